Context: an optimization exercise on an open-source flow, tuned for small area, a short achievable clock period and few clock cycles per item. The choices shown serve that exercise and are no tape-out recipe.
Where RTL was checked, it was by simulation tests only, not by an equivalence proof against the original.
Runs are listed by start time; runs that overlapped did not see each other's results, and the first one shown may already differ from the original design.
The series may have gaps, and a smaller design here may also do less where the tests do not look.
No functional check of the RTL was part of runs 7, 12 and 13.

[flow/config.mk]
export PLATFORM = sky130hd
export DESIGN_NAME = scheduled_led_soft_ramp_dimmer_core
export DESIGN_NICKNAME = scheduled_led_soft_ramp_dimmer_core
export VERILOG_FILES = /design/flow/design.v
export SDC_FILE = /design/flow/constraint.sdc
export NUM_CORES = 4
export LEC_CHECK = 0
export CAP_MARGIN = 20
export CORE_MARGIN = 2
export CORE_UTILIZATION = 40
export SLEW_MARGIN = 20
[flow/constraint.sdc]
create_clock -name core_clock -period 10.0 [get_ports {clk_i}]
set_input_delay 2.0000 -clock core_clock [delete_from_list [all_inputs] [get_ports {clk_i}]]
set_output_delay 2.0000 -clock core_clock [all_outputs]
set_load 0.01 [all_outputs]
[flow/design.v]
`default_nettype none
package sld_pkg;
  localparam int ChanCount   = 3;
  localparam int OutChannels = 3;
  localparam int MaskW       = 3;
  localparam int ChanIdxW    = (ChanCount > 1) ? $clog2(ChanCount) : 1;
  localparam int DutyW    = 10;
  localparam int PeriodW  = 11;
  localparam int SecondW  = 17;
  localparam int HourW    = 5;
  localparam int MinuteW  = 6;
  localparam int SecW     = 6;
  localparam int CfgIdxW  = 3;
  localparam int CfgDataW = 17;
  localparam int DivW     = DutyW + 1;
  localparam int DivSteps = DivW;
  localparam int DivCntW  = $clog2(DivSteps);
  localparam logic [DivW-1:0]    PeriodOffset  = 11'd430;
  localparam logic [PeriodW-1:0] PeriodBias    = 11'd10;
  localparam logic [PeriodW-1:0] StartPeriod   = 11'd9;
  localparam logic [SecondW-1:0] SecsPerHour   = 17'd3600;
  localparam logic [SecondW-1:0] SecsPerMinute = 17'd60;
  localparam logic [DutyW-1:0]   DivisorReset  = 10'd10;
  localparam logic [DutyW-1:0]   StepReset     = 10'd10;
  localparam logic FuncTime   = 1'b0;
  localparam logic FuncExpiry = 1'b1;
  typedef enum logic [CfgIdxW-1:0] {
    CFG_TARGET_CH1   = 3'd0,
    CFG_TARGET_CH2   = 3'd1,
    CFG_TARGET_CH3   = 3'd2,
    CFG_WIN_START    = 3'd3,
    CFG_WIN_STOP     = 3'd4,
    CFG_SMOOTH       = 3'd5,
    CFG_DIVISOR      = 3'd6,
    CFG_RAMP_STEP    = 3'd7
  } cfg_idx_e;
  typedef struct packed {
    logic               func;
    logic [HourW-1:0]   time_hour;
    logic [MinuteW-1:0] time_minute;
    logic [SecW-1:0]    time_second;
    logic [MaskW-1:0]   expired_mask;
  } sld_in_t;
  typedef struct packed {
    logic [DutyW-1:0]   duty_ch1;
    logic [DutyW-1:0]   duty_ch2;
    logic [DutyW-1:0]   duty_ch3;
    logic [PeriodW-1:0] period_ch1;
    logic [PeriodW-1:0] period_ch2;
    logic [PeriodW-1:0] period_ch3;
    logic               ramp_timer_on;
    logic               pwm_on;
    logic               window_active;
  } sld_out_t;
  typedef struct packed {
    logic load;
    logic apply;
    logic div_start;
    logic div_step;
    logic div_last;
    logic emit;
  } sld_cmd_t;
  typedef struct packed {
    logic pend_any;
    logic out_free;
  } sld_stat_t;
endpackage
`default_nettype wire
`default_nettype none
import sld_pkg::*;
module sld_ctrl (
  input  logic      clk_i,
  input  logic      rst_ni,
  input  logic      in_valid_i,
  output logic      in_ready_o,
  input  sld_pkg::sld_stat_t stat_i,
  output sld_pkg::sld_cmd_t  cmd_o
);
  typedef enum logic [4:0] {
    ST_IDLE  = 5'b00001,
    ST_APPLY = 5'b00010,
    ST_SEL   = 5'b00100,
    ST_DIV   = 5'b01000,
    ST_EMIT  = 5'b10000
  } state_e;
  state_e               state_q, state_d;
  logic [DivCntW-1:0]   cnt_q, cnt_d;
  always_comb begin
    state_d    = state_q;
    cnt_d      = cnt_q;
    cmd_o      = '0;
    in_ready_o = 1'b0;
    unique case (state_q)
      ST_IDLE: begin
        in_ready_o = 1'b1;
        if (in_valid_i) begin
          cmd_o.load = 1'b1;
          state_d    = ST_APPLY;
        end
      end
      ST_APPLY: begin
        cmd_o.apply = 1'b1;
        state_d     = ST_SEL;
      end
      ST_SEL: begin
        if (stat_i.pend_any) begin
          cmd_o.div_start = 1'b1;
          cnt_d           = '0;
          state_d         = ST_DIV;
        end else begin
          state_d = ST_EMIT;
        end
      end
      ST_DIV: begin
        cmd_o.div_step = 1'b1;
        if (cnt_q == DivCntW'(DivSteps - 1)) begin
          cmd_o.div_last = 1'b1;
          state_d        = ST_SEL;
        end else begin
          cnt_d = cnt_q + DivCntW'(1);
        end
      end
      ST_EMIT: begin
        if (stat_i.out_free) begin
          cmd_o.emit = 1'b1;
          state_d    = ST_IDLE;
        end
      end
      default: begin
        state_d = ST_IDLE;
      end
    endcase
  end
  always_ff @(posedge clk_i or negedge rst_ni) begin
    if (!rst_ni) begin
      state_q <= ST_IDLE;
      cnt_q   <= '0;
    end else begin
      state_q <= state_d;
      cnt_q   <= cnt_d;
    end
  end
endmodule
`default_nettype wire
`default_nettype none
import sld_pkg::*;
module sld_datapath (
  input  logic                clk_i,
  input  logic                rst_ni,
  input  logic                cfg_we_i,
  input  logic [CfgIdxW-1:0]  cfg_idx_i,
  input  logic [CfgDataW-1:0] cfg_wdata_i,
  input  sld_pkg::sld_in_t             in_data_i,
  input  sld_pkg::sld_cmd_t            cmd_i,
  output sld_pkg::sld_stat_t           stat_o,
  input  logic                out_ready_i,
  output logic                out_valid_o,
  output sld_pkg::sld_out_t            out_data_o
);
  logic [OutChannels-1:0][DutyW-1:0]   tgt_q;
  logic [OutChannels-1:0][DutyW-1:0]   tgt_d;
  logic [SecondW-1:0] win_start_q, win_start_d;
  logic [SecondW-1:0] win_stop_q, win_stop_d;
  logic               smooth_q, smooth_d;
  logic [DutyW-1:0]   divisor_q, divisor_d;
  logic [DutyW-1:0]   step_q, step_d;
  logic               powered_q, powered_d;
  logic [ChanCount-1:0][DutyW-1:0]   cur_q;
  logic [ChanCount-1:0][DutyW-1:0]   cur_d;
  logic [ChanCount-1:0][DutyW-1:0]   dst_q;
  logic [ChanCount-1:0][DutyW-1:0]   dst_d;
  logic [ChanCount-1:0][PeriodW-1:0] per_q;
  logic [ChanCount-1:0][PeriodW-1:0] per_d;
  logic [ChanCount-1:0][DutyW-1:0]   app_q;
  logic [ChanCount-1:0][DutyW-1:0]   app_d;
  logic [ChanCount-1:0] done_q, done_d;
  logic [ChanCount-1:0] pend_q, pend_d;
  logic               run_q, run_d;
  logic               oen_q, oen_d;
  sld_pkg::sld_in_t            itm_q, itm_d;
  logic [ChanIdxW-1:0] ch_q, ch_d;
  logic [DutyW-1:0]   rem_q, rem_d;
  logic [DivW-1:0]    quo_q, quo_d;
  logic               out_valid_q, out_valid_d;
  sld_pkg::sld_out_t           out_data_q, out_data_d;
  logic [SecondW-1:0] now_sec;
  logic               in_window;
  logic [ChanIdxW-1:0] sel_ch;
  logic [DutyW-1:0]   divisor_eff;
  logic [DivW-1:0]    trial, trial_diff;
  logic               trial_ge;
  logic [DutyW-1:0]   step_rem;
  logic [DivW-1:0]    step_quo;
  logic [ChanCount-1:0][DutyW-1:0]   tgt_ch;
  logic [OutChannels-1:0][DutyW-1:0]   duty_v;
  logic [OutChannels-1:0][PeriodW-1:0] per_v;
  assign now_sec = SecondW'(itm_q.time_hour) * SecsPerHour
                 + SecondW'(itm_q.time_minute) * SecsPerMinute
                 + SecondW'(itm_q.time_second);
  assign in_window = (now_sec >= win_start_q) && (now_sec < win_stop_q);
  always_comb begin
    for (int i = 0; i < ChanCount; i++) begin
      tgt_ch[i] = (i < OutChannels) ? tgt_q[i] : '0;
    end
  end
  always_comb begin
    sel_ch = '0;
    for (int i = ChanCount - 1; i >= 0; i--) begin
      if (pend_q[i]) begin
        sel_ch = ChanIdxW'(i);
      end
    end
  end
  assign divisor_eff = (divisor_q == '0) ? DutyW'(1) : divisor_q;
  assign trial       = {rem_q, quo_q[DivW-1]};
  assign trial_ge    = trial >= {1'b0, divisor_eff};
  assign trial_diff  = trial - {1'b0, divisor_eff};
  assign step_rem    = trial_ge ? trial_diff[DutyW-1:0] : trial[DutyW-1:0];
  assign step_quo    = {quo_q[DivW-2:0], trial_ge};
  always_comb begin
    for (int j = 0; j < OutChannels; j++) begin
      if (j < ChanCount) begin
        duty_v[j] = oen_q ? app_q[j] : '0;
        per_v[j]  = per_q[j];
      end else begin
        duty_v[j] = '0;
        per_v[j]  = '0;
      end
    end
  end
  always_comb begin
    logic [DutyW:0] c;
    logic [DutyW:0] d;
    logic [DutyW:0] st;
    logic           all_fin;
    tgt_d       = tgt_q;
    win_start_d = win_start_q;
    win_stop_d  = win_stop_q;
    smooth_d    = smooth_q;
    divisor_d   = divisor_q;
    step_d      = step_q;
    powered_d   = powered_q;
    cur_d       = cur_q;
    dst_d       = dst_q;
    per_d       = per_q;
    app_d       = app_q;
    done_d      = done_q;
    pend_d      = pend_q;
    run_d       = run_q;
    oen_d       = oen_q;
    itm_d       = itm_q;
    ch_d        = ch_q;
    rem_d       = rem_q;
    quo_d       = quo_q;
    out_valid_d = out_valid_q;
    out_data_d  = out_data_q;
    st          = {1'b0, step_q};
    c           = '0;
    d           = '0;
    all_fin     = 1'b1;
    if (cfg_we_i) begin
      unique case (cfg_idx_i)
        CFG_TARGET_CH1: tgt_d[0]    = cfg_wdata_i[DutyW-1:0];
        CFG_TARGET_CH2: tgt_d[1]    = cfg_wdata_i[DutyW-1:0];
        CFG_TARGET_CH3: tgt_d[2]    = cfg_wdata_i[DutyW-1:0];
        CFG_WIN_START:  win_start_d = cfg_wdata_i[SecondW-1:0];
        CFG_WIN_STOP:   win_stop_d  = cfg_wdata_i[SecondW-1:0];
        CFG_SMOOTH:     smooth_d    = cfg_wdata_i[0];
        CFG_DIVISOR:    divisor_d   = cfg_wdata_i[DutyW-1:0];
        CFG_RAMP_STEP:  step_d      = cfg_wdata_i[DutyW-1:0];
        default: ;
      endcase
    end
    if (cmd_i.load) begin
      itm_d  = in_data_i;
      pend_d = '0;
    end
    if (cmd_i.apply) begin
      if (itm_q.func == FuncTime) begin
        if (in_window && !powered_q) begin
          powered_d = 1'b1;
          if (smooth_q) begin
            for (int i = 0; i < ChanCount; i++) begin
              cur_d[i]  = '0;
              per_d[i]  = StartPeriod;
              done_d[i] = 1'b0;
              dst_d[i]  = tgt_ch[i];
            end
            run_d = 1'b1;
          end else begin
            run_d = 1'b0;
            for (int i = 0; i < ChanCount; i++) begin
              app_d[i] = tgt_ch[i];
            end
            oen_d = 1'b1;
          end
        end else if (!in_window && powered_q) begin
          powered_d = 1'b0;
          if (smooth_q) begin
            for (int i = 0; i < ChanCount; i++) begin
              if (cur_q[i] == dst_q[i]) begin
                cur_d[i] = tgt_ch[i];
              end
              dst_d[i]  = '0;
              done_d[i] = 1'b1;
            end
            run_d = 1'b1;
          end else begin
            run_d = 1'b0;
            oen_d = 1'b0;
            for (int i = 0; i < ChanCount; i++) begin
              app_d[i] = '0;
            end
          end
        end
      end else if (run_q) begin
        for (int i = 0; i < ChanCount; i++) begin
          if (i < MaskW && itm_q.expired_mask[i]) begin
            c = {1'b0, cur_q[i]};
            d = {1'b0, dst_q[i]};
            if (powered_q) begin
              if (c < d) begin
                c = ((c + st) > d) ? d : (c + st);
              end
              if (c < d) begin
                pend_d[i] = 1'b1;
              end else begin
                done_d[i] = 1'b1;
              end
            end else begin
              if (c != '0) begin
                c = (c < st) ? '0 : (c - st);
              end
              if (c > d) begin
                pend_d[i] = 1'b1;
              end else begin
                done_d[i] = 1'b0;
              end
            end
            cur_d[i] = c[DutyW-1:0];
            app_d[i] = c[DutyW-1:0];
            oen_d    = 1'b1;
          end
          if (powered_q ? !done_d[i] : done_d[i]) begin
            all_fin = 1'b0;
          end
        end
        if (all_fin) begin
          run_d = 1'b0;
          if (!powered_q) begin
            oen_d = 1'b0;
            for (int i = 0; i < ChanCount; i++) begin
              app_d[i] = '0;
            end
          end
        end
      end
    end
    if (cmd_i.div_start) begin
      ch_d         = sel_ch;
      pend_d[sel_ch] = 1'b0;
      rem_d        = '0;
      quo_d        = {1'b0, cur_q[sel_ch]} + PeriodOffset;
    end
    if (cmd_i.div_step) begin
      rem_d = step_rem;
      quo_d = step_quo;
      if (cmd_i.div_last) begin
        per_d[ch_q] = PeriodW'(step_quo) + PeriodBias;
      end
    end
    if (cmd_i.emit) begin
      out_valid_d              = 1'b1;
      out_data_d.duty_ch1      = duty_v[0];
      out_data_d.duty_ch2      = duty_v[1];
      out_data_d.duty_ch3      = duty_v[2];
      out_data_d.period_ch1    = per_v[0];
      out_data_d.period_ch2    = per_v[1];
      out_data_d.period_ch3    = per_v[2];
      out_data_d.ramp_timer_on = run_q;
      out_data_d.pwm_on        = oen_q;
      out_data_d.window_active = powered_q;
    end else if (out_ready_i) begin
      out_valid_d = 1'b0;
    end
  end
  always_ff @(posedge clk_i or negedge rst_ni) begin
    if (!rst_ni) begin
      for (int i = 0; i < OutChannels; i++) begin
        tgt_q[i] <= '0;
      end
      win_start_q <= '0;
      win_stop_q  <= '0;
      smooth_q    <= 1'b0;
      divisor_q   <= DivisorReset;
      step_q      <= StepReset;
      powered_q   <= 1'b0;
      for (int i = 0; i < ChanCount; i++) begin
        cur_q[i] <= '0;
        dst_q[i] <= '0;
        per_q[i] <= StartPeriod;
        app_q[i] <= '0;
      end
      done_q      <= '0;
      pend_q      <= '0;
      run_q       <= 1'b0;
      oen_q       <= 1'b0;
      ch_q        <= '0;
      out_valid_q <= 1'b0;
    end else begin
      tgt_q       <= tgt_d;
      win_start_q <= win_start_d;
      win_stop_q  <= win_stop_d;
      smooth_q    <= smooth_d;
      divisor_q   <= divisor_d;
      step_q      <= step_d;
      powered_q   <= powered_d;
      cur_q       <= cur_d;
      dst_q       <= dst_d;
      per_q       <= per_d;
      app_q       <= app_d;
      done_q      <= done_d;
      pend_q      <= pend_d;
      run_q       <= run_d;
      oen_q       <= oen_d;
      ch_q        <= ch_d;
      out_valid_q <= out_valid_d;
    end
  end
  always_ff @(posedge clk_i) begin
    itm_q      <= itm_d;
    rem_q      <= rem_d;
    quo_q      <= quo_d;
    out_data_q <= out_data_d;
  end
  assign stat_o.pend_any = |pend_q;
  assign stat_o.out_free = !out_valid_q || out_ready_i;
  assign out_valid_o     = out_valid_q;
  assign out_data_o      = out_data_q;
endmodule
`default_nettype wire
`default_nettype none
import sld_pkg::*;
module scheduled_led_soft_ramp_dimmer_core (
  input  logic                clk_i,
  input  logic                rst_ni,
  input  logic                cfg_we_i,
  input  logic [CfgIdxW-1:0]  cfg_idx_i,
  input  logic [CfgDataW-1:0] cfg_wdata_i,
  input  logic                in_valid_i,
  output logic                in_ready_o,
  input  logic [20:0]         in_data_i,
  output logic                out_valid_o,
  input  logic                out_ready_i,
  output logic [65:0]         out_data_o
);
  sld_pkg::sld_cmd_t  cmd;
  sld_pkg::sld_stat_t stat;
  sld_pkg::sld_in_t   in_data;
  sld_pkg::sld_out_t  out_data;
  assign in_data    = in_data_i;
  assign out_data_o = out_data;
  sld_ctrl u_ctrl (
    .clk_i      (clk_i),
    .rst_ni     (rst_ni),
    .in_valid_i (in_valid_i),
    .in_ready_o (in_ready_o),
    .stat_i     (stat),
    .cmd_o      (cmd)
  );
  sld_datapath u_datapath (
    .clk_i       (clk_i),
    .rst_ni      (rst_ni),
    .cfg_we_i    (cfg_we_i),
    .cfg_idx_i   (cfg_idx_i),
    .cfg_wdata_i (cfg_wdata_i),
    .in_data_i   (in_data),
    .cmd_i       (cmd),
    .stat_o      (stat),
    .out_ready_i (out_ready_i),
    .out_valid_o (out_valid_o),
    .out_data_o  (out_data)
  );
endmodule
`default_nettype wire
[flow/run.sh]
#!/bin/bash
# synth_recipe.tcl (not shown) runs the flow's synth.tcl, then flattens the netlist and writes it again
# the make line also repeats each setting of config.mk as NAME=value (left out here)
make -C /OpenROAD-flow-scripts/flow DESIGN_CONFIG=/design/flow/config.mk WORK_HOME=/design/flow/orfs CLKGATE_MAP_FILE= SYNTH_SCRIPT=/design/flow/synth_recipe.tcl finish
==> impl_results.md, run 1 <==
* EDFF count, synth at 108
* Count leader, synth: ha_1
* GPL Wtd Cong at 0.946
* Top Ports at 114
* Number of core rows at 88
* Core area at 0.0578 mm²
* Grt ovf at 0
* DR WL/cell at 21.6 µm
* Final worst path period share at 86.0%
* Die Span X at 246 µm
* RR Startpoint: u_datapath.itm_q[9]$_DFFE_PP_
* Initial Util at 40.5%
* Number of synthesized register bits at 337
* Slowest stage cell, crit path: and2_1
* Root buffer cell: clkbuf_16
* Post-DP HPWL at 54,200 µm
* Clock Sink Count at 337
* Max-cap viol count at 0
* Crit path setup slack, layout at 1400 ps
* Gate count of the mapped netlist at 2,442
* Filler cells at 5,436
* Detailed-router iteration count before antenna repair at 6
* GRT Total Usage at 23.6%
* Post-synth top cells: 278 x ha_1, 239 x nand2_1, 218 x dfrtp_1
* Syn_nets at 2,788
* Worst Setup SP: u_datapath.itm_q[9]$_DFFE_PP_
* Post-synth top flop: dfrtp_1
* Fraction of layout cells with a size suffix above 1 at 8.24%
* Nets at 2,877
* Worst-skew pair later-pin latency at 540 ps
* Worst Path Max Fanout at 13
* Die height at 246 µm
* Least-Margin Pin Slew at 1070 ps
* Pins Over Slew Limit at 0
* Clock Skew at 24.2 ps
* Worst slew margin at 27.6%
* First-pass GRT wire length at 111,000 µm
* Hold Fails Final Rpt at 0
* Post-CTS Hold Fix Bufs at 0
* Port buffer count at 113
* Critical path type: reg2reg
* Cts repair resizes at 0
* Setup tns final at 0 ps
* Mean Syn Cell Area at 9.59 µm²
* Postcts setup bufs at 0
* Crit path largest cell delay at 630 ps
* Dpl ws at 1520 ps
* Critical Path RT at 10,460 ps
* Critical Path Start Type: register
* Vias in the first global route at 18,900
* H-tree levels at 2
* WP data arrival at 9060 ps
* Clock slew at reported path FFs at 60 ps
* Clock Path Buffers at 3
* Share of the synthesized area in the top cell type at 23.3%
* Largest cells by area after synthesis: dfrtp_1 23%, ha_1 15%, edfxtp_1 14%
* Fin crit period at 8600 ps
* Layout overhead on the synthesized area at 13.8%
* Fraction of registers with async set/reset at 68.0%
* Netlist cell types at 85
* CP most frequent cell: fa_1
* CP Capture Type: register
* Antenna violations before repair at 5
* Seq/Total Area, Yosys at 38.4%
* Post-DR vias/cell at 5.79
* DR DRC count at 0
* RSZ-0062 raised after global routing: no
* Outcome: no timing/DRC/antenna violations
* Yosys warning count at 2
* Setup-failing EPs final at 0
* Min-delay src: u_datapath.per_q[13]$_DFF_PN0_
* Initial DRC count at 1,764
* CTS Buf Count at 37
* DR vias at 19,300
* Routed Antenna Nets at 0
* Synth area leader: dfrtp_1
* Clock tree from TritonCTS: built
* Die area at 0.0605 mm²
* Max Freq at 116 MHz
* Post-Syn Area at 0.0234 mm²
* Hold Crit Class: reg2reg
* Final WL at 72,000 µm
* Largest net degree at the start of global routing at 95
-- per-layer routing --
layer,up-vias,track usage (%),part of all wire (%)
met2,677,38.6,46
met4,0,7.18,2.9
met3,117,3.27,6.6
met5,-,0,0
met1,9443,32.3,45
li1,9042,-,-
-- sequential cells by signal, summed over array words and instances (netlist names), 3 cells and up --
signal and cells:
u_datapath.step_q 10, u_datapath.quo_q 11, u_datapath.win_start_q 17, u_ctrl.cnt_q 4
u_datapath.dst_q 30, u_datapath.rem_q 10, u_datapath.per_q 33, u_datapath.cur_q 30
u_datapath.pend_q 3, u_datapath.out_data_q 66, u_datapath.win_stop_q 17, u_datapath.app_q 30
u_datapath.itm_q 21, u_datapath.tgt_q 30, u_datapath.done_q 3, u_ctrl.state_q 5
u_datapath.divisor_q 10
-- final timing paths --
kind                            depth (start not counted)  slack [ps]                                     to
worst max-delay path                                   28        1400       u_datapath.app_q[29]$_DFFE_PN0P_
worst min-delay path                                    0         450    u_datapath.out_data_q[16]$_DFFE_PP_
worst max register to register                         28        1400       u_datapath.app_q[29]$_DFFE_PN0P_
worst min register to register                          0         450    u_datapath.out_data_q[16]$_DFFE_PP_
max in group asynchronous                               2        7110  u_datapath.win_stop_q[16]$_DFFE_PN0P_
min in group asynchronous                               1        1460        u_datapath.dst_q[3]$_DFFE_PN0P_
-- critical path: cells and delay by family (launching register included) --
kind | cells | cell delay (ps)
flip-flops | 1 | 440
adder cells (fa/ha/maj) | 7 | 3120
buffers and inverters | 2 | 100
AO/OA/AOI/OAI | 14 | 3220
AND/OR/NAND/NOR | 5 | 1630
-- cell type report --
class / instances / area [µm²] / area share, %
diodes: 2 / 5.00 / 0.0188
clock buffers: 47 / 995 / 3.73
clock inverters: 21 / 226 / 0.850
inverters: 187 / 702 / 2.63
multi-input cells: 1830 / 13400 / 50.4
flip-flops and latches: 337 / 8990 / 33.7
well taps: 765 / 957 / 3.59
repair buffers: 138 / 1350 / 5.07
-- metrics by stage --
step / utilization [%] / cell area (µm²) / instances / hold WS [ps]
2_1_floorplan: - / 23400 / 2442 / 423
3_3_place_gp: 43.9 / 25400 / 3254 / 439
3_5_place_dp: 43.9 / 25400 / 3254 / 440
4_1_cts: 46.0 / 26600 / 3322 / 452
5_1_grt: 46.1 / 26600 / 3325 / 465
6_report: 46.1 / 26600 / 3327 / 449
-- kinds of logic (layout without fill, tap and decap cells) --
| kind of cell | count (synthesis) | count (layout) | share of synthesized area (%) |
|---|---|---|---|
| adders and majority gates | 300 | 300 | 16.7 |
| AOI/OAI and AO/OA | 636 | 636 | 17.9 |
| xor gates and xnor gates | 79 | 79 | 2.95 |
| DFF | 337 | 337 | 38.4 |
| other | 0 | 2 | 0 |
| and+or+nand+nor | 708 | 708 | 14.5 |
| muxes | 107 | 107 | 5.03 |
| buffers and inverters | 275 | 393 | 4.49 |
-- placed cells by master (no fill, tap or decap), types with 30 or more instances in the layout --
cell type / n
xnor2_1: 53
a21oi_1: 126
a211oi_1: 30
a21o_1: 51
o21ai_0: 182
nor2b_1: 39
mux2_2: 85
nor4_1: 30
inv_1: 185
clkbuf_16: 38
ha_1: 278
dfrtp_1: 217
o21a_1: 31
edfxtp_1: 108
and2_1: 38
nor2_1: 141
nor3_1: 54
nand2_1: 239
clkdlybuf4s50_1: 112
nand3_1: 47
Testbench counts, summed over its fixed seeds: cycles 50,616, items 3,822.
Power of run 1 is not shown: default switching activity piles up to over one toggle a cycle in this logic, so the estimate is an artifact.
==> run 2, diff against run 1 <==
==> flow/design.v (replaced) <==
`default_nettype none
package sld_pkg;
  localparam int ChanCount   = 3;
  localparam int OutChannels = 3;
  localparam int MaskW       = 3;
  localparam int ChanIdxW    = (ChanCount > 1) ? $clog2(ChanCount) : 1;
  localparam int DutyW    = 10;
  localparam int PeriodW  = 11;
  localparam int SecondW  = 17;
  localparam int HourW    = 5;
  localparam int MinuteW  = 6;
  localparam int SecW     = 6;
  localparam int CfgIdxW  = 3;
  localparam int CfgDataW = 17;
  localparam int DivW     = DutyW + 1;
  localparam int DivSteps = DivW;
  localparam int DivCntW  = $clog2(DivSteps);
  localparam logic [DivW-1:0]    PeriodOffset  = 11'd430;
  localparam logic [PeriodW-1:0] PeriodBias    = 11'd10;
  localparam logic [PeriodW-1:0] StartPeriod   = 11'd9;
  localparam logic [SecondW-1:0] SecsPerHour   = 17'd3600;
  localparam logic [SecondW-1:0] SecsPerMinute = 17'd60;
  localparam logic [DutyW-1:0]   DivisorReset  = 10'd10;
  localparam logic [DutyW-1:0]   StepReset     = 10'd10;
  localparam logic FuncTime   = 1'b0;
  localparam logic FuncExpiry = 1'b1;
  typedef enum logic [CfgIdxW-1:0] {
    CFG_TARGET_CH1   = 3'd0,
    CFG_TARGET_CH2   = 3'd1,
    CFG_TARGET_CH3   = 3'd2,
    CFG_WIN_START    = 3'd3,
    CFG_WIN_STOP     = 3'd4,
    CFG_SMOOTH       = 3'd5,
    CFG_DIVISOR      = 3'd6,
    CFG_RAMP_STEP    = 3'd7
  } cfg_idx_e;
  typedef struct packed {
    logic               func;
    logic [HourW-1:0]   time_hour;
    logic [MinuteW-1:0] time_minute;
    logic [SecW-1:0]    time_second;
    logic [MaskW-1:0]   expired_mask;
  } sld_in_t;
  typedef struct packed {
    logic [DutyW-1:0]   duty_ch1;
    logic [DutyW-1:0]   duty_ch2;
    logic [DutyW-1:0]   duty_ch3;
    logic [PeriodW-1:0] period_ch1;
    logic [PeriodW-1:0] period_ch2;
    logic [PeriodW-1:0] period_ch3;
    logic               ramp_timer_on;
    logic               pwm_on;
    logic               window_active;
  } sld_out_t;
  typedef struct packed {
    logic load;
    logic apply;
    logic div_start;
    logic div_step;
    logic div_last;
    logic emit;
  } sld_cmd_t;
  typedef struct packed {
    logic pend_any;
    logic out_free;
  } sld_stat_t;
endpackage
`default_nettype wire
`default_nettype none
module sld_tracker (
  input  logic        clk_i,
  input  logic        rst_ni,
  input  logic        inval_i,     
  input  logic [9:0]  v_i,         
  input  logic [9:0]  d_i,         
  input  logic        upd_i,       
  input  logic [9:0]  addend_i,    
  input  logic [10:0] qadd_i,      
  output logic        valid_o,
  output logic [10:0] per_o        
);
  logic [9:0]  r_q;
  logic [10:0] q_q;
  logic        valid_q, busy_q;
  logic [3:0]  cnt_q;
  logic [10:0] x, xs;
  logic        ge;
  logic [10:0] qn;
  assign x  = busy_q ? {r_q, q_q[10]} : ({1'b0, r_q} + {1'b0, addend_i});
  assign ge = x >= {1'b0, d_i};
  assign xs = x - {1'b0, d_i};
  assign qn = q_q + qadd_i + {10'd0, ge};
  assign per_o   = qn + 11'd10;
  assign valid_o = valid_q;
  always_ff @(posedge clk_i or negedge rst_ni) begin
    if (!rst_ni) begin
      valid_q <= 1'b0;
      busy_q  <= 1'b0;
      cnt_q   <= '0;
    end else if (inval_i) begin
      valid_q <= 1'b0;
      busy_q  <= 1'b0;
    end else if (busy_q) begin
      cnt_q <= cnt_q + 4'd1;
      if (cnt_q == 4'd10) begin
        busy_q  <= 1'b0;
        valid_q <= 1'b1;
      end
    end else if (!valid_q) begin
      busy_q <= 1'b1;
      cnt_q  <= '0;
    end
  end
  always_ff @(posedge clk_i) begin
    if (!inval_i) begin
      if (busy_q) begin
        r_q <= ge ? xs[9:0] : x[9:0];
        q_q <= {q_q[9:0], ge};
      end else if (!valid_q) begin
        r_q <= '0;
        q_q <= {1'b0, v_i} + 11'd430;
      end else if (upd_i) begin
        r_q <= ge ? xs[9:0] : x[9:0];
        q_q <= qn;
      end
    end
  end
endmodule
`default_nettype wire
`default_nettype none
import sld_pkg::*;
module scheduled_led_soft_ramp_dimmer_core (
  input  logic                clk_i,
  input  logic                rst_ni,
  input  logic                cfg_we_i,
  input  logic [CfgIdxW-1:0]  cfg_idx_i,
  input  logic [CfgDataW-1:0] cfg_wdata_i,
  input  logic                in_valid_i,
  output logic                in_ready_o,
  input  logic [20:0]         in_data_i,
  output logic                out_valid_o,
  input  logic                out_ready_i,
  output logic [65:0]         out_data_o
);
  logic [2:0][9:0] tgt_q;
  logic [16:0]     wstart_q, wstop_q;
  logic            smooth_q;
  logic [9:0]      dv_q;      
  logic [9:0]      step_q;
  always_ff @(posedge clk_i or negedge rst_ni) begin
    if (!rst_ni) begin
      tgt_q    <= '0;
      wstart_q <= '0;
      wstop_q  <= '0;
      smooth_q <= 1'b0;
      dv_q     <= DivisorReset;
      step_q   <= StepReset;
    end else if (cfg_we_i) begin
      case (cfg_idx_i)
        3'd0: tgt_q[0] <= cfg_wdata_i[9:0];
        3'd1: tgt_q[1] <= cfg_wdata_i[9:0];
        3'd2: tgt_q[2] <= cfg_wdata_i[9:0];
        3'd3: wstart_q <= cfg_wdata_i;
        3'd4: wstop_q  <= cfg_wdata_i;
        3'd5: smooth_q <= cfg_wdata_i[0];
        3'd6: dv_q     <= (cfg_wdata_i[9:0] == 10'd0) ? 10'd1 : cfg_wdata_i[9:0];
        default: step_q <= cfg_wdata_i[9:0];
      endcase
    end
  end
  logic wr_div, wr_step;
  logic [2:0] wr_tgt;
  assign wr_div  = cfg_we_i && (cfg_idx_i == 3'd6);
  assign wr_step = cfg_we_i && (cfg_idx_i == 3'd7);
  assign wr_tgt  = {cfg_we_i && (cfg_idx_i == 3'd2),
                    cfg_we_i && (cfg_idx_i == 3'd1),
                    cfg_we_i && (cfg_idx_i == 3'd0)};
  logic [16:0] now_sec;
  logic        in_win;
  logic [4:0]  ent_in;      
  logic [4:0]  e0_q, e1_q;
  logic [1:0]  cnt_q;
  logic        take, go;
  assign now_sec = {12'd0, in_data_i[19:15]} * 17'd3600
                 + {11'd0, in_data_i[14:9]} * 17'd60
                 + {11'd0, in_data_i[8:3]};
  assign in_win  = (now_sec >= wstart_q) && (now_sec < wstop_q);
  assign ent_in  = {in_data_i[20], in_data_i[2:0], in_win};
  assign in_ready_o = !cnt_q[1];
  assign take       = in_valid_i && !cnt_q[1];
  always_ff @(posedge clk_i or negedge rst_ni) begin
    if (!rst_ni) begin
      cnt_q <= '0;
    end else begin
      cnt_q <= cnt_q + {1'b0, take} - {1'b0, go};
    end
  end
  always_ff @(posedge clk_i) begin
    if (go) begin
      e0_q <= (cnt_q[1]) ? e1_q : ent_in;
      if (take) e1_q <= ent_in;
    end else if (take) begin
      if (cnt_q == 2'd0) e0_q <= ent_in;
      else               e1_q <= ent_in;
    end
  end
  logic       h_func, h_win;
  logic [2:0] h_mask;
  assign h_func = e0_q[4];
  assign h_mask = e0_q[3:1];
  assign h_win  = e0_q[0];
  logic [9:0] sq_q, sr_q;
  logic       svalid_q, sbusy_q;
  logic [3:0] scnt_q;
  logic [10:0] s_x, s_xs;
  logic        s_ge;
  assign s_x  = {sr_q, sq_q[9]};
  assign s_ge = s_x >= {1'b0, dv_q};
  assign s_xs = s_x - {1'b0, dv_q};
  always_ff @(posedge clk_i or negedge rst_ni) begin
    if (!rst_ni) begin
      svalid_q <= 1'b0;
      sbusy_q  <= 1'b0;
      scnt_q   <= '0;
    end else if (wr_div || wr_step) begin
      svalid_q <= 1'b0;
      sbusy_q  <= 1'b0;
    end else if (sbusy_q) begin
      scnt_q <= scnt_q + 4'd1;
      if (scnt_q == 4'd9) begin
        sbusy_q  <= 1'b0;
        svalid_q <= 1'b1;
      end
    end else if (!svalid_q) begin
      sbusy_q <= 1'b1;
      scnt_q  <= '0;
    end
  end
  always_ff @(posedge clk_i) begin
    if (!(wr_div || wr_step)) begin
      if (sbusy_q) begin
        sr_q <= s_ge ? s_xs[9:0] : s_x[9:0];
        sq_q <= {sq_q[8:0], s_ge};
      end else if (!svalid_q) begin
        sr_q <= '0;
        sq_q <= step_q;
      end
    end
  end
  logic            powered_q, run_q, oen_q;
  logic [2:0][9:0] cur_q, dst_q, app_q;
  logic [2:0][10:0] per_q;
  logic [2:0]      done_q;
  logic            powered_d, run_d, oen_d;
  logic [2:0][9:0] cur_d, dst_d, app_d;
  logic [2:0][10:0] per_d;
  logic [2:0]      done_d;
  logic [2:0]       t_valid, t_inval, t_upd;
  logic [2:0][9:0]  t_v;
  logic [2:0][10:0] t_per;
  logic [9:0]       addend;
  logic [10:0]      qadd;
  assign addend = powered_q ? sr_q : (dv_q - sr_q);
  assign qadd   = powered_q ? {1'b0, sq_q} : ~{1'b0, sq_q};
  logic [2:0]       at_dst, moving, need;
  logic [2:0][10:0] up_sum;
  logic [2:0]       up_clamp, dn_zero;
  logic             stall;
  always_comb begin
    for (int i = 0; i < 3; i++) begin
      at_dst[i]   = cur_q[i] == dst_q[i];
      moving[i]   = powered_q ? !at_dst[i] : (cur_q[i] != 10'd0);
      up_sum[i]   = {1'b0, cur_q[i]} + {1'b0, step_q};
      up_clamp[i] = up_sum[i] >= {1'b0, dst_q[i]};
      dn_zero[i]  = cur_q[i] <= step_q;
      t_v[i]      = (powered_q && at_dst[i]) ? tgt_q[i] : cur_q[i];
    end
  end
  assign need  = h_mask & moving & ~(t_valid & {3{svalid_q}});
  assign stall = h_func && run_q && (need != 3'b0);
  assign go    = (cnt_q != 2'd0) && (!out_valid_o || out_ready_i) && !stall;
  always_comb begin
    logic all_fin;
    powered_d = powered_q;
    run_d     = run_q;
    oen_d     = oen_q;
    cur_d     = cur_q;
    dst_d     = dst_q;
    app_d     = app_q;
    per_d     = per_q;
    done_d    = done_q;
    t_inval   = {3{wr_div}} | wr_tgt;
    t_upd     = '0;
    all_fin   = 1'b1;
    if (go) begin
      if (!h_func) begin
        if (h_win && !powered_q) begin
          powered_d = 1'b1;
          if (smooth_q) begin
            for (int i = 0; i < 3; i++) begin
              cur_d[i]  = '0;
              per_d[i]  = StartPeriod;
              done_d[i] = 1'b0;
              dst_d[i]  = tgt_q[i];
            end
            run_d   = 1'b1;
            t_inval = 3'b111;
          end else begin
            run_d = 1'b0;
            app_d = tgt_q;
            oen_d = 1'b1;
            t_inval = t_inval | at_dst;
          end
        end else if (!h_win && powered_q) begin
          powered_d = 1'b0;
          if (smooth_q) begin
            for (int i = 0; i < 3; i++) begin
              if (at_dst[i]) cur_d[i] = tgt_q[i];
              dst_d[i]  = '0;
              done_d[i] = 1'b1;
            end
            run_d = 1'b1;
          end else begin
            run_d = 1'b0;
            oen_d = 1'b0;
            app_d = '0;
            t_inval = t_inval | at_dst;
          end
        end
      end else if (run_q) begin
        for (int i = 0; i < 3; i++) begin
          if (h_mask[i]) begin
            if (powered_q) begin
              if (up_clamp[i]) begin
                cur_d[i]  = dst_q[i];
                done_d[i] = 1'b1;
                if (!at_dst[i]) t_inval[i] = 1'b1;
              end else begin
                cur_d[i] = up_sum[i][9:0];
                per_d[i] = t_per[i];
                t_upd[i] = 1'b1;
              end
            end else begin
              if (dn_zero[i]) begin
                cur_d[i]  = '0;
                done_d[i] = 1'b0;
                if (moving[i]) t_inval[i] = 1'b1;
              end else begin
                cur_d[i] = cur_q[i] - step_q;
                per_d[i] = t_per[i];
                t_upd[i] = 1'b1;
              end
            end
            app_d[i] = cur_d[i];
            oen_d    = 1'b1;
          end
          if (powered_q ? !done_d[i] : done_d[i]) all_fin = 1'b0;
        end
        if (all_fin) begin
          run_d = 1'b0;
          if (!powered_q) begin
            oen_d = 1'b0;
            app_d = '0;
          end
        end
      end
    end
  end
  always_ff @(posedge clk_i or negedge rst_ni) begin
    if (!rst_ni) begin
      powered_q <= 1'b0;
      run_q     <= 1'b0;
      oen_q     <= 1'b0;
      cur_q     <= '0;
      dst_q     <= '0;
      app_q     <= '0;
      per_q     <= {3{StartPeriod}};
      done_q    <= '0;
    end else begin
      powered_q <= powered_d;
      run_q     <= run_d;
      oen_q     <= oen_d;
      cur_q     <= cur_d;
      dst_q     <= dst_d;
      app_q     <= app_d;
      per_q     <= per_d;
      done_q    <= done_d;
    end
  end
  for (genvar i = 0; i < 3; i++) begin : g_trk
    sld_tracker u_trk (
      .clk_i    (clk_i),
      .rst_ni   (rst_ni),
      .inval_i  (t_inval[i]),
      .v_i      (t_v[i]),
      .d_i      (dv_q),
      .upd_i    (t_upd[i]),
      .addend_i (addend),
      .qadd_i   (qadd),
      .valid_o  (t_valid[i]),
      .per_o    (t_per[i])
    );
  end
  logic out_valid_q;
  always_ff @(posedge clk_i or negedge rst_ni) begin
    if (!rst_ni)          out_valid_q <= 1'b0;
    else if (go)          out_valid_q <= 1'b1;
    else if (out_ready_i) out_valid_q <= 1'b0;
  end
  assign out_valid_o = out_valid_q;
  assign out_data_o  = {app_q[0], app_q[1], app_q[2],
                        per_q[0], per_q[1], per_q[2],
                        run_q, oen_q, powered_q};
endmodule
`default_nettype wire
==> run 2 against run 1 <==
Clock-buffer cell count up 1. Final cell count grew 27%. Still clean on timing, DRC and antenna. Worst setup slack better by 190 ps. Area after synthesis up 21%. Register-to-register slack improved by 190 ps. Routed wire length up 27%. Sequential cell count down 3. Non-clock buffer count increased by 13. Critical path type unchanged. Critical endpoint is now g_trk[0].u_trk.q_q[10]$_DFFE_PP_. Via count is 26% higher. Largest cell class unchanged.
==> impl_results.md, run 2 <==
* Cts repair resizes at 0 (unchanged)
* Die area at 0.0731 mm² (was 0.0605 mm²)
* Setup tns final at 0 ps (unchanged)
* Crit path largest cell delay at 790 ps (was 630 ps)
* GRT Total Usage at 24.6% (was 23.6%)
* Die height at 270 µm (was 246 µm)
* Commonest non-fill, non-tap cells in the layout: 310 x nand2_1, 303 x ha_1, 245 x inv_1, 229 x dfrtp_1, 193 x o21ai_0 (was 278 x ha_1, 239 x nand2_1, 217 x dfrtp_1, 185 x inv_1, 182 x o21ai_0)
* Slowest stage cell, crit path: o31ai_1 (was and2_1)
* Detailed-router iteration count before antenna repair at 6 (unchanged)
* Registers with the most flip-flops: g_trk.u_trk.q_q (33), per_q (33) (was u_datapath.out_data_q (66), u_datapath.per_q (33))
* Grt ovf at 0 (unchanged)
* Number of synthesized register bits at 334 (was 337)
* Gate count of the mapped netlist at 3,188 (was 2,442)
* CTS Buf Count at 40 (was 37)
* RSZ-0062 raised after global routing: no (unchanged)
* Die Span X at 270 µm (was 246 µm)
* Core area at 0.0701 mm² (was 0.0578 mm²)
* DR WL/cell at 21.7 µm (was 21.6 µm)
* Clock Skew at 34.2 ps (was 24.2 ps)
* Post-CTS Hold Fix Bufs at 0 (unchanged)
* Clock Sink Count at 334 (was 337)
* Nets at 3,623 (was 2,877)
* Initial DRC count at 2,172 (was 1,764)
* Hold Fails Final Rpt at 0 (unchanged)
* Largest net degree at the start of global routing at 68 (was 95)
* Mean Syn Cell Area at 8.90 µm² (was 9.59 µm²)
* Worst slew margin at 31.5% (was 27.6%)
* Postcts setup bufs at 0 (unchanged)
* GPL Wtd Cong at 0.934 (was 0.946)
* Netlist cell types at 89 (was 85)
* Vias in the first global route at 23,600 (was 18,900)
* Fin crit period at 8400 ps (was 8600 ps)
* Layout overhead on the synthesized area at 11.9% (was 13.8%)
* Multi-input logic area at 0.0181 mm² (was 0.0134 mm²)
* Top delay family on crit path: compound AO/OA/AOI/OAI gates (unchanged)
* Pins Over Slew Limit at 0 (unchanged)
* Hold Crit Class: reg2reg (unchanged)
* Routed Antenna Nets at 0 (unchanged)
* Setup-failing EPs final at 0 (unchanged)
* Critical path type: reg2reg (unchanged)
* Max Freq at 119 MHz (was 116 MHz)
* Seq/Total Area, Yosys at 31.1% (was 38.4%)
* Final worst path period share at 84.0% (was 86.0%)
* Post-DP HPWL at 68,400 µm (was 54,200 µm)
* Post-Syn Area at 0.0284 mm² (was 0.0234 mm²)
* Fraction of registers with async set/reset at 72.2% (was 68.0%)
* WP data arrival at 8720 ps (was 9060 ps)
* Commonest non-fill, non-tap cell in the layout: nand2_1 (was ha_1)
* Clock slew at reported path FFs at 60 ps (about the same)
* Initial Util at 40.5% (about the same)
* Number of core rows at 97 (was 88)
* Worst-skew pair later-pin latency at 590 ps (was 540 ps)
* Clock tree from TritonCTS: built (unchanged)
* Final WL at 91,300 µm (was 72,000 µm)
* Post-DR vias/cell at 5.79 (about the same)
* Outcome: no timing/DRC/antenna violations (unchanged)
* Count leader, synth: nand2_1 (was ha_1)
* Critical Path Start Type: register (unchanged)
* FF+latch area at 0.00884 mm² (was 0.00899 mm²)
* Yosys warning count at 2 (unchanged)
* Filler cells at 6,970 (was 5,436)
* Buf+Inv Stages, Crit Path at 2 (unchanged)
* Max-cap viol count at 0 (unchanged)
* Fraction of layout cells with a size suffix above 1 at 7.55% (was 8.24%)
* Largest cells by area after synthesis: dfrtp_1 20%, ha_1 13%, edfxtp_1 9.8% (was dfrtp_1 23%, ha_1 15%, edfxtp_1 14%)
* Least-Margin Pin Slew at 1000 ps (was 1070 ps)
* Worst Path Max Fanout at 9 (was 13)
* Share of the synthesized area in the top cell type at 20.4% (was 23.3%)
* CP Capture Type: register (unchanged)
* DR DRC count at 0 (unchanged)
* Critical Path RT at 10,310 ps (was 10,460 ps)
* Post-synth top flop: dfrtp_1 (unchanged)
* Antenna violations before repair at 4 (was 5)
* Post-synth top cells: 311 x nand2_1, 303 x ha_1, 245 x inv_1 (was 278 x ha_1, 239 x nand2_1, 218 x dfrtp_1)
* Root buffer cell: clkbuf_16 (unchanged)
* Syn_nets at 3,572 (was 2,788)
* Clock Path Buffers at 3 (unchanged)
* EDFF count, synth at 93 (was 108)
* H-tree levels at 2 (unchanged)
* Port buffer count at 113 (unchanged)
* Synth area leader: dfrtp_1 (unchanged)
* Top Ports at 114 (unchanged)
* DR vias at 24,400 (was 19,300)
* First-pass GRT wire length at 141,000 µm (was 111,000 µm)
## run 2: path summary, 6_finish.rpt
kind                                               endpoint                   from  cells after the start  slack [ps]
setup / recovery           g_trk[0].u_trk.q_q[10]$_DFFE_PP_    dv_q[1]$_DFFE_PN1P_                     32        1600
hold / removal                        per_q[14]$_DFFE_PN1P_  per_q[14]$_DFFE_PN1P_                      2         460
setup reg to reg           g_trk[0].u_trk.q_q[10]$_DFFE_PP_    dv_q[1]$_DFFE_PN1P_                     32        1600
hold reg to reg                       per_q[14]$_DFFE_PN1P_  per_q[14]$_DFFE_PN1P_                      2         460
max in group asynchronous             powered_q$_DFFE_PN0P_                 rst_ni                      3        6720
min in group asynchronous             app_q[12]$_DFFE_PN0P_                 rst_ni                      1        1340
## run 2: kinds of logic after synthesis
kind of cell             count (synthesis)  synth area share (%)
multiplexers                           142                  5.33
AO/OA/AOI/OAI                          838                  19.5
AND/OR/NAND/NOR                        933                  16.1
adder cells (fa/ha/maj)                338                  15.8
flip-flops                             334                  31.1
XOR/XNOR                               214                  6.60
buffers and inverters                  389                  5.52
## run 2: area by class of cell
type                    instances  area share [%]
clock inverters                25           0.733
diodes                          3          0.0236
flip-flops and latches        334            27.8
repair buffers                151            4.47
inverters                     247            2.92
well taps                     940            3.70
multi-input cells            2465            56.9
clock buffers                  48            3.44
## run 2: through the flow
| stage | area, µm² | setup slack, ps | hold slack [ps] | cells | util, % |
|---|---|---|---|---|---|
| finish | 31800 | 1600 | 459 | 4213 | 45.3 |
| global route | 31800 | 977 | 480 | 4211 | 45.3 |
| CTS | 31700 | 1730 | 462 | 4210 | 45.3 |
| detailed placement | 30400 | 1770 | 451 | 4137 | 43.4 |
| global placement | 30400 | 1920 | 454 | 4137 | 43.4 |
| floorplan | 28400 | 2520 | 443 | 3188 | - |
## run 2: per-layer routing
layer  routed length, µm  up-vias  global-route usage (%)
met1               40400    11800                    33.5
met5                  13        -                       0
met3                5840      140                    3.78
met4                2800        2                    7.33
met2               42300      775                    40.4
li1                    -    11700                       -
## run 2: tightest hold or removal path, stage by stage (launching register included)
cell and delay (ps):
dfstp_2 370, inv_1 40, a2bb2oi_1 50
Testbench counts for the RTL of run 2, summed over its fixed seeds: cycles 4,728, items 3,822.
Power of run 2 is left out for the same reason.
==> run 3, diff against run 2 <==
--- a/flow/design.v
+++ b/flow/design.v
@@ -71,41 +71,60 @@
   input  logic        clk_i,
   input  logic        rst_ni,
   input  logic        inval_i,     
+  input  logic        ld0_i,       
   input  logic [9:0]  v_i,         
   input  logic [9:0]  d_i,         
+  input  logic        d_gt430_i,   
   input  logic        upd_i,       
-  input  logic [9:0]  addend_i,    
+  input  logic        up_i,        
+  input  logic [9:0]  opa_i,       
+  input  logic [9:0]  opb_i,       
   input  logic [10:0] qadd_i,      
   output logic        valid_o,
   output logic [10:0] per_o        
 );
   logic [9:0]  r_q;
   logic [10:0] q_q;
-  logic        valid_q, busy_q;
+  logic        valid_q, busy_q, fin_q;
   logic [3:0]  cnt_q;
-  logic [10:0] x, xs;
+  logic [10:0] trial, a_sum, b_sum, b_x, b_y, qa, qn;
   logic        ge;
-  logic [10:0] qn;
-  assign x  = busy_q ? {r_q, q_q[10]} : ({1'b0, r_q} + {1'b0, addend_i});
-  assign ge = x >= {1'b0, d_i};
-  assign xs = x - {1'b0, d_i};
-  assign qn = q_q + qadd_i + {10'd0, ge};
-  assign per_o   = qn + 11'd10;
+  logic [9:0]  rn;
+  assign trial = {r_q, q_q[10]};
+  assign a_sum = {1'b0, r_q} + {1'b0, opa_i} + {10'd0, !up_i};
+  assign b_x   = busy_q ? trial : {1'b0, r_q};
+  assign b_y   = busy_q ? ~{1'b0, d_i} : {1'b1, opb_i};
+  assign b_sum = b_x + b_y + {10'd0, busy_q || !up_i};
+  assign ge    = !b_sum[10];
+  assign rn    = ge ? b_sum[9:0] : (busy_q ? trial[9:0] : a_sum[9:0]);
+  assign qa    = fin_q ? 11'd10 : qadd_i;
+  assign qn    = q_q + qa + {10'd0, ge && !fin_q};
+  assign per_o   = qn;
   assign valid_o = valid_q;
   always_ff @(posedge clk_i or negedge rst_ni) begin
     if (!rst_ni) begin
       valid_q <= 1'b0;
       busy_q  <= 1'b0;
+      fin_q   <= 1'b0;
       cnt_q   <= '0;
     end else if (inval_i) begin
       valid_q <= 1'b0;
       busy_q  <= 1'b0;
+      fin_q   <= 1'b0;
+    end else if (ld0_i) begin
+      valid_q <= d_gt430_i;
+      busy_q  <= !d_gt430_i;
+      fin_q   <= 1'b0;
+      cnt_q   <= '0;
     end else if (busy_q) begin
       cnt_q <= cnt_q + 4'd1;
       if (cnt_q == 4'd10) begin
-        busy_q  <= 1'b0;
-        valid_q <= 1'b1;
+        busy_q <= 1'b0;
+        fin_q  <= 1'b1;
       end
+    end else if (fin_q) begin
+      fin_q   <= 1'b0;
+      valid_q <= 1'b1;
     end else if (!valid_q) begin
       busy_q <= 1'b1;
       cnt_q  <= '0;
@@ -113,14 +132,19 @@
   end
   always_ff @(posedge clk_i) begin
     if (!inval_i) begin
-      if (busy_q) begin
-        r_q <= ge ? xs[9:0] : x[9:0];
+      if (ld0_i) begin
+        r_q <= d_gt430_i ? 10'd430 : 10'd0;
+        q_q <= d_gt430_i ? 11'd10 : 11'd430;
+      end else if (busy_q) begin
+        r_q <= rn;
         q_q <= {q_q[9:0], ge};
+      end else if (fin_q) begin
+        q_q <= qn;
       end else if (!valid_q) begin
         r_q <= '0;
         q_q <= {1'b0, v_i} + 11'd430;
       end else if (upd_i) begin
-        r_q <= ge ? xs[9:0] : x[9:0];
+        r_q <= rn;
         q_q <= qn;
       end
     end
@@ -168,71 +192,84 @@
       endcase
     end
   end
-  logic wr_div, wr_step;
+  logic       wr_div, wr_step;
   logic [2:0] wr_tgt;
   assign wr_div  = cfg_we_i && (cfg_idx_i == 3'd6);
   assign wr_step = cfg_we_i && (cfg_idx_i == 3'd7);
   assign wr_tgt  = {cfg_we_i && (cfg_idx_i == 3'd2),
                     cfg_we_i && (cfg_idx_i == 3'd1),
                     cfg_we_i && (cfg_idx_i == 3'd0)};
-  logic [16:0] now_sec;
-  logic        in_win;
-  logic [4:0]  ent_in;      
-  logic [4:0]  e0_q, e1_q;
+  logic [20:0] e0_q, e1_q;
   logic [1:0]  cnt_q;
-  logic        take, go;
-  assign now_sec = {12'd0, in_data_i[19:15]} * 17'd3600
-                 + {11'd0, in_data_i[14:9]} * 17'd60
-                 + {11'd0, in_data_i[8:3]};
-  assign in_win  = (now_sec >= wstart_q) && (now_sec < wstop_q);
-  assign ent_in  = {in_data_i[20], in_data_i[2:0], in_win};
+  logic        take, adv, go;
+  logic        pv_q;
+  logic [4:0]  p_q;
   assign in_ready_o = !cnt_q[1];
   assign take       = in_valid_i && !cnt_q[1];
+  assign adv        = (cnt_q != 2'd0) && (!pv_q || go);
   always_ff @(posedge clk_i or negedge rst_ni) begin
     if (!rst_ni) begin
       cnt_q <= '0;
+      pv_q  <= 1'b0;
     end else begin
-      cnt_q <= cnt_q + {1'b0, take} - {1'b0, go};
+      cnt_q <= cnt_q + {1'b0, take} - {1'b0, adv};
+      if (adv)     pv_q <= 1'b1;
+      else if (go) pv_q <= 1'b0;
     end
   end
   always_ff @(posedge clk_i) begin
-    if (go) begin
-      e0_q <= (cnt_q[1]) ? e1_q : ent_in;
-      if (take) e1_q <= ent_in;
+    if (adv) begin
+      e0_q <= (cnt_q[1]) ? e1_q : in_data_i;
+      if (take) e1_q <= in_data_i;
     end else if (take) begin
-      if (cnt_q == 2'd0) e0_q <= ent_in;
-      else               e1_q <= ent_in;
+      if (cnt_q == 2'd0) e0_q <= in_data_i;
+      else               e1_q <= in_data_i;
     end
   end
-  logic       h_func, h_win;
-  logic [2:0] h_mask;
-  assign h_func = e0_q[4];
-  assign h_mask = e0_q[3:1];
-  assign h_win  = e0_q[0];
-  logic [9:0] sq_q, sr_q;
-  logic       svalid_q, sbusy_q;
-  logic [3:0] scnt_q;
+  logic [16:0] now_sec;
+  logic        e_win;
+  assign now_sec = {12'd0, e0_q[19:15]} * 17'd3600
+                 + {11'd0, e0_q[14:9]} * 17'd60
+                 + {11'd0, e0_q[8:3]};
+  assign e_win   = (now_sec >= wstart_q) && (now_sec < wstop_q);
+  always_ff @(posedge clk_i) begin
+    if (adv) p_q <= {e0_q[20], e0_q[2:0], e_win};
+  end
+  logic        h_func, h_win;
+  logic [2:0]  h_mask;
+  assign h_func = p_q[4];
+  assign h_mask = p_q[3:1];
+  assign h_win  = p_q[0];
+  logic [9:0]  sq_q, sr_q, sm_q;
+  logic        svalid_q, sbusy_q, sfin_q;
+  logic [3:0]  scnt_q;
   logic [10:0] s_x, s_xs;
   logic        s_ge;
-  assign s_x  = {sr_q, sq_q[9]};
-  assign s_ge = s_x >= {1'b0, dv_q};
+  assign s_x  = sbusy_q ? {sr_q, sq_q[9]} : (sfin_q ? {1'b0, sr_q} : {1'b0, step_q});
   assign s_xs = s_x - {1'b0, dv_q};
+  assign s_ge = s_x >= {1'b0, dv_q};
   always_ff @(posedge clk_i or negedge rst_ni) begin
     if (!rst_ni) begin
       svalid_q <= 1'b0;
       sbusy_q  <= 1'b0;
+      sfin_q   <= 1'b0;
       scnt_q   <= '0;
     end else if (wr_div || wr_step) begin
       svalid_q <= 1'b0;
       sbusy_q  <= 1'b0;
+      sfin_q   <= 1'b0;
     end else if (sbusy_q) begin
       scnt_q <= scnt_q + 4'd1;
       if (scnt_q == 4'd9) begin
-        sbusy_q  <= 1'b0;
-        svalid_q <= 1'b1;
+        sbusy_q <= 1'b0;
+        sfin_q  <= 1'b1;
       end
+    end else if (sfin_q) begin
+      sfin_q   <= 1'b0;
+      svalid_q <= 1'b1;
     end else if (!svalid_q) begin
-      sbusy_q <= 1'b1;
+      sbusy_q <= s_ge;
+      sfin_q  <= !s_ge;
       scnt_q  <= '0;
     end
   end
@@ -241,44 +278,50 @@
       if (sbusy_q) begin
         sr_q <= s_ge ? s_xs[9:0] : s_x[9:0];
         sq_q <= {sq_q[8:0], s_ge};
+      end else if (sfin_q) begin
+        sm_q <= s_xs[9:0];
       end else if (!svalid_q) begin
-        sr_q <= '0;
-        sq_q <= step_q;
+        sr_q <= s_ge ? 10'd0 : step_q;
+        sq_q <= s_ge ? step_q : 10'd0;
       end
     end
   end
-  logic            powered_q, run_q, oen_q;
-  logic [2:0][9:0] cur_q, dst_q, app_q;
+  logic             powered_q, run_q, oen_q;
+  logic [2:0][9:0]  cur_q, dst_q, app_q;
   logic [2:0][10:0] per_q;
-  logic [2:0]      done_q;
-  logic            powered_d, run_d, oen_d;
-  logic [2:0][9:0] cur_d, dst_d, app_d;
+  logic [2:0]       done_q, mv_q;
+  logic             powered_d, run_d, oen_d;
+  logic [2:0][9:0]  cur_d, dst_d, app_d;
   logic [2:0][10:0] per_d;
-  logic [2:0]      done_d;
+  logic [2:0]       done_d, mv_d;
   logic [2:0]       t_valid, t_inval, t_upd;
+  logic             t_ld0;
   logic [2:0][9:0]  t_v;
   logic [2:0][10:0] t_per;
-  logic [9:0]       addend;
+  logic [9:0]       opa, opb;
   logic [10:0]      qadd;
-  assign addend = powered_q ? sr_q : (dv_q - sr_q);
-  assign qadd   = powered_q ? {1'b0, sq_q} : ~{1'b0, sq_q};
-  logic [2:0]       at_dst, moving, need;
+  logic             d_gt430;
+  assign opa     = powered_q ? sr_q : ~sm_q;
+  assign opb     = powered_q ? sm_q : ~sr_q;
+  assign qadd    = powered_q ? {1'b0, sq_q} : ~{1'b0, sq_q};
+  assign d_gt430 = dv_q > 10'd430;
+  logic [2:0]       at_dst, tgt_nz, cur_nz;
   logic [2:0][10:0] up_sum;
   logic [2:0]       up_clamp, dn_zero;
   logic             stall;
   always_comb begin
     for (int i = 0; i < 3; i++) begin
       at_dst[i]   = cur_q[i] == dst_q[i];
-      moving[i]   = powered_q ? !at_dst[i] : (cur_q[i] != 10'd0);
+      tgt_nz[i]   = tgt_q[i] != 10'd0;
+      cur_nz[i]   = cur_q[i] != 10'd0;
       up_sum[i]   = {1'b0, cur_q[i]} + {1'b0, step_q};
       up_clamp[i] = up_sum[i] >= {1'b0, dst_q[i]};
       dn_zero[i]  = cur_q[i] <= step_q;
       t_v[i]      = (powered_q && at_dst[i]) ? tgt_q[i] : cur_q[i];
     end
   end
-  assign need  = h_mask & moving & ~(t_valid & {3{svalid_q}});
-  assign stall = h_func && run_q && (need != 3'b0);
-  assign go    = (cnt_q != 2'd0) && (!out_valid_o || out_ready_i) && !stall;
+  assign stall = h_func && run_q && ((h_mask & mv_q & ~(t_valid & {3{svalid_q}})) != 3'b0);
+  assign go    = pv_q && (!out_valid_o || out_ready_i) && !stall;
   always_comb begin
     logic all_fin;
     powered_d = powered_q;
@@ -289,7 +332,9 @@
     app_d     = app_q;
     per_d     = per_q;
     done_d    = done_q;
+    mv_d      = mv_q;
     t_inval   = {3{wr_div}} | wr_tgt;
+    t_ld0     = 1'b0;
     t_upd     = '0;
     all_fin   = 1'b1;
     if (go) begin
@@ -303,12 +348,13 @@
               done_d[i] = 1'b0;
               dst_d[i]  = tgt_q[i];
             end
-            run_d   = 1'b1;
-            t_inval = 3'b111;
+            mv_d  = tgt_nz;
+            run_d = 1'b1;
+            t_ld0 = 1'b1;
           end else begin
-            run_d = 1'b0;
-            app_d = tgt_q;
-            oen_d = 1'b1;
+            run_d   = 1'b0;
+            app_d   = tgt_q;
+            oen_d   = 1'b1;
             t_inval = t_inval | at_dst;
           end
         end else if (!h_win && powered_q) begin
@@ -318,12 +364,13 @@
               if (at_dst[i]) cur_d[i] = tgt_q[i];
               dst_d[i]  = '0;
               done_d[i] = 1'b1;
+              mv_d[i]   = at_dst[i] ? tgt_nz[i] : cur_nz[i];
             end
             run_d = 1'b1;
           end else begin
-            run_d = 1'b0;
-            oen_d = 1'b0;
-            app_d = '0;
+            run_d   = 1'b0;
+            oen_d   = 1'b0;
+            app_d   = '0;
             t_inval = t_inval | at_dst;
           end
         end
@@ -332,9 +379,10 @@
           if (h_mask[i]) begin
             if (powered_q) begin
               if (up_clamp[i]) begin
-                cur_d[i]  = dst_q[i];
-                done_d[i] = 1'b1;
-                if (!at_dst[i]) t_inval[i] = 1'b1;
+                cur_d[i]   = dst_q[i];
+                done_d[i]  = 1'b1;
+                mv_d[i]    = 1'b0;
+                t_inval[i] = mv_q[i];
               end else begin
                 cur_d[i] = up_sum[i][9:0];
                 per_d[i] = t_per[i];
@@ -342,9 +390,10 @@
               end
             end else begin
               if (dn_zero[i]) begin
-                cur_d[i]  = '0;
-                done_d[i] = 1'b0;
-                if (moving[i]) t_inval[i] = 1'b1;
+                cur_d[i]   = '0;
+                done_d[i]  = 1'b0;
+                mv_d[i]    = 1'b0;
+                t_inval[i] = mv_q[i];
               end else begin
                 cur_d[i] = cur_q[i] - step_q;
                 per_d[i] = t_per[i];
@@ -376,6 +425,7 @@
       app_q     <= '0;
       per_q     <= {3{StartPeriod}};
       done_q    <= '0;
+      mv_q      <= '0;
     end else begin
       powered_q <= powered_d;
       run_q     <= run_d;
@@ -385,20 +435,25 @@
       app_q     <= app_d;
       per_q     <= per_d;
       done_q    <= done_d;
+      mv_q      <= mv_d;
     end
   end
   for (genvar i = 0; i < 3; i++) begin : g_trk
     sld_tracker u_trk (
-      .clk_i    (clk_i),
-      .rst_ni   (rst_ni),
-      .inval_i  (t_inval[i]),
-      .v_i      (t_v[i]),
-      .d_i      (dv_q),
-      .upd_i    (t_upd[i]),
-      .addend_i (addend),
-      .qadd_i   (qadd),
-      .valid_o  (t_valid[i]),
-      .per_o    (t_per[i])
+      .clk_i     (clk_i),
+      .rst_ni    (rst_ni),
+      .inval_i   (t_inval[i]),
+      .ld0_i     (t_ld0),
+      .v_i       (t_v[i]),
+      .d_i       (dv_q),
+      .d_gt430_i (d_gt430),
+      .upd_i     (t_upd[i]),
+      .up_i      (powered_q),
+      .opa_i     (opa),
+      .opb_i     (opb),
+      .qadd_i    (qadd),
+      .valid_o   (t_valid[i]),
+      .per_o     (t_per[i])
     );
   end
   logic out_valid_q;
==> run 3 against run 2 <==
Sequential share of layout area grew 2.8 points. Worst setup slack improved by 1700 ps. Maximum frequency up 25%. Final cell count increased by 4.2%. Highest routed layer is now met4. Critical path depth shrank 8. Final area up 7.6%. Still clean on timing, DRC and antenna. Global-route usage is 0.054 points lower. Hold slack worse by 36 ps.
==> impl_results.md, run 3 <==
* DR vias at 25,700 (was 24,400)
* Seq/Total Area, Yosys at 34.2% (was 31.1%)
* RR Startpoint: powered_q$_DFFE_PN0P_ (was dv_q[1]$_DFFE_PN1P_)
* Max Freq at 148 MHz (was 119 MHz)
* Fraction of registers with async set/reset at 64.0% (was 72.2%)
* Path depth of the worst reg2reg path at 24 (was 32)
* Clock Sink Count at 389 (was 334)
* Post-synth top cells: 278 x o21ai_0, 275 x ha_1, 239 x dfrtp_1 (was 311 x nand2_1, 303 x ha_1, 245 x inv_1)
* Largest net degree at the start of global routing at 71 (was 68)
* Max-cap viol count at 0 (unchanged)
* Die height at 280 µm (was 270 µm)
* Routed Antenna Nets at 0 (unchanged)
* Detailed-router iteration count before antenna repair at 6 (unchanged)
* Core area at 0.0758 mm² (was 0.0701 mm²)
* Hold path depth at 0 (was 2)
* Die Span X at 280 µm (was 270 µm)
* DR DRC count at 0 (unchanged)
* Outcome: no timing/DRC/antenna violations (unchanged)
* Min-delay src: e0_q[20]$_DFFE_PP_ (was per_q[14]$_DFFE_PN1P_)
* Post-synth top flop: dfrtp_1 (unchanged)
* Number of synthesized register bits at 389 (was 334)
* Postcts setup bufs at 0 (unchanged)
* Hold Fails Final Rpt at 0 (unchanged)
* CP Capture Type: register (unchanged)
* Pins Over Slew Limit at 0 (unchanged)
* Worst slew margin at 18.6% (was 31.5%)
* Least-Margin Pin Slew at 1210 ps (was 1000 ps)
* RSZ-0062 raised after global routing: no (unchanged)
* Layout overhead on the synthesized area at 11.9% (about the same)
* Initial Util at 40.3% (was 40.5%)
* DR WL/cell at 22.1 µm (was 21.7 µm)
* FF+latch area at 0.0105 mm² (was 0.00884 mm²)
* Die area at 0.0786 mm² (was 0.0731 mm²)
* Commonest non-fill, non-tap cells in the layout: 276 x o21ai_0, 275 x ha_1, 238 x nand2_1, 237 x dfrtp_1, 221 x nor2_1 (was 310 x nand2_1, 303 x ha_1, 245 x inv_1, 229 x dfrtp_1, 193 x o21ai_0)
* Fin crit period at 6750 ps (was 8400 ps)
* Number of core rows at 101 (was 97)
* Setup tns final at 0 ps (unchanged)
* Nets at 3,735 (was 3,623)
* Post-DP HPWL at 70,600 µm (was 68,400 µm)
* Netlist cell types at 86 (was 89)
* Worst-skew pair later-pin latency at 600 ps (was 590 ps)
* First-pass GRT wire length at 149,000 µm (was 141,000 µm)
* Grt ovf at 0 (unchanged)
* H-tree levels at 2 (unchanged)
* Crit path setup slack, layout at 3250 ps (was 1600 ps)
* Post-Syn Area at 0.0305 mm² (was 0.0284 mm²)
* Setup-failing EPs final at 0 (unchanged)
* Filler cells at 7,333 (was 6,970)
* Worst r2r dst: g_trk[0].u_trk.q_q[10]$_SDFFCE_PP0P_ (was g_trk[0].u_trk.q_q[10]$_DFFE_PP_)
* GRT Total Usage at 24.6% (about the same)
* Initial DRC count at 2,449 (was 2,172)
* Critical path type: reg2reg (unchanged)
* Yosys warning count at 2 (unchanged)
* Synth area leader: dfrtp_1 (unchanged)
* Largest cells by area after synthesis: dfrtp_1 20%, edfxtp_1 14%, ha_1 11% (was dfrtp_1 20%, ha_1 13%, edfxtp_1 9.8%)
* Count leader, synth: o21ai_0 (was nand2_1)
* Worst Path Max Fanout at 36 (was 9)
* Final WL at 97,200 µm (was 91,300 µm)
* Dpl ws at 3300 ps (was 1770 ps)
* Post-CTS Hold Fix Bufs at 0 (unchanged)
* Multi-input logic area at 0.0186 mm² (was 0.0181 mm²)
* GPL Wtd Cong at 0.961 (was 0.934)
* Vias in the first global route at 24,500 (was 23,600)
* Root buffer cell: clkbuf_16 (unchanged)
* Mean Syn Cell Area at 9.11 µm² (was 8.90 µm²)
* Gate count of the mapped netlist at 3,352 (was 3,188)
* Critical Path Start Type: register (unchanged)
* Clock Skew at 30.7 ps (was 34.2 ps)
* Fraction of layout cells with a size suffix above 1 at 8.41% (was 7.55%)
* Clock tree from TritonCTS: built (unchanged)
* EDFF count, synth at 140 (was 93)
* Cts repair resizes at 0 (unchanged)
* R2r setup slk at 3250 ps (was 1600 ps)
* CTS Buf Count at 49 (was 40)
* Post-DR vias/cell at 5.85 (was 5.79)
* Final worst path period share at 67.5% (was 84.0%)
* Hold WS at 423 ps (was 459 ps)
* Critical Path RT at 10,340 ps (was 10,310 ps)
* Fin util at 45.1% (was 45.3%)
* Clock Path Buffers at 3 (unchanged)
* Hold endpoint: p_q[4]$_DFFE_PP_ (was per_q[14]$_DFFE_PN1P_)
* Top Ports at 114 (unchanged)
* Commonest non-fill, non-tap cell in the layout: o21ai_0 (was nand2_1)
* Port buffer count at 113 (unchanged)
* Syn_nets at 3,713 (was 3,572)
* Registers with the most flip-flops: g_trk.u_trk.q_q (33), per_q (33) (unchanged)
* Hold Crit Class: reg2reg (unchanged)
* WP data arrival at 7080 ps (was 8720 ps)
* Antenna violations before repair at 0 (was 4)
* Clock slew at reported path FFs at 60 ps (about the same)
* Share of the synthesized area in the top cell type at 19.6% (was 20.4%)
-- run 3: cell types whose count changed in the layout (fill, tap and decap cells not counted), sizes merged, moves of 27 or more --
cell | before | now
nand2 | 312 | 238
o21ai | 226 | 297
nor2 | 176 | 225
edfxtp | 93 | 140
a211oi | 30 | 69
mux2 | 74 | 112
mux2i | 68 | 104
inv | 250 | 218
ha | 303 | 275
a21oi | 185 | 212
-- run 3: layout make-up --
type                    instances  share of cell area [%]
diodes                          2                  0.0146
clock buffers                  67                    4.03
clock inverters                22                   0.795
inverters                     219                    2.41
multi-input cells            2560                    54.3
flip-flops and latches        389                    30.6
well taps                     978                    3.58
repair buffers                155                    4.27
-- run 3: how the worst max path moves through the flow --
stage                                                end                            start  depth (start not counted)  slack, ps
detailed placement  g_trk[0].u_trk.q_q[10]$_SDFFCE_PP0P_            powered_q$_DFFE_PN0P_                         24       3300
global placement    g_trk[1].u_trk.q_q[10]$_SDFFCE_PP0P_  g_trk[1].u_trk.busy_q$_DFF_PN0_                         26       3400
finish              g_trk[0].u_trk.q_q[10]$_SDFFCE_PP0P_            powered_q$_DFFE_PN0P_                         24       3250
global route        g_trk[0].u_trk.q_q[10]$_SDFFCE_PP0P_            powered_q$_DFFE_PN0P_                         24       2670
floorplan           g_trk[1].u_trk.q_q[10]$_SDFFCE_PP0P_            powered_q$_DFFE_PN0P_                         30       3220
CTS                 g_trk[1].u_trk.q_q[10]$_SDFFCE_PP0P_  g_trk[1].u_trk.busy_q$_DFF_PN0_                         26       3250
-- run 3: logic make-up (layout without fill, tap and decap cells) --
group	after synthesis	count (layout)	synth area share, %
AOI/OAI and AO/OA	910	910	18.8
and+or+nand+nor	905	905	14.2
buffers and inverters	403	463	5.22
DFF	389	389	34.2
adders and majority gates	315	315	13.9
muxes	216	216	7.54
xor gates and xnor gates	214	214	6.14
other	0	2	0
-- run 3: layer usage --
metal  wire [µm]  GRT usage [%]
met5           0              0
met1       44300           35.7
met2       41300           36.8
met3        8330           4.34
met4        3270           8.19
-- run 3: through the flow --
step,instances,instance area (µm²)
after floorplan,3352,30500
final,4392,34200
after detailed placement,4300,32500
after CTS,4389,34100
after global placement,4299,32500
after global routing,4390,34200
-- run 3: worst max-delay path, cell delays in order, from the launching register on --
cell and delay (ps):
dfrtp_4 660, o21ai_0 510, o21ai_0 190, fa_1 450
fa_1 480, nor2b_1 120, o21ai_0 100, a21boi_0 170
o21ai_0 130, a21oi_1 270, mux2i_1 270, nand2_1 490
nand2b_1 270, fa_1 220, inv_1 60, fa_1 430
a21o_1 180, a21oi_1 210, o21ai_0 160, o41ai_1 450
o21ai_0 210, xnor2_1 220, nor2_1 60, o22ai_1 120
nor2_1 50
Testbench counts for the RTL of run 3, summed over its fixed seeds: cycles 4,559, items 3,822.
Power of run 3 is left out for the same reason.
==> run 4, diff against run 3 <==
--- a/flow/config.mk
+++ b/flow/config.mk
@@ -8,4 +8,5 @@
 export CAP_MARGIN = 20
 export CORE_MARGIN = 2
 export CORE_UTILIZATION = 40
+export SETUP_SLACK_MARGIN = 5
 export SLEW_MARGIN = 20
==> run 4 against run 3 <==
Worst setup slack better by 1300 ps. Still clean on timing, DRC and antenna. Highest routed layer is now met5. Sequential share of layout area is 1.4 points lower. Largest cell class unchanged. Core utilization is 2.3 points higher. Routed wire length is 5.0% higher. Critical path depth is 1 higher. Hold slack worse by 9.5 ps. Sequential cell count stayed put. First-iteration DRC count is 5.9% higher. Register-to-register slack better by 1300 ps. Die area stayed put.
==> impl_results.md, run 4 <==
* Outcome: no timing/DRC/antenna violations (unchanged)
* Syn_nets at 3,713 (unchanged)
* Hold Crit Class: reg2reg (unchanged)
* Initial DRC count at 2,593 (was 2,449)
* R2r setup slk at 4550 ps (was 3250 ps)
* Netlist cell types at 86 (unchanged)
* Combinational family with the most area after synthesis: compound AO/OA/AOI/OAI gates (unchanged)
* Worst Path Max Fanout at 5 (was 36)
* Placed standard-cell area at 0.0326 mm² (was 0.0325 mm²)
* Post-synth top flop: dfrtp_1 (unchanged)
* Port buffer count at 113 (unchanged)
* Number of core rows at 101 (unchanged)
* GRT Total Usage at 25.3% (was 24.6%)
* Post-synth top cells: 278 x o21ai_0, 275 x ha_1, 239 x dfrtp_1 (unchanged)
* Vias in the first global route at 24,800 (was 24,500)
* Setup-failing EPs final at 0 (unchanged)
* Filler cells at 7,151 (was 7,333)
* Routed Antenna Nets at 0 (unchanged)
* Critical path type: reg2reg (unchanged)
* CP most frequent cell: fa_2 (was o21ai_0)
* Clock slew at reported path FFs at 60 ps (about the same)
* Largest cells by area after synthesis: dfrtp_1 20%, edfxtp_1 14%, ha_1 11% (unchanged)
* Detailed-router iteration count before antenna repair at 7 (was 6)
* Clock tree from TritonCTS: built (unchanged)
* Largest net degree at the start of global routing at 86 (was 71)
* Critical Path Start Type: register (unchanged)
* FF+latch area at 0.0105 mm² (about the same)
* Post-DR vias/cell at 5.91 (was 5.85)
* DR vias at 26,600 (was 25,700)
* Compound-gate portion of the synthesized area at 18.8% (unchanged)
* Number of synthesized register bits at 389 (unchanged)
* Mux cell area share after synthesis at 7.54% (unchanged)
* Antenna violations before repair at 6 (was 0)
* Max Freq at 184 MHz (was 148 MHz)
* Core area at 0.0758 mm² (unchanged)
* Fraction of layout cells with a size suffix above 1 at 14.7% (was 8.41%)
* Post-Syn Area at 0.0305 mm² (unchanged)
* EDFF count, synth at 140 (unchanged)
* Final worst path period share at 54.5% (was 67.5%)
* Nets at 3,840 (was 3,735)
* Critical Path RT at 10,340 ps (about the same)
* Dpl ws at 3020 ps (was 3300 ps)
* Placed Instances at 4,297 (was 4,300)
* Layout overhead on the synthesized area at 17.6% (was 11.9%)
* Synth area leader: dfrtp_1 (unchanged)
* Commonest non-fill, non-tap cell in the layout: ha_1 (was o21ai_0)
* Yosys warning count at 2 (unchanged)
* CTS Buf Count at 49 (unchanged)
* Count leader, synth: o21ai_0 (unchanged)
* Top Ports at 114 (unchanged)
* Commonest non-fill, non-tap cells in the layout: 261 x ha_1, 247 x o21ai_0, 231 x nand2_1, 231 x dfrtp_1, 221 x nor2_1 (was 276 x o21ai_0, 275 x ha_1, 238 x nand2_1, 237 x dfrtp_1, 221 x nor2_1)
* Adder-cell share of the synthesized area at 13.9% (unchanged)
* Initial Util at 40.3% (unchanged)
* Pins Over Slew Limit at 0 (unchanged)
* GPL Wtd Cong at 0.980 (was 0.961)
* Post-DP HPWL at 71,300 µm (was 70,600 µm)
* Clock Skew at 25.6 ps (was 30.7 ps)
* Post-Layout Cell Count at 4,498 (was 4,392)
* CP Capture Type: register (unchanged)
* Root buffer cell: clkbuf_16 (unchanged)
* Buf+Inv Stages, Crit Path at 2 (was 1)
* DR WL/cell at 22.7 µm (was 22.1 µm)
* First-pass GRT wire length at 152,000 µm (was 149,000 µm)
* Gate count of the mapped netlist at 3,352 (unchanged)
* Grt ovf at 0 (unchanged)
* # diodes at 0 (was 2)
* Top delay family on crit path: compound AO/OA/AOI/OAI gates (unchanged)
* Mean Syn Cell Area at 9.11 µm² (unchanged)
* Final WL at 102,000 µm (was 97,200 µm)
* Die height at 280 µm (unchanged)
* Registers with the most flip-flops: g_trk.u_trk.q_q (33), per_q (33) (unchanged)
* Seq/Total Area, Yosys at 34.2% (unchanged)
* Setup tns final at 0 ps (unchanged)
* Final Cell Area at 0.0359 mm² (was 0.0342 mm²)
* Clock Path Buffers at 3 (unchanged)
* Die Span X at 280 µm (unchanged)
* Clock Sink Count at 389 (unchanged)
* Die area at 0.0786 mm² (unchanged)
* Fraction of registers with async set/reset at 64.0% (unchanged)
* Slowest stage cell, crit path: dfrtp_4 (unchanged)
* WP data arrival at 5790 ps (was 7080 ps)
* Hold Fails Final Rpt at 0 (unchanged)
* Crit path setup slack, layout at 4550 ps (was 3250 ps)
* H-tree levels at 2 (unchanged)
* Worst slew margin at 27.7% (was 18.6%)
* Simple-Gate Fraction of Synth Area at 14.2% (unchanged)
* Worst-skew pair later-pin latency at 630 ps (was 600 ps)
* Post-synthesis xor/xnor area fraction at 6.14% (unchanged)
* Fin crit period at 5450 ps (was 6750 ps)
* Multi-input logic area at 0.0192 mm² (was 0.0186 mm²)
* Crit path largest cell delay at 550 ps (was 660 ps)
* Max-cap viol count at 0 (unchanged)
* DR DRC count at 0 (unchanged)
* Share of the synthesized area in the top cell type at 19.6% (unchanged)
* RSZ-0062 raised after global routing: yes (was no)
* Least-Margin Pin Slew at 1080 ps (was 1210 ps)
==> run 4: worst register-to-register path: cells and delay by family, from the launching register on <==
family | cells | cell delay, ps
xor+xnor | 1 | 100
flops | 1 | 550
mux | 1 | 270
simple gates | 4 | 370
compound gates | 13 | 2370
fa+ha+maj | 4 | 1310
buf+inv | 2 | 190
==> run 4: area by class of cell <==
cell class	instances	area share (%)
Inverter	219	2.48
Timing Repair Buffer	257	7.08
Clock inverter	26	0.651
Tap cell	978	3.41
Clock buffer	66	3.79
Multi-Input combinational cell	2562	53.4
Timing Repair inverter	1	0.0244
Sequential cell	389	29.1
==> run 4: cells by family after synthesis <==
| group | count (synthesis) |
|---|---|
| buffers and inverters | 403 |
| XOR/XNOR | 214 |
| multiplexers | 216 |
| AND/OR/NAND/NOR | 905 |
| flip-flops | 389 |
| adder cells (fa/ha/maj) | 315 |
| AO/OA/AOI/OAI | 910 |
==> run 4: what timing repair did <==
action / CTS / global route
endpoints found under the setup margin: 157 / 117
resized for setup: 88 / 73
setup buffers: 44 / 53
gates cloned: 7 / 4
hold buffers: 0 / 0
pin swaps: 50 / 36
==> run 4: layer usage <==
| metal | share of wire (%) | wire (µm) | up-vias | global-route usage [%] |
|---|---|---|---|---|
| met5 | 0.012 | 12 | - | 0 |
| met4 | 3.4 | 3520 | 2 | 8.14 |
| met3 | 8.5 | 8710 | 190 | 4.10 |
| met2 | 43 | 44100 | 1099 | 38.4 |
| met1 | 45 | 45700 | 12900 | 36.5 |
| li1 | - | - | 12300 | - |
==> run 4: worst paths after layout <==
path,endpoint,cells past startpoint,startpoint
min in group asynchronous,g_trk[0].u_trk.cnt_q[1]$_DFFE_PN0P_,1,rst_ni
hold / removal,p_q[2]$_DFFE_PP_,0,e0_q[1]$_DFFE_PP_
setup / recovery,g_trk[2].u_trk.q_q[10]$_SDFFCE_PP0P_,25,powered_q$_DFFE_PN0P_
hold reg to reg,p_q[2]$_DFFE_PP_,0,e0_q[1]$_DFFE_PP_
setup reg to reg,g_trk[2].u_trk.q_q[10]$_SDFFCE_PP0P_,25,powered_q$_DFFE_PN0P_
max in group asynchronous,wstop_q[16]$_DFFE_PN0P_,2,rst_ni
==> run 4: per-stage QoR <==
step / hold slack, ps / utilization (%)
2_1_floorplan: 400 / -
3_3_place_gp: 401 / 43.0
3_5_place_dp: 406 / 43.0
4_1_cts: 424 / 46.4
5_1_grt: 427 / 47.4
6_report: 414 / 47.4
Power of run 4 is left out for the same reason.
==> run 5, diff against run 4 <==
--- a/flow/design.v
+++ b/flow/design.v
@@ -87,7 +87,7 @@
   logic [10:0] q_q;
   logic        valid_q, busy_q, fin_q;
   logic [3:0]  cnt_q;
-  logic [10:0] trial, a_sum, b_sum, b_x, b_y, qa, qn;
+  logic [10:0] trial, a_sum, b_sum, b_x, b_y, qa, q0, q1;
   logic        ge;
   logic [9:0]  rn;
   assign trial = {r_q, q_q[10]};
@@ -98,8 +98,9 @@
   assign ge    = !b_sum[10];
   assign rn    = ge ? b_sum[9:0] : (busy_q ? trial[9:0] : a_sum[9:0]);
   assign qa    = fin_q ? 11'd10 : qadd_i;
-  assign qn    = q_q + qa + {10'd0, ge && !fin_q};
-  assign per_o   = qn;
+  assign q0    = q_q + qa;
+  assign q1    = q_q + qa + 11'd1;
+  assign per_o   = (ge && !fin_q) ? q1 : q0;
   assign valid_o = valid_q;
   always_ff @(posedge clk_i or negedge rst_ni) begin
     if (!rst_ni) begin
@@ -139,13 +140,13 @@
         r_q <= rn;
         q_q <= {q_q[9:0], ge};
       end else if (fin_q) begin
-        q_q <= qn;
+        q_q <= q0;
       end else if (!valid_q) begin
         r_q <= '0;
         q_q <= {1'b0, v_i} + 11'd430;
       end else if (upd_i) begin
         r_q <= rn;
-        q_q <= qn;
+        q_q <= per_o;
       end
     end
   end
@@ -201,24 +202,33 @@
                     cfg_we_i && (cfg_idx_i == 3'd0)};
   logic [20:0] e0_q, e1_q;
   logic [1:0]  cnt_q;
-  logic        take, adv, go;
-  logic        pv_q;
-  logic [4:0]  p_q;
+  logic        take, adv1, adv2, go;
+  logic        pv1_q, pv2_q;
+  logic [3:0]  p1_q;        
+  logic [12:0] hh1_q;       
+  logic [11:0] ms1_q;       
+  logic [4:0]  p2_q;        
+  logic [16:0] now_sec;
+  assign now_sec = {hh1_q, 4'd0} + {5'd0, ms1_q};
   assign in_ready_o = !cnt_q[1];
   assign take       = in_valid_i && !cnt_q[1];
-  assign adv        = (cnt_q != 2'd0) && (!pv_q || go);
+  assign adv2       = pv1_q && (!pv2_q || go);
+  assign adv1       = (cnt_q != 2'd0) && (!pv1_q || adv2);
   always_ff @(posedge clk_i or negedge rst_ni) begin
     if (!rst_ni) begin
       cnt_q <= '0;
-      pv_q  <= 1'b0;
+      pv1_q <= 1'b0;
+      pv2_q <= 1'b0;
     end else begin
-      cnt_q <= cnt_q + {1'b0, take} - {1'b0, adv};
-      if (adv)     pv_q <= 1'b1;
-      else if (go) pv_q <= 1'b0;
+      cnt_q <= cnt_q + {1'b0, take} - {1'b0, adv1};
+      if (adv1)      pv1_q <= 1'b1;
+      else if (adv2) pv1_q <= 1'b0;
+      if (adv2)      pv2_q <= 1'b1;
+      else if (go)   pv2_q <= 1'b0;
     end
   end
   always_ff @(posedge clk_i) begin
-    if (adv) begin
+    if (adv1) begin
       e0_q <= (cnt_q[1]) ? e1_q : in_data_i;
       if (take) e1_q <= in_data_i;
     end else if (take) begin
@@ -226,28 +236,31 @@
       else               e1_q <= in_data_i;
     end
   end
-  logic [16:0] now_sec;
-  logic        e_win;
-  assign now_sec = {12'd0, e0_q[19:15]} * 17'd3600
-                 + {11'd0, e0_q[14:9]} * 17'd60
-                 + {11'd0, e0_q[8:3]};
-  assign e_win   = (now_sec >= wstart_q) && (now_sec < wstop_q);
   always_ff @(posedge clk_i) begin
-    if (adv) p_q <= {e0_q[20], e0_q[2:0], e_win};
+    if (adv1) begin
+      p1_q <= {e0_q[20], e0_q[2:0]};
+      hh1_q <= {8'd0, e0_q[19:15]} * 13'd225;
+      ms1_q <= {6'd0, e0_q[14:9]} * 12'd60 + {6'd0, e0_q[8:3]};
+    end
+    if (adv2) begin
+      p2_q <= {p1_q, (now_sec >= wstart_q) && (now_sec < wstop_q)};
+    end
   end
   logic        h_func, h_win;
   logic [2:0]  h_mask;
-  assign h_func = p_q[4];
-  assign h_mask = p_q[3:1];
-  assign h_win  = p_q[0];
-  logic [9:0]  sq_q, sr_q, sm_q;
+  assign h_func = p2_q[4];
+  assign h_mask = p2_q[3:1];
+  assign h_win  = p2_q[0];
+  logic [9:0]  sa_q, sb_q, sq_q;
   logic        svalid_q, sbusy_q, sfin_q;
   logic [3:0]  scnt_q;
   logic [10:0] s_x, s_xs;
   logic        s_ge;
-  assign s_x  = sbusy_q ? {sr_q, sq_q[9]} : (sfin_q ? {1'b0, sr_q} : {1'b0, step_q});
+  logic        powered_q, powered_d, flip;
+  assign s_x  = sbusy_q ? {sa_q, sq_q[9]} : (sfin_q ? {1'b0, sa_q} : {1'b0, step_q});
   assign s_xs = s_x - {1'b0, dv_q};
   assign s_ge = s_x >= {1'b0, dv_q};
+  assign flip = powered_d != powered_q;
   always_ff @(posedge clk_i or negedge rst_ni) begin
     if (!rst_ni) begin
       svalid_q <= 1'b0;
@@ -276,21 +289,27 @@
   always_ff @(posedge clk_i) begin
     if (!(wr_div || wr_step)) begin
       if (sbusy_q) begin
-        sr_q <= s_ge ? s_xs[9:0] : s_x[9:0];
+        sa_q <= s_ge ? s_xs[9:0] : s_x[9:0];
         sq_q <= {sq_q[8:0], s_ge};
       end else if (sfin_q) begin
-        sm_q <= s_xs[9:0];
+        sa_q <= powered_d ? sa_q : ~s_xs[9:0];
+        sb_q <= powered_d ? s_xs[9:0] : ~sa_q;
+        sq_q <= powered_d ? sq_q : ~sq_q;
       end else if (!svalid_q) begin
-        sr_q <= s_ge ? 10'd0 : step_q;
+        sa_q <= s_ge ? 10'd0 : step_q;
         sq_q <= s_ge ? step_q : 10'd0;
+      end else if (flip) begin
+        sa_q <= ~sb_q;
+        sb_q <= ~sa_q;
+        sq_q <= ~sq_q;
       end
     end
   end
-  logic             powered_q, run_q, oen_q;
+  logic             run_q, oen_q;
   logic [2:0][9:0]  cur_q, dst_q, app_q;
   logic [2:0][10:0] per_q;
   logic [2:0]       done_q, mv_q;
-  logic             powered_d, run_d, oen_d;
+  logic             run_d, oen_d;
   logic [2:0][9:0]  cur_d, dst_d, app_d;
   logic [2:0][10:0] per_d;
   logic [2:0]       done_d, mv_d;
@@ -298,32 +317,35 @@
   logic             t_ld0;
   logic [2:0][9:0]  t_v;
   logic [2:0][10:0] t_per;
-  logic [9:0]       opa, opb;
-  logic [10:0]      qadd;
   logic             d_gt430;
-  assign opa     = powered_q ? sr_q : ~sm_q;
-  assign opb     = powered_q ? sm_q : ~sr_q;
-  assign qadd    = powered_q ? {1'b0, sq_q} : ~{1'b0, sq_q};
   assign d_gt430 = dv_q > 10'd430;
   logic [2:0]       at_dst, tgt_nz, cur_nz;
-  logic [2:0][10:0] up_sum;
+  logic [2:0][9:0]  up_sum, dn_dif;
+  logic [2:0][11:0] up_gap;
   logic [2:0]       up_clamp, dn_zero;
+  logic [2:0]       done_up, done_dn;
+  logic             fin_up, fin_dn;
   logic             stall;
   always_comb begin
     for (int i = 0; i < 3; i++) begin
       at_dst[i]   = cur_q[i] == dst_q[i];
       tgt_nz[i]   = tgt_q[i] != 10'd0;
       cur_nz[i]   = cur_q[i] != 10'd0;
-      up_sum[i]   = {1'b0, cur_q[i]} + {1'b0, step_q};
-      up_clamp[i] = up_sum[i] >= {1'b0, dst_q[i]};
+      up_sum[i]   = cur_q[i] + step_q;
+      up_gap[i]   = {2'b0, cur_q[i]} + {2'b0, step_q} - {2'b0, dst_q[i]};
+      up_clamp[i] = !up_gap[i][11];
+      dn_dif[i]   = cur_q[i] - step_q;
       dn_zero[i]  = cur_q[i] <= step_q;
       t_v[i]      = (powered_q && at_dst[i]) ? tgt_q[i] : cur_q[i];
     end
   end
+  assign done_up = done_q | (h_mask & up_clamp);
+  assign done_dn = done_q & ~(h_mask & dn_zero);
+  assign fin_up  = &done_up;
+  assign fin_dn  = ~|done_dn;
   assign stall = h_func && run_q && ((h_mask & mv_q & ~(t_valid & {3{svalid_q}})) != 3'b0);
-  assign go    = pv_q && (!out_valid_o || out_ready_i) && !stall;
+  assign go    = pv2_q && (!out_valid_o || out_ready_i) && !stall;
   always_comb begin
-    logic all_fin;
     powered_d = powered_q;
     run_d     = run_q;
     oen_d     = oen_q;
@@ -336,7 +358,6 @@
     t_inval   = {3{wr_div}} | wr_tgt;
     t_ld0     = 1'b0;
     t_upd     = '0;
-    all_fin   = 1'b1;
     if (go) begin
       if (!h_func) begin
         if (h_win && !powered_q) begin
@@ -380,22 +401,20 @@
             if (powered_q) begin
               if (up_clamp[i]) begin
                 cur_d[i]   = dst_q[i];
-                done_d[i]  = 1'b1;
                 mv_d[i]    = 1'b0;
                 t_inval[i] = mv_q[i];
               end else begin
-                cur_d[i] = up_sum[i][9:0];
+                cur_d[i] = up_sum[i];
                 per_d[i] = t_per[i];
                 t_upd[i] = 1'b1;
               end
             end else begin
               if (dn_zero[i]) begin
                 cur_d[i]   = '0;
-                done_d[i]  = 1'b0;
                 mv_d[i]    = 1'b0;
                 t_inval[i] = mv_q[i];
               end else begin
-                cur_d[i] = cur_q[i] - step_q;
+                cur_d[i] = dn_dif[i];
                 per_d[i] = t_per[i];
                 t_upd[i] = 1'b1;
               end
@@ -403,14 +422,12 @@
             app_d[i] = cur_d[i];
             oen_d    = 1'b1;
           end
-          if (powered_q ? !done_d[i] : done_d[i]) all_fin = 1'b0;
         end
-        if (all_fin) begin
-          run_d = 1'b0;
-          if (!powered_q) begin
-            oen_d = 1'b0;
-            app_d = '0;
-          end
+        done_d = powered_q ? done_up : done_dn;
+        if (powered_q ? fin_up : fin_dn) run_d = 1'b0;
+        if (!powered_q && fin_dn) begin
+          oen_d = 1'b0;
+          app_d = '0;
         end
       end
     end
@@ -449,9 +466,9 @@
       .d_gt430_i (d_gt430),
       .upd_i     (t_upd[i]),
       .up_i      (powered_q),
-      .opa_i     (opa),
-      .opb_i     (opb),
-      .qadd_i    (qadd),
+      .opa_i     (sa_q),
+      .opb_i     (sb_q),
+      .qadd_i    ({!powered_q, sq_q}),
       .valid_o   (t_valid[i]),
       .per_o     (t_per[i])
     );
==> run 5 against run 4 <==
Area after synthesis up 7.6%. Critical path depth shrank 12. Global-route usage shrank 1.5 points. Synthesized cell count up 9.2%. Hold slack improved by 4.5 ps. Sequential cell count is 29 higher. Via count up 3.2%. Still clean on timing, DRC and antenna. Core utilization shrank 2.1 points. Die area up 7.5%. Clock-buffer cell count fell by 4. Highest routed layer unchanged. Non-clock buffer count is 83 lower.
==> impl_results.md, run 5 <==
* Min-delay src: p1_q[3]$_DFFE_PP_ (was e0_q[1]$_DFFE_PP_)
* Hold endpoint: p2_q[4]$_DFFE_PP_ (was p_q[2]$_DFFE_PP_)
* Largest net degree at the start of global routing at 169 (was 86)
* RSZ-0062 raised after global routing: no (was yes)
* Share of the synthesized area in the top cell type at 18.3% (was 19.6%)
* Seq/Total Area, Yosys at 34.4% (was 34.2%)
* Registers with the most flip-flops: g_trk.u_trk.q_q (33), per_q (33) (unchanged)
* Worst slew margin at 29.9% (was 27.7%)
* Clock Skew at 26.0 ps (was 25.6 ps)
* Number of synthesized register bits at 418 (was 389)
* WP data arrival at 5170 ps (was 5790 ps)
* Setup-failing EPs final at 0 (unchanged)
* DR WL/cell at 21.3 µm (was 22.7 µm)
* Post-Layout Cell Count at 4,808 (was 4,498)
* Core area at 0.0817 mm² (was 0.0758 mm²)
* Post-CTS Hold Fix Bufs at 0 (unchanged)
* CTS Buf Count at 50 (was 49)
* Syn_nets at 4,042 (was 3,713)
* Layout overhead on the synthesized area at 12.5% (was 17.6%)
* Mean Syn Cell Area at 8.98 µm² (was 9.11 µm²)
* Path depth of the worst reg2reg path at 13 (was 25)
* Number of core rows at 105 (was 101)
* Outcome: no timing/DRC/antenna violations (unchanged)
* Netlist cell types at 98 (was 86)
* Clock Sink Count at 418 (was 389)
* Commonest non-fill, non-tap cell in the layout: nand2_1 (was ha_1)
* R2r setup slk at 5140 ps (was 4550 ps)
* Mux cell area share after synthesis at 5.40% (was 7.54%)
* Gate count of the mapped netlist at 3,661 (was 3,352)
* Synth area leader: dfrtp_1 (unchanged)
* Filler cells at 7,950 (was 7,151)
* Count leader, synth: nand2_1 (was o21ai_0)
* Commonest non-fill, non-tap cells in the layout: 348 x nand2_1, 335 x o21ai_0, 276 x nor2_1, 272 x ha_1, 261 x a21oi_1 (was 261 x ha_1, 247 x o21ai_0, 231 x nand2_1, 231 x dfrtp_1, 221 x nor2_1)
* Hold path depth at 0 (unchanged)
* Buf+Inv Stages, Crit Path at 4 (was 2)
* Slowest stage cell, crit path: dfrtp_1 (was dfrtp_4)
* Fraction of layout cells with a size suffix above 1 at 8.92% (was 14.7%)
* Simple-Gate Fraction of Synth Area at 14.8% (was 14.2%)
* Post-DP HPWL at 75,900 µm (was 71,300 µm)
* Crit path largest cell delay at 630 ps (was 550 ps)
* Initial DRC count at 2,423 (was 2,593)
* Port buffer count at 113 (unchanged)
* Post-Syn Area at 0.0329 mm² (was 0.0305 mm²)
* Vias in the first global route at 26,400 (was 24,800)
* Adder-cell share of the synthesized area at 14.2% (was 13.9%)
* Initial Util at 40.2% (was 40.3%)
* Post-synth top flop: dfrtp_1 (unchanged)
* EDFF count, synth at 168 (was 140)
* Die area at 0.0845 mm² (was 0.0786 mm²)
* Critical Path Start Type: register (unchanged)
* RR Startpoint: step_q[4]$_DFFE_PN0P_ (was powered_q$_DFFE_PN0P_)
* Worst-skew pair later-pin latency at 630 ps (about the same)
* Hold Crit Class: reg2reg (unchanged)
* Critical Path Stages at 13 (was 25)
* Routed Antenna Nets at 0 (unchanged)
* Die Span X at 291 µm (was 280 µm)
* Crit-path cells: inv_1 -> fa_1 -> inv_1 -> ha_1 -> a21o_1 -> a2111oi_0 -> o221ai_1 -> buf_4 -> o211a_1 -> nor2_1 -> o21ai_0 -> a21boi_1 -> buf_4
* Critical Path RT at 10,310 ps (was 10,340 ps)
* Clock tree from TritonCTS: built (unchanged)
* Root buffer cell: clkbuf_16 (unchanged)
* Post-synth top cells: 349 x nand2_1, 335 x o21ai_0, 279 x nor2_1 (was 278 x o21ai_0, 275 x ha_1, 239 x dfrtp_1)
* Grt ovf at 0 (unchanged)
* Final worst path period share at 48.6% (was 54.5%)
* Critical path type: reg2reg (unchanged)
* Antenna violations before repair at 4 (was 6)
* Detailed-router iteration count before antenna repair at 5 (was 7)
* Worst r2r dst: g_trk[0].u_trk.r_q[8]$_DFFE_PP_ (was g_trk[2].u_trk.q_q[10]$_SDFFCE_PP0P_)
* GPL Wtd Cong at 0.931 (was 0.980)
* Max-cap viol count at 0 (unchanged)
* Clock Path Buffers at 3 (unchanged)
* DR vias at 27,400 (was 26,600)
* Yosys warning count at 2 (unchanged)
* Final WL at 102,000 µm (about the same)
* H-tree levels at 2 (unchanged)
* GRT Total Usage at 23.8% (was 25.3%)
* Top Ports at 114 (unchanged)
* Clock slew at reported path FFs at 60 ps (about the same)
* Post-synthesis xor/xnor area fraction at 6.21% (was 6.14%)
* Nets at 4,075 (was 3,840)
* Fin crit period at 4860 ps (was 5450 ps)
* Compound-gate portion of the synthesized area at 19.9% (was 18.8%)
* Largest cells by area after synthesis: dfrtp_1 18%, edfxtp_1 15%, ha_1 10% (was dfrtp_1 20%, edfxtp_1 14%, ha_1 11%)
* Post-DR vias/cell at 5.71 (was 5.91)
* Combinational family with the most area after synthesis: compound AO/OA/AOI/OAI gates (unchanged)
* DR DRC count at 0 (unchanged)
* Die height at 291 µm (was 280 µm)
* Setup tns final at 0 ps (unchanged)
* Max Freq at 206 MHz (was 184 MHz)
* First-pass GRT wire length at 158,000 µm (was 152,000 µm)
* Fraction of registers with async set/reset at 59.8% (was 64.0%)
* Placed Instances at 4,707 (was 4,297)
* CP Capture Type: register (unchanged)
* Top delay family on crit path: compound AO/OA/AOI/OAI gates (unchanged)
* Worst Path Max Fanout at 17 (was 5)
* Hold Fails Final Rpt at 0 (unchanged)
* Pins Over Slew Limit at 0 (unchanged)
* Least-Margin Pin Slew at 1050 ps (was 1080 ps)
## run 5: cell types whose count changed after synthesis, moves of 20 or more
cell | previous run | this run
a211oi_1 | 67 | 29
a21oi_1 | 212 | 263
buf_2 | 38 | 18
clkbuf_1 | 121 | 154
edfxtp_1 | 140 | 168
fa_1 | 40 | 63
inv_1 | 215 | 238
mux2i_1 | 104 | 59
nand2_1 | 238 | 349
nand3_1 | 106 | 61
nor2_1 | 224 | 279
o21ai_0 | 278 | 335
## run 5: worst reg2reg max path, delay by kind of cell (launching register included)
family,cells,cell delay (ps)
buffers and inverters,4,920
adder cells (fa/ha/maj),2,940
AND/OR/NAND/NOR,1,480
flip-flops,1,630
AO/OA/AOI/OAI,6,1580
## run 5: stage by stage
| stage | hold WS [ps] | cell area (µm²) | worst slack [ps] | util (%) |
|---|---|---|---|---|
| 6_report | 418 | 37000 | 5140 | 45.2 |
| 5_1_grt | 425 | 36900 | 5020 | 45.2 |
| 4_1_cts | 419 | 36900 | 5040 | 45.1 |
| 3_5_place_dp | 405 | 35100 | 3720 | 43.0 |
| 3_3_place_gp | 401 | 35100 | 3780 | 42.9 |
| 2_1_floorplan | 400 | 32900 | 5000 | - |
## run 5: repair_timing
action	4_1_cts	5_1_grt
setup endpoints to repair	22	49
setup buffers	0	4
resized for setup	5	8
## run 5: cells by family after synthesis
logic type | Yosys count
AOI/OAI and AO/OA | 1046
xor gates and xnor gates | 233
adders and majority gates | 335
buffers and inverters | 432
DFF | 418
muxes | 164
and+or+nand+nor | 1033
## run 5: layer usage
layer  track usage (%)  vias to the layer above  wire (µm)  part of all wire, %
met3              3.10                      195       6860                  6.7
met2              37.0                      921      45500                   44
met1              33.7                    13100      46100                   45
met4              8.83                        4       3980                  3.9
li1                  -                    13200          -                    -
met5                 0                        -         23                0.022
## run 5: area by class of cell
type / count / area, µm² / share of cell area [%]
Clock inverter: 31 / 358 / 0.968
Inverter: 239 / 905 / 2.45
Multi-Input combinational cell: 2811 / 20000 / 54.2
Clock buffer: 62 / 1360 / 3.68
Timing Repair Buffer: 174 / 1640 / 4.43
Antenna cell: 3 / 7.51 / 0.0203
Sequential cell: 418 / 11300 / 30.6
Tap cell: 1070 / 1340 / 3.62
## run 5: worst max-delay path by stage
stage | start | end
2_1_floorplan | out_ready_i | cnt_q[1]$_DFF_PN0_
3_3_place_gp | out_ready_i | g_trk[2].u_trk.r_q[0]$_SDFFCE_PP0P_
3_5_place_dp | out_ready_i | g_trk[2].u_trk.r_q[0]$_SDFFCE_PP0P_
4_1_cts | out_ready_i | g_trk[2].u_trk.r_q[1]$_DFFE_PP_
5_1_grt | g_trk[0].u_trk.busy_q$_DFF_PN0_ | g_trk[0].u_trk.q_q[8]$_DFFE_PP_
6_report | step_q[4]$_DFFE_PN0P_ | g_trk[0].u_trk.r_q[8]$_DFFE_PP_
Testbench counts for the RTL of run 5, summed over its fixed seeds: cycles 4,607, items 3,822.
Power of run 5 is left out for the same reason.
==> run 6, diff against run 5 <==
--- a/flow/design.v
+++ b/flow/design.v
@@ -309,6 +309,7 @@
   logic [2:0][9:0]  cur_q, dst_q, app_q;
   logic [2:0][10:0] per_q;
   logic [2:0]       done_q, mv_q;
+  logic [2:0]       tz_q, tz_d;    
   logic             run_d, oen_d;
   logic [2:0][9:0]  cur_d, dst_d, app_d;
   logic [2:0][10:0] per_d;
@@ -336,14 +337,17 @@
       up_clamp[i] = !up_gap[i][11];
       dn_dif[i]   = cur_q[i] - step_q;
       dn_zero[i]  = cur_q[i] <= step_q;
-      t_v[i]      = (powered_q && at_dst[i]) ? tgt_q[i] : cur_q[i];
+      t_v[i]      = tz_q[i] ? 10'd0 : (powered_q && at_dst[i]) ? tgt_q[i] : cur_q[i];
     end
   end
   assign done_up = done_q | (h_mask & up_clamp);
   assign done_dn = done_q & ~(h_mask & dn_zero);
   assign fin_up  = &done_up;
   assign fin_dn  = ~|done_dn;
-  assign stall = h_func && run_q && ((h_mask & mv_q & ~(t_valid & {3{svalid_q}})) != 3'b0);
+  logic [2:0] need, need_tz;
+  assign need    = (h_func && run_q) ? (h_mask & mv_q) : 3'b0;
+  assign need_tz = pv2_q ? (need & tz_q) : 3'b0;
+  assign stall   = (need & ~(t_valid & ~tz_q & {3{svalid_q}})) != 3'b0;
   assign go    = pv2_q && (!out_valid_o || out_ready_i) && !stall;
   always_comb begin
     powered_d = powered_q;
@@ -355,7 +359,9 @@
     per_d     = per_q;
     done_d    = done_q;
     mv_d      = mv_q;
-    t_inval   = {3{wr_div}} | wr_tgt;
+    t_inval   = {3{wr_div}} | wr_tgt | need_tz;
+    tz_d      = tz_q & ~need_tz;
+    if (wr_div) tz_d = {3{!powered_q}};
     t_ld0     = 1'b0;
     t_upd     = '0;
     if (go) begin
@@ -372,11 +378,13 @@
             mv_d  = tgt_nz;
             run_d = 1'b1;
             t_ld0 = 1'b1;
+            tz_d  = '0;
           end else begin
             run_d   = 1'b0;
             app_d   = tgt_q;
             oen_d   = 1'b1;
-            t_inval = t_inval | at_dst;
+            t_inval = t_inval | at_dst | tz_q;
+            tz_d    = '0;
           end
         end else if (!h_win && powered_q) begin
           powered_d = 1'b0;
@@ -443,6 +451,7 @@
       per_q     <= {3{StartPeriod}};
       done_q    <= '0;
       mv_q      <= '0;
+      tz_q      <= '0;
     end else begin
       powered_q <= powered_d;
       run_q     <= run_d;
@@ -453,6 +462,7 @@
       per_q     <= per_d;
       done_q    <= done_d;
       mv_q      <= mv_d;
+      tz_q      <= tz_d;
     end
   end
   for (genvar i = 0; i < 3; i++) begin : g_trk
@@ -460,7 +470,7 @@
       .clk_i     (clk_i),
       .rst_ni    (rst_ni),
       .inval_i   (t_inval[i]),
-      .ld0_i     (t_ld0),
+      .ld0_i     (t_ld0 && (!tz_q[i] || d_gt430)),
       .v_i       (t_v[i]),
       .d_i       (dv_q),
       .d_gt430_i (d_gt430),
==> run 6 against run 5 <==
Synthesized cell count down 0.11%. Die area up 0.39%. Via count up 2.2%. Final area up 0.49%. Clock skew up 11 ps. Hold slack worse by 1.6 ps. Final cell count up 0.15%. Clock-buffer cell count down 6.
==> impl_results.md, run 6 <==
* Post-synth top cells: 306 x nor2_1, 295 x nand2_1, 292 x a21oi_1 (was 349 x nand2_1, 335 x o21ai_0, 279 x nor2_1)
* CTS Buf Count at 48 (was 50)
* Post-DR vias/cell at 5.82 (was 5.71)
* Synth area leader: dfrtp_1 (unchanged)
* Post-Syn Area at 0.0330 mm² (was 0.0329 mm²)
* Top Ports at 114 (unchanged)
* Vias in the first global route at 27,100 (was 26,400)
* Gate count of the mapped netlist at 3,657 (was 3,661)
* Number of core rows at 105 (unchanged)
* Largest net degree at the start of global routing at 148 (was 169)
* Commonest non-fill, non-tap cells in the layout: 305 x nor2_1, 293 x nand2_1, 287 x a21oi_1, 281 x o21ai_0, 272 x ha_1 (was 348 x nand2_1, 335 x o21ai_0, 276 x nor2_1, 272 x ha_1, 261 x a21oi_1)
* CP Capture Type: register (unchanged)
* Netlist cell types at 97 (was 98)
* Fraction of registers with async set/reset at 60.1% (was 59.8%)
* Clock Path Buffers at 3 (unchanged)
* Final Cell Area at 0.0371 mm² (was 0.0370 mm²)
* Least-Margin Pin Slew at 1050 ps (about the same)
* Filler cells at 8,001 (was 7,950)
* Die Span X at 291 µm (about the same)
* Final WL at 105,000 µm (was 102,000 µm)
* Fin crit period at 4840 ps (was 4860 ps)
* Root buffer cell: clkbuf_16 (unchanged)
* H-tree levels at 2 (unchanged)
* Hold Fails Final Rpt at 0 (unchanged)
* Fin util at 45.4% (was 45.2%)
* Share of the synthesized area in the top cell type at 18.4% (was 18.3%)
* Commonest non-fill, non-tap cell in the layout: nor2_1 (was nand2_1)
* Grt ovf at 0 (unchanged)
* Setup-failing EPs final at 0 (unchanged)
* Outcome: no timing/DRC/antenna violations (unchanged)
* Max-cap viol count at 0 (unchanged)
* DR DRC count at 0 (unchanged)
* DR WL/cell at 21.8 µm (was 21.3 µm)
* Syn_nets at 4,038 (was 4,042)
* Worst slew margin at 29.5% (was 29.9%)
* Seq/Total Area, Yosys at 34.5% (was 34.4%)
* Final worst path period share at 48.4% (was 48.6%)
* Critical path type: in2reg (was reg2reg)
* Post-synth top flop: dfrtp_1 (unchanged)
* Detailed-router iteration count before antenna repair at 6 (was 5)
* Setup tns final at 0 ps (unchanged)
* Clock Sink Count at 421 (was 418)
* Count leader, synth: nor2_1 (was nand2_1)
* RSZ-0062 raised after global routing: yes (was no)
* GPL Wtd Cong at 0.957 (was 0.931)
* Initial DRC count at 2,542 (was 2,423)
* Clock Skew at 36.6 ps (was 26.0 ps)
* Initial Util at 40.3% (was 40.2%)
* Post-DP HPWL at 77,200 µm (was 75,900 µm)
* Clock tree from TritonCTS: built (unchanged)
* Nets at 4,085 (was 4,075)
* Critical Path Start Type: primary input (was register)
* First-pass GRT wire length at 162,000 µm (was 158,000 µm)
* DR vias at 28,000 (was 27,400)
* Routed Antenna Nets at 0 (unchanged)
* Hold Crit Class: reg2reg (unchanged)
* Yosys warning count at 2 (unchanged)
* GRT Total Usage at 24.3% (was 23.8%)
* Port buffer count at 113 (unchanged)
* Layout overhead on the synthesized area at 12.6% (was 12.5%)
* Die area at 0.0848 mm² (was 0.0845 mm²)
* Mean Syn Cell Area at 9.02 µm² (was 8.98 µm²)
* Registers with the most flip-flops: g_trk.u_trk.q_q (33), per_q (33) (unchanged)
* Worst Path Max Fanout at 8 (was 17)
* Largest cells by area after synthesis: dfrtp_1 18%, edfxtp_1 15%, ha_1 10% (unchanged)
* Max Freq at 207 MHz (was 206 MHz)
* Placed standard-cell area at 0.0353 mm² (was 0.0351 mm²)
* Number of synthesized register bits at 421 (was 418)
* Pins Over Slew Limit at 0 (unchanged)
* WP data arrival at 5160 ps (was 5170 ps)
* Critical Path RT at 10,320 ps (was 10,310 ps)
* Antenna violations before repair at 3 (was 4)
* Die height at 291 µm (about the same)
* Clock slew at reported path FFs at 60 ps (about the same)
* Fraction of layout cells with a size suffix above 1 at 8.49% (was 8.92%)
* Worst-skew pair later-pin latency at 640 ps (was 630 ps)
* Core area at 0.0818 mm² (was 0.0817 mm²)
* EDFF count, synth at 168 (unchanged)
[run 6: final timing paths]
path | start | end | slack, ps | depth (start not counted)
min in group asynchronous | rst_ni | app_q[13]$_DFFE_PN0P_ | 1440 | 1
max in group asynchronous | rst_ni | g_trk[0].u_trk.busy_q$_DFF_PN0_ | 7150 | 2
hold reg to reg | p1_q[1]$_DFFE_PP_ | p2_q[2]$_DFFE_PP_ | 420 | 0
setup reg to reg | step_q[1]$_DFFE_PN1P_ | g_trk[2].u_trk.q_q[10]$_SDFFCE_PP0P_ | 5200 | 11
setup / recovery | out_ready_i | g_trk[2].u_trk.q_q[10]$_SDFFCE_PP0P_ | 5160 | 9
hold / removal | p1_q[1]$_DFFE_PP_ | p2_q[2]$_DFFE_PP_ | 420 | 0
[run 6: cell type report]
type / count / area [µm²] / share of cell area [%]
Clock inverter: 34 / 507 / 1.36
Tap cell: 1070 / 1340 / 3.61
Timing Repair Buffer: 164 / 1540 / 4.14
Antenna cell: 1 / 2.50 / 0.00674
Multi-Input combinational cell: 2792 / 20000 / 54.0
Clock buffer: 56 / 1270 / 3.43
Inverter: 277 / 1050 / 2.82
Sequential cell: 421 / 11400 / 30.7
[run 6: through the flow]
stage,hold slack [ps],setup WS [ps],std cells
2_1_floorplan,400,5450,3657
3_3_place_gp,407,3980,4721
3_5_place_dp,405,3900,4722
4_1_cts,418,5010,4812
5_1_grt,425,4950,4814
6_report,417,5160,4815
[run 6: logic make-up after synthesis]
group | count (synthesis) | synth area share [%]
multiplexers | 150 | 4.90
buffers and inverters | 444 | 5.17
adder cells (fa/ha/maj) | 335 | 14.1
XOR/XNOR | 210 | 5.58
AND/OR/NAND/NOR | 1028 | 15.0
flip-flops | 421 | 34.5
AO/OA/AOI/OAI | 1069 | 20.7
[run 6: worst max-delay path: stages]
cell and delay [ps]:
clkdlybuf4s50_1 440, nand2b_1 270, nand2_1 190, nor4_2 500
a21oi_1 120, or3_1 410, a311o_1 550, a31oi_2 430
buf_4 240
[run 6: layer usage]
metal	routed length (µm)	vias to the layer above	global-route usage [%]
met1	47000	13500	34.2
met3	7350	187	3.67
li1	-	13300	-
met5	0	-	0
met4	3840	0	8.75
met2	46700	1030	38.0
[run 6: what timing repair did]
action / 4_1_cts / 5_1_grt
hold endpoints to repair: 0 / 0
resized for setup: 5 / 13
hold buffers: 0 / 0
endpoints found under the setup margin: 29 / 67
setup buffers: 0 / 2
Testbench counts for the RTL of run 6, summed over its fixed seeds: cycles 4,547, items 3,822.
Power of run 6 is left out for the same reason.
==> run 7, diff against run 6 <==
--- a/flow/design.v
+++ b/flow/design.v
@@ -87,20 +87,21 @@
   logic [10:0] q_q;
   logic        valid_q, busy_q, fin_q;
   logic [3:0]  cnt_q;
-  logic [10:0] trial, a_sum, b_sum, b_x, b_y, qa, q0, q1;
-  logic        ge;
-  logic [9:0]  rn;
-  assign trial = {r_q, q_q[10]};
+  logic [10:0] trial, a_sum, b_sum, d_sum, qa, q0, q1;
+  logic        ge, dge;
+  logic [9:0]  rn, dn;
   assign a_sum = {1'b0, r_q} + {1'b0, opa_i} + {10'd0, !up_i};
-  assign b_x   = busy_q ? trial : {1'b0, r_q};
-  assign b_y   = busy_q ? ~{1'b0, d_i} : {1'b1, opb_i};
-  assign b_sum = b_x + b_y + {10'd0, busy_q || !up_i};
+  assign b_sum = {1'b0, r_q} + {1'b1, opb_i} + {10'd0, !up_i};
   assign ge    = !b_sum[10];
-  assign rn    = ge ? b_sum[9:0] : (busy_q ? trial[9:0] : a_sum[9:0]);
+  assign rn    = ge ? b_sum[9:0] : a_sum[9:0];
+  assign trial = {r_q, q_q[10]};
+  assign d_sum = trial - {1'b0, d_i};
+  assign dge   = !d_sum[10];
+  assign dn    = dge ? d_sum[9:0] : trial[9:0];
   assign qa    = fin_q ? 11'd10 : qadd_i;
   assign q0    = q_q + qa;
   assign q1    = q_q + qa + 11'd1;
-  assign per_o   = (ge && !fin_q) ? q1 : q0;
+  assign per_o   = ge ? q1 : q0;
   assign valid_o = valid_q;
   always_ff @(posedge clk_i or negedge rst_ni) begin
     if (!rst_ni) begin
@@ -132,15 +133,15 @@
     end
   end
   always_ff @(posedge clk_i) begin
-    if (!inval_i) begin
+    begin
       if (ld0_i) begin
         r_q <= d_gt430_i ? 10'd430 : 10'd0;
         q_q <= d_gt430_i ? 11'd10 : 11'd430;
       end else if (busy_q) begin
-        r_q <= rn;
-        q_q <= {q_q[9:0], ge};
+        r_q <= dn;
+        q_q <= {q_q[9:0], dge};
       end else if (fin_q) begin
-        q_q <= q0;
+        q_q <= q0;    
       end else if (!valid_q) begin
         r_q <= '0;
         q_q <= {1'b0, v_i} + 11'd430;
@@ -406,6 +407,7 @@
       end else if (run_q) begin
         for (int i = 0; i < 3; i++) begin
           if (h_mask[i]) begin
+            t_upd[i] = mv_q[i];
             if (powered_q) begin
               if (up_clamp[i]) begin
                 cur_d[i]   = dst_q[i];
@@ -414,7 +416,6 @@
               end else begin
                 cur_d[i] = up_sum[i];
                 per_d[i] = t_per[i];
-                t_upd[i] = 1'b1;
               end
             end else begin
               if (dn_zero[i]) begin
@@ -424,7 +425,6 @@
               end else begin
                 cur_d[i] = dn_dif[i];
                 per_d[i] = t_per[i];
-                t_upd[i] = 1'b1;
               end
             end
             app_d[i] = cur_d[i];
==> flow/flow/run.sh (new file) <==
#!/bin/bash
set -euo pipefail
bash standard.sh finish SETUP_SLACK_MARGIN=6 > make.log 2>&1
==> flow/standard.sh (new file) <==
#!/bin/bash
# synth_recipe.tcl (not shown) runs the flow's synth.tcl, then flattens the netlist and writes it again
# the make line also repeats each setting of config.mk as NAME=value (left out here)
make -C /OpenROAD-flow-scripts/flow DESIGN_CONFIG=/design/flow/config.mk WORK_HOME=/design/flow/orfs CLKGATE_MAP_FILE= SYNTH_SCRIPT=/design/flow/synth_recipe.tcl "${@:-finish}"
--- a/flow/config.mk
+++ b/flow/config.mk
@@ -8,5 +8,4 @@
 export CAP_MARGIN = 20
 export CORE_MARGIN = 2
 export CORE_UTILIZATION = 40
-export SETUP_SLACK_MARGIN = 5
 export SLEW_MARGIN = 20
removed: flow/run.sh
==> run 7 against run 6 <==
Final cell count up 5.5%. Routed wire length is 8.4% higher. Maximum frequency increased by 19%. Die area rose by 2.6%. Register-to-register slack gained 750 ps. Critical path depth rose by 14.
==> impl_results.md, run 7 <==
* Outcome: no timing/DRC/antenna violations (unchanged)
* Post-synth top flop: dfrtp_1 (unchanged)
* Clock Path Buffers at 3 (unchanged)
* Slowest stage cell, crit path: edfxtp_1 (was a311o_1)
* Crit-path cells: ha_2 -> inv_1 -> fa_2 -> nor2b_1 -> o21ai_1 -> a21boi_1 -> buf_4 -> buf_4 -> buf_4 -> buf_4 -> buf_4 -> buf_4 -> buf_4 -> buf_4 -> buf_4 -> buf_4 -> nor2_4 -> ha_1 -> and4_4 -> a211oi_2 -> a31oi_2 -> a211oi_2 -> nor3_2 (was clkdlybuf4s50_1 -> nand2b_1 -> nand2_1 -> nor4_2 -> a21oi_1 -> or3_1 -> a311o_1 -> a31oi_2 -> buf_4)
* Fraction of layout cells with a size suffix above 1 at 11.5% (was 8.49%)
* Layout overhead on the synthesized area at 16.1% (was 12.6%)
* WP data arrival at 4410 ps (was 5160 ps)
* Crit path setup slack, layout at 5950 ps (was 5160 ps)
* CTS Buf Count at 51 (was 48)
* Yosys warning count at 2 (unchanged)
* DR WL/cell at 22.4 µm (was 21.8 µm)
* Filler cells at 8,065 (was 8,001)
* Crit path largest cell delay at 420 ps (was 550 ps)
* Port buffer count at 113 (unchanged)
* Mean Syn Cell Area at 8.97 µm² (was 9.02 µm²)
* Syn_nets at 4,187 (was 4,038)
* Antenna violations before repair at 5 (was 3)
* Post-DP HPWL at 82,300 µm (was 77,200 µm)
* Dpl ws at 4770 ps (was 3900 ps)
* Clock slew at reported path FFs at 60 ps (about the same)
* Netlist cell types at 93 (was 97)
* Count leader, synth: nand2_1 (was nor2_1)
* Buf+Inv Stages, Crit Path at 11 (was 2)
* Post-CTS Hold Fix Bufs at 0 (unchanged)
* Post-synth top cells: 378 x nand2_1, 302 x ha_1, 295 x nor2_1 (was 306 x nor2_1, 295 x nand2_1, 292 x a21oi_1)
* Initial DRC count at 2,695 (was 2,542)
* Root buffer cell: clkbuf_16 (unchanged)
* Setup-failing EPs final at 0 (unchanged)
* Commonest non-fill, non-tap cells in the layout: 369 x nand2_1, 301 x ha_1, 289 x nor2_1, 281 x a21oi_1, 234 x inv_1 (was 305 x nor2_1, 293 x nand2_1, 287 x a21oi_1, 281 x o21ai_0, 272 x ha_1)
* Commonest non-fill, non-tap cell in the layout: nand2_1 (was nor2_1)
* Top Ports at 114 (unchanged)
* Gate count of the mapped netlist at 3,773 (was 3,657)
* Number of core rows at 106 (was 105)
* Setup tns final at 0 ps (unchanged)
* Die Span X at 295 µm (was 291 µm)
* Least-Margin Pin Slew at 1000 ps (was 1050 ps)
* Number of synthesized register bits at 421 (unchanged)
* Worst slew margin at 33.3% (was 29.5%)
* Detailed-router iteration count before antenna repair at 5 (was 6)
* Registers with the most flip-flops: g_trk.u_trk.q_q (33), per_q (33) (unchanged)
* Fin crit period at 4050 ps (was 4840 ps)
* Top delay family on crit path: buffers and inverters (was simple AND/OR/NAND/NOR gates)
* Clock tree from TritonCTS: built (unchanged)
* Critical Path Start Type: register (was primary input)
* Worst-skew pair later-pin latency at 620 ps (was 640 ps)
* Post-Layout Cell Count at 5,079 (was 4,815)
* Fraction of registers with async set/reset at 60.1% (unchanged)
* Initial Util at 40.5% (was 40.3%)
* CP Capture Type: register (unchanged)
* Placed Instances at 4,898 (was 4,722)
* Largest net degree at the start of global routing at 75 (was 148)
* Worst Path Max Fanout at 2 (was 8)
* Clock Sink Count at 421 (unchanged)
* EDFF count, synth at 168 (unchanged)
* Post-DR vias/cell at 5.81 (was 5.82)
* Largest cells by area after synthesis: dfrtp_1 18%, edfxtp_1 15%, ha_1 11% (was dfrtp_1 18%, edfxtp_1 15%, ha_1 10%)
* Max-cap viol count at 0 (unchanged)
* DR vias at 29,500 (was 28,000)
* # diodes at 0 (was 1)
* Final worst path period share at 40.5% (was 48.4%)
* Critical Path RT at 10,360 ps (was 10,320 ps)
* DR DRC count at 0 (unchanged)
* GRT Total Usage at 25.7% (was 24.3%)
* First-pass GRT wire length at 171,000 µm (was 162,000 µm)
* Grt ovf at 0 (unchanged)
* Post-Syn Area at 0.0339 mm² (was 0.0330 mm²)
* Pins Over Slew Limit at 0 (unchanged)
* Max Freq at 247 MHz (was 207 MHz)
* Hold Crit Class: reg2reg (unchanged)
* Final WL at 114,000 µm (was 105,000 µm)
* Synth area leader: dfrtp_1 (unchanged)
* Critical path type: reg2reg (was in2reg)
* Die area at 0.0870 mm² (was 0.0848 mm²)
* Die height at 295 µm (was 291 µm)
* Share of the synthesized area in the top cell type at 18.0% (was 18.4%)
* Seq/Total Area, Yosys at 33.6% (was 34.5%)
* Core area at 0.0837 mm² (was 0.0818 mm²)
* Hold Fails Final Rpt at 0 (unchanged)
* Vias in the first global route at 28,200 (was 27,100)
* Clock Skew at 15.7 ps (was 36.6 ps)
* RSZ-0062 raised after global routing: yes (unchanged)
* H-tree levels at 2 (unchanged)
* CP most frequent cell: buf_4
* GPL Wtd Cong at 0.935 (was 0.957)
* Nets at 4,316 (was 4,085)
* Routed Antenna Nets at 0 (unchanged)
[run 7: worst reg2reg max path, stage by stage, from the launching register on]
cell	delay (ps)
edfxtp_1	420
ha_2	200
inv_1	80
fa_2	220
nor2b_1	50
o21ai_1	190
a21boi_1	120
buf_4	150
buf_4	120
buf_4	120
buf_4	120
buf_4	130
buf_4	120
buf_4	120
buf_4	120
buf_4	120
buf_4	130
nor2_4	110
ha_1	240
and4_4	200
a211oi_2	220
a31oi_2	130
a211oi_2	260
nor3_2	110
[run 7: what timing repair did]
action | 4_1_cts | 5_1_grt
setup buffers | 37 | 42
resized for setup | 68 | 83
pin swaps | 15 | 41
cloned | 2 | 4
setup endpoints to repair | 343 | 243
[run 7: path summary, 6_finish.rpt]
kind                            slack [ps]               endpoint                from  cells after the start
worst max-delay path                  5950      p2_q[0]$_DFFE_PP_  hh1_q[5]$_DFFE_PP_                     23
worst min-delay path                   420      p2_q[4]$_DFFE_PP_   p1_q[3]$_DFFE_PP_                      0
worst max register to register        5950      p2_q[0]$_DFFE_PP_  hh1_q[5]$_DFFE_PP_                     23
worst min register to register         420      p2_q[4]$_DFFE_PP_   p1_q[3]$_DFFE_PP_                      0
max in group asynchronous             7260  cur_q[27]$_DFFE_PN0P_              rst_ni                      2
min in group asynchronous             1310  scnt_q[3]$_DFFE_PN0P_              rst_ni                      1
[run 7: final cells by class]
cell class / count / area (µm²) / share of cell area [%]
multi-input cells: 2938 / 21500 / 54.7
flip-flops and latches: 421 / 11400 / 29.0
repair buffers: 243 / 2320 / 5.90
well taps: 1134 / 1420 / 3.61
clock buffers: 67 / 1410 / 3.58
inverters: 247 / 950 / 2.42
clock inverters: 29 / 310 / 0.789
[run 7: metrics by stage]
step	area [µm²]	hold WS (ps)	utilization [%]
6_report	39300	419	47.0
3_3_place_gp	36200	402	43.3
5_1_grt	39300	427	47.0
4_1_cts	38500	419	46.0
2_1_floorplan	33900	400	-
3_5_place_dp	36200	405	43.3
[run 7: logic make-up after synthesis]
kind of cell    count (synthesis)  share of synthesized area [%]
simple gates                 1062                           14.5
compound gates               1108                           20.8
xor+xnor                      235                           6.10
flops                         421                           33.6
buf+inv                       417                           4.73
mux                           162                           5.14
fa+ha+maj                     368                           15.1
[run 7: per-layer routing]
| metal | vias up | global-route usage, % | share of wire, % |
|---|---|---|---|
| met1 | 14200 | 35.0 | 42 |
| met3 | 272 | 3.73 | 8.2 |
| met4 | 2 | 11.2 | 4.9 |
| li1 | 13900 | - | - |
| met5 | - | 0 | 0.011 |
| met2 | 1222 | 40.7 | 45 |
Power of run 7 is not shown: the default activity estimate is doubtful for this run.
==> run 8, diff against run 7 <==
--- a/flow/design.v
+++ b/flow/design.v
@@ -201,57 +201,54 @@
   assign wr_tgt  = {cfg_we_i && (cfg_idx_i == 3'd2),
                     cfg_we_i && (cfg_idx_i == 3'd1),
                     cfg_we_i && (cfg_idx_i == 3'd0)};
-  logic [20:0] e0_q, e1_q;
-  logic [1:0]  cnt_q;
+  logic [20:0] e0_q;
+  logic        ev_q, pv1_q;
+  logic [1:0]  qc_q;        
   logic        take, adv1, adv2, go;
-  logic        pv1_q, pv2_q;
   logic [3:0]  p1_q;        
-  logic [12:0] hh1_q;       
-  logic [11:0] ms1_q;       
-  logic [4:0]  p2_q;        
-  logic [16:0] now_sec;
-  assign now_sec = {hh1_q, 4'd0} + {5'd0, ms1_q};
-  assign in_ready_o = !cnt_q[1];
-  assign take       = in_valid_i && !cnt_q[1];
-  assign adv2       = pv1_q && (!pv2_q || go);
-  assign adv1       = (cnt_q != 2'd0) && (!pv1_q || adv2);
+  logic [16:0] n1_q;        
+  logic [12:0] hh;          
+  logic [9:0]  mm;          
+  logic [4:0]  qa_q, qb_q;  
+  logic [4:0]  q_in;
+  assign hh = {e0_q[19:15], 8'd0} - {3'd0, e0_q[19:15], 5'd0} + {8'd0, e0_q[19:15]};
+  assign mm = {e0_q[14:9], 4'd0} - {4'd0, e0_q[14:9]};
+  assign adv2       = pv1_q && !qc_q[1];
+  assign adv1       = ev_q && (!pv1_q || !qc_q[1]);
+  assign in_ready_o = !ev_q || !pv1_q || !qc_q[1];
+  assign take       = in_valid_i && in_ready_o;
   always_ff @(posedge clk_i or negedge rst_ni) begin
     if (!rst_ni) begin
-      cnt_q <= '0;
+      ev_q  <= 1'b0;
       pv1_q <= 1'b0;
-      pv2_q <= 1'b0;
+      qc_q  <= '0;
     end else begin
-      cnt_q <= cnt_q + {1'b0, take} - {1'b0, adv1};
+      if (take)      ev_q <= 1'b1;
+      else if (adv1) ev_q <= 1'b0;
       if (adv1)      pv1_q <= 1'b1;
       else if (adv2) pv1_q <= 1'b0;
-      if (adv2)      pv2_q <= 1'b1;
-      else if (go)   pv2_q <= 1'b0;
-    end
-  end
-  always_ff @(posedge clk_i) begin
-    if (adv1) begin
-      e0_q <= (cnt_q[1]) ? e1_q : in_data_i;
-      if (take) e1_q <= in_data_i;
-    end else if (take) begin
-      if (cnt_q == 2'd0) e0_q <= in_data_i;
-      else               e1_q <= in_data_i;
+      qc_q <= qc_q + {1'b0, adv2} - {1'b0, go};
     end
   end
+  assign q_in = {p1_q, (n1_q >= wstart_q) && (n1_q < wstop_q)};
   always_ff @(posedge clk_i) begin
+    if (take) e0_q <= in_data_i;
     if (adv1) begin
       p1_q <= {e0_q[20], e0_q[2:0]};
-      hh1_q <= {8'd0, e0_q[19:15]} * 13'd225;
-      ms1_q <= {6'd0, e0_q[14:9]} * 12'd60 + {6'd0, e0_q[8:3]};
+      n1_q <= {hh, 4'd0} + {5'd0, mm, 2'd0} + {11'd0, e0_q[8:3]};
     end
-    if (adv2) begin
-      p2_q <= {p1_q, (now_sec >= wstart_q) && (now_sec < wstop_q)};
+    if (go) begin
+      qa_q <= qc_q[1] ? qb_q : q_in;
+    end else if (adv2 && qc_q == 2'd0) begin
+      qa_q <= q_in;
     end
+    if (adv2 && (qc_q == 2'd1) && !go) qb_q <= q_in;
   end
   logic        h_func, h_win;
   logic [2:0]  h_mask;
-  assign h_func = p2_q[4];
-  assign h_mask = p2_q[3:1];
-  assign h_win  = p2_q[0];
+  assign h_func = qa_q[4];
+  assign h_mask = qa_q[3:1];
+  assign h_win  = qa_q[0];
   logic [9:0]  sa_q, sb_q, sq_q;
   logic        svalid_q, sbusy_q, sfin_q;
   logic [3:0]  scnt_q;
@@ -347,9 +344,9 @@
   assign fin_dn  = ~|done_dn;
   logic [2:0] need, need_tz;
   assign need    = (h_func && run_q) ? (h_mask & mv_q) : 3'b0;
-  assign need_tz = pv2_q ? (need & tz_q) : 3'b0;
+  assign need_tz = (qc_q != 2'd0) ? (need & tz_q) : 3'b0;
   assign stall   = (need & ~(t_valid & ~tz_q & {3{svalid_q}})) != 3'b0;
-  assign go    = pv2_q && (!out_valid_o || out_ready_i) && !stall;
+  assign go    = (qc_q != 2'd0) && (!out_valid_o || out_ready_i) && !stall;
   always_comb begin
     powered_d = powered_q;
     run_d     = run_q;
==> flow/run.sh (new file) <==
#!/bin/bash
# synth_recipe.tcl (not shown) runs the flow's synth.tcl, then flattens the netlist and writes it again
# the make line also repeats each setting of config.mk as NAME=value (left out here)
make -C /OpenROAD-flow-scripts/flow DESIGN_CONFIG=/design/flow/config.mk WORK_HOME=/design/flow/orfs CLKGATE_MAP_FILE= SYNTH_SCRIPT=/design/flow/synth_recipe.tcl finish
--- a/flow/config.mk
+++ b/flow/config.mk
@@ -8,4 +8,5 @@
 export CAP_MARGIN = 20
 export CORE_MARGIN = 2
 export CORE_UTILIZATION = 40
+export SETUP_SLACK_MARGIN = 5
 export SLEW_MARGIN = 20
removed: flow/flow/run.sh
removed: flow/standard.sh
==> run 8 against run 7 <==
Largest cell class unchanged. Die area decreased by 4.2%. Clock-buffer cell count increased by 3. Maximum frequency decreased by 17%. First-iteration DRC count decreased by 12%. Final area decreased by 7.6%. Critical path depth decreased by 12. Area after synthesis decreased by 4.3%. Clock skew increased by 19 ps. Highest routed layer is now met4. Final cell count decreased by 5.4%. Non-clock buffer count decreased by 78. Synthesized cell count decreased by 3.2%. Core utilization decreased by 1.8 points.
==> impl_results.md, run 8 <==
* Outcome: no timing/DRC/antenna violations (unchanged)
* Multi-input logic area at 0.0202 mm² (was 0.0215 mm²)
* Pins Over Slew Limit at 0 (unchanged)
* Post-DP HPWL at 79,500 µm (was 82,300 µm)
* Least-Margin Pin Slew at 1100 ps (was 1000 ps)
* Post-synth top flop: dfrtp_1 (unchanged)
* Count leader, synth: nand2_1 (unchanged)
* Hold WS at 419 ps (about the same)
* Synth area leader: dfrtp_1 (unchanged)
* Fraction of registers with async set/reset at 63.6% (was 60.1%)
* Placed Instances at 4,711 (was 4,898)
* Max-cap viol count at 0 (unchanged)
* Die area at 0.0833 mm² (was 0.0870 mm²)
* DR WL/cell at 22.1 µm (was 22.4 µm)
* Worst-skew pair later-pin latency at 630 ps (was 620 ps)
* Initial DRC count at 2,372 (was 2,695)
* Root buffer cell: clkbuf_16 (unchanged)
* Max Freq at 204 MHz (was 247 MHz)
* Final WL at 106,000 µm (was 114,000 µm)
* Path depth of the worst reg2reg path at 11 (was 23)
* Hold Fails Final Rpt at 0 (unchanged)
* Grt ovf at 0 (unchanged)
* FF+latch area at 0.0107 mm² (was 0.0114 mm²)
* CP Capture Type: register (unchanged)
* EDFF count, synth at 145 (was 168)
* Die height at 289 µm (was 295 µm)
* Clock tree from TritonCTS: built (unchanged)
* Antenna violations before repair at 3 (was 5)
* Seq/Total Area, Yosys at 33.0% (was 33.6%)
* Number of synthesized register bits at 398 (was 421)
* Core area at 0.0804 mm² (was 0.0837 mm²)
* H-tree levels at 2 (unchanged)
* Final worst path period share at 49.1% (was 40.5%)
* Post-Layout Cell Count at 4,804 (was 5,079)
* Crit path setup slack, layout at 5090 ps (was 5950 ps)
* R2r setup slk at 5090 ps (was 5950 ps)
* GRT Total Usage at 25.3% (was 25.7%)
* RSZ-0062 raised after global routing: yes (unchanged)
* GPL Wtd Cong at 0.939 (was 0.935)
* Registers with the most flip-flops: g_trk.u_trk.q_q (33), per_q (33) (unchanged)
* Fraction of layout cells with a size suffix above 1 at 7.69% (was 11.5%)
* Routed Antenna Nets at 0 (unchanged)
* Critical path type: reg2reg (unchanged)
* Detailed-router iteration count before antenna repair at 5 (unchanged)
* Clock Path Buffers at 3 (unchanged)
* Top Ports at 114 (unchanged)
* Hold endpoint: p1_q[0]$_DFFE_PP_ (was p2_q[4]$_DFFE_PP_)
* WP data arrival at 5420 ps (was 4410 ps)
* Gate count of the mapped netlist at 3,652 (was 3,773)
* Worst slew margin at 26.7% (was 33.3%)
* Number of core rows at 104 (was 106)
* Worst Setup SP: step_q[1]$_DFFE_PN1P_ (was hh1_q[5]$_DFFE_PP_)
* CTS Buf Count at 48 (was 51)
* DR vias at 28,000 (was 29,500)
* Largest net degree at the start of global routing at 73 (was 75)
* Post-DR vias/cell at 5.83 (was 5.81)
* Port buffer count at 113 (unchanged)
* Min-delay src: e0_q[0]$_DFFE_PP_ (was p1_q[3]$_DFFE_PP_)
* Yosys warning count at 2 (unchanged)
* DR DRC count at 0 (unchanged)
* Post-Syn Area at 0.0324 mm² (was 0.0339 mm²)
* Share of the synthesized area in the top cell type at 18.8% (was 18.0%)
* Critical Path RT at 10,510 ps (was 10,360 ps)
* Critical Path Start Type: register (unchanged)
* Post-synth top cells: 336 x nand2_1, 286 x nor2_1, 282 x ha_1 (was 378 x nand2_1, 302 x ha_1, 295 x nor2_1)
* Netlist cell types at 97 (was 93)
* Die Span X at 289 µm (was 295 µm)
* Dpl ws at 4460 ps (was 4770 ps)
* Commonest non-fill, non-tap cells in the layout: 335 x nand2_1, 284 x nor2_1, 282 x ha_1, 274 x a21oi_1, 270 x o21ai_0 (was 369 x nand2_1, 301 x ha_1, 289 x nor2_1, 281 x a21oi_1, 234 x inv_1)
* Largest cells by area after synthesis: dfrtp_1 19%, edfxtp_1 13%, ha_1 11% (was dfrtp_1 18%, edfxtp_1 15%, ha_1 11%)
* Layout overhead on the synthesized area at 12.0% (was 16.1%)
* Nets at 4,086 (was 4,316)
* Clock slew at reported path FFs at 60 ps (about the same)
* Setup-failing EPs final at 0 (unchanged)
* Vias in the first global route at 26,800 (was 28,200)
* Filler cells at 7,944 (was 8,065)
* Commonest non-fill, non-tap cell in the layout: nand2_1 (unchanged)
* Clock Skew at 34.8 ps (was 15.7 ps)
* Mean Syn Cell Area at 8.88 µm² (was 8.97 µm²)
* Hold path depth at 0 (unchanged)
* Syn_nets at 4,035 (was 4,187)
* First-pass GRT wire length at 163,000 µm (was 171,000 µm)
* Initial Util at 40.3% (was 40.5%)
* Hold Crit Class: reg2reg (unchanged)
* Fin crit period at 4910 ps (was 4050 ps)
* Worst Path Max Fanout at 21 (was 2)
* Postcts setup bufs at 0 (was 37)
* Worst r2r dst: app_q[19]$_DFFE_PN0P_ (was p2_q[0]$_DFFE_PP_)
* RR Startpoint: step_q[1]$_DFFE_PN1P_ (was hh1_q[5]$_DFFE_PP_)
* Setup tns final at 0 ps (unchanged)
* Clock Sink Count at 398 (was 421)
==> run 8: cell count changes in the layout (fill, tap and decap cells not counted), sizes merged, moves of 19 or more <==
cell,before,now
nand2,378,337
edfxtp,168,145
ha,302,282
buf,128,53
xnor2,173,154
nor3,81,106
o21ai,303,282
==> run 8: logic make-up (layout without fill, tap and decap cells) <==
| kind of cell | after synthesis | in the layout | share of synthesized area (%) |
|---|---|---|---|
| multiplexers | 162 | 162 | 5.35 |
| XOR/XNOR | 214 | 214 | 5.78 |
| adder cells (fa/ha/maj) | 337 | 337 | 14.3 |
| AND/OR/NAND/NOR | 1070 | 1070 | 15.7 |
| other | 0 | 1 | 0 |
| AO/OA/AOI/OAI | 1059 | 1059 | 21.0 |
| flip-flops | 398 | 398 | 33.0 |
| buffers and inverters | 412 | 503 | 4.94 |
==> run 8: layer usage <==
metal | vias to the layer above | share of wire [%] | track usage (%)
met4 | 0 | 3.4 | 8.47
met2 | 977 | 46 | 41.3
met5 | - | 0 | 0
met3 | 198 | 6.6 | 3.37
met1 | 13500 | 43 | 34.5
li1 | 13300 | - | -
==> run 8: layout make-up <==
class                   count  share of cell area [%]
multi-input cells        2842                    55.7
flip-flops and latches    398                    29.5
repair buffers            165                    4.20
clock buffers              70                    3.76
well taps                1060                    3.65
inverters                 248                    2.56
clock inverters            20                   0.607
diodes                      1                 0.00689
==> run 8: critical path, stage by stage, from the launching register on <==
cell,delay [ps]
dfstp_2,870
inv_1,470
fa_1,580
a21oi_1,200
o21bai_2,130
a221oi_4,380
a2111oi_1,150
a211o_1,380
or3_4,590
a31oi_4,640
mux2i_1,160
a41o_1,220
==> run 8: worst max-delay path by stage <==
stage	slack (ps)	end
after floorplan	5200	sa_q[0]$_DFFE_PP_
after global placement	4550	g_trk[1].u_trk.q_q[1]$_SDFFCE_PP1P_
after detailed placement	4460	g_trk[1].u_trk.q_q[1]$_SDFFCE_PP1P_
after CTS	5100	g_trk[1].u_trk.q_q[4]$_SDFFCE_PP0P_
after global routing	4910	app_q[19]$_DFFE_PN0P_
final	5090	app_q[19]$_DFFE_PN0P_
==> run 8: what timing repair did <==
item | in CTS | in global routing
resized for setup | 0 | 1
hold buffers | 0 | 0
setup endpoints to repair | 0 | 13
==> run 8: metrics by stage <==
step                      util (%)  cell area [µm²]
after floorplan                  -            32400
after global placement        43.1            34700
after detailed placement      43.1            34700
after CTS                     45.1            36300
after global routing          45.1            36300
final                         45.1            36300
Testbench counts for the RTL of run 8, summed over its fixed seeds: cycles 4,547, items 3,822.
Power of run 8 is not shown: the default activity estimate is doubtful for this run.
==> run 9, diff against run 8 <==
==> flow/flow/run.sh (new file) <==
#!/bin/bash
set -euo pipefail
bash standard.sh finish SETUP_SLACK_MARGIN=7 > make.log 2>&1
==> flow/standard.sh (new file) <==
#!/bin/bash
# synth_recipe.tcl (not shown) runs the flow's synth.tcl, then flattens the netlist and writes it again
# the make line also repeats each setting of config.mk as NAME=value (left out here)
make -C /OpenROAD-flow-scripts/flow DESIGN_CONFIG=/design/flow/config.mk WORK_HOME=/design/flow/orfs CLKGATE_MAP_FILE= SYNTH_SCRIPT=/design/flow/synth_recipe.tcl "${@:-finish}"
--- a/flow/config.mk
+++ b/flow/config.mk
@@ -8,5 +8,4 @@
 export CAP_MARGIN = 20
 export CORE_MARGIN = 2
 export CORE_UTILIZATION = 40
-export SETUP_SLACK_MARGIN = 5
 export SLEW_MARGIN = 20
removed: flow/run.sh
==> run 9 against run 8 <==
Still clean. Hold slack lost 0.72 ps. Clock skew grew 29 ps. Final area grew 26%. Maximum frequency grew 32%. Clock-buffer cell count grew 2. Global-route usage grew 3.6 points. Highest routed layer is now met5.
==> impl_results.md, run 9 <==
* Outcome: no timing/DRC/antenna violations (unchanged)
* Die height at 289 µm (unchanged)
* CP Capture Type: register (unchanged)
* Setup-failing EPs final at 0 (unchanged)
* Root buffer cell: clkbuf_16 (unchanged)
* Multi-input logic area at 0.0247 mm² (was 0.0202 mm²)
* RR Startpoint: step_q[1]$_DFFE_PN1P_ (unchanged)
* Port buffer count at 113 (unchanged)
* Buf+Inv Stages, Crit Path at 8 (was 1)
* Routed Antenna Nets at 0 (unchanged)
* Clock Sink Count at 398 (unchanged)
* Registers with the most flip-flops: g_trk.u_trk.q_q (33), per_q (33) (unchanged)
* Hold Fails Final Rpt at 0 (unchanged)
* Top delay family on crit path: simple AND/OR/NAND/NOR gates (was compound AO/OA/AOI/OAI gates)
* Gate count of the mapped netlist at 3,652 (unchanged)
* Crit path largest cell delay at 550 ps (was 870 ps)
* Post-synthesis xor/xnor area fraction at 5.78% (unchanged)
* Post-CTS Hold Fix Bufs at 0 (unchanged)
* Max Freq at 268 MHz (was 204 MHz)
* Core area at 0.0804 mm² (unchanged)
* Final Cell Area at 0.0458 mm² (was 0.0363 mm²)
* Initial DRC count at 3,442 (was 2,372)
* Commonest non-fill, non-tap cells in the layout: 312 x buf_4, 270 x nand2_1, 247 x ha_1, 238 x nor2_1, 214 x inv_1 (was 335 x nand2_1, 284 x nor2_1, 282 x ha_1, 274 x a21oi_1, 270 x o21ai_0)
* Number of synthesized register bits at 398 (unchanged)
* Largest net degree at the start of global routing at 115 (was 73)
* Hold Crit Class: reg2reg (unchanged)
* DR vias at 32,000 (was 28,000)
* Number of core rows at 104 (unchanged)
* Largest cells by area after synthesis: dfrtp_1 19%, edfxtp_1 13%, ha_1 11% (unchanged)
* Critical Path RT at 10,540 ps (was 10,510 ps)
* Placed Instances at 4,709 (was 4,711)
* Share of the synthesized area in the top cell type at 18.8% (unchanged)
* Worst Path Max Fanout at 4 (was 21)
* Max-cap viol count at 0 (unchanged)
* Final worst path period share at 37.3% (was 49.1%)
* Combinational family with the most area after synthesis: compound AO/OA/AOI/OAI gates (unchanged)
* Yosys warning count at 2 (unchanged)
* WP data arrival at 4270 ps (was 5420 ps)
* Fraction of registers with async set/reset at 63.6% (unchanged)
* Placed standard-cell area at 0.0353 mm² (was 0.0347 mm²)
* Clock tree from TritonCTS: built (unchanged)
* Clock Skew at 63.6 ps (was 34.8 ps)
* Commonest non-fill, non-tap cell in the layout: buf_4 (was nand2_1)
* Die Span X at 289 µm (unchanged)
* Initial Util at 40.3% (unchanged)
* Simple-Gate Fraction of Synth Area at 15.7% (unchanged)
* Worst Setup SP: step_q[1]$_DFFE_PN1P_ (unchanged)
* Pins Over Slew Limit at 0 (unchanged)
* First-pass GRT wire length at 184,000 µm (was 163,000 µm)
* Post-DP HPWL at 80,100 µm (was 79,500 µm)
* Synth area leader: dfrtp_1 (unchanged)
* Vias in the first global route at 29,900 (was 26,800)
* Min-delay src: e0_q[0]$_DFFE_PP_ (unchanged)
* Critical Path Start Type: register (unchanged)
* Nets at 4,586 (was 4,086)
* Seq/Total Area, Yosys at 33.0% (unchanged)
* Post-synth top cells: 336 x nand2_1, 286 x nor2_1, 282 x ha_1 (unchanged)
* Least-Margin Pin Slew at 1140 ps (was 1100 ps)
* Netlist cell types at 97 (unchanged)
* Setup tns final at 0 ps (unchanged)
* Filler cells at 6,756 (was 7,944)
* EDFF count, synth at 145 (unchanged)
* Adder-cell share of the synthesized area at 14.3% (unchanged)
* Post-Layout Cell Count at 5,307 (was 4,804)
* Compound-gate portion of the synthesized area at 21.0% (unchanged)
* Slowest stage cell, crit path: dfstp_2 (unchanged)
* Mean Syn Cell Area at 8.88 µm² (unchanged)
* Critical path type: reg2reg (unchanged)
* Worst-skew pair later-pin latency at 650 ps (was 630 ps)
* DR WL/cell at 24.3 µm (was 22.1 µm)
* Crit-path cells: buf_6 -> clkinvlp_4 -> buf_12 -> buf_12 -> buf_8 -> ha_4 -> nand4_1 -> or4_4 -> nand3_2 -> a211o_4 -> buf_6 -> a31oi_4 -> or3_4 -> buf_6 -> a31oi_4 -> buf_12 -> mux2i_1 -> a41o_1 (was inv_1 -> fa_1 -> a21oi_1 -> o21bai_2 -> a221oi_4 -> a2111oi_1 -> a211o_1 -> or3_4 -> a31oi_4 -> mux2i_1 -> a41o_1)
* DR DRC count at 0 (unchanged)
* Fin crit period at 3730 ps (was 4910 ps)
* Antenna violations before repair at 6 (was 3)
* GPL Wtd Cong at 0.926 (was 0.939)
* FF+latch area at 0.0107 mm² (about the same)
* H-tree levels at 2 (unchanged)
* Syn_nets at 4,035 (unchanged)
* RSZ-0062 raised after global routing: yes (unchanged)
* Post-synth top flop: dfrtp_1 (unchanged)
* Worst slew margin at 24.3% (was 26.7%)
* Die area at 0.0833 mm² (unchanged)
* Layout overhead on the synthesized area at 41.2% (was 12.0%)
* CTS Buf Count at 50 (was 48)
* Mux cell area share after synthesis at 5.35% (unchanged)
* Count leader, synth: nand2_1 (unchanged)
* Post-Syn Area at 0.0324 mm² (unchanged)
* Grt ovf at 0 (unchanged)
* Fraction of layout cells with a size suffix above 1 at 35.5% (was 7.69%)
* Post-DR vias/cell at 6.03 (was 5.83)
* GRT Total Usage at 28.9% (was 25.3%)
* Detailed-router iteration count before antenna repair at 6 (was 5)
* Clock Path Buffers at 3 (unchanged)
* Final WL at 129,000 µm (was 106,000 µm)
* Clock slew at reported path FFs at 60 ps (about the same)
* Top Ports at 114 (unchanged)
## run 9: cell counts after synthesis
No cell type changed its count.
## run 9: cells by family after synthesis
group | count (synthesis)
AO/OA/AOI/OAI | 1059
buffers and inverters | 412
multiplexers | 162
flip-flops | 398
AND/OR/NAND/NOR | 1070
adder cells (fa/ha/maj) | 337
XOR/XNOR | 214
## run 9: final cells by class
cell class	instances	area share, %
antenna	2	0.0109
inverter	248	2.18
sequential	398	23.5
clock buffer	72	3.29
timing repair buffer	631	13.5
clock inverter	22	0.601
multi-input combinational	2874	54.0
tap	1060	2.90
## run 9: what timing repair did
item                       in CTS  in global routing
setup buffers                 272                176
gates resized for setup       911                502
pin swaps                     199                230
cloned                         41                 13
setup endpoints to repair     649                482
## run 9: final timing paths
check                                        endpoint  slack (ps)  depth (start not counted)
max in group asynchronous          sfin_q$_DFFE_PN0P_        7370                          2
worst min register to register      p1_q[0]$_DFFE_PP_         420                          0
worst max register to register  app_q[19]$_DFFE_PN0P_        6270                         18
worst max-delay path            app_q[19]$_DFFE_PN0P_        6270                         18
worst min-delay path                p1_q[0]$_DFFE_PP_         420                          0
min in group asynchronous       cur_q[25]$_DFFE_PN0P_        1350                          1
## run 9: layer usage
metal | wire length (µm) | GRT usage, %
met1 | 50300 | 38.0
met3 | 12800 | 5.98
met5 | 49 | 0
met2 | 57700 | 45.2
met4 | 7890 | 14.0
## run 9: metrics by stage
| stage | worst slack, ps | hold slack (ps) | util, % |
|---|---|---|---|
| global placement | 4440 | 400 | 43.8 |
| detailed placement | 4340 | 407 | 43.8 |
| finish | 6270 | 418 | 56.9 |
| CTS | 6270 | 420 | 52.5 |
| global route | 6190 | 425 | 56.9 |
| floorplan | 5910 | 400 | - |
Power of run 9 is not shown: the default activity estimate is doubtful for this run.
==> run 10, diff against run 9 <==
==> flow/flow/run.sh (replaced) <==
#!/bin/bash
set -euo pipefail
bash standard.sh finish SETUP_SLACK_MARGIN=6 > make.log 2>&1
==> run 10 against run 9 <==
Core utilization is 10 points lower. Global-route usage decreased by 3.0 points. Clock-buffer cell count unchanged. Maximum frequency decreased by 6.1%. First-iteration DRC count is 30% lower. Hold slack gained 7.5 ps. Sequential share of layout area rose by 5.1 points. Critical path type is now in2reg.
==> impl_results.md, run 10 <==
* Root buffer cell: clkbuf_16 (unchanged)
* Hold Fails Final Rpt at 0 (unchanged)
* Mean Syn Cell Area at 8.88 µm² (unchanged)
* Max Freq at 252 MHz (was 268 MHz)
* Least-Margin Pin Slew at 1040 ps (was 1140 ps)
* Final WL at 109,000 µm (was 129,000 µm)
* Crit path largest cell delay at 600 ps (was 550 ps)
* Fraction of layout cells with a size suffix above 1 at 11.2% (was 35.5%)
* Clock Path Buffers at 3 (unchanged)
* Hold Crit Class: reg2reg (unchanged)
* Grt ovf at 0 (unchanged)
* Routed Antenna Nets at 0 (unchanged)
* Clock Skew at 27.1 ps (was 63.6 ps)
* Detailed-router iteration count before antenna repair at 5 (was 6)
* Post-Layout Cell Count at 4,871 (was 5,307)
* WP data arrival at 4230 ps (was 4270 ps)
* Setup-failing EPs final at 0 (unchanged)
* Post-DP HPWL at 79,800 µm (was 80,100 µm)
* Setup tns final at 0 ps (unchanged)
* Syn_nets at 4,035 (unchanged)
* Post-synth top flop: dfrtp_1 (unchanged)
* H-tree levels at 2 (unchanged)
* First-pass GRT wire length at 166,000 µm (was 184,000 µm)
* Post-DR vias/cell at 5.87 (was 6.03)
* Clock tree from TritonCTS: built (unchanged)
* Critical path type: in2reg (was reg2reg)
* Placed Instances at 4,712 (was 4,709)
* DR DRC count at 0 (unchanged)
* Die height at 289 µm (unchanged)
* Met2 Track Usage GR at 41.7% (was 45.2%)
* Vias in the first global route at 27,200 (was 29,900)
* GR Util met1 at 34.8% (was 38.0%)
* Post-synth top cells: 336 x nand2_1, 286 x nor2_1, 282 x ha_1 (unchanged)
* Worst Path Max Fanout at 12 (was 4)
* Fin crit period at 3970 ps (was 3730 ps)
* Layout overhead on the synthesized area at 15.6% (was 41.2%)
* Largest net degree at the start of global routing at 148 (was 115)
* Top Ports at 114 (unchanged)
* DR WL/cell at 22.3 µm (was 24.3 µm)
* Initial Util at 40.3% (unchanged)
* Top delay family on crit path: simple AND/OR/NAND/NOR gates (unchanged)
* DR vias at 28,600 (was 32,000)
* Nets at 4,152 (was 4,586)
* GRT Total Usage at 25.9% (was 28.9%)
* Post-Syn Area at 0.0324 mm² (unchanged)
* RSZ-0062 raised after global routing: yes (unchanged)
* Largest cells by area after synthesis: dfrtp_1 19%, edfxtp_1 13%, ha_1 11% (unchanged)
* Port buffer count at 113 (unchanged)
* Seq/Total Area, Yosys at 33.0% (unchanged)
* Crit-path cells: dlygate4sd2_1 -> nand2b_4 -> o221ai_2 -> or4_4 -> bufbuf_16 -> nor2_1 -> nor2_1 -> o21ai_2 (was buf_6 -> clkinvlp_4 -> buf_12 -> buf_12 -> buf_8 -> ha_4 -> nand4_1 -> or4_4 -> nand3_2 -> a211o_4 -> buf_6 -> a31oi_4 -> or3_4 -> buf_6 -> a31oi_4 -> buf_12 -> mux2i_1 -> a41o_1)
* CP Capture Type: register (unchanged)
* Fraction of registers with async set/reset at 63.6% (unchanged)
* Initial DRC count at 2,424 (was 3,442)
* CTS Buf Count at 49 (was 50)
* Registers with the most flip-flops: g_trk.u_trk.q_q (33), per_q (33) (unchanged)
* Yosys warning count at 2 (unchanged)
* Pins Over Slew Limit at 0 (unchanged)
* Worst slew margin at 30.5% (was 24.3%)
* Grt peak-use layer: met2 (unchanged)
* Clock slew at reported path FFs at 60 ps (about the same)
* Commonest non-fill, non-tap cells in the layout: 330 x nand2_1, 282 x ha_1, 275 x nor2_1, 271 x a21oi_1, 262 x o21ai_0 (was 312 x buf_4, 270 x nand2_1, 247 x ha_1, 238 x nor2_1, 214 x inv_1)
* Hold WS at 426 ps (was 418 ps)
* Number of synthesized register bits at 398 (unchanged)
* Antenna violations before repair at 4 (was 6)
* Gate count of the mapped netlist at 3,652 (unchanged)
* CP most frequent cell: nor2_1
* Count leader, synth: nand2_1 (unchanged)
* Post-CTS Hold Fix Bufs at 0 (unchanged)
* Netlist cell types at 97 (unchanged)
* Commonest non-fill, non-tap cell in the layout: nand2_1 (was buf_4)
* Buf+Inv Stages, Crit Path at 2 (was 8)
* Synth area leader: dfrtp_1 (unchanged)
* Critical Path Start Type: primary input (was register)
* GPL Wtd Cong at 0.950 (was 0.926)
* Number of core rows at 104 (unchanged)
* Die Span X at 289 µm (unchanged)
* M3 GR Usage at 3.64% (was 5.98%)
* EDFF count, synth at 145 (unchanged)
* Final worst path period share at 39.7% (was 37.3%)
* Max-cap viol count at 0 (unchanged)
* Core area at 0.0804 mm² (unchanged)
* Critical Path RT at 10,260 ps (was 10,540 ps)
* Die area at 0.0833 mm² (unchanged)
* Share of the synthesized area in the top cell type at 18.8% (unchanged)
* Clock Sink Count at 398 (unchanged)
* Outcome: no timing/DRC/antenna violations (unchanged)
* Worst-skew pair later-pin latency at 630 ps (was 650 ps)
* Slowest stage cell, crit path: or4_4 (was dfstp_2)
-- run 10: cell counts after synthesis --
No cell type changed its count.
-- run 10: logic make-up (layout without fill, tap and decap cells) --
logic type | count (synthesis) | after routing | share of synthesized area (%)
XOR/XNOR | 214 | 214 | 5.78
AND/OR/NAND/NOR | 1070 | 1072 | 15.7
multiplexers | 162 | 162 | 5.35
flip-flops | 398 | 398 | 33.0
buffers and inverters | 412 | 564 | 4.94
adder cells (fa/ha/maj) | 337 | 337 | 14.3
other | 0 | 3 | 0
AO/OA/AOI/OAI | 1059 | 1061 | 21.0
-- run 10: timing repair --
item | CTS | global route
resized for setup | 65 | 58
setup buffers | 37 | 23
cloned | 5 | 1
pin swaps | 14 | 9
setup endpoints to repair | 249 | 152
-- run 10: cell type report --
class                   count  area [µm²]
fillers                  7763       42900
multi-input cells        2846       20700
flip-flops and latches    398       10700
repair buffers            226        2210
clock buffers              72        1430
well taps                1060        1330
inverters                 248         965
clock inverters            18         163
diodes                      3        7.51
-- run 10: layer usage --
layer / vias to the layer above / routed length (µm)
met5: - / 0
met4: 0 / 5010
met3: 235 / 7820
met2: 1078 / 49800
met1: 13800 / 46200
li1: 13500 / -
-- run 10: per-stage QoR --
stage | utilization [%] | worst slack [ps] | instance area, µm²
final | 46.6 | 6030 | 37500
after global routing | 46.6 | 5920 | 37500
after CTS | 46.1 | 5980 | 37000
after detailed placement | 43.2 | 4810 | 34700
after global placement | 43.2 | 4880 | 34700
after floorplan | - | 5930 | 32500
-- run 10: worst paths after layout --
kind,slack (ps),start,end,cells past startpoint
setup / recovery,6030,out_ready_i,g_trk[1].u_trk.r_q[5]$_DFFE_PP_,8
hold / removal,430,e0_q[1]$_DFFE_PP_,p1_q[1]$_DFFE_PP_,0
setup reg to reg,6100,step_q[4]$_DFFE_PN0P_,app_q[28]$_DFFE_PN0P_,15
hold reg to reg,430,e0_q[1]$_DFFE_PP_,p1_q[1]$_DFFE_PP_,0
max in group asynchronous,7260,rst_ni,per_q[21]$_DFFE_PN0P_,2
min in group asynchronous,1420,rst_ni,cur_q[7]$_DFFE_PN0P_,1
Power of run 10 is not shown: the default activity estimate is doubtful for this run.
==> run 11, diff against run 10 <==
==> flow/flow/run.sh (replaced) <==
#!/bin/bash
set -euo pipefail
bash standard.sh finish SETUP_SLACK_MARGIN=6.5 > make.log 2>&1
==> run 11 against run 10 <==
Hold slack worse by 4.9 ps. Sequential cell count stayed put. Routed wire length is 8.1% higher. Clock skew is 2.8 ps higher. Critical path type is now reg2reg. Critical endpoint is now app_q[29]$_DFFE_PN0P_.
==> impl_results.md, run 11 <==
* DR DRC count at 0 (unchanged)
* Multi-input logic area at 0.0230 mm² (was 0.0207 mm²)
* Worst slew margin at 11.8% (was 30.5%)
* Fin crit period at 3720 ps (was 3970 ps)
* Pins Over Slew Limit at 0 (unchanged)
* Clock tree from TritonCTS: built (unchanged)
* Commonest non-fill, non-tap cells in the layout: 317 x nand2_1, 268 x ha_1, 254 x nor2_1, 237 x a21oi_1, 227 x inv_1 (was 330 x nand2_1, 282 x ha_1, 275 x nor2_1, 271 x a21oi_1, 262 x o21ai_0)
* Critical path type: reg2reg (was in2reg)
* FF+latch area at 0.0107 mm² (about the same)
* Post-synth top flop: dfrtp_1 (unchanged)
* Post-CTS Hold Fix Bufs at 0 (unchanged)
* RSZ-0062 raised after global routing: yes (unchanged)
* Share of the synthesized area in the top cell type at 18.8% (unchanged)
* Commonest non-fill, non-tap cell in the layout: nand2_1 (unchanged)
* Registers with the most flip-flops: g_trk.u_trk.q_q (33), per_q (33) (unchanged)
* Number of synthesized register bits at 398 (unchanged)
* Critical Path RT at 10,500 ps (was 10,260 ps)
* Max-cap viol count at 0 (unchanged)
* Post-synth top cells: 336 x nand2_1, 286 x nor2_1, 282 x ha_1 (unchanged)
* Clock Sink Count at 398 (unchanged)
* Layout overhead on the synthesized area at 29.4% (was 15.6%)
* Crit path setup slack, layout at 6280 ps (was 6030 ps)
* Placed standard-cell area at 0.0350 mm² (was 0.0347 mm²)
* Fraction of registers with async set/reset at 63.6% (unchanged)
* First-pass GRT wire length at 173,000 µm (was 166,000 µm)
* Final Cell Area at 0.0420 mm² (was 0.0375 mm²)
* Number of core rows at 104 (unchanged)
* Worst-skew pair later-pin latency at 620 ps (was 630 ps)
* Final WL at 118,000 µm (was 109,000 µm)
* Count leader, synth: nand2_1 (unchanged)
* WP data arrival at 4220 ps (was 4230 ps)
* Post-DR vias/cell at 5.92 (was 5.87)
* Top Ports at 114 (unchanged)
* Gate count of the mapped netlist at 3,652 (unchanged)
* Netlist cell types at 97 (unchanged)
* Synth area leader: dfrtp_1 (unchanged)
* Port buffer count at 113 (unchanged)
* Clock slew at reported path FFs at 60 ps (about the same)
* DR vias at 30,100 (was 28,600)
* Initial DRC count at 2,642 (was 2,424)
* H-tree levels at 2 (unchanged)
* Nets at 4,359 (was 4,152)
* Yosys warning count at 2 (unchanged)
* Vias in the first global route at 28,300 (was 27,200)
* Initial Util at 40.3% (unchanged)
* Dpl ws at 4760 ps (was 4810 ps)
* Syn_nets at 4,035 (unchanged)
* Routed Antenna Nets at 0 (unchanged)
* Largest cells by area after synthesis: dfrtp_1 19%, edfxtp_1 13%, ha_1 11% (unchanged)
* Fraction of layout cells with a size suffix above 1 at 23.9% (was 11.2%)
* Seq/Total Area, Yosys at 33.0% (unchanged)
* GRT Total Usage at 26.9% (was 25.9%)
* Hold Fails Final Rpt at 0 (unchanged)
* Grt ovf at 0 (unchanged)
* Max Freq at 269 MHz (was 252 MHz)
* Largest net degree at the start of global routing at 151 (was 148)
* Hold Crit Class: reg2reg (unchanged)
* Die height at 289 µm (unchanged)
* Clock Path Buffers at 3 (unchanged)
* Outcome: no timing/DRC/antenna violations (unchanged)
* Post-DP HPWL at 78,800 µm (was 79,800 µm)
* Filler cells at 7,296 (was 7,763)
* Setup tns final at 0 ps (unchanged)
* Final worst path period share at 37.2% (was 39.7%)
* Die Span X at 289 µm (unchanged)
* Critical Path Start Type: register (was primary input)
* Worst Path Max Fanout at 7 (was 12)
* Post-Syn Area at 0.0324 mm² (unchanged)
* Least-Margin Pin Slew at 1300 ps (was 1040 ps)
* Core area at 0.0804 mm² (unchanged)
* Antenna violations before repair at 7 (was 4)
* Root buffer cell: clkbuf_16 (unchanged)
* Detailed-router iteration count before antenna repair at 5 (unchanged)
* Mean Syn Cell Area at 8.88 µm² (unchanged)
* CTS Buf Count at 49 (unchanged)
* Clock Skew at 30.0 ps (was 27.1 ps)
* EDFF count, synth at 145 (unchanged)
* Setup-failing EPs final at 0 (unchanged)
* GPL Wtd Cong at 0.936 (was 0.950)
* CP Capture Type: register (unchanged)
* Die area at 0.0833 mm² (unchanged)
* DR WL/cell at 23.2 µm (was 22.3 µm)
-- run 11: cell counts after synthesis --
No cell type changed its count.
-- run 11: area by class of cell --
cell class / instances / share of cell area [%]
Inverter: 248 / 2.34
Clock buffer: 64 / 3.33
Clock inverter: 28 / 0.659
Sequential cell: 398 / 25.6
Tap cell: 1060 / 3.16
Multi-Input combinational cell: 2860 / 54.7
Timing Repair Buffer: 419 / 10.2
Antenna cell: 1 / 0.00596
-- run 11: stage by stage --
stage	std cells	hold WS, ps	utilization, %
5_1_grt	5077	425	52.2
3_5_place_dp	4709	406	43.5
3_3_place_gp	4709	407	43.5
2_1_floorplan	3652	400	-
4_1_cts	4978	420	49.2
6_report	5078	421	52.2
-- run 11: layer usage --
metal  global-route usage (%)  part of all wire [%]  vias to the layer above
li1                         -                     -                    13900
met1                     36.4                    42                    14700
met2                     42.3                    46                     1198
met3                     4.28                   7.2                      273
met4                     12.4                   4.9                        2
met5                        0                 0.011                        -
-- run 11: worst paths after layout --
kind                                             from                      end  slack, ps  cells past startpoint
worst max-delay path            step_q[1]$_DFFE_PN1P_    app_q[29]$_DFFE_PN0P_       6280                     14
worst min-delay path                e0_q[1]$_DFFE_PP_        p1_q[1]$_DFFE_PP_        420                      0
worst max register to register  step_q[1]$_DFFE_PN1P_    app_q[29]$_DFFE_PN0P_       6280                     14
worst min register to register      e0_q[1]$_DFFE_PP_        p1_q[1]$_DFFE_PP_        420                      0
max in group asynchronous                      rst_ni    step_q[0]$_DFFE_PN0P_       7080                      2
min in group asynchronous                      rst_ni  wstop_q[14]$_DFFE_PN0P_       1420                      1
-- run 11: cell families (layout without fill, tap and decap cells) --
logic type      after synthesis  after routing  synth area share, %
simple gates               1070           1082                 15.7
compound gates             1059           1065                 21.0
buf+inv                     412            759                 4.94
flops                       398            398                 33.0
fa+ha+maj                   337            337                 14.3
xor+xnor                    214            214                 5.78
mux                         162            162                 5.35
other cells                   0              1                    0
-- run 11: critical path, stage by stage (launching register included) --
cell and delay, ps:
dfstp_4 690, buf_4 140, clkinvlp_4 60, buf_6 140, fa_2 370, a21oi_4 170, o21bai_4 100, a221oi_4 340
a2111oi_4 130, a211o_2 350, or3_4 430, buf_4 170, buf_6 110, a32oi_4 280, a21oi_2 90
-- run 11: what timing repair did --
action                     CTS  global route
setup buffers              149            91
cloned                      28             8
pin swaps                   86           121
setup endpoints to repair  433           346
gates resized for setup    412           343
Power of run 11 is not shown: the default activity estimate is doubtful for this run.
==> run 12, diff against run 11 <==
--- a/flow/design.v
+++ b/flow/design.v
@@ -69,86 +69,35 @@
 `default_nettype none
 module sld_tracker (
   input  logic        clk_i,
-  input  logic        rst_ni,
-  input  logic        inval_i,     
-  input  logic        ld0_i,       
-  input  logic [9:0]  v_i,         
-  input  logic [9:0]  d_i,         
-  input  logic        d_gt430_i,   
+  input  logic        ld_i,        
+  input  logic        ldz_i,       
+  input  logic [9:0]  ldr_i,
+  input  logic [10:0] ldp_i,
   input  logic        upd_i,       
   input  logic        up_i,        
   input  logic [9:0]  opa_i,       
   input  logic [9:0]  opb_i,       
   input  logic [10:0] qadd_i,      
-  output logic        valid_o,
   output logic [10:0] per_o        
 );
   logic [9:0]  r_q;
-  logic [10:0] q_q;
-  logic        valid_q, busy_q, fin_q;
-  logic [3:0]  cnt_q;
-  logic [10:0] trial, a_sum, b_sum, d_sum, qa, q0, q1;
-  logic        ge, dge;
-  logic [9:0]  rn, dn;
+  logic [10:0] p_q;
+  logic [10:0] a_sum, b_sum;
+  logic        ge;
   assign a_sum = {1'b0, r_q} + {1'b0, opa_i} + {10'd0, !up_i};
   assign b_sum = {1'b0, r_q} + {1'b1, opb_i} + {10'd0, !up_i};
   assign ge    = !b_sum[10];
-  assign rn    = ge ? b_sum[9:0] : a_sum[9:0];
-  assign trial = {r_q, q_q[10]};
-  assign d_sum = trial - {1'b0, d_i};
-  assign dge   = !d_sum[10];
-  assign dn    = dge ? d_sum[9:0] : trial[9:0];
-  assign qa    = fin_q ? 11'd10 : qadd_i;
-  assign q0    = q_q + qa;
-  assign q1    = q_q + qa + 11'd1;
-  assign per_o   = ge ? q1 : q0;
-  assign valid_o = valid_q;
-  always_ff @(posedge clk_i or negedge rst_ni) begin
-    if (!rst_ni) begin
-      valid_q <= 1'b0;
-      busy_q  <= 1'b0;
-      fin_q   <= 1'b0;
-      cnt_q   <= '0;
-    end else if (inval_i) begin
-      valid_q <= 1'b0;
-      busy_q  <= 1'b0;
-      fin_q   <= 1'b0;
-    end else if (ld0_i) begin
-      valid_q <= d_gt430_i;
-      busy_q  <= !d_gt430_i;
-      fin_q   <= 1'b0;
-      cnt_q   <= '0;
-    end else if (busy_q) begin
-      cnt_q <= cnt_q + 4'd1;
-      if (cnt_q == 4'd10) begin
-        busy_q <= 1'b0;
-        fin_q  <= 1'b1;
-      end
-    end else if (fin_q) begin
-      fin_q   <= 1'b0;
-      valid_q <= 1'b1;
-    end else if (!valid_q) begin
-      busy_q <= 1'b1;
-      cnt_q  <= '0;
-    end
-  end
+  assign per_o = p_q + qadd_i + {10'd0, ge};
   always_ff @(posedge clk_i) begin
-    begin
-      if (ld0_i) begin
-        r_q <= d_gt430_i ? 10'd430 : 10'd0;
-        q_q <= d_gt430_i ? 11'd10 : 11'd430;
-      end else if (busy_q) begin
-        r_q <= dn;
-        q_q <= {q_q[9:0], dge};
-      end else if (fin_q) begin
-        q_q <= q0;    
-      end else if (!valid_q) begin
-        r_q <= '0;
-        q_q <= {1'b0, v_i} + 11'd430;
-      end else if (upd_i) begin
-        r_q <= rn;
-        q_q <= per_o;
-      end
+    if (ldz_i) begin
+      r_q <= 10'd430;
+      p_q <= 11'd10;
+    end else if (ld_i) begin
+      r_q <= ldr_i;
+      p_q <= ldp_i;
+    end else if (upd_i) begin
+      r_q <= ge ? b_sum[9:0] : a_sum[9:0];
+      p_q <= per_o;
     end
   end
 endmodule
@@ -312,8 +261,9 @@
   logic [2:0][9:0]  cur_d, dst_d, app_d;
   logic [2:0][10:0] per_d;
   logic [2:0]       done_d, mv_d;
-  logic [2:0]       t_valid, t_inval, t_upd;
-  logic             t_ld0;
+  logic [2:0]       t_valid_q, t_upd, t_ldz, t_ld, kill;
+  logic [2:0]       t_drop, t_drop_q;   
+  logic             sw_on0;             
   logic [2:0][9:0]  t_v;
   logic [2:0][10:0] t_per;
   logic             d_gt430;
@@ -345,7 +295,7 @@
   logic [2:0] need, need_tz;
   assign need    = (h_func && run_q) ? (h_mask & mv_q) : 3'b0;
   assign need_tz = (qc_q != 2'd0) ? (need & tz_q) : 3'b0;
-  assign stall   = (need & ~(t_valid & ~tz_q & {3{svalid_q}})) != 3'b0;
+  assign stall   = (need & ~(t_valid_q & ~tz_q & {3{svalid_q}})) != 3'b0;
   assign go    = (qc_q != 2'd0) && (!out_valid_o || out_ready_i) && !stall;
   always_comb begin
     powered_d = powered_q;
@@ -357,10 +307,10 @@
     per_d     = per_q;
     done_d    = done_q;
     mv_d      = mv_q;
-    t_inval   = {3{wr_div}} | wr_tgt | need_tz;
+    t_drop    = '0;
     tz_d      = tz_q & ~need_tz;
     if (wr_div) tz_d = {3{!powered_q}};
-    t_ld0     = 1'b0;
+    sw_on0    = 1'b0;
     t_upd     = '0;
     if (go) begin
       if (!h_func) begin
@@ -375,13 +325,13 @@
             end
             mv_d  = tgt_nz;
             run_d = 1'b1;
-            t_ld0 = 1'b1;
-            tz_d  = '0;
+            sw_on0 = 1'b1;
+            tz_d   = '0;
           end else begin
             run_d   = 1'b0;
             app_d   = tgt_q;
             oen_d   = 1'b1;
-            t_inval = t_inval | at_dst | tz_q;
+            t_drop  = at_dst | tz_q;
             tz_d    = '0;
           end
         end else if (!h_win && powered_q) begin
@@ -398,7 +348,7 @@
             run_d   = 1'b0;
             oen_d   = 1'b0;
             app_d   = '0;
-            t_inval = t_inval | at_dst;
+            t_drop  = at_dst;
           end
         end
       end else if (run_q) begin
@@ -409,7 +359,7 @@
               if (up_clamp[i]) begin
                 cur_d[i]   = dst_q[i];
                 mv_d[i]    = 1'b0;
-                t_inval[i] = mv_q[i];
+                t_drop[i] = mv_q[i];
               end else begin
                 cur_d[i] = up_sum[i];
                 per_d[i] = t_per[i];
@@ -418,7 +368,7 @@
               if (dn_zero[i]) begin
                 cur_d[i]   = '0;
                 mv_d[i]    = 1'b0;
-                t_inval[i] = mv_q[i];
+                t_drop[i] = mv_q[i];
               end else begin
                 cur_d[i] = dn_dif[i];
                 per_d[i] = t_per[i];
@@ -449,6 +399,7 @@
       done_q    <= '0;
       mv_q      <= '0;
       tz_q      <= '0;
+      t_drop_q  <= '0;
     end else begin
       powered_q <= powered_d;
       run_q     <= run_d;
@@ -460,23 +411,88 @@
       done_q    <= done_d;
       mv_q      <= mv_d;
       tz_q      <= tz_d;
+      t_drop_q  <= t_drop;
+    end
+  end
+  logic [2:0]  need_rb, v_zero, zsel, dsel, dtgt_q, dtgt_d, du_wr;
+  logic        du_idle, du_start, du_zero;
+  logic        dbusy_q, dfin_q;
+  logic [3:0]  dcnt_q;
+  logic [9:0]  dr_q, dv_sel;
+  logic [10:0] dq_q, d_trial, d_sum, d_p;
+  logic        d_ge;
+  always_comb begin
+    for (int i = 0; i < 3; i++) v_zero[i] = tz_q[i] || (t_v[i] == 10'd0);
+  end
+  assign kill    = {3{wr_div}} | wr_tgt | need_tz | t_drop_q | (sw_on0 ? ~tz_q : 3'b0);
+  assign need_rb = ~t_valid_q & ~dtgt_q;
+  assign du_idle = !dbusy_q && !dfin_q;
+  assign zsel    = need_rb & v_zero;
+  assign du_zero = zsel != 3'b0;
+  assign dsel    = du_zero   ? zsel :
+                   need_rb[0] ? 3'b001 :
+                   need_rb[1] ? 3'b010 : 3'b100;
+  assign du_start = du_idle && !wr_div && (need_rb != 3'b0) && !(du_zero && d_gt430);
+  assign dv_sel  = du_zero ? 10'd0 : need_rb[0] ? t_v[0] : need_rb[1] ? t_v[1] : t_v[2];
+  assign du_wr   = dfin_q ? (dtgt_q & ~kill) : 3'b0;
+  assign t_ldz = ((sw_on0 && d_gt430) ? ~tz_q : 3'b0)
+               | ((du_idle && d_gt430) ? (zsel & ~kill) : 3'b0);
+  assign t_ld  = du_wr;
+  always_comb begin
+    dtgt_d = dtgt_q & ~kill;
+    if (wr_div || dfin_q)     dtgt_d = '0;
+    else if (du_start)        dtgt_d = dsel & ~kill;
+  end
+  assign d_trial = {dr_q, dq_q[10]};
+  assign d_sum   = d_trial - {1'b0, dv_q};
+  assign d_ge    = !d_sum[10];
+  assign d_p     = dq_q + 11'd10;
+  always_ff @(posedge clk_i or negedge rst_ni) begin
+    if (!rst_ni) begin
+      t_valid_q <= '0;
+      dtgt_q    <= '0;
+      dbusy_q   <= 1'b0;
+      dfin_q    <= 1'b0;
+      dcnt_q    <= '0;
+    end else begin
+      t_valid_q <= (t_valid_q & ~kill) | t_ldz | t_ld;
+      dtgt_q    <= dtgt_d;
+      if (wr_div || dtgt_d == 3'b0) begin
+        dbusy_q <= 1'b0;
+        dfin_q  <= 1'b0;
+      end else if (du_start) begin
+        dbusy_q <= 1'b1;
+        dcnt_q  <= '0;
+      end else if (dbusy_q) begin
+        dcnt_q <= dcnt_q + 4'd1;
+        if (dcnt_q == 4'd10) begin
+          dbusy_q <= 1'b0;
+          dfin_q  <= 1'b1;
+        end
+      end
+    end
+  end
+  always_ff @(posedge clk_i) begin
+    if (du_start) begin
+      dr_q <= '0;
+      dq_q <= {1'b0, dv_sel} + 11'd430;
+    end else if (dbusy_q) begin
+      dr_q <= d_ge ? d_sum[9:0] : d_trial[9:0];
+      dq_q <= {dq_q[9:0], d_ge};
     end
   end
   for (genvar i = 0; i < 3; i++) begin : g_trk
     sld_tracker u_trk (
       .clk_i     (clk_i),
-      .rst_ni    (rst_ni),
-      .inval_i   (t_inval[i]),
-      .ld0_i     (t_ld0 && (!tz_q[i] || d_gt430)),
-      .v_i       (t_v[i]),
-      .d_i       (dv_q),
-      .d_gt430_i (d_gt430),
+      .ld_i      (t_ld[i]),
+      .ldz_i     (t_ldz[i]),
+      .ldr_i     (dr_q),
+      .ldp_i     (d_p),
       .upd_i     (t_upd[i]),
       .up_i      (powered_q),
       .opa_i     (sa_q),
       .opb_i     (sb_q),
       .qadd_i    ({!powered_q, sq_q}),
-      .valid_o   (t_valid[i]),
       .per_o     (t_per[i])
     );
   end
==> run 12 against run 11 <==
Critical path type unchanged. Worst setup slack worse by 1100 ps. Highest routed layer is now met4. Still clean on timing, DRC and antenna. Final area is 0.68% higher. Sequential cell count is 15 higher. Global-route usage is 1.7 points higher. Sequential share of layout area is 0.83 points lower. Synthesized cell count is 3.9% lower.
==> impl_results.md, run 12 <==
* Die height at 282 µm (was 289 µm)
* Netlist cell types at 92 (was 97)
* Routed Antenna Nets at 0 (unchanged)
* Syn_nets at 3,864 (was 4,035)
* CTS Buf Count at 48 (was 49)
* Largest cells by area after synthesis: dfrtp_1 19%, ha_1 10%, edfxtp_1 9.0% (was dfrtp_1 19%, edfxtp_1 13%, ha_1 11%)
* Worst slew margin at 24.9% (was 11.8%)
* Layout overhead on the synthesized area at 36.6% (was 29.4%)
* Hold path depth at 0 (unchanged)
* Root buffer cell: clkbuf_16 (unchanged)
* FF+latch area at 0.0105 mm² (was 0.0107 mm²)
* DR DRC count at 0 (unchanged)
* Vias in the first global route at 27,900 (was 28,300)
* Hold Crit Class: reg2reg (unchanged)
* Post-synth top cells: 398 x nand2_1, 275 x nor2_1, 262 x inv_1 (was 336 x nand2_1, 286 x nor2_1, 282 x ha_1)
* EDFF count, synth at 93 (was 145)
* Clock tree from TritonCTS: built (unchanged)
* Least-Margin Pin Slew at 1120 ps (was 1300 ps)
* Setup tns final at 0 ps (unchanged)
* Crit path largest cell delay at 440 ps (was 690 ps)
* Fraction of layout cells with a size suffix above 1 at 28.7% (was 23.9%)
* H-tree levels at 2 (unchanged)
* Hold Fails Final Rpt at 0 (unchanged)
* Clock Skew at 49.8 ps (was 30.0 ps)
* Max Freq at 207 MHz (was 269 MHz)
* Synth area leader: dfrtp_1 (unchanged)
* Count leader, synth: nand2_1 (unchanged)
* Setup-failing EPs final at 0 (unchanged)
* Pins Over Slew Limit at 0 (unchanged)
* Worst Path Max Fanout at 3 (was 7)
* Hold endpoint: p1_q[0]$_DFFE_PP_ (was p1_q[1]$_DFFE_PP_)
* Top Ports at 114 (unchanged)
* Die area at 0.0796 mm² (was 0.0833 mm²)
* Final worst path period share at 48.2% (was 37.2%)
* Max-cap viol count at 0 (unchanged)
* CP most frequent cell: fa_2
* Commonest non-fill, non-tap cell in the layout: nand2_1 (unchanged)
* Grt ovf at 0 (unchanged)
* Buf+Inv Stages, Crit Path at 7 (was 5)
* Initial Util at 40.6% (was 40.3%)
* Port buffer count at 113 (unchanged)
* Critical Path RT at 10,470 ps (was 10,500 ps)
* Share of the synthesized area in the top cell type at 19.2% (was 18.8%)
* Critical Path Start Type: register (unchanged)
* RR Startpoint: powered_q$_DFF_PN0_ (was step_q[1]$_DFFE_PN1P_)
* Nets at 4,290 (was 4,359)
* Fin util at 55.4% (was 52.2%)
* Path depth of the worst reg2reg path at 24 (was 14)
* DR WL/cell at 24.8 µm (was 23.2 µm)
* RSZ-0062 raised after global routing: yes (unchanged)
* Fin crit period at 4820 ps (was 3720 ps)
* Detailed-router iteration count before antenna repair at 6 (was 5)
* Critical path type: reg2reg (unchanged)
* Min-delay src: e0_q[0]$_DFFE_PP_ (was e0_q[1]$_DFFE_PP_)
* Clock slew at reported path FFs at 60 ps (about the same)
* WP data arrival at 5290 ps (was 4220 ps)
* Post-DR vias/cell at 6.08 (was 5.92)
* R2r setup slk at 5180 ps (was 6280 ps)
* Number of synthesized register bits at 413 (was 398)
* Post-Syn Area at 0.0309 mm² (was 0.0324 mm²)
* Mean Syn Cell Area at 8.81 µm² (was 8.88 µm²)
* Gate count of the mapped netlist at 3,511 (was 3,652)
* Final WL at 124,000 µm (was 118,000 µm)
* GRT Total Usage at 28.6% (was 26.9%)
* Registers with the most flip-flops: g_trk.u_trk.p_q (33), per_q (33) (was g_trk.u_trk.q_q (33), per_q (33))
* Yosys warning count at 2 (unchanged)
* Crit-path cells: buf_12 -> inv_12 -> buf_16 -> buf_12 -> fa_2 -> fa_2 -> a21o_1 -> a21oi_2 -> o21bai_1 -> a2111o_1 -> a41oi_4 -> inv_4 -> fa_2 -> inv_2 -> fa_2 -> nor2b_1 -> o21ai_1 -> a21boi_1 -> o21ai_2 -> a21o_1 -> a311oi_1 -> buf_4 -> mux2i_1 -> mux2_4 (was buf_4 -> clkinvlp_4 -> buf_6 -> fa_2 -> a21oi_4 -> o21bai_4 -> a221oi_4 -> a2111oi_4 -> a211o_2 -> or3_4 -> buf_4 -> buf_6 -> a32oi_4 -> a21oi_2)
* Die Span X at 282 µm (was 289 µm)
* Multi-input logic area at 0.0225 mm² (was 0.0230 mm²)
* Top delay family on crit path: compound AO/OA/AOI/OAI gates (unchanged)
* Largest net degree at the start of global routing at 83 (was 151)
* Worst Setup SP: powered_q$_DFF_PN0_ (was step_q[1]$_DFFE_PN1P_)
* Worst-skew pair later-pin latency at 630 ps (was 620 ps)
* Outcome: no timing/DRC/antenna violations (unchanged)
* Filler cells at 6,565 (was 7,296)
* First-pass GRT wire length at 173,000 µm (about the same)
* GPL Wtd Cong at 0.975 (was 0.936)
* Post-synth top flop: dfrtp_1 (unchanged)
* Post-DP HPWL at 76,700 µm (was 78,800 µm)
* DR vias at 30,500 (was 30,100)
* Fraction of registers with async set/reset at 59.8% (was 63.6%)
* CP Capture Type: register (unchanged)
* Slowest stage cell, crit path: a2111o_1 (was dfstp_4)
* Core area at 0.0762 mm² (was 0.0804 mm²)
* Antenna violations before repair at 7 (unchanged)
* Commonest non-fill, non-tap cells in the layout: 365 x nand2_1, 244 x inv_1, 243 x buf_4, 242 x nor2_1, 231 x ha_1 (was 317 x nand2_1, 268 x ha_1, 254 x nor2_1, 237 x a21oi_1, 227 x inv_1)
* Worst r2r dst: per_q[32]$_DFFE_PN0P_ (was app_q[29]$_DFFE_PN0P_)
* Seq/Total Area, Yosys at 33.8% (was 33.0%)
* Initial DRC count at 2,868 (was 2,642)
* Number of core rows at 101 (was 104)
* Clock Sink Count at 413 (was 398)
* Clock Path Buffers at 3 (unchanged)
* Post-CTS Hold Fix Bufs at 0 (unchanged)
-- run 12: metrics by stage --
step	worst slack (ps)	area, µm²	hold slack [ps]	instances
after floorplan	4950	31900	400	3511
after global placement	4330	33700	413	4535
after detailed placement	4260	33700	405	4536
after CTS	5310	38700	419	4828
after global routing	5020	42200	429	5007
final	5180	42200	417	5009
-- run 12: metal layers --
metal / GRT usage, % / vias to the layer above / wire [µm]
met5: 0 / - / 0
met4: 14.7 / 0 / 8660
met2: 45.0 / 1638 / 54400
met3: 4.68 / 492 / 12600
li1: - / 13600 / -
met1: 37.9 / 14700 / 48600
-- run 12: kinds of logic after synthesis --
kind of cell | after synthesis | synth area share, %
multiplexers | 176 | 6.06
flip-flops | 413 | 33.8
AND/OR/NAND/NOR | 1039 | 15.4
XOR/XNOR | 166 | 4.70
AO/OA/AOI/OAI | 986 | 21.0
adder cells (fa/ha/maj) | 307 | 13.8
buffers and inverters | 424 | 5.28
-- run 12: worst max-delay path by stage --
stage	cells past startpoint	slack [ps]	endpoint
floorplan	25	4950	per_q[32]$_DFFE_PN0P_
global placement	21	4330	g_trk[1].u_trk.p_q[10]$_SDFFE_PP0P_
detailed placement	22	4260	per_q[32]$_DFFE_PN0P_
CTS	23	5310	per_q[32]$_DFFE_PN0P_
global route	24	5020	per_q[32]$_DFFE_PN0P_
finish	24	5180	per_q[32]$_DFFE_PN0P_
-- run 12: layout make-up --
class	instances	share of cell area (%)
multi-input combinational	2696	53.3
clock inverter	22	0.818
timing repair buffer	514	12.3
tap	1030	3.05
inverter	264	2.49
clock buffer	68	3.26
sequential	413	24.8
antenna	2	0.0118
-- run 12: repair_timing --
action	CTS	global route
pin swaps	147	299
setup buffers	184	160
resized for setup	438	424
cloned	18	19
setup endpoints to repair	416	310
-- run 12: worst register-to-register path, delay by kind of cell (launching register included) --
family,cells,cell delay [ps]
compound gates,10,1920
fa+ha+maj,4,1320
buf+inv,7,700
flops,1,380
mux,2,370
simple gates,1,50
Power of run 12 is not shown: the default activity estimate is doubtful for this run.
==> run 13, diff against run 12 <==
==> flow/flow/run.sh (replaced) <==
#!/bin/bash
set -euo pipefail
bash standard.sh finish SETUP_SLACK_MARGIN=6 > make.log 2>&1
==> run 13 against run 12 <==
Critical path type unchanged. Still clean on timing, DRC and antenna. Via count fell by 8.7%. Hold slack improved by 4.9 ps. Final area fell by 12%.
==> impl_results.md, run 13 <==
* Outcome: no timing/DRC/antenna violations (unchanged)
* Crit path largest cell delay at 450 ps (was 440 ps)
* # diodes at 0 (was 2)
* Combinational family with the most area after synthesis: compound AO/OA/AOI/OAI gates (unchanged)
* Mux cell area share after synthesis at 6.06% (unchanged)
* Clock Skew at 40.3 ps (was 49.8 ps)
* Initial DRC count at 2,627 (was 2,868)
* Die area at 0.0796 mm² (unchanged)
* Post-synthesis xor/xnor area fraction at 4.70% (unchanged)
* Fraction of layout cells with a size suffix above 1 at 15.2% (was 28.7%)
* Hold Fails Final Rpt at 0 (unchanged)
* Nets at 4,031 (was 4,290)
* Simple-Gate Fraction of Synth Area at 15.4% (unchanged)
* Post-Syn Area at 0.0309 mm² (unchanged)
* Die height at 282 µm (unchanged)
* Antenna violations before repair at 3 (was 7)
* First-pass GRT wire length at 163,000 µm (was 173,000 µm)
* Clock slew at reported path FFs at 60 ps (about the same)
* FF+latch area at 0.0105 mm² (about the same)
* Routed Antenna Nets at 0 (unchanged)
* Registers with the most flip-flops: g_trk.u_trk.p_q (33), per_q (33) (unchanged)
* CTS Buf Count at 49 (was 48)
* Detailed-router iteration count before antenna repair at 6 (unchanged)
* Setup tns final at 0 ps (unchanged)
* Synth area leader: dfrtp_1 (unchanged)
* Clock Path Buffers at 3 (unchanged)
* Placed Instances at 4,550 (was 4,536)
* Hold Crit Class: reg2reg (unchanged)
* EDFF count, synth at 93 (unchanged)
* Pins Over Slew Limit at 0 (unchanged)
* Commonest non-fill, non-tap cell in the layout: nand2_1 (unchanged)
* Slowest stage cell, crit path: edfxtp_1 (was a2111o_1)
* Number of core rows at 101 (unchanged)
* Multi-input logic area at 0.0201 mm² (was 0.0225 mm²)
* Placed standard-cell area at 0.0334 mm² (was 0.0337 mm²)
* Fraction of registers with async set/reset at 59.8% (unchanged)
* Netlist cell types at 92 (unchanged)
* Gate count of the mapped netlist at 3,511 (unchanged)
* Syn_nets at 3,864 (unchanged)
* Post-synth top flop: dfrtp_1 (unchanged)
* Layout overhead on the synthesized area at 19.5% (was 36.6%)
* Critical path type: reg2reg (unchanged)
* Max Freq at 218 MHz (was 207 MHz)
* Max-cap viol count at 0 (unchanged)
* Fin crit period at 4580 ps (was 4820 ps)
* DR vias at 27,800 (was 30,500)
* Post-Layout Cell Count at 4,749 (was 5,009)
* Worst slew margin at 28.0% (was 24.9%)
* Post-CTS Hold Fix Bufs at 0 (unchanged)
* Post-DP HPWL at 77,200 µm (was 76,700 µm)
* GRT Total Usage at 26.8% (was 28.6%)
* Mean Syn Cell Area at 8.81 µm² (unchanged)
* Port buffer count at 113 (unchanged)
* GPL Wtd Cong at 0.947 (was 0.975)
* Clock tree from TritonCTS: built (unchanged)
* DR WL/cell at 23.0 µm (was 24.8 µm)
* Core area at 0.0762 mm² (unchanged)
* Initial Util at 40.6% (unchanged)
* Number of synthesized register bits at 413 (unchanged)
* Clock Sink Count at 413 (unchanged)
* Seq/Total Area, Yosys at 33.8% (unchanged)
* Crit-path cells: fa_2 -> fa_2 -> a21o_1 -> a21oi_2 -> o21bai_1 -> a2111o_1 -> a41oi_4 -> inv_4 -> fa_2 -> inv_2 -> fa_2 -> nor2b_1 -> o21ai_1 -> a21boi_1 -> o21ai_2 -> a2111oi_2 -> a311oi_1 -> buf_4 -> mux2i_1 -> mux2_2 (was buf_12 -> inv_12 -> buf_16 -> buf_12 -> fa_2 -> fa_2 -> a21o_1 -> a21oi_2 -> o21bai_1 -> a2111o_1 -> a41oi_4 -> inv_4 -> fa_2 -> inv_2 -> fa_2 -> nor2b_1 -> o21ai_1 -> a21boi_1 -> o21ai_2 -> a21o_1 -> a311oi_1 -> buf_4 -> mux2i_1 -> mux2_4)
* Yosys warning count at 2 (unchanged)
* WP data arrival at 5080 ps (was 5290 ps)
* Filler cells at 7,306 (was 6,565)
* Top Ports at 114 (unchanged)
* Final Cell Area at 0.0370 mm² (was 0.0422 mm²)
* Setup-failing EPs final at 0 (unchanged)
* Share of the synthesized area in the top cell type at 19.2% (unchanged)
* Largest cells by area after synthesis: dfrtp_1 19%, ha_1 10%, edfxtp_1 9.0% (unchanged)
* CP most frequent cell: fa_2 (unchanged)
* CP Capture Type: register (unchanged)
* Post-synth top cells: 398 x nand2_1, 275 x nor2_1, 262 x inv_1 (unchanged)
* Worst-skew pair later-pin latency at 640 ps (was 630 ps)
* Final WL at 109,000 µm (was 124,000 µm)
* Die Span X at 282 µm (unchanged)
* Final worst path period share at 45.8% (was 48.2%)
* Vias in the first global route at 26,400 (was 27,900)
* Post-DR vias/cell at 5.86 (was 6.08)
* Critical Path RT at 10,500 ps (was 10,470 ps)
* Fin util at 48.5% (was 55.4%)
* Commonest non-fill, non-tap cells in the layout: 382 x nand2_1, 263 x nor2_1, 252 x inv_1, 249 x ha_1, 232 x o21ai_0 (was 365 x nand2_1, 244 x inv_1, 243 x buf_4, 242 x nor2_1, 231 x ha_1)
* DR DRC count at 0 (unchanged)
* Adder-cell share of the synthesized area at 13.8% (unchanged)
* Least-Margin Pin Slew at 1080 ps (was 1120 ps)
* Worst Path Max Fanout at 3 (unchanged)
* Count leader, synth: nand2_1 (unchanged)
* RSZ-0062 raised after global routing: yes (unchanged)
* Root buffer cell: clkbuf_16 (unchanged)
* Compound-gate portion of the synthesized area at 21.0% (unchanged)
* H-tree levels at 2 (unchanged)
* Largest net degree at the start of global routing at 84 (was 83)
* Grt ovf at 0 (unchanged)
* Critical Path Start Type: register (unchanged)
-- run 13: final timing paths --
kind | to | slack (ps) | start | cells after the start
worst min-delay path | p1_q[2]$_DFFE_PP_ | 420 | e0_q[2]$_DFFE_PP_ | 0
worst max-delay path | per_q[32]$_DFFE_PN0P_ | 5420 | sb_q[0]$_DFFE_PP_ | 20
max in group asynchronous | per_q[2]$_DFFE_PN0P_ | 6730 | rst_ni | 3
worst min register to register | p1_q[2]$_DFFE_PP_ | 420 | e0_q[2]$_DFFE_PP_ | 0
worst max register to register | per_q[32]$_DFFE_PN0P_ | 5420 | sb_q[0]$_DFFE_PP_ | 20
min in group asynchronous | dst_q[11]$_DFFE_PN0P_ | 1360 | rst_ni | 1
-- run 13: worst max-delay path: cells and delay by family, from the launching register on --
| family | cells | cell delay (ps) |
|---|---|---|
| flip-flops | 1 | 450 |
| multiplexers | 2 | 310 |
| AO/OA/AOI/OAI | 10 | 1970 |
| AND/OR/NAND/NOR | 1 | 50 |
| buffers and inverters | 3 | 320 |
| adder cells (fa/ha/maj) | 4 | 1340 |
-- run 13: cells by family after synthesis --
logic type,Yosys count
and+or+nand+nor,1039
adders and majority gates,307
buffers and inverters,424
DFF,413
muxes,176
xor gates and xnor gates,166
AOI/OAI and AO/OA,986
-- run 13: timing repair --
item                                    CTS  global route
gates cloned                              3             7
setup buffers                            45            52
resized for setup                       123           115
endpoints found under the setup margin  284           207
pin swaps                                45            60
-- run 13: routing by layer --
layer	track usage, %	up-vias	share of wire (%)
li1	-	13100	-
met3	4.53	234	7.6
met5	0	-	0.0064
met2	42.5	1095	45
met1	35.9	13400	42
met4	11.8	2	4.7
-- run 13: layout make-up --
type / instances / share of cell area (%)
inverters: 264 / 2.75
well taps: 1030 / 3.49
clock inverters: 28 / 0.870
clock buffers: 64 / 3.66
flip-flops and latches: 413 / 28.3
repair buffers: 266 / 6.44
multi-input cells: 2684 / 54.5
-- run 13: stage by stage --
step / hold slack, ps / worst slack [ps]
after CTS: 427 / 5460
after floorplan: 400 / 4950
final: 422 / 5420
after global placement: 418 / 4340
after detailed placement: 411 / 4230
after global routing: 436 / 5240
Power of run 13 is not shown: the default activity estimate is doubtful for this run.
==> run 14, diff against run 13 <==
--- a/flow/design.v
+++ b/flow/design.v
@@ -82,12 +82,14 @@
 );
   logic [9:0]  r_q;
   logic [10:0] p_q;
-  logic [10:0] a_sum, b_sum;
+  logic [10:0] a_sum, b_sum, p0, p1;
   logic        ge;
   assign a_sum = {1'b0, r_q} + {1'b0, opa_i} + {10'd0, !up_i};
   assign b_sum = {1'b0, r_q} + {1'b1, opb_i} + {10'd0, !up_i};
   assign ge    = !b_sum[10];
-  assign per_o = p_q + qadd_i + {10'd0, ge};
+  assign p0    = p_q + qadd_i;
+  assign p1    = p_q + qadd_i + 11'd1;
+  assign per_o = ge ? p1 : p0;
   always_ff @(posedge clk_i) begin
     if (ldz_i) begin
       r_q <= 10'd430;
--- a/flow/config.mk
+++ b/flow/config.mk
@@ -7,5 +7,5 @@
 export LEC_CHECK = 0
 export CAP_MARGIN = 20
 export CORE_MARGIN = 2
-export CORE_UTILIZATION = 40
+export CORE_UTILIZATION = 60
 export SLEW_MARGIN = 20
==> run 14 against run 13 <==
Final area shrank 3.7%. Clock skew shrank 7.6 ps. Via count rose by 1.1%. First-iteration DRC count up 15%. Register-to-register slack improved by 600 ps. Synthesized cell count shrank 2.0%. Routed wire length decreased by 2.0%. Non-clock buffer count is 52 lower. Sequential cell count stayed put. Critical path depth down 5. Clock-buffer cell count rose by 4. Critical path type unchanged.
==> impl_results.md, run 14 <==
* Fraction of layout cells with a size suffix above 1 at 13.0% (was 15.2%)
* CTS Buf Count at 48 (was 49)
* Detailed-router iteration count before antenna repair at 6 (unchanged)
* Netlist cell types at 101 (was 92)
* Die Span X at 231 µm (was 282 µm)
* Final Cell Area at 0.0356 mm² (was 0.0370 mm²)
* Post-DP HPWL at 76,100 µm (was 77,200 µm)
* Top Ports at 114 (unchanged)
* Max Freq at 251 MHz (was 218 MHz)
* WP data arrival at 4450 ps (was 5080 ps)
* Largest cells by area after synthesis: dfrtp_1 19%, ha_1 10%, edfxtp_1 9.0% (unchanged)
* Synth area leader: dfrtp_1 (unchanged)
* Hold Fails Final Rpt at 0 (unchanged)
* Registers with the most flip-flops: g_trk.u_trk.p_q (33), per_q (33) (unchanged)
* Setup tns final at 0 ps (unchanged)
* Count leader, synth: nand2_1 (unchanged)
* Vias in the first global route at 27,300 (was 26,400)
* Max-cap viol count at 0 (unchanged)
* Die height at 231 µm (was 282 µm)
* Antenna violations before repair at 3 (unchanged)
* Outcome: no timing/DRC/antenna violations (unchanged)
* Worst-skew pair later-pin latency at 620 ps (was 640 ps)
* EDFF count, synth at 93 (unchanged)
* Share of the synthesized area in the top cell type at 19.2% (about the same)
* Root buffer cell: clkbuf_16 (unchanged)
* Hold Crit Class: reg2reg (unchanged)
* CP Capture Type: register (unchanged)
* Critical Path RT at 10,470 ps (was 10,500 ps)
* Least-Margin Pin Slew at 1050 ps (was 1080 ps)
* GRT Total Usage at 39.5% (was 26.8%)
* DR vias at 28,100 (was 27,800)
* Crit path setup slack, layout at 6020 ps (was 5420 ps)
* First-pass GRT wire length at 162,000 µm (was 163,000 µm)
* Commonest non-fill, non-tap cell in the layout: nand2_1 (unchanged)
* Final WL at 107,000 µm (was 109,000 µm)
* Clock slew at reported path FFs at 60 ps (about the same)
* Final worst path period share at 39.8% (was 45.8%)
* Clock Skew at 32.7 ps (was 40.3 ps)
* Critical path type: reg2reg (unchanged)
* Routed Antenna Nets at 0 (unchanged)
* Worst slew margin at 30.0% (was 28.0%)
* Dpl ws at 4570 ps (was 4230 ps)
* Clock tree from TritonCTS: built (unchanged)
* Largest net degree at the start of global routing at 113 (was 84)
* Fraction of registers with async set/reset at 59.8% (unchanged)
* Post-synth top cells: 387 x nand2_1, 257 x ha_1, 244 x nor2_1 (was 398 x nand2_1, 275 x nor2_1, 262 x inv_1)
* Number of synthesized register bits at 413 (unchanged)
* Core area at 0.0512 mm² (was 0.0762 mm²)
* Port buffer count at 113 (unchanged)
* Placed standard-cell area at 0.0327 mm² (was 0.0334 mm²)
* Critical Path Start Type: register (unchanged)
* Seq/Total Area, Yosys at 33.8% (about the same)
* Initial DRC count at 3,018 (was 2,627)
* H-tree levels at 2 (unchanged)
* GPL Wtd Cong at 1.00 (was 0.947)
* Fin crit period at 3980 ps (was 4580 ps)
* Clock Path Buffers at 3 (unchanged)
* Nets at 3,910 (was 4,031)
* Post-DR vias/cell at 6.58 (was 5.86)
* Mean Syn Cell Area at 8.99 µm² (was 8.81 µm²)
* Layout overhead on the synthesized area at 15.1% (was 19.5%)
* Post-Syn Area at 0.0309 mm² (about the same)
* Post-synth top flop: dfrtp_1 (unchanged)
* Initial Util at 60.4% (was 40.6%)
* Die area at 0.0534 mm² (was 0.0796 mm²)
* Syn_nets at 3,798 (was 3,864)
* Gate count of the mapped netlist at 3,442 (was 3,511)
* Pins Over Slew Limit at 0 (unchanged)
* DR DRC count at 0 (unchanged)
* DR WL/cell at 25.0 µm (was 23.0 µm)
* Commonest non-fill, non-tap cells in the layout: 382 x nand2_1, 256 x ha_1, 238 x nor2_1, 235 x dfrtp_1, 224 x inv_1 (was 382 x nand2_1, 263 x nor2_1, 252 x inv_1, 249 x ha_1, 232 x o21ai_0)
* Post-CTS Hold Fix Bufs at 0 (unchanged)
* R2r setup slk at 6020 ps (was 5420 ps)
* Clock Sink Count at 413 (unchanged)
* RSZ-0062 raised after global routing: yes (unchanged)
* Grt ovf at 0 (unchanged)
* Setup-failing EPs final at 0 (unchanged)
* Number of core rows at 83 (was 101)
* Yosys warning count at 2 (unchanged)
* Worst Path Max Fanout at 7 (was 3)
run 14: path summary, 6_finish.rpt:
path / cells after the start / from / end
worst max-delay path: 15 / step_q[1]$_DFFE_PN1P_ / cur_q[2]$_DFFE_PN0P_
worst min-delay path: 0 / e0_q[0]$_DFFE_PP_ / p1_q[0]$_DFFE_PP_
worst max register to register: 15 / step_q[1]$_DFFE_PN1P_ / cur_q[2]$_DFFE_PN0P_
worst min register to register: 0 / e0_q[0]$_DFFE_PP_ / p1_q[0]$_DFFE_PP_
max in group asynchronous: 2 / rst_ni / app_q[29]$_DFFE_PN0P_
min in group asynchronous: 1 / rst_ni / per_q[16]$_DFFE_PN0P_
run 14: layer usage:
| metal | vias up | GRT usage (%) | wire length [µm] |
|---|---|---|---|
| met5 | - | 0 | 13 |
| met4 | 2 | 22.6 | 7350 |
| met3 | 452 | 8.24 | 10200 |
| met2 | 1541 | 63.4 | 48400 |
| met1 | 13600 | 49.7 | 40900 |
| li1 | 12600 | - | - |
run 14: layout make-up:
class / count / area [µm²]
fillers: 4076 / 15600
inverters: 231 / 883
multi-input cells: 2646 / 19700
clock inverters: 22 / 231
clock buffers: 68 / 1440
diodes: 1 / 2.50
repair buffers: 214 / 2090
flip-flops and latches: 413 / 10500
well taps: 680 / 851
run 14: logic make-up (layout without fill, tap and decap cells):
logic type                 Yosys count  after routing  synth area share, %
AOI/OAI and AO/OA                  964            967                 20.5
xor gates and xnor gates           231            231                 6.58
adders and majority gates          310            310                 13.8
buffers and inverters              387            535                 4.96
DFF                                413            413                 33.8
muxes                              176            176                 6.12
other                                0              1                    0
and+or+nand+nor                    961            962                 14.3
run 14: per-stage QoR:
step | hold slack [ps] | std cells | util [%]
finish | 416 | 4275 | 69.5
global route | 425 | 4274 | 69.5
CTS | 422 | 4247 | 68.4
detailed placement | 407 | 4125 | 63.9
global placement | 407 | 4125 | 63.9
floorplan | 400 | 3442 | -
run 14: timing repair:
| action | CTS | global route |
|---|---|---|
| gates cloned | 4 | 4 |
| pin swaps | 12 | 31 |
| setup endpoints to repair | 292 | 182 |
| setup buffers | 28 | 22 |
| resized for setup | 70 | 97 |
run 14: worst max-delay path: stages (launching register included):
cell	delay, ps
dfstp_4	700
clkinvlp_4	150
buf_6	140
fa_1	530
inv_1	50
ha_1	280
and3b_1	180
o21a_1	190
o211ai_1	200
a211oi_2	100
nor3_2	290
buf_6	200
mux2_2	350
a22oi_2	200
o21ai_0	110
a21boi_0	150
Testbench counts for the RTL of run 14, summed over its fixed seeds: cycles 4,579, items 3,822.
Power of run 14 is not shown: the default activity estimate is doubtful for this run.
==> run 15, diff against run 14 <==
--- a/flow/config.mk
+++ b/flow/config.mk
@@ -7,5 +7,5 @@
 export LEC_CHECK = 0
 export CAP_MARGIN = 20
 export CORE_MARGIN = 2
-export CORE_UTILIZATION = 60
+export CORE_UTILIZATION = 40
 export SLEW_MARGIN = 20
==> run 15 against run 14 <==
Synthesized cell count stayed put. Critical path depth is 2 lower. Clock-buffer cell count is 8 lower. Hold slack better by 2.2 ps. Core utilization is 23 points lower. Die area is 49% higher. Via count is 5.2% lower. Largest cell class unchanged. Global-route usage is 14 points lower. Routed wire length is 4.8% lower. Sequential cell count stayed put.
==> impl_results.md, run 15 <==
* R2r setup slk at 6010 ps (was 6020 ps)
* Clock tree from TritonCTS: built (unchanged)
* Root buffer cell: clkbuf_16 (unchanged)
* GPL Wtd Cong at 0.938 (was 1.00)
* H-tree levels at 2 (unchanged)
* CP Capture Type: register (unchanged)
* Die Span X at 282 µm (was 231 µm)
* Worst Path Max Fanout at 8 (was 7)
* Setup tns final at 0 ps (unchanged)
* Top Ports at 114 (unchanged)
* DR vias at 26,700 (was 28,100)
* DR DRC count at 0 (unchanged)
* Post-DP HPWL at 72,800 µm (was 76,100 µm)
* Gate count of the mapped netlist at 3,442 (unchanged)
* Fraction of registers with async set/reset at 59.8% (unchanged)
* Post-Syn Area at 0.0309 mm² (unchanged)
* First-pass GRT wire length at 153,000 µm (was 162,000 µm)
* Final WL at 102,000 µm (was 107,000 µm)
* Initial DRC count at 2,187 (was 3,018)
* DR WL/cell at 22.0 µm (was 25.0 µm)
* Critical Path Start Type: register (unchanged)
* Path depth of the worst reg2reg path at 13 (was 15)
* Max-cap viol count at 0 (unchanged)
* Detailed-router iteration count before antenna repair at 5 (was 6)
* Seq/Total Area, Yosys at 33.8% (unchanged)
* Mean Syn Cell Area at 8.99 µm² (unchanged)
* Share of the synthesized area in the top cell type at 19.2% (unchanged)
* Commonest non-fill, non-tap cell in the layout: nand2_1 (unchanged)
* Routed Antenna Nets at 0 (unchanged)
* Core area at 0.0763 mm² (was 0.0512 mm²)
* Fin crit period at 3990 ps (was 3980 ps)
* Count leader, synth: nand2_1 (unchanged)
* WP data arrival at 4480 ps (was 4450 ps)
* Nets at 3,907 (was 3,910)
* Final Cell Area at 0.0357 mm² (was 0.0356 mm²)
* Number of synthesized register bits at 413 (unchanged)
* RR Startpoint: step_q[7]$_DFFE_PN0P_ (was step_q[1]$_DFFE_PN1P_)
* EDFF count, synth at 93 (unchanged)
* Placed standard-cell area at 0.0332 mm² (was 0.0327 mm²)
* Initial Util at 40.5% (was 60.4%)
* Post-DR vias/cell at 5.77 (was 6.58)
* Clock slew at reported path FFs at 60 ps (about the same)
* Vias in the first global route at 25,300 (was 27,300)
* Max Freq at 251 MHz (about the same)
* Clock Path Buffers at 3 (unchanged)
* Netlist cell types at 101 (unchanged)
* Clock Sink Count at 413 (unchanged)
* RSZ-0062 raised after global routing: yes (unchanged)
* Layout overhead on the synthesized area at 15.5% (was 15.1%)
* Worst-skew pair later-pin latency at 610 ps (was 620 ps)
* Registers with the most flip-flops: g_trk.u_trk.p_q (33), per_q (33) (unchanged)
* Clock Skew at 16.3 ps (was 32.7 ps)
* Worst r2r dst: run_q$_DFFE_PN0P_ (was cur_q[2]$_DFFE_PN0P_)
* Post-synth top cells: 387 x nand2_1, 257 x ha_1, 244 x nor2_1 (unchanged)
* Outcome: no timing/DRC/antenna violations (unchanged)
* Setup-failing EPs final at 0 (unchanged)
* Largest net degree at the start of global routing at 146 (was 113)
* Antenna violations before repair at 7 (was 3)
* Critical path type: reg2reg (unchanged)
* Syn_nets at 3,798 (unchanged)
* Final worst path period share at 39.9% (was 39.8%)
* Synth area leader: dfrtp_1 (unchanged)
* GRT Total Usage at 25.1% (was 39.5%)
* Hold Fails Final Rpt at 0 (unchanged)
* Pins Over Slew Limit at 0 (unchanged)
* Least-Margin Pin Slew at 1160 ps (was 1050 ps)
* Port buffer count at 113 (unchanged)
* Die height at 282 µm (was 231 µm)
* Die area at 0.0796 mm² (was 0.0534 mm²)
* Commonest non-fill, non-tap cells in the layout: 382 x nand2_1, 257 x ha_1, 240 x nor2_1, 233 x dfrtp_1, 230 x o21ai_0 (was 382 x nand2_1, 256 x ha_1, 238 x nor2_1, 235 x dfrtp_1, 224 x inv_1)
* Crit path to: run_q$_DFFE_PN0P_ (was cur_q[2]$_DFFE_PN0P_)
* Worst Setup SP: step_q[7]$_DFFE_PN0P_ (was step_q[1]$_DFFE_PN1P_)
* Critical Path RT at 10,490 ps (was 10,470 ps)
* Worst slew margin at 22.1% (was 30.0%)
* Hold Crit Class: reg2reg (unchanged)
* Grt ovf at 0 (unchanged)
* CTS Buf Count at 50 (was 48)
* Largest cells by area after synthesis: dfrtp_1 19%, ha_1 10%, edfxtp_1 9.0% (unchanged)
* Number of core rows at 101 (was 83)
* Yosys warning count at 2 (unchanged)
* Post-CTS Hold Fix Bufs at 0 (unchanged)
* Min-delay src: e0_q[3]$_DFFE_PP_ (was e0_q[0]$_DFFE_PP_)
* Post-synth top flop: dfrtp_1 (unchanged)
* Fraction of layout cells with a size suffix above 1 at 11.6% (was 13.0%)
[run 15: cell counts after synthesis]
No cell type changed its count.
[run 15: through the flow]
step | setup WS (ps) | instances | hold slack, ps | utilization, %
CTS | 6000 | 4599 | 419 | 46.4
global placement | 4680 | 4474 | 402 | 43.4
floorplan | 6010 | 3442 | 400 | -
finish | 6010 | 4625 | 419 | 46.8
global route | 5860 | 4624 | 421 | 46.8
detailed placement | 4690 | 4474 | 405 | 43.5
[run 15: worst min path at each step]
stage / end / slack, ps / depth (start not counted)
3_5_place_dp: p1_q[2]$_DFFE_PP_ / 410 / 0
4_1_cts: p1_q[2]$_DFFE_PP_ / 420 / 0
6_report: n1_q[0]$_DFFE_PP_ / 420 / 0
5_1_grt: n1_q[0]$_DFFE_PP_ / 420 / 0
3_3_place_gp: n1_q[1]$_DFFE_PP_ / 400 / 0
2_1_floorplan: n1_q[0]$_DFFE_PP_ / 400 / 0
[run 15: area by class of cell]
cell class / count / area [µm²]
timing repair buffer: 210 / 2000
antenna: 2 / 5.00
clock inverter: 34 / 393
sequential: 413 / 10500
inverter: 231 / 887
tap: 1030 / 1290
fill: 7369 / 40600
clock buffer: 60 / 1330
multi-input combinational: 2645 / 19400
[run 15: what timing repair did]
action / CTS / global route
setup endpoints to repair: 266 / 118
pin swaps: 7 / 4
endpoints found under the hold margin: 0 / 0
setup buffers: 29 / 22
cloned: 2 / 2
resized for setup: 53 / 44
[run 15: logic make-up (layout without fill, tap and decap cells)]
| kind of cell | Yosys count | count (layout) | synth area share (%) |
|---|---|---|---|
| and+or+nand+nor | 961 | 962 | 14.3 |
| adders and majority gates | 310 | 310 | 13.8 |
| AOI/OAI and AO/OA | 964 | 966 | 20.5 |
| buffers and inverters | 387 | 535 | 4.96 |
| DFF | 413 | 413 | 33.8 |
| muxes | 176 | 176 | 6.12 |
| other | 0 | 2 | 0 |
| xor gates and xnor gates | 231 | 231 | 6.58 |
[run 15: routing by layer]
metal	wire length (µm)	track usage, %	up-vias
met5	76	0	-
met4	3340	7.96	12
met3	8750	4.49	196
met2	45300	39.8	993
met1	44200	34.7	12900
li1	-	-	12600
[run 15: critical path: stages, from the launching register on]
cell and delay (ps):
dfrtp_1 320, buf_4 280, inv_1 320, fa_1 620, inv_1 40, ha_1 280, o211a_1 200, nand3_1 90
o21a_1 230, a21oi_2 430, a21oi_1 200, a2111oi_2 470, o221ai_1 190, a22o_1 200
Power of run 15 is not shown: the default activity estimate is doubtful for this run.
==> run 16, diff against run 15 <==
==> flow/flow/run.sh (replaced) <==
#!/bin/bash
set -euo pipefail
bash standard.sh finish SETUP_SLACK_MARGIN=5.5 > make.log 2>&1
==> run 16 against run 15 <==
First-iteration DRC count increased by 8.2%. Sequential cell count unchanged. Die area unchanged. Hold slack improved by 5.9 ps. Synthesized cell count unchanged. Via count decreased by 0.25%. Sequential share of layout area increased by 0.39 points. Register-to-register slack got worse by 320 ps. Non-clock buffer count decreased by 33. Final cell count decreased by 0.80%. Critical path type is now in2reg. Critical endpoint is now g_trk[2].u_trk.r_q[4]$_SDFFE_PP0P_. Largest cell class unchanged.
==> impl_results.md, run 16 <==
* Max Freq at 230 MHz (was 251 MHz)
* Filler cells at 7,375 (was 7,369)
* GPL Wtd Cong at 0.939 (was 0.938)
* Syn_nets at 3,798 (unchanged)
* H-tree levels at 2 (unchanged)
* Detailed-router iteration count before antenna repair at 6 (was 5)
* Antenna violations before repair at 4 (was 7)
* Path depth of the worst reg2reg path at 11 (was 13)
* Hold Crit Class: reg2reg (unchanged)
* Top Ports at 114 (unchanged)
* Worst slew margin at 16.6% (was 22.1%)
* Die Span X at 282 µm (unchanged)
* Setup tns final at 0 ps (unchanged)
* Yosys warning count at 2 (unchanged)
* Gate count of the mapped netlist at 3,442 (unchanged)
* Mean Syn Cell Area at 8.99 µm² (unchanged)
* Die area at 0.0796 mm² (unchanged)
* Grt ovf at 0 (unchanged)
* Post-synth top flop: dfrtp_1 (unchanged)
* Clock tree from TritonCTS: built (unchanged)
* Initial DRC count at 2,366 (was 2,187)
* Largest cells by area after synthesis: dfrtp_1 19%, ha_1 10%, edfxtp_1 9.0% (unchanged)
* FF+latch area at 0.0104 mm² (was 0.0105 mm²)
* Post-Syn Area at 0.0309 mm² (unchanged)
* WP data arrival at 4820 ps (was 4480 ps)
* Seq/Total Area, Yosys at 33.8% (unchanged)
* Netlist cell types at 101 (unchanged)
* First-pass GRT wire length at 155,000 µm (was 153,000 µm)
* Commonest non-fill, non-tap cells in the layout: 385 x nand2_1, 256 x ha_1, 241 x nor2_1, 236 x dfrtp_1, 231 x o21ai_0 (was 382 x nand2_1, 257 x ha_1, 240 x nor2_1, 233 x dfrtp_1, 230 x o21ai_0)
* Setup-failing EPs final at 0 (unchanged)
* Fraction of registers with async set/reset at 59.8% (unchanged)
* DR WL/cell at 22.0 µm (about the same)
* Largest net degree at the start of global routing at 110 (was 146)
* DR vias at 26,600 (was 26,700)
* Clock Skew at 36.5 ps (was 16.3 ps)
* Number of core rows at 101 (unchanged)
* Die height at 282 µm (unchanged)
* Count leader, synth: nand2_1 (unchanged)
* Outcome: no timing/DRC/antenna violations (unchanged)
* DR DRC count at 0 (unchanged)
* GRT Total Usage at 25.2% (was 25.1%)
* Core area at 0.0763 mm² (unchanged)
* Final WL at 101,000 µm (was 102,000 µm)
* Fraction of layout cells with a size suffix above 1 at 9.87% (was 11.6%)
* Routed Antenna Nets at 0 (unchanged)
* Multi-input logic area at 0.0192 mm² (was 0.0194 mm²)
* # diodes at 0 (was 2)
* Clock Path Buffers at 3 (unchanged)
* Least-Margin Pin Slew at 1250 ps (was 1160 ps)
* EDFF count, synth at 93 (unchanged)
* Critical Path Start Type: primary input (was register)
* Synth area leader: dfrtp_1 (unchanged)
* Hold path depth at 0 (unchanged)
* Max-cap viol count at 0 (unchanged)
* Post-DR vias/cell at 5.80 (was 5.77)
* Critical Path RT at 10,470 ps (was 10,490 ps)
* Critical path type: in2reg (was reg2reg)
* Fin util at 46.1% (was 46.8%)
* Initial Util at 40.5% (unchanged)
* Post-synth top cells: 387 x nand2_1, 257 x ha_1, 244 x nor2_1 (unchanged)
* Clock Sink Count at 413 (unchanged)
* Post-CTS Hold Fix Bufs at 0 (unchanged)
* Final worst path period share at 43.6% (was 39.9%)
* Layout overhead on the synthesized area at 13.8% (was 15.5%)
* CTS Buf Count at 51 (was 50)
* Fin crit period at 4360 ps (was 3990 ps)
* Root buffer cell: clkbuf_16 (unchanged)
* Hold Fails Final Rpt at 0 (unchanged)
* Worst-skew pair later-pin latency at 620 ps (was 610 ps)
* Nets at 3,872 (was 3,907)
* Registers with the most flip-flops: g_trk.u_trk.p_q (33), per_q (33) (unchanged)
* Commonest non-fill, non-tap cell in the layout: nand2_1 (unchanged)
* Share of the synthesized area in the top cell type at 19.2% (unchanged)
* Post-DP HPWL at 73,500 µm (was 72,800 µm)
* Port buffer count at 113 (unchanged)
* Number of synthesized register bits at 413 (unchanged)
* CP Capture Type: register (unchanged)
* RSZ-0062 raised after global routing: no (was yes)
* Worst Path Max Fanout at 17 (was 8)
* Vias in the first global route at 25,400 (was 25,300)
* Clock slew at reported path FFs at 60 ps (about the same)
* Pins Over Slew Limit at 0 (unchanged)
-- run 16: cell count changes in the layout (fill, tap and decap cells not counted), sizes merged --
cell / previous run / this run
buf: 98 / 65
clkinv: 22 / 16
dlymetal6s2s: 1 / 0
inv: 227 / 230
clkinvlp: 8 / 3
clkbuf: 61 / 72
dlygate4sd2: 2 / 0
diode: 2 / 0
a21oi: 233 / 232
bufinv: 8 / 5
a211o: 10 / 9
clkdlybuf4s50: 108 / 112
and2: 15 / 14
-- run 16: worst paths after layout --
check                                       start                                  to  slack [ps]
worst max-delay path                 cfg_idx_i[1]  g_trk[2].u_trk.r_q[4]$_SDFFE_PP0P_        5640
worst min-delay path            e0_q[3]$_DFFE_PP_                   n1_q[0]$_DFFE_PP_         420
worst max register to register  qa_q[0]$_DFFE_PP_  g_trk[2].u_trk.p_q[0]$_SDFFE_PP0P_        5690
worst min register to register  e0_q[3]$_DFFE_PP_                   n1_q[0]$_DFFE_PP_         420
max in group asynchronous                  rst_ni               scnt_q[3]$_DFFE_PN0P_        7080
min in group asynchronous                  rst_ni                app_q[0]$_DFFE_PN0P_        1490
-- run 16: timing repair --
action	4_1_cts	5_1_grt
endpoints found under the setup margin	91	107
setup buffers	5	9
resized for setup	9	10
pin swaps	0	4
-- run 16: metal layers --
layer / part of all wire, % / GRT usage (%) / up-vias
li1: - / - / 12500
met1: 43 / 34.8 / 12800
met2: 45 / 40.2 / 1105
met3: 8.9 / 4.72 / 186
met4: 3.0 / 7.38 / 2
met5: 0.013 / 0 / -
-- run 16: logic make-up (layout without fill, tap and decap cells) --
group	Yosys count	after routing	share of synthesized area (%)
AO/OA/AOI/OAI	964	964	20.5
flip-flops	413	413	33.8
buffers and inverters	387	503	4.96
XOR/XNOR	231	231	6.58
adder cells (fa/ha/maj)	310	310	13.8
multiplexers	176	176	6.12
AND/OR/NAND/NOR	961	961	14.3
-- run 16: final cells by class --
type                       count  share of cell area [%]
inverter                     231                    2.47
clock buffer                  72                    4.32
sequential                   413                    29.7
multi-input combinational   2642                    54.5
clock inverter                23                   0.761
tap                         1030                    3.66
timing repair buffer         177                    4.64
-- run 16: through the flow --
stage                     cell area, µm²  hold WS [ps]  cells  setup slack [ps]
final                              35200           424   4588              5640
after global routing               35200           438   4588              5500
after detailed placement           33200           413   4479              4580
after global placement             33200           411   4479              4600
after CTS                          35100           426   4579              5540
after floorplan                    30900           400   3442              5600
-- run 16: worst max-delay path, cell delays in order --
cell             delay [ps]
clkdlybuf4s50_1         590
nand2_1                 240
nor2_1                  140
a211oi_1                450
o31a_1                  340
and3_1                  750
a211oi_1                100
a21oi_1                 160
nor2_1                   50
Power of run 16 is not shown: the default activity estimate is doubtful for this run.
==> run 17, diff against run 16 <==
--- a/flow/design.v
+++ b/flow/design.v
@@ -232,7 +232,7 @@
     end else if (!svalid_q) begin
       sbusy_q <= s_ge;
       sfin_q  <= !s_ge;
-      scnt_q  <= '0;
+      scnt_q  <= (step_q[9:6] == 4'd0) ? 4'd4 : 4'd0;
     end
   end
   always_ff @(posedge clk_i) begin
@@ -246,7 +246,7 @@
         sq_q <= powered_d ? sq_q : ~sq_q;
       end else if (!svalid_q) begin
         sa_q <= s_ge ? 10'd0 : step_q;
-        sq_q <= s_ge ? step_q : 10'd0;
+        sq_q <= !s_ge ? 10'd0 : (step_q[9:6] == 4'd0) ? {step_q[5:0], 4'd0} : step_q;
       end else if (flip) begin
         sa_q <= ~sb_q;
         sb_q <= ~sa_q;
@@ -464,7 +464,7 @@
         dfin_q  <= 1'b0;
       end else if (du_start) begin
         dbusy_q <= 1'b1;
-        dcnt_q  <= '0;
+        dcnt_q  <= du_zero ? 4'd2 : 4'd0;
       end else if (dbusy_q) begin
         dcnt_q <= dcnt_q + 4'd1;
         if (dcnt_q == 4'd10) begin
@@ -477,7 +477,7 @@
   always_ff @(posedge clk_i) begin
     if (du_start) begin
       dr_q <= '0;
-      dq_q <= {1'b0, dv_sel} + 11'd430;
+      dq_q <= du_zero ? {9'd430, 2'd0} : {1'b0, dv_sel} + 11'd430;
     end else if (dbusy_q) begin
       dr_q <= d_ge ? d_sum[9:0] : d_trial[9:0];
       dq_q <= {dq_q[9:0], d_ge};
==> flow/flow/run.sh (replaced) <==
#!/bin/bash
set -euo pipefail
bash standard.sh finish SETUP_SLACK_MARGIN=6 > make.log 2>&1
==> run 17 against run 16 <==
Still clean. Final area is 2.4% higher. Area after synthesis is 1.5% lower. Via count is 0.71% higher. Clock-buffer cell count is 7 lower. Critical path depth is 8 higher. Maximum frequency is 11% higher. Critical path type is now reg2reg. Largest cell class unchanged.
==> impl_results.md, run 17 <==
* Hold Fails Final Rpt at 0 (unchanged)
* DR DRC count at 0 (unchanged)
* Fin crit period at 3940 ps (was 4360 ps)
* Placed standard-cell area at 0.0327 mm² (was 0.0332 mm²)
* Largest cells by area after synthesis: dfrtp_1 19%, ha_1 11%, edfxtp_1 9.2% (was dfrtp_1 19%, ha_1 10%, edfxtp_1 9.0%)
* Clock Sink Count at 413 (unchanged)
* RSZ-0062 raised after global routing: yes (was no)
* Path depth of the worst reg2reg path at 17 (was 11)
* RR Startpoint: step_q[1]$_DFFE_PN1P_ (was qa_q[0]$_DFFE_PP_)
* Max-cap viol count at 0 (unchanged)
* Fraction of layout cells with a size suffix above 1 at 12.6% (was 9.87%)
* Pins Over Slew Limit at 0 (unchanged)
* EDFF count, synth at 93 (unchanged)
* Post-synth top flop: dfrtp_1 (unchanged)
* Gate count of the mapped netlist at 3,407 (was 3,442)
* Commonest non-fill, non-tap cells in the layout: 320 x nand2_1, 255 x ha_1, 251 x nor2_1, 242 x a21oi_1, 240 x inv_1 (was 385 x nand2_1, 256 x ha_1, 241 x nor2_1, 236 x dfrtp_1, 231 x o21ai_0)
* Seq/Total Area, Yosys at 34.3% (was 33.8%)
* Critical Path Start Type: register (was primary input)
* Setup tns final at 0 ps (unchanged)
* Die Span X at 280 µm (was 282 µm)
* Final worst path period share at 39.4% (was 43.6%)
* Worst Path Max Fanout at 10 (was 17)
* Final WL at 104,000 µm (was 101,000 µm)
* DR WL/cell at 22.8 µm (was 22.0 µm)
* Final Cell Area at 0.0360 mm² (was 0.0352 mm²)
* Synth area leader: dfrtp_1 (unchanged)
* Clock Skew at 50.0 ps (was 36.5 ps)
* Slowest stage cell, crit path: dfstp_4 (was and3_1)
* Vias in the first global route at 25,400 (about the same)
* Core area at 0.0757 mm² (was 0.0763 mm²)
* CTS Buf Count at 51 (unchanged)
* Worst Setup SP: step_q[1]$_DFFE_PN1P_ (was cfg_idx_i[1])
* Routed Antenna Nets at 0 (unchanged)
* Filler cells at 7,188 (was 7,375)
* Crit path largest cell delay at 680 ps (was 750 ps)
* Initial DRC count at 2,469 (was 2,366)
* Critical Path RT at 10,510 ps (was 10,470 ps)
* CP most frequent cell: buf_6
* Die height at 280 µm (was 282 µm)
* Clock tree from TritonCTS: built (unchanged)
* Mean Syn Cell Area at 8.95 µm² (was 8.99 µm²)
* Antenna violations before repair at 6 (was 4)
* H-tree levels at 2 (unchanged)
* Crit path to: app_q[9]$_DFFE_PN0P_ (was g_trk[2].u_trk.r_q[4]$_SDFFE_PP0P_)
* Root buffer cell: clkbuf_16 (unchanged)
* Clock slew at reported path FFs at 70 ps (was 60 ps)
* Number of synthesized register bits at 413 (unchanged)
* Least-Margin Pin Slew at 1150 ps (was 1250 ps)
* GPL Wtd Cong at 0.963 (was 0.939)
* Netlist cell types at 87 (was 101)
* Critical path type: reg2reg (was in2reg)
* Post-DR vias/cell at 5.89 (was 5.80)
* FF+latch area at 0.0105 mm² (was 0.0104 mm²)
* Multi-input logic area at 0.0193 mm² (was 0.0192 mm²)
* Yosys warning count at 2 (unchanged)
* Worst r2r dst: app_q[9]$_DFFE_PN0P_ (was g_trk[2].u_trk.p_q[0]$_SDFFE_PP0P_)
* Post-DP HPWL at 72,400 µm (was 73,500 µm)
* Max Freq at 254 MHz (was 230 MHz)
* Post-Syn Area at 0.0305 mm² (was 0.0309 mm²)
* GRT Total Usage at 26.0% (was 25.2%)
* First-pass GRT wire length at 156,000 µm (was 155,000 µm)
* Die area at 0.0784 mm² (was 0.0796 mm²)
* Detailed-router iteration count before antenna repair at 7 (was 6)
* Top Ports at 114 (unchanged)
* Share of the synthesized area in the top cell type at 19.5% (was 19.2%)
* Grt ovf at 0 (unchanged)
* Outcome: no timing/DRC/antenna violations (unchanged)
* Hold Crit Class: reg2reg (unchanged)
* Port buffer count at 113 (unchanged)
* Syn_nets at 3,763 (was 3,798)
* WP data arrival at 4450 ps (was 4820 ps)
* # diodes at 0 (unchanged)
* Commonest non-fill, non-tap cell in the layout: nand2_1 (unchanged)
* CP Capture Type: register (unchanged)
* Fraction of registers with async set/reset at 59.8% (unchanged)
* DR vias at 26,800 (was 26,600)
* Setup-failing EPs final at 0 (unchanged)
* Post-CTS Hold Fix Bufs at 0 (unchanged)
* Number of core rows at 101 (unchanged)
* Post-synth top cells: 328 x nand2_1, 258 x a21oi_1, 258 x nor2_1 (was 387 x nand2_1, 257 x ha_1, 244 x nor2_1)
* R2r setup slk at 6060 ps (was 5690 ps)
* Largest net degree at the start of global routing at 160 (was 110)
* Worst-skew pair later-pin latency at 630 ps (was 620 ps)
* Registers with the most flip-flops: g_trk.u_trk.p_q (33), per_q (33) (unchanged)
* Nets at 3,890 (was 3,872)
* Clock Path Buffers at 3 (unchanged)
* Worst slew margin at 23.4% (was 16.6%)
* Crit-path cells: clkinvlp_4 -> buf_6 -> buf_6 -> fa_1 -> inv_1 -> ha_1 -> and3b_1 -> o21a_1 -> o21a_1 -> o211ai_1 -> a22o_2 -> buf_6 -> buf_16 -> o21ai_0 -> a2bb2o_4 -> a22oi_2 -> a21oi_1 (was clkdlybuf4s50_1 -> nand2_1 -> nor2_1 -> a211oi_1 -> o31a_1 -> and3_1 -> a211oi_1 -> a21oi_1 -> nor2_1)
* Layout overhead on the synthesized area at 18.2% (was 13.8%)
* Count leader, synth: nand2_1 (unchanged)
* Initial Util at 40.3% (was 40.5%)
[run 17: area by class of cell]
cell class / instances / area share [%]
clock inverters: 31 / 1.06
multi-input cells: 2591 / 53.6
inverters: 249 / 2.68
flip-flops and latches: 413 / 29.0
clock buffers: 65 / 3.89
repair buffers: 228 / 6.34
well taps: 978 / 3.40
[run 17: worst max-delay path, delay by kind of cell, from the launching register on]
| family | cells | cell delay (ps) |
|---|---|---|
| AND/OR/NAND/NOR | 1 | 140 |
| buffers and inverters | 6 | 730 |
| flip-flops | 1 | 680 |
| AO/OA/AOI/OAI | 8 | 1520 |
| adder cells (fa/ha/maj) | 2 | 780 |
[run 17: per-layer routing]
layer	track usage, %	vias up	routed length, µm
met3	4.11	215	7600
met5	0	-	13
met1	35.6	13000	45200
li1	-	12500	-
met2	41.1	1026	46900
met4	10.3	2	4130
[run 17: cell families (layout without fill, tap and decap cells)]
kind of cell | after synthesis | count (layout) | share of synthesized area, %
buffers and inverters | 407 | 573 | 5.16
adder cells (fa/ha/maj) | 310 | 310 | 14.0
XOR/XNOR | 206 | 206 | 5.92
flip-flops | 413 | 413 | 34.3
multiplexers | 180 | 180 | 6.22
AO/OA/AOI/OAI | 956 | 958 | 20.2
AND/OR/NAND/NOR | 935 | 937 | 14.2
[run 17: what timing repair did]
item                                    in CTS  in global routing
endpoints found under the setup margin     250                194
pin swaps                                   18                 32
gates cloned                                 5                  5
resized for setup                          119                115
setup buffers                               40                 22
[run 17: worst min path at each step]
| stage | cells after the start | slack [ps] | from | end |
|---|---|---|---|---|
| 2_1_floorplan | 0 | 400 | e0_q[3]$_DFFE_PP_ | n1_q[0]$_DFFE_PP_ |
| 3_3_place_gp | 0 | 400 | e0_q[0]$_DFFE_PP_ | p1_q[0]$_DFFE_PP_ |
| 3_5_place_dp | 0 | 410 | e0_q[0]$_DFFE_PP_ | p1_q[0]$_DFFE_PP_ |
| 4_1_cts | 0 | 420 | e0_q[0]$_DFFE_PP_ | p1_q[0]$_DFFE_PP_ |
| 5_1_grt | 0 | 420 | e0_q[0]$_DFFE_PP_ | p1_q[0]$_DFFE_PP_ |
| 6_report | 0 | 420 | e0_q[0]$_DFFE_PP_ | p1_q[0]$_DFFE_PP_ |
[run 17: metrics by stage]
step / util [%] / std cells / worst slack (ps) / hold slack [ps]
final: 47.6 / 4555 / 6060 / 418
after global routing: 47.6 / 4555 / 5860 / 425
after CTS: 46.7 / 4528 / 5990 / 420
after detailed placement: 43.2 / 4387 / 4270 / 406
after global placement: 43.2 / 4387 / 4350 / 404
after floorplan: - / 3407 / 6000 / 400
Testbench counts for the RTL of run 17, summed over its fixed seeds: cycles 4,549, items 3,822.
Power of run 17 is not shown: the default activity estimate is doubtful for this run.
==> run 18, diff against run 17 <==
==> flow/flow/run.sh (replaced) <==
#!/bin/bash
set -euo pipefail
bash standard.sh finish SETUP_SLACK_MARGIN=6 \
  'BUFFER_PORTS_ARGS=-buffer_cell sky130_fd_sc_hd__buf_2' > make.log 2>&1
--- a/flow/config.mk
+++ b/flow/config.mk
@@ -8,4 +8,5 @@
 export CAP_MARGIN = 20
 export CORE_MARGIN = 2
 export CORE_UTILIZATION = 40
+export CTS_BUF_LIST = sky130_fd_sc_hd__clkbuf_4 sky130_fd_sc_hd__clkbuf_8
 export SLEW_MARGIN = 20
==> run 18 against run 17 <==
Global-route usage rose by 0.19 points. Via count rose by 0.37%. Register-to-register slack about the same. Worst setup slack worse by 60 ps. Core utilization is 1.3 points lower. Critical endpoint is now dcnt_q[1]$_DFFE_PN0P_.
==> impl_results.md, run 18 <==
* Outcome: no timing/DRC/antenna violations (unchanged)
* R2r setup slk at 6050 ps (was 6060 ps)
* Post-DP HPWL at 73,300 µm (was 72,400 µm)
* Critical Path RT at 10,560 ps (was 10,510 ps)
* Slowest stage cell, crit path: a211oi_1 (was dfstp_4)
* GRT Total Usage at 26.2% (was 26.0%)
* Initial DRC count at 2,462 (was 2,469)
* Antenna violations before repair at 4 (was 6)
* Root buffer cell: clkbuf_8 (was clkbuf_16)
* Post-DR vias/cell at 5.87 (was 5.89)
* Core area at 0.0757 mm² (unchanged)
* Number of core rows at 101 (unchanged)
* Hold endpoint: n1_q[0]$_DFFE_PP_ (was p1_q[0]$_DFFE_PP_)
* Clock tree from TritonCTS: built (unchanged)
* Fraction of layout cells with a size suffix above 1 at 16.1% (was 12.6%)
* DR DRC count at 0 (unchanged)
* Largest net degree at the start of global routing at 73 (was 160)
* Pins Over Slew Limit at 0 (unchanged)
* H-tree levels at 3 (was 2)
* Largest cells by area after synthesis: dfrtp_1 19%, ha_1 11%, edfxtp_1 9.2% (unchanged)
* Top Ports at 114 (unchanged)
* Crit path largest cell delay at 400 ps (was 680 ps)
* DR vias at 26,900 (was 26,800)
* Clock Sink Count at 413 (unchanged)
* Count leader, synth: nand2_1 (unchanged)
* Post-Syn Area at 0.0305 mm² (unchanged)
* Hold path depth at 0 (unchanged)
* Max Freq at 250 MHz (was 254 MHz)
* CTS Buf Count at 78 (was 51)
* Post-synth top flop: dfrtp_1 (unchanged)
* Clock Skew at 73.6 ps (was 50.0 ps)
* Min-delay src: e0_q[3]$_DFFE_PP_ (was e0_q[0]$_DFFE_PP_)
* Initial Util at 40.3% (unchanged)
* Fin crit period at 4000 ps (was 3940 ps)
* Netlist cell types at 87 (unchanged)
* Setup tns final at 0 ps (unchanged)
* Clock slew at reported path FFs at 60 ps (was 70 ps)
* Layout overhead on the synthesized area at 15.0% (was 18.2%)
* CP Capture Type: register (unchanged)
* Clock Path Buffers at 3 (unchanged)
* Fraction of registers with async set/reset at 59.8% (unchanged)
* Filler cells at 7,276 (was 7,188)
* WP data arrival at 4560 ps (was 4450 ps)
* CP most frequent cell: a211oi_1 (was buf_6)
* Registers with the most flip-flops: g_trk.u_trk.p_q (33), per_q (33) (unchanged)
* Path depth of the worst reg2reg path at 16 (was 17)
* Worst r2r dst: dcnt_q[1]$_DFFE_PN0P_ (was app_q[9]$_DFFE_PN0P_)
* Die height at 280 µm (unchanged)
* Hold Crit Class: reg2reg (unchanged)
* Commonest non-fill, non-tap cell in the layout: nand2_1 (unchanged)
* Detailed-router iteration count before antenna repair at 6 (was 7)
* Die Span X at 280 µm (unchanged)
* EDFF count, synth at 93 (unchanged)
* Commonest non-fill, non-tap cells in the layout: 323 x nand2_1, 256 x ha_1, 251 x nor2_1, 243 x a21oi_1, 241 x inv_1 (was 320 x nand2_1, 255 x ha_1, 251 x nor2_1, 242 x a21oi_1, 240 x inv_1)
* Worst Path Max Fanout at 10 (unchanged)
* Mean Syn Cell Area at 8.95 µm² (unchanged)
* RSZ-0062 raised after global routing: yes (unchanged)
* Max-cap viol count at 0 (unchanged)
* Critical Path Start Type: primary input (was register)
* Final WL at 105,000 µm (was 104,000 µm)
* FF+latch area at 0.0105 mm² (about the same)
* First-pass GRT wire length at 156,000 µm (about the same)
* Grt ovf at 0 (unchanged)
* Routed Antenna Nets at 0 (unchanged)
* Yosys warning count at 2 (unchanged)
* Post-synth top cells: 328 x nand2_1, 258 x a21oi_1, 258 x nor2_1 (unchanged)
* Crit-path cells: buf_2 -> nor2b_2 -> a211oi_1 -> and4_1 -> nand2_1 -> o21a_1 -> a211oi_1 -> a2111oi_2 -> nor3_4 -> buf_12 -> nor2_1 -> o22a_1 (was clkinvlp_4 -> buf_6 -> buf_6 -> fa_1 -> inv_1 -> ha_1 -> and3b_1 -> o21a_1 -> o21a_1 -> o211ai_1 -> a22o_2 -> buf_6 -> buf_16 -> o21ai_0 -> a2bb2o_4 -> a22oi_2 -> a21oi_1)
* Least-Margin Pin Slew at 1120 ps (was 1150 ps)
* Setup-failing EPs final at 0 (unchanged)
* Syn_nets at 3,763 (unchanged)
* Die area at 0.0784 mm² (unchanged)
* Multi-input logic area at 0.0192 mm² (was 0.0193 mm²)
* Vias in the first global route at 25,700 (was 25,400)
* Port buffer count at 113 (unchanged)
* Hold Fails Final Rpt at 0 (unchanged)
* DR WL/cell at 22.8 µm (about the same)
* Final worst path period share at 40.0% (was 39.4%)
* Critical path type: in2reg (was reg2reg)
* Number of synthesized register bits at 413 (unchanged)
* Synth area leader: dfrtp_1 (unchanged)
* Share of the synthesized area in the top cell type at 19.5% (unchanged)
* Seq/Total Area, Yosys at 34.3% (unchanged)
* RR Startpoint: powered_q$_DFF_PN0_ (was step_q[1]$_DFFE_PN1P_)
* Gate count of the mapped netlist at 3,407 (unchanged)
* Nets at 3,894 (was 3,890)
* Worst-skew pair later-pin latency at 700 ps (was 630 ps)
* GPL Wtd Cong at 0.964 (was 0.963)
* Worst slew margin at 25.2% (was 23.4%)
run 18: cell counts after synthesis:
No cell type changed its count.
run 18: kinds of logic (layout without fill, tap and decap cells):
group / count (synthesis) / count (layout) / share of synthesized area, %
XOR/XNOR: 206 / 206 / 5.92
AO/OA/AOI/OAI: 956 / 959 / 20.2
multiplexers: 180 / 180 / 6.22
other: 0 / 3 / 0
AND/OR/NAND/NOR: 935 / 936 / 14.2
flip-flops: 413 / 413 / 34.3
buffers and inverters: 407 / 599 / 5.16
adder cells (fa/ha/maj): 310 / 310 / 14.0
run 18: stage by stage:
step	cell area [µm²]	setup WS [ps]	hold slack (ps)	std cells	utilization (%)
after floorplan	30500	6000	400	3407	-
after global placement	32100	4830	411	4385	42.4
after detailed placement	32100	4730	406	4385	42.4
after CTS	34300	6000	419	4553	45.3
after global routing	35100	5910	433	4583	46.3
final	35100	6000	417	4584	46.3
run 18: per-layer routing:
layer / vias up / GRT usage [%] / wire, µm
li1: 12500 / - / -
met1: 13000 / 35.3 / 45000
met2: 1074 / 41.2 / 46600
met3: 278 / 4.25 / 7780
met4: 0 / 12.0 / 5200
met5: - / 0 / 0
run 18: how the worst max path moves through the flow:
stage	endpoint	slack [ps]	cells past startpoint	from
after CTS	g_trk[1].u_trk.p_q[8]$_SDFFE_PP0P_	6000	12	cfg_idx_i[0]
after global routing	dcnt_q[1]$_DFFE_PN0P_	5910	16	powered_q$_DFF_PN0_
after floorplan	g_trk[0].u_trk.p_q[10]$_SDFFE_PP0P_	6000	14	powered_q$_DFF_PN0_
final	dcnt_q[1]$_DFFE_PN0P_	6000	12	out_ready_i
after global placement	g_trk[0].u_trk.p_q[6]$_SDFFE_PP0P_	4830	16	powered_q$_DFF_PN0_
after detailed placement	g_trk[0].u_trk.p_q[6]$_SDFFE_PP0P_	4730	16	powered_q$_DFF_PN0_
run 18: layout make-up:
type	count	share of cell area, %
Sequential cell	413	29.8
Multi-Input combinational cell	2591	54.8
Inverter	249	2.75
Timing Repair Buffer	205	4.17
Tap cell	978	3.49
Antenna cell	3	0.0214
Clock inverter	23	0.685
Clock buffer	122	4.27
run 18: worst max-delay path, delay by kind of cell:
family                 cells  cell delay, ps
AOI/OAI and AO/OA          5            1370
buffers and inverters      2             230
and+or+nand+nor            5             940
run 18: what timing repair did:
item,CTS,global route
endpoints found under the setup margin,226,207
hold buffers,0,0
cloned,3,4
gates resized for setup,67,120
pin swaps,9,33
setup buffers,20,24
Power of run 18 is not shown: the default activity estimate is doubtful for this run.
==> run 19, diff against run 18 <==
--- a/flow/config.mk
+++ b/flow/config.mk
@@ -8,5 +8,4 @@
 export CAP_MARGIN = 20
 export CORE_MARGIN = 2
 export CORE_UTILIZATION = 40
-export CTS_BUF_LIST = sky130_fd_sc_hd__clkbuf_4 sky130_fd_sc_hd__clkbuf_8
 export SLEW_MARGIN = 20
==> run 19 against run 18 <==
Maximum frequency is 1.6% higher. First-iteration DRC count rose by 3.0%. Die area unchanged. Hold slack about the same. Synthesized cell count stayed put. Global-route usage fell by 0.26 points. Non-clock buffer count decreased by 8. Clock-buffer cell count is 51 lower. Critical path depth unchanged. Sequential share of layout area up 0.21 points. Critical endpoint unchanged. Highest routed layer is now met5.
==> impl_results.md, run 19 <==
* Outcome: no timing/DRC/antenna violations (unchanged)
* Worst Path Max Fanout at 10 (unchanged)
* GR Util met1 at 35.3% (about the same)
* Gate count of the mapped netlist at 3,407 (unchanged)
* Port buffer count at 113 (unchanged)
* Post-Syn Area at 0.0305 mm² (unchanged)
* Fraction of registers with async set/reset at 59.8% (unchanged)
* Post-DR vias/cell at 5.91 (was 5.87)
* Clock tree from TritonCTS: built (unchanged)
* R2r setup slk at 6090 ps (was 6050 ps)
* Max Freq at 254 MHz (was 250 MHz)
* Routed Antenna Nets at 0 (unchanged)
* Detailed-router iteration count before antenna repair at 6 (unchanged)
* Grt peak-use layer: met2 (unchanged)
* RSZ-0062 raised after global routing: yes (unchanged)
* Hold endpoint: n1_q[0]$_DFFE_PP_ (unchanged)
* CP Capture Type: register (unchanged)
* Root buffer cell: clkbuf_16 (was clkbuf_8)
* Critical Path Start Type: primary input (unchanged)
* DR vias at 26,700 (was 26,900)
* Fin crit period at 3930 ps (was 4000 ps)
* Max-cap viol count at 0 (unchanged)
* Die Span X at 280 µm (unchanged)
* Commonest non-fill, non-tap cells in the layout: 324 x nand2_1, 256 x ha_1, 250 x nor2_1, 246 x a21oi_1, 241 x inv_1 (was 323 x nand2_1, 256 x ha_1, 251 x nor2_1, 243 x a21oi_1, 241 x inv_1)
* Clock Path Buffers at 3 (unchanged)
* Least-Margin Pin Slew at 1120 ps (about the same)
* GRT Total Usage at 25.9% (was 26.2%)
* GPL Wtd Cong at 0.964 (unchanged)
* DR DRC count at 0 (unchanged)
* Post-synth top cells: 328 x nand2_1, 258 x a21oi_1, 258 x nor2_1 (unchanged)
* Number of core rows at 101 (unchanged)
* Die area at 0.0784 mm² (unchanged)
* Hold Fails Final Rpt at 0 (unchanged)
* Met2 Track Usage GR at 40.8% (was 41.2%)
* Multi-input logic area at 0.0191 mm² (was 0.0192 mm²)
* Post-DP HPWL at 73,300 µm (unchanged)
* Critical Path RT at 10,500 ps (was 10,560 ps)
* First-pass GRT wire length at 156,000 µm (about the same)
* Registers with the most flip-flops: g_trk.u_trk.p_q (33), per_q (33) (unchanged)
* Setup-failing EPs final at 0 (unchanged)
* H-tree levels at 2 (was 3)
* Hold path depth at 0 (unchanged)
* Filler cells at 7,257 (was 7,276)
* Seq/Total Area, Yosys at 34.3% (unchanged)
* Nets at 3,857 (was 3,894)
* WP data arrival at 4430 ps (was 4560 ps)
* Post-synth top flop: dfrtp_1 (unchanged)
* Die height at 280 µm (unchanged)
* Worst slew margin at 24.9% (was 25.2%)
* FF+latch area at 0.0105 mm² (unchanged)
* Worst-skew pair later-pin latency at 630 ps (was 700 ps)
* DR WL/cell at 22.8 µm (about the same)
* Mean Syn Cell Area at 8.95 µm² (unchanged)
* Commonest non-fill, non-tap cell in the layout: nand2_1 (unchanged)
* Clock Sink Count at 413 (unchanged)
* Number of synthesized register bits at 413 (unchanged)
* Layout overhead on the synthesized area at 14.2% (was 15.0%)
* EDFF count, synth at 93 (unchanged)
* Critical path type: in2reg (unchanged)
* Final WL at 103,000 µm (was 105,000 µm)
* Pins Over Slew Limit at 0 (unchanged)
* Initial Util at 40.3% (unchanged)
* Initial DRC count at 2,536 (was 2,462)
* Setup tns final at 0 ps (unchanged)
* Share of the synthesized area in the top cell type at 19.5% (unchanged)
* RR Startpoint: powered_q$_DFF_PN0_ (unchanged)
* Netlist cell types at 87 (unchanged)
* Clock Skew at 46.9 ps (was 73.6 ps)
* Vias in the first global route at 25,600 (was 25,700)
* CTS Buf Count at 51 (was 78)
* Syn_nets at 3,763 (unchanged)
* Synth area leader: dfrtp_1 (unchanged)
* Antenna violations before repair at 5 (was 4)
* Clock slew at reported path FFs at 60 ps (about the same)
* Final worst path period share at 39.3% (was 40.0%)
* Top Ports at 114 (unchanged)
* Largest net degree at the start of global routing at 73 (unchanged)
* M3 GR Usage at 3.83% (was 4.25%)
* Worst r2r dst: g_trk[2].u_trk.p_q[5]$_SDFFE_PP0P_ (was dcnt_q[1]$_DFFE_PN0P_)
* Path depth of the worst reg2reg path at 15 (was 16)
* Hold Crit Class: reg2reg (unchanged)
* Count leader, synth: nand2_1 (unchanged)
* Grt ovf at 0 (unchanged)
* Yosys warning count at 2 (unchanged)
* Min-delay src: e0_q[3]$_DFFE_PP_ (unchanged)
* Fraction of layout cells with a size suffix above 1 at 14.1% (was 16.1%)
* Core area at 0.0757 mm² (unchanged)
* Largest cells by area after synthesis: dfrtp_1 19%, ha_1 11%, edfxtp_1 9.2% (unchanged)
## run 19: cell counts after synthesis
Identical to the previous run, type by type.
## run 19: how the worst max path moves through the flow
| stage | from | endpoint | slack, ps | cells after the start |
|---|---|---|---|---|
| floorplan | powered_q$_DFF_PN0_ | g_trk[0].u_trk.p_q[10]$_SDFFE_PP0P_ | 6000 | 14 |
| global placement | powered_q$_DFF_PN0_ | g_trk[0].u_trk.p_q[6]$_SDFFE_PP0P_ | 4830 | 16 |
| detailed placement | powered_q$_DFF_PN0_ | g_trk[0].u_trk.p_q[6]$_SDFFE_PP0P_ | 4730 | 16 |
| CTS | sfin_q$_DFFE_PN0P_ | sa_q[0]$_DFFE_PP_ | 5980 | 15 |
| global route | step_q[1]$_DFFE_PN1P_ | app_q[21]$_DFFE_PN0P_ | 5930 | 13 |
| finish | out_ready_i | dcnt_q[1]$_DFFE_PN0P_ | 6070 | 12 |
## run 19: cell type report
| class | count | share of cell area [%] |
|---|---|---|
| flip-flops and latches | 413 | 30.0 |
| well taps | 978 | 3.51 |
| multi-input cells | 2589 | 54.9 |
| inverters | 249 | 2.76 |
| repair buffers | 197 | 3.90 |
| clock inverters | 25 | 0.683 |
| diodes | 5 | 0.0359 |
| clock buffers | 71 | 4.17 |
## run 19: cell families (layout without fill, tap and decap cells)
kind of cell	after synthesis	count (layout)	synth area share, %
AO/OA/AOI/OAI	956	957	20.2
adder cells (fa/ha/maj)	310	310	14.0
XOR/XNOR	206	206	5.92
buffers and inverters	407	542	5.16
AND/OR/NAND/NOR	935	936	14.2
other	0	5	0
multiplexers	180	180	6.22
flip-flops	413	413	34.3
## run 19: per-layer routing
metal  wire, µm  vias up
li1           -    12400
met1      44200    12900
met2      46000     1092
met3       7880      254
met4       4950        2
met5         13        -
## run 19: per-stage QoR
stage	cells	utilization, %	worst slack [ps]	hold slack, ps	cell area [µm²]
final	4527	46.0	6070	417	34800
after CTS	4506	45.3	5980	419	34300
after global routing	4524	46.0	5930	434	34800
after floorplan	3407	-	6000	400	30500
after detailed placement	4385	42.4	4730	406	32100
after global placement	4385	42.4	4830	411	32100
## run 19: what timing repair did
action / CTS / global route
cloned: 2 / 1
setup endpoints to repair: 229 / 201
setup buffers: 23 / 15
gates resized for setup: 65 / 99
pin swaps: 5 / 19
hold buffers: 0 / 0
## run 19: worst max-delay path, stage by stage
cell and delay (ps):
buf_2 80, nor2b_2 70, a211oi_1 280, and4_2 370, nand2_1 220, o21a_2 360, a211oi_2 340, a2111oi_4 110
nor3_4 220, buf_12 150, nor2_1 40, o22a_1 180
Power of run 19 is not shown: the default activity estimate is doubtful for this run.
==> run 20, diff against run 19 <==
==> flow/flow/run.sh (replaced) <==
#!/bin/bash
set -euo pipefail
bash standard.sh finish SETUP_SLACK_MARGIN=6.25 \
  'BUFFER_PORTS_ARGS=-buffer_cell sky130_fd_sc_hd__buf_2' > make.log 2>&1
==> run 20 against run 19 <==
Routed wire length up 2.0%. Sequential share of layout area down 1.3 points. Final cell count up 1.7%. Non-clock buffer count up 79. Die area unchanged. Maximum frequency up 3.7%. Register-to-register slack better by 120 ps. Critical path depth up 3. Final area up 4.6%. Sequential cell count unchanged. Hold slack better by 6.0 ps. Critical path type is now reg2reg. Critical endpoint is now cur_q[8]$_DFFE_PN0P_. Largest cell class unchanged.
==> impl_results.md, run 20 <==
* Outcome: no timing/DRC/antenna violations (unchanged)
* First-pass GRT wire length at 156,000 µm (about the same)
* Layout overhead on the synthesized area at 19.5% (was 14.2%)
* Fraction of registers with async set/reset at 59.8% (unchanged)
* Final worst path period share at 37.9% (was 39.3%)
* Met2 wire len at 46,500 µm (was 46,000 µm)
* Die height at 280 µm (unchanged)
* Core area at 0.0757 mm² (unchanged)
* RR Startpoint: step_q[1]$_DFFE_PN1P_ (was powered_q$_DFF_PN0_)
* Least-Margin Pin Slew at 1160 ps (was 1120 ps)
* CP Capture Type: register (unchanged)
* Gate count of the mapped netlist at 3,407 (unchanged)
* Post-synth top cells: 328 x nand2_1, 258 x a21oi_1, 258 x nor2_1 (unchanged)
* Min-delay src: e0_q[3]$_DFFE_PP_ (unchanged)
* Top Ports at 114 (unchanged)
* Met3 wirelength from detailed routing at 8370 µm (was 7880 µm)
* Largest net degree at the start of global routing at 82 (was 73)
* GRT Total Usage at 25.9% (about the same)
* Initial Util at 40.3% (unchanged)
* Post-Syn Area at 0.0305 mm² (unchanged)
* Clock Path Buffers at 3 (unchanged)
* DR WL/cell at 22.8 µm (about the same)
* Clock Skew at 53.4 ps (was 46.9 ps)
* # diodes at 0 (was 5)
* Root buffer cell: clkbuf_16 (unchanged)
* Routed Antenna Nets at 0 (unchanged)
* Post-CTS Hold Fix Bufs at 0 (unchanged)
* Number of core rows at 101 (unchanged)
* Count leader, synth: nand2_1 (unchanged)
* Clock slew at reported path FFs at 60 ps (about the same)
* EDFF count, synth at 93 (unchanged)
* Share of the synthesized area in the top cell type at 19.5% (unchanged)
* Seq/Total Area, Yosys at 34.3% (unchanged)
* Worst-skew pair later-pin latency at 650 ps (was 630 ps)
* Wl on met1 at 46,600 µm (was 44,200 µm)
* Max Freq at 264 MHz (was 254 MHz)
* Die area at 0.0784 mm² (unchanged)
* Grt ovf at 0 (unchanged)
* Critical Path RT at 10,480 ps (was 10,500 ps)
* GPL Wtd Cong at 0.969 (was 0.964)
* Die Span X at 280 µm (unchanged)
* Worst Path Max Fanout at 5 (was 10)
* Netlist cell types at 87 (unchanged)
* Mean Syn Cell Area at 8.95 µm² (unchanged)
* Clock Sink Count at 413 (unchanged)
* Clock tree from TritonCTS: built (unchanged)
* Largest cells by area after synthesis: dfrtp_1 19%, ha_1 11%, edfxtp_1 9.2% (unchanged)
* Filler cells at 7,098 (was 7,257)
* Post-synth top flop: dfrtp_1 (unchanged)
* Fin crit period at 3790 ps (was 3930 ps)
* Number of synthesized register bits at 413 (unchanged)
* WP data arrival at 4270 ps (was 4430 ps)
* H-tree levels at 2 (unchanged)
* Final WL at 105,000 µm (was 103,000 µm)
* Port buffer count at 113 (unchanged)
* Vias in the first global route at 25,400 (was 25,600)
* Initial DRC count at 2,431 (was 2,536)
* Commonest non-fill, non-tap cells in the layout: 318 x nand2_1, 256 x ha_1, 246 x nor2_1, 241 x inv_1, 232 x dfrtp_1 (was 324 x nand2_1, 256 x ha_1, 250 x nor2_1, 246 x a21oi_1, 241 x inv_1)
* Fin util at 48.1% (was 46.0%)
* Commonest non-fill, non-tap cell in the layout: nand2_1 (unchanged)
* Final Cell Area at 0.0364 mm² (was 0.0348 mm²)
* DR DRC count at 0 (unchanged)
* Critical path type: reg2reg (was in2reg)
* Crit path setup slack, layout at 6210 ps (was 6070 ps)
* DR vias at 27,000 (was 26,700)
* Yosys warning count at 2 (unchanged)
* Dpl ws at 5090 ps (was 4730 ps)
* Worst slew margin at 22.2% (was 24.9%)
* CTS Buf Count at 51 (unchanged)
* Syn_nets at 3,763 (unchanged)
* Registers with the most flip-flops: g_trk.u_trk.p_q (33), per_q (33) (unchanged)
* Max-cap viol count at 0 (unchanged)
* DR top layer: met5 (unchanged)
* Post-DR vias/cell at 5.86 (was 5.91)
* Nets at 3,940 (was 3,857)
* Hold Fails Final Rpt at 0 (unchanged)
* Placed standard-cell area at 0.0322 mm² (was 0.0321 mm²)
* Hold Crit Class: reg2reg (unchanged)
* Fraction of layout cells with a size suffix above 1 at 19.3% (was 14.1%)
* RSZ-0062 raised after global routing: yes (unchanged)
* Worst Setup SP: step_q[1]$_DFFE_PN1P_ (was out_ready_i)
* Critical Path Start Type: register (was primary input)
* Setup tns final at 0 ps (unchanged)
* Synth area leader: dfrtp_1 (unchanged)
* Detailed-router iteration count before antenna repair at 5 (was 6)
* Setup-failing EPs final at 0 (unchanged)
* Pins Over Slew Limit at 0 (unchanged)
* Post-DP HPWL at 72,300 µm (was 73,300 µm)
* Antenna violations before repair at 2 (was 5)
run 20: kinds of logic after synthesis:
family | after synthesis | synth area share [%]
AOI/OAI and AO/OA | 956 | 20.2
xor gates and xnor gates | 206 | 5.92
adders and majority gates | 310 | 14.0
buffers and inverters | 407 | 5.16
DFF | 413 | 34.3
muxes | 180 | 6.22
and+or+nand+nor | 935 | 14.2
run 20: critical path: stages (launching register included):
cell and delay, ps:
dfstp_4 670, clkinvlp_4 160, buf_6 170, fa_1 520
inv_1 40, ha_1 270, and3b_1 160, o21a_1 170
o21a_1 170, o211ai_1 250, a22o_4 240, buf_4 120
mux2i_1 160, o21ai_1 160, a221oi_1 310, a21oi_1 70
run 20: worst paths after layout:
path                       depth (start not counted)               endpoint  slack [ps]
hold / removal                                     0      n1_q[0]$_DFFE_PP_         420
hold reg to reg                                    0      n1_q[0]$_DFFE_PP_         420
setup reg to reg                                  15   cur_q[8]$_DFFE_PN0P_        6210
setup / recovery                                  15   cur_q[8]$_DFFE_PN0P_        6210
max in group asynchronous                          3  step_q[0]$_DFFE_PN0P_        6710
min in group asynchronous                          1  per_q[27]$_DFFE_PN0P_        1340
run 20: repair_timing:
item                                    in CTS  in global routing
endpoints found under the setup margin     245                209
pin swaps                                   46                 88
resized for setup                          170                150
cloned                                       7                  9
setup buffers                               48                 61
run 20: through the flow:
step	instances	hold slack, ps
2_1_floorplan	3407	400
5_1_grt	4605	429
4_1_cts	4535	426
6_report	4605	423
3_3_place_gp	4384	401
3_5_place_dp	4384	412
run 20: cell type report:
type                    count  area, µm²  area share, %
repair buffers            276       2100           5.76
clock buffers              73       1490           4.10
well taps                 978       1220           3.36
multi-input cells        2593      19900           54.5
inverters                 249        966           2.65
clock inverters            23        320          0.879
flip-flops and latches    413      10500           28.7
run 20: layer usage:
| metal | up-vias | global-route usage (%) |
|---|---|---|
| met3 | 205 | 4.01 |
| met1 | 13100 | 36.8 |
| met2 | 1099 | 40.2 |
| met5 | - | 0 |
| met4 | 4 | 8.67 |
| li1 | 12600 | - |
Power of run 20 is not shown: the default activity estimate is doubtful for this run.
==> run 21, diff against run 20 <==
==> flow/flow/run.sh (replaced) <==
#!/bin/bash
set -euo pipefail
bash standard.sh finish SETUP_SLACK_MARGIN=6 \
  'BUFFER_PORTS_ARGS=-buffer_cell sky130_fd_sc_hd__buf_1' > make.log 2>&1
==> run 21 against run 20 <==
Still clean. Routed wire length fell by 1.4%. Non-clock buffer count fell by 70. First-iteration DRC count fell by 4.2%. Critical endpoint is now app_q[8]$_DFFE_PN0P_.
==> impl_results.md, run 21 <==
* Outcome: no timing/DRC/antenna violations (unchanged)
* # diodes at 0 (unchanged)
* Initial Util at 40.3% (unchanged)
* Die area at 0.0784 mm² (unchanged)
* WP data arrival at 4460 ps (was 4270 ps)
* Worst-skew pair later-pin latency at 620 ps (was 650 ps)
* Routed Antenna Nets at 0 (unchanged)
* Final worst path period share at 40.0% (was 37.9%)
* Initial DRC count at 2,329 (was 2,431)
* First-pass GRT wire length at 156,000 µm (about the same)
* Synth area leader: dfrtp_1 (unchanged)
* Fraction of registers with async set/reset at 59.8% (unchanged)
* Hold Crit Class: reg2reg (unchanged)
* Max-cap viol count at 0 (unchanged)
* Post-DP HPWL at 73,500 µm (was 72,300 µm)
* Pins Over Slew Limit at 0 (unchanged)
* Seq/Total Area, Yosys at 34.3% (unchanged)
* FF+latch area at 0.0105 mm² (about the same)
* Worst Path Max Fanout at 29 (was 5)
* R2r setup slk at 6000 ps (was 6210 ps)
* Fin crit period at 4000 ps (was 3790 ps)
* Die Span X at 280 µm (unchanged)
* Post-synth top flop: dfrtp_1 (unchanged)
* GPL Wtd Cong at 0.978 (was 0.969)
* Share of the synthesized area in the top cell type at 19.5% (unchanged)
* Vias in the first global route at 25,700 (was 25,400)
* Post-DR vias/cell at 5.88 (was 5.86)
* Least-Margin Pin Slew at 1120 ps (was 1160 ps)
* Layout overhead on the synthesized area at 13.8% (was 19.5%)
* Worst r2r dst: app_q[8]$_DFFE_PN0P_ (was cur_q[8]$_DFFE_PN0P_)
* Netlist cell types at 87 (unchanged)
* Final WL at 104,000 µm (was 105,000 µm)
* CP most frequent cell: a21oi_2 (was o21a_1)
* Clock tree from TritonCTS: built (unchanged)
* Detailed-router iteration count before antenna repair at 5 (unchanged)
* Die height at 280 µm (unchanged)
* Clock Path Buffers at 3 (unchanged)
* CP Capture Type: register (unchanged)
* Core area at 0.0757 mm² (unchanged)
* GR Util met1 at 35.0% (was 36.8%)
* Multi-input logic area at 0.0191 mm² (was 0.0199 mm²)
* Commonest non-fill, non-tap cells in the layout: 325 x nand2_1, 257 x ha_1, 251 x nor2_1, 246 x a21oi_1, 242 x inv_1 (was 318 x nand2_1, 256 x ha_1, 246 x nor2_1, 241 x inv_1, 232 x dfrtp_1)
* RR Startpoint: step_q[5]$_DFFE_PN0P_ (was step_q[1]$_DFFE_PN1P_)
* Antenna violations before repair at 2 (unchanged)
* Max Freq at 250 MHz (was 264 MHz)
* Fraction of layout cells with a size suffix above 1 at 10.8% (was 19.3%)
* Slowest stage cell, crit path: inv_1 (was dfstp_4)
* Count leader, synth: nand2_1 (unchanged)
* Top Ports at 114 (unchanged)
* DR vias at 26,700 (was 27,000)
* Critical Path RT at 10,460 ps (was 10,480 ps)
* Grt peak-use layer: met2 (unchanged)
* Syn_nets at 3,763 (unchanged)
* Crit path to: app_q[8]$_DFFE_PN0P_ (was cur_q[8]$_DFFE_PN0P_)
* Filler cells at 7,337 (was 7,098)
* EDFF count, synth at 93 (unchanged)
* Number of core rows at 101 (unchanged)
* DR WL/cell at 22.9 µm (was 22.8 µm)
* Largest cells by area after synthesis: dfrtp_1 19%, ha_1 11%, edfxtp_1 9.2% (unchanged)
* Path depth of the worst reg2reg path at 14 (was 15)
* Post-CTS Hold Fix Bufs at 0 (unchanged)
* Hold Fails Final Rpt at 0 (unchanged)
* Port buffer count at 113 (unchanged)
* Fin util at 45.8% (was 48.1%)
* Worst slew margin at 25.5% (was 22.2%)
* Mean Syn Cell Area at 8.95 µm² (unchanged)
* Grt ovf at 0 (unchanged)
* Clock Skew at 40.3 ps (was 53.4 ps)
* Root buffer cell: clkbuf_16 (unchanged)
* RSZ-0062 raised after global routing: yes (unchanged)
* Clock Sink Count at 413 (unchanged)
* Commonest non-fill, non-tap cell in the layout: nand2_1 (unchanged)
* Met2 Track Usage GR at 40.9% (was 40.2%)
* Nets at 3,868 (was 3,940)
* Critical Path Start Type: register (unchanged)
* Worst Setup SP: step_q[5]$_DFFE_PN0P_ (was step_q[1]$_DFFE_PN1P_)
* Post-synth top cells: 328 x nand2_1, 258 x a21oi_1, 258 x nor2_1 (unchanged)
* Largest net degree at the start of global routing at 139 (was 82)
* Setup-failing EPs final at 0 (unchanged)
* GRT Total Usage at 26.0% (was 25.9%)
* Number of synthesized register bits at 413 (unchanged)
* M3 GR Usage at 4.67% (was 4.01%)
* Gate count of the mapped netlist at 3,407 (unchanged)
* Critical path type: reg2reg (unchanged)
* DR DRC count at 0 (unchanged)
* Crit path largest cell delay at 610 ps (was 670 ps)
* CTS Buf Count at 50 (was 51)
* Post-Syn Area at 0.0305 mm² (unchanged)
* H-tree levels at 2 (unchanged)
* Yosys warning count at 2 (unchanged)
* Crit-path cells: inv_1 -> ha_1 -> nand3_1 -> o21ai_0 -> a2111oi_2 -> buf_4 -> o41ai_2 -> a21oi_2 -> a21oi_4 -> buf_8 -> a21oi_2 -> buf_6 -> nor2_1 -> a21oi_1 (was clkinvlp_4 -> buf_6 -> fa_1 -> inv_1 -> ha_1 -> and3b_1 -> o21a_1 -> o21a_1 -> o211ai_1 -> a22o_4 -> buf_4 -> mux2i_1 -> o21ai_1 -> a221oi_1 -> a21oi_1)
* Registers with the most flip-flops: g_trk.u_trk.p_q (33), per_q (33) (unchanged)
* Clock slew at reported path FFs at 60 ps (about the same)
* Setup tns final at 0 ps (unchanged)
## run 21: cell counts after synthesis
Identical to the previous run, type by type.
## run 21: worst min-delay path by stage
stage | startpoint | slack, ps | end | cells past startpoint
2_1_floorplan | e0_q[3]$_DFFE_PP_ | 400 | n1_q[0]$_DFFE_PP_ | 0
3_3_place_gp | e0_q[20]$_DFFE_PP_ | 410 | p1_q[3]$_DFFE_PP_ | 0
3_5_place_dp | e0_q[2]$_DFFE_PP_ | 410 | p1_q[2]$_DFFE_PP_ | 0
4_1_cts | e0_q[2]$_DFFE_PP_ | 420 | p1_q[2]$_DFFE_PP_ | 0
5_1_grt | e0_q[2]$_DFFE_PP_ | 430 | p1_q[2]$_DFFE_PP_ | 0
6_report | e0_q[2]$_DFFE_PP_ | 420 | p1_q[2]$_DFFE_PP_ | 0
## run 21: worst max-delay path: cells and delay by family (launching register included)
kind | cells | cell delay [ps]
AOI/OAI and AO/OA | 7 | 1550
adders and majority gates | 1 | 450
buffers and inverters | 4 | 1230
DFF | 1 | 370
and+or+nand+nor | 2 | 250
## run 21: repair_timing
action | in CTS | in global routing
resized for setup | 68 | 70
endpoints found under the setup margin | 217 | 186
gates cloned | 3 | 4
endpoints found under the hold margin | 0 | 0
pin swaps | 8 | 17
setup buffers | 21 | 18
## run 21: cells by family after synthesis
family | count (synthesis) | share of synthesized area (%)
compound gates | 956 | 20.2
flops | 413 | 34.3
buf+inv | 407 | 5.16
fa+ha+maj | 310 | 14.0
simple gates | 935 | 14.2
mux | 180 | 6.22
xor+xnor | 206 | 5.92
## run 21: metrics by stage
step / hold WS [ps] / worst slack [ps] / std cells / instance area [µm²]
floorplan: 400 / 6000 / 3407 / 30500
global placement: 409 / 4870 / 4392 / 32000
detailed placement: 406 / 4870 / 4392 / 32000
CTS: 416 / 5970 / 4509 / 34200
global route: 435 / 5860 / 4531 / 34700
finish: 423 / 6000 / 4531 / 34700
## run 21: cell type report
| cell class | count | share of cell area [%] |
|---|---|---|
| inverters | 249 | 2.75 |
| repair buffers | 206 | 3.53 |
| flip-flops and latches | 413 | 30.2 |
| clock inverters | 37 | 1.24 |
| clock buffers | 56 | 3.70 |
| well taps | 978 | 3.53 |
| multi-input cells | 2592 | 55.1 |
## run 21: routing by layer
layer  up-vias  part of all wire (%)
li1      12500                     -
met1     12900                    43
met4         2                   4.8
met3       253                   7.7
met2      1020                    44
met5         -                 0.013
Power of run 21 is not shown: the default activity estimate is doubtful for this run.
==> run 22, diff against run 21 <==
==> flow/flow/run.sh (replaced) <==
#!/bin/bash
set -euo pipefail
bash standard.sh finish SETUP_SLACK_MARGIN=6 \
  'BUFFER_PORTS_ARGS=-buffer_cell sky130_fd_sc_hd__buf_2' > make.log 2>&1
--- a/flow/config.mk
+++ b/flow/config.mk
@@ -8,4 +8,5 @@
 export CAP_MARGIN = 20
 export CORE_MARGIN = 2
 export CORE_UTILIZATION = 40
+export PLACE_DENSITY = 0.75
 export SLEW_MARGIN = 20
==> run 22 against run 21 <==
Routed wire length decreased by 2.3%. Global-route usage is 1.1 points lower. Highest routed layer unchanged. Area after synthesis did not move. Synthesized cell count unchanged. Clock skew fell by 3.3 ps. Still clean on timing, DRC and antenna. First-iteration DRC count is 24% higher. Register-to-register slack gained 20 ps. Die area is the same. Core utilization is 0.071 points higher.
==> impl_results.md, run 22 <==
* Hold Fails Final Rpt at 0 (unchanged)
* Post-Syn Area at 0.0305 mm² (unchanged)
* Clock Path Buffers at 3 (unchanged)
* Clock slew at reported path FFs at 70 ps (was 60 ps)
* Post-synth top flop: dfrtp_1 (unchanged)
* Die area at 0.0784 mm² (unchanged)
* Top Ports at 114 (unchanged)
* Clock Sink Count at 413 (unchanged)
* Commonest non-fill, non-tap cell in the layout: nand2_1 (unchanged)
* Layout overhead on the synthesized area at 13.9% (was 13.8%)
* Final worst path period share at 39.8% (was 40.0%)
* Slowest stage cell, crit path: dfstp_2 (was inv_1)
* Synth area leader: dfrtp_1 (unchanged)
* Root buffer cell: clkbuf_16 (unchanged)
* Fraction of registers with async set/reset at 59.8% (unchanged)
* Netlist cell types at 87 (unchanged)
* GRT Total Usage at 24.9% (was 26.0%)
* DR vias at 27,300 (was 26,700)
* Hold Crit Class: reg2reg (unchanged)
* Worst Path Max Fanout at 8 (was 29)
* WP data arrival at 4470 ps (was 4460 ps)
* Placed Instances at 4,384 (was 4,392)
* Port buffer count at 113 (unchanged)
* GPL Wtd Cong at 0.993 (was 0.978)
* Final WL at 101,000 µm (was 104,000 µm)
* CTS Buf Count at 48 (was 50)
* Core area at 0.0757 mm² (unchanged)
* Critical Path Stages at 17 (was 14)
* Setup tns final at 0 ps (unchanged)
* Fin util at 45.9% (was 45.8%)
* DR DRC count at 0 (unchanged)
* Critical path type: reg2reg (unchanged)
* Worst slew margin at 29.6% (was 25.5%)
* DR WL/cell at 22.4 µm (was 22.9 µm)
* Post-synth top cells: 328 x nand2_1, 258 x a21oi_1, 258 x nor2_1 (unchanged)
* Count leader, synth: nand2_1 (unchanged)
* Path depth of the worst reg2reg path at 17 (was 14)
* Clock tree from TritonCTS: built (unchanged)
* RSZ-0062 raised after global routing: yes (unchanged)
* Mean Syn Cell Area at 8.95 µm² (unchanged)
* CP most frequent cell: buf_4 (was a21oi_2)
* Antenna violations before repair at 9 (was 2)
* Gate count of the mapped netlist at 3,407 (unchanged)
* Max-cap viol count at 0 (unchanged)
* Routed Antenna Nets at 0 (unchanged)
* Fin crit period at 3980 ps (was 4000 ps)
* Largest cells by area after synthesis: dfrtp_1 19%, ha_1 11%, edfxtp_1 9.2% (unchanged)
* Share of the synthesized area in the top cell type at 19.5% (unchanged)
* Die Span X at 280 µm (unchanged)
* Vias in the first global route at 25,800 (was 25,700)
* Commonest non-fill, non-tap cells in the layout: 325 x nand2_1, 256 x ha_1, 252 x nor2_1, 244 x a21oi_1, 241 x inv_1 (was 325 x nand2_1, 257 x ha_1, 251 x nor2_1, 246 x a21oi_1, 242 x inv_1)
* Buf+Inv Stages, Crit Path at 5 (was 4)
* Yosys warning count at 2 (unchanged)
* Clock Skew at 37.0 ps (was 40.3 ps)
* Initial DRC count at 2,893 (was 2,329)
* Max Freq at 251 MHz (was 250 MHz)
* Syn_nets at 3,763 (unchanged)
* Crit-path cells: clkinvlp_4 -> buf_4 -> fa_1 -> inv_1 -> ha_1 -> and3b_1 -> o21a_1 -> o21a_1 -> o211ai_1 -> a211oi_1 -> buf_4 -> nor2_4 -> buf_4 -> mux2i_1 -> o21ai_0 -> a221oi_1 -> a21oi_1 (was inv_1 -> ha_1 -> nand3_1 -> o21ai_0 -> a2111oi_2 -> buf_4 -> o41ai_2 -> a21oi_2 -> a21oi_4 -> buf_8 -> a21oi_2 -> buf_6 -> nor2_1 -> a21oi_1)
* CP Capture Type: register (unchanged)
* Pins Over Slew Limit at 0 (unchanged)
* Number of synthesized register bits at 413 (unchanged)
* Initial Util at 40.3% (unchanged)
* Worst-skew pair later-pin latency at 620 ps (about the same)
* Fraction of layout cells with a size suffix above 1 at 14.0% (was 10.8%)
* Nets at 3,858 (was 3,868)
* EDFF count, synth at 93 (unchanged)
* Seq/Total Area, Yosys at 34.3% (unchanged)
* Die height at 280 µm (unchanged)
* Number of core rows at 101 (unchanged)
* H-tree levels at 2 (unchanged)
* First-pass GRT wire length at 152,000 µm (was 156,000 µm)
* Post-DR vias/cell at 6.04 (was 5.88)
* Outcome: no timing/DRC/antenna violations (unchanged)
* Top delay family on crit path: compound AO/OA/AOI/OAI gates (unchanged)
* Critical Path RT at 10,490 ps (was 10,460 ps)
* Grt ovf at 0 (unchanged)
* Crit path largest cell delay at 600 ps (was 610 ps)
* Critical Path Start Type: register (unchanged)
* Post-DP HPWL at 71,700 µm (was 73,500 µm)
* Largest net degree at the start of global routing at 126 (was 139)
* Hold path depth at 0 (unchanged)
* Post-CTS Hold Fix Bufs at 0 (unchanged)
* Registers with the most flip-flops: g_trk.u_trk.p_q (33), per_q (33) (unchanged)
* Detailed-router iteration count before antenna repair at 6 (was 5)
* Setup-failing EPs final at 0 (unchanged)
* Post-Layout Cell Count at 4,523 (was 4,531)
* Filler cells at 7,085 (was 7,337)
* Least-Margin Pin Slew at 1050 ps (was 1120 ps)
==> run 22: worst paths after layout <==
kind                                  startpoint  slack, ps               endpoint
max                        step_q[1]$_DFFE_PN1P_       6020  cur_q[13]$_DFFE_PN0P_
min                            e0_q[3]$_DFFE_PP_        420      n1_q[0]$_DFFE_PP_
max reg2reg                step_q[1]$_DFFE_PN1P_       6020  cur_q[13]$_DFFE_PN0P_
min reg2reg                    e0_q[3]$_DFFE_PP_        420      n1_q[0]$_DFFE_PP_
max in group asynchronous                 rst_ni       6950  tgt_q[19]$_DFFE_PN0P_
min in group asynchronous                 rst_ni       1260  per_q[12]$_DFFE_PN0P_
==> run 22: what timing repair did <==
action | 4_1_cts | 5_1_grt
setup endpoints to repair | 203 | 198
endpoints found under the hold margin | 0 | 0
resized for setup | 65 | 70
setup buffers | 30 | 7
gates cloned | 1 | 6
pin swaps | 5 | 13
==> run 22: logic make-up after synthesis <==
| group | Yosys count | synth area share [%] |
|---|---|---|
| simple gates | 935 | 14.2 |
| buf+inv | 407 | 5.16 |
| fa+ha+maj | 310 | 14.0 |
| compound gates | 956 | 20.2 |
| xor+xnor | 206 | 5.92 |
| flops | 413 | 34.3 |
| mux | 180 | 6.22 |
==> run 22: per-stage QoR <==
stage	worst slack (ps)	instance area (µm²)	hold WS, ps
floorplan	6000	30500	400
global placement	5030	32100	401
detailed placement	4910	32100	407
CTS	6000	34200	422
global route	5850	34700	430
finish	6020	34700	421
==> run 22: area by class of cell <==
| class | count | area [µm²] | share of cell area, % |
|---|---|---|---|
| Antenna cell | 3 | 7.51 | 0.0216 |
| Clock buffer | 67 | 1470 | 4.23 |
| Clock inverter | 23 | 206 | 0.595 |
| Inverter | 249 | 961 | 2.77 |
| Multi-Input combinational cell | 2591 | 19000 | 54.8 |
| Sequential cell | 413 | 10500 | 30.1 |
| Tap cell | 978 | 1220 | 3.52 |
| Timing Repair Buffer | 199 | 1390 | 4.00 |
==> run 22: layer usage <==
layer	global-route usage, %	share of wire, %	vias to the layer above
li1	-	-	12500
met1	32.4	40	13100
met2	38.6	44	1429
met3	5.93	11	352
met4	12.2	5.8	4
met5	0	0.026	-
Power of run 22 is not shown: the default activity estimate is doubtful for this run.
==> run 23, diff against run 22 <==
--- a/flow/config.mk
+++ b/flow/config.mk
@@ -5,8 +5,7 @@
 export SDC_FILE = /design/flow/constraint.sdc
 export NUM_CORES = 4
 export LEC_CHECK = 0
-export CAP_MARGIN = 20
+export CAP_MARGIN = 5
 export CORE_MARGIN = 2
 export CORE_UTILIZATION = 40
-export PLACE_DENSITY = 0.75
-export SLEW_MARGIN = 20
+export SLEW_MARGIN = 5
==> run 23 against run 22 <==
Maximum frequency is 1.3% higher. Final cell count hardly changed. Synthesized cell count stayed put. Worst setup slack better by 50 ps. Clock-buffer cell count is 4 higher. Sequential cell count stayed put. Critical path type is now in2reg.
==> impl_results.md, run 23 <==
* Outcome: no timing/DRC/antenna violations (unchanged)
* Multi-input logic area at 0.0191 mm² (was 0.0190 mm²)
* First-pass GRT wire length at 156,000 µm (was 152,000 µm)
* Buf+Inv Stages, Crit Path at 2 (was 5)
* Core area at 0.0757 mm² (unchanged)
* Hold Fails Final Rpt at 0 (unchanged)
* Combinational family with the most area after synthesis: compound AO/OA/AOI/OAI gates (unchanged)
* Post-DR vias/cell at 5.90 (was 6.04)
* Fraction of registers with async set/reset at 59.8% (unchanged)
* Layout overhead on the synthesized area at 14.2% (was 13.9%)
* H-tree levels at 2 (unchanged)
* Critical path type: in2reg (was reg2reg)
* Fin crit period at 3930 ps (was 3980 ps)
* Seq/Total Area, Yosys at 34.3% (unchanged)
* Synth area leader: dfrtp_1 (unchanged)
* Number of core rows at 101 (unchanged)
* Commonest non-fill, non-tap cell in the layout: nand2_1 (unchanged)
* Die Span X at 280 µm (unchanged)
* Gate count of the mapped netlist at 3,407 (unchanged)
* Final WL at 103,000 µm (was 101,000 µm)
* Crit-path cells: buf_2 -> nor2b_2 -> a211oi_1 -> and4_2 -> nand2_1 -> o21a_2 -> a211oi_2 -> a2111oi_4 -> nor3_4 -> buf_12 -> nor2_1 -> o22a_1 (was clkinvlp_4 -> buf_4 -> fa_1 -> inv_1 -> ha_1 -> and3b_1 -> o21a_1 -> o21a_1 -> o211ai_1 -> a211oi_1 -> buf_4 -> nor2_4 -> buf_4 -> mux2i_1 -> o21ai_0 -> a221oi_1 -> a21oi_1)
* Clock Sink Count at 413 (unchanged)
* RSZ-0062 raised after global routing: yes (unchanged)
* Fraction of layout cells with a size suffix above 1 at 14.1% (was 14.0%)
* Clock tree from TritonCTS: built (unchanged)
* Yosys warning count at 2 (unchanged)
* Die height at 280 µm (unchanged)
* DR DRC count at 0 (unchanged)
* Die area at 0.0784 mm² (unchanged)
* Crit path largest cell delay at 360 ps (was 600 ps)
* Registers with the most flip-flops: g_trk.u_trk.p_q (33), per_q (33) (unchanged)
* Post-synthesis xor/xnor area fraction at 5.92% (unchanged)
* Mux cell area share after synthesis at 6.22% (unchanged)
* Critical Path Start Type: primary input (was register)
* Pins Over Slew Limit at 0 (unchanged)
* Post-Syn Area at 0.0305 mm² (unchanged)
* Post-DP HPWL at 73,300 µm (was 71,700 µm)
* Number of synthesized register bits at 413 (unchanged)
* Count leader, synth: nand2_1 (unchanged)
* Clock slew at reported path FFs at 60 ps (was 70 ps)
* Routed Antenna Nets at 0 (unchanged)
* Initial Util at 40.3% (unchanged)
* Commonest non-fill, non-tap cells in the layout: 324 x nand2_1, 256 x ha_1, 250 x nor2_1, 246 x a21oi_1, 241 x inv_1 (was 325 x nand2_1, 256 x ha_1, 252 x nor2_1, 244 x a21oi_1, 241 x inv_1)
* GRT Total Usage at 25.9% (was 24.9%)
* Hold Crit Class: reg2reg (unchanged)
* Port buffer count at 113 (unchanged)
* Least-Margin Pin Slew at 1200 ps (was 1050 ps)
* Mean Syn Cell Area at 8.95 µm² (unchanged)
* Largest cells by area after synthesis: dfrtp_1 19%, ha_1 11%, edfxtp_1 9.2% (unchanged)
* Post-CTS Hold Fix Bufs at 0 (unchanged)
* Vias in the first global route at 25,600 (was 25,800)
* Worst Path Max Fanout at 10 (was 8)
* DR WL/cell at 22.8 µm (was 22.4 µm)
* Top delay family on crit path: compound AO/OA/AOI/OAI gates (unchanged)
* Post-synth top flop: dfrtp_1 (unchanged)
* Setup-failing EPs final at 0 (unchanged)
* Netlist cell types at 87 (unchanged)
* Clock Path Buffers at 3 (unchanged)
* FF+latch area at 0.0105 mm² (about the same)
* Critical Path RT at 10,500 ps (was 10,490 ps)
* Antenna violations before repair at 5 (was 9)
* Compound-gate portion of the synthesized area at 20.2% (unchanged)
* Syn_nets at 3,763 (unchanged)
* Adder-cell share of the synthesized area at 14.0% (unchanged)
* Max-cap viol count at 0 (unchanged)
* Detailed-router iteration count before antenna repair at 6 (unchanged)
* Post-synth top cells: 328 x nand2_1, 258 x a21oi_1, 258 x nor2_1 (unchanged)
* EDFF count, synth at 93 (unchanged)
* Nets at 3,857 (was 3,858)
* Filler cells at 7,257 (was 7,085)
* GPL Wtd Cong at 0.964 (was 0.993)
* Slowest stage cell, crit path: and4_2 (was dfstp_2)
* Worst slew margin at 19.7% (was 29.6%)
* WP data arrival at 4430 ps (was 4470 ps)
* Final worst path period share at 39.3% (was 39.8%)
* Setup tns final at 0 ps (unchanged)
* CP Capture Type: register (unchanged)
* Max Freq at 254 MHz (was 251 MHz)
* Clock Skew at 47.8 ps (was 37.0 ps)
* CTS Buf Count at 51 (was 48)
* DR vias at 26,700 (was 27,300)
* Worst-skew pair later-pin latency at 630 ps (was 620 ps)
* Top Ports at 114 (unchanged)
* Simple-Gate Fraction of Synth Area at 14.2% (unchanged)
* Grt ovf at 0 (unchanged)
* Initial DRC count at 2,544 (was 2,893)
* Share of the synthesized area in the top cell type at 19.5% (unchanged)
* Root buffer cell: clkbuf_16 (unchanged)
* Largest net degree at the start of global routing at 73 (was 126)
## run 23: cell counts after synthesis
No cell type changed its count.
## run 23: cell families after synthesis
| group | Yosys count |
|---|---|
| AO/OA/AOI/OAI | 956 |
| XOR/XNOR | 206 |
| adder cells (fa/ha/maj) | 310 |
| buffers and inverters | 407 |
| flip-flops | 413 |
| multiplexers | 180 |
| AND/OR/NAND/NOR | 935 |
## run 23: worst reg2reg max path, stage by stage (launching register included)
cell and delay, ps:
dfrtp_2 380, buf_12 120, clkinv_4 90, buf_12 180, fa_1 510, fa_1 430
a21o_1 180, a21oi_1 220, o21bai_1 170, a2111oi_4 450, o41ai_4 180, and4_2 330
nand3_1 100, xor2_1 200, a21oi_1 90, a21o_1 190
## run 23: what timing repair did
action                     4_1_cts  5_1_grt
pin swaps                        5       19
setup endpoints to repair      229      201
cloned                           2        1
setup buffers                   23       15
gates resized for setup         65       99
## run 23: final timing paths
kind                                     start                                 end  slack, ps  depth (start not counted)
setup / recovery                   out_ready_i               dcnt_q[1]$_DFFE_PN0P_       6070                         12
hold / removal               e0_q[3]$_DFFE_PP_                   n1_q[0]$_DFFE_PP_        420                          0
setup reg to reg           powered_q$_DFF_PN0_  g_trk[2].u_trk.p_q[5]$_SDFFE_PP0P_       6080                         15
hold reg to reg              e0_q[3]$_DFFE_PP_                   n1_q[0]$_DFFE_PP_        420                          0
max in group asynchronous               rst_ni               per_q[15]$_DFFE_PN0P_       6630                          3
min in group asynchronous               rst_ni               per_q[12]$_DFFE_PN0P_       1390                          1
## run 23: through the flow
stage          cell area [µm²]  std cells  hold slack [ps]  util (%)  worst slack (ps)
3_5_place_dp             32100       4385              406      42.4              4730
2_1_floorplan            30500       3407              400         -              6000
3_3_place_gp             32100       4385              411      42.4              4830
4_1_cts                  34300       4506              419      45.3              5980
6_report                 34800       4527              417      46.0              6070
5_1_grt                  34800       4524              434      46.0              5930
## run 23: cell type report
class	count	area share (%)
timing repair buffer	197	3.90
sequential	413	30.0
inverter	249	2.76
antenna	5	0.0359
clock buffer	71	4.17
clock inverter	25	0.683
tap	978	3.52
multi-input combinational	2589	54.9
## run 23: per-layer routing
metal | share of wire [%] | global-route usage [%]
met4 | 4.6 | 11.4
met3 | 7.4 | 3.83
met1 | 43 | 35.3
met5 | 0.013 | 0
met2 | 45 | 40.8
Power of run 23 is not shown: the default activity estimate is doubtful for this run.
==> run 24, diff against run 23 <==
--- a/flow/design.v
+++ b/flow/design.v
@@ -459,19 +459,17 @@
     end else begin
       t_valid_q <= (t_valid_q & ~kill) | t_ldz | t_ld;
       dtgt_q    <= dtgt_d;
-      if (wr_div || dtgt_d == 3'b0) begin
+      if (wr_div || dfin_q || (dbusy_q && dtgt_q == 3'b0)) begin
         dbusy_q <= 1'b0;
         dfin_q  <= 1'b0;
       end else if (du_start) begin
         dbusy_q <= 1'b1;
-        dcnt_q  <= du_zero ? 4'd2 : 4'd0;
-      end else if (dbusy_q) begin
-        dcnt_q <= dcnt_q + 4'd1;
-        if (dcnt_q == 4'd10) begin
-          dbusy_q <= 1'b0;
-          dfin_q  <= 1'b1;
-        end
+      end else if (dbusy_q && dcnt_q == 4'd10) begin
+        dbusy_q <= 1'b0;
+        dfin_q  <= 1'b1;
       end
+      if (du_start)     dcnt_q <= du_zero ? 4'd2 : 4'd0;
+      else if (dbusy_q) dcnt_q <= dcnt_q + 4'd1;
     end
   end
   always_ff @(posedge clk_i) begin
--- a/flow/config.mk
+++ b/flow/config.mk
@@ -5,7 +5,7 @@
 export SDC_FILE = /design/flow/constraint.sdc
 export NUM_CORES = 4
 export LEC_CHECK = 0
-export CAP_MARGIN = 5
+export CAP_MARGIN = 20
 export CORE_MARGIN = 2
 export CORE_UTILIZATION = 40
-export SLEW_MARGIN = 5
+export SLEW_MARGIN = 20
==> run 24 against run 23 <==
Global-route usage rose by 0.18 points. Sequential share of layout area fell by 0.44 points. Via count rose by 1.4%. First-iteration DRC count fell by 4.0%. Largest cell class unchanged. Sequential cell count unchanged. Still clean on timing, DRC and antenna. Non-clock buffer count increased by 22. Final cell count grew 2.7%. Core utilization increased by 0.37 points. Die area is 1.4% higher.
==> impl_results.md, run 24 <==
* Outcome: no timing/DRC/antenna violations (unchanged)
* Netlist cell types at 91 (was 87)
* Clock slew at reported path FFs at 60 ps (about the same)
* Number of core rows at 101 (unchanged)
* Fin crit period at 4000 ps (was 3930 ps)
* DR DRC count at 0 (unchanged)
* R2r setup slk at 6000 ps (was 6080 ps)
* Die height at 282 µm (was 280 µm)
* Compound-gate portion of the synthesized area at 20.1% (was 20.2%)
* Mean Syn Cell Area at 8.93 µm² (was 8.95 µm²)
* Hold Crit Class: reg2reg (unchanged)
* Fin util at 46.4% (was 46.0%)
* H-tree levels at 2 (unchanged)
* Adder-cell share of the synthesized area at 13.8% (was 14.0%)
* CP Capture Type: register (unchanged)
* Min-delay src: e0_q[4]$_DFFE_PP_ (was e0_q[3]$_DFFE_PP_)
* Crit path largest cell delay at 960 ps (was 360 ps)
* Share of the synthesized area in the top cell type at 19.2% (was 19.5%)
* Count leader, synth: nand2_1 (unchanged)
* Worst slew margin at 19.1% (was 19.7%)
* Clock Sink Count at 413 (unchanged)
* Simple-Gate Fraction of Synth Area at 14.7% (was 14.2%)
* Mux cell area share after synthesis at 6.41% (was 6.22%)
* Yosys warning count at 2 (unchanged)
* Pins Over Slew Limit at 0 (unchanged)
* Critical path type: reg2reg (was in2reg)
* Met2 Track Usage GR at 39.5% (was 40.8%)
* Top Ports at 114 (unchanged)
* Hold path depth at 0 (unchanged)
* Core area at 0.0762 mm² (was 0.0757 mm²)
* Post-synth top cells: 407 x nand2_1, 269 x o21ai_0, 257 x ha_1 (was 328 x nand2_1, 258 x a21oi_1, 258 x nor2_1)
* Initial Util at 40.6% (was 40.3%)
* Syn_nets at 3,819 (was 3,763)
* Least-Margin Pin Slew at 1200 ps (about the same)
* Grt ovf at 0 (unchanged)
* Final WL at 106,000 µm (was 103,000 µm)
* Port buffer count at 113 (unchanged)
* Commonest non-fill, non-tap cell in the layout: nand2_1 (unchanged)
* Filler cells at 7,366 (was 7,257)
* DR WL/cell at 22.9 µm (was 22.8 µm)
* Detailed-router iteration count before antenna repair at 6 (unchanged)
* EDFF count, synth at 93 (unchanged)
* Hold Fails Final Rpt at 0 (unchanged)
* Largest cells by area after synthesis: dfrtp_1 19%, ha_1 10%, edfxtp_1 9.0% (was dfrtp_1 19%, ha_1 11%, edfxtp_1 9.2%)
* Placed Instances at 4,491 (was 4,385)
* Root buffer cell: clkbuf_16 (unchanged)
* Fraction of registers with async set/reset at 59.8% (unchanged)
* Synth area leader: dfrtp_1 (unchanged)
* Top delay family on crit path: compound AO/OA/AOI/OAI gates (unchanged)
* Commonest non-fill, non-tap cells in the layout: 402 x nand2_1, 264 x o21ai_0, 254 x ha_1, 231 x dfrtp_1, 227 x a21oi_1 (was 324 x nand2_1, 256 x ha_1, 250 x nor2_1, 246 x a21oi_1, 241 x inv_1)
* Final worst path period share at 40.0% (was 39.3%)
* Slowest stage cell, crit path: a21oi_1 (was and4_2)
* M3 GR Usage at 4.44% (was 3.83%)
* DR vias at 27,100 (was 26,700)
* Post-CTS Hold Fix Bufs at 0 (unchanged)
* Crit-path cells: inv_1 -> buf_12 -> ha_2 -> buf_6 -> nor2_1 -> or3_1 -> a21oi_1 -> o21ai_1 -> buf_4 -> a221oi_1 -> a21oi_1 (was buf_2 -> nor2b_2 -> a211oi_1 -> and4_2 -> nand2_1 -> o21a_2 -> a211oi_2 -> a2111oi_4 -> nor3_4 -> buf_12 -> nor2_1 -> o22a_1)
* CTS Buf Count at 51 (unchanged)
* Antenna violations before repair at 3 (was 5)
* Nets at 3,931 (was 3,857)
* Initial DRC count at 2,442 (was 2,544)
* Post-Syn Area at 0.0309 mm² (was 0.0305 mm²)
* Layout overhead on the synthesized area at 14.2% (about the same)
* Critical Path RT at 10,500 ps (about the same)
* Die area at 0.0795 mm² (was 0.0784 mm²)
* Worst Path Max Fanout at 45 (was 10)
* Worst-skew pair later-pin latency at 640 ps (was 630 ps)
* First-pass GRT wire length at 158,000 µm (was 156,000 µm)
* GPL Wtd Cong at 0.961 (was 0.964)
* Grt peak-use layer: met2 (unchanged)
* Post-DR vias/cell at 5.83 (was 5.90)
* Die Span X at 282 µm (was 280 µm)
* WP data arrival at 4510 ps (was 4430 ps)
* Largest net degree at the start of global routing at 81 (was 73)
* Clock Path Buffers at 3 (unchanged)
* Registers with the most flip-flops: g_trk.u_trk.p_q (33), per_q (33) (unchanged)
* CP most frequent cell: a21oi_1
* Path depth of the worst reg2reg path at 11 (was 15)
* Combinational family with the most area after synthesis: compound AO/OA/AOI/OAI gates (unchanged)
* Critical Path Start Type: register (was primary input)
* Max-cap viol count at 0 (unchanged)
* Clock tree from TritonCTS: built (unchanged)
* Post-Layout Cell Count at 4,649 (was 4,527)
* Routed Antenna Nets at 0 (unchanged)
* Post-synthesis xor/xnor area fraction at 6.23% (was 5.92%)
* Worst r2r dst: app_q[9]$_DFFE_PN0P_ (was g_trk[2].u_trk.p_q[5]$_SDFFE_PP0P_)
* Buf+Inv Stages, Crit Path at 4 (was 2)
* GR Util met1 at 35.5% (was 35.3%)
* Vias in the first global route at 25,500 (was 25,600)
* Seq/Total Area, Yosys at 33.8% (was 34.3%)
* Number of synthesized register bits at 413 (unchanged)
* RR Startpoint: powered_q$_DFF_PN0_ (unchanged)
* Fraction of layout cells with a size suffix above 1 at 15.0% (was 14.1%)
* Clock Skew at 39.3 ps (was 47.8 ps)
* Max Freq at 250 MHz (was 254 MHz)
* Gate count of the mapped netlist at 3,463 (was 3,407)
* Post-DP HPWL at 75,900 µm (was 73,300 µm)
* Post-synth top flop: dfrtp_1 (unchanged)
* Setup-failing EPs final at 0 (unchanged)
* RSZ-0062 raised after global routing: yes (unchanged)
* Hold endpoint: n1_q[1]$_DFFE_PP_ (was n1_q[0]$_DFFE_PP_)
* GRT Total Usage at 26.1% (was 25.9%)
* Setup tns final at 0 ps (unchanged)
run 24: cell types whose count changed after synthesis, sizes merged, moves of 16 or more:
cell and delta:
mux2i -32, o211ai +20, nor2 -34, a21oi -29, mux2 +36, nand3 -28, nand2 +79, inv -17
o21ai +49, o22ai -16, a221oi -23, a211oi +16
run 24: how the worst max path moves through the flow:
stage	cells after the start	from	to	slack, ps
after floorplan	8	out_ready_i	sa_q[0]$_DFFE_PP_	6000
after global placement	11	out_ready_i	g_trk[1].u_trk.r_q[7]$_SDFFE_PP1P_	4810
after detailed placement	11	out_ready_i	g_trk[1].u_trk.r_q[7]$_SDFFE_PP1P_	4740
after CTS	13	step_q[4]$_DFFE_PN0P_	app_q[10]$_DFFE_PN0P_	5910
after global routing	14	step_q[1]$_DFFE_PN1P_	app_q[17]$_DFFE_PN0P_	5940
final	11	powered_q$_DFF_PN0_	app_q[9]$_DFFE_PN0P_	6000
run 24: cells by family (layout without fill, tap and decap cells):
group           after synthesis  in the layout
simple gates                978            979
mux                         184            184
other cells                   0              1
flops                       413            413
xor+xnor                    220            220
buf+inv                     393            545
compound gates              965            967
fa+ha+maj                   310            310
run 24: final cells by class:
type                    instances  area [µm²]  share of cell area (%)
diodes                          1        2.50                 0.00708
clock buffers                  58        1330                    3.77
clock inverters                38         437                    1.24
inverters                     230         890                    2.52
multi-input cells            2660       19400                    55.0
flip-flops and latches        413       10500                    29.6
well taps                    1030        1290                    3.65
repair buffers                219        1490                    4.22
run 24: stage by stage:
stage | instance area, µm² | worst slack [ps] | hold WS (ps)
after floorplan | 30900 | 6000 | 400
after global placement | 32600 | 4810 | 402
after detailed placement | 32600 | 4740 | 405
after CTS | 34700 | 5910 | 419
after global routing | 35300 | 5940 | 422
final | 35300 | 6000 | 419
run 24: routing by layer:
metal,up-vias,part of all wire [%]
li1,12700,-
met1,13000,43
met2,1120,43
met3,285,7.9
met4,2,5.8
met5,-,0.012
run 24: repair_timing:
action,in CTS,in global routing
pin swaps,4,12
setup endpoints to repair,182,179
gates cloned,1,3
gates resized for setup,47,51
setup buffers,17,39
Testbench counts for the RTL of run 24, summed over its fixed seeds: cycles 4,549, items 3,822.
Power of run 24 is not shown: the default activity estimate is doubtful for this run.
==> run 25, diff against run 24 <==
==> flow/flow/run.sh (replaced) <==
#!/bin/bash
set -euo pipefail
bash standard.sh finish SETUP_SLACK_MARGIN=6.25 \
  'BUFFER_PORTS_ARGS=-buffer_cell sky130_fd_sc_hd__buf_2' > make.log 2>&1
==> run 25 against run 24 <==
Critical path type unchanged. Die area unchanged. Non-clock buffer count up 50. Critical endpoint is now per_q[2]$_DFFE_PN0P_. Routed wire length up 3.7%. Now fails the layout checks on max-capacitance violations, max-slew violations.
==> impl_results.md, run 25 <==
* Outcome: failed layout checks (was no timing/DRC/antenna violations)
* Layout check failures: max-capacitance violations, max-slew violations
* Least-Margin Pin Slew at 1540 ps (was 1200 ps)
* Setup-failing EPs final at 0 (unchanged)
* Syn_nets at 3,819 (unchanged)
* Post-DR vias/cell at 5.88 (was 5.83)
* Top Ports at 114 (unchanged)
* Post-Syn Area at 0.0309 mm² (unchanged)
* Crit path setup slack, layout at 6220 ps (was 6000 ps)
* Share of the synthesized area in the top cell type at 19.2% (unchanged)
* CTS Buf Count at 49 (was 51)
* Count leader, synth: nand2_1 (unchanged)
* Critical Path RT at 10,470 ps (was 10,500 ps)
* Commonest non-fill, non-tap cell in the layout: nand2_1 (unchanged)
* Clock slew at reported path FFs at 60 ps (about the same)
* Synth area leader: dfrtp_1 (unchanged)
* Crit path largest cell delay at 610 ps (was 960 ps)
* Fraction of layout cells with a size suffix above 1 at 17.9% (was 15.0%)
* H-tree levels at 2 (unchanged)
* Worst Path Max Fanout at 9 (was 45)
* Simple-Gate Fraction of Synth Area at 14.7% (unchanged)
* RSZ-0062 raised after global routing: yes (unchanged)
* Post-Layout Cell Count at 4,702 (was 4,649)
* Core area at 0.0762 mm² (unchanged)
* Post-synthesis xor/xnor area fraction at 6.23% (unchanged)
* Die height at 282 µm (unchanged)
* Yosys warning count at 2 (unchanged)
* Die area at 0.0795 mm² (unchanged)
* Critical Path Start Type: register (unchanged)
* Routed Antenna Nets at 0 (unchanged)
* First-pass GRT wire length at 161,000 µm (was 158,000 µm)
* Die Span X at 282 µm (unchanged)
* Initial Util at 40.6% (unchanged)
* Vias in the first global route at 25,800 (was 25,500)
* Worst r2r dst: per_q[2]$_DFFE_PN0P_ (was app_q[9]$_DFFE_PN0P_)
* WP data arrival at 4260 ps (was 4510 ps)
* Detailed-router iteration count before antenna repair at 6 (unchanged)
* Registers with the most flip-flops: g_trk.u_trk.p_q (33), per_q (33) (unchanged)
* Number of synthesized register bits at 413 (unchanged)
* Seq/Total Area, Yosys at 33.8% (unchanged)
* Crit-path cells: clkinvlp_4 -> buf_12 -> fa_1 -> inv_1 -> ha_1 -> nand4b_1 -> a21oi_1 -> o31a_1 -> o21ai_2 -> buf_6 -> a21o_1 -> nand3_4 -> a211o_4 -> a22o_1 (was inv_1 -> buf_12 -> ha_2 -> buf_6 -> nor2_1 -> or3_1 -> a21oi_1 -> o21ai_1 -> buf_4 -> a221oi_1 -> a21oi_1)
* Filler cells at 7,236 (was 7,366)
* Clock Sink Count at 413 (unchanged)
* Placed Instances at 4,486 (was 4,491)
* GPL Wtd Cong at 0.959 (was 0.961)
* Worst slew margin at -2.69% (was 19.1%)
* Port buffer count at 113 (unchanged)
* Crit path to: per_q[2]$_DFFE_PN0P_ (was app_q[9]$_DFFE_PN0P_)
* RR Startpoint: step_q[1]$_DFFE_PN1P_ (was powered_q$_DFF_PN0_)
* Number of core rows at 101 (unchanged)
* Setup tns final at 0 ps (unchanged)
* Slowest stage cell, crit path: dfstp_2 (was a21oi_1)
* DR WL/cell at 23.5 µm (was 22.9 µm)
* Gate count of the mapped netlist at 3,463 (unchanged)
* Max Freq at 264 MHz (was 250 MHz)
* Final WL at 110,000 µm (was 106,000 µm)
* Fraction of registers with async set/reset at 59.8% (unchanged)
* Pins Over Slew Limit at 7 (was 0)
* Antenna violations before repair at 0 (was 3)
* Critical path type: reg2reg (unchanged)
* CP Capture Type: register (unchanged)
* Grt ovf at 0 (unchanged)
* Netlist cell types at 91 (unchanged)
* EDFF count, synth at 93 (unchanged)
* Commonest non-fill, non-tap cells in the layout: 400 x nand2_1, 259 x o21ai_0, 250 x ha_1, 229 x dfrtp_1, 219 x inv_1 (was 402 x nand2_1, 264 x o21ai_0, 254 x ha_1, 231 x dfrtp_1, 227 x a21oi_1)
* Final worst path period share at 37.8% (was 40.0%)
* Mux cell area share after synthesis at 6.41% (unchanged)
* R2r setup slk at 6220 ps (was 6000 ps)
* Initial DRC count at 2,701 (was 2,442)
* Post-synth top cells: 407 x nand2_1, 269 x o21ai_0, 257 x ha_1 (unchanged)
* Clock Path Buffers at 3 (unchanged)
* Worst-skew pair later-pin latency at 640 ps (about the same)
* Hold Fails Final Rpt at 0 (unchanged)
* DR DRC count at 0 (unchanged)
* Fin crit period at 3780 ps (was 4000 ps)
* # diodes at 0 (was 1)
* Path depth of the worst reg2reg path at 14 (was 11)
* Combinational family with the most area after synthesis: compound AO/OA/AOI/OAI gates (unchanged)
* Clock Skew at 59.7 ps (was 39.3 ps)
* Clock tree from TritonCTS: built (unchanged)
* GRT Total Usage at 26.8% (was 26.1%)
* Compound-gate portion of the synthesized area at 20.1% (unchanged)
* Mean Syn Cell Area at 8.93 µm² (unchanged)
* Worst Setup SP: step_q[1]$_DFFE_PN1P_ (was powered_q$_DFF_PN0_)
* Layout overhead on the synthesized area at 17.3% (was 14.2%)
* Hold Crit Class: reg2reg (unchanged)
* Post-synth top flop: dfrtp_1 (unchanged)
* Nets at 3,987 (was 3,931)
* Largest cells by area after synthesis: dfrtp_1 19%, ha_1 10%, edfxtp_1 9.0% (unchanged)
* Dpl ws at 4920 ps (was 4740 ps)
* Post-DP HPWL at 75,500 µm (was 75,900 µm)
* Adder-cell share of the synthesized area at 13.8% (unchanged)
* Max-cap viol count at 1 (was 0)
* Root buffer cell: clkbuf_16 (unchanged)
* DR vias at 27,600 (was 27,100)
* Largest net degree at the start of global routing at 154 (was 81)
-- run 25: worst min-delay path by stage --
stage                                  from                end  slack, ps  cells after the start
after floorplan           e0_q[3]$_DFFE_PP_  n1_q[0]$_DFFE_PP_        400                      0
after global placement    e0_q[4]$_DFFE_PP_  n1_q[1]$_DFFE_PP_        410                      0
after detailed placement  e0_q[4]$_DFFE_PP_  n1_q[1]$_DFFE_PP_        410                      0
after CTS                 e0_q[4]$_DFFE_PP_  n1_q[1]$_DFFE_PP_        420                      0
after global routing      e0_q[0]$_DFFE_PP_  p1_q[0]$_DFFE_PP_        430                      0
final                     e0_q[4]$_DFFE_PP_  n1_q[1]$_DFFE_PP_        420                      0
-- run 25: per-layer routing --
metal	global-route usage (%)	wire length [µm]	share of wire, %
met5	0	0	0
met4	14.4	6700	6.1
met3	4.43	9850	8.9
met2	40.5	47400	43
met1	36.6	46500	42
-- run 25: timing repair --
action,4_1_cts,5_1_grt
setup buffers,47,61
setup endpoints to repair,258,229
gates resized for setup,109,76
pin swaps,18,42
gates cloned,8,8
hold buffers,0,0
-- run 25: final cells by class --
cell class	count	area, µm²	area share (%)
clock buffers	58	1340	3.71
multi-input cells	2668	19900	54.8
inverters	230	897	2.47
well taps	1030	1290	3.55
flip-flops and latches	413	10500	28.9
repair buffers	269	1980	5.45
clock inverters	34	435	1.20
-- run 25: through the flow --
step	area (µm²)	utilization (%)	hold slack, ps
detailed placement	32600	42.8	408
global placement	32600	42.8	408
floorplan	31000	-	400
finish	36300	47.6	420
global route	36300	47.6	428
CTS	35300	46.3	424
-- run 25: cells by family after synthesis --
| kind of cell | Yosys count |
|---|---|
| compound gates | 965 |
| xor+xnor | 220 |
| fa+ha+maj | 310 |
| buf+inv | 393 |
| flops | 413 |
| mux | 184 |
| simple gates | 978 |
-- run 25: worst max-delay path, delay by kind of cell, from the launching register on --
family	cells	cell delay, ps
flops	1	610
buf+inv	4	490
simple gates	2	280
compound gates	6	1400
fa+ha+maj	2	820
Power of run 25 is not shown: the default activity estimate is doubtful for this run.
==> run 26, diff against run 25 <==
--- a/flow/design.v
+++ b/flow/design.v
@@ -459,17 +459,19 @@
     end else begin
       t_valid_q <= (t_valid_q & ~kill) | t_ldz | t_ld;
       dtgt_q    <= dtgt_d;
-      if (wr_div || dfin_q || (dbusy_q && dtgt_q == 3'b0)) begin
+      if (wr_div || dtgt_d == 3'b0) begin
         dbusy_q <= 1'b0;
         dfin_q  <= 1'b0;
       end else if (du_start) begin
         dbusy_q <= 1'b1;
-      end else if (dbusy_q && dcnt_q == 4'd10) begin
-        dbusy_q <= 1'b0;
-        dfin_q  <= 1'b1;
+        dcnt_q  <= du_zero ? 4'd2 : 4'd0;
+      end else if (dbusy_q) begin
+        dcnt_q <= dcnt_q + 4'd1;
+        if (dcnt_q == 4'd10) begin
+          dbusy_q <= 1'b0;
+          dfin_q  <= 1'b1;
+        end
       end
-      if (du_start)     dcnt_q <= du_zero ? 4'd2 : 4'd0;
-      else if (dbusy_q) dcnt_q <= dcnt_q + 4'd1;
     end
   end
   always_ff @(posedge clk_i) begin
==> flow/flow/run.sh (replaced) <==
#!/bin/bash
set -euo pipefail
bash standard.sh floorplan SETUP_SLACK_MARGIN=3 \
  'BUFFER_PORTS_ARGS=-buffer_cell sky130_fd_sc_hd__buf_2' > make_floorplan.log 2>&1
bash standard.sh finish SETUP_SLACK_MARGIN=6 \
  'BUFFER_PORTS_ARGS=-buffer_cell sky130_fd_sc_hd__buf_2' > make.log 2>&1
==> run 26 against run 25 <==
The run now finishes clean. Largest cell class unchanged. Area after synthesis fell by 1.4%. Via count is 4.5% lower. Maximum frequency is 4.1% lower. Critical endpoint is now dcnt_q[2]$_DFFE_PN0P_. Sequential cell count stayed put.
==> impl_results.md, run 26 <==
* Critical path type: in2reg (was reg2reg)
* DR vias at 26,400 (was 27,600)
* Max Freq at 253 MHz (was 264 MHz)
* Buf+Inv Stages, Crit Path at 3 (was 4)
* Post-Syn Area at 0.0305 mm² (was 0.0309 mm²)
* Netlist cell types at 87 (was 91)
* Worst-skew pair later-pin latency at 630 ps (was 640 ps)
* Post-synth top cells: 328 x nand2_1, 258 x a21oi_1, 258 x nor2_1 (was 407 x nand2_1, 269 x o21ai_0, 257 x ha_1)
* Post-synth top flop: dfrtp_1 (unchanged)
* Critical Path RT at 10,520 ps (was 10,470 ps)
* Yosys warning count at 2 (unchanged)
* Clock tree from TritonCTS: built (unchanged)
* Clock Path Buffers at 3 (unchanged)
* Simple-Gate Fraction of Synth Area at 14.2% (was 14.7%)
* Worst slew margin at 28.0% (was -2.69%)
* Least-Margin Pin Slew at 1080 ps (was 1540 ps)
* Crit path largest cell delay at 450 ps (was 610 ps)
* Hold Fails Final Rpt at 0 (unchanged)
* Filler cells at 7,327 (was 7,236)
* Post-synthesis xor/xnor area fraction at 5.92% (was 6.23%)
* Max-cap viol count at 0 (was 1)
* Critical Path Start Type: primary input (was register)
* Commonest non-fill, non-tap cell in the layout: nand2_1 (unchanged)
* Crit path setup slack, layout at 6060 ps (was 6220 ps)
* Setup-failing EPs final at 0 (unchanged)
* Syn_nets at 3,763 (was 3,819)
* Layout overhead on the synthesized area at 13.8% (was 17.3%)
* Worst Path Max Fanout at 10 (was 9)
* Outcome: no timing/DRC/antenna violations (was failed layout checks)
* Fraction of layout cells with a size suffix above 1 at 13.8% (was 17.9%)
* DR DRC count at 0 (unchanged)
* Worst r2r dst: app_q[0]$_DFFE_PN0P_ (was per_q[2]$_DFFE_PN0P_)
* Nets at 3,863 (was 3,987)
* Hold path depth at 0 (unchanged)
* Pins Over Slew Limit at 0 (was 7)
* R2r setup slk at 6110 ps (was 6220 ps)
* Hold Crit Class: reg2reg (unchanged)
* Routed Antenna Nets at 0 (unchanged)
* Compound-gate portion of the synthesized area at 20.2% (was 20.1%)
* H-tree levels at 2 (unchanged)
* RSZ-0062 raised after global routing: yes (unchanged)
* GRT Total Usage at 25.3% (was 26.8%)
* Combinational family with the most area after synthesis: compound AO/OA/AOI/OAI gates (unchanged)
* Gate count of the mapped netlist at 3,407 (was 3,463)
* Slowest stage cell, crit path: a2111oi_4 (was dfstp_2)
* Detailed-router iteration count before antenna repair at 6 (unchanged)
* Clock slew at reported path FFs at 60 ps (about the same)
* Share of the synthesized area in the top cell type at 19.5% (was 19.2%)
* Seq/Total Area, Yosys at 34.3% (was 33.8%)
* Setup tns final at 0 ps (unchanged)
* Synth area leader: dfrtp_1 (unchanged)
* Clock Skew at 53.2 ps (was 59.7 ps)
* Initial Util at 40.3% (was 40.6%)
* DR WL/cell at 22.3 µm (was 23.5 µm)
* Largest cells by area after synthesis: dfrtp_1 19%, ha_1 11%, edfxtp_1 9.2% (was dfrtp_1 19%, ha_1 10%, edfxtp_1 9.0%)
* Hold WS at 433 ps (was 420 ps)
* Fraction of registers with async set/reset at 59.8% (unchanged)
* Die height at 280 µm (was 282 µm)
* Post-CTS Hold Fix Bufs at 0 (unchanged)
* Mux cell area share after synthesis at 6.22% (was 6.41%)
* Antenna violations before repair at 5 (was 0)
* Post-DP HPWL at 72,500 µm (was 75,500 µm)
* CP most frequent cell: nand2_1
* Clock Sink Count at 413 (unchanged)
* Min-delay src: e0_q[2]$_DFFE_PP_ (was e0_q[4]$_DFFE_PP_)
* Vias in the first global route at 25,300 (was 25,800)
* FF+latch area at 0.0105 mm² (about the same)
* First-pass GRT wire length at 153,000 µm (was 161,000 µm)
* Number of synthesized register bits at 413 (unchanged)
* Mean Syn Cell Area at 8.95 µm² (was 8.93 µm²)
* WP data arrival at 4460 ps (was 4260 ps)
* Largest net degree at the start of global routing at 150 (was 154)
* Initial DRC count at 2,434 (was 2,701)
* Core area at 0.0757 mm² (was 0.0762 mm²)
* Final WL at 101,000 µm (was 110,000 µm)
* Count leader, synth: nand2_1 (unchanged)
* Top Ports at 114 (unchanged)
* EDFF count, synth at 93 (unchanged)
* Adder-cell share of the synthesized area at 14.0% (was 13.8%)
* Multi-input logic area at 0.0190 mm² (was 0.0199 mm²)
* Hold endpoint: p1_q[2]$_DFFE_PP_ (was n1_q[1]$_DFFE_PP_)
* Number of core rows at 101 (unchanged)
* Dpl ws at 4880 ps (was 4920 ps)
* Commonest non-fill, non-tap cells in the layout: 327 x nand2_1, 255 x ha_1, 252 x nor2_1, 244 x a21oi_1, 242 x inv_1 (was 400 x nand2_1, 259 x o21ai_0, 250 x ha_1, 229 x dfrtp_1, 219 x inv_1)
* Final worst path period share at 39.4% (was 37.8%)
* CP Capture Type: register (unchanged)
* Port buffer count at 113 (unchanged)
* Registers with the most flip-flops: g_trk.u_trk.p_q (33), per_q (33) (unchanged)
* Post-DR vias/cell at 5.83 (was 5.88)
* Fin crit period at 3940 ps (was 3780 ps)
* Root buffer cell: clkbuf_16 (unchanged)
* GPL Wtd Cong at 0.950 (was 0.959)
* Path depth of the worst reg2reg path at 16 (was 14)
* Top delay family on crit path: compound AO/OA/AOI/OAI gates (unchanged)
* Die area at 0.0784 mm² (was 0.0795 mm²)
* Crit-path cells: buf_2 -> nor2b_2 -> a211oi_2 -> and4_1 -> nand2_1 -> o21a_1 -> nand2_1 -> a2111oi_4 -> nor3_4 -> buf_12 -> buf_4 -> o31ai_1 (was clkinvlp_4 -> buf_12 -> fa_1 -> inv_1 -> ha_1 -> nand4b_1 -> a21oi_1 -> o31a_1 -> o21ai_2 -> buf_6 -> a21o_1 -> nand3_4 -> a211o_4 -> a22o_1)
* Fin util at 45.8% (was 47.6%)
* CTS Buf Count at 49 (unchanged)
* Die Span X at 280 µm (was 282 µm)
* Grt ovf at 0 (unchanged)
* RR Startpoint: step_q[1]$_DFFE_PN1P_ (unchanged)
## run 26: cell count changes after synthesis, moves of 19 or more
cell / before / now
a221oi_1: 16 / 38
o21ai_0: 269 / 240
a21oi_1: 230 / 258
mux2i_1: 72 / 104
mux2_2: 111 / 76
nand2_1: 407 / 328
inv_1: 228 / 247
nor2_1: 223 / 258
nand3_1: 55 / 83
## run 26: layout make-up
type                    instances  area share (%)
well taps                     978            3.53
clock buffers                  72            3.98
flip-flops and latches        413            30.1
inverters                     249            2.77
diodes                          2          0.0144
repair buffers                205            3.81
multi-input cells            2589            54.9
clock inverters                18           0.898
## run 26: cell families (layout without fill, tap and decap cells)
| group | after synthesis | count (layout) |
|---|---|---|
| adders and majority gates | 310 | 310 |
| and+or+nand+nor | 935 | 936 |
| other | 0 | 2 |
| muxes | 180 | 180 |
| xor gates and xnor gates | 206 | 206 |
| buffers and inverters | 407 | 544 |
| AOI/OAI and AO/OA | 956 | 957 |
| DFF | 413 | 413 |
## run 26: how the worst max path moves through the flow
stage	start	to	slack [ps]	depth (start not counted)
detailed placement	cfg_idx_i[0]	g_trk[1].u_trk.p_q[8]$_SDFFE_PP0P_	4880	10
finish	out_ready_i	dcnt_q[2]$_DFFE_PN0P_	6060	12
floorplan	out_ready_i	sa_q[0]$_DFFE_PP_	5640	9
CTS	step_q[1]$_DFFE_PN1P_	sa_q[0]$_DFFE_PP_	5980	15
global route	cur_q[1]$_DFFE_PN0P_	dq_q[2]$_DFFE_PP_	5910	10
global placement	cfg_idx_i[0]	g_trk[1].u_trk.p_q[8]$_SDFFE_PP0P_	4910	10
## run 26: through the flow
step	instance area [µm²]	std cells
2_1_floorplan	30500	3407
3_3_place_gp	32100	4383
3_5_place_dp	32100	4385
4_1_cts	34100	4495
5_1_grt	34700	4526
6_report	34700	4526
## run 26: what timing repair did
item / CTS / global route
pin swaps: 4 / 15
hold endpoints to repair: 0 / 0
setup buffers: 20 / 27
cloned: 0 / 2
resized for setup: 47 / 76
setup endpoints to repair: 216 / 197
## run 26: routing by layer
metal  vias up  wire (µm)  share of wire (%)  global-route usage, %
li1      12500          -                  -                      -
met4         0       4530                4.5                   10.8
met3       233       7760                7.7                   4.54
met5         -          0                  0                      0
met1     12800      43500                 43                   34.2
met2       946      45300                 45                   39.9
Testbench counts for the RTL of run 26, summed over its fixed seeds: cycles 4,549, items 3,822.
Power of run 26 is not shown: the default activity estimate is doubtful for this run.
==> run 27, diff against run 26 <==
==> flow/flow/run.sh (replaced) <==
#!/bin/bash
set -euo pipefail
bash standard.sh floorplan SETUP_SLACK_MARGIN=0 \
  'BUFFER_PORTS_ARGS=-buffer_cell sky130_fd_sc_hd__buf_2' > make_floorplan.log 2>&1
bash standard.sh finish SETUP_SLACK_MARGIN=6 \
  'BUFFER_PORTS_ARGS=-buffer_cell sky130_fd_sc_hd__buf_2' > make.log 2>&1
==> run 27 against run 26 <==
Via count stayed put. Critical path depth did not move. Still clean. Final area unchanged. Highest routed layer unchanged.
==> impl_results.md, run 27 <==
* Placed standard-cell area at 0.0321 mm² (unchanged)
* Yosys warning count at 2 (unchanged)
* Crit-path cells: buf_2 -> nor2b_2 -> a211oi_2 -> and4_1 -> nand2_1 -> o21a_1 -> nand2_1 -> a2111oi_4 -> nor3_4 -> buf_12 -> buf_4 -> o31ai_1 (unchanged)
* Antenna violations before repair at 5 (unchanged)
* Fraction of registers with async set/reset at 59.8% (unchanged)
* Final Cell Area at 0.0347 mm² (unchanged)
* Max Freq at 253 MHz (unchanged)
* Hold WS at 433 ps (unchanged)
* Critical Path RT at 10,520 ps (about the same)
* Number of core rows at 101 (unchanged)
* Nets at 3,863 (unchanged)
* Post-synth top cells: 328 x nand2_1, 258 x a21oi_1, 258 x nor2_1 (unchanged)
* Hold Fails Final Rpt at 0 (unchanged)
* Gate count of the mapped netlist at 3,407 (unchanged)
* Grt ovf at 0 (unchanged)
* Buf+Inv Stages, Crit Path at 3 (unchanged)
* Pins Over Slew Limit at 0 (unchanged)
* CP most frequent cell: nand2_1 (unchanged)
* CP Capture Type: register (unchanged)
* Least-Margin Pin Slew at 1080 ps (unchanged)
* Largest cells by area after synthesis: dfrtp_1 19%, ha_1 11%, edfxtp_1 9.2% (unchanged)
* EDFF count, synth at 93 (unchanged)
* Initial DRC count at 2,434 (unchanged)
* Post-DR vias/cell at 5.83 (unchanged)
* Setup-failing EPs final at 0 (unchanged)
* Top Ports at 114 (unchanged)
* Clock Skew at 53.2 ps (unchanged)
* Share of the synthesized area in the top cell type at 19.5% (unchanged)
* Worst slew margin at 28.0% (unchanged)
* Fin util at 45.8% (unchanged)
* Initial Util at 40.3% (unchanged)
* Count leader, synth: nand2_1 (unchanged)
* Die Span X at 280 µm (unchanged)
* Final WL at 101,000 µm (unchanged)
* Die height at 280 µm (unchanged)
* GRT Total Usage at 25.3% (unchanged)
* Vias in the first global route at 25,300 (unchanged)
* RSZ-0062 raised after global routing: yes (unchanged)
* Largest net degree at the start of global routing at 150 (unchanged)
* Max-cap viol count at 0 (unchanged)
* CTS Buf Count at 49 (unchanged)
* Commonest non-fill, non-tap cell in the layout: nand2_1 (unchanged)
* H-tree levels at 2 (unchanged)
* Crit path largest cell delay at 450 ps (about the same)
* DR vias at 26,400 (unchanged)
* GPL Wtd Cong at 0.950 (unchanged)
* Mean Syn Cell Area at 8.95 µm² (unchanged)
* Hold Crit Class: reg2reg (unchanged)
* Critical path type: in2reg (unchanged)
* Core area at 0.0757 mm² (unchanged)
* Worst Path Max Fanout at 10 (unchanged)
* Post-Syn Area at 0.0305 mm² (unchanged)
* Die area at 0.0784 mm² (unchanged)
* Port buffer count at 113 (unchanged)
* Final worst path period share at 39.4% (unchanged)
* Seq/Total Area, Yosys at 34.3% (unchanged)
* Post-DP HPWL at 72,500 µm (unchanged)
* Outcome: no timing/DRC/antenna violations (unchanged)
* Worst-skew pair later-pin latency at 630 ps (about the same)
* Clock tree from TritonCTS: built (unchanged)
* Synth area leader: dfrtp_1 (unchanged)
* Registers with the most flip-flops: g_trk.u_trk.p_q (33), per_q (33) (unchanged)
* Routed Antenna Nets at 0 (unchanged)
* Slowest stage cell, crit path: a2111oi_4 (unchanged)
* Root buffer cell: clkbuf_16 (unchanged)
* First-pass GRT wire length at 153,000 µm (unchanged)
* Clock Path Buffers at 3 (unchanged)
* Fraction of layout cells with a size suffix above 1 at 13.8% (unchanged)
* Commonest non-fill, non-tap cells in the layout: 327 x nand2_1, 255 x ha_1, 252 x nor2_1, 244 x a21oi_1, 242 x inv_1 (unchanged)
* Fin crit period at 3940 ps (unchanged)
* DR DRC count at 0 (unchanged)
* Number of synthesized register bits at 413 (unchanged)
* Post-synth top flop: dfrtp_1 (unchanged)
* WP data arrival at 4460 ps (about the same)
* Layout overhead on the synthesized area at 13.8% (unchanged)
* Clock slew at reported path FFs at 60 ps (about the same)
* Critical Path Start Type: primary input (unchanged)
* Setup tns final at 0 ps (unchanged)
* Syn_nets at 3,763 (unchanged)
* Detailed-router iteration count before antenna repair at 6 (unchanged)
* Top delay family on crit path: compound AO/OA/AOI/OAI gates (unchanged)
* Netlist cell types at 87 (unchanged)
* Clock Sink Count at 413 (unchanged)
* DR WL/cell at 22.3 µm (unchanged)
[run 27: cell counts in the layout (fill, tap and decap cells not counted)]
No cell type changed its count.
[run 27: what timing repair did]
action | CTS | global route
setup buffers | 20 | 27
hold buffers | 0 | 0
setup endpoints to repair | 216 | 197
gates resized for setup | 47 | 76
pin swaps | 4 | 15
gates cloned | 0 | 2
[run 27: metal layers]
layer / vias up / global-route usage, % / wire length [µm]
li1: 12500 / - / -
met1: 12800 / 34.2 / 43500
met2: 946 / 39.9 / 45300
met3: 233 / 4.54 / 7760
met4: 0 / 10.8 / 4530
met5: - / 0 / 0
[run 27: worst register-to-register path: stages, from the launching register on]
cell and delay [ps]:
dfstp_2 620, clkinvlp_4 160, buf_4 180, fa_1 530, inv_1 40, ha_1 270, and3b_1 160, o21a_1 160
o21a_1 160, o211ai_1 280, buf_4 180, a22o_2 300, nand2_1 100, o211ai_1 100, o31ai_1 120, a22oi_1 340
a21oi_1 110
[run 27: area by class of cell]
cell class                 instances  area (µm²)
clock inverter                    18         312
inverter                         249         960
clock buffer                      72        1380
fill                            7327       41000
multi-input combinational       2589       19000
timing repair buffer             205        1320
sequential                       413       10500
tap                              978        1220
antenna                            2        5.00
[run 27: cell families (layout without fill, tap and decap cells)]
family / after synthesis / in the layout / share of synthesized area [%]
other: 0 / 2 / 0
and+or+nand+nor: 935 / 936 / 14.2
AOI/OAI and AO/OA: 956 / 957 / 20.2
adders and majority gates: 310 / 310 / 14.0
muxes: 180 / 180 / 6.22
DFF: 413 / 413 / 34.3
buffers and inverters: 407 / 544 / 5.16
xor gates and xnor gates: 206 / 206 / 5.92
[run 27: path summary, 6_finish.rpt]
kind	startpoint	end	slack [ps]	cells after the start
setup / recovery	out_ready_i	dcnt_q[2]$_DFFE_PN0P_	6060	12
max in group asynchronous	rst_ni	per_q[4]$_DFFE_PN0P_	7250	2
hold / removal	e0_q[2]$_DFFE_PP_	p1_q[2]$_DFFE_PP_	430	0
hold reg to reg	e0_q[2]$_DFFE_PP_	p1_q[2]$_DFFE_PP_	430	0
setup reg to reg	step_q[1]$_DFFE_PN1P_	app_q[0]$_DFFE_PN0P_	6110	16
min in group asynchronous	rst_ni	app_q[22]$_DFFE_PN0P_	1400	1
[run 27: per-stage QoR]
| stage | setup slack, ps | cells |
|---|---|---|
| 2_1_floorplan | 5640 | 3407 |
| 3_3_place_gp | 4910 | 4383 |
| 3_5_place_dp | 4880 | 4385 |
| 4_1_cts | 5980 | 4495 |
| 5_1_grt | 5910 | 4526 |
| 6_report | 6060 | 4526 |
Power of run 27 is not shown: the default activity estimate is doubtful for this run.

re-timing with driven ports:
In the flow no input, the clock included, has a driving cell. The finished layouts below were timed again as built, in two steps.
Step 1, drivers: a clkbuf_16 drives clk_i and a buf_2 each remaining input, both assumed.
Step 2 moves the port delays by t, midway between the first and last clock arrival at a register: inputs arrive t later, outputs are due t later. That takes back most of the time a late clock gives input paths.
a / b / c = ideal / step 1 / step 2; a / b = the first two.
run	t (ns)	setup WS [ns]	worst setup path after step 2
run 1	0.584	1.401 / 1.401 / 1.401	register to register
run 2	0.638	1.595 / 1.595 / 1.595	register to register
run 3	0.651	3.254 / 3.254 / 3.254	register to register
run 4	0.685	4.553 / 4.553 / 4.553	register to register
run 5	0.680	5.138 / 5.138 / 4.677	input to register
run 6	0.677	5.164 / 5.197 / 4.523	input to register
run 7	0.682	5.949 / 5.949 / 5.382	input to register
run 8	0.682	5.090 / 5.090 / 4.524	input to register
run 9	0.688	6.269 / 6.269 / 5.641	input to register
run 10	0.687	6.026 / 6.006 / 5.386	input to register
run 11	0.672	6.282 / 6.282 / 5.689	input to register
run 12	0.674	5.180 / 5.180 / 5.180	register to register
run 13	0.684	5.421 / 5.421 / 5.391	input to register
run 14	0.664	6.019 / 6.019 / 5.488	input to register
run 15	0.671	6.013 / 5.956 / 5.432	input to register
run 16	0.669	5.645 / 5.663 / 4.995	input to register
run 17	0.671	6.065 / 6.065 / 5.440	input to register
run 18	0.734	6.005 / 6.050 / 5.315	input to register
run 19	0.668	6.068 / 6.090 / 5.444	input to register
run 20	0.697	6.210 / 6.210 / 5.648	input to register
run 21	0.665	5.998 / 5.998 / 5.471	input to register
run 22	0.669	6.018 / 6.018 / 5.451	input to register
run 23	0.668	6.068 / 6.079 / 5.443	input to register
run 24	0.682	5.997 / 5.997 / 5.445	input to register
run 25	0.675	6.215 / 6.215 / 5.647	input to register
run 26	0.663	6.055 / 6.055 / 5.391	input to register
run 27	0.663	6.055 / 6.055 / 5.391	input to register
For run 18, which loses most, drivers alone change the setup slack by +0.045 ns; drivers and shift together by -0.690 ns.
